This design comes from an exercise in tuning for small area and a short achievable clock period on the open sky130 flow, not from production work. RTL that was checked went through simulation tests only; none was proved equivalent to the original. The runs stand in the order in which they began. Some may have run side by side, so a run need not build on the results above it, and the first need not be the original design. Some runs may be left out. An edit can pass the tests and still lose a function that they never use. Function not checked in runs 2, 4 to 7, 9 and 10: the RTL went through the layout flow alone. Power figures rest on the tool's default switching activity, not on a simulated workload.

## run.sh

```bash
#!/bin/bash
# synth_recipe.tcl (not shown) runs the flow's synth.tcl, then flattens the netlist and writes it again
# the make line also repeats each setting of config.mk as NAME=value (left out here)
make -C /OpenROAD-flow-scripts/flow DESIGN_CONFIG=/design/flow/config.mk WORK_HOME=/design/flow/orfs CLKGATE_MAP_FILE= SYNTH_SCRIPT=/design/flow/synth_recipe.tcl finish
```

## config.mk

```make
export PLATFORM = sky130hd
export DESIGN_NAME = slave_clock_hand_positioner
export DESIGN_NICKNAME = slave_clock_hand_positioner
export VERILOG_FILES = /design/flow/design.v
export SDC_FILE = /design/flow/constraint.sdc
export NUM_CORES = 4
export LEC_CHECK = 0
export CAP_MARGIN = 20
export CORE_MARGIN = 2
export CORE_UTILIZATION = 40
export SLEW_MARGIN = 20
```

## constraint.sdc

```tcl
create_clock -name core_clock -period 18.0 [get_ports {clk}]
set_input_delay 3.6000 -clock core_clock [delete_from_list [all_inputs] [get_ports {clk}]]
set_output_delay 3.6000 -clock core_clock [all_outputs]
set_load 0.01 [all_outputs]
```

## design.v

```verilog
package schp_pkg;
	localparam int HourW    = 4;
	localparam int MinW     = 6;
	localparam int RtcHourW = 5;
	localparam int StepW    = 10;
	localparam int MsW      = 16;
	localparam int CfgIdxW  = 2;
	localparam int DialW    = 11;
	localparam int DialMin  = 60;
	localparam int DialSpan = 720;
	localparam int MsPerMin = 60000;
	localparam int WaitW    = 26;
	localparam int RunW     = 27;
	localparam logic [MsW-1:0]   PulseMsRst      = 16'd4000;
	localparam logic [MsW-1:0]   AfterPulseMsRst = 16'd0;
	localparam logic [HourW-1:0] HourRst         = 4'd12;
	typedef enum logic [CfgIdxW-1:0] {
		CFG_PULSE_MS       = 2'd0,
		CFG_AFTER_PULSE_MS = 2'd1,
		CFG_MOTOR_BLOCK    = 2'd2
	} cfg_idx_t;
	typedef enum logic [2:0] {
		OP_MOVE  = 3'd0,
		OP_STEP  = 3'd1,
		OP_RTC   = 3'd2,
		OP_STOP  = 3'd3,
		OP_START = 3'd4
	} op_t;
	localparam logic [1:0] MODE_READY = 2'd0;
	localparam logic [1:0] MODE_WAIT  = 2'd1;
	localparam logic [1:0] MODE_MOVE  = 2'd2;
	localparam logic [1:0] MODE_STOP  = 2'd3;
	typedef enum logic [3:0] {
		ST_READY = 4'b0001,
		ST_WAIT  = 4'b0010,
		ST_MOVE  = 4'b0100,
		ST_STOP  = 4'b1000
	} mode_st_t;
	typedef struct packed {
		logic [MsW-1:0] pulse_ms;
		logic [MsW-1:0] after_pulse_ms;
		logic           motor_block;
	} cfg_t;
	typedef struct packed {
		logic [HourW-1:0] hours;
		logic [MinW-1:0]  minutes;
	} dial_t;
	typedef struct packed {
		logic [StepW-1:0] fwd;
		logic             at_target;
		logic             wait_rtc;
	} plan_t;
	typedef struct packed {
		logic [2:0]          op;
		logic [HourW-1:0]    target_hours;
		logic [MinW-1:0]     target_minutes;
		logic [RtcHourW-1:0] rtc_hours;
		logic [MinW-1:0]     rtc_minutes;
	} in_item_t;
	typedef struct packed {
		logic [1:0]       mode;
		logic             pulse_a;
		logic             pulse_b;
		logic [HourW-1:0] dial_hours;
		logic [MinW-1:0]  dial_minutes;
		logic             pulse_polarity;
		logic [StepW-1:0] steps_left;
		logic             move_done;
	} res_t;
	function automatic logic [1:0] mode_code(mode_st_t st);
		logic [1:0] code;
		case (st)
			schp_pkg::ST_READY: code = schp_pkg::MODE_READY;
			schp_pkg::ST_WAIT:  code = schp_pkg::MODE_WAIT;
			schp_pkg::ST_MOVE:  code = schp_pkg::MODE_MOVE;
			schp_pkg::ST_STOP:  code = schp_pkg::MODE_STOP;
			default:  code = schp_pkg::MODE_READY;
		endcase
		mode_code = code;
	endfunction
endpackage
module schp_cfg_regs (
	input  logic                          clk,
	input  logic                          arst_n,
	input  logic                          wr_en,
	input  logic [schp_pkg::CfgIdxW-1:0]  wr_index,
	input  logic [schp_pkg::MsW-1:0]      wr_data,
	output schp_pkg::cfg_t                cfg
);
	schp_pkg::cfg_t cfg_q;
	always_ff @(posedge clk or negedge arst_n) begin
		if (!arst_n) begin
			cfg_q.pulse_ms       <= schp_pkg::PulseMsRst;
			cfg_q.after_pulse_ms <= schp_pkg::AfterPulseMsRst;
			cfg_q.motor_block    <= 1'b0;
		end else if (wr_en) begin
			case (wr_index)
				schp_pkg::CFG_PULSE_MS:       cfg_q.pulse_ms       <= wr_data;
				schp_pkg::CFG_AFTER_PULSE_MS: cfg_q.after_pulse_ms <= wr_data;
				schp_pkg::CFG_MOTOR_BLOCK:    cfg_q.motor_block    <= wr_data[0];
				default: ;
			endcase
		end
	end
	assign cfg = cfg_q;
endmodule
module schp_move_plan (
	input  schp_pkg::dial_t                  dial,
	input  logic [schp_pkg::HourW-1:0]       target_hours,
	input  logic [schp_pkg::MinW-1:0]        target_minutes,
	input  schp_pkg::cfg_t                   cfg,
	output schp_pkg::plan_t                  plan
);
	localparam logic [schp_pkg::DialW-1:0] Min  = schp_pkg::DialW'(schp_pkg::DialMin);
	localparam logic [schp_pkg::DialW-1:0] Span = schp_pkg::DialW'(schp_pkg::DialSpan);
	logic [schp_pkg::DialW-1:0] cur_raw, end_raw, cur, tgt, fwd_raw, back_raw;
	logic [schp_pkg::StepW-1:0] fwd, back;
	logic [schp_pkg::MsW:0]     per_step_ms;
	logic [schp_pkg::WaitW-1:0] wait_ms;
	logic [schp_pkg::RunW-1:0]  run_ms;
	always_comb begin
		cur_raw = schp_pkg::DialW'(dial.hours) * Min + schp_pkg::DialW'(dial.minutes);
		end_raw = schp_pkg::DialW'(target_hours) * Min + schp_pkg::DialW'(target_minutes);
		cur     = (cur_raw >= Span) ? cur_raw - Span : cur_raw;
		tgt     = (end_raw >= Span) ? end_raw - Span : end_raw;
	end
	always_comb begin
		fwd_raw  = tgt + Span - cur;
		back_raw = cur + Span - tgt;
		fwd      = schp_pkg::StepW'((fwd_raw >= Span) ? fwd_raw - Span : fwd_raw);
		back     = schp_pkg::StepW'((back_raw >= Span) ? back_raw - Span : back_raw);
	end
	always_comb begin
		per_step_ms = {1'b0, cfg.pulse_ms} + {1'b0, cfg.after_pulse_ms};
		wait_ms     = schp_pkg::WaitW'(back) * schp_pkg::WaitW'(schp_pkg::MsPerMin);
		run_ms      = schp_pkg::RunW'(fwd) * schp_pkg::RunW'(per_step_ms);
	end
	assign plan.fwd       = fwd;
	assign plan.at_target = (fwd == '0);
	assign plan.wait_rtc  = ({1'b0, wait_ms} <= run_ms);
endmodule
module schp_core (
	input  logic                clk,
	input  logic                arst_n,
	input  logic                accept,
	input  schp_pkg::in_item_t  item,
	input  schp_pkg::cfg_t      cfg,
	output schp_pkg::res_t      res
);
	schp_pkg::mode_st_t         mode_q, mode_d;
	schp_pkg::dial_t            dial_q, dial_d;
	logic                       pol_q, pol_d;
	logic [schp_pkg::StepW-1:0] rem_q, rem_d;
	logic                       pa, pb, done;
	schp_pkg::plan_t            plan;
	logic [schp_pkg::RtcHourW-1:0] rtc_h12;
	schp_move_plan u_plan (
		.dial           (dial_q),
		.target_hours   (item.target_hours),
		.target_minutes (item.target_minutes),
		.cfg            (cfg),
		.plan           (plan)
	);
	always_comb begin
		if (item.rtc_hours == '0)
			rtc_h12 = schp_pkg::RtcHourW'(12);
		else if (item.rtc_hours > schp_pkg::RtcHourW'(12))
			rtc_h12 = item.rtc_hours - schp_pkg::RtcHourW'(12);
		else
			rtc_h12 = item.rtc_hours;
	end
	always_comb begin
		mode_d = mode_q;
		dial_d = dial_q;
		pol_d  = pol_q;
		rem_d  = rem_q;
		pa     = 1'b0;
		pb     = 1'b0;
		done   = 1'b0;
		case (item.op)
			schp_pkg::OP_MOVE: begin
				if (mode_q == schp_pkg::ST_READY) begin
					if (plan.at_target) begin
						done = 1'b1;
					end else if (plan.wait_rtc) begin
						mode_d = schp_pkg::ST_WAIT;
						rem_d  = '0;
					end else begin
						mode_d = schp_pkg::ST_MOVE;
						rem_d  = plan.fwd;
					end
				end
			end
			schp_pkg::OP_STEP: begin
				if (mode_q == schp_pkg::ST_MOVE) begin
					if (!cfg.motor_block) begin
						pa    = pol_q;
						pb    = !pol_q;
						pol_d = !pol_q;
					end
					if (dial_q.minutes == schp_pkg::MinW'(59)) begin
						dial_d.minutes = '0;
						dial_d.hours   = (dial_q.hours >= schp_pkg::HourW'(12)) ?
							schp_pkg::HourW'(1) : dial_q.hours + schp_pkg::HourW'(1);
					end else begin
						dial_d.minutes = dial_q.minutes + schp_pkg::MinW'(1);
					end
					if (rem_q != '0)
						rem_d = rem_q - schp_pkg::StepW'(1);
					if (rem_d == '0) begin
						mode_d = schp_pkg::ST_READY;
						done   = 1'b1;
					end
				end
			end
			schp_pkg::OP_RTC: begin
				if (mode_q == schp_pkg::ST_WAIT &&
				    rtc_h12 == {1'b0, dial_q.hours} && item.rtc_minutes == dial_q.minutes) begin
					mode_d = schp_pkg::ST_READY;
					done   = 1'b1;
				end
			end
			schp_pkg::OP_STOP: begin
				mode_d = schp_pkg::ST_STOP;
				rem_d  = '0;
			end
			schp_pkg::OP_START: begin
				if (mode_q == schp_pkg::ST_STOP)
					mode_d = schp_pkg::ST_READY;
			end
			default: ;
		endcase
	end
	always_ff @(posedge clk or negedge arst_n) begin
		if (!arst_n) begin
			mode_q         <= schp_pkg::ST_READY;
			dial_q.hours   <= schp_pkg::HourRst;
			dial_q.minutes <= '0;
			pol_q          <= 1'b0;
			rem_q          <= '0;
		end else if (accept) begin
			mode_q <= mode_d;
			dial_q <= dial_d;
			pol_q  <= pol_d;
			rem_q  <= rem_d;
		end
	end
	always_comb begin
		res.mode           = schp_pkg::mode_code(mode_d);
		res.pulse_a        = pa;
		res.pulse_b        = pb;
		res.dial_hours     = dial_d.hours;
		res.dial_minutes   = dial_d.minutes;
		res.pulse_polarity = pol_d;
		res.steps_left     = rem_d;
		res.move_done      = done;
	end
endmodule
module slave_clock_hand_positioner (
	input  logic                         clk,
	input  logic                         arst_n,
	input  logic                         s_axis_tvalid,
	output logic                         s_axis_tready,
	input  logic [23:0]                  s_axis_tdata,
	input  logic [2:0]                   s_axis_tuser,
	output logic                         m_axis_tvalid,
	input  logic                         m_axis_tready,
	output logic [31:0]                  m_axis_tdata,
	input  logic                         cfg_valid,
	output logic                         cfg_ready,
	input  logic [schp_pkg::CfgIdxW-1:0] cfg_index,
	input  logic [schp_pkg::MsW-1:0]     cfg_data
);
	schp_pkg::cfg_t     cfg;
	schp_pkg::in_item_t item;
	schp_pkg::res_t     res, res_q;
	logic               out_valid_q;
	logic               in_accept;
	assign cfg_ready = 1'b1;
	schp_cfg_regs u_cfg (
		.clk      (clk),
		.arst_n   (arst_n),
		.wr_en    (cfg_valid),
		.wr_index (cfg_index),
		.wr_data  (cfg_data),
		.cfg      (cfg)
	);
	always_comb begin
		item.op             = s_axis_tuser;
		item.target_hours   = s_axis_tdata[3:0];
		item.target_minutes = s_axis_tdata[9:4];
		item.rtc_hours      = s_axis_tdata[14:10];
		item.rtc_minutes    = s_axis_tdata[20:15];
	end
	assign s_axis_tready = !out_valid_q || m_axis_tready;
	assign in_accept     = s_axis_tvalid && s_axis_tready;
	schp_core u_core (
		.clk    (clk),
		.arst_n (arst_n),
		.accept (in_accept),
		.item   (item),
		.cfg    (cfg),
		.res    (res)
	);
	always_ff @(posedge clk or negedge arst_n) begin
		if (!arst_n)
			out_valid_q <= 1'b0;
		else if (s_axis_tready)
			out_valid_q <= s_axis_tvalid;
	end
	always_ff @(posedge clk) begin
		if (in_accept)
			res_q <= res;
	end
	assign m_axis_tvalid = out_valid_q;
	assign m_axis_tdata  = {6'd0, res_q.move_done, res_q.steps_left, res_q.pulse_polarity,
	                        res_q.dial_minutes, res_q.dial_hours, res_q.pulse_b,
	                        res_q.pulse_a, res_q.mode};
endmodule
```

==> results.sh, run 1 <==
export IMPL_postLayoutCellArea_um2=19400
export IMPL_synthArstFlopShare=0.694
export IMPL_ys_seq_area_frac=0.136
export IMPL_outcome="complete, no violations"
export IMPL_startpoint="s_axis_tdata[0]"
export IMPL_maxCapViolCount=0
export IMPL_critPathMaxFanout=10
export IMPL_n_fill_cell=3952
export IMPL_path_clk_slew_ns=0.06
export IMPL_die_h_um=208
export IMPL_cts_tree="done"
export IMPL_drt_iter0_markers=706
export IMPL_floorplan_rows=74
export IMPL_critPathKind="input port to flop"
export IMPL_cp_start_kind="input port"
export IMPL_layout_drive_gt1_share=0.136
export IMPL_skew_ns=0.00703
export IMPL_num_antenna_cells=0
export IMPL_layout_nets=2519
export IMPL_avgViaCountPerCell=5.24
export IMPL_cts_root_buf="clkbuf_16"
export IMPL_grt_max_degree=60
export IMPL_crit_required_ns=18.28
export IMPL_wl_per_cell_um=15.5
export IMPL_multi_input_comb_area_um2=13400
export IMPL_synth_seq_cells=85
export IMPL_drtPass1Iterations=5
export IMPL_num_vias=13609
export IMPL_antenna_found_initial=0
export IMPL_synth_ff_type="dfrtp_1"
export IMPL_layout_min_cycle_time_ns=17.29
export IMPL_cts_hold_buf=0
export IMPL_r2r_end="u_core.rem_q[1]"
export IMPL_gp_congestion=0.888
export IMPL_tightest_slew_ns=1.04
export IMPL_clk_path_buf_depth=2
export IMPL_cts_buffers=9
export IMPL_fin_util=0.474
export IMPL_clock_sinks=85
export IMPL_fmax_mhz=57.9
export IMPL_worst_slew_margin_rel=0.298
export IMPL_grt_pass1_wl_mm=67.0
export IMPL_final_antenna_net_count=0
export IMPL_dp_hpwl_mm=33.5
export IMPL_fin_crit_sh=0.960
export IMPL_yosysWarnings=4
export IMPL_hold_worst_slack_ns=0.514
export IMPL_cp_slowest_stage_delay_ns=0.56
export IMPL_gr_total_overflow=0
export IMPL_hold_class="flop to flop"
export IMPL_core_area_um2=41000
export IMPL_io_buffers=74
export IMPL_fp_dieArea_um2=43400
export IMPL_cp_arrival_ns=17.57
export IMPL_cp_slowest_cell="fa_1"
export IMPL_placed_cell_area_um2=18900
export IMPL_setup_violations=0
export IMPL_die_x_um=208
export IMPL_start_util=0.407
export IMPL_regArea_um2=2270
export IMPL_crit_end="u_core.rem_q[1]"
export IMPL_synth_distinct_cells=98
export IMPL_area_growth_syn_to_layout_pct=16.3
export IMPL_drv_slew=0
export IMPL_drcViolationCount=0
export IMPL_grt_pass1_vias=13766
export IMPL_regToRegStartpoint="u_core.dial_q[8]"
export IMPL_htree_levels=3
export IMPL_synth_cell_area_um2=16700
export IMPL_crit_buf_inv=16
export IMPL_synth_avg_cell_area_um2=8.88
export IMPL_ios=85
export IMPL_clock_latency_ns=0.37
export IMPL_wirelength_mm=40.2
export IMPL_hold_viol_final=0
export IMPL_ff2ff_setup_slack_ns=2.14
export IMPL_grt_usage=0.188
export IMPL_cp_depth=66
export IMPL_endpoint_kind="flop"
export IMPL_r2r_cells=66
export IMPL_synth_edff_count=26
export IMPL_netlist_instances=1881
export IMPL_crit_family="adder cells"
kinds of logic after synthesis:
| group | after synthesis | share of synthesized area |
|---|---|---|
| other cells | 2 | 0.000450 |
| flops | 85 | 0.136 |
| buf+inv | 329 | 0.0768 |
| simple gates | 528 | 0.154 |
| mux | 51 | 0.0338 |
| compound gates | 323 | 0.135 |
| xor+xnor | 146 | 0.0791 |
| fa+ha+maj | 417 | 0.385 |
cell type report:
type,count,area share
multi-input combinational,1472,0.688
clock inverter,7,0.00496
tap,532,0.0343
timing repair buffer,205,0.0895
clock buffer,9,0.0116
sequential,85,0.117
inverter,285,0.0551
worst reg2reg max path, delay by kind of cell, from the launching register on:
family,cells,cell delay [ns]
flip-flops,1,0.67
AND/OR/NAND/NOR,16,2.92
XOR/XNOR,5,1.02
AO/OA/AOI/OAI,16,3.80
adder cells (fa/ha/maj),14,5.54
buffers and inverters,14,1.66
multiplexers,1,0.20
sequential cells by signal (all words and copies together), names as in the netlist:
name,cells
u_core.mode_q,4
u_core.rem_q,10
u_core.pol_q,1
res_q,26
out_valid_q,1
u_cfg.cfg_q,33
u_core.dial_q,10
synth_stat cells, types with 8 or more instances:
cell type  instances  area (um^2)
clkbuf_1          33          124
nor2_1           170          638
nand2b_1          43          269
ha_1             247         3090
or2_2             13         81.3
fa_1             164         3280
edfxtp_1          26          781
a31oi_1           10         62.6
a211oi_1          12         90.1
or3_1             12         75.1
o22ai_1            9         56.3
nand3_1           29          145
nand2_1          129          484
o21bai_1          17          128
o31ai_1           11         82.6
inv_1            282         1060
o21ai_1           12         60.1
a21oi_1           77          385
o211ai_1           8         60.1
o21a_1            10         75.1
dfrtp_1           50         1250
mux2i_1            8         80.1
o21ai_0           49          245
nand4_1           12         75.1
a21o_1            33          248
and2_1            17          106
xnor2_1          101          885
dfstp_2            9          236
xor2_1            42          368
nor3_1            32          160
mux2_2            43          484
nor2b_1           26          163
per-layer routing:
layer  GRT usage  vias to the layer above  routed length [um]
li1            -                     6663                   -
met1       0.251                     6701               18600
met2       0.327                      211               19800
met3      0.0255                       34                1360
met4      0.0367                        0                 485
met5           0                        -                   0
repair_timing:
item,CTS,global route
endpoints found under the setup margin,20,24
setup buffers,0,4
pin swaps,0,26
gates resized for setup,4,39
cell usage in the layout (no fill, tap or decap), types with 6 or more instances in the layout:
cell             instances
xnor2_1                101
nor2_1                 165
or2_2                   13
inv_1                  282
o21ai_1                 13
mux2_2                  42
nand4_1                 12
ha_1                   244
a21oi_1                 71
o22ai_1                  9
o21ai_0                 47
buf_4                  130
dfrtp_1                 50
clkbuf_16                9
o31ai_1                 11
nor3_1                  30
edfxtp_1                26
nand3_1                 28
a21o_1                  33
fa_1                   164
o211ai_1                 8
a211oi_1                10
mux2i_1                  8
nand2_1                128
maj3_1                   6
and2_1                  17
conb_1                   7
dfstp_2                  9
a31oi_1                  9
or3_1                   11
nand2b_1                43
o21bai_1                17
a21oi_2                  6
o21a_1                  10
clkdlybuf4s50_1         70
xor2_1                  42
nor2b_1                 25
worst min path at each step:
stage,startpoint,endpoint,slack [ns],depth (start not counted)
after floorplan,u_cfg.cfg_q[17],u_cfg.cfg_q[17],0.48,1
after global routing,u_cfg.cfg_q[9],u_cfg.cfg_q[9],0.54,1
after detailed placement,u_cfg.cfg_q[16],u_cfg.cfg_q[16],0.50,1
final,u_cfg.cfg_q[8],u_cfg.cfg_q[8],0.51,1
after CTS,u_cfg.cfg_q[16],u_cfg.cfg_q[16],0.52,1
after global placement,u_cfg.cfg_q[4],u_cfg.cfg_q[4],0.49,1
through the flow:
stage	instances	setup WS [ns]	setup TNS (ns)
final	2595	0.715	0
after detailed placement	2575	-0.476	-9.41
after CTS	2591	0.0406	0
after global routing	2595	-0.0541	-0.172
after floorplan	1886	0.727	0
after global placement	2575	-0.314	-4.95
Power of run 1 is not shown: default switching activity piles up to over one toggle a cycle in this logic, so the estimate is an artifact.
==> run 2: changes to the inputs <==
==> design.v (replaced) <==
package schp_pkg;
	localparam logic [1:0] MODE_READY = 2'd0;
	localparam logic [1:0] MODE_WAIT  = 2'd1;
	localparam logic [1:0] MODE_MOVE  = 2'd2;
	localparam logic [1:0] MODE_STOP  = 2'd3;
	localparam logic [2:0] OP_MOVE  = 3'd0;
	localparam logic [2:0] OP_STEP  = 3'd1;
	localparam logic [2:0] OP_RTC   = 3'd2;
	localparam logic [2:0] OP_STOP  = 3'd3;
	localparam logic [2:0] OP_START = 3'd4;
endpackage
module schp_cfg_regs (
	input  logic        clk,
	input  logic        arst_n,
	input  logic        wr_en,
	input  logic [1:0]  wr_index,
	input  logic [15:0] wr_data,
	output logic [15:0] pulse_ms,
	output logic [15:0] after_pulse_ms,
	output logic        motor_block
);
	always_ff @(posedge clk or negedge arst_n) begin
		if (!arst_n) begin
			pulse_ms       <= 16'd4000;
			after_pulse_ms <= 16'd0;
			motor_block    <= 1'b0;
		end else if (wr_en) begin
			case (wr_index)
				2'd0: pulse_ms       <= wr_data;
				2'd1: after_pulse_ms <= wr_data;
				2'd2: motor_block    <= wr_data[0];
				default: ;
			endcase
		end
	end
endmodule
module schp_move_plan (
	input  logic [3:0]  dial_hours,
	input  logic [5:0]  dial_minutes,
	input  logic [3:0]  target_hours,
	input  logic [5:0]  target_minutes,
	input  logic [15:0] pulse_ms,
	input  logic [15:0] after_pulse_ms,
	output logic [9:0]  fwd,
	output logic        at_target,
	output logic        wait_rtc
);
	logic [9:0]  cur, tgt_raw, tgt;
	logic [10:0] diff;
	logic [17:0] k;
	logic [27:0] prod;
	always_comb begin
		cur     = ((dial_hours == 4'd12) ? 10'd0 : 10'(dial_hours) * 10'd60) + 10'(dial_minutes);
		tgt_raw = 10'(target_hours) * 10'd60 + 10'(target_minutes);
		tgt     = (tgt_raw >= 10'd720) ? tgt_raw - 10'd720 : tgt_raw;
		diff    = {1'b0, tgt} - {1'b0, cur};
		fwd     = diff[10] ? diff[9:0] + 10'd720 : diff[9:0];
		k       = 18'(pulse_ms) + 18'(after_pulse_ms) + 18'd60000;
		prod    = 28'(fwd) * 28'(k);
	end
	assign at_target = (fwd == 10'd0);
	assign wait_rtc  = (prod >= 28'd43200000);
endmodule
module schp_core (
	input  logic        clk,
	input  logic        arst_n,
	input  logic        accept,
	input  logic [2:0]  op,
	input  logic [3:0]  target_hours,
	input  logic [5:0]  target_minutes,
	input  logic [4:0]  rtc_hours,
	input  logic [5:0]  rtc_minutes,
	input  logic [15:0] pulse_ms,
	input  logic [15:0] after_pulse_ms,
	input  logic        motor_block,
	output logic [25:0] res
);
	logic [1:0] mode_q, mode_d;
	logic [3:0] hours_q, hours_d;
	logic [5:0] minutes_q, minutes_d;
	logic       pol_q, pol_d;
	logic [9:0] rem_q, rem_d;
	logic       fire_q, fire_d;
	logic       done_q, done_d;
	logic [9:0] fwd;
	logic       at_target, wait_rtc;
	logic [4:0] rtc_h12;
	schp_move_plan u_plan (
		.dial_hours     (hours_q),
		.dial_minutes   (minutes_q),
		.target_hours   (target_hours),
		.target_minutes (target_minutes),
		.pulse_ms       (pulse_ms),
		.after_pulse_ms (after_pulse_ms),
		.fwd            (fwd),
		.at_target      (at_target),
		.wait_rtc       (wait_rtc)
	);
	always_comb begin
		if (rtc_hours == 5'd0)
			rtc_h12 = 5'd12;
		else if (rtc_hours > 5'd12)
			rtc_h12 = rtc_hours - 5'd12;
		else
			rtc_h12 = rtc_hours;
	end
	always_comb begin
		mode_d    = mode_q;
		hours_d   = hours_q;
		minutes_d = minutes_q;
		pol_d     = pol_q;
		rem_d     = rem_q;
		fire_d    = 1'b0;
		done_d    = 1'b0;
		case (op)
			schp_pkg::OP_MOVE: begin
				if (mode_q == schp_pkg::MODE_READY) begin
					if (at_target) begin
						done_d = 1'b1;
					end else if (wait_rtc) begin
						mode_d = schp_pkg::MODE_WAIT;
						rem_d  = 10'd0;
					end else begin
						mode_d = schp_pkg::MODE_MOVE;
						rem_d  = fwd;
					end
				end
			end
			schp_pkg::OP_STEP: begin
				if (mode_q == schp_pkg::MODE_MOVE) begin
					fire_d = !motor_block;
					pol_d  = pol_q ^ !motor_block;
					if (minutes_q == 6'd59) begin
						minutes_d = 6'd0;
						hours_d   = (hours_q >= 4'd12) ? 4'd1 : hours_q + 4'd1;
					end else begin
						minutes_d = minutes_q + 6'd1;
					end
					if (rem_q != 10'd0)
						rem_d = rem_q - 10'd1;
					if (rem_q <= 10'd1) begin
						mode_d = schp_pkg::MODE_READY;
						done_d = 1'b1;
					end
				end
			end
			schp_pkg::OP_RTC: begin
				if (mode_q == schp_pkg::MODE_WAIT &&
				    rtc_h12 == {1'b0, hours_q} && rtc_minutes == minutes_q) begin
					mode_d = schp_pkg::MODE_READY;
					done_d = 1'b1;
				end
			end
			schp_pkg::OP_STOP: begin
				mode_d = schp_pkg::MODE_STOP;
				rem_d  = 10'd0;
			end
			schp_pkg::OP_START: begin
				if (mode_q == schp_pkg::MODE_STOP)
					mode_d = schp_pkg::MODE_READY;
			end
			default: ;
		endcase
	end
	always_ff @(posedge clk or negedge arst_n) begin
		if (!arst_n) begin
			mode_q    <= schp_pkg::MODE_READY;
			hours_q   <= 4'd12;
			minutes_q <= 6'd0;
			pol_q     <= 1'b0;
			rem_q     <= 10'd0;
		end else if (accept) begin
			mode_q    <= mode_d;
			hours_q   <= hours_d;
			minutes_q <= minutes_d;
			pol_q     <= pol_d;
			rem_q     <= rem_d;
		end
	end
	always_ff @(posedge clk) begin
		if (accept) begin
			fire_q <= fire_d;
			done_q <= done_d;
		end
	end
	assign res = {done_q, rem_q, pol_q, minutes_q, hours_q,
	              fire_q & pol_q, fire_q & !pol_q, mode_q};
endmodule
module slave_clock_hand_positioner (
	input  logic        clk,
	input  logic        arst_n,
	input  logic        s_axis_tvalid,
	output logic        s_axis_tready,
	input  logic [23:0] s_axis_tdata,
	input  logic [2:0]  s_axis_tuser,
	output logic        m_axis_tvalid,
	input  logic        m_axis_tready,
	output logic [31:0] m_axis_tdata,
	input  logic        cfg_valid,
	output logic        cfg_ready,
	input  logic [1:0]  cfg_index,
	input  logic [15:0] cfg_data
);
	logic [15:0] pulse_ms, after_pulse_ms;
	logic        motor_block;
	logic [25:0] res;
	logic        out_valid_q;
	logic        in_accept;
	assign cfg_ready = 1'b1;
	schp_cfg_regs u_cfg (
		.clk            (clk),
		.arst_n         (arst_n),
		.wr_en          (cfg_valid),
		.wr_index       (cfg_index),
		.wr_data        (cfg_data),
		.pulse_ms       (pulse_ms),
		.after_pulse_ms (after_pulse_ms),
		.motor_block    (motor_block)
	);
	assign s_axis_tready = !out_valid_q || m_axis_tready;
	assign in_accept     = s_axis_tvalid && s_axis_tready;
	schp_core u_core (
		.clk            (clk),
		.arst_n         (arst_n),
		.accept         (in_accept),
		.op             (s_axis_tuser),
		.target_hours   (s_axis_tdata[3:0]),
		.target_minutes (s_axis_tdata[9:4]),
		.rtc_hours      (s_axis_tdata[14:10]),
		.rtc_minutes    (s_axis_tdata[20:15]),
		.pulse_ms       (pulse_ms),
		.after_pulse_ms (after_pulse_ms),
		.motor_block    (motor_block),
		.res            (res)
	);
	always_ff @(posedge clk or negedge arst_n) begin
		if (!arst_n)
			out_valid_q <= 1'b0;
		else if (s_axis_tready)
			out_valid_q <= s_axis_tvalid;
	end
	assign m_axis_tvalid = out_valid_q;
	assign m_axis_tdata  = {6'd0, res};
endmodule
==> results.sh, run 2 <==
export IMPL_outcome="complete, no violations"
export IMPL_cts_resized=0
export IMPL_cts_tree="done"
export IMPL_hold_class="flop to flop"
export IMPL_avgViaCountPerCell=5.24
export IMPL_layout_nets=1784
export IMPL_htree_levels=3
export IMPL_fp_dieArea_um2=31400
export IMPL_yosys_cell_count_top_type="inv_1"
export IMPL_synth_cell_area_um2=12000
export IMPL_maxCapViolCount=0
export IMPL_drtPass1Iterations=5
export IMPL_cts_root_buf="clkbuf_16"
export IMPL_tightest_slew_ns=1.02
export IMPL_startpoint="s_axis_tdata[2]"
export IMPL_synthTopCellsByCount="243 x inv_1, 144 x ha_1, 140 x fa_1, 115 x nand2_1, 115 x nor2_1"
export IMPL_path_common_cell="fa_1"
export IMPL_yosys_area_top_type="fa_1"
export IMPL_num_vias=9671
export IMPL_post_cts_buffers=0
export IMPL_n_fill_cell=2989
export IMPL_critPathMaxFanout=11
export IMPL_rsz0062_at_grt="no"
export IMPL_start_util=0.405
export IMPL_final_antenna_net_count=0
export IMPL_synth_seq_cells=59
export IMPL_wl_per_cell_um=15.3
export IMPL_top_regs="u_cfg.after_pulse_ms (16), u_cfg.pulse_ms (16), u_core.rem_q (10)"
export IMPL_ff2ff_setup_slack_ns=6.13
export IMPL_drv_slew=0
export IMPL_final_cell_mix="243 x inv_1, 144 x ha_1, 140 x fa_1"
export IMPL_final_common_cell="inv_1"
export IMPL_layout_min_cycle_time_ns=16.37
export IMPL_regToRegStartpoint="u_core.hours_q[2]"
export IMPL_ios=85
export IMPL_synth_edff_count=2
export IMPL_drt_iter0_markers=411
export IMPL_netlist_instances=1390
export IMPL_core_area_um2=29600
export IMPL_clk_path_buf_depth=2
export IMPL_cts_hold_buf=0
export IMPL_setup_violations=0
export IMPL_gp_congestion=0.834
export IMPL_ys_seq_area_frac=0.125
export IMPL_cp_slowest_stage_delay_ns=0.67
export IMPL_grt_pass1_vias=9856
export IMPL_synth_avg_cell_area_um2=8.64
export IMPL_synth_distinct_cells=81
export IMPL_setup_tns_ns=0
export IMPL_gr_total_overflow=0
export IMPL_antenna_found_initial=0
export IMPL_cp_arrival_ns=16.60
export IMPL_clock_sinks=59
export IMPL_area_growth_syn_to_layout_pct=12.0
export IMPL_grt_max_degree=58
export IMPL_floorplan_rows=63
export IMPL_synthArstFlopShare=0.966
export IMPL_hold_viol_final=0
export IMPL_r2r_cells=35
export IMPL_layout_drive_gt1_share=0.0735
export IMPL_io_buffers=74
export IMPL_fmax_mhz=61.1
export IMPL_endpoint_kind="flop"
export IMPL_fin_crit_sh=0.910
export IMPL_yosys_area_top_type_share=0.233
export IMPL_clock_latency_ns=0.34
export IMPL_die_x_um=177
export IMPL_crit_required_ns=18.23
export IMPL_num_antenna_cells=0
export IMPL_die_h_um=177
export IMPL_drcViolationCount=0
export IMPL_r2r_end="u_core.rem_q[5]"
export IMPL_dp_hpwl_mm=22.8
export IMPL_hold_path_startpoint="u_cfg.after_pulse_ms[11]"
export IMPL_cp_start_kind="input port"
export IMPL_synth_ff_type="dfrtp_1"
export IMPL_skew_ns=0.0119
export IMPL_cp_slowest_cell="xor2_1"
export IMPL_grt_pass1_wl_mm=47.3
export IMPL_grt_usage=0.185
export IMPL_critPathKind="input port to flop"
export IMPL_worst_slew_margin_rel=0.319
export IMPL_crit_end="u_core.rem_q[5]"
export IMPL_yosysWarnings=4
export IMPL_hold_worst_slack_ns=0.505
export IMPL_path_clk_slew_ns=0.05
export IMPL_wirelength_mm=28.3
export IMPL_cts_buffers=9
export IMPL_synth_area_top_cells="fa_1 23%, ha_1 15%, dfrtp_1 10%, inv_1 7.6%, xnor2_1 4.3%"
run 2: changes by cell type in the layout (fill, tap and decap cells not counted), moves of 11 or more:
cell / delta
inv_1: -39
buf_4: -116
o21ai_0: -16
edfxtp_1: -24
nor2_1: -50
o21bai_1: -11
mux2_2: -15
a21oi_1: -13
xor2_1: -14
xnor2_1: -45
nand2b_1: -15
fa_1: -24
nand2_1: -13
ha_1: -100
run 2: worst min path at each step:
stage,to,slack [ns],cells past startpoint
2_1_floorplan,u_cfg.after_pulse_ms[11],0.48,1
3_3_place_gp,u_cfg.after_pulse_ms[11],0.49,1
3_5_place_dp,u_cfg.after_pulse_ms[15],0.50,1
4_1_cts,u_cfg.after_pulse_ms[11],0.51,1
5_1_grt,u_cfg.pulse_ms[0],0.53,1
6_report,u_cfg.after_pulse_ms[11],0.50,1
run 2: kinds of logic (layout without fill, tap and decap cells):
family / after synthesis / count (layout) / synth area share
other: 2 / 7 / 0.000625
AOI/OAI and AO/OA: 230 / 230 / 0.134
and+or+nand+nor: 405 / 405 / 0.165
xor gates and xnor gates: 89 / 89 / 0.0680
DFF: 59 / 59 / 0.125
muxes: 33 / 33 / 0.0303
adders and majority gates: 284 / 284 / 0.383
buffers and inverters: 288 / 348 / 0.0946
run 2: stage by stage:
stage,instances,util,setup slack [ns],instance area [um^2]
after global placement,1828,0.444,1.43,13200
after detailed placement,1829,0.444,1.34,13200
final,1845,0.454,1.63,13500
after CTS,1845,0.454,1.65,13400
after global routing,1845,0.454,0.922,13500
after floorplan,1395,-,3.56,12000
run 2: routing by layer:
metal,wire length [um],vias to the layer above,GRT usage
met5,0,-,0
met4,347,0,0.0335
met3,1280,24,0.0323
met2,14300,170,0.327
met1,12400,4821,0.239
li1,-,4656,-
run 2: cell type report:
| cell class | count | area [um^2] | area share |
|---|---|---|---|
| Inverter | 243 | 912 | 0.0678 |
| Multi-Input combinational cell | 1048 | 9440 | 0.701 |
| Clock buffer | 12 | 256 | 0.0191 |
| Timing Repair Buffer | 89 | 846 | 0.0628 |
| Sequential cell | 59 | 1500 | 0.111 |
| Clock inverter | 4 | 25.0 | 0.00186 |
| Tap cell | 390 | 488 | 0.0363 |
run 2: worst max-delay path: cells and delay by family:
kind | cells | cell delay [ns]
buffers and inverters | 7 | 0.90
adder cells (fa/ha/maj) | 12 | 5.42
AO/OA/AOI/OAI | 10 | 3.01
multiplexers | 1 | 0.40
AND/OR/NAND/NOR | 10 | 2.34
XOR/XNOR | 2 | 0.94
Power of run 2 is left out for the same reason.
==> run 3: changes to the inputs <==
--- a/design.v
+++ b/design.v
@@ -45,21 +45,71 @@
 	output logic        at_target,
 	output logic        wait_rtc
 );
-	logic [9:0]  cur, tgt_raw, tgt;
-	logic [10:0] diff;
-	logic [17:0] k;
-	logic [27:0] prod;
-	always_comb begin
-		cur     = ((dial_hours == 4'd12) ? 10'd0 : 10'(dial_hours) * 10'd60) + 10'(dial_minutes);
-		tgt_raw = 10'(target_hours) * 10'd60 + 10'(target_minutes);
-		tgt     = (tgt_raw >= 10'd720) ? tgt_raw - 10'd720 : tgt_raw;
-		diff    = {1'b0, tgt} - {1'b0, cur};
-		fwd     = diff[10] ? diff[9:0] + 10'd720 : diff[9:0];
-		k       = 18'(pulse_ms) + 18'(after_pulse_ms) + 18'd60000;
-		prod    = 28'(fwd) * 28'(k);
-	end
-	assign at_target = (fwd == 10'd0);
-	assign wait_rtc  = (prod >= 28'd43200000);
+	localparam logic [28:0] Bias = 29'd268435456 - 29'd43200000;
+	logic [3:0]  hc;
+	logic [6:0]  m0, mp, mn;
+	logic [6:0]  d0, dp, dn;
+	logic [5:0]  fm;
+	logic [3:0]  fh_m1, fh_0, fh_p1, fh;
+	logic        borrow, carry;
+	logic [17:0] k1;
+	logic [19:0] k3;
+	logic [23:0] k60;
+	logic [19:0] rm [3];
+	logic [25:0] rh [3];
+	logic [28:0] sum;
+	always_comb begin
+		m0 = 7'd0 - 7'(dial_minutes);
+		mp = 7'd60 - 7'(dial_minutes);
+		mn = 7'd68 - 7'(dial_minutes);    
+		d0 = 7'(target_minutes) + m0;
+		dp = 7'(target_minutes) + mp;
+		dn = 7'(target_minutes) + mn;
+		borrow = d0[6];                    
+		carry  = !dn[6];                   
+		fm     = borrow ? dp[5:0] : carry ? dn[5:0] : d0[5:0];
+	end
+	function automatic logic [3:0] mod12(input logic signed [5:0] v);
+		logic signed [5:0] r;
+		r = v;
+		if (r < 0)
+			r = r + 6'sd12;
+		if (r >= 6'sd12)
+			r = r - 6'sd12;
+		mod12 = r[3:0];
+	endfunction
+	always_comb begin
+		hc    = (dial_hours == 4'd12) ? 4'd0 : dial_hours;
+		fh_0  = mod12(6'(signed'({1'b0, target_hours}) - signed'({2'b0, hc})));
+		fh_m1 = (fh_0 == 4'd0) ? 4'd11 : fh_0 - 4'd1;
+		fh_p1 = (fh_0 == 4'd11) ? 4'd0 : fh_0 + 4'd1;
+		fh    = borrow ? fh_m1 : carry ? fh_p1 : fh_0;
+	end
+	always_comb begin
+		fwd = 10'(fh) * 10'd60 + 10'(fm);
+	end
+	always_comb begin
+		k1  = 18'(pulse_ms) + 18'(after_pulse_ms) + 18'd60000;
+		k3  = 20'(k1) + {1'b0, k1, 1'b0};
+		k60 = {k1, 6'd0} - {4'd0, k1, 2'd0};
+	end
+	always_comb begin
+		for (int i = 0; i < 3; i++) begin
+			case (fm[2*i +: 2])
+				2'd0: rm[i] = 20'd0;
+				2'd1: rm[i] = 20'(k1);
+				2'd2: rm[i] = {1'b0, k1, 1'b0};
+				default: rm[i] = k3;
+			endcase
+		end
+		rh[0] = fh[0] ? 26'(k60) : 26'd0;
+		rh[1] = fh[1] ? {1'b0, k60, 1'b0} : 26'd0;
+		rh[2] = fh[3] ? {1'b0, k60, 1'b0} : fh[2] ? 26'(k60) : 26'd0;    
+		sum = Bias + 29'(rm[0]) + (29'(rm[1]) << 2) + (29'(rm[2]) << 4) +
+		      29'(rh[0]) + 29'(rh[1]) + (29'(rh[2]) << 2);
+	end
+	assign at_target = (fh == 4'd0) && (fm == 6'd0);
+	assign wait_rtc  = sum[28];
 endmodule
 module schp_core (
 	input  logic        clk,
==> results.sh, run 3 <==
export IMPL_cts_root_buf="clkbuf_16"
export IMPL_grtUsageMet3=0.0139
export IMPL_setup_tns_ns=0
export IMPL_fmax_mhz=80.4
export IMPL_crit_end="u_core.rem_q[4]"
export IMPL_fp_dieArea_um2=31700
export IMPL_cts_hold_buf=0
export IMPL_antenna_found_initial=0
export IMPL_fin_util=0.456
export IMPL_htree_levels=3
export IMPL_drt_iter0_markers=595
export IMPL_ios=85
export IMPL_synth_edff_count=2
export IMPL_grt_max_degree=58
export IMPL_grtUsageMet1=0.280
export IMPL_hold_viol_final=0
export IMPL_busiest_layer="met2"
export IMPL_num_antenna_cells=0
export IMPL_setup_violations=0
export IMPL_grt_usage=0.191
export IMPL_area_growth_syn_to_layout_pct=12.0
export IMPL_outcome="complete, no violations"
export IMPL_yosys_cell_count_top_type="inv_1"
export IMPL_top_regs="u_cfg.after_pulse_ms (16), u_cfg.pulse_ms (16), u_core.rem_q (10)"
export IMPL_grt_pass1_vias=9889
export IMPL_cp_slowest_stage_delay_ns=0.53
export IMPL_yosys_area_top_type="ha_1"
export IMPL_crit_family="adder cells"
export IMPL_n_fill_cell=2909
export IMPL_post_cts_buffers=0
export IMPL_r2r_end="u_core.rem_q[4]"
export IMPL_cts_resized=0
export IMPL_netlist_instances=1461
export IMPL_gp_congestion=0.839
export IMPL_avgViaCountPerCell=5.36
export IMPL_hold_path_startpoint="u_cfg.pulse_ms[11]"
export IMPL_tightest_slew_ns=1.02
export IMPL_die_x_um=178
export IMPL_critPathKind="input port to flop"
export IMPL_final_antenna_net_count=0
export IMPL_synth_area_top_cells="ha_1 18%, fa_1 15%, dfrtp_1 10%, inv_1 6.5%, xnor2_1 3.7%"
export IMPL_final_common_cell="inv_1"
export IMPL_synth_cell_area_um2=12100
export IMPL_floorplan_rows=63
export IMPL_die_h_um=178
export IMPL_yosysWarnings=6
export IMPL_maxCapViolCount=0
export IMPL_core_area_um2=29700
export IMPL_dp_hpwl_mm=24.2
export IMPL_synth_distinct_cells=97
export IMPL_clock_latency_ns=0.33
export IMPL_critPathMaxFanout=25
export IMPL_skew_ns=0.00643
export IMPL_path_clk_slew_ns=0.06
export IMPL_clock_sinks=59
export IMPL_wl_per_cell_um=15.4
export IMPL_cp_slowest_cell="a221oi_1"
export IMPL_endpoint_kind="flop"
export IMPL_rsz0062_at_grt="no"
export IMPL_cp_arrival_ns=12.69
export IMPL_ys_seq_area_frac=0.124
export IMPL_cts_tree="done"
export IMPL_worst_slew_margin_rel=0.317
export IMPL_io_buffers=74
export IMPL_drcViolationCount=0
export IMPL_layout_min_cycle_time_ns=12.44
export IMPL_clk_path_buf_depth=2
export IMPL_synthTopCellsByCount="211 x inv_1, 172 x ha_1, 116 x nor2_1, 103 x nand2_1, 89 x fa_1"
export IMPL_final_cell_mix="211 x inv_1, 172 x ha_1, 116 x nor2_1"
export IMPL_use_met2=0.310
export IMPL_yosys_area_top_type_share=0.178
export IMPL_ff2ff_setup_slack_ns=8.25
export IMPL_path_common_cell="inv_1"
export IMPL_cp_start_kind="input port"
export IMPL_r2r_cells=36
export IMPL_grt_pass1_wl_mm=49.1
export IMPL_drv_slew=0
export IMPL_layout_nets=1830
export IMPL_start_util=0.407
export IMPL_hold_worst_slack_ns=0.504
export IMPL_cp_depth=35
export IMPL_layout_drive_gt1_share=0.0774
export IMPL_startpoint="s_axis_tdata[1]"
export IMPL_synth_seq_cells=59
export IMPL_regToRegStartpoint="u_core.hours_q[1]"
export IMPL_crit_required_ns=18.25
export IMPL_num_vias=10251
export IMPL_hold_class="flop to flop"
export IMPL_synth_ff_type="dfrtp_1"
export IMPL_crit_buf_inv=7
export IMPL_synthArstFlopShare=0.966
export IMPL_cts_buffers=9
export IMPL_drtPass1Iterations=5
export IMPL_wirelength_mm=29.6
export IMPL_gr_total_overflow=0
export IMPL_synth_avg_cell_area_um2=8.28
export IMPL_fin_crit_sh=0.691
## run 3: metrics by stage
step | setup slack, ns | cells | area (um^2)
2_1_floorplan | 7.09 | 1466 | 12100
3_3_place_gp | 5.24 | 1898 | 13200
3_5_place_dp | 5.13 | 1898 | 13200
4_1_cts | 5.47 | 1914 | 13600
5_1_grt | 4.85 | 1914 | 13600
6_report | 5.56 | 1914 | 13600
## run 3: how the worst min path moves through the flow
stage / to / slack, ns / depth (start not counted)
2_1_floorplan: u_core.pol_q / 0.48 / 1
3_3_place_gp: u_cfg.after_pulse_ms[15] / 0.49 / 1
3_5_place_dp: u_cfg.after_pulse_ms[15] / 0.49 / 1
4_1_cts: u_cfg.after_pulse_ms[15] / 0.51 / 1
5_1_grt: u_cfg.after_pulse_ms[1] / 0.52 / 1
6_report: u_cfg.pulse_ms[11] / 0.50 / 2
## run 3: layout make-up
class,count,area (um^2),share of cell area
well taps,390,488,0.0360
clock inverters,6,88.8,0.00655
multi-input cells,1149,9610,0.709
inverters,213,800,0.0590
repair buffers,87,833,0.0615
flip-flops and latches,59,1500,0.110
clock buffers,10,239,0.0176
## run 3: cell families (layout without fill, tap and decap cells)
family	after synthesis	in the layout	synth area share
compound gates	353	353	0.202
other cells	2	7	0.000621
fa+ha+maj	261	261	0.325
flops	59	59	0.124
mux	48	48	0.0429
xor+xnor	80	80	0.0591
buf+inv	258	316	0.0850
simple gates	400	400	0.162
## run 3: per-layer routing
metal | wire length [um] | vias up
met1 | 15000 | 4865
li1 | - | 5159
met3 | 1040 | 20
met5 | 0 | -
met4 | 289 | 0
met2 | 13300 | 207
## run 3: worst register-to-register path, delay by kind of cell, from the launching register on
family / cells / cell delay [ns]
XOR/XNOR: 2 / 0.81
AO/OA/AOI/OAI: 12 / 2.89
flip-flops: 1 / 0.43
AND/OR/NAND/NOR: 5 / 1.35
adder cells (fa/ha/maj): 10 / 3.49
buffers and inverters: 7 / 0.69
Power of run 3 is left out for the same reason.
==> run 4: changes to the inputs <==
--- a/design.v
+++ b/design.v
@@ -46,69 +46,44 @@
 	output logic        wait_rtc
 );
 	localparam logic [28:0] Bias = 29'd268435456 - 29'd43200000;
-	logic [3:0]  hc;
-	logic [6:0]  m0, mp, mn;
-	logic [6:0]  d0, dp, dn;
-	logic [5:0]  fm;
-	logic [3:0]  fh_m1, fh_0, fh_p1, fh;
-	logic        borrow, carry;
+	logic [9:0]  cur, ncur;
+	logic [10:0] x;
 	logic [17:0] k1;
+	logic [18:0] k2;
 	logic [19:0] k3;
-	logic [23:0] k60;
-	logic [19:0] rm [3];
-	logic [25:0] rh [3];
+	logic [19:0] row [5];
 	logic [28:0] sum;
 	always_comb begin
-		m0 = 7'd0 - 7'(dial_minutes);
-		mp = 7'd60 - 7'(dial_minutes);
-		mn = 7'd68 - 7'(dial_minutes);    
-		d0 = 7'(target_minutes) + m0;
-		dp = 7'(target_minutes) + mp;
-		dn = 7'(target_minutes) + mn;
-		borrow = d0[6];                    
-		carry  = !dn[6];                   
-		fm     = borrow ? dp[5:0] : carry ? dn[5:0] : d0[5:0];
-	end
-	function automatic logic [3:0] mod12(input logic signed [5:0] v);
-		logic signed [5:0] r;
-		r = v;
-		if (r < 0)
-			r = r + 6'sd12;
-		if (r >= 6'sd12)
-			r = r - 6'sd12;
-		mod12 = r[3:0];
-	endfunction
-	always_comb begin
-		hc    = (dial_hours == 4'd12) ? 4'd0 : dial_hours;
-		fh_0  = mod12(6'(signed'({1'b0, target_hours}) - signed'({2'b0, hc})));
-		fh_m1 = (fh_0 == 4'd0) ? 4'd11 : fh_0 - 4'd1;
-		fh_p1 = (fh_0 == 4'd11) ? 4'd0 : fh_0 + 4'd1;
-		fh    = borrow ? fh_m1 : carry ? fh_p1 : fh_0;
-	end
-	always_comb begin
-		fwd = 10'(fh) * 10'd60 + 10'(fm);
-	end
-	always_comb begin
-		k1  = 18'(pulse_ms) + 18'(after_pulse_ms) + 18'd60000;
-		k3  = 20'(k1) + {1'b0, k1, 1'b0};
-		k60 = {k1, 6'd0} - {4'd0, k1, 2'd0};
-	end
-	always_comb begin
-		for (int i = 0; i < 3; i++) begin
-			case (fm[2*i +: 2])
-				2'd0: rm[i] = 20'd0;
-				2'd1: rm[i] = 20'(k1);
-				2'd2: rm[i] = {1'b0, k1, 1'b0};
-				default: rm[i] = k3;
+		cur  = ((dial_hours == 4'd12) ? 10'd0 : 10'(dial_hours) * 10'd60) + 10'(dial_minutes);
+		ncur = 10'd720 - cur;
+	end
+	always_comb begin
+		x   = {1'b0, target_hours, target_minutes} - {5'd0, target_hours, 2'd0} + {1'b0, ncur};
+		if (x >= 11'd1440)
+			fwd = 10'(x - 11'd1440);
+		else if (x >= 11'd720)
+			fwd = 10'(x - 11'd720);
+		else
+			fwd = x[9:0];
+	end
+	always_comb begin
+		k1 = 18'(pulse_ms) + 18'(after_pulse_ms) + 18'd60000;
+		k2 = {k1, 1'b0};
+		k3 = 20'(k1) + 20'(k2);
+	end
+	always_comb begin
+		for (int i = 0; i < 5; i++) begin
+			case (fwd[2*i +: 2])
+				2'd0: row[i] = 20'd0;
+				2'd1: row[i] = 20'(k1);
+				2'd2: row[i] = 20'(k2);
+				default: row[i] = k3;
 			endcase
 		end
-		rh[0] = fh[0] ? 26'(k60) : 26'd0;
-		rh[1] = fh[1] ? {1'b0, k60, 1'b0} : 26'd0;
-		rh[2] = fh[3] ? {1'b0, k60, 1'b0} : fh[2] ? 26'(k60) : 26'd0;    
-		sum = Bias + 29'(rm[0]) + (29'(rm[1]) << 2) + (29'(rm[2]) << 4) +
-		      29'(rh[0]) + 29'(rh[1]) + (29'(rh[2]) << 2);
-	end
-	assign at_target = (fh == 4'd0) && (fm == 6'd0);
+		sum = Bias + 29'(row[0]) + (29'(row[1]) << 2) + (29'(row[2]) << 4) +
+		      (29'(row[3]) << 6) + (29'(row[4]) << 8);
+	end
+	assign at_target = (fwd == 10'd0);
 	assign wait_rtc  = sum[28];
 endmodule
 module schp_core (
==> results.sh, run 4 <==
export IMPL_die_x_um=166
export IMPL_synthArstFlopShare=0.966
export IMPL_cts_buffers=9
export IMPL_num_vias=9172
export IMPL_layout_nets=1609
export IMPL_multi_input_comb_area_um2=8170
export IMPL_hold_class="flop to flop"
export IMPL_drt_iter0_markers=572
export IMPL_final_antenna_net_count=0
export IMPL_layout_min_cycle_time_ns=13.51
export IMPL_antenna_found_initial=0
export IMPL_grt_pass1_wl_mm=45.9
export IMPL_cts_tree="done"
export IMPL_netlist_instances=1290
export IMPL_cp_start_kind="input port"
export IMPL_synth_edff_count=2
export IMPL_cts_hold_buf=0
export IMPL_tightest_slew_ns=1.11
export IMPL_die_h_um=166
export IMPL_core_area_um2=25900
export IMPL_path_common_cell="fa_1"
export IMPL_n_fill_cell=2601
export IMPL_synth_seq_cells=59
export IMPL_yosys_cell_count_top_type="ha_1"
export IMPL_cp_slowest_cell="fa_1"
export IMPL_cp_arrival_ns=13.76
export IMPL_synth_xor_area_frac=0.0547
export IMPL_synth_avg_cell_area_um2=8.14
export IMPL_cts_resized=0
export IMPL_yosysWarnings=5
export IMPL_final_common_cell="ha_1"
export IMPL_skew_ns=0.00737
export IMPL_synth_cell_area_um2=10500
export IMPL_synthTopCellsByCount="157 x ha_1, 155 x inv_1, 98 x nand2_1, 98 x o21ai_0, 85 x nor2_1"
export IMPL_area_growth_syn_to_layout_pct=13.4
export IMPL_synth_compound_area_frac=0.215
export IMPL_maxCapViolCount=0
export IMPL_gr_total_overflow=0
export IMPL_layout_drive_gt1_share=0.0801
export IMPL_clock_latency_ns=0.33
export IMPL_critPathKind="input port to flop"
export IMPL_wirelength_mm=27.1
export IMPL_ios=85
export IMPL_top_regs="u_cfg.after_pulse_ms (16), u_cfg.pulse_ms (16), u_core.rem_q (10)"
export IMPL_yosys_area_share_simple=0.144
export IMPL_outcome="complete, no violations"
export IMPL_yosys_area_top_type_share=0.187
export IMPL_fin_cells=1683
export IMPL_synth_ff_type="dfrtp_1"
export IMPL_htree_levels=3
export IMPL_num_antenna_cells=0
export IMPL_worst_slew_margin_rel=0.256
export IMPL_grt_max_degree=58
export IMPL_grt_usage=0.199
export IMPL_crit_required_ns=18.25
export IMPL_cts_root_buf="clkbuf_16"
export IMPL_drcViolationCount=0
export IMPL_fmax_mhz=74.0
export IMPL_synth_fa_ha_area_frac=0.300
export IMPL_setup_tns_ns=0
export IMPL_path_clk_slew_ns=0.05
export IMPL_yosys_area_top_type="ha_1"
export IMPL_final_cell_mix="157 x ha_1, 155 x inv_1, 98 x o21ai_0, 98 x nand2_1, 84 x nor2_1"
export IMPL_endpoint_kind="flop"
export IMPL_grt_pass1_vias=9119
export IMPL_cp_slowest_stage_delay_ns=0.55
export IMPL_fin_crit_sh=0.751
export IMPL_start_util=0.405
export IMPL_avgViaCountPerCell=5.45
export IMPL_place_inst=1667
export IMPL_drtPass1Iterations=5
export IMPL_regArea_um2=1500
export IMPL_synthMuxAreaShare=0.0615
export IMPL_dp_hpwl_mm=21.0
export IMPL_fp_dieArea_um2=27600
export IMPL_ys_seq_area_frac=0.143
export IMPL_hold_viol_final=0
export IMPL_critPathMaxFanout=24
export IMPL_clock_sinks=59
export IMPL_synth_area_top_cells="ha_1 19%, dfrtp_1 12%, fa_1 11%, inv_1 5.5%, o21ai_0 4.7%"
export IMPL_setup_violations=0
export IMPL_worst_slack_ns=4.49
export IMPL_gp_congestion=0.863
export IMPL_place_ws_ns=4.10
export IMPL_synth_comb_area_leader="adder cells"
export IMPL_fin_util=0.460
export IMPL_rsz0062_at_grt="no"
export IMPL_drv_slew=0
export IMPL_floorplan_rows=59
export IMPL_synth_distinct_cells=77
export IMPL_io_buffers=74
export IMPL_clk_path_buf_depth=2
export IMPL_post_cts_buffers=0
export IMPL_wl_per_cell_um=16.1
-- run 4: cell count changes after synthesis, sizes merged, moves of 13 or more --
cell    before  now
a22oi       23   38
clkbuf      25   49
fa          89   59
ha         172  157
inv        212  156
nor2       119   85
o21ai       75  112
o22ai       32   16
xnor2       53   40
-- run 4: stage by stage --
stage	hold slack (ns)	instance area [um^2]
detailed placement	0.495	11600
global route	0.513	11900
floorplan	0.477	10500
finish	0.505	11900
CTS	0.507	11900
global placement	0.490	11600
-- run 4: logic make-up (layout without fill, tap and decap cells) --
logic type      count (synthesis)  in the layout
mux                            60             60
xor+xnor                       63             63
flops                          59             59
buf+inv                       218            271
other cells                     2              7
compound gates                355            355
simple gates                  317            317
fa+ha+maj                     216            216
-- run 4: path summary, 6_finish.rpt --
kind                                     startpoint                  endpoint  slack (ns)  cells after the start
min in group asynchronous                    arst_n        u_cfg.pulse_ms[13]        3.40                      2
hold / removal             u_cfg.after_pulse_ms[15]  u_cfg.after_pulse_ms[15]        0.50                      1
max in group asynchronous                    arst_n           u_core.rem_q[4]       14.08                      2
hold reg to reg            u_cfg.after_pulse_ms[15]  u_cfg.after_pulse_ms[15]        0.50                      1
setup / recovery                    s_axis_tdata[0]           u_core.rem_q[7]        4.49                     36
setup reg to reg                  u_core.hours_q[2]           u_core.rem_q[7]        5.54                     40
-- run 4: final cells by class --
cell class,count,area share
clock buffers,11,0.0213
clock inverters,5,0.00504
inverters,157,0.0495
multi-input cells,1018,0.686
flip-flops and latches,59,0.126
well taps,335,0.0352
repair buffers,98,0.0769
-- run 4: worst max-delay path, delay by kind of cell --
kind,cells,cell delay [ns]
AOI/OAI and AO/OA,15,3.36
xor gates and xnor gates,2,0.77
adders and majority gates,7,2.89
buffers and inverters,5,1.02
and+or+nand+nor,7,2.11
-- run 4: metal layers --
layer,vias up,wire [um],track usage
met5,-,0,0
met4,0,371,0.0488
met3,30,1210,0.0217
met2,212,12400,0.327
met1,4322,13100,0.280
li1,4608,-,-
Power of run 4 is left out for the same reason.
==> run 5: changes to the inputs <==
--- a/design.v
+++ b/design.v
@@ -9,6 +9,37 @@
 	localparam logic [2:0] OP_STOP  = 3'd3;
 	localparam logic [2:0] OP_START = 3'd4;
 endpackage
+module schp_add #(
+	parameter int W = 8
+) (
+	input  logic [W-1:0] a,
+	input  logic [W-1:0] b,
+	input  logic         cin,
+	output logic [W-1:0] s,
+	output logic         cout
+);
+	localparam int N = W + 1;
+	logic [N-1:0] g, p;
+	always_comb begin
+		g[0] = cin;
+		p[0] = 1'b0;
+		for (int i = 0; i < W; i++) begin
+			g[i+1] = a[i] & b[i];
+			p[i+1] = a[i] ^ b[i];
+		end
+		for (int l = 0; (1 << l) < N; l++) begin
+			for (int i = 0; i < N; i++) begin
+				if ((i >> l) & 1) begin
+					g[i] = g[i] | (p[i] & g[((i >> l) << l) - 1]);
+					p[i] = p[i] & p[((i >> l) << l) - 1];
+				end
+			end
+		end
+		for (int i = 0; i < W; i++)
+			s[i] = a[i] ^ b[i] ^ g[i];
+		cout = g[W];
+	end
+endmodule
 module schp_cfg_regs (
 	input  logic        clk,
 	input  logic        arst_n,
@@ -46,45 +77,76 @@
 	output logic        wait_rtc
 );
 	localparam logic [28:0] Bias = 29'd268435456 - 29'd43200000;
-	logic [9:0]  cur, ncur;
-	logic [10:0] x;
+	localparam logic [15:0] K0   = 16'd60000;
+	logic [5:0]  tm, mm, mp, d0, dp, fm;
+	logic [1:0]  dc;
+	logic        no_borrow, borrow, carry;
+	logic [3:0]  hc, fh0, fh_m1, fh_p1, fh;
+	logic [4:0]  hd;
+	logic [16:0] kx, ky;
 	logic [17:0] k1;
-	logic [18:0] k2;
 	logic [19:0] k3;
-	logic [19:0] row [5];
+	logic [21:0] k15;
+	logic [23:0] k60;
+	logic [19:0] rm [3];
+	logic [25:0] rh [3];
 	logic [28:0] sum;
+	assign tm = target_minutes;
+	assign mm = ~dial_minutes;
+	assign mp = 6'd60 - dial_minutes;
+	schp_add #(.W(6)) u_m0 (.a(tm), .b(mm), .cin(1'b1), .s(d0), .cout(no_borrow));
+	schp_add #(.W(6)) u_mp (.a(tm), .b(mp), .cin(1'b0), .s(dp), .cout());
 	always_comb begin
-		cur  = ((dial_hours == 4'd12) ? 10'd0 : 10'(dial_hours) * 10'd60) + 10'(dial_minutes);
-		ncur = 10'd720 - cur;
+		borrow = !no_borrow;
+		carry  = (tm[5:2] == 4'b1111) && (dial_minutes[5:2] == 4'b0000) &&
+		         (dial_minutes[1:0] <= tm[1:0]);
+		dc     = tm[1:0] - dial_minutes[1:0];
+		fm     = borrow ? dp : carry ? {4'd0, dc} : d0;
 	end
 	always_comb begin
-		x   = {1'b0, target_hours, target_minutes} - {5'd0, target_hours, 2'd0} + {1'b0, ncur};
-		if (x >= 11'd1440)
-			fwd = 10'(x - 11'd1440);
-		else if (x >= 11'd720)
-			fwd = 10'(x - 11'd720);
+		hc    = (dial_hours == 4'd12) ? 4'd0 : dial_hours;
+		hd    = {1'b0, target_hours} - {1'b0, hc};
+		if (hd[4])
+			fh0 = hd[3:0] + 4'd12;
+		else if (hd >= 5'd12)
+			fh0 = hd[3:0] - 4'd12;
 		else
-			fwd = x[9:0];
+			fh0 = hd[3:0];
+		fh_m1 = (fh0 == 4'd0) ? 4'd11 : fh0 - 4'd1;
+		fh_p1 = (fh0 == 4'd11) ? 4'd0 : fh0 + 4'd1;
+		fh    = borrow ? fh_m1 : carry ? fh_p1 : fh0;
 	end
+	assign fwd       = {fh, 6'd0} - {4'd0, fh, 2'd0} + {4'd0, fm};
+	assign at_target = (fh == 4'd0) && (fm == 6'd0);
 	always_comb begin
-		k1 = 18'(pulse_ms) + 18'(after_pulse_ms) + 18'd60000;
-		k2 = {k1, 1'b0};
-		k3 = 20'(k1) + 20'(k2);
+		for (int i = 0; i < 16; i++) begin
+			kx[i]   = pulse_ms[i] ^ after_pulse_ms[i] ^ K0[i];
+			ky[i+1] = (pulse_ms[i] & after_pulse_ms[i]) | (pulse_ms[i] & K0[i]) |
+			          (after_pulse_ms[i] & K0[i]);
+		end
+		kx[16] = 1'b0;
+		ky[0]  = 1'b0;
 	end
+	schp_add #(.W(17)) u_k1  (.a(kx), .b(ky), .cin(1'b0), .s(k1[16:0]), .cout(k1[17]));
+	schp_add #(.W(19)) u_k3  (.a({1'b0, k1}), .b({k1, 1'b0}), .cin(1'b0), .s(k3[18:0]), .cout(k3[19]));
+	schp_add #(.W(22)) u_k15 (.a({k1, 4'd0}), .b(~{4'd0, k1}), .cin(1'b1), .s(k15), .cout());
+	assign k60 = {k15, 2'd0};
 	always_comb begin
-		for (int i = 0; i < 5; i++) begin
-			case (fwd[2*i +: 2])
-				2'd0: row[i] = 20'd0;
-				2'd1: row[i] = 20'(k1);
-				2'd2: row[i] = 20'(k2);
-				default: row[i] = k3;
+		for (int i = 0; i < 3; i++) begin
+			case (fm[2*i +: 2])
+				2'd0: rm[i] = 20'd0;
+				2'd1: rm[i] = 20'(k1);
+				2'd2: rm[i] = {1'b0, k1, 1'b0};
+				default: rm[i] = k3;
 			endcase
 		end
-		sum = Bias + 29'(row[0]) + (29'(row[1]) << 2) + (29'(row[2]) << 4) +
-		      (29'(row[3]) << 6) + (29'(row[4]) << 8);
+		rh[0] = fh[0] ? 26'(k60) : 26'd0;
+		rh[1] = fh[1] ? {1'b0, k60, 1'b0} : 26'd0;
+		rh[2] = fh[3] ? {1'b0, k60, 1'b0} : fh[2] ? 26'(k60) : 26'd0;
+		sum = Bias + 29'(rm[0]) + (29'(rm[1]) << 2) + (29'(rm[2]) << 4) +
+		      29'(rh[0]) + 29'(rh[1]) + (29'(rh[2]) << 2);
 	end
-	assign at_target = (fwd == 10'd0);
-	assign wait_rtc  = sum[28];
+	assign wait_rtc = sum[28];
 endmodule
 module schp_core (
 	input  logic        clk,
==> flow/run.sh (new file) <==
#!/bin/bash
# Standard layout, with timing repair aiming for extra setup slack at the design's clock.
set -euo pipefail
export SETUP_SLACK_MARGIN=9.5
bash standard.sh > standard.log 2>&1
==> standard.sh (new file) <==
#!/bin/bash
# synth_recipe.tcl (not shown) runs the flow's synth.tcl, then flattens the netlist and writes it again
# the make line also repeats each setting of config.mk as NAME=value (left out here)
make -C /OpenROAD-flow-scripts/flow DESIGN_CONFIG=/design/flow/config.mk WORK_HOME=/design/flow/orfs CLKGATE_MAP_FILE= SYNTH_SCRIPT=/design/flow/synth_recipe.tcl "${@:-finish}"
removed: run.sh
==> results.sh, run 5 <==
export IMPL_fin_crit_sh=0.570
export IMPL_final_antenna_net_count=0
export IMPL_n_fill_cell=2703
export IMPL_floorplan_rows=62
export IMPL_synth_seq_cells=59
export IMPL_netlist_instances=1408
export IMPL_regToRegStartpoint="u_cfg.pulse_ms[8]"
export IMPL_final_common_cell="inv_1"
export IMPL_fp_dieArea_um2=30300
export IMPL_num_antenna_cells=0
export IMPL_synth_avg_cell_area_um2=8.23
export IMPL_wirelength_mm=33.5
export IMPL_synthArstFlopShare=0.966
export IMPL_grt_pass1_vias=10537
export IMPL_ios=85
export IMPL_clock_sinks=59
export IMPL_area_growth_syn_to_layout_pct=20.9
export IMPL_setup_tns_ns=0
export IMPL_fin_util=0.489
export IMPL_ff2ff_setup_slack_ns=8.42
export IMPL_place_inst=1819
export IMPL_grt_pass1_wl_mm=54.2
export IMPL_clock_latency_ns=0.34
export IMPL_outcome="complete, no violations"
export IMPL_cp_slowest_cell="fa_1"
export IMPL_dp_hpwl_mm=24.2
export IMPL_rsz0062_at_grt="yes"
export IMPL_layout_drive_gt1_share=0.178
export IMPL_synth_edff_count=2
export IMPL_drcViolationCount=0
export IMPL_endpoint_kind="flop"
export IMPL_crit_required_ns=18.20
export IMPL_crit_end="u_core.rem_q[1]"
export IMPL_start_util=0.405
export IMPL_io_buffers=74
export IMPL_die_h_um=174
export IMPL_synth_area_top_cells="ha_1 16%, fa_1 16%, dfrtp_1 11%, inv_1 5.5%, nor2_1 4.1%"
export IMPL_synth_cell_area_um2=11600
export IMPL_yosys_area_top_type="ha_1"
export IMPL_yosys_area_top_type_share=0.159
export IMPL_multi_input_comb_area_um2=9760
export IMPL_cts_root_buf="clkbuf_16"
export IMPL_regArea_um2=1500
export IMPL_cts_buffers=9
export IMPL_worst_slew_margin_rel=0.386
export IMPL_grt_max_degree=58
export IMPL_cp_arrival_ns=10.45
export IMPL_synth_ff_type="dfrtp_1"
export IMPL_maxCapViolCount=0
export IMPL_top_regs="u_cfg.after_pulse_ms (16), u_cfg.pulse_ms (16), u_core.rem_q (10)"
export IMPL_num_vias=10533
export IMPL_r2r_cells=35
export IMPL_critPathKind="input port to flop"
export IMPL_cp_slowest_stage_delay_ns=0.56
export IMPL_hold_class="flop to flop"
export IMPL_startpoint="s_axis_tdata[0]"
export IMPL_avgViaCountPerCell=5.60
export IMPL_skew_ns=0.0129
export IMPL_gp_congestion=0.907
export IMPL_htree_levels=3
export IMPL_yosysWarnings=10
export IMPL_grt_usage=0.222
export IMPL_yosys_cell_count_top_type="inv_1"
export IMPL_cp_start_kind="input port"
export IMPL_synth_distinct_cells=101
export IMPL_core_area_um2=28600
export IMPL_final_cell_mix="160 x inv_1, 128 x ha_1, 120 x nor2_1"
export IMPL_antenna_found_initial=0
export IMPL_fin_cells=1881
export IMPL_clk_path_buf_depth=2
export IMPL_layout_min_cycle_time_ns=10.25
export IMPL_hold_worst_slack_ns=0.501
export IMPL_drtPass1Iterations=5
export IMPL_fmax_mhz=97.5
export IMPL_gr_total_overflow=0
export IMPL_wl_per_cell_um=17.8
export IMPL_ys_seq_area_frac=0.129
export IMPL_drt_iter0_markers=722
export IMPL_critPathMaxFanout=6
export IMPL_tightest_slew_ns=0.914
export IMPL_r2r_end="u_core.mode_q[0]"
export IMPL_synthTopCellsByCount="171 x inv_1, 147 x ha_1, 127 x nor2_1, 98 x nand2_1, 90 x fa_1"
export IMPL_layout_nets=1779
export IMPL_setup_violations=0
export IMPL_die_x_um=174
export IMPL_path_clk_slew_ns=0.06
export IMPL_cts_tree="done"
export IMPL_drv_slew=0
export IMPL_hold_viol_final=0
## run 5: changes by cell type after synthesis, sizes merged, moves of 17 or more
cell	before	now
a22oi	38	11
buf	12	29
fa	59	90
o21ai	112	93
inv	156	177
nor2	85	129
## run 5: per-layer routing
layer / share of wire / GRT usage
met1: 0.43 / 0.288
met5: 0 / 0
met3: 0.057 / 0.0287
met4: 0.037 / 0.0889
met2: 0.48 / 0.375
## run 5: kinds of logic (layout without fill, tap and decap cells)
family,count (synthesis),count (layout),synth area share
AO/OA/AOI/OAI,359,359,0.208
AND/OR/NAND/NOR,392,394,0.165
flip-flops,59,59,0.129
other,2,7,0.000648
XOR/XNOR,70,70,0.0549
multiplexers,44,44,0.0420
buffers and inverters,245,327,0.0861
adder cells (fa/ha/maj),237,237,0.314
## run 5: worst min path at each step
stage	cells after the start	to	startpoint	slack [ns]
global placement	1	u_cfg.after_pulse_ms[15]	u_cfg.after_pulse_ms[15]	0.49
floorplan	1	u_core.pol_q	u_core.pol_q	0.48
CTS	1	u_cfg.after_pulse_ms[6]	u_cfg.after_pulse_ms[6]	0.50
detailed placement	1	u_cfg.after_pulse_ms[6]	u_cfg.after_pulse_ms[6]	0.49
global route	1	u_cfg.after_pulse_ms[6]	u_cfg.after_pulse_ms[6]	0.51
finish	1	u_cfg.after_pulse_ms[6]	u_cfg.after_pulse_ms[6]	0.50
## run 5: through the flow
stage / worst slack [ns] / instance area, um^2
2_1_floorplan: 7.88 / 11700
3_3_place_gp: 5.50 / 12700
3_5_place_dp: 5.45 / 12700
4_1_cts: 7.73 / 13700
5_1_grt: 7.52 / 14000
6_report: 7.75 / 14000
## run 5: cell type report
class                   count  area share
clock buffers              12      0.0183
inverters                 181      0.0511
flip-flops and latches     59       0.107
clock inverters             4     0.00179
repair buffers            130      0.0907
well taps                 384      0.0343
multi-input cells        1111       0.697
## run 5: repair_timing
action                                 in CTS  in global routing
cloned                                      3                  1
setup endpoints to repair                  12                 12
setup buffers                              34                  8
endpoints found under the hold margin       0                  0
pin swaps                                  50                 28
resized for setup                         114                 39
hold buffers                                0                  0
## run 5: worst max-delay path, delay by kind of cell
| kind | cells | cell delay (ns) |
|---|---|---|
| AOI/OAI and AO/OA | 10 | 1.92 |
| xor gates and xnor gates | 2 | 0.35 |
| adders and majority gates | 8 | 2.81 |
| buffers and inverters | 9 | 0.78 |
| muxes | 1 | 0.16 |
| and+or+nand+nor | 6 | 0.83 |
Power of run 5 is left out for the same reason.
==> run 6: changes to the inputs <==
==> run.sh (new file) <==
#!/bin/bash
# synth_recipe.tcl (not shown) runs the flow's synth.tcl, then flattens the netlist and writes it again
# the make line also repeats each setting of config.mk as NAME=value (left out here)
make -C /OpenROAD-flow-scripts/flow DESIGN_CONFIG=/design/flow/config.mk WORK_HOME=/design/flow/orfs CLKGATE_MAP_FILE= SYNTH_SCRIPT=/design/flow/synth_recipe.tcl finish
removed: flow/run.sh
removed: standard.sh
==> results.sh, run 6 <==
export IMPL_cts_tree="done"
export IMPL_post_cts_buffers=0
export IMPL_cts_hold_buf=0
export IMPL_r2r_end="u_core.rem_q[7]"
export IMPL_layout_drive_gt1_share=0.0840
export IMPL_clock_sinks=59
export IMPL_yosys_area_top_type="ha_1"
export IMPL_yosysWarnings=10
export IMPL_synth_ff_type="dfrtp_1"
export IMPL_final_antenna_net_count=0
export IMPL_netlist_instances=1408
export IMPL_drt_iter0_markers=575
export IMPL_clk_path_buf_depth=2
export IMPL_floorplan_rows=62
export IMPL_gp_congestion=0.871
export IMPL_r2r_cells=34
export IMPL_cp_slowest_stage_delay_ns=0.53
export IMPL_crit_buf_inv=8
export IMPL_regToRegStartpoint="u_cfg.pulse_ms[8]"
export IMPL_ys_seq_area_frac=0.129
export IMPL_rsz0062_at_grt="no"
export IMPL_final_cell_mix="171 x inv_1, 147 x ha_1, 127 x nor2_1"
export IMPL_grt_pass1_wl_mm=49.9
export IMPL_endpoint_kind="flop"
export IMPL_gr_total_overflow=0
export IMPL_holdPathStages=1
export IMPL_synth_seq_cells=59
export IMPL_ios=85
export IMPL_hold_viol_final=0
export IMPL_worstHoldEndpoint="u_cfg.after_pulse_ms[2]"
export IMPL_fp_dieArea_um2=30300
export IMPL_avgViaCountPerCell=5.46
export IMPL_htree_levels=3
export IMPL_final_common_cell="inv_1"
export IMPL_cp_arrival_ns=12.21
export IMPL_area_growth_syn_to_layout_pct=11.6
export IMPL_cts_buffers=9
export IMPL_fmax_mhz=83.7
export IMPL_layout_nets=1734
export IMPL_path_common_cell="inv_1"
export IMPL_core_area_um2=28600
export IMPL_maxCapViolCount=0
export IMPL_critPathKind="input port to flop"
export IMPL_synth_distinct_cells=101
export IMPL_drtPass1Iterations=5
export IMPL_place_ws_ns=5.65
export IMPL_outcome="complete, no violations"
export IMPL_dp_hpwl_mm=23.8
export IMPL_wl_per_cell_um=16.4
export IMPL_crit_required_ns=18.26
export IMPL_grt_max_degree=58
export IMPL_drv_slew=0
export IMPL_io_buffers=74
export IMPL_cts_root_buf="clkbuf_16"
export IMPL_top_regs="u_cfg.after_pulse_ms (16), u_cfg.pulse_ms (16), u_core.rem_q (10)"
export IMPL_num_vias=10029
export IMPL_path_clk_slew_ns=0.06
export IMPL_hold_class="flop to flop"
export IMPL_grt_usage=0.201
export IMPL_layout_min_cycle_time_ns=11.95
export IMPL_clock_latency_ns=0.35
export IMPL_yosys_area_top_type_share=0.159
export IMPL_synth_cell_area_um2=11600
export IMPL_antenna_found_initial=0
export IMPL_num_antenna_cells=0
export IMPL_drcViolationCount=0
export IMPL_wirelength_mm=30.1
export IMPL_synth_edff_count=2
export IMPL_synth_avg_cell_area_um2=8.23
export IMPL_cp_depth=36
export IMPL_grt_pass1_vias=9662
export IMPL_critPathMaxFanout=33
export IMPL_synth_area_top_cells="ha_1 16%, fa_1 16%, dfrtp_1 11%, inv_1 5.5%, nor2_1 4.1%"
export IMPL_hold_path_startpoint="u_cfg.after_pulse_ms[2]"
export IMPL_fin_crit_sh=0.664
export IMPL_skew_ns=0.0152
export IMPL_start_util=0.405
export IMPL_setup_tns_ns=0
export IMPL_cp_slowest_cell="fa_1"
export IMPL_cts_resized=0
export IMPL_worst_slack_ns=6.05
export IMPL_setup_violations=0
export IMPL_worst_slew_margin_rel=0.304
export IMPL_cp_start_kind="input port"
export IMPL_die_x_um=174
export IMPL_synthArstFlopShare=0.966
export IMPL_yosys_cell_count_top_type="inv_1"
export IMPL_synthTopCellsByCount="171 x inv_1, 147 x ha_1, 127 x nor2_1, 98 x nand2_1, 90 x fa_1"
export IMPL_ff2ff_setup_slack_ns=8.20
export IMPL_die_h_um=174
export IMPL_tightest_slew_ns=1.04
export IMPL_crit_family="adder cells"
## run 6: through the flow
step / utilization / hold slack [ns] / cell area, um^2 / cells
floorplan: - / 0.477 / 11600 / 1413
global placement: 0.441 / 0.491 / 12600 / 1820
detailed placement: 0.441 / 0.497 / 12600 / 1820
CTS: 0.452 / 0.508 / 12900 / 1836
global route: 0.452 / 0.514 / 12900 / 1836
finish: 0.452 / 0.504 / 12900 / 1836
## run 6: worst max-delay path by stage
| stage | slack (ns) | from | to |
|---|---|---|---|
| finish | 6.05 | s_axis_tdata[0] | u_core.rem_q[7] |
| global route | 5.41 | s_axis_tdata[0] | u_core.rem_q[9] |
| CTS | 5.96 | s_axis_tdata[0] | u_core.rem_q[7] |
| detailed placement | 5.65 | s_axis_tdata[0] | u_core.rem_q[7] |
| global placement | 5.70 | s_axis_tdata[0] | u_core.rem_q[7] |
| floorplan | 7.52 | s_axis_tdata[0] | u_core.rem_q[7] |
## run 6: final cells by class
cell class	count	area, um^2
Inverter	181	682
Fill cell	2812	15700
Multi-Input combinational cell	1109	9130
Timing Repair Buffer	87	833
Clock inverter	2	35.0
Clock buffer	14	274
Sequential cell	59	1500
Tap cell	384	480
## run 6: cells by family (layout without fill, tap and decap cells)
logic type      after synthesis  count (layout)  synth area share
xor+xnor                     70              70            0.0549
flops                        59              59             0.129
simple gates                392             392             0.165
mux                          44              44            0.0420
compound gates              359             359             0.208
other cells                   2               7          0.000648
fa+ha+maj                   237             237             0.314
buf+inv                     245             284            0.0861
## run 6: layer usage
metal,track usage,vias up,part of all wire
met4,0.0476,0,0.016
met2,0.316,257,0.43
met3,0.0247,28,0.049
met1,0.295,4783,0.50
li1,-,4961,-
met5,0,-,0
## run 6: worst reg2reg max path: cells and delay by family (launching register included)
family | cells | cell delay, ns
adders and majority gates | 9 | 3.88
buffers and inverters | 2 | 0.34
xor gates and xnor gates | 2 | 0.46
DFF | 1 | 0.53
AOI/OAI and AO/OA | 12 | 2.31
and+or+nand+nor | 9 | 2.20
Power of run 6 is left out for the same reason.
==> run 7: changes to the inputs <==
--- a/design.v
+++ b/design.v
@@ -76,48 +76,341 @@
 	output logic        at_target,
 	output logic        wait_rtc
 );
+	localparam int          SW   = 29;
 	localparam logic [28:0] Bias = 29'd268435456 - 29'd43200000;
 	localparam logic [15:0] K0   = 16'd60000;
-	logic [5:0]  tm, mm, mp, d0, dp, fm;
-	logic [1:0]  dc;
-	logic        no_borrow, borrow, carry;
-	logic [3:0]  hc, fh0, fh_m1, fh_p1, fh;
-	logic [4:0]  hd;
-	logic [16:0] kx, ky;
-	logic [17:0] k1;
-	logic [19:0] k3;
-	logic [21:0] k15;
-	logic [23:0] k60;
-	logic [19:0] rm [3];
-	logic [25:0] rh [3];
-	logic [28:0] sum;
+	logic [5:0]    tm, mp, d0, dp;
+	logic [1:0]    dc;
+	logic          borrow, carry;
+	logic [3:0]    fh0, fh_m1, fh_p1;
+	logic [9:0]    fwd_0, fwd_b, fwd_c;
+	logic [16:0]   kx, ky;
+	logic [17:0]   k1;
+	logic [19:0]   k3;
+	logic [SW-1:0] row [5];
+	logic [SW-1:0] s1a, c1a, s1b, c1b, s2, c2, s3, c3;
+	logic [SW-1:0] g, t;
+	function automatic logic [SW-1:0] fa_s(input logic [SW-1:0] a, b, c);
+		fa_s = a ^ b ^ c;
+	endfunction
+	function automatic logic [SW-1:0] fa_c(input logic [SW-1:0] a, b, c);
+		fa_c = {((a & b) | (a & c) | (b & c)), 1'b0};
+	endfunction
+	function automatic logic [3:0] hour_diff(input logic [3:0] th, input logic [3:0] h);
+		case ({th, h})
+			8'd0: hour_diff = 4'd0;
+			8'd1: hour_diff = 4'd11;
+			8'd2: hour_diff = 4'd10;
+			8'd3: hour_diff = 4'd9;
+			8'd4: hour_diff = 4'd8;
+			8'd5: hour_diff = 4'd7;
+			8'd6: hour_diff = 4'd6;
+			8'd7: hour_diff = 4'd5;
+			8'd8: hour_diff = 4'd4;
+			8'd9: hour_diff = 4'd3;
+			8'd10: hour_diff = 4'd2;
+			8'd11: hour_diff = 4'd1;
+			8'd12: hour_diff = 4'd0;
+			8'd13: hour_diff = 4'd11;
+			8'd14: hour_diff = 4'd10;
+			8'd15: hour_diff = 4'd9;
+			8'd16: hour_diff = 4'd1;
+			8'd17: hour_diff = 4'd0;
+			8'd18: hour_diff = 4'd11;
+			8'd19: hour_diff = 4'd10;
+			8'd20: hour_diff = 4'd9;
+			8'd21: hour_diff = 4'd8;
+			8'd22: hour_diff = 4'd7;
+			8'd23: hour_diff = 4'd6;
+			8'd24: hour_diff = 4'd5;
+			8'd25: hour_diff = 4'd4;
+			8'd26: hour_diff = 4'd3;
+			8'd27: hour_diff = 4'd2;
+			8'd28: hour_diff = 4'd1;
+			8'd29: hour_diff = 4'd0;
+			8'd30: hour_diff = 4'd11;
+			8'd31: hour_diff = 4'd10;
+			8'd32: hour_diff = 4'd2;
+			8'd33: hour_diff = 4'd1;
+			8'd34: hour_diff = 4'd0;
+			8'd35: hour_diff = 4'd11;
+			8'd36: hour_diff = 4'd10;
+			8'd37: hour_diff = 4'd9;
+			8'd38: hour_diff = 4'd8;
+			8'd39: hour_diff = 4'd7;
+			8'd40: hour_diff = 4'd6;
+			8'd41: hour_diff = 4'd5;
+			8'd42: hour_diff = 4'd4;
+			8'd43: hour_diff = 4'd3;
+			8'd44: hour_diff = 4'd2;
+			8'd45: hour_diff = 4'd1;
+			8'd46: hour_diff = 4'd0;
+			8'd47: hour_diff = 4'd11;
+			8'd48: hour_diff = 4'd3;
+			8'd49: hour_diff = 4'd2;
+			8'd50: hour_diff = 4'd1;
+			8'd51: hour_diff = 4'd0;
+			8'd52: hour_diff = 4'd11;
+			8'd53: hour_diff = 4'd10;
+			8'd54: hour_diff = 4'd9;
+			8'd55: hour_diff = 4'd8;
+			8'd56: hour_diff = 4'd7;
+			8'd57: hour_diff = 4'd6;
+			8'd58: hour_diff = 4'd5;
+			8'd59: hour_diff = 4'd4;
+			8'd60: hour_diff = 4'd3;
+			8'd61: hour_diff = 4'd2;
+			8'd62: hour_diff = 4'd1;
+			8'd63: hour_diff = 4'd0;
+			8'd64: hour_diff = 4'd4;
+			8'd65: hour_diff = 4'd3;
+			8'd66: hour_diff = 4'd2;
+			8'd67: hour_diff = 4'd1;
+			8'd68: hour_diff = 4'd0;
+			8'd69: hour_diff = 4'd11;
+			8'd70: hour_diff = 4'd10;
+			8'd71: hour_diff = 4'd9;
+			8'd72: hour_diff = 4'd8;
+			8'd73: hour_diff = 4'd7;
+			8'd74: hour_diff = 4'd6;
+			8'd75: hour_diff = 4'd5;
+			8'd76: hour_diff = 4'd4;
+			8'd77: hour_diff = 4'd3;
+			8'd78: hour_diff = 4'd2;
+			8'd79: hour_diff = 4'd1;
+			8'd80: hour_diff = 4'd5;
+			8'd81: hour_diff = 4'd4;
+			8'd82: hour_diff = 4'd3;
+			8'd83: hour_diff = 4'd2;
+			8'd84: hour_diff = 4'd1;
+			8'd85: hour_diff = 4'd0;
+			8'd86: hour_diff = 4'd11;
+			8'd87: hour_diff = 4'd10;
+			8'd88: hour_diff = 4'd9;
+			8'd89: hour_diff = 4'd8;
+			8'd90: hour_diff = 4'd7;
+			8'd91: hour_diff = 4'd6;
+			8'd92: hour_diff = 4'd5;
+			8'd93: hour_diff = 4'd4;
+			8'd94: hour_diff = 4'd3;
+			8'd95: hour_diff = 4'd2;
+			8'd96: hour_diff = 4'd6;
+			8'd97: hour_diff = 4'd5;
+			8'd98: hour_diff = 4'd4;
+			8'd99: hour_diff = 4'd3;
+			8'd100: hour_diff = 4'd2;
+			8'd101: hour_diff = 4'd1;
+			8'd102: hour_diff = 4'd0;
+			8'd103: hour_diff = 4'd11;
+			8'd104: hour_diff = 4'd10;
+			8'd105: hour_diff = 4'd9;
+			8'd106: hour_diff = 4'd8;
+			8'd107: hour_diff = 4'd7;
+			8'd108: hour_diff = 4'd6;
+			8'd109: hour_diff = 4'd5;
+			8'd110: hour_diff = 4'd4;
+			8'd111: hour_diff = 4'd3;
+			8'd112: hour_diff = 4'd7;
+			8'd113: hour_diff = 4'd6;
+			8'd114: hour_diff = 4'd5;
+			8'd115: hour_diff = 4'd4;
+			8'd116: hour_diff = 4'd3;
+			8'd117: hour_diff = 4'd2;
+			8'd118: hour_diff = 4'd1;
+			8'd119: hour_diff = 4'd0;
+			8'd120: hour_diff = 4'd11;
+			8'd121: hour_diff = 4'd10;
+			8'd122: hour_diff = 4'd9;
+			8'd123: hour_diff = 4'd8;
+			8'd124: hour_diff = 4'd7;
+			8'd125: hour_diff = 4'd6;
+			8'd126: hour_diff = 4'd5;
+			8'd127: hour_diff = 4'd4;
+			8'd128: hour_diff = 4'd8;
+			8'd129: hour_diff = 4'd7;
+			8'd130: hour_diff = 4'd6;
+			8'd131: hour_diff = 4'd5;
+			8'd132: hour_diff = 4'd4;
+			8'd133: hour_diff = 4'd3;
+			8'd134: hour_diff = 4'd2;
+			8'd135: hour_diff = 4'd1;
+			8'd136: hour_diff = 4'd0;
+			8'd137: hour_diff = 4'd11;
+			8'd138: hour_diff = 4'd10;
+			8'd139: hour_diff = 4'd9;
+			8'd140: hour_diff = 4'd8;
+			8'd141: hour_diff = 4'd7;
+			8'd142: hour_diff = 4'd6;
+			8'd143: hour_diff = 4'd5;
+			8'd144: hour_diff = 4'd9;
+			8'd145: hour_diff = 4'd8;
+			8'd146: hour_diff = 4'd7;
+			8'd147: hour_diff = 4'd6;
+			8'd148: hour_diff = 4'd5;
+			8'd149: hour_diff = 4'd4;
+			8'd150: hour_diff = 4'd3;
+			8'd151: hour_diff = 4'd2;
+			8'd152: hour_diff = 4'd1;
+			8'd153: hour_diff = 4'd0;
+			8'd154: hour_diff = 4'd11;
+			8'd155: hour_diff = 4'd10;
+			8'd156: hour_diff = 4'd9;
+			8'd157: hour_diff = 4'd8;
+			8'd158: hour_diff = 4'd7;
+			8'd159: hour_diff = 4'd6;
+			8'd160: hour_diff = 4'd10;
+			8'd161: hour_diff = 4'd9;
+			8'd162: hour_diff = 4'd8;
+			8'd163: hour_diff = 4'd7;
+			8'd164: hour_diff = 4'd6;
+			8'd165: hour_diff = 4'd5;
+			8'd166: hour_diff = 4'd4;
+			8'd167: hour_diff = 4'd3;
+			8'd168: hour_diff = 4'd2;
+			8'd169: hour_diff = 4'd1;
+			8'd170: hour_diff = 4'd0;
+			8'd171: hour_diff = 4'd11;
+			8'd172: hour_diff = 4'd10;
+			8'd173: hour_diff = 4'd9;
+			8'd174: hour_diff = 4'd8;
+			8'd175: hour_diff = 4'd7;
+			8'd176: hour_diff = 4'd11;
+			8'd177: hour_diff = 4'd10;
+			8'd178: hour_diff = 4'd9;
+			8'd179: hour_diff = 4'd8;
+			8'd180: hour_diff = 4'd7;
+			8'd181: hour_diff = 4'd6;
+			8'd182: hour_diff = 4'd5;
+			8'd183: hour_diff = 4'd4;
+			8'd184: hour_diff = 4'd3;
+			8'd185: hour_diff = 4'd2;
+			8'd186: hour_diff = 4'd1;
+			8'd187: hour_diff = 4'd0;
+			8'd188: hour_diff = 4'd11;
+			8'd189: hour_diff = 4'd10;
+			8'd190: hour_diff = 4'd9;
+			8'd191: hour_diff = 4'd8;
+			8'd192: hour_diff = 4'd0;
+			8'd193: hour_diff = 4'd11;
+			8'd194: hour_diff = 4'd10;
+			8'd195: hour_diff = 4'd9;
+			8'd196: hour_diff = 4'd8;
+			8'd197: hour_diff = 4'd7;
+			8'd198: hour_diff = 4'd6;
+			8'd199: hour_diff = 4'd5;
+			8'd200: hour_diff = 4'd4;
+			8'd201: hour_diff = 4'd3;
+			8'd202: hour_diff = 4'd2;
+			8'd203: hour_diff = 4'd1;
+			8'd204: hour_diff = 4'd0;
+			8'd205: hour_diff = 4'd11;
+			8'd206: hour_diff = 4'd10;
+			8'd207: hour_diff = 4'd9;
+			8'd208: hour_diff = 4'd1;
+			8'd209: hour_diff = 4'd0;
+			8'd210: hour_diff = 4'd11;
+			8'd211: hour_diff = 4'd10;
+			8'd212: hour_diff = 4'd9;
+			8'd213: hour_diff = 4'd8;
+			8'd214: hour_diff = 4'd7;
+			8'd215: hour_diff = 4'd6;
+			8'd216: hour_diff = 4'd5;
+			8'd217: hour_diff = 4'd4;
+			8'd218: hour_diff = 4'd3;
+			8'd219: hour_diff = 4'd2;
+			8'd220: hour_diff = 4'd1;
+			8'd221: hour_diff = 4'd0;
+			8'd222: hour_diff = 4'd11;
+			8'd223: hour_diff = 4'd10;
+			8'd224: hour_diff = 4'd2;
+			8'd225: hour_diff = 4'd1;
+			8'd226: hour_diff = 4'd0;
+			8'd227: hour_diff = 4'd11;
+			8'd228: hour_diff = 4'd10;
+			8'd229: hour_diff = 4'd9;
+			8'd230: hour_diff = 4'd8;
+			8'd231: hour_diff = 4'd7;
+			8'd232: hour_diff = 4'd6;
+			8'd233: hour_diff = 4'd5;
+			8'd234: hour_diff = 4'd4;
+			8'd235: hour_diff = 4'd3;
+			8'd236: hour_diff = 4'd2;
+			8'd237: hour_diff = 4'd1;
+			8'd238: hour_diff = 4'd0;
+			8'd239: hour_diff = 4'd11;
+			8'd240: hour_diff = 4'd3;
+			8'd241: hour_diff = 4'd2;
+			8'd242: hour_diff = 4'd1;
+			8'd243: hour_diff = 4'd0;
+			8'd244: hour_diff = 4'd11;
+			8'd245: hour_diff = 4'd10;
+			8'd246: hour_diff = 4'd9;
+			8'd247: hour_diff = 4'd8;
+			8'd248: hour_diff = 4'd7;
+			8'd249: hour_diff = 4'd6;
+			8'd250: hour_diff = 4'd5;
+			8'd251: hour_diff = 4'd4;
+			8'd252: hour_diff = 4'd3;
+			8'd253: hour_diff = 4'd2;
+			8'd254: hour_diff = 4'd1;
+			8'd255: hour_diff = 4'd0;
+			default: hour_diff = 4'd0;
+		endcase
+	endfunction
+	function automatic logic [7:0] times15(input logic [3:0] h);
+		case (h)
+			4'd0: times15 = 8'd0;
+			4'd1: times15 = 8'd15;
+			4'd2: times15 = 8'd30;
+			4'd3: times15 = 8'd45;
+			4'd4: times15 = 8'd60;
+			4'd5: times15 = 8'd75;
+			4'd6: times15 = 8'd90;
+			4'd7: times15 = 8'd105;
+			4'd8: times15 = 8'd120;
+			4'd9: times15 = 8'd135;
+			4'd10: times15 = 8'd150;
+			4'd11: times15 = 8'd165;
+			4'd12: times15 = 8'd180;
+			4'd13: times15 = 8'd195;
+			4'd14: times15 = 8'd210;
+			4'd15: times15 = 8'd225;
+			default: times15 = 8'd0;
+		endcase
+	endfunction
 	assign tm = target_minutes;
-	assign mm = ~dial_minutes;
-	assign mp = 6'd60 - dial_minutes;
-	schp_add #(.W(6)) u_m0 (.a(tm), .b(mm), .cin(1'b1), .s(d0), .cout(no_borrow));
-	schp_add #(.W(6)) u_mp (.a(tm), .b(mp), .cin(1'b0), .s(dp), .cout());
 	always_comb begin
-		borrow = !no_borrow;
+		logic [6:0] gg, tt;
+		gg[0] = 1'b1;
+		tt[0] = 1'b1;
+		for (int i = 0; i < 6; i++) begin
+			gg[i+1] = tm[i] & !dial_minutes[i];
+			tt[i+1] = tm[i] | !dial_minutes[i];
+		end
+		for (int i = 1; i < 7; i++)
+			gg[i] = gg[i] | (tt[i] & gg[i-1]);
+		borrow = !gg[6];
 		carry  = (tm[5:2] == 4'b1111) && (dial_minutes[5:2] == 4'b0000) &&
 		         (dial_minutes[1:0] <= tm[1:0]);
-		dc     = tm[1:0] - dial_minutes[1:0];
-		fm     = borrow ? dp : carry ? {4'd0, dc} : d0;
 	end
 	always_comb begin
-		hc    = (dial_hours == 4'd12) ? 4'd0 : dial_hours;
-		hd    = {1'b0, target_hours} - {1'b0, hc};
-		if (hd[4])
-			fh0 = hd[3:0] + 4'd12;
-		else if (hd >= 5'd12)
-			fh0 = hd[3:0] - 4'd12;
-		else
-			fh0 = hd[3:0];
+		mp = 6'd60 - dial_minutes;
+		d0 = tm - dial_minutes;
+		dp = tm + mp;
+		dc = tm[1:0] - dial_minutes[1:0];
+	end
+	always_comb begin
+		fh0   = hour_diff(target_hours, dial_hours);
 		fh_m1 = (fh0 == 4'd0) ? 4'd11 : fh0 - 4'd1;
 		fh_p1 = (fh0 == 4'd11) ? 4'd0 : fh0 + 4'd1;
-		fh    = borrow ? fh_m1 : carry ? fh_p1 : fh0;
 	end
-	assign fwd       = {fh, 6'd0} - {4'd0, fh, 2'd0} + {4'd0, fm};
-	assign at_target = (fh == 4'd0) && (fm == 6'd0);
+	always_comb begin
+		fwd_0 = {times15(fh0) + {4'd0, d0[5:2]}, d0[1:0]};
+		fwd_b = {times15(fh_m1) + {4'd0, dp[5:2]}, dp[1:0]};
+		fwd_c = {times15(fh_p1), dc};
+		fwd   = borrow ? fwd_b : carry ? fwd_c : fwd_0;
+	end
+	assign at_target = (fwd == 10'd0);
 	always_comb begin
 		for (int i = 0; i < 16; i++) begin
 			kx[i]   = pulse_ms[i] ^ after_pulse_ms[i] ^ K0[i];
@@ -127,26 +420,41 @@
 		kx[16] = 1'b0;
 		ky[0]  = 1'b0;
 	end
-	schp_add #(.W(17)) u_k1  (.a(kx), .b(ky), .cin(1'b0), .s(k1[16:0]), .cout(k1[17]));
-	schp_add #(.W(19)) u_k3  (.a({1'b0, k1}), .b({k1, 1'b0}), .cin(1'b0), .s(k3[18:0]), .cout(k3[19]));
-	schp_add #(.W(22)) u_k15 (.a({k1, 4'd0}), .b(~{4'd0, k1}), .cin(1'b1), .s(k15), .cout());
-	assign k60 = {k15, 2'd0};
-	always_comb begin
-		for (int i = 0; i < 3; i++) begin
-			case (fm[2*i +: 2])
-				2'd0: rm[i] = 20'd0;
-				2'd1: rm[i] = 20'(k1);
-				2'd2: rm[i] = {1'b0, k1, 1'b0};
-				default: rm[i] = k3;
+	schp_add #(.W(17)) u_k1 (.a(kx), .b(ky), .cin(1'b0), .s(k1[16:0]), .cout(k1[17]));
+	schp_add #(.W(19)) u_k3 (.a({1'b0, k1}), .b({k1, 1'b0}), .cin(1'b0), .s(k3[18:0]), .cout(k3[19]));
+	always_comb begin
+		for (int i = 0; i < 5; i++) begin
+			case (fwd[2*i +: 2])
+				2'd0: row[i] = '0;
+				2'd1: row[i] = SW'(k1) << (2*i);
+				2'd2: row[i] = SW'(k1) << (2*i + 1);
+				default: row[i] = SW'(k3) << (2*i);
 			endcase
 		end
-		rh[0] = fh[0] ? 26'(k60) : 26'd0;
-		rh[1] = fh[1] ? {1'b0, k60, 1'b0} : 26'd0;
-		rh[2] = fh[3] ? {1'b0, k60, 1'b0} : fh[2] ? 26'(k60) : 26'd0;
-		sum = Bias + 29'(rm[0]) + (29'(rm[1]) << 2) + (29'(rm[2]) << 4) +
-		      29'(rh[0]) + 29'(rh[1]) + (29'(rh[2]) << 2);
+		s1a = fa_s(row[0], row[1], row[2]);
+		c1a = fa_c(row[0], row[1], row[2]);
+		s1b = fa_s(row[3], row[4], Bias);
+		c1b = fa_c(row[3], row[4], Bias);
+		s2  = fa_s(s1a, c1a, s1b);
+		c2  = fa_c(s1a, c1a, s1b);
+		s3  = fa_s(s2, c2, c1b);
+		c3  = fa_c(s2, c2, c1b);
+		g[0] = 1'b0;
+		t[0] = 1'b0;
+		for (int i = 0; i < SW - 1; i++) begin
+			g[i+1] = s3[i] & c3[i];
+			t[i+1] = s3[i] | c3[i];
+		end
+		for (int l = 0; (1 << l) < SW; l++) begin
+			for (int i = 0; i < SW; i++) begin
+				if (((i >> l) & 1) && (((i >> l) << l) - 1 >= 0)) begin
+					g[i] = g[i] | (t[i] & g[((i >> l) << l) - 1]);
+					t[i] = t[i] & t[((i >> l) << l) - 1];
+				end
+			end
+		end
+		wait_rtc = s3[SW-1] ^ c3[SW-1] ^ g[SW-1];
 	end
-	assign wait_rtc = sum[28];
 endmodule
 module schp_core (
 	input  logic        clk,
==> flow/run.sh (new file) <==
#!/bin/bash
# Standard layout, with timing repair aiming for extra setup slack at the design's clock.
set -euo pipefail
export SETUP_SLACK_MARGIN=9.5
bash standard.sh > standard.log 2>&1
==> standard.sh (new file) <==
#!/bin/bash
# synth_recipe.tcl (not shown) runs the flow's synth.tcl, then flattens the netlist and writes it again
# the make line also repeats each setting of config.mk as NAME=value (left out here)
make -C /OpenROAD-flow-scripts/flow DESIGN_CONFIG=/design/flow/config.mk WORK_HOME=/design/flow/orfs CLKGATE_MAP_FILE= SYNTH_SCRIPT=/design/flow/synth_recipe.tcl "${@:-finish}"
removed: run.sh
==> results.sh, run 7 <==
export IMPL_maxCapViolCount=0
export IMPL_gr_total_overflow=0
export IMPL_netlist_instances=1352
export IMPL_floorplan_rows=60
export IMPL_cp_slowest_stage_delay_ns=0.50
export IMPL_setup_violations=0
export IMPL_final_common_cell="inv_1"
export IMPL_avgViaCountPerCell=5.79
export IMPL_drv_slew=0
export IMPL_place_inst=1722
export IMPL_core_area_um2=27000
export IMPL_cts_buffers=9
export IMPL_fmax_mhz=95.4
export IMPL_top_regs="u_cfg.after_pulse_ms (16), u_cfg.pulse_ms (16), u_core.rem_q (10)"
export IMPL_endpoint_kind="flop"
export IMPL_die_x_um=170
export IMPL_cts_hold_buf=0
export IMPL_num_antenna_cells=0
export IMPL_dp_hpwl_mm=23.5
export IMPL_drtPass1Iterations=5
export IMPL_critPathMaxFanout=6
export IMPL_hold_viol_final=0
export IMPL_start_util=0.408
export IMPL_path_common_cell="buf_6"
export IMPL_crit_end="u_core.rem_q[4]"
export IMPL_setup_tns_ns=0
export IMPL_final_antenna_net_count=0
export IMPL_cts_root_buf="clkbuf_16"
export IMPL_grt_max_degree=58
export IMPL_die_h_um=170
export IMPL_clk_path_buf_depth=2
export IMPL_num_vias=10545
export IMPL_yosys_cell_count_top_type="inv_1"
export IMPL_synth_cell_area_um2=11000
export IMPL_htree_levels=3
export IMPL_yosys_area_top_type_share=0.146
export IMPL_worst_slew_margin_rel=0.418
export IMPL_r2r_end="u_core.rem_q[4]"
export IMPL_outcome="complete, no violations"
export IMPL_antenna_found_initial=1
export IMPL_layout_drive_gt1_share=0.201
export IMPL_r2r_cells=38
export IMPL_fin_cells=1821
export IMPL_drt_iter0_markers=785
export IMPL_path_clk_slew_ns=0.07
export IMPL_grt_pass1_wl_mm=54.0
export IMPL_synth_edff_count=2
export IMPL_wirelength_mm=33.5
export IMPL_ff2ff_setup_slack_ns=8.27
export IMPL_skew_ns=0.0117
export IMPL_yosys_area_top_type="ha_1"
export IMPL_ys_seq_area_frac=0.136
export IMPL_crit_required_ns=18.25
export IMPL_synth_avg_cell_area_um2=8.16
export IMPL_clock_latency_ns=0.35
export IMPL_cts_tree="done"
export IMPL_startpoint="s_axis_tdata[0]"
export IMPL_grt_usage=0.232
export IMPL_synth_seq_cells=59
export IMPL_final_cell_mix="160 x inv_1, 121 x ha_1, 98 x nor2_1"
export IMPL_regToRegStartpoint="u_cfg.pulse_ms[1]"
export IMPL_fin_crit_sh=0.583
export IMPL_rsz0062_at_grt="yes"
export IMPL_area_growth_syn_to_layout_pct=28.0
export IMPL_synth_area_top_cells="ha_1 15%, fa_1 11%, dfrtp_1 11%, inv_1 5.6%, mux2i_1 5.4%"
export IMPL_layout_nets=1716
export IMPL_io_buffers=74
export IMPL_cp_arrival_ns=10.74
export IMPL_wl_per_cell_um=18.4
export IMPL_layout_min_cycle_time_ns=10.49
export IMPL_clock_sinks=59
export IMPL_yosysWarnings=7
export IMPL_drcViolationCount=0
export IMPL_hold_class="flop to flop"
export IMPL_grt_pass1_vias=10370
export IMPL_critPathKind="input port to flop"
export IMPL_cp_start_kind="input port"
export IMPL_tightest_slew_ns=0.864
export IMPL_fp_dieArea_um2=28900
export IMPL_ios=85
export IMPL_synth_distinct_cells=90
export IMPL_synth_ff_type="dfrtp_1"
export IMPL_synthArstFlopShare=0.966
export IMPL_gp_congestion=0.862
export IMPL_synthTopCellsByCount="165 x inv_1, 129 x ha_1, 110 x nor2_1, 88 x nand2_1, 82 x a21oi_1"
export IMPL_cp_slowest_cell="fa_1"
-- run 7: logic make-up (layout without fill, tap and decap cells) --
kind of cell / count (synthesis) / after routing / share of synthesized area
AO/OA/AOI/OAI: 360 / 360 / 0.222
adder cells (fa/ha/maj): 195 / 195 / 0.263
AND/OR/NAND/NOR: 329 / 330 / 0.145
buffers and inverters: 241 / 363 / 0.0871
other: 2 / 7 / 0.000681
flip-flops: 59 / 59 / 0.136
XOR/XNOR: 70 / 70 / 0.0556
multiplexers: 96 / 96 / 0.0917
-- run 7: how the worst min path moves through the flow --
stage | startpoint | end | cells past startpoint
after floorplan | u_cfg.after_pulse_ms[11] | u_cfg.after_pulse_ms[11] | 1
after global placement | u_cfg.after_pulse_ms[9] | u_cfg.after_pulse_ms[9] | 1
after detailed placement | u_cfg.after_pulse_ms[13] | u_cfg.after_pulse_ms[13] | 1
after CTS | u_cfg.after_pulse_ms[15] | u_cfg.after_pulse_ms[15] | 1
after global routing | u_cfg.after_pulse_ms[13] | u_cfg.after_pulse_ms[13] | 1
final | u_cfg.after_pulse_ms[15] | u_cfg.after_pulse_ms[15] | 1
-- run 7: worst max-delay path, delay by kind of cell --
family          cells  cell delay [ns]
compound gates     14             2.38
fa+ha+maj           6             2.23
simple gates        8             1.41
buf+inv             6             0.80
xor+xnor            1             0.32
-- run 7: metrics by stage --
step                hold WS (ns)  instance area (um^2)   util  setup slack (ns)
floorplan                  0.479                 11300      -              7.39
global placement           0.491                 12200  0.451              4.31
detailed placement         0.494                 12200  0.451              4.35
CTS                        0.507                 13600  0.504              7.51
global route               0.513                 14100  0.522              7.23
finish                     0.502                 14100  0.522              7.51
-- run 7: cell type report --
class / instances / area [um^2]
multi-input combinational: 1058 / 9410
fill: 2516 / 12900
clock inverter: 7 / 76.3
sequential: 59 / 1500
clock buffer: 9 / 225
tap: 341 / 427
timing repair buffer: 175 / 1810
inverter: 172 / 668
-- run 7: timing repair --
action	CTS	global route
resized for setup	137	45
pin swaps	48	50
gates cloned	4	1
setup buffers	50	28
endpoints found under the setup margin	13	12
-- run 7: routing by layer --
layer | GRT usage | vias up | routed length [um]
met2 | 0.402 | 377 | 16300
met4 | 0.0799 | 2 | 1050
met5 | 0 | - | 13
met3 | 0.0265 | 76 | 1830
met1 | 0.300 | 5046 | 14300
li1 | - | 5044 | -
Power of run 7 is left out for the same reason.
==> run 8: changes to the inputs <==
==> design.v (replaced) <==
package schp_pkg;
	localparam logic [1:0] MODE_READY = 2'd0;
	localparam logic [1:0] MODE_WAIT  = 2'd1;
	localparam logic [1:0] MODE_MOVE  = 2'd2;
	localparam logic [1:0] MODE_STOP  = 2'd3;
	localparam logic [2:0] OP_MOVE  = 3'd0;
	localparam logic [2:0] OP_STEP  = 3'd1;
	localparam logic [2:0] OP_RTC   = 3'd2;
	localparam logic [2:0] OP_STOP  = 3'd3;
	localparam logic [2:0] OP_START = 3'd4;
endpackage
module schp_add #(
	parameter int W = 8
) (
	input  logic [W-1:0] a,
	input  logic [W-1:0] b,
	input  logic         cin,
	output logic [W-1:0] s,
	output logic         cout
);
	localparam int N = W + 1;
	logic [N-1:0] g, p;
	always_comb begin
		g[0] = cin;
		p[0] = 1'b0;
		for (int i = 0; i < W; i++) begin
			g[i+1] = a[i] & b[i];
			p[i+1] = a[i] ^ b[i];
		end
		for (int l = 0; (1 << l) < N; l++) begin
			for (int i = 0; i < N; i++) begin
				if ((i >> l) & 1) begin
					g[i] = g[i] | (p[i] & g[((i >> l) << l) - 1]);
					p[i] = p[i] & p[((i >> l) << l) - 1];
				end
			end
		end
		for (int i = 0; i < W; i++)
			s[i] = a[i] ^ b[i] ^ g[i];
		cout = g[W];
	end
endmodule
module schp_cfg_regs (
	input  logic        clk,
	input  logic        arst_n,
	input  logic        wr_en,
	input  logic [1:0]  wr_index,
	input  logic [15:0] wr_data,
	output logic [15:0] pulse_ms,
	output logic [15:0] after_pulse_ms,
	output logic        motor_block
);
	always_ff @(posedge clk or negedge arst_n) begin
		if (!arst_n) begin
			pulse_ms       <= 16'd4000;
			after_pulse_ms <= 16'd0;
			motor_block    <= 1'b0;
		end else if (wr_en) begin
			case (wr_index)
				2'd0: pulse_ms       <= wr_data;
				2'd1: after_pulse_ms <= wr_data;
				2'd2: motor_block    <= wr_data[0];
				default: ;
			endcase
		end
	end
endmodule
module schp_move_plan (
	input  logic [3:0]  dial_hours,
	input  logic [5:0]  dial_minutes,
	input  logic [3:0]  target_hours,
	input  logic [5:0]  target_minutes,
	input  logic [15:0] pulse_ms,
	input  logic [15:0] after_pulse_ms,
	output logic [9:0]  fwd,
	output logic        at_target,
	output logic        wait_rtc
);
	localparam int          SW   = 29;
	localparam logic [28:0] Bias = 29'd268435456 - 29'd43200000;
	localparam logic [15:0] K0   = 16'd60000;
	logic [5:0]    tm, mp, d0, dp, fm;
	logic [1:0]    dc;
	logic          no_borrow, borrow, carry;
	logic [3:0]    hc, fh0, fh_m1, fh_p1, fh;
	logic [4:0]    hd;
	logic [7:0]    fh15;
	logic [16:0]   kx, ky;
	logic [17:0]   k1;
	logic [19:0]   k3;
	logic [SW-1:0] row [5];
	logic [SW-1:0] s1a, c1a, s1b, c1b, s2, c2, s3, c3;
	logic [SW-1:0] g, t;
	function automatic logic [SW-1:0] fa_s(input logic [SW-1:0] a, b, c);
		fa_s = a ^ b ^ c;
	endfunction
	function automatic logic [SW-1:0] fa_c(input logic [SW-1:0] a, b, c);
		fa_c = {((a & b) | (a & c) | (b & c)), 1'b0};
	endfunction
	assign tm = target_minutes;
	assign mp = 6'd60 - dial_minutes;
	schp_add #(.W(6)) u_m0 (.a(tm), .b(~dial_minutes), .cin(1'b1), .s(d0), .cout(no_borrow));
	always_comb begin
		dp     = tm + mp;
		borrow = !no_borrow;
		carry  = (tm[5:2] == 4'b1111) && (dial_minutes[5:2] == 4'b0000) &&
		         (dial_minutes[1:0] <= tm[1:0]);
		dc     = tm[1:0] - dial_minutes[1:0];
		fm     = borrow ? dp : carry ? {4'd0, dc} : d0;
	end
	always_comb begin
		hc    = (dial_hours == 4'd12) ? 4'd0 : dial_hours;
		hd    = {1'b0, target_hours} - {1'b0, hc};
		if (hd[4])
			fh0 = hd[3:0] + 4'd12;
		else if (hd >= 5'd12)
			fh0 = hd[3:0] - 4'd12;
		else
			fh0 = hd[3:0];
		fh_m1 = (fh0 == 4'd0) ? 4'd11 : fh0 - 4'd1;
		fh_p1 = (fh0 == 4'd11) ? 4'd0 : fh0 + 4'd1;
		fh    = borrow ? fh_m1 : carry ? fh_p1 : fh0;
	end
	always_comb begin
		fh15 = {fh, 4'd0} - {4'd0, fh};
		fwd  = {fh15 + {4'd0, fm[5:2]}, fm[1:0]};
	end
	assign at_target = (fh == 4'd0) && (fm == 6'd0);
	always_comb begin
		for (int i = 0; i < 16; i++) begin
			kx[i]   = pulse_ms[i] ^ after_pulse_ms[i] ^ K0[i];
			ky[i+1] = (pulse_ms[i] & after_pulse_ms[i]) | (pulse_ms[i] & K0[i]) |
			          (after_pulse_ms[i] & K0[i]);
		end
		kx[16] = 1'b0;
		ky[0]  = 1'b0;
	end
	schp_add #(.W(17)) u_k1 (.a(kx), .b(ky), .cin(1'b0), .s(k1[16:0]), .cout(k1[17]));
	schp_add #(.W(19)) u_k3 (.a({1'b0, k1}), .b({k1, 1'b0}), .cin(1'b0), .s(k3[18:0]), .cout(k3[19]));
	always_comb begin
		for (int i = 0; i < 5; i++) begin
			case (fwd[2*i +: 2])
				2'd0: row[i] = '0;
				2'd1: row[i] = SW'(k1) << (2*i);
				2'd2: row[i] = SW'(k1) << (2*i + 1);
				default: row[i] = SW'(k3) << (2*i);
			endcase
		end
		s1a = fa_s(row[0], row[1], row[2]);
		c1a = fa_c(row[0], row[1], row[2]);
		s1b = fa_s(row[3], row[4], Bias);
		c1b = fa_c(row[3], row[4], Bias);
		s2  = fa_s(s1a, c1a, s1b);
		c2  = fa_c(s1a, c1a, s1b);
		s3  = fa_s(s2, c2, c1b);
		c3  = fa_c(s2, c2, c1b);
		g[0] = 1'b0;
		t[0] = 1'b0;
		for (int i = 0; i < SW - 1; i++) begin
			g[i+1] = s3[i] & c3[i];
			t[i+1] = s3[i] | c3[i];
		end
		for (int l = 0; (1 << l) < SW; l++) begin
			for (int i = 0; i < SW; i++) begin
				if (((i >> l) & 1) && (((i >> l) << l) - 1 >= 0)) begin
					g[i] = g[i] | (t[i] & g[((i >> l) << l) - 1]);
					t[i] = t[i] & t[((i >> l) << l) - 1];
				end
			end
		end
		wait_rtc = s3[SW-1] ^ c3[SW-1] ^ g[SW-1];
	end
endmodule
module schp_core (
	input  logic        clk,
	input  logic        arst_n,
	input  logic        accept,
	input  logic [2:0]  op,
	input  logic [3:0]  target_hours,
	input  logic [5:0]  target_minutes,
	input  logic [4:0]  rtc_hours,
	input  logic [5:0]  rtc_minutes,
	input  logic [15:0] pulse_ms,
	input  logic [15:0] after_pulse_ms,
	input  logic        motor_block,
	output logic [25:0] res
);
	logic [1:0] mode_q, mode_d;
	logic [3:0] hours_q, hours_d;
	logic [5:0] minutes_q, minutes_d;
	logic       pol_q, pol_d;
	logic [9:0] rem_q, rem_d;
	logic       fire_q, fire_d;
	logic       done_q, done_d;
	logic [9:0] fwd;
	logic       at_target, wait_rtc;
	logic [4:0] rtc_h12;
	schp_move_plan u_plan (
		.dial_hours     (hours_q),
		.dial_minutes   (minutes_q),
		.target_hours   (target_hours),
		.target_minutes (target_minutes),
		.pulse_ms       (pulse_ms),
		.after_pulse_ms (after_pulse_ms),
		.fwd            (fwd),
		.at_target      (at_target),
		.wait_rtc       (wait_rtc)
	);
	always_comb begin
		if (rtc_hours == 5'd0)
			rtc_h12 = 5'd12;
		else if (rtc_hours > 5'd12)
			rtc_h12 = rtc_hours - 5'd12;
		else
			rtc_h12 = rtc_hours;
	end
	always_comb begin
		mode_d    = mode_q;
		hours_d   = hours_q;
		minutes_d = minutes_q;
		pol_d     = pol_q;
		rem_d     = rem_q;
		fire_d    = 1'b0;
		done_d    = 1'b0;
		case (op)
			schp_pkg::OP_MOVE: begin
				if (mode_q == schp_pkg::MODE_READY) begin
					if (at_target) begin
						done_d = 1'b1;
					end else if (wait_rtc) begin
						mode_d = schp_pkg::MODE_WAIT;
						rem_d  = 10'd0;
					end else begin
						mode_d = schp_pkg::MODE_MOVE;
						rem_d  = fwd;
					end
				end
			end
			schp_pkg::OP_STEP: begin
				if (mode_q == schp_pkg::MODE_MOVE) begin
					fire_d = !motor_block;
					pol_d  = pol_q ^ !motor_block;
					if (minutes_q == 6'd59) begin
						minutes_d = 6'd0;
						hours_d   = (hours_q >= 4'd12) ? 4'd1 : hours_q + 4'd1;
					end else begin
						minutes_d = minutes_q + 6'd1;
					end
					if (rem_q != 10'd0)
						rem_d = rem_q - 10'd1;
					if (rem_q <= 10'd1) begin
						mode_d = schp_pkg::MODE_READY;
						done_d = 1'b1;
					end
				end
			end
			schp_pkg::OP_RTC: begin
				if (mode_q == schp_pkg::MODE_WAIT &&
				    rtc_h12 == {1'b0, hours_q} && rtc_minutes == minutes_q) begin
					mode_d = schp_pkg::MODE_READY;
					done_d = 1'b1;
				end
			end
			schp_pkg::OP_STOP: begin
				mode_d = schp_pkg::MODE_STOP;
				rem_d  = 10'd0;
			end
			schp_pkg::OP_START: begin
				if (mode_q == schp_pkg::MODE_STOP)
					mode_d = schp_pkg::MODE_READY;
			end
			default: ;
		endcase
	end
	always_ff @(posedge clk or negedge arst_n) begin
		if (!arst_n) begin
			mode_q    <= schp_pkg::MODE_READY;
			hours_q   <= 4'd12;
			minutes_q <= 6'd0;
			pol_q     <= 1'b0;
			rem_q     <= 10'd0;
		end else if (accept) begin
			mode_q    <= mode_d;
			hours_q   <= hours_d;
			minutes_q <= minutes_d;
			pol_q     <= pol_d;
			rem_q     <= rem_d;
		end
	end
	always_ff @(posedge clk) begin
		if (accept) begin
			fire_q <= fire_d;
			done_q <= done_d;
		end
	end
	assign res = {done_q, rem_q, pol_q, minutes_q, hours_q,
	              fire_q & pol_q, fire_q & !pol_q, mode_q};
endmodule
module slave_clock_hand_positioner (
	input  logic        clk,
	input  logic        arst_n,
	input  logic        s_axis_tvalid,
	output logic        s_axis_tready,
	input  logic [23:0] s_axis_tdata,
	input  logic [2:0]  s_axis_tuser,
	output logic        m_axis_tvalid,
	input  logic        m_axis_tready,
	output logic [31:0] m_axis_tdata,
	input  logic        cfg_valid,
	output logic        cfg_ready,
	input  logic [1:0]  cfg_index,
	input  logic [15:0] cfg_data
);
	logic [15:0] pulse_ms, after_pulse_ms;
	logic        motor_block;
	logic [25:0] res;
	logic        out_valid_q;
	logic        in_accept;
	assign cfg_ready = 1'b1;
	schp_cfg_regs u_cfg (
		.clk            (clk),
		.arst_n         (arst_n),
		.wr_en          (cfg_valid),
		.wr_index       (cfg_index),
		.wr_data        (cfg_data),
		.pulse_ms       (pulse_ms),
		.after_pulse_ms (after_pulse_ms),
		.motor_block    (motor_block)
	);
	assign s_axis_tready = !out_valid_q || m_axis_tready;
	assign in_accept     = s_axis_tvalid && s_axis_tready;
	schp_core u_core (
		.clk            (clk),
		.arst_n         (arst_n),
		.accept         (in_accept),
		.op             (s_axis_tuser),
		.target_hours   (s_axis_tdata[3:0]),
		.target_minutes (s_axis_tdata[9:4]),
		.rtc_hours      (s_axis_tdata[14:10]),
		.rtc_minutes    (s_axis_tdata[20:15]),
		.pulse_ms       (pulse_ms),
		.after_pulse_ms (after_pulse_ms),
		.motor_block    (motor_block),
		.res            (res)
	);
	always_ff @(posedge clk or negedge arst_n) begin
		if (!arst_n)
			out_valid_q <= 1'b0;
		else if (s_axis_tready)
			out_valid_q <= s_axis_tvalid;
	end
	assign m_axis_tvalid = out_valid_q;
	assign m_axis_tdata  = {6'd0, res};
endmodule
==> results.sh, run 8 <==
export IMPL_netlist_instances=1238
export IMPL_ff2ff_setup_slack_ns=8.55
export IMPL_fin_crit_sh=0.588
export IMPL_synthArstFlopShare=0.966
export IMPL_fmax_mhz=94.5
export IMPL_io_buffers=74
export IMPL_synth_distinct_cells=92
export IMPL_layout_nets=1565
export IMPL_hold_path_startpoint="u_cfg.after_pulse_ms[14]"
export IMPL_path_clk_slew_ns=0.06
export IMPL_synth_ff_type="dfrtp_1"
export IMPL_grt_pass1_wl_mm=47.3
export IMPL_final_antenna_net_count=0
export IMPL_synth_avg_cell_area_um2=7.98
export IMPL_grt_pass1_vias=9223
export IMPL_gr_total_overflow=0
export IMPL_synthTopCellsByCount="149 x inv_1, 110 x ha_1, 109 x nor2_1, 95 x a21oi_1, 88 x nand2_1"
export IMPL_wirelength_mm=28.7
export IMPL_dp_hpwl_mm=21.1
export IMPL_drtPass1Iterations=8
export IMPL_htree_levels=3
export IMPL_setup_tns_ns=0
export IMPL_hold_class="flop to flop"
export IMPL_core_area_um2=24300
export IMPL_rsz0062_at_grt="yes"
export IMPL_skew_ns=0.00843
export IMPL_ys_seq_area_frac=0.151
export IMPL_crit_required_ns=18.26
export IMPL_ios=85
export IMPL_start_util=0.406
export IMPL_cts_hold_buf=0
export IMPL_final_common_cell="inv_1"
export IMPL_synth_area_top_cells="ha_1 14%, fa_1 13%, dfrtp_1 12%, inv_1 5.7%, a21oi_1 4.8%"
export IMPL_cts_root_buf="clkbuf_16"
export IMPL_synth_seq_cells=59
export IMPL_cts_buffers=9
export IMPL_layout_min_cycle_time_ns=10.59
export IMPL_final_cell_mix="145 x inv_1, 105 x nor2_1, 99 x ha_1"
export IMPL_synth_edff_count=2
export IMPL_worstHoldEndpoint="u_cfg.after_pulse_ms[14]"
export IMPL_critPathKind="input port to flop"
export IMPL_layout_drive_gt1_share=0.180
export IMPL_setup_violations=0
export IMPL_floorplan_rows=57
export IMPL_num_vias=9425
export IMPL_critPathMaxFanout=14
export IMPL_cp_slowest_cell="fa_1"
export IMPL_fp_dieArea_um2=26000
export IMPL_yosys_area_top_type_share=0.139
export IMPL_yosysWarnings=8
export IMPL_clock_sinks=59
export IMPL_drv_slew=0
export IMPL_die_h_um=161
export IMPL_die_x_um=161
export IMPL_cp_arrival_ns=10.85
export IMPL_yosys_cell_count_top_type="inv_1"
export IMPL_clock_latency_ns=0.33
export IMPL_num_antenna_cells=0
export IMPL_maxCapViolCount=0
export IMPL_synth_cell_area_um2=9880
export IMPL_top_regs="u_cfg.after_pulse_ms (16), u_cfg.pulse_ms (16), u_core.rem_q (10)"
export IMPL_multi_input_comb_area_um2=8180
export IMPL_cts_tree="done"
export IMPL_hold_viol_final=0
export IMPL_area_growth_syn_to_layout_pct=25.5
export IMPL_regToRegStartpoint="u_cfg.pulse_ms[1]"
export IMPL_yosys_area_top_type="ha_1"
export IMPL_tightest_slew_ns=1.01
export IMPL_regArea_um2=1500
export IMPL_gp_congestion=0.823
export IMPL_r2r_end="u_core.rem_q[8]"
export IMPL_drcViolationCount=0
export IMPL_worst_slew_margin_rel=0.323
export IMPL_antenna_found_initial=0
export IMPL_outcome="complete, no violations"
export IMPL_drt_iter0_markers=708
export IMPL_grt_max_degree=58
export IMPL_wl_per_cell_um=17.2
export IMPL_holdPathStages=1
export IMPL_r2r_cells=36
export IMPL_n_fill_cell=2313
export IMPL_grt_usage=0.224
export IMPL_cp_start_kind="input port"
export IMPL_avgViaCountPerCell=5.64
export IMPL_clk_path_buf_depth=2
export IMPL_endpoint_kind="flop"
export IMPL_cp_slowest_stage_delay_ns=0.58
[run 8: stage by stage]
step	setup WS (ns)	cells	util	hold slack, ns	area, um^2
final	7.41	1671	0.510	0.509	12400
after global routing	7.09	1671	0.510	0.524	12400
after CTS	7.34	1659	0.503	0.508	12200
after detailed placement	5.28	1596	0.453	0.495	11000
after global placement	5.34	1596	0.453	0.489	11000
after floorplan	7.18	1243	-	0.477	10000
[run 8: cell type report]
type / instances / share of cell area
multi-input cells: 974 / 0.659
flip-flops and latches: 59 / 0.121
repair buffers: 147 / 0.116
inverters: 151 / 0.0469
well taps: 324 / 0.0327
clock buffers: 9 / 0.0182
clock inverters: 7 / 0.00625
[run 8: metal layers]
layer  global-route usage  wire length (um)  vias to the layer above
met4               0.0666               743                        0
met5                    0                 0                        -
met1                0.322             13400                     4480
met3               0.0316              1940                       48
met2                0.350             12600                      330
li1                     -                 -                     4567
[run 8: logic make-up after synthesis]
kind of cell,Yosys count,synth area share
mux,44,0.0485
xor+xnor,55,0.0522
simple gates,346,0.168
other cells,2,0.000760
compound gates,344,0.223
flops,59,0.151
fa+ha+maj,176,0.270
buf+inv,212,0.0866
[run 8: how the worst max path moves through the flow]
stage                               start          endpoint  slack (ns)  cells after the start
after floorplan           s_axis_tdata[0]   u_core.rem_q[6]        7.18                     34
after detailed placement  s_axis_tdata[0]  u_core.mode_q[0]        5.28                     37
after CTS                 s_axis_tdata[0]   u_core.rem_q[0]        7.34                     39
after global routing      s_axis_tdata[4]   u_core.rem_q[7]        7.09                     32
final                     s_axis_tdata[0]   u_core.rem_q[2]        7.41                     39
after global placement    s_axis_tdata[0]  u_core.mode_q[0]        5.34                     37
[run 8: timing repair]
action,CTS,global route
cloned,4,0
pin swaps,61,36
gates resized for setup,100,17
setup buffers,43,12
setup endpoints to repair,12,12
[run 8: worst max-delay path, delay by kind of cell]
family | cells | cell delay [ns]
adder cells (fa/ha/maj) | 10 | 2.83
AO/OA/AOI/OAI | 12 | 1.90
AND/OR/NAND/NOR | 5 | 1.15
XOR/XNOR | 1 | 0.16
buffers and inverters | 11 | 1.18
Power of run 8 is left out for the same reason.
==> run 9: changes to the inputs <==
--- a/design.v
+++ b/design.v
@@ -89,7 +89,7 @@
 	logic [17:0]   k1;
 	logic [19:0]   k3;
 	logic [SW-1:0] row [5];
-	logic [SW-1:0] s1a, c1a, s1b, c1b, s2, c2, s3, c3;
+	logic [SW-1:0] s1, c1, s2, c2, s3, c3, s4, c4;
 	logic [SW-1:0] g, t;
 	function automatic logic [SW-1:0] fa_s(input logic [SW-1:0] a, b, c);
 		fa_s = a ^ b ^ c;
@@ -146,19 +146,19 @@
 				default: row[i] = SW'(k3) << (2*i);
 			endcase
 		end
-		s1a = fa_s(row[0], row[1], row[2]);
-		c1a = fa_c(row[0], row[1], row[2]);
-		s1b = fa_s(row[3], row[4], Bias);
-		c1b = fa_c(row[3], row[4], Bias);
-		s2  = fa_s(s1a, c1a, s1b);
-		c2  = fa_c(s1a, c1a, s1b);
-		s3  = fa_s(s2, c2, c1b);
-		c3  = fa_c(s2, c2, c1b);
+		s1 = fa_s(row[0], row[1], Bias);
+		c1 = fa_c(row[0], row[1], Bias);
+		s2 = fa_s(s1, c1, row[2]);
+		c2 = fa_c(s1, c1, row[2]);
+		s3 = fa_s(s2, c2, row[3]);
+		c3 = fa_c(s2, c2, row[3]);
+		s4 = fa_s(s3, c3, row[4]);
+		c4 = fa_c(s3, c3, row[4]);
 		g[0] = 1'b0;
 		t[0] = 1'b0;
 		for (int i = 0; i < SW - 1; i++) begin
-			g[i+1] = s3[i] & c3[i];
-			t[i+1] = s3[i] | c3[i];
+			g[i+1] = s4[i] & c4[i];
+			t[i+1] = s4[i] | c4[i];
 		end
 		for (int l = 0; (1 << l) < SW; l++) begin
 			for (int i = 0; i < SW; i++) begin
@@ -168,7 +168,7 @@
 				end
 			end
 		end
-		wait_rtc = s3[SW-1] ^ c3[SW-1] ^ g[SW-1];
+		wait_rtc = s4[SW-1] ^ c4[SW-1] ^ g[SW-1];
 	end
 endmodule
 module schp_core (
@@ -225,15 +225,13 @@
 		case (op)
 			schp_pkg::OP_MOVE: begin
 				if (mode_q == schp_pkg::MODE_READY) begin
-					if (at_target) begin
+					rem_d = fwd;
+					if (at_target)
 						done_d = 1'b1;
-					end else if (wait_rtc) begin
+					else if (wait_rtc)
 						mode_d = schp_pkg::MODE_WAIT;
-						rem_d  = 10'd0;
-					end else begin
+					else
 						mode_d = schp_pkg::MODE_MOVE;
-						rem_d  = fwd;
-					end
 				end
 			end
 			schp_pkg::OP_STEP: begin
@@ -246,8 +244,7 @@
 					end else begin
 						minutes_d = minutes_q + 6'd1;
 					end
-					if (rem_q != 10'd0)
-						rem_d = rem_q - 10'd1;
+					rem_d = rem_q - 10'd1;
 					if (rem_q <= 10'd1) begin
 						mode_d = schp_pkg::MODE_READY;
 						done_d = 1'b1;
@@ -263,7 +260,6 @@
 			end
 			schp_pkg::OP_STOP: begin
 				mode_d = schp_pkg::MODE_STOP;
-				rem_d  = 10'd0;
 			end
 			schp_pkg::OP_START: begin
 				if (mode_q == schp_pkg::MODE_STOP)
@@ -278,22 +274,24 @@
 			hours_q   <= 4'd12;
 			minutes_q <= 6'd0;
 			pol_q     <= 1'b0;
-			rem_q     <= 10'd0;
 		end else if (accept) begin
 			mode_q    <= mode_d;
 			hours_q   <= hours_d;
 			minutes_q <= minutes_d;
 			pol_q     <= pol_d;
-			rem_q     <= rem_d;
 		end
 	end
 	always_ff @(posedge clk) begin
+		if (accept)
+			rem_q <= rem_d;
+	end
+	always_ff @(posedge clk) begin
 		if (accept) begin
 			fire_q <= fire_d;
 			done_q <= done_d;
 		end
 	end
-	assign res = {done_q, rem_q, pol_q, minutes_q, hours_q,
+	assign res = {done_q, (mode_q == schp_pkg::MODE_MOVE) ? rem_q : 10'd0, pol_q, minutes_q, hours_q,
 	              fire_q & pol_q, fire_q & !pol_q, mode_q};
 endmodule
 module slave_clock_hand_positioner (
==> results.sh, run 9 <==
export IMPL_endpoint_kind="flop"
export IMPL_top_regs="u_cfg.after_pulse_ms (16), u_cfg.pulse_ms (16), u_core.rem_q (10)"
export IMPL_setup_tns_ns=0
export IMPL_maxCapViolCount=0
export IMPL_yosysWarnings=8
export IMPL_core_area_um2=23500
export IMPL_gp_congestion=0.890
export IMPL_yosys_cell_count_top_type="inv_1"
export IMPL_crit_end="u_core.mode_q[1]"
export IMPL_fmax_mhz=94.1
export IMPL_netlist_instances=1152
export IMPL_place_inst=1504
export IMPL_start_util=0.409
export IMPL_grt_pass1_wl_mm=42.2
export IMPL_grtUsageMet1=0.280
export IMPL_fin_crit_sh=0.590
export IMPL_synth_seq_cells=59
export IMPL_num_vias=8583
export IMPL_r2r_end="u_core.mode_q[1]"
export IMPL_critPathMaxFanout=6
export IMPL_wl_per_cell_um=16.7
export IMPL_grtUsageMet3=0.0266
export IMPL_cp_slowest_stage_delay_ns=0.61
export IMPL_place_ws_ns=5.65
export IMPL_worst_slack_ns=7.37
export IMPL_setup_violations=0
export IMPL_antenna_found_initial=0
export IMPL_clock_sinks=59
export IMPL_cts_hold_buf=0
export IMPL_drt_iter0_markers=635
export IMPL_yosys_area_top_type="fa_1"
export IMPL_critPathKind="input port to flop"
export IMPL_gr_total_overflow=0
export IMPL_layout_min_cycle_time_ns=10.63
export IMPL_final_antenna_net_count=0
export IMPL_rsz0062_at_grt="yes"
export IMPL_yosys_area_top_type_share=0.139
export IMPL_avgViaCountPerCell=5.48
export IMPL_synth_edff_count=12
export IMPL_htree_levels=3
export IMPL_cts_tree="done"
export IMPL_use_met2=0.336
export IMPL_clk_path_buf_depth=2
export IMPL_tightest_slew_ns=1.07
export IMPL_grt_usage=0.203
export IMPL_grt_pass1_vias=8276
export IMPL_hold_viol_final=0
export IMPL_layout_drive_gt1_share=0.168
export IMPL_synth_distinct_cells=83
export IMPL_area_growth_syn_to_layout_pct=21.6
export IMPL_worst_slew_margin_rel=0.283
export IMPL_r2r_cells=38
export IMPL_io_buffers=74
export IMPL_cp_arrival_ns=10.85
export IMPL_clock_latency_ns=0.33
export IMPL_ios=85
export IMPL_wirelength_mm=26.2
export IMPL_drcViolationCount=0
export IMPL_synth_area_top_cells="fa_1 14%, ha_1 13%, dfrtp_1 10%, inv_1 4.7%, nand2_1 4.2%"
export IMPL_fp_dieArea_um2=25300
export IMPL_final_common_cell="inv_1"
export IMPL_drv_slew=0
export IMPL_hold_worst_slack_ns=0.505
export IMPL_synth_avg_cell_area_um2=8.35
export IMPL_ff2ff_setup_slack_ns=8.52
export IMPL_busiest_layer="met2"
export IMPL_floorplan_rows=56
export IMPL_crit_required_ns=18.22
export IMPL_fin_cells=1565
export IMPL_skew_ns=0.00609
export IMPL_synth_ff_type="dfrtp_1"
export IMPL_synthArstFlopShare=0.797
export IMPL_die_h_um=159
export IMPL_outcome="complete, no violations"
export IMPL_regToRegStartpoint="u_cfg.pulse_ms[1]"
export IMPL_startpoint="s_axis_tdata[0]"
export IMPL_die_x_um=159
export IMPL_cts_buffers=9
export IMPL_synth_cell_area_um2=9620
export IMPL_dp_hpwl_mm=19.1
export IMPL_path_clk_slew_ns=0.06
export IMPL_cp_start_kind="input port"
export IMPL_layout_nets=1460
export IMPL_cts_root_buf="clkbuf_16"
export IMPL_cp_slowest_cell="fa_2"
export IMPL_hold_class="flop to flop"
export IMPL_drtPass1Iterations=5
export IMPL_num_antenna_cells=0
export IMPL_final_cell_mix="112 x inv_1, 105 x nand2_1, 93 x ha_1"
export IMPL_grt_max_degree=48
export IMPL_ys_seq_area_frac=0.161
export IMPL_synthTopCellsByCount="121 x inv_1, 107 x nand2_1, 102 x ha_1, 79 x nor2_1, 78 x a21oi_1"
[run 9: cell families (layout without fill, tap and decap cells)]
group	after synthesis	in the layout	share of synthesized area
fa+ha+maj	172	172	0.275
simple gates	312	312	0.156
mux	56	56	0.0648
flops	59	59	0.161
compound gates	301	301	0.202
other cells	2	7	0.000781
buf+inv	187	276	0.0805
xor+xnor	63	63	0.0597
[run 9: repair_timing]
item,in CTS,in global routing
setup buffers,37,6
setup endpoints to repair,4,2
gates cloned,2,0
gates resized for setup,61,18
pin swaps,41,33
[run 9: area by class of cell]
cell class	count	area, um^2
clock buffer	9	225
multi-input combinational	911	7690
sequential	59	1550
clock inverter	7	51.3
fill	2287	11800
timing repair buffer	136	1310
inverter	124	468
tap	319	399
[run 9: worst min path at each step]
stage / from / slack, ns / endpoint / cells after the start
3_3_place_gp: u_cfg.after_pulse_ms[14] / 0.49 / u_cfg.after_pulse_ms[14] / 1
6_report: u_cfg.after_pulse_ms[5] / 0.51 / u_cfg.after_pulse_ms[5] / 1
5_1_grt: u_cfg.after_pulse_ms[15] / 0.51 / u_cfg.after_pulse_ms[15] / 1
3_5_place_dp: u_cfg.after_pulse_ms[13] / 0.49 / u_cfg.after_pulse_ms[13] / 1
2_1_floorplan: u_core.pol_q / 0.48 / u_core.pol_q / 1
4_1_cts: u_cfg.after_pulse_ms[13] / 0.50 / u_cfg.after_pulse_ms[13] / 1
[run 9: routing by layer]
| layer | share of wire | wire length, um | vias to the layer above |
|---|---|---|---|
| li1 | - | - | 4172 |
| met5 | 0 | 0 | - |
| met3 | 0.064 | 1670 | 36 |
| met4 | 0.018 | 472 | 0 |
| met2 | 0.46 | 12000 | 278 |
| met1 | 0.46 | 12100 | 4097 |
[run 9: worst max-delay path, delay by kind of cell]
family / cells / cell delay [ns]
AO/OA/AOI/OAI: 9 / 1.77
XOR/XNOR: 1 / 0.19
adder cells (fa/ha/maj): 10 / 3.68
buffers and inverters: 7 / 0.61
AND/OR/NAND/NOR: 6 / 0.98
[run 9: per-stage QoR]
stage | cell area, um^2 | util
6_report | 11700 | 0.497
5_1_grt | 11700 | 0.497
4_1_cts | 11600 | 0.492
3_5_place_dp | 10700 | 0.455
3_3_place_gp | 10700 | 0.455
2_1_floorplan | 9780 | -
Power of run 9 is left out for the same reason.
==> run 10: changes to the inputs <==
--- a/design.v
+++ b/design.v
@@ -89,7 +89,7 @@
 	logic [17:0]   k1;
 	logic [19:0]   k3;
 	logic [SW-1:0] row [5];
-	logic [SW-1:0] s1, c1, s2, c2, s3, c3, s4, c4;
+	logic [SW-1:0] s1a, c1a, s1b, c1b, s2, c2, s3, c3;
 	logic [SW-1:0] g, t;
 	function automatic logic [SW-1:0] fa_s(input logic [SW-1:0] a, b, c);
 		fa_s = a ^ b ^ c;
@@ -146,19 +146,19 @@
 				default: row[i] = SW'(k3) << (2*i);
 			endcase
 		end
-		s1 = fa_s(row[0], row[1], Bias);
-		c1 = fa_c(row[0], row[1], Bias);
-		s2 = fa_s(s1, c1, row[2]);
-		c2 = fa_c(s1, c1, row[2]);
-		s3 = fa_s(s2, c2, row[3]);
-		c3 = fa_c(s2, c2, row[3]);
-		s4 = fa_s(s3, c3, row[4]);
-		c4 = fa_c(s3, c3, row[4]);
+		s1a = fa_s(row[0], row[1], row[2]);
+		c1a = fa_c(row[0], row[1], row[2]);
+		s1b = fa_s(row[3], row[4], Bias);
+		c1b = fa_c(row[3], row[4], Bias);
+		s2  = fa_s(s1a, c1a, s1b);
+		c2  = fa_c(s1a, c1a, s1b);
+		s3  = fa_s(s2, c2, c1b);
+		c3  = fa_c(s2, c2, c1b);
 		g[0] = 1'b0;
 		t[0] = 1'b0;
 		for (int i = 0; i < SW - 1; i++) begin
-			g[i+1] = s4[i] & c4[i];
-			t[i+1] = s4[i] | c4[i];
+			g[i+1] = s3[i] & c3[i];
+			t[i+1] = s3[i] | c3[i];
 		end
 		for (int l = 0; (1 << l) < SW; l++) begin
 			for (int i = 0; i < SW; i++) begin
@@ -168,7 +168,7 @@
 				end
 			end
 		end
-		wait_rtc = s4[SW-1] ^ c4[SW-1] ^ g[SW-1];
+		wait_rtc = s3[SW-1] ^ c3[SW-1] ^ g[SW-1];
 	end
 endmodule
 module schp_core (
==> results.sh, run 10 <==
export IMPL_outcome="complete, no violations"
export IMPL_layout_drive_gt1_share=0.197
export IMPL_synth_fa_ha_area_frac=0.270
export IMPL_cts_root_buf="clkbuf_16"
export IMPL_maxCapViolCount=0
export IMPL_crit_required_ns=18.18
export IMPL_cp_arrival_ns=11.19
export IMPL_ios=85
export IMPL_synthArstFlopShare=0.797
export IMPL_synth_avg_cell_area_um2=8.25
export IMPL_worst_slew_margin_rel=0.269
export IMPL_netlist_instances=1208
export IMPL_endpoint_kind="flop"
export IMPL_yosysWarnings=8
export IMPL_gr_total_overflow=0
export IMPL_yosys_area_top_type="ha_1"
export IMPL_fin_crit_sh=0.612
export IMPL_final_cell_mix="136 x inv_1, 101 x ha_1, 90 x nand2_1"
export IMPL_hold_viol_final=0
export IMPL_synthTopCellsByCount="144 x inv_1, 110 x ha_1, 92 x nand2_1, 85 x nor2_1, 76 x a21oi_1"
export IMPL_gp_congestion=0.909
export IMPL_synth_ff_type="dfrtp_1"
export IMPL_synth_edff_count=12
export IMPL_area_growth_syn_to_layout_pct=26.2
export IMPL_grt_pass1_vias=9241
export IMPL_final_antenna_net_count=0
export IMPL_grt_max_degree=48
export IMPL_drcViolationCount=0
export IMPL_cts_tree="done"
export IMPL_synth_distinct_cells=85
export IMPL_antenna_found_initial=0
export IMPL_num_antenna_cells=0
export IMPL_setup_tns_ns=0
export IMPL_die_x_um=162
export IMPL_dp_hpwl_mm=21.3
export IMPL_core_area_um2=24400
export IMPL_critPathMaxFanout=7
export IMPL_final_common_cell="inv_1"
export IMPL_synthMuxAreaShare=0.0699
export IMPL_n_fill_cell=2282
export IMPL_yosys_area_share_simple=0.170
export IMPL_cp_slowest_cell="fa_1"
export IMPL_top_regs="u_cfg.after_pulse_ms (16), u_cfg.pulse_ms (16), u_core.rem_q (10)"
export IMPL_drtPass1Iterations=6
export IMPL_cp_start_kind="input port"
export IMPL_wl_per_cell_um=18.4
export IMPL_drt_iter0_markers=719
export IMPL_ys_seq_area_frac=0.155
export IMPL_die_h_um=162
export IMPL_fmax_mhz=90.8
export IMPL_htree_levels=3
export IMPL_drv_slew=0
export IMPL_regArea_um2=1550
export IMPL_cts_buffers=9
export IMPL_io_buffers=74
export IMPL_floorplan_rows=57
export IMPL_num_vias=9474
export IMPL_setup_violations=0
export IMPL_clock_sinks=59
export IMPL_multi_input_comb_area_um2=8250
export IMPL_synth_cell_area_um2=9970
export IMPL_avgViaCountPerCell=5.75
export IMPL_hold_class="flop to flop"
export IMPL_synth_area_top_cells="ha_1 14%, fa_1 13%, dfrtp_1 9.8%, inv_1 5.4%, mux2_2 4.5%"
export IMPL_synth_xor_area_frac=0.0545
export IMPL_ff2ff_setup_slack_ns=8.60
export IMPL_synth_comb_area_leader="adder cells"
export IMPL_grt_usage=0.232
export IMPL_clk_path_buf_depth=2
export IMPL_layout_nets=1541
export IMPL_skew_ns=0.00543
export IMPL_clock_latency_ns=0.33
export IMPL_critPathKind="input port to flop"
export IMPL_tightest_slew_ns=1.09
export IMPL_yosys_area_top_type_share=0.138
export IMPL_rsz0062_at_grt="yes"
export IMPL_grt_pass1_wl_mm=48.8
export IMPL_wirelength_mm=30.4
export IMPL_synth_compound_area_frac=0.194
export IMPL_cp_slowest_stage_delay_ns=0.52
export IMPL_cts_hold_buf=0
export IMPL_layout_min_cycle_time_ns=11.02
export IMPL_synth_seq_cells=59
export IMPL_fp_dieArea_um2=26200
export IMPL_start_util=0.409
export IMPL_yosys_cell_count_top_type="inv_1"
export IMPL_path_clk_slew_ns=0.05
-- run 10: cell types whose count changed in the layout (fill, tap and decap cells not counted), moves of 6 or more --
cell      previous run  this run
inv_1              112       136
buf_4               54        73
o21ai_0             67        50
a22oi_1             30        14
nand2_1            105        90
nor4_1               3        18
mux2_2              30        40
nand2b_1            15         6
a31oi_1              5        13
ha_1                93       101
nand4_1              5        12
o21ai_1             12         5
and2_1              21        15
fa_2                11         5
-- run 10: cell families (layout without fill, tap and decap cells) --
group	Yosys count	count (layout)
simple gates	339	339
compound gates	291	291
buf+inv	213	323
flops	59	59
other cells	2	7
mux	64	64
fa+ha+maj	178	178
xor+xnor	62	62
-- run 10: final cells by class --
cell class / count / share of cell area
Multi-Input combinational cell: 941 / 0.656
Sequential cell: 59 / 0.123
Timing Repair Buffer: 161 / 0.121
Inverter: 146 / 0.0438
Tap cell: 324 / 0.0322
Clock buffer: 12 / 0.0204
Clock inverter: 4 / 0.00378
-- run 10: repair_timing --
action | CTS | global route
gates cloned | 2 | 0
pin swaps | 42 | 43
setup endpoints to repair | 4 | 2
setup buffers | 51 | 18
gates resized for setup | 82 | 36
-- run 10: path summary, 6_finish.rpt --
kind	startpoint	endpoint	depth (start not counted)
hold reg to reg	u_cfg.after_pulse_ms[9]	u_cfg.after_pulse_ms[9]	1
max in group asynchronous	arst_n	u_cfg.pulse_ms[13]	1
setup reg to reg	u_cfg.pulse_ms[1]	u_core.mode_q[0]	39
hold / removal	u_cfg.after_pulse_ms[9]	u_cfg.after_pulse_ms[9]	1
setup / recovery	s_axis_tdata[2]	u_core.mode_q[0]	36
min in group asynchronous	arst_n	u_core.pol_q	1
-- run 10: metrics by stage --
step,cells,utilization,hold WS [ns],setup slack (ns),cell area (um^2)
finish,1647,0.516,0.507,6.98,12600
global route,1647,0.516,0.524,6.70,12600
CTS,1629,0.503,0.506,7.17,12300
detailed placement,1560,0.457,0.494,4.90,11200
global placement,1560,0.457,0.488,4.96,11200
floorplan,1213,-,0.477,7.18,10200
-- run 10: metal layers --
| layer | track usage | up-vias | part of all wire |
|---|---|---|---|
| met5 | 0 | - | 0 |
| met4 | 0.0728 | 0 | 0.026 |
| met3 | 0.0403 | 65 | 0.066 |
| met2 | 0.377 | 363 | 0.46 |
| met1 | 0.315 | 4571 | 0.45 |
| li1 | - | 4475 | - |
-- run 10: worst max-delay path, delay by kind of cell --
kind / cells / cell delay (ns)
AOI/OAI and AO/OA: 11 / 2.53
adders and majority gates: 6 / 1.88
buffers and inverters: 6 / 0.69
and+or+nand+nor: 13 / 2.46
Power of run 10 is left out for the same reason.
==> run 11: changes to the inputs <==
--- a/design.v
+++ b/design.v
@@ -46,10 +46,15 @@
 	input  logic        wr_en,
 	input  logic [1:0]  wr_index,
 	input  logic [15:0] wr_data,
-	output logic [15:0] pulse_ms,
-	output logic [15:0] after_pulse_ms,
-	output logic        motor_block
+	output logic        motor_block,
+	output logic [17:0] k1,
+	output logic [19:0] k3
 );
+	localparam logic [15:0] K0 = 16'd60000;
+	logic [15:0] pulse_ms, after_pulse_ms;
+	logic [16:0] kx, ky;
+	logic [17:0] k1_d;
+	logic [19:0] k3_d;
 	always_ff @(posedge clk or negedge arst_n) begin
 		if (!arst_n) begin
 			pulse_ms       <= 16'd4000;
@@ -64,45 +69,43 @@
 			endcase
 		end
 	end
+	always_comb begin
+		for (int i = 0; i < 16; i++) begin
+			kx[i]   = pulse_ms[i] ^ after_pulse_ms[i] ^ K0[i];
+			ky[i+1] = (pulse_ms[i] & after_pulse_ms[i]) | (pulse_ms[i] & K0[i]) |
+			          (after_pulse_ms[i] & K0[i]);
+		end
+		kx[16] = 1'b0;
+		ky[0]  = 1'b0;
+	end
+	schp_add #(.W(17)) u_k1 (.a(kx), .b(ky), .cin(1'b0), .s(k1_d[16:0]), .cout(k1_d[17]));
+	schp_add #(.W(19)) u_k3 (.a({1'b0, k1_d}), .b({k1_d, 1'b0}), .cin(1'b0), .s(k3_d[18:0]),
+	                         .cout(k3_d[19]));
+	always_ff @(posedge clk) begin
+		k1 <= k1_d;
+		k3 <= k3_d;
+	end
 endmodule
 module schp_move_plan (
 	input  logic [3:0]  dial_hours,
 	input  logic [5:0]  dial_minutes,
 	input  logic [3:0]  target_hours,
 	input  logic [5:0]  target_minutes,
-	input  logic [15:0] pulse_ms,
-	input  logic [15:0] after_pulse_ms,
 	output logic [9:0]  fwd,
-	output logic        at_target,
-	output logic        wait_rtc
+	output logic        at_target
 );
-	localparam int          SW   = 29;
-	localparam logic [28:0] Bias = 29'd268435456 - 29'd43200000;
-	localparam logic [15:0] K0   = 16'd60000;
 	logic [5:0]    tm, mp, d0, dp, fm;
 	logic [1:0]    dc;
-	logic          no_borrow, borrow, carry;
+	logic          borrow, carry;
 	logic [3:0]    hc, fh0, fh_m1, fh_p1, fh;
 	logic [4:0]    hd;
 	logic [7:0]    fh15;
-	logic [16:0]   kx, ky;
-	logic [17:0]   k1;
-	logic [19:0]   k3;
-	logic [SW-1:0] row [5];
-	logic [SW-1:0] s1a, c1a, s1b, c1b, s2, c2, s3, c3;
-	logic [SW-1:0] g, t;
-	function automatic logic [SW-1:0] fa_s(input logic [SW-1:0] a, b, c);
-		fa_s = a ^ b ^ c;
-	endfunction
-	function automatic logic [SW-1:0] fa_c(input logic [SW-1:0] a, b, c);
-		fa_c = {((a & b) | (a & c) | (b & c)), 1'b0};
-	endfunction
 	assign tm = target_minutes;
-	assign mp = 6'd60 - dial_minutes;
-	schp_add #(.W(6)) u_m0 (.a(tm), .b(~dial_minutes), .cin(1'b1), .s(d0), .cout(no_borrow));
 	always_comb begin
+		mp     = 6'd60 - dial_minutes;
+		d0     = tm - dial_minutes;
 		dp     = tm + mp;
-		borrow = !no_borrow;
+		borrow = tm < dial_minutes;
 		carry  = (tm[5:2] == 4'b1111) && (dial_minutes[5:2] == 4'b0000) &&
 		         (dial_minutes[1:0] <= tm[1:0]);
 		dc     = tm[1:0] - dial_minutes[1:0];
@@ -126,17 +129,24 @@
 		fwd  = {fh15 + {4'd0, fm[5:2]}, fm[1:0]};
 	end
 	assign at_target = (fh == 4'd0) && (fm == 6'd0);
-	always_comb begin
-		for (int i = 0; i < 16; i++) begin
-			kx[i]   = pulse_ms[i] ^ after_pulse_ms[i] ^ K0[i];
-			ky[i+1] = (pulse_ms[i] & after_pulse_ms[i]) | (pulse_ms[i] & K0[i]) |
-			          (after_pulse_ms[i] & K0[i]);
-		end
-		kx[16] = 1'b0;
-		ky[0]  = 1'b0;
-	end
-	schp_add #(.W(17)) u_k1 (.a(kx), .b(ky), .cin(1'b0), .s(k1[16:0]), .cout(k1[17]));
-	schp_add #(.W(19)) u_k3 (.a({1'b0, k1}), .b({k1, 1'b0}), .cin(1'b0), .s(k3[18:0]), .cout(k3[19]));
+endmodule
+module schp_wait_plan (
+	input  logic [9:0]  fwd,
+	input  logic [17:0] k1,
+	input  logic [19:0] k3,
+	output logic        wait_rtc
+);
+	localparam int          SW   = 29;
+	localparam logic [28:0] Bias = 29'd268435456 - 29'd43200000;
+	logic [SW-1:0] row [5];
+	logic [SW-1:0] s1a, c1a, s1b, c1b, s2, c2, s3, c3;
+	logic [SW-1:0] g, t;
+	function automatic logic [SW-1:0] fa_s(input logic [SW-1:0] a, b, c);
+		fa_s = a ^ b ^ c;
+	endfunction
+	function automatic logic [SW-1:0] fa_c(input logic [SW-1:0] a, b, c);
+		fa_c = {((a & b) | (a & c) | (b & c)), 1'b0};
+	endfunction
 	always_comb begin
 		for (int i = 0; i < 5; i++) begin
 			case (fwd[2*i +: 2])
@@ -180,12 +190,13 @@
 	input  logic [5:0]  target_minutes,
 	input  logic [4:0]  rtc_hours,
 	input  logic [5:0]  rtc_minutes,
-	input  logic [15:0] pulse_ms,
-	input  logic [15:0] after_pulse_ms,
 	input  logic        motor_block,
+	input  logic [17:0] k1,
+	input  logic [19:0] k3,
 	output logic [25:0] res
 );
-	logic [1:0] mode_q, mode_d;
+	logic [1:0] mode_q, mode_d, mode_eff;
+	logic       plan_q, plan_d;
 	logic [3:0] hours_q, hours_d;
 	logic [5:0] minutes_q, minutes_d;
 	logic       pol_q, pol_d;
@@ -200,12 +211,16 @@
 		.dial_minutes   (minutes_q),
 		.target_hours   (target_hours),
 		.target_minutes (target_minutes),
-		.pulse_ms       (pulse_ms),
-		.after_pulse_ms (after_pulse_ms),
 		.fwd            (fwd),
-		.at_target      (at_target),
-		.wait_rtc       (wait_rtc)
+		.at_target      (at_target)
+	);
+	schp_wait_plan u_wait (
+		.fwd      (rem_q),
+		.k1       (k1),
+		.k3       (k3),
+		.wait_rtc (wait_rtc)
 	);
+	assign mode_eff = plan_q ? (wait_rtc ? schp_pkg::MODE_WAIT : schp_pkg::MODE_MOVE) : mode_q;
 	always_comb begin
 		if (rtc_hours == 5'd0)
 			rtc_h12 = 5'd12;
@@ -215,7 +230,8 @@
 			rtc_h12 = rtc_hours;
 	end
 	always_comb begin
-		mode_d    = mode_q;
+		mode_d    = mode_eff;
+		plan_d    = 1'b0;
 		hours_d   = hours_q;
 		minutes_d = minutes_q;
 		pol_d     = pol_q;
@@ -224,18 +240,16 @@
 		done_d    = 1'b0;
 		case (op)
 			schp_pkg::OP_MOVE: begin
-				if (mode_q == schp_pkg::MODE_READY) begin
+				if (mode_eff == schp_pkg::MODE_READY) begin
 					rem_d = fwd;
 					if (at_target)
 						done_d = 1'b1;
-					else if (wait_rtc)
-						mode_d = schp_pkg::MODE_WAIT;
 					else
-						mode_d = schp_pkg::MODE_MOVE;
+						plan_d = 1'b1;
 				end
 			end
 			schp_pkg::OP_STEP: begin
-				if (mode_q == schp_pkg::MODE_MOVE) begin
+				if (mode_eff == schp_pkg::MODE_MOVE) begin
 					fire_d = !motor_block;
 					pol_d  = pol_q ^ !motor_block;
 					if (minutes_q == 6'd59) begin
@@ -252,7 +266,7 @@
 				end
 			end
 			schp_pkg::OP_RTC: begin
-				if (mode_q == schp_pkg::MODE_WAIT &&
+				if (mode_eff == schp_pkg::MODE_WAIT &&
 				    rtc_h12 == {1'b0, hours_q} && rtc_minutes == minutes_q) begin
 					mode_d = schp_pkg::MODE_READY;
 					done_d = 1'b1;
@@ -262,7 +276,7 @@
 				mode_d = schp_pkg::MODE_STOP;
 			end
 			schp_pkg::OP_START: begin
-				if (mode_q == schp_pkg::MODE_STOP)
+				if (mode_eff == schp_pkg::MODE_STOP)
 					mode_d = schp_pkg::MODE_READY;
 			end
 			default: ;
@@ -270,12 +284,22 @@
 	end
 	always_ff @(posedge clk or negedge arst_n) begin
 		if (!arst_n) begin
-			mode_q    <= schp_pkg::MODE_READY;
+			mode_q <= schp_pkg::MODE_READY;
+			plan_q <= 1'b0;
+		end else if (accept) begin
+			mode_q <= mode_d;
+			plan_q <= plan_d;
+		end else begin
+			mode_q <= mode_eff;
+			plan_q <= 1'b0;
+		end
+	end
+	always_ff @(posedge clk or negedge arst_n) begin
+		if (!arst_n) begin
 			hours_q   <= 4'd12;
 			minutes_q <= 6'd0;
 			pol_q     <= 1'b0;
 		end else if (accept) begin
-			mode_q    <= mode_d;
 			hours_q   <= hours_d;
 			minutes_q <= minutes_d;
 			pol_q     <= pol_d;
@@ -291,8 +315,8 @@
 			done_q <= done_d;
 		end
 	end
-	assign res = {done_q, (mode_q == schp_pkg::MODE_MOVE) ? rem_q : 10'd0, pol_q, minutes_q, hours_q,
-	              fire_q & pol_q, fire_q & !pol_q, mode_q};
+	assign res = {done_q, (mode_eff == schp_pkg::MODE_MOVE) ? rem_q : 10'd0, pol_q, minutes_q,
+	              hours_q, fire_q & pol_q, fire_q & !pol_q, mode_eff};
 endmodule
 module slave_clock_hand_positioner (
 	input  logic        clk,
@@ -309,8 +333,9 @@
 	input  logic [1:0]  cfg_index,
 	input  logic [15:0] cfg_data
 );
-	logic [15:0] pulse_ms, after_pulse_ms;
 	logic        motor_block;
+	logic [17:0] k1;
+	logic [19:0] k3;
 	logic [25:0] res;
 	logic        out_valid_q;
 	logic        in_accept;
@@ -321,9 +346,9 @@
 		.wr_en          (cfg_valid),
 		.wr_index       (cfg_index),
 		.wr_data        (cfg_data),
-		.pulse_ms       (pulse_ms),
-		.after_pulse_ms (after_pulse_ms),
-		.motor_block    (motor_block)
+		.motor_block    (motor_block),
+		.k1             (k1),
+		.k3             (k3)
 	);
 	assign s_axis_tready = !out_valid_q || m_axis_tready;
 	assign in_accept     = s_axis_tvalid && s_axis_tready;
@@ -336,9 +361,9 @@
 		.target_minutes (s_axis_tdata[9:4]),
 		.rtc_hours      (s_axis_tdata[14:10]),
 		.rtc_minutes    (s_axis_tdata[20:15]),
-		.pulse_ms       (pulse_ms),
-		.after_pulse_ms (after_pulse_ms),
 		.motor_block    (motor_block),
+		.k1             (k1),
+		.k3             (k3),
 		.res            (res)
 	);
 	always_ff @(posedge clk or negedge arst_n) begin
==> flow/run.sh (replaced) <==
#!/bin/bash
# Standard layout, with timing repair aiming for extra setup slack at the design's clock.
set -euo pipefail
export SETUP_SLACK_MARGIN=10
bash standard.sh > standard.log 2>&1
==> results.sh, run 11 <==
export IMPL_ios=85
export IMPL_regArea_um2=2310
export IMPL_path_cells="buf_4 > buf_4 > bufbuf_16 > mux2_2 > a22o_1 > ha_1 > inv_1 > fa_1 > inv_1 > fa_1 > o221ai_1 > a21oi_2 > o41a_1 > a21oi_2 > o211ai_4 > a21oi_4 > buf_12 > nor2b_4 > clkdlybuf4s15_2"
export IMPL_layout_drive_gt1_share=0.216
export IMPL_die_h_um=167
export IMPL_grt_usage=0.193
export IMPL_synth_area_top_cells="ha_1 13%, fa_1 12%, mux2_2 10%, dfrtp_1 9.4%, dfxtp_1 6.9%"
export IMPL_area_growth_syn_to_layout_pct=20.1
export IMPL_floorplan_rows=59
export IMPL_grtUsageMet1=0.270
export IMPL_crit_family="compound AO/OA/AOI/OAI gates"
export IMPL_clock_latency_ns=0.34
export IMPL_placed_cell_area_um2=11700
export IMPL_die_x_um=167
export IMPL_yosys_area_top_type_share=0.132
export IMPL_top_regs="u_cfg.k3 (20), u_cfg.k1 (17)"
export IMPL_setup_violations=0
export IMPL_worst_slack_ns=9.31
export IMPL_cts_hold_buf=0
export IMPL_fin_crit_sh=0.483
export IMPL_multi_input_comb_area_um2=7770
export IMPL_worst_slew_margin_rel=0.423
export IMPL_avgViaCountPerCell=5.45
export IMPL_rsz0062_at_grt="yes"
export IMPL_postLayoutCellArea_um2=12800
export IMPL_fin_util=0.491
export IMPL_regMostFlops="u_cfg.k3"
export IMPL_hold_viol_final=0
export IMPL_grt_max_degree=49
export IMPL_grt_pass1_wl_mm=44.0
export IMPL_synth_ff_type="dfrtp_1"
export IMPL_critPathMaxFanout=12
export IMPL_synth_avg_cell_area_um2=9.07
export IMPL_synth_seq_cells=97
export IMPL_synth_distinct_cells=78
export IMPL_layout_min_cycle_time_ns=8.69
export IMPL_netlist_instances=1179
export IMPL_ys_seq_area_frac=0.216
export IMPL_hold_class="flop to flop"
export IMPL_final_cell_mix="152 x inv_1, 108 x ha_1, 97 x mux2_2"
export IMPL_skew_ns=0.0110
export IMPL_final_common_cell="inv_1"
export IMPL_fmax_mhz=115
export IMPL_yosysWarnings=8
export IMPL_p_per_area_nw_per_um2=180
export IMPL_synthArstFlopShare=0.495
export IMPL_yosys_area_top_type="ha_1"
export IMPL_cts_buffers=9
export IMPL_drt_iter0_markers=664
export IMPL_cts_root_buf="clkbuf_16"
export IMPL_synthTopCellsByCount="157 x inv_1, 113 x ha_1, 97 x mux2_2, 64 x nand2_1, 62 x fa_1"
export IMPL_fp_dieArea_um2=28000
export IMPL_layout_nets=1495
export IMPL_crit_buf_inv=7
export IMPL_gp_congestion=0.827
export IMPL_critPathKind="flop to output pin"
export IMPL_wirelength_mm=27.1
export IMPL_crit_required_ns=14.40
export IMPL_wl_per_cell_um=16.8
export IMPL_cp_slowest_stage_delay_ns=0.54
export IMPL_start_util=0.409
export IMPL_p_leak_nw=5.66
export IMPL_path_clk_slew_ns=0.07
export IMPL_endpoint_kind="output pin"
export IMPL_ir_drop_mv=0.0702
export IMPL_htree_levels=3
export IMPL_final_antenna_net_count=0
export IMPL_clk_path_buf_depth=2
export IMPL_grt_pass1_vias=8443
export IMPL_setup_tns_ns=0
export IMPL_synth_cell_area_um2=10700
export IMPL_grtUsageMet3=0.0272
export IMPL_yosys_cell_count_top_type="inv_1"
export IMPL_tightest_slew_ns=0.863
export IMPL_drcViolationCount=0
export IMPL_cts_tree="done"
export IMPL_place_ws_ns=8.33
export IMPL_clock_sinks=97
export IMPL_cp_arrival_ns=5.09
export IMPL_largest_register_ff_count=20
export IMPL_cp_slowest_cell="fa_1"
export IMPL_maxCapViolCount=0
export IMPL_synth_edff_count=12
export IMPL_num_antenna_cells=0
export IMPL_num_vias=8777
export IMPL_drv_slew=0
export IMPL_outcome="complete, no violations"
export IMPL_antenna_found_initial=0
export IMPL_core_area_um2=26100
export IMPL_io_buffers=74
export IMPL_gr_total_overflow=0
export IMPL_busiest_layer="met2"
export IMPL_n_fill_cell=2499
export IMPL_dp_hpwl_mm=19.5
export IMPL_cp_start_kind="flop"
export IMPL_use_met2=0.309
export IMPL_drtPass1Iterations=5
-- run 11: cell types whose count changed after synthesis, moves of 23 or more --
cell,change
nor2_1,-31
o22ai_1,-23
a22o_1,+42
dfxtp_1,+37
nand2_1,-28
a21oi_1,-47
mux2_2,+57
-- run 11: layer usage --
metal  part of all wire  vias up
li1                   -     4264
met1               0.48     4238
met2               0.45      247
met3              0.047       28
met4              0.021        0
met5                  0        -
-- run 11: final timing paths --
kind / slack, ns / depth (start not counted) / end / from
max: 9.31 / 19 / m_axis_tdata[18] / u_core.rem_q[4]
max reg2reg: 12.19 / 22 / u_core.hours_q[0] / u_core.rem_q[4]
min in group asynchronous: 3.35 / 2 / u_cfg.pulse_ms[15] / arst_n
min reg2reg: 0.51 / 2 / u_cfg.pulse_ms[9] / u_cfg.pulse_ms[9]
min: 0.51 / 2 / u_cfg.pulse_ms[9] / u_cfg.pulse_ms[9]
max in group asynchronous: 14.21 / 2 / u_core.plan_q / arst_n
-- run 11: worst reg2reg max path: cells and delay by family, from the launching register on --
family / cells / cell delay (ns)
multiplexers: 1 / 0.27
flip-flops: 1 / 0.44
adder cells (fa/ha/maj): 3 / 1.32
AO/OA/AOI/OAI: 9 / 2.10
AND/OR/NAND/NOR: 1 / 0.44
buffers and inverters: 8 / 1.10
-- run 11: cell type report --
class                      instances  share of cell area
inverter                         157              0.0459
sequential                        97               0.180
tap                              335              0.0327
timing repair buffer             149               0.112
clock buffer                      11              0.0189
multi-input combinational        856               0.606
clock inverter                     5             0.00488
-- run 11: logic make-up (layout without fill, tap and decap cells) --
group,count (synthesis),in the layout,share of synthesized area
AOI/OAI and AO/OA,246,246,0.163
xor gates and xnor gates,43,43,0.0352
adders and majority gates,176,176,0.249
buffers and inverters,231,322,0.0863
DFF,97,97,0.216
muxes,109,109,0.114
other,2,7,0.000703
and+or+nand+nor,275,275,0.135
-- run 11: timing repair --
action,CTS,global route
setup buffers,43,14
gates resized for setup,97,22
pin swaps,24,15
setup endpoints to repair,15,17
cloned,4,0
-- run 11: power breakdown --
part	internal (mW)	switching (mW)
clock network	0.113	0.0816
logic	0.826	0.862
registers	0.308	0.119
-- run 11: stage by stage --
stage / hold slack (ns) / std cells / total power, mW
6_report: 0.511 / 1610 / 2.31
2_1_floorplan: 0.478 / 1184 / 1.61
3_5_place_dp: 0.496 / 1533 / 1.97
5_1_grt: 0.523 / 1610 / 2.56
4_1_cts: 0.512 / 1596 / 2.29
3_3_place_gp: 0.489 / 1533 / 1.92
==> run 12: changes to the inputs <==
==> flow/run.sh (replaced) <==
#!/bin/bash
# Standard layout, with timing repair aiming for extra setup slack at the design's clock.
set -euo pipefail
export SETUP_SLACK_MARGIN=9
bash standard.sh > standard.log 2>&1
==> results.sh, run 12 <==
export IMPL_outcome="complete, no violations"
export IMPL_antenna_found_initial=0
export IMPL_layout_nets=1468
export IMPL_drv_slew=0
export IMPL_ys_seq_area_frac=0.216
export IMPL_cp_arrival_ns=5.24
export IMPL_hold_class="flop to flop"
export IMPL_tightest_slew_ns=0.884
export IMPL_clk_path_buf_depth=2
export IMPL_endpoint_kind="output pin"
export IMPL_synth_area_top_cells="ha_1 13%, fa_1 12%, mux2_2 10%, dfrtp_1 9.4%, dfxtp_1 6.9%"
export IMPL_placed_cell_area_um2=11700
export IMPL_synth_comb_area_leader="adder cells"
export IMPL_clock_sinks=97
export IMPL_area_growth_syn_to_layout_pct=14.8
export IMPL_top_regs="u_cfg.k3 (20), u_cfg.k1 (17)"
export IMPL_netlist_instances=1179
export IMPL_p_per_area_nw_per_um2=175
export IMPL_yosys_area_top_type="ha_1"
export IMPL_synth_seq_cells=97
export IMPL_yosys_area_share_simple=0.135
export IMPL_grt_pass1_wl_mm=42.2
export IMPL_drcViolationCount=0
export IMPL_yosysWarnings=8
export IMPL_wirelength_mm=25.6
export IMPL_floorplan_rows=59
export IMPL_layout_min_cycle_time_ns=8.84
export IMPL_ios=85
export IMPL_crit_required_ns=14.40
export IMPL_fp_dieArea_um2=28000
export IMPL_fmax_mhz=113
export IMPL_place_inst=1535
export IMPL_num_antenna_cells=0
export IMPL_synth_xor_area_frac=0.0352
export IMPL_fin_cells=1583
export IMPL_final_common_cell="inv_1"
export IMPL_path_clk_slew_ns=0.07
export IMPL_synth_avg_cell_area_um2=9.07
export IMPL_drtPass1Iterations=16
export IMPL_drt_iter0_markers=528
export IMPL_worst_slew_margin_rel=0.409
export IMPL_yosys_cell_count_top_type="inv_1"
export IMPL_fin_util=0.470
export IMPL_synth_compound_area_frac=0.163
export IMPL_regArea_um2=2310
export IMPL_synthArstFlopShare=0.495
export IMPL_hold_viol_final=0
export IMPL_synth_fa_ha_area_frac=0.249
export IMPL_n_fill_cell=2568
export IMPL_synth_ff_type="dfrtp_1"
export IMPL_ir_drop_mv=0.0714
export IMPL_critPathKind="flop to output pin"
export IMPL_synth_distinct_cells=78
export IMPL_regMostFlops="u_cfg.k3"
export IMPL_cts_root_buf="clkbuf_16"
export IMPL_skew_ns=0.0138
export IMPL_cts_buffers=9
export IMPL_gp_congestion=0.816
export IMPL_htree_levels=3
export IMPL_largest_register_ff_count=20
export IMPL_synth_cell_area_um2=10700
export IMPL_gr_total_overflow=0
export IMPL_p_leak_nw=5.41
export IMPL_cts_tree="done"
export IMPL_io_buffers=74
export IMPL_dp_hpwl_mm=19.2
export IMPL_maxCapViolCount=0
export IMPL_cp_start_kind="flop"
export IMPL_clock_latency_ns=0.35
export IMPL_final_antenna_net_count=0
export IMPL_yosys_area_top_type_share=0.132
export IMPL_synth_edff_count=12
export IMPL_setup_tns_ns=0
export IMPL_num_vias=8532
export IMPL_core_area_um2=26100
export IMPL_cts_hold_buf=0
export IMPL_multi_input_comb_area_um2=7580
export IMPL_synthTopCellsByCount="157 x inv_1, 113 x ha_1, 97 x mux2_2, 64 x nand2_1, 62 x fa_1"
export IMPL_grt_usage=0.183
export IMPL_final_cell_mix="157 x inv_1, 111 x ha_1, 97 x mux2_2"
export IMPL_start_util=0.409
export IMPL_setup_violations=0
export IMPL_critPathMaxFanout=6
export IMPL_postLayoutCellArea_um2=12300
export IMPL_rsz0062_at_grt="yes"
export IMPL_ff2ff_setup_slack_ns=12.10
export IMPL_die_x_um=167
export IMPL_grt_pass1_vias=8219
export IMPL_die_h_um=167
export IMPL_avgViaCountPerCell=5.39
export IMPL_synthMuxAreaShare=0.114
export IMPL_wl_per_cell_um=16.2
export IMPL_grt_max_degree=49
export IMPL_layout_drive_gt1_share=0.166
export IMPL_fin_crit_sh=0.491
[run 12: cell counts after synthesis]
No cell type changed its count.
[run 12: final cells by class]
cell class / count / share of cell area
multi-input cells: 857 / 0.617
clock inverters: 6 / 0.00347
inverters: 157 / 0.0480
clock buffers: 10 / 0.0187
repair buffers: 121 / 0.0899
flip-flops and latches: 97 / 0.188
well taps: 335 / 0.0342
[run 12: stage by stage]
stage | power, mW | hold WS [ns] | setup WS [ns]
finish | 2.15 | 0.507 | 9.16
global placement | 1.91 | 0.492 | 8.54
CTS | 2.15 | 0.509 | 8.91
detailed placement | 1.94 | 0.499 | 8.45
floorplan | 1.59 | 0.478 | 9.76
global route | 2.42 | 0.527 | 8.97
[run 12: where the power goes]
group          total (mW)  internal, mW  switching [mW]  leakage [nW]
combinational        1.54         0.746           0.798          4.30
clock               0.181        0.0941          0.0869         0.130
sequential          0.426         0.308           0.119         0.983
total                2.15          1.15            1.00          5.41
[run 12: worst max-delay path, cell delays in order (launching register included)]
cell,delay [ns]
edfxtp_1,0.46
buf_12,0.18
nor2b_2,0.19
buf_6,0.16
buf_4,0.15
a22o_1,0.24
fa_1,0.49
inv_1,0.06
fa_1,0.50
fa_1,0.49
nand2b_1,0.16
maj3_1,0.35
a21oi_1,0.16
o41a_1,0.18
a211o_1,0.18
o211ai_4,0.19
nor2_4,0.19
clkdlybuf4s50_1,0.56
[run 12: per-layer routing]
layer | track usage | wire, um
met5 | 0 | 0
met3 | 0.0291 | 1110
met4 | 0.0450 | 372
met1 | 0.273 | 13100
met2 | 0.278 | 11000
[run 12: what timing repair did]
item / 4_1_cts / 5_1_grt
pin swaps: 2 / 11
endpoints found under the setup margin: 12 / 12
gates cloned: 1 / 1
setup buffers: 11 / 19
hold endpoints to repair: 0 / 0
gates resized for setup: 23 / 37
[run 12: logic make-up (layout without fill, tap and decap cells)]
logic type,count (synthesis),after routing
adders and majority gates,176,176
AOI/OAI and AO/OA,246,247
and+or+nand+nor,275,275
buffers and inverters,231,294
DFF,97,97
xor gates and xnor gates,43,43
muxes,109,109
other,2,7
[run 12: path summary, 6_finish.rpt]
kind / startpoint / to / cells past startpoint
max reg2reg: u_core.rem_q[4] / u_core.hours_q[0] / 22
min in group asynchronous: arst_n / u_cfg.after_pulse_ms[15] / 1
min reg2reg: u_cfg.pulse_ms[5] / u_cfg.pulse_ms[5] / 2
min: u_cfg.pulse_ms[5] / u_cfg.pulse_ms[5] / 2
max: u_core.rem_q[4] / m_axis_tdata[0] / 17
max in group asynchronous: arst_n / u_core.mode_q[0] / 1
==> run 13: changes to the inputs <==
==> flow/run.sh (replaced) <==
#!/bin/bash
# Standard layout, with timing repair aiming for extra setup slack at the design's clock.
set -euo pipefail
export SETUP_SLACK_MARGIN=9.5
bash standard.sh > standard.log 2>&1
==> results.sh, run 13 <==
export IMPL_maxCapViolCount=0
export IMPL_yosys_area_top_type="ha_1"
export IMPL_critPathKind="flop to output pin"
export IMPL_p_clk_frac=0.080
export IMPL_setup_violations=0
export IMPL_avgViaCountPerCell=5.44
export IMPL_cp_arrival_ns=5.05
export IMPL_synthTopCellsByCount="157 x inv_1, 113 x ha_1, 97 x mux2_2, 64 x nand2_1, 62 x fa_1"
export IMPL_drt_iter0_markers=590
export IMPL_p_switching_mw=1.06
export IMPL_crit_required_ns=14.40
export IMPL_grtUsageMet3=0.0262
export IMPL_critPathMaxFanout=6
export IMPL_p_comb_frac=0.731
export IMPL_grt_pass1_wl_mm=43.3
export IMPL_cp_start_kind="flop"
export IMPL_num_vias=8668
export IMPL_num_antenna_cells=0
export IMPL_hold_class="flop to flop"
export IMPL_grtUsageMet1=0.279
export IMPL_endpoint_kind="output pin"
export IMPL_clock_sinks=97
export IMPL_synthArstFlopShare=0.495
export IMPL_p_leak_nw=5.50
export IMPL_fin_crit_sh=0.480
export IMPL_io_buffers=74
export IMPL_final_antenna_net_count=0
export IMPL_use_met2=0.297
export IMPL_rsz0062_at_grt="yes"
export IMPL_p_per_area_nw_per_um2=181
export IMPL_fin_util=0.479
export IMPL_wl_per_cell_um=16.6
export IMPL_skew_ns=0.0142
export IMPL_cts_root_buf="clkbuf_16"
export IMPL_cell_internal_pwr_mw=1.21
export IMPL_yosys_area_top_type_share=0.132
export IMPL_synth_cell_area_um2=10700
export IMPL_gr_total_overflow=0
export IMPL_largest_register_ff_count=20
export IMPL_final_cell_mix="153 x inv_1, 110 x ha_1, 97 x mux2_2"
export IMPL_path_clk_slew_ns=0.07
export IMPL_synth_area_top_cells="ha_1 13%, fa_1 12%, mux2_2 10%, dfrtp_1 9.4%, dfxtp_1 6.9%"
export IMPL_synth_avg_cell_area_um2=9.07
export IMPL_top_regs="u_cfg.k3 (20), u_cfg.k1 (17)"
export IMPL_start_util=0.409
export IMPL_drtPass1Iterations=16
export IMPL_cts_buffers=9
export IMPL_fmax_mhz=116
export IMPL_synth_seq_cells=97
export IMPL_pwr_share_seq=0.189
export IMPL_layout_nets=1477
export IMPL_gp_congestion=0.816
export IMPL_yosysWarnings=8
export IMPL_antenna_found_initial=0
export IMPL_grt_max_degree=49
export IMPL_setup_tns_ns=0
export IMPL_synth_ff_type="dfrtp_1"
export IMPL_worst_slack_ns=9.35
export IMPL_htree_levels=3
export IMPL_worst_slew_margin_rel=0.407
export IMPL_fp_dieArea_um2=28000
export IMPL_layout_drive_gt1_share=0.191
export IMPL_final_common_cell="inv_1"
export IMPL_grt_usage=0.189
export IMPL_floorplan_rows=59
export IMPL_switching_share=0.468
export IMPL_tightest_slew_ns=0.887
export IMPL_die_x_um=167
export IMPL_busiest_layer="met2"
export IMPL_outcome="complete, no violations"
export IMPL_clock_latency_ns=0.35
export IMPL_yosys_cell_count_top_type="inv_1"
export IMPL_regMostFlops="u_cfg.k3"
export IMPL_synth_distinct_cells=78
export IMPL_ys_seq_area_frac=0.216
export IMPL_ir_drop_mv=0.0808
export IMPL_core_area_um2=26100
export IMPL_grt_pass1_vias=8389
export IMPL_hold_viol_final=0
export IMPL_place_ws_ns=8.45
export IMPL_ios=85
export IMPL_dp_hpwl_mm=19.2
export IMPL_p_total_mw=2.26
export IMPL_layout_min_cycle_time_ns=8.65
export IMPL_drv_slew=0
export IMPL_cts_tree="done"
export IMPL_netlist_instances=1179
export IMPL_die_h_um=167
export IMPL_area_growth_syn_to_layout_pct=17.2
export IMPL_wirelength_mm=26.4
export IMPL_synth_edff_count=12
export IMPL_clk_path_buf_depth=2
export IMPL_drcViolationCount=0
run 13: worst max-delay path, stage by stage (launching register included):
cell      delay [ns]
edfxtp_1        0.45
buf_12          0.17
buf_4           0.14
buf_12          0.12
mux2_2          0.26
a22o_1          0.19
fa_1            0.53
inv_2           0.05
fa_1            0.52
inv_1           0.05
fa_1            0.57
nand3_2         0.08
a211oi_2        0.18
and4bb_2        0.27
o21ai_4         0.09
a211o_1         0.23
o211ai_4        0.16
a21oi_4         0.23
buf_6           0.18
nor2b_1         0.05
buf_2           0.14
run 13: path summary, 6_finish.rpt:
check | endpoint | start | slack [ns] | cells after the start
max | m_axis_tdata[18] | u_core.rem_q[3] | 9.35 | 20
min | u_cfg.pulse_ms[5] | u_cfg.pulse_ms[5] | 0.51 | 2
max reg2reg | u_core.hours_q[0] | u_core.rem_q[3] | 12.16 | 24
min reg2reg | u_cfg.pulse_ms[5] | u_cfg.pulse_ms[5] | 0.51 | 2
max in group asynchronous | u_core.mode_q[0] | arst_n | 14.32 | 1
min in group asynchronous | u_cfg.after_pulse_ms[15] | arst_n | 3.25 | 1
run 13: cells by family (layout without fill, tap and decap cells):
group | Yosys count | in the layout | synth area share
simple gates | 275 | 275 | 0.135
compound gates | 246 | 247 | 0.163
buf+inv | 231 | 303 | 0.0863
fa+ha+maj | 176 | 176 | 0.249
mux | 109 | 109 | 0.114
flops | 97 | 97 | 0.216
xor+xnor | 43 | 43 | 0.0352
other cells | 2 | 7 | 0.000703
run 13: timing repair:
action                                 4_1_cts  5_1_grt
cloned                                       2        1
resized for setup                          116        6
setup buffers                               33        5
endpoints found under the hold margin        0        0
pin swaps                                   40        6
hold buffers                                 0        0
setup endpoints to repair                   12       14
run 13: layout make-up:
type	count	area, um^2
Multi-Input combinational cell	857	7690
Timing Repair Buffer	130	1240
Inverter	157	589
Tap cell	335	419
Clock buffer	10	229
Clock inverter	6	42.5
Fill cell	2559	13600
Sequential cell	97	2310
run 13: power by group through the flow:
stage | Sequential [mW] | Combinational [mW] | Clock (mW)
floorplan | 0.347 | 1.24 | 0
global placement | 0.422 | 1.49 | 0
detailed placement | 0.423 | 1.52 | 0
CTS | 0.421 | 1.66 | 0.185
global route | 0.439 | 1.89 | 0.194
finish | 0.428 | 1.66 | 0.181
run 13: metrics by stage:
| step | cell area [um^2] | instances | hold WS (ns) |
|---|---|---|---|
| 3_3_place_gp | 11700 | 1535 | 0.492 |
| 6_report | 12500 | 1592 | 0.507 |
| 5_1_grt | 12500 | 1592 | 0.527 |
| 2_1_floorplan | 10700 | 1184 | 0.478 |
| 4_1_cts | 12400 | 1586 | 0.509 |
| 3_5_place_dp | 11700 | 1535 | 0.499 |
run 13: per-layer routing:
layer / part of all wire / vias up
met3: 0.044 / 23
met5: 0 / -
met4: 0.0080 / 0
met1: 0.50 / 4192
met2: 0.45 / 213
li1: - / 4240
==> run 14: changes to the inputs <==
--- a/design.v
+++ b/design.v
@@ -40,6 +40,41 @@
 		cout = g[W];
 	end
 endmodule
+module schp_add_bk #(
+	parameter int W = 8
+) (
+	input  logic [W-1:0] a,
+	input  logic [W-1:0] b,
+	input  logic         cin,
+	output logic [W-1:0] s,
+	output logic         cout
+);
+	localparam int N = W + 1;
+	logic [N-1:0] g, p;
+	always_comb begin
+		g[0] = cin;
+		p[0] = 1'b0;
+		for (int i = 0; i < W; i++) begin
+			g[i+1] = a[i] & b[i];
+			p[i+1] = a[i] ^ b[i];
+		end
+		for (int l = 0; (1 << l) < N; l++) begin
+			for (int i = (2 << l) - 1; i < N; i += (2 << l)) begin
+				g[i] = g[i] | (p[i] & g[i - (1 << l)]);
+				p[i] = p[i] & p[i - (1 << l)];
+			end
+		end
+		for (int l = 5; l >= 0; l--) begin
+			for (int i = 3 * (1 << l) - 1; i < N; i += (2 << l)) begin
+				g[i] = g[i] | (p[i] & g[i - (1 << l)]);
+				p[i] = p[i] & p[i - (1 << l)];
+			end
+		end
+		for (int i = 0; i < W; i++)
+			s[i] = a[i] ^ b[i] ^ g[i];
+		cout = g[W];
+	end
+endmodule
 module schp_cfg_regs (
 	input  logic        clk,
 	input  logic        arst_n,
@@ -78,8 +113,8 @@
 		kx[16] = 1'b0;
 		ky[0]  = 1'b0;
 	end
-	schp_add #(.W(17)) u_k1 (.a(kx), .b(ky), .cin(1'b0), .s(k1_d[16:0]), .cout(k1_d[17]));
-	schp_add #(.W(19)) u_k3 (.a({1'b0, k1_d}), .b({k1_d, 1'b0}), .cin(1'b0), .s(k3_d[18:0]),
+	schp_add_bk #(.W(17)) u_k1 (.a(kx), .b(ky), .cin(1'b0), .s(k1_d[16:0]), .cout(k1_d[17]));
+	schp_add_bk #(.W(19)) u_k3 (.a({1'b0, k1_d}), .b({k1_d, 1'b0}), .cin(1'b0), .s(k3_d[18:0]),
 	                         .cout(k3_d[19]));
 	always_ff @(posedge clk) begin
 		k1 <= k1_d;
@@ -136,8 +171,9 @@
 	input  logic [19:0] k3,
 	output logic        wait_rtc
 );
-	localparam int          SW   = 29;
-	localparam logic [28:0] Bias = 29'd268435456 - 29'd43200000;
+	localparam int          SW   = 30;
+	localparam logic [29:0] Bias = 30'd222506836;
+	logic [19:0]   nq [5];
 	logic [SW-1:0] row [5];
 	logic [SW-1:0] s1a, c1a, s1b, c1b, s2, c2, s3, c3;
 	logic [SW-1:0] g, t;
@@ -149,12 +185,10 @@
 	endfunction
 	always_comb begin
 		for (int i = 0; i < 5; i++) begin
-			case (fwd[2*i +: 2])
-				2'd0: row[i] = '0;
-				2'd1: row[i] = SW'(k1) << (2*i);
-				2'd2: row[i] = SW'(k1) << (2*i + 1);
-				default: row[i] = SW'(k3) << (2*i);
-			endcase
+			nq[i] = ~(({20{fwd[2*i +: 2] == 2'd1}} & 20'(k1)) |
+			          ({20{fwd[2*i +: 2] == 2'd2}} & {1'b0, k1, 1'b0}) |
+			          ({20{fwd[2*i +: 2] == 2'd3}} & k3));
+			row[i] = SW'(nq[i]) << (2*i);
 		end
 		s1a = fa_s(row[0], row[1], row[2]);
 		c1a = fa_c(row[0], row[1], row[2]);
@@ -178,7 +212,7 @@
 				end
 			end
 		end
-		wait_rtc = s3[SW-1] ^ c3[SW-1] ^ g[SW-1];
+		wait_rtc = !(s3[SW-1] ^ c3[SW-1] ^ g[SW-1]);
 	end
 endmodule
 module schp_core (
--- a/config.mk
+++ b/config.mk
@@ -5,6 +5,7 @@
 export SDC_FILE = /design/flow/constraint.sdc
 export NUM_CORES = 4
 export LEC_CHECK = 0
+export ABC_AREA = 1
 export CAP_MARGIN = 20
 export CORE_MARGIN = 2
 export CORE_UTILIZATION = 40
==> results.sh, run 14 <==
export IMPL_outcome="complete, no violations"
export IMPL_critPathKind="flop to output pin"
export IMPL_cp_start_kind="flop"
export IMPL_drv_slew=0
export IMPL_gr_total_overflow=0
export IMPL_grt_usage=0.203
export IMPL_fin_crit_sh=0.467
export IMPL_synthTopCellsByCount="278 x inv_1, 276 x nand2_1, 115 x ha_1, 82 x o21ai_0, 77 x nor2_1"
export IMPL_synth_area_top_cells="fa_1 14%, ha_1 14%, inv_1 10%, nand2_1 10%, dfrtp_1 9.7%"
export IMPL_ys_seq_area_frac=0.225
export IMPL_grtUsageMet1=0.291
export IMPL_yosys_cell_count_top_type="inv_1"
export IMPL_start_util=0.408
export IMPL_cp_arrival_ns=4.81
export IMPL_htree_levels=3
export IMPL_synth_cell_area_um2=10300
export IMPL_crit_end="m_axis_tdata[18]"
export IMPL_clock_latency_ns=0.35
export IMPL_grt_max_degree=49
export IMPL_avgViaCountPerCell=5.12
export IMPL_cts_buffers=9
export IMPL_ios=85
export IMPL_grt_pass1_vias=8803
export IMPL_regToRegStartpoint="u_core.rem_q[0]"
export IMPL_floorplan_rows=58
export IMPL_rsz0062_at_grt="yes"
export IMPL_final_cell_mix="273 x inv_1, 269 x nand2_1, 112 x ha_1"
export IMPL_yosysWarnings=9
export IMPL_placed_cell_area_um2=11300
export IMPL_clock_sinks=97
export IMPL_regMostFlops="u_cfg.k3"
export IMPL_grt_pass1_wl_mm=43.7
export IMPL_r2r_cells=25
export IMPL_critPathMaxFanout=11
export IMPL_r2r_end="u_core.rem_q[9]"
export IMPL_die_h_um=164
export IMPL_holdPathStages=2
export IMPL_core_area_um2=25200
export IMPL_layout_min_cycle_time_ns=8.41
export IMPL_skew_ns=0.00857
export IMPL_netlist_instances=1353
export IMPL_yosys_area_top_type_share=0.140
export IMPL_cts_root_buf="clkbuf_16"
export IMPL_grtUsageMet3=0.0323
export IMPL_synthArstFlopShare=0.495
export IMPL_synth_distinct_cells=54
export IMPL_postLayoutCellArea_um2=12100
export IMPL_largest_register_ff_count=20
export IMPL_drt_iter0_markers=688
export IMPL_drtPass1Iterations=5
export IMPL_die_x_um=164
export IMPL_final_common_cell="inv_1"
export IMPL_crit_required_ns=14.40
export IMPL_setup_violations=0
export IMPL_clk_path_buf_depth=2
export IMPL_layout_nets=1686
export IMPL_maxCapViolCount=0
export IMPL_hold_path_startpoint="u_cfg.after_pulse_ms[14]"
export IMPL_use_met2=0.311
export IMPL_endpoint_kind="output pin"
export IMPL_worst_slew_margin_rel=0.395
export IMPL_drcViolationCount=0
export IMPL_synth_ff_type="dfrtp_1"
export IMPL_num_antenna_cells=0
export IMPL_final_antenna_net_count=0
export IMPL_cts_tree="done"
export IMPL_gp_congestion=0.934
export IMPL_fmax_mhz=119
export IMPL_synth_edff_count=12
export IMPL_setup_tns_ns=0
export IMPL_area_growth_syn_to_layout_pct=17.9
export IMPL_synth_seq_cells=97
export IMPL_hold_class="flop to flop"
export IMPL_wirelength_mm=26.3
export IMPL_dp_hpwl_mm=20.5
export IMPL_cts_hold_buf=0
export IMPL_startpoint="u_core.rem_q[0]"
export IMPL_hold_viol_final=0
export IMPL_antenna_found_initial=0
export IMPL_busiest_layer="met2"
export IMPL_path_clk_slew_ns=0.07
export IMPL_io_buffers=74
export IMPL_top_regs="u_cfg.k3 (20), u_cfg.k1 (17)"
export IMPL_yosys_area_top_type="fa_1"
export IMPL_synth_avg_cell_area_um2=7.60
export IMPL_ff2ff_setup_slack_ns=12.81
export IMPL_wl_per_cell_um=14.7
export IMPL_fp_dieArea_um2=27000
export IMPL_layout_drive_gt1_share=0.0880
export IMPL_hold_worst_slack_ns=0.489
export IMPL_tightest_slew_ns=0.906
export IMPL_num_vias=9136
[run 14: cell count changes after synthesis, sizes merged, moves of 31 or more]
cell / previous run / this run
mux2: 98 / 0
nor2b: 32 / 0
inv: 157 / 282
o221ai: 2 / 45
nand3: 21 / 52
a22o: 50 / 0
a22oi: 36 / 0
nand2: 64 / 280
[run 14: metal layers]
layer / routed length, um / up-vias
met2: 11200 / 349
met5: 0 / -
met3: 1940 / 47
met1: 12500 / 4148
li1: - / 4592
met4: 658 / 0
[run 14: kinds of logic (layout without fill, tap and decap cells)]
logic type,after synthesis,after routing,share of synthesized area
other,2,7,0.000730
AND/OR/NAND/NOR,446,446,0.180
multiplexers,1,1,0.000973
XOR/XNOR,36,36,0.0314
buffers and inverters,321,416,0.121
adder cells (fa/ha/maj),187,187,0.280
flip-flops,97,97,0.225
AO/OA/AOI/OAI,263,264,0.161
[run 14: critical path: stages (launching register included)]
cell	delay [ns]
edfxtp_1	0.41
inv_2	0.09
ha_2	0.19
clkinvlp_4	0.09
buf_12	0.15
buf_4	0.15
o211ai_1	0.29
fa_1	0.50
fa_1	0.52
fa_1	0.48
inv_1	0.08
nand2_1	0.05
o21ai_0	0.07
nand2_1	0.07
o21ai_1	0.08
nand2_1	0.06
nand3_1	0.14
nand3_1	0.11
nand2_2	0.13
nand2_4	0.08
o21ai_4	0.09
nand2_2	0.08
inv_1	0.05
clkdlybuf4s50_1	0.52
[run 14: timing repair]
item / 4_1_cts / 5_1_grt
gates cloned: 1 / 0
pin swaps: 7 / 9
setup endpoints to repair: 12 / 12
setup buffers: 23 / 13
gates resized for setup: 52 / 22
[run 14: worst min path at each step]
stage,to,slack [ns]
after floorplan,u_cfg.after_pulse_ms[11],0.45
after global placement,u_cfg.after_pulse_ms[6],0.46
after detailed placement,u_cfg.after_pulse_ms[14],0.48
after CTS,u_cfg.after_pulse_ms[14],0.49
after global routing,u_cfg.after_pulse_ms[10],0.51
final,u_cfg.after_pulse_ms[14],0.49
[run 14: cell type report]
type	count	area (um^2)
Clock inverter	5	42.5
Sequential cell	97	2310
Fill cell	2448	13100
Clock buffer	11	264
Tap cell	330	413
Inverter	284	1080
Multi-Input combinational cell	941	6940
Timing Repair Buffer	116	1080
[run 14: stage by stage]
step                cells  setup WS, ns  utilization
finish               1784          9.59        0.482
global route         1784          9.34        0.482
CTS                  1770          9.46        0.476
detailed placement   1730          8.69        0.449
global placement     1730          8.64        0.449
floorplan            1358         10.43            -
Power of run 14 is not shown: the default activity estimate is doubtful for this run.
==> run 15: changes to the inputs <==
==> design.v: back to that of run 11 <==
==> results.sh, run 15 <==
export IMPL_outcome="complete, no violations"
export IMPL_core_area_um2=26100
export IMPL_regMostFlops="u_cfg.k3"
export IMPL_synthMuxAreaShare=0.000942
export IMPL_die_h_um=167
export IMPL_htree_levels=3
export IMPL_synth_comb_area_leader="adder cells"
export IMPL_yosys_area_top_type_share=0.133
export IMPL_dp_hpwl_mm=22.3
export IMPL_critPathMaxFanout=3
export IMPL_cts_hold_buf=0
export IMPL_final_cell_mix="287 x inv_1, 252 x nand2_1, 110 x ha_1"
export IMPL_netlist_instances=1442
export IMPL_yosys_area_top_type="ha_1"
export IMPL_synth_cell_area_um2=10600
export IMPL_place_inst=1815
export IMPL_tightest_slew_ns=0.978
export IMPL_layout_nets=1772
export IMPL_setup_violations=0
export IMPL_crit_required_ns=14.40
export IMPL_multi_input_comb_area_um2=7170
export IMPL_cts_buffers=9
export IMPL_synth_fa_ha_area_frac=0.250
export IMPL_drv_slew=0
export IMPL_largest_register_ff_count=20
export IMPL_grt_pass1_vias=9113
export IMPL_hold_class="flop to flop"
export IMPL_endpoint_kind="output pin"
export IMPL_grt_max_degree=49
export IMPL_start_util=0.408
export IMPL_path_clk_slew_ns=0.07
export IMPL_layout_drive_gt1_share=0.123
export IMPL_synth_distinct_cells=57
export IMPL_worst_slew_margin_rel=0.347
export IMPL_gr_total_overflow=0
export IMPL_fin_crit_sh=0.463
export IMPL_critPathKind="input port to output pin"
export IMPL_cts_root_buf="clkbuf_16"
export IMPL_gp_congestion=0.913
export IMPL_die_x_um=167
export IMPL_fp_dieArea_um2=27900
export IMPL_maxCapViolCount=0
export IMPL_layout_min_cycle_time_ns=8.33
export IMPL_rsz0062_at_grt="no"
export IMPL_synth_compound_area_frac=0.162
export IMPL_ys_seq_area_frac=0.218
export IMPL_avgViaCountPerCell=5.12
export IMPL_synth_xor_area_frac=0.0371
export IMPL_clock_sinks=97
export IMPL_yosysWarnings=8
export IMPL_final_antenna_net_count=0
export IMPL_floorplan_rows=59
export IMPL_p_leak_nw=6.34
export IMPL_num_antenna_cells=0
export IMPL_synthArstFlopShare=0.495
export IMPL_area_growth_syn_to_layout_pct=17.5
export IMPL_n_fill_cell=2609
export IMPL_drt_iter0_markers=618
export IMPL_clock_latency_ns=0.35
export IMPL_io_buffers=74
export IMPL_cts_tree="done"
export IMPL_wirelength_mm=28.7
export IMPL_cp_arrival_ns=4.73
export IMPL_wl_per_cell_um=15.2
export IMPL_drcViolationCount=0
export IMPL_synth_area_top_cells="ha_1 13%, fa_1 12%, inv_1 10%, dfrtp_1 9.4%, nand2_1 9.4%"
export IMPL_clk_path_buf_depth=2
export IMPL_fin_cells=1887
export IMPL_synth_edff_count=12
export IMPL_synth_seq_cells=97
export IMPL_num_vias=9656
export IMPL_synth_avg_cell_area_um2=7.37
export IMPL_skew_ns=0.00894
export IMPL_synthTopCellsByCount="297 x inv_1, 266 x nand2_1, 113 x ha_1, 112 x nor2_1, 99 x o21ai_0"
export IMPL_cp_start_kind="input port"
export IMPL_regArea_um2=2310
export IMPL_top_regs="u_cfg.k3 (20), u_cfg.k1 (17)"
export IMPL_ir_drop_mv=0.251
export IMPL_yosys_area_share_simple=0.202
export IMPL_drtPass1Iterations=5
export IMPL_grt_pass1_wl_mm=46.8
export IMPL_grt_usage=0.206
export IMPL_p_per_area_nw_per_um2=172
export IMPL_synth_ff_type="dfrtp_1"
export IMPL_fmax_mhz=120
export IMPL_final_common_cell="inv_1"
export IMPL_yosys_cell_count_top_type="inv_1"
export IMPL_hold_viol_final=0
export IMPL_ios=85
export IMPL_antenna_found_initial=0
export IMPL_setup_tns_ns=0
## run 15: metal layers
metal  track usage  up-vias  part of all wire
li1              -     4848                 -
met1         0.287     4456              0.46
met2         0.317      294              0.44
met3        0.0250       58             0.052
met4        0.0993        0             0.042
met5             0        -                 0
## run 15: where the power goes
group          switching, mW  total, mW  internal (mW)
logic                  0.957       1.60          0.642
clock network         0.0800      0.178         0.0977
registers             0.0698      0.372          0.302
total                   1.11       2.15           1.04
## run 15: cell families after synthesis
kind of cell,count (synthesis)
AOI/OAI and AO/OA,278
DFF,97
muxes,1
adders and majority gates,175
other,2
and+or+nand+nor,491
buffers and inverters,353
xor gates and xnor gates,45
## run 15: path summary, 6_finish.rpt
path                                              start                  endpoint  slack [ns]  cells after the start
worst min register to register  u_cfg.after_pulse_ms[9]   u_cfg.after_pulse_ms[9]        0.49                      2
min in group asynchronous                        arst_n  u_cfg.after_pulse_ms[14]        3.35                      2
worst max register to register          u_core.rem_q[1]           u_core.rem_q[6]       12.62                     29
worst max-delay path                      m_axis_tready             s_axis_tready        9.67                      4
max in group asynchronous                        arst_n          u_core.mode_q[0]       14.20                      2
worst min-delay path            u_cfg.after_pulse_ms[9]   u_cfg.after_pulse_ms[9]        0.49                      2
## run 15: area by class of cell
class / instances / share of cell area
inverters: 310 / 0.0953
clock buffers: 12 / 0.0197
flip-flops and latches: 97 / 0.185
repair buffers: 128 / 0.0883
multi-input cells: 998 / 0.574
repair inverters: 3 / 0.00180
well taps: 335 / 0.0336
clock inverters: 4 / 0.00210
## run 15: per-stage QoR
| step | setup WS [ns] | total power [mW] | utilization | hold slack (ns) | instance area [um^2] |
|---|---|---|---|---|---|
| after floorplan | 10.07 | 1.50 | - | 0.453 | 10600 |
| after global placement | 8.62 | 1.83 | 0.445 | 0.466 | 11600 |
| after detailed placement | 8.57 | 1.87 | 0.445 | 0.473 | 11600 |
| after CTS | 9.40 | 2.08 | 0.470 | 0.491 | 12200 |
| after global routing | 9.43 | 2.44 | 0.479 | 0.507 | 12500 |
| final | 9.67 | 2.15 | 0.479 | 0.486 | 12500 |
## run 15: critical path: stages
cell	delay, ns
clkdlybuf4s50_1	0.46
inv_1	0.04
nand2_1	0.08
clkdlybuf4s50_1	0.55
## run 15: repair_timing
item                       4_1_cts  5_1_grt
pin swaps                        4       16
setup buffers                   31       21
gates cloned                     4        0
setup endpoints to repair       12       12
gates resized for setup         44       70
==> run 16: changes to the inputs <==
==> design.v: back to that of run 14 <==
==> flow/run.sh (replaced) <==
#!/bin/bash
# Standard layout, with port buffers of a faster cell and timing repair aiming for extra
# setup slack at the design's clock.
set -euo pipefail
export SETUP_SLACK_MARGIN=10
export BUFFER_PORTS_ARGS="-buffer_cell sky130_fd_sc_hd__buf_2"
bash standard.sh > standard.log 2>&1
==> results.sh, run 16 <==
export IMPL_synth_cell_area_um2=10300
export IMPL_die_x_um=164
export IMPL_num_antenna_cells=0
export IMPL_clock_sinks=97
export IMPL_core_area_um2=25200
export IMPL_synth_fa_ha_area_frac=0.280
export IMPL_layout_drive_gt1_share=0.167
export IMPL_synth_compound_area_frac=0.161
export IMPL_fin_crit_sh=0.445
export IMPL_floorplan_rows=58
export IMPL_cts_buffers=9
export IMPL_ios=85
export IMPL_synth_distinct_cells=54
export IMPL_final_antenna_net_count=0
export IMPL_antenna_found_initial=0
export IMPL_n_fill_cell=2457
export IMPL_yosys_area_top_type="fa_1"
export IMPL_grt_max_degree=49
export IMPL_grt_pass1_wl_mm=43.4
export IMPL_regToRegStartpoint="u_core.rem_q[8]"
export IMPL_rsz0062_at_grt="yes"
export IMPL_dp_hpwl_mm=20.2
export IMPL_synthArstFlopShare=0.495
export IMPL_r2r_end="u_core.rem_q[1]"
export IMPL_yosys_area_share_simple=0.180
export IMPL_hold_path_startpoint="u_cfg.after_pulse_ms[5]"
export IMPL_yosys_area_top_type_share=0.140
export IMPL_path_clk_slew_ns=0.07
export IMPL_outcome="complete, no violations"
export IMPL_ys_seq_area_frac=0.225
export IMPL_gr_total_overflow=0
export IMPL_wl_per_cell_um=15.0
export IMPL_layout_min_cycle_time_ns=8.01
export IMPL_clk_path_buf_depth=2
export IMPL_clock_latency_ns=0.34
export IMPL_synth_area_top_cells="fa_1 14%, ha_1 14%, inv_1 10%, nand2_1 10%, dfrtp_1 9.7%"
export IMPL_r2r_cells=23
export IMPL_setup_violations=0
export IMPL_layout_nets=1702
export IMPL_synth_ff_type="dfrtp_1"
export IMPL_hold_class="flop to flop"
export IMPL_fmax_mhz=125
export IMPL_fin_util=0.482
export IMPL_io_buffers=74
export IMPL_final_common_cell="inv_1"
export IMPL_worstHoldEndpoint="u_cfg.after_pulse_ms[5]"
export IMPL_synthMuxAreaShare=0.000973
export IMPL_synth_xor_area_frac=0.0314
export IMPL_start_util=0.408
export IMPL_regArea_um2=2310
export IMPL_multi_input_comb_area_um2=7110
export IMPL_avgViaCountPerCell=5.13
export IMPL_skew_ns=0.0104
export IMPL_synth_comb_area_leader="adder cells"
export IMPL_critPathKind="flop to output pin"
export IMPL_synth_seq_cells=97
export IMPL_cts_tree="done"
export IMPL_worst_slew_margin_rel=0.370
export IMPL_synth_edff_count=12
export IMPL_cts_root_buf="clkbuf_16"
export IMPL_drcViolationCount=0
export IMPL_die_h_um=164
export IMPL_grt_usage=0.202
export IMPL_area_growth_syn_to_layout_pct=18.1
export IMPL_cts_hold_buf=0
export IMPL_regMostFlops="u_cfg.k3"
export IMPL_drt_iter0_markers=760
export IMPL_largest_register_ff_count=20
export IMPL_grt_pass1_vias=8580
export IMPL_top_regs="u_cfg.k3 (20), u_cfg.k1 (17)"
export IMPL_endpoint_kind="output pin"
export IMPL_num_vias=9228
export IMPL_cp_start_kind="flop"
export IMPL_drv_slew=0
export IMPL_cp_arrival_ns=4.41
export IMPL_synthTopCellsByCount="278 x inv_1, 276 x nand2_1, 115 x ha_1, 82 x o21ai_0, 77 x nor2_1"
export IMPL_hold_viol_final=0
export IMPL_wirelength_mm=27.0
export IMPL_yosys_cell_count_top_type="inv_1"
export IMPL_crit_required_ns=14.40
export IMPL_htree_levels=3
export IMPL_final_cell_mix="263 x inv_1, 262 x nand2_1, 112 x ha_1"
export IMPL_fp_dieArea_um2=27000
export IMPL_setup_tns_ns=0
export IMPL_ff2ff_setup_slack_ns=13.02
export IMPL_synth_avg_cell_area_um2=7.60
export IMPL_critPathMaxFanout=9
export IMPL_maxCapViolCount=0
export IMPL_netlist_instances=1353
export IMPL_tightest_slew_ns=0.942
export IMPL_gp_congestion=0.956
export IMPL_yosysWarnings=9
export IMPL_drtPass1Iterations=5
export IMPL_holdPathStages=2
run 16: cells by family after synthesis:
kind of cell,Yosys count
mux,1
xor+xnor,36
flops,97
buf+inv,321
simple gates,446
other cells,2
compound gates,263
fa+ha+maj,187
run 16: worst max-delay path by stage:
stage	from	endpoint	slack, ns	cells after the start
after floorplan	u_core.rem_q[1]	m_axis_tdata[21]	10.43	23
after global routing	u_core.rem_q[0]	m_axis_tdata[20]	9.81	22
after global placement	u_core.rem_q[6]	m_axis_tdata[18]	9.32	21
final	u_core.rem_q[8]	m_axis_tdata[18]	9.99	22
after detailed placement	u_core.rem_q[6]	m_axis_tdata[18]	9.33	21
after CTS	u_core.rem_q[6]	m_axis_tdata[15]	10.00	22
run 16: per-layer routing:
metal / share of wire / vias to the layer above / wire length [um] / global-route usage
met1: 0.47 / 4217 / 12800 / 0.292
met3: 0.072 / 63 / 1940 / 0.0316
met5: 0 / - / 0 / 0
li1: - / 4609 / - / -
met4: 0.027 / 0 / 741 / 0.0694
met2: 0.43 / 339 / 11500 / 0.306
run 16: worst max-delay path: stages (launching register included):
cell,delay [ns]
edfxtp_1,0.51
nor2_4,0.20
clkinvlp_4,0.09
buf_4,0.18
buf_12,0.14
o221ai_1,0.33
ha_1,0.34
fa_1,0.56
fa_1,0.42
inv_2,0.08
nand2_1,0.05
nand2_1,0.05
o21ai_0,0.07
o21ai_1,0.14
nand2_1,0.08
nand2_2,0.10
a21oi_2,0.08
nand2_4,0.10
nand2_8,0.08
o21ai_4,0.16
nand2_2,0.11
inv_1,0.06
buf_2,0.12
run 16: area by class of cell:
cell class / instances / share of cell area
clock buffer: 15 / 0.0247
inverter: 284 / 0.0901
tap: 330 / 0.0340
sequential: 97 / 0.190
multi-input combinational: 942 / 0.586
timing repair buffer: 131 / 0.0748
clock inverter: 1 / 0.000412
run 16: metrics by stage:
step	instances	cell area [um^2]	setup WS (ns)	hold WS, ns
floorplan	1358	10300	10.43	0.453
global placement	1731	11000	9.32	0.466
detailed placement	1731	11000	9.33	0.475
CTS	1786	11900	10.00	0.490
global route	1800	12100	9.81	0.507
finish	1800	12100	9.99	0.482
run 16: repair_timing:
item,in CTS,in global routing
pin swaps,24,37
gates cloned,2,0
endpoints found under the hold margin,0,0
setup endpoints to repair,12,12
setup buffers,37,14
gates resized for setup,70,34
Power of run 16 is not shown: the default activity estimate is doubtful for this run.
==> run 17: changes to the inputs <==
==> flow/run.sh (replaced) <==
#!/bin/bash
# Standard layout, with port buffers of a faster cell and timing repair aiming for extra
# setup slack at the design's clock.
set -euo pipefail
export SETUP_SLACK_MARGIN=9.5
export BUFFER_PORTS_ARGS="-buffer_cell sky130_fd_sc_hd__buf_2"
bash standard.sh > standard.log 2>&1
==> results.sh, run 17 <==
export IMPL_drcViolationCount=0
export IMPL_cp_arrival_ns=4.69
export IMPL_clk_path_buf_depth=2
export IMPL_netlist_instances=1353
export IMPL_start_util=0.408
export IMPL_synth_ff_type="dfrtp_1"
export IMPL_setup_violations=0
export IMPL_yosys_cell_count_top_type="inv_1"
export IMPL_fp_dieArea_um2=27000
export IMPL_synth_edff_count=12
export IMPL_multi_input_comb_area_um2=6900
export IMPL_core_area_um2=25200
export IMPL_antenna_found_initial=0
export IMPL_layout_nets=1674
export IMPL_ff2ff_setup_slack_ns=12.87
export IMPL_drt_iter0_markers=720
export IMPL_die_x_um=164
export IMPL_cts_tree="done"
export IMPL_synth_area_top_cells="fa_1 14%, ha_1 14%, inv_1 10%, nand2_1 10%, dfrtp_1 9.7%"
export IMPL_yosys_area_top_type="fa_1"
export IMPL_top_regs="u_cfg.k3 (20), u_cfg.k1 (17)"
export IMPL_gr_total_overflow=0
export IMPL_final_common_cell="inv_1"
export IMPL_tightest_slew_ns=0.943
export IMPL_wirelength_mm=26.0
export IMPL_synthArstFlopShare=0.495
export IMPL_synth_seq_cells=97
export IMPL_layout_drive_gt1_share=0.125
export IMPL_critPathMaxFanout=15
export IMPL_io_buffers=74
export IMPL_grt_usage=0.194
export IMPL_fmax_mhz=121
export IMPL_yosysWarnings=9
export IMPL_crit_required_ns=14.40
export IMPL_outcome="complete, no violations"
export IMPL_avgViaCountPerCell=5.11
export IMPL_area_growth_syn_to_layout_pct=13.1
export IMPL_endpoint_kind="output pin"
export IMPL_htree_levels=3
export IMPL_largest_register_ff_count=20
export IMPL_hold_viol_final=0
export IMPL_path_cells="nor2_1 > buf_4 > inv_1 > o221ai_1 > fa_1 > fa_1 > fa_1 > inv_1 > o21ai_1 > o21ai_1 > nand2_1 > nand2_1 > a21oi_1 > nand2_2 > nand2_4 > o21ai_4 > nand2_1 > inv_1 > buf_2"
export IMPL_ys_seq_area_frac=0.225
export IMPL_clock_sinks=97
export IMPL_setup_tns_ns=0
export IMPL_num_vias=9047
export IMPL_regArea_um2=2310
export IMPL_cts_buffers=9
export IMPL_cts_hold_buf=0
export IMPL_n_fill_cell=2524
export IMPL_placed_cell_area_um2=11000
export IMPL_drv_slew=0
export IMPL_maxCapViolCount=0
export IMPL_drtPass1Iterations=5
export IMPL_hold_class="flop to flop"
export IMPL_regMostFlops="u_cfg.k3"
export IMPL_clock_latency_ns=0.34
export IMPL_path_clk_slew_ns=0.07
export IMPL_die_h_um=164
export IMPL_cp_start_kind="flop"
export IMPL_cp_slowest_cell="fa_1"
export IMPL_worst_slew_margin_rel=0.370
export IMPL_synth_cell_area_um2=10300
export IMPL_layout_min_cycle_time_ns=8.29
export IMPL_cp_slowest_stage_delay_ns=0.59
export IMPL_grt_max_degree=49
export IMPL_grt_pass1_vias=8319
export IMPL_dp_hpwl_mm=20.2
export IMPL_fin_crit_sh=0.461
export IMPL_critPathKind="flop to output pin"
export IMPL_cts_root_buf="clkbuf_16"
export IMPL_final_antenna_net_count=0
export IMPL_final_cell_mix="273 x inv_1, 270 x nand2_1, 112 x ha_1"
export IMPL_floorplan_rows=58
export IMPL_gp_congestion=0.956
export IMPL_postLayoutCellArea_um2=11600
export IMPL_skew_ns=0.00998
export IMPL_grt_pass1_wl_mm=41.9
export IMPL_synth_avg_cell_area_um2=7.60
export IMPL_synth_distinct_cells=54
export IMPL_ios=85
export IMPL_synthTopCellsByCount="278 x inv_1, 276 x nand2_1, 115 x ha_1, 82 x o21ai_0, 77 x nor2_1"
export IMPL_wl_per_cell_um=14.7
export IMPL_num_antenna_cells=0
export IMPL_yosys_area_top_type_share=0.140
export IMPL_rsz0062_at_grt="no"
==> run 17: final cells by class <==
type	instances	area share
Clock buffer	15	0.0258
Inverter	284	0.0930
Tap cell	330	0.0355
Timing Repair Buffer	104	0.0534
Multi-Input combinational cell	941	0.593
Clock inverter	1	0.000430
Sequential cell	97	0.199
==> run 17: cells by family (layout without fill, tap and decap cells) <==
family / count (synthesis) / count (layout) / share of synthesized area
AND/OR/NAND/NOR: 446 / 446 / 0.180
XOR/XNOR: 36 / 36 / 0.0314
multiplexers: 1 / 1 / 0.000973
adder cells (fa/ha/maj): 187 / 187 / 0.280
flip-flops: 97 / 97 / 0.225
other: 2 / 7 / 0.000730
buffers and inverters: 321 / 404 / 0.121
AO/OA/AOI/OAI: 263 / 264 / 0.161
==> run 17: what timing repair did <==
action,4_1_cts,5_1_grt
pin swaps,1,8
setup endpoints to repair,12,12
resized for setup,18,23
hold endpoints to repair,0,0
gates cloned,0,1
setup buffers,13,11
==> run 17: worst max-delay path: cells and delay by family (launching register included) <==
family          cells  cell delay, ns
fa+ha+maj           3            1.63
compound gates      5            0.91
simple gates        6            0.69
buf+inv             5            0.63
flops               1            0.48
==> run 17: final timing paths <==
path / from / end / cells after the start
min in group asynchronous: arst_n / u_cfg.pulse_ms[14] / 2
min: u_cfg.pulse_ms[15] / u_cfg.pulse_ms[15] / 2
min reg2reg: u_cfg.pulse_ms[15] / u_cfg.pulse_ms[15] / 2
max in group asynchronous: arst_n / u_core.plan_q / 2
max: u_core.rem_q[5] / m_axis_tdata[18] / 19
max reg2reg: u_core.rem_q[5] / u_core.rem_q[1] / 19
==> run 17: through the flow <==
stage	hold slack (ns)	worst slack [ns]	utilization	std cells
2_1_floorplan	0.453	10.43	-	1358
3_3_place_gp	0.466	9.32	0.435	1731
3_5_place_dp	0.475	9.33	0.435	1731
4_1_cts	0.490	9.53	0.454	1760
5_1_grt	0.507	9.48	0.462	1772
6_report	0.484	9.71	0.462	1772
==> run 17: metal layers <==
layer  up-vias  routed length (um)  part of all wire  global-route usage
met5         -                   0                 0                   0
met4         0                 624             0.024              0.0554
met3        46                1790             0.069              0.0280
met2       340               10900              0.42               0.297
met1      4115               12700              0.49               0.283
li1       4546                   -                 -                   -
Power of run 17 is not shown: the default activity estimate is doubtful for this run.
==> run 18: changes to the inputs <==
--- a/config.mk
+++ b/config.mk
@@ -8,5 +8,6 @@
 export ABC_AREA = 1
 export CAP_MARGIN = 20
 export CORE_MARGIN = 2
-export CORE_UTILIZATION = 40
+export CORE_UTILIZATION = 70
+export PLACE_DENSITY = 0.88
 export SLEW_MARGIN = 20
==> results.sh, run 18 <==
export IMPL_fmax_mhz=120
export IMPL_regToRegStartpoint="u_core.rem_q[0]"
export IMPL_grt_usage=0.344
export IMPL_path_cells="inv_1 > ha_1 > clkinvlp_4 > buf_12 > o211ai_1 > fa_1 > fa_1 > inv_1 > fa_1 > o22ai_1 > nor2_1 > nand3_1 > nand3_1 > nand3_1 > nand2_2 > nand2_4 > o21ai_2 > nand2_1 > inv_1 > buf_2"
export IMPL_wl_per_cell_um=16.7
export IMPL_clock_latency_ns=0.36
export IMPL_hold_viol_final=0
export IMPL_cts_root_buf="clkbuf_16"
export IMPL_largest_register_ff_count=20
export IMPL_hold_path_startpoint="u_cfg.after_pulse_ms[15]"
export IMPL_yosys_area_top_type="fa_1"
export IMPL_die_h_um=125
export IMPL_final_cell_mix="274 x inv_1, 271 x nand2_1, 113 x ha_1"
export IMPL_endpoint_kind="output pin"
export IMPL_area_growth_syn_to_layout_pct=10.7
export IMPL_synth_avg_cell_area_um2=7.60
export IMPL_drv_slew=0
export IMPL_layout_drive_gt1_share=0.123
export IMPL_num_vias=9554
export IMPL_synth_area_top_cells="fa_1 14%, ha_1 14%, inv_1 10%, nand2_1 10%, dfrtp_1 9.7%"
export IMPL_synth_edff_count=12
export IMPL_cp_arrival_ns=4.75
export IMPL_top_regs="u_cfg.k3 (20), u_cfg.k1 (17)"
export IMPL_tightest_slew_ns=0.937
export IMPL_r2r_cells=20
export IMPL_cp_start_kind="flop"
export IMPL_cp_slowest_stage_delay_ns=0.58
export IMPL_outcome="complete, no violations"
export IMPL_gp_congestion=1.02
export IMPL_final_common_cell="inv_1"
export IMPL_worst_slew_margin_rel=0.374
export IMPL_ff2ff_setup_slack_ns=12.70
export IMPL_synth_cell_area_um2=10300
export IMPL_layout_nets=1671
export IMPL_cts_buffers=9
export IMPL_met2WireLength_mm=12.5
export IMPL_floorplan_rows=44
export IMPL_wirelength_mm=27.0
export IMPL_io_buffers=74
export IMPL_synthArstFlopShare=0.495
export IMPL_ios=85
export IMPL_synth_seq_cells=97
export IMPL_crit_family="adder cells"
export IMPL_dp_hpwl_mm=20.4
export IMPL_met3_length_mm=2.69
export IMPL_hold_class="flop to flop"
export IMPL_worstHoldEndpoint="u_cfg.after_pulse_ms[15]"
export IMPL_setup_tns_ns=0
export IMPL_final_antenna_net_count=0
export IMPL_cts_hold_buf=0
export IMPL_die_x_um=125
export IMPL_netlist_instances=1353
export IMPL_grt_max_degree=49
export IMPL_yosys_cell_count_top_type="inv_1"
export IMPL_synth_ff_type="dfrtp_1"
export IMPL_clock_sinks=97
export IMPL_antenna_found_initial=0
export IMPL_path_clk_slew_ns=0.07
export IMPL_avgViaCountPerCell=5.89
export IMPL_fin_crit_sh=0.464
export IMPL_num_antenna_cells=0
export IMPL_htree_levels=3
export IMPL_drcViolationCount=0
export IMPL_n_fill_cell=1049
export IMPL_yosys_area_top_type_share=0.140
export IMPL_crit_required_ns=14.40
export IMPL_ys_seq_area_frac=0.225
export IMPL_clk_path_buf_depth=2
export IMPL_synth_distinct_cells=54
export IMPL_rsz0062_at_grt="no"
export IMPL_core_area_um2=14400
export IMPL_setup_violations=0
export IMPL_critPathMaxFanout=14
export IMPL_drt_iter0_markers=1008
export IMPL_drtPass1Iterations=6
export IMPL_start_util=0.713
export IMPL_gr_total_overflow=0
export IMPL_crit_buf_inv=6
export IMPL_synthTopCellsByCount="278 x inv_1, 276 x nand2_1, 115 x ha_1, 82 x o21ai_0, 77 x nor2_1"
export IMPL_critPathKind="flop to output pin"
export IMPL_grt_pass1_wl_mm=43.7
export IMPL_holdPathStages=2
export IMPL_r2r_end="u_core.rem_q[3]"
export IMPL_skew_ns=0.00818
export IMPL_layout_min_cycle_time_ns=8.35
export IMPL_fp_dieArea_um2=15700
export IMPL_maxCapViolCount=0
export IMPL_yosysWarnings=9
export IMPL_m1WireLength_mm=11.0
export IMPL_grt_pass1_vias=9164
export IMPL_top_layer="met4"
export IMPL_cts_tree="done"
export IMPL_cp_slowest_cell="fa_1"
export IMPL_regMostFlops="u_cfg.k3"
## run 18: worst reg2reg max path: stages (launching register included)
cell and delay, ns:
edfxtp_1 0.44, inv_1 0.16, ha_1 0.22, clkinvlp_4 0.11
buf_12 0.15, o211ai_1 0.29, fa_1 0.48, fa_1 0.54
inv_1 0.05, fa_1 0.58, o22ai_1 0.10, nor2_1 0.13
nand3_1 0.09, nand3_1 0.11, nand3_1 0.18, nand2_2 0.18
nand2_4 0.11, o21ai_2 0.17, buf_4 0.21, nand2_1 0.16
nand2_1 0.46
## run 18: metal layers
layer | vias to the layer above | global-route usage
li1 | 4559 | -
met1 | 4421 | 0.458
met2 | 486 | 0.558
met3 | 88 | 0.0762
met4 | 0 | 0.119
met5 | - | 0
## run 18: how the worst max path moves through the flow
stage                          startpoint                to  slack, ns  depth (start not counted)
after global routing      u_core.rem_q[4]  m_axis_tdata[22]       9.47                         23
final                     u_core.rem_q[0]  m_axis_tdata[24]       9.65                         20
after CTS                 u_core.rem_q[0]  m_axis_tdata[22]       9.55                         20
after detailed placement  u_core.rem_q[6]  m_axis_tdata[22]       9.22                         21
after global placement    u_core.rem_q[6]  m_axis_tdata[15]       9.28                         21
after floorplan           u_core.rem_q[1]  m_axis_tdata[21]      10.43                         23
## run 18: cell families (layout without fill, tap and decap cells)
group | after synthesis | in the layout | synth area share
adder cells (fa/ha/maj) | 187 | 187 | 0.280
other | 2 | 7 | 0.000730
multiplexers | 1 | 1 | 0.000973
AO/OA/AOI/OAI | 263 | 264 | 0.161
XOR/XNOR | 36 | 36 | 0.0314
buffers and inverters | 321 | 401 | 0.121
flip-flops | 97 | 97 | 0.225
AND/OR/NAND/NOR | 446 | 446 | 0.180
## run 18: metrics by stage
stage	hold slack [ns]	std cells	setup slack [ns]	cell area (um^2)	utilization
after global routing	0.518	1623	9.47	11400	0.789
after detailed placement	0.474	1583	9.22	10800	0.746
after global placement	0.467	1583	9.28	10800	0.746
final	0.489	1623	9.65	11400	0.789
after floorplan	0.453	1358	10.43	10300	-
after CTS	0.491	1604	9.55	11200	0.774
## run 18: layout make-up
cell class	count	area, um^2	share of cell area
Multi-Input combinational cell	941	6870	0.604
Sequential cell	97	2310	0.203
Inverter	284	1080	0.0949
Timing Repair Buffer	101	588	0.0516
Tap cell	184	230	0.0202
Clock buffer	9	225	0.0198
Clock inverter	7	75.1	0.00659
## run 18: what timing repair did
item,in CTS,in global routing
setup buffers,5,18
gates cloned,0,1
gates resized for setup,18,19
pin swaps,1,3
endpoints found under the hold margin,0,0
setup endpoints to repair,12,12
Power of run 18 is not shown: the default activity estimate is doubtful for this run.
==> run 19: changes to the inputs <==
==> flow/run.sh (replaced) <==
#!/bin/bash
# Standard layout, with port buffers of a faster cell and timing repair aiming for extra
# setup slack at the design's clock.
set -euo pipefail
export SETUP_SLACK_MARGIN=9.8
export BUFFER_PORTS_ARGS="-buffer_cell sky130_fd_sc_hd__buf_2"
bash standard.sh > standard.log 2>&1
--- a/config.mk
+++ b/config.mk
@@ -8,6 +8,6 @@
 export ABC_AREA = 1
 export CAP_MARGIN = 20
 export CORE_MARGIN = 2
-export CORE_UTILIZATION = 70
-export PLACE_DENSITY = 0.88
+export CORE_UTILIZATION = 55
+export PLACE_DENSITY = 0.75
 export SLEW_MARGIN = 20
==> results.sh, run 19 <==
export IMPL_grt_max_degree=49
export IMPL_fmax_mhz=122
export IMPL_floorplan_rows=50
export IMPL_hold_viol_final=0
export IMPL_hold_path_startpoint="u_cfg.after_pulse_ms[5]"
export IMPL_synth_area_top_cells="fa_1 14%, ha_1 14%, inv_1 10%, nand2_1 10%, dfrtp_1 9.7%"
export IMPL_regMostFlops="u_cfg.k3"
export IMPL_holdPathStages=2
export IMPL_antenna_found_initial=0
export IMPL_postLayoutCellArea_um2=11700
export IMPL_worstHoldEndpoint="u_cfg.after_pulse_ms[5]"
export IMPL_grt_pass1_wl_mm=42.8
export IMPL_cp_slowest_stage_delay_ns=0.57
export IMPL_worst_slew_margin_rel=0.300
export IMPL_critPathKind="flop to output pin"
export IMPL_maxCapViolCount=0
export IMPL_cp_slowest_cell="fa_1"
export IMPL_synth_avg_cell_area_um2=7.60
export IMPL_crit_buf_inv=6
export IMPL_cts_hold_buf=0
export IMPL_rsz0062_at_grt="yes"
export IMPL_num_antenna_cells=0
export IMPL_clock_latency_ns=0.35
export IMPL_layout_drive_gt1_share=0.136
export IMPL_ff2ff_setup_slack_ns=12.73
export IMPL_synth_cell_area_um2=10300
export IMPL_cp_arrival_ns=4.59
export IMPL_setup_violations=0
export IMPL_layout_nets=1690
export IMPL_synthArstFlopShare=0.495
export IMPL_netlist_instances=1353
export IMPL_yosysWarnings=9
export IMPL_core_area_um2=18500
export IMPL_gr_total_overflow=0
export IMPL_ios=85
export IMPL_yosys_area_top_type_share=0.140
export IMPL_drtPass1Iterations=6
export IMPL_area_growth_syn_to_layout_pct=13.6
export IMPL_drcViolationCount=0
export IMPL_drt_iter0_markers=678
export IMPL_cts_tree="done"
export IMPL_fin_crit_sh=0.455
export IMPL_synth_seq_cells=97
export IMPL_endpoint_kind="output pin"
export IMPL_cp_start_kind="flop"
export IMPL_yosys_cell_count_top_type="inv_1"
export IMPL_placed_cell_area_um2=10800
export IMPL_final_common_cell="inv_1"
export IMPL_critPathMaxFanout=8
export IMPL_layout_min_cycle_time_ns=8.19
export IMPL_cts_root_buf="clkbuf_16"
export IMPL_die_x_um=141
export IMPL_wirelength_mm=26.3
export IMPL_start_util=0.555
export IMPL_setup_tns_ns=0
export IMPL_grt_pass1_vias=8918
export IMPL_cts_buffers=9
export IMPL_skew_ns=0.0179
export IMPL_synth_distinct_cells=54
export IMPL_largest_register_ff_count=20
export IMPL_yosys_area_top_type="fa_1"
export IMPL_tightest_slew_ns=1.05
export IMPL_hold_class="flop to flop"
export IMPL_grt_usage=0.265
export IMPL_avgViaCountPerCell=5.53
export IMPL_gp_congestion=0.975
export IMPL_synth_ff_type="dfrtp_1"
export IMPL_wl_per_cell_um=15.5
export IMPL_final_antenna_net_count=0
export IMPL_dp_hpwl_mm=19.7
export IMPL_fp_dieArea_um2=19800
export IMPL_final_cell_mix="273 x inv_1, 271 x nand2_1, 112 x ha_1"
export IMPL_r2r_cells=21
export IMPL_htree_levels=3
export IMPL_crit_required_ns=14.40
export IMPL_r2r_end="u_core.rem_q[9]"
export IMPL_die_h_um=141
export IMPL_hold_worst_slack_ns=0.491
export IMPL_crit_family="adder cells"
export IMPL_synthTopCellsByCount="278 x inv_1, 276 x nand2_1, 115 x ha_1, 82 x o21ai_0, 77 x nor2_1"
export IMPL_regToRegStartpoint="u_core.rem_q[5]"
export IMPL_outcome="complete, no violations"
export IMPL_num_vias=9357
export IMPL_n_fill_cell=1615
export IMPL_synth_edff_count=12
export IMPL_clk_path_buf_depth=2
export IMPL_top_regs="u_cfg.k3 (20), u_cfg.k1 (17)"
export IMPL_io_buffers=74
export IMPL_clock_sinks=97
export IMPL_path_cells="inv_1 > nor2_4 > clkinvlp_4 > buf_4 > o221ai_1 > fa_1 > fa_1 > inv_1 > fa_1 > o22ai_2 > nor2_2 > nand3_2 > nand3_2 > nand3_2 > nand2_4 > nand2_8 > o21ai_4 > nand2_1 > inv_1 > buf_2"
export IMPL_drv_slew=0
export IMPL_path_clk_slew_ns=0.07
export IMPL_ys_seq_area_frac=0.225
==> run 19: worst max path at each step <==
stage / start / end / slack, ns / cells after the start
after floorplan: u_core.rem_q[1] / m_axis_tdata[21] / 10.43 / 23
after CTS: u_core.rem_q[0] / m_axis_tdata[17] / 9.81 / 20
final: u_core.rem_q[5] / m_axis_tdata[17] / 9.81 / 20
after detailed placement: u_core.rem_q[6] / m_axis_tdata[17] / 9.16 / 21
after global placement: u_core.rem_q[6] / m_axis_tdata[22] / 9.18 / 22
after global routing: u_core.rem_q[8] / m_axis_tdata[20] / 9.65 / 23
==> run 19: per-layer routing <==
layer	global-route usage	up-vias	part of all wire
met5	0	-	0
met4	0.0889	0	0.032
met3	0.0510	56	0.077
met2	0.429	379	0.44
met1	0.360	4335	0.45
li1	-	4587	-
==> run 19: final cells by class <==
| cell class | count | area, um^2 | area share |
|---|---|---|---|
| clock buffers | 9 | 225 | 0.0193 |
| flip-flops and latches | 97 | 2310 | 0.198 |
| clock inverters | 7 | 90.1 | 0.00771 |
| repair buffers | 120 | 739 | 0.0633 |
| well taps | 234 | 293 | 0.0251 |
| multi-input cells | 941 | 6940 | 0.594 |
| inverters | 284 | 1080 | 0.0925 |
==> run 19: logic make-up after synthesis <==
| family | count (synthesis) | share of synthesized area |
|---|---|---|
| mux | 1 | 0.000973 |
| buf+inv | 321 | 0.121 |
| fa+ha+maj | 187 | 0.280 |
| compound gates | 263 | 0.161 |
| flops | 97 | 0.225 |
| simple gates | 446 | 0.180 |
| xor+xnor | 36 | 0.0314 |
| other cells | 2 | 0.000730 |
==> run 19: worst min-delay path, delay by kind of cell, from the launching register on <==
family,cells,cell delay [ns]
AO/OA/AOI/OAI,1,0.06
flip-flops,1,0.35
AND/OR/NAND/NOR,1,0.05
==> run 19: metrics by stage <==
| stage | std cells | setup slack, ns | utilization |
|---|---|---|---|
| 2_1_floorplan | 1358 | 10.43 | - |
| 3_3_place_gp | 1634 | 9.18 | 0.585 |
| 3_5_place_dp | 1634 | 9.16 | 0.585 |
| 4_1_cts | 1672 | 9.81 | 0.619 |
| 5_1_grt | 1692 | 9.65 | 0.631 |
| 6_report | 1692 | 9.81 | 0.631 |
==> run 19: repair_timing <==
item | in CTS | in global routing
setup endpoints to repair | 12 | 12
setup buffers | 21 | 20
resized for setup | 37 | 21
gates cloned | 1 | 0
pin swaps | 8 | 31
Power of run 19 is not shown: the default activity estimate is doubtful for this run.
==> run 20: changes to the inputs <==
==> flow/run.sh (replaced) <==
#!/bin/bash
# Standard layout, with port buffers of a faster cell and timing repair aiming for extra
# setup slack at the design's clock.
set -euo pipefail
export SETUP_SLACK_MARGIN=9.5
export BUFFER_PORTS_ARGS="-buffer_cell sky130_fd_sc_hd__buf_2"
bash standard.sh > standard.log 2>&1
--- a/config.mk
+++ b/config.mk
@@ -9,5 +9,8 @@
 export CAP_MARGIN = 20
 export CORE_MARGIN = 2
 export CORE_UTILIZATION = 55
+export CTS_BUF_LIST = sky130_fd_sc_hd__clkbuf_8
+export CTS_CLUSTER_DIAMETER = 80
+export CTS_CLUSTER_SIZE = 40
 export PLACE_DENSITY = 0.75
 export SLEW_MARGIN = 20
==> results.sh, run 20 <==
export IMPL_outcome="complete, no violations"
export IMPL_critPathKind="flop to output pin"
export IMPL_fp_dieArea_um2=19800
export IMPL_critPathMaxFanout=14
export IMPL_ff2ff_setup_slack_ns=12.63
export IMPL_gr_total_overflow=0
export IMPL_grt_max_degree=49
export IMPL_core_area_um2=18500
export IMPL_multi_input_comb_area_um2=6880
export IMPL_worst_slew_margin_rel=0.314
export IMPL_place_ws_ns=9.16
export IMPL_fin_crit_sh=0.462
export IMPL_synth_seq_cells=97
export IMPL_layout_nets=1666
export IMPL_grt_pass1_wl_mm=41.6
export IMPL_drcViolationCount=0
export IMPL_worstHoldEndpoint="u_cfg.after_pulse_ms[5]"
export IMPL_grt_usage=0.256
export IMPL_dp_hpwl_mm=19.7
export IMPL_wirelength_mm=25.1
export IMPL_synth_distinct_cells=54
export IMPL_fin_cells=1668
export IMPL_regMostFlops="u_cfg.k3"
export IMPL_regArea_um2=2310
export IMPL_netlist_instances=1353
export IMPL_cp_arrival_ns=4.71
export IMPL_layout_drive_gt1_share=0.120
export IMPL_ys_seq_area_frac=0.225
export IMPL_yosys_area_top_type_share=0.140
export IMPL_yosys_area_top_type="fa_1"
export IMPL_hold_path_startpoint="u_cfg.after_pulse_ms[5]"
export IMPL_top_regs="u_cfg.k3 (20), u_cfg.k1 (17)"
export IMPL_maxCapViolCount=0
export IMPL_yosysWarnings=9
export IMPL_final_antenna_net_count=0
export IMPL_hold_viol_final=0
export IMPL_die_h_um=141
export IMPL_drt_iter0_markers=667
export IMPL_num_antenna_cells=0
export IMPL_n_fill_cell=1664
export IMPL_synth_edff_count=12
export IMPL_synth_cell_area_um2=10300
export IMPL_start_util=0.555
export IMPL_yosys_cell_count_top_type="inv_1"
export IMPL_die_x_um=141
export IMPL_place_inst=1634
export IMPL_worst_slack_ns=9.69
export IMPL_num_vias=9063
export IMPL_synthTopCellsByCount="278 x inv_1, 276 x nand2_1, 115 x ha_1, 82 x o21ai_0, 77 x nor2_1"
export IMPL_antenna_found_initial=0
export IMPL_path_common_cell="fa_1"
export IMPL_r2r_end="u_core.rem_q[9]"
export IMPL_regToRegStartpoint="u_core.rem_q[0]"
export IMPL_rsz0062_at_grt="no"
export IMPL_layout_min_cycle_time_ns=8.31
export IMPL_clk_path_buf_depth=2
export IMPL_r2r_cells=21
export IMPL_setup_violations=0
export IMPL_endpoint_kind="output pin"
export IMPL_synth_area_top_cells="fa_1 14%, ha_1 14%, inv_1 10%, nand2_1 10%, dfrtp_1 9.7%"
export IMPL_floorplan_rows=50
export IMPL_cp_slowest_cell="fa_1"
export IMPL_avgViaCountPerCell=5.43
export IMPL_grt_pass1_vias=8718
export IMPL_skew_ns=0.0181
export IMPL_setup_tns_ns=0
export IMPL_largest_register_ff_count=20
export IMPL_area_growth_syn_to_layout_pct=10.1
export IMPL_final_common_cell="inv_1"
export IMPL_clock_latency_ns=0.37
export IMPL_htree_levels=3
export IMPL_final_cell_mix="273 x inv_1, 271 x nand2_1, 112 x ha_1"
export IMPL_wl_per_cell_um=15.1
export IMPL_io_buffers=74
export IMPL_tightest_slew_ns=1.03
export IMPL_gp_congestion=0.975
export IMPL_cts_buffers=9
export IMPL_cts_tree="done"
export IMPL_path_clk_slew_ns=0.10
export IMPL_ios=85
export IMPL_path_cells="inv_2 > ha_2 > clkinvlp_4 > buf_12 > o211ai_1 > fa_1 > fa_1 > inv_1 > fa_1 > o22ai_2 > nor2_1 > nand3_1 > nand3_2 > nand3_1 > nand2_4 > nand2_4 > o21ai_2 > nand2_1 > inv_1 > buf_2"
export IMPL_cp_start_kind="flop"
export IMPL_drtPass1Iterations=5
export IMPL_crit_required_ns=14.40
export IMPL_synthArstFlopShare=0.495
export IMPL_cp_slowest_stage_delay_ns=0.59
export IMPL_synth_avg_cell_area_um2=7.60
export IMPL_hold_class="flop to flop"
export IMPL_fmax_mhz=120
export IMPL_holdPathStages=2
export IMPL_cts_hold_buf=0
export IMPL_drv_slew=0
export IMPL_cts_root_buf="clkbuf_8"
export IMPL_clock_sinks=97
export IMPL_synth_ff_type="dfrtp_1"
==> run 20: cell counts after synthesis <==
No cell type changed its count.
==> run 20: critical path, delay by kind of cell (launching register included) <==
family,cells,cell delay [ns]
buf+inv,6,0.61
simple gates,7,0.80
fa+ha+maj,4,1.84
flops,1,0.48
compound gates,3,0.61
==> run 20: worst max-delay path by stage <==
stage | startpoint | endpoint | slack [ns] | cells after the start
global placement | u_core.rem_q[6] | m_axis_tdata[22] | 9.18 | 22
floorplan | u_core.rem_q[1] | m_axis_tdata[21] | 10.43 | 23
global route | u_core.rem_q[5] | m_axis_tdata[20] | 9.46 | 20
detailed placement | u_core.rem_q[6] | m_axis_tdata[17] | 9.16 | 21
CTS | u_core.rem_q[0] | m_axis_tdata[17] | 9.54 | 20
finish | u_core.rem_q[0] | m_axis_tdata[18] | 9.69 | 20
==> run 20: routing by layer <==
metal	part of all wire	track usage	wire length, um
met4	0.024	0.0789	611
met2	0.44	0.414	11100
met5	0	0	0
met3	0.070	0.0510	1750
met1	0.46	0.350	11600
==> run 20: cells by family (layout without fill, tap and decap cells) <==
family                   Yosys count  in the layout  share of synthesized area
AO/OA/AOI/OAI                    263            264                      0.161
multiplexers                       1              1                   0.000973
flip-flops                        97             97                      0.225
buffers and inverters            321            396                      0.121
adder cells (fa/ha/maj)          187            187                      0.280
XOR/XNOR                          36             36                     0.0314
other                              2              7                   0.000730
AND/OR/NAND/NOR                  446            446                      0.180
==> run 20: layout make-up <==
type                            count  area share
Sequential cell                    97       0.204
Clock buffer                        9      0.0109
Inverter                          284      0.0953
Timing Repair Buffer               96      0.0487
Multi-Input combinational cell    941       0.607
Clock inverter                      7     0.00795
Tap cell                          234      0.0258
==> run 20: metrics by stage <==
step,util,hold slack (ns),area (um^2)
2_1_floorplan,-,0.453,10300
3_3_place_gp,0.585,0.466,10800
3_5_place_dp,0.585,0.473,10800
4_1_cts,0.602,0.497,11200
5_1_grt,0.612,0.520,11300
6_report,0.612,0.495,11300
==> run 20: timing repair <==
| action | in CTS | in global routing |
|---|---|---|
| cloned | 0 | 1 |
| setup endpoints to repair | 12 | 12 |
| setup buffers | 6 | 11 |
| pin swaps | 1 | 8 |
| gates resized for setup | 19 | 20 |
Power of run 20 is not shown: the default activity estimate is doubtful for this run.
==> run 21: changes to the inputs <==
--- a/config.mk
+++ b/config.mk
@@ -9,8 +9,5 @@
 export CAP_MARGIN = 20
 export CORE_MARGIN = 2
 export CORE_UTILIZATION = 55
-export CTS_BUF_LIST = sky130_fd_sc_hd__clkbuf_8
-export CTS_CLUSTER_DIAMETER = 80
-export CTS_CLUSTER_SIZE = 40
 export PLACE_DENSITY = 0.75
 export SLEW_MARGIN = 20
==> results.sh, run 21 <==
export IMPL_yosys_area_top_type_share=0.140
export IMPL_floorplan_rows=50
export IMPL_layout_drive_gt1_share=0.117
export IMPL_ys_seq_area_frac=0.225
export IMPL_gp_congestion=0.975
export IMPL_io_buffers=74
export IMPL_path_common_cell="fa_1"
export IMPL_cp_arrival_ns=4.68
export IMPL_path_cells="inv_2 > ha_1 > clkinvlp_4 > buf_12 > o211ai_1 > fa_1 > fa_1 > inv_1 > fa_1 > o22ai_2 > nor2_1 > nand3_1 > nand3_2 > nand3_1 > nand2_4 > nand2_4 > o21ai_2 > nand2_1 > inv_1 > buf_2"
export IMPL_drt_iter0_markers=669
export IMPL_cp_slowest_stage_delay_ns=0.59
export IMPL_synth_edff_count=12
export IMPL_fp_dieArea_um2=19800
export IMPL_hold_class="flop to flop"
export IMPL_crit_required_ns=14.40
export IMPL_fmax_mhz=121
export IMPL_layout_min_cycle_time_ns=8.28
export IMPL_netlist_instances=1353
export IMPL_crit_family="adder cells"
export IMPL_grt_usage=0.259
export IMPL_synth_seq_cells=97
export IMPL_drv_slew=0
export IMPL_yosys_area_top_type="fa_1"
export IMPL_synthArstFlopShare=0.495
export IMPL_hold_viol_final=0
export IMPL_synthTopCellsByCount="278 x inv_1, 276 x nand2_1, 115 x ha_1, 82 x o21ai_0, 77 x nor2_1"
export IMPL_synth_cell_area_um2=10300
export IMPL_worst_slew_margin_rel=0.308
export IMPL_top_layer="met4"
export IMPL_setup_tns_ns=0
export IMPL_grt_pass1_wl_mm=42.0
export IMPL_gr_total_overflow=0
export IMPL_critPathMaxFanout=14
export IMPL_yosys_cell_count_top_type="inv_1"
export IMPL_cp_slowest_cell="fa_1"
export IMPL_rsz0062_at_grt="no"
export IMPL_synth_ff_type="dfrtp_1"
export IMPL_drcViolationCount=0
export IMPL_cts_tree="done"
export IMPL_num_antenna_cells=0
export IMPL_cts_root_buf="clkbuf_16"
export IMPL_clock_latency_ns=0.35
export IMPL_synth_distinct_cells=54
export IMPL_area_growth_syn_to_layout_pct=10.8
export IMPL_met2WireLength_mm=11.4
export IMPL_critPathKind="flop to output pin"
export IMPL_outcome="complete, no violations"
export IMPL_antenna_found_initial=0
export IMPL_grt_pass1_vias=8799
export IMPL_synth_avg_cell_area_um2=7.60
export IMPL_layout_nets=1663
export IMPL_largest_register_ff_count=20
export IMPL_met3_length_mm=1.67
export IMPL_fin_crit_sh=0.460
export IMPL_htree_levels=3
export IMPL_skew_ns=0.0179
export IMPL_drtPass1Iterations=7
export IMPL_path_clk_slew_ns=0.07
export IMPL_core_area_um2=18500
export IMPL_top_regs="u_cfg.k3 (20), u_cfg.k1 (17)"
export IMPL_ios=85
export IMPL_grt_max_degree=49
export IMPL_setup_violations=0
export IMPL_crit_buf_inv=6
export IMPL_final_common_cell="inv_1"
export IMPL_final_antenna_net_count=0
export IMPL_maxCapViolCount=0
export IMPL_die_h_um=141
export IMPL_wl_per_cell_um=15.2
export IMPL_regMostFlops="u_cfg.k3"
export IMPL_yosysWarnings=9
export IMPL_synth_area_top_cells="fa_1 14%, ha_1 14%, inv_1 10%, nand2_1 10%, dfrtp_1 9.7%"
export IMPL_num_vias=9085
export IMPL_final_cell_mix="273 x inv_1, 271 x nand2_1, 113 x ha_1"
export IMPL_tightest_slew_ns=1.04
export IMPL_clock_sinks=97
export IMPL_cp_start_kind="flop"
export IMPL_cts_hold_buf=0
export IMPL_m1WireLength_mm=11.7
export IMPL_endpoint_kind="output pin"
export IMPL_dp_hpwl_mm=19.7
export IMPL_wirelength_mm=25.4
export IMPL_start_util=0.555
export IMPL_clk_path_buf_depth=2
export IMPL_avgViaCountPerCell=5.46
export IMPL_cts_buffers=9
export IMPL_die_x_um=141
-- run 21: cell counts after synthesis --
Identical to the previous run, type by type.
-- run 21: cells by family after synthesis --
| logic type | Yosys count | share of synthesized area |
|---|---|---|
| other | 2 | 0.000730 |
| muxes | 1 | 0.000973 |
| and+or+nand+nor | 446 | 0.180 |
| xor gates and xnor gates | 36 | 0.0314 |
| buffers and inverters | 321 | 0.121 |
| AOI/OAI and AO/OA | 263 | 0.161 |
| DFF | 97 | 0.225 |
| adders and majority gates | 187 | 0.280 |
-- run 21: path summary, 6_finish.rpt --
check	slack, ns	cells after the start	start	to
setup reg to reg	12.71	20	u_core.rem_q[0]	u_core.rem_q[9]
hold / removal	0.49	2	u_cfg.after_pulse_ms[5]	u_cfg.after_pulse_ms[5]
setup / recovery	9.72	20	u_core.rem_q[0]	m_axis_tdata[18]
min in group asynchronous	3.33	2	arst_n	u_cfg.pulse_ms[14]
max in group asynchronous	14.26	2	arst_n	out_valid_q
hold reg to reg	0.49	2	u_cfg.after_pulse_ms[5]	u_cfg.after_pulse_ms[5]
-- run 21: per-stage QoR --
stage / instance area [um^2] / hold WS [ns] / cells / utilization / setup WS (ns)
floorplan: 10300 / 0.453 / 1358 / - / 10.43
global placement: 10800 / 0.466 / 1634 / 0.585 / 9.18
detailed placement: 10800 / 0.473 / 1634 / 0.585 / 9.16
CTS: 11200 / 0.491 / 1655 / 0.607 / 9.53
global route: 11400 / 0.512 / 1665 / 0.615 / 9.50
finish: 11400 / 0.491 / 1665 / 0.615 / 9.72
-- run 21: per-layer routing --
layer  GRT usage  up-vias
met2       0.421      287
met5           0        -
met3      0.0503       40
met4      0.0847        0
met1       0.351     4223
li1            -     4535
-- run 21: area by class of cell --
type	instances	area (um^2)
clock buffers	9	225
clock inverters	7	90.1
fillers	1650	7120
inverters	284	1080
multi-input cells	941	6870
flip-flops and latches	97	2310
well taps	234	293
repair buffers	93	529
-- run 21: timing repair --
action	4_1_cts	5_1_grt
gates cloned	0	1
endpoints found under the setup margin	12	12
pin swaps	1	8
endpoints found under the hold margin	0	0
setup buffers	5	9
gates resized for setup	19	17
-- run 21: tightest hold or removal path: stages (launching register included) --
cell	delay, ns
dfrtp_1	0.35
nand2_1	0.05
o21ai_0	0.06
Power of run 21 is not shown: the default activity estimate is doubtful for this run.
==> run 22: changes to the inputs <==
==> flow/run.sh (replaced) <==
#!/bin/bash
# Standard layout, with port buffers of a faster cell and timing repair aiming for extra
# setup slack at the design's clock.
set -euo pipefail
export BUFFER_PORTS_ARGS="-buffer_cell sky130_fd_sc_hd__buf_2"
bash standard.sh > standard.log 2>&1
==> results.sh, run 22 <==
export IMPL_cp_slowest_cell="nor2_1"
export IMPL_core_area_um2=18500
export IMPL_synth_seq_cells=97
export IMPL_cts_root_buf="clkbuf_16"
export IMPL_path_cells="inv_1 > nor2_1 > clkinv_1 > o22ai_1 > a21oi_1 > ha_1 > inv_1 > fa_1 > fa_1 > nand2_1 > inv_1 > or2_1 > a21oi_1 > nand2_1 > nand2_1 > a21oi_1 > nand2_1 > nand2_2 > o21ai_2 > nand2_1 > inv_1 > buf_2"
export IMPL_synth_ff_type="dfrtp_1"
export IMPL_cp_start_kind="flop"
export IMPL_start_util=0.555
export IMPL_netlist_instances=1353
export IMPL_final_cell_mix="278 x inv_1, 276 x nand2_1, 115 x ha_1"
export IMPL_fin_crit_sh=0.518
export IMPL_synth_avg_cell_area_um2=7.60
export IMPL_cts_tree="done"
export IMPL_drcViolationCount=0
export IMPL_worst_slew_margin_rel=0.307
export IMPL_die_x_um=141
export IMPL_grt_pass1_wl_mm=41.9
export IMPL_hold_worst_slack_ns=0.491
export IMPL_gr_total_overflow=0
export IMPL_regMostFlops="u_cfg.k3"
export IMPL_fp_dieArea_um2=19800
export IMPL_layout_nets=1648
export IMPL_layout_min_cycle_time_ns=9.33
export IMPL_outcome="complete, no violations"
export IMPL_clock_sinks=97
export IMPL_setup_violations=0
export IMPL_setup_tns_ns=0
export IMPL_tightest_slew_ns=1.04
export IMPL_yosys_cell_count_top_type="inv_1"
export IMPL_io_buffers=74
export IMPL_path_clk_slew_ns=0.07
export IMPL_drtPass1Iterations=5
export IMPL_maxCapViolCount=0
export IMPL_die_h_um=141
export IMPL_wl_per_cell_um=15.1
export IMPL_endpoint_kind="output pin"
export IMPL_drv_slew=0
export IMPL_rsz0062_at_grt="no"
export IMPL_final_common_cell="inv_1"
export IMPL_critPathMaxFanout=14
export IMPL_synth_edff_count=12
export IMPL_hold_class="flop to flop"
export IMPL_placed_cell_area_um2=10800
export IMPL_crit_family="simple AND/OR/NAND/NOR gates"
export IMPL_synth_area_top_cells="fa_1 14%, ha_1 14%, inv_1 10%, nand2_1 10%, dfrtp_1 9.7%"
export IMPL_synth_cell_area_um2=10300
export IMPL_grt_pass1_vias=8773
export IMPL_crit_required_ns=14.40
export IMPL_grt_usage=0.259
export IMPL_postLayoutCellArea_um2=11100
export IMPL_post_cts_buffers=0
export IMPL_antenna_found_initial=0
export IMPL_ios=85
export IMPL_cts_buffers=9
export IMPL_hold_viol_final=0
export IMPL_crit_buf_inv=6
export IMPL_synth_distinct_cells=54
export IMPL_area_growth_syn_to_layout_pct=8.33
export IMPL_path_common_cell="nand2_1"
export IMPL_cp_arrival_ns=5.73
export IMPL_drt_iter0_markers=663
export IMPL_avgViaCountPerCell=5.48
export IMPL_critPathKind="flop to output pin"
export IMPL_grt_max_degree=49
export IMPL_synthArstFlopShare=0.495
export IMPL_gp_congestion=0.975
export IMPL_clock_latency_ns=0.35
export IMPL_yosysWarnings=9
export IMPL_skew_ns=0.0177
export IMPL_yosys_area_top_type_share=0.140
export IMPL_htree_levels=3
export IMPL_synthTopCellsByCount="278 x inv_1, 276 x nand2_1, 115 x ha_1, 82 x o21ai_0, 77 x nor2_1"
export IMPL_dp_hpwl_mm=19.7
export IMPL_fin_util=0.602
export IMPL_num_vias=9044
export IMPL_floorplan_rows=50
export IMPL_ys_seq_area_frac=0.225
export IMPL_cp_slowest_stage_delay_ns=0.72
export IMPL_wirelength_mm=24.9
export IMPL_final_antenna_net_count=0
export IMPL_cts_hold_buf=0
export IMPL_top_regs="u_cfg.k3 (20), u_cfg.k1 (17)"
export IMPL_num_antenna_cells=0
export IMPL_yosys_area_top_type="fa_1"
export IMPL_layout_drive_gt1_share=0.0918
export IMPL_fmax_mhz=107
export IMPL_clk_path_buf_depth=2
export IMPL_largest_register_ff_count=20
export IMPL_cts_resized=0
==> run 22: area by class of cell <==
type	instances	area, um^2
Clock buffer	9	225
Sequential cell	97	2310
Fill cell	1678	7380
Inverter	284	1070
Multi-Input combinational cell	940	6750
Timing Repair Buffer	79	408
Tap cell	234	293
Clock inverter	7	90.1
==> run 22: tightest hold or removal path, cell delays in order (launching register included) <==
cell and delay [ns]:
dfrtp_1 0.35, nand2_1 0.05, o21ai_0 0.06
==> run 22: through the flow <==
stage / worst slack (ns) / instances
global route: 8.34 / 1650
global placement: 9.18 / 1634
CTS: 8.77 / 1650
finish: 8.67 / 1650
detailed placement: 9.16 / 1634
floorplan: 10.43 / 1358
==> run 22: cells by family after synthesis <==
logic type / after synthesis / synth area share
fa+ha+maj: 187 / 0.280
other cells: 2 / 0.000730
mux: 1 / 0.000973
buf+inv: 321 / 0.121
simple gates: 446 / 0.180
flops: 97 / 0.225
compound gates: 263 / 0.161
xor+xnor: 36 / 0.0314
==> run 22: final timing paths <==
kind | start | endpoint | slack [ns] | cells after the start
min in group asynchronous | arst_n | u_cfg.pulse_ms[14] | 3.33 | 2
max reg2reg | u_core.rem_q[6] | u_core.rem_q[9] | 11.71 | 21
max | u_core.rem_q[6] | m_axis_tdata[17] | 8.67 | 22
min | u_cfg.after_pulse_ms[5] | u_cfg.after_pulse_ms[5] | 0.49 | 2
min reg2reg | u_cfg.after_pulse_ms[5] | u_cfg.after_pulse_ms[5] | 0.49 | 2
max in group asynchronous | arst_n | out_valid_q | 14.26 | 2
==> run 22: per-layer routing <==
layer	track usage	vias up	wire [um]
li1	-	4508	-
met1	0.351	4178	11500
met2	0.422	316	11100
met3	0.0496	42	1680
met4	0.0821	0	610
met5	0	-	0
Power of run 22 is not shown: the default activity estimate is doubtful for this run.
==> run 23: changes to the inputs <==
==> flow/run.sh (replaced) <==
#!/bin/bash
# Standard layout, with port buffers of a faster cell and timing repair aiming for extra
# setup slack at the design's clock.
set -euo pipefail
export SETUP_SLACK_MARGIN=9.5
export BUFFER_PORTS_ARGS="-buffer_cell sky130_fd_sc_hd__buf_1"
bash standard.sh > standard.log 2>&1
--- a/config.mk
+++ b/config.mk
@@ -6,8 +6,8 @@
 export NUM_CORES = 4
 export LEC_CHECK = 0
 export ABC_AREA = 1
-export CAP_MARGIN = 20
+export CAP_MARGIN = 0
 export CORE_MARGIN = 2
 export CORE_UTILIZATION = 55
 export PLACE_DENSITY = 0.75
-export SLEW_MARGIN = 20
+export SLEW_MARGIN = 0
==> results.sh, run 23 <==
export IMPL_synth_distinct_cells=54
export IMPL_setup_tns_ns=0
export IMPL_yosysWarnings=9
export IMPL_synth_avg_cell_area_um2=7.60
export IMPL_num_antenna_cells=0
export IMPL_r2r_cells=19
export IMPL_yosys_area_top_type="fa_1"
export IMPL_antenna_found_initial=0
export IMPL_num_vias=9172
export IMPL_cp_arrival_ns=4.70
export IMPL_worst_slew_margin_rel=0.292
export IMPL_synthTopCellsByCount="278 x inv_1, 276 x nand2_1, 115 x ha_1, 82 x o21ai_0, 77 x nor2_1"
export IMPL_drt_iter0_markers=779
export IMPL_synth_fa_ha_area_frac=0.280
export IMPL_critPathKind="flop to output pin"
export IMPL_final_cell_mix="273 x inv_1, 271 x nand2_1, 112 x ha_1"
export IMPL_clock_latency_ns=0.35
export IMPL_synth_seq_cells=97
export IMPL_cts_root_buf="clkbuf_16"
export IMPL_yosys_area_share_simple=0.180
export IMPL_die_x_um=141
export IMPL_grt_max_degree=49
export IMPL_path_clk_slew_ns=0.08
export IMPL_m1WireLength_mm=11.7
export IMPL_met2WireLength_mm=11.7
export IMPL_netlist_instances=1353
export IMPL_layout_drive_gt1_share=0.0618
export IMPL_ios=85
export IMPL_skew_ns=0.0154
export IMPL_avgViaCountPerCell=5.53
export IMPL_cp_start_kind="flop"
export IMPL_ys_seq_area_frac=0.225
export IMPL_clk_path_buf_depth=2
export IMPL_gr_total_overflow=0
export IMPL_critPathMaxFanout=16
export IMPL_htree_levels=3
export IMPL_hold_class="flop to flop"
export IMPL_wirelength_mm=25.6
export IMPL_drtPass1Iterations=5
export IMPL_top_layer="met4"
export IMPL_r2r_end="u_core.rem_q[7]"
export IMPL_cts_tree="done"
export IMPL_grt_pass1_vias=8737
export IMPL_synth_area_top_cells="fa_1 14%, ha_1 14%, inv_1 10%, nand2_1 10%, dfrtp_1 9.7%"
export IMPL_rsz0062_at_grt="no"
export IMPL_area_growth_syn_to_layout_pct=9.18
export IMPL_synth_xor_area_frac=0.0314
export IMPL_clock_sinks=97
export IMPL_regMostFlops="u_cfg.k3"
export IMPL_cts_buffers=9
export IMPL_grt_usage=0.257
export IMPL_final_antenna_net_count=0
export IMPL_holdPathStages=2
export IMPL_regToRegStartpoint="u_core.rem_q[5]"
export IMPL_die_h_um=141
export IMPL_cp_slowest_stage_delay_ns=0.55
export IMPL_layout_min_cycle_time_ns=8.30
export IMPL_synth_cell_area_um2=10300
export IMPL_drv_slew=0
export IMPL_setup_violations=0
export IMPL_synth_edff_count=12
export IMPL_met3_length_mm=1.74
export IMPL_synth_ff_type="dfrtp_1"
export IMPL_gp_congestion=0.957
export IMPL_cp_slowest_cell="fa_1"
export IMPL_floorplan_rows=50
export IMPL_endpoint_kind="output pin"
export IMPL_grt_pass1_wl_mm=41.7
export IMPL_start_util=0.555
export IMPL_tightest_slew_ns=1.06
export IMPL_synthMuxAreaShare=0.000973
export IMPL_drcViolationCount=0
export IMPL_synth_comb_area_leader="adder cells"
export IMPL_largest_register_ff_count=20
export IMPL_dp_hpwl_mm=19.8
export IMPL_layout_nets=1657
export IMPL_fp_dieArea_um2=19800
export IMPL_crit_required_ns=14.40
export IMPL_fmax_mhz=120
export IMPL_hold_viol_final=0
export IMPL_synth_compound_area_frac=0.161
export IMPL_yosys_cell_count_top_type="inv_1"
export IMPL_final_common_cell="inv_1"
export IMPL_core_area_um2=18500
export IMPL_fin_crit_sh=0.461
export IMPL_io_buffers=74
export IMPL_yosys_area_top_type_share=0.140
export IMPL_maxCapViolCount=0
export IMPL_outcome="complete, no violations"
export IMPL_hold_path_startpoint="u_cfg.pulse_ms[13]"
export IMPL_path_cells="inv_1 > nor2_2 > inv_2 > o221ai_1 > fa_1 > fa_1 > inv_1 > fa_1 > o22ai_1 > nor2_1 > nand3_1 > nand3_1 > nand3_1 > nand2_4 > nand2_4 > o21ai_2 > nand2_1 > inv_1 > buf_1"
export IMPL_ff2ff_setup_slack_ns=12.71
export IMPL_hold_worst_slack_ns=0.491
export IMPL_worstHoldEndpoint="u_cfg.pulse_ms[13]"
export IMPL_wl_per_cell_um=15.4
export IMPL_synthArstFlopShare=0.495
export IMPL_top_regs="u_cfg.k3 (20), u_cfg.k1 (17)"
[run 23: through the flow]
step           cells  setup WS (ns)  cell area (um^2)  utilization
5_1_grt         1659           9.50             11200        0.606
3_3_place_gp    1633           9.14             10700        0.579
6_report        1659           9.70             11200        0.606
3_5_place_dp    1633           9.09             10700        0.579
2_1_floorplan   1358          10.43             10300            -
4_1_cts         1654           9.52             11100        0.601
[run 23: worst max-delay path by stage]
stage | startpoint | endpoint
2_1_floorplan | u_core.rem_q[1] | m_axis_tdata[21]
3_3_place_gp | u_core.rem_q[6] | m_axis_tdata[22]
3_5_place_dp | u_core.rem_q[2] | m_axis_tdata[24]
4_1_cts | u_core.rem_q[0] | m_axis_tdata[24]
5_1_grt | u_core.rem_q[0] | m_axis_tdata[20]
6_report | u_core.rem_q[5] | m_axis_tdata[22]
[run 23: cell families after synthesis]
family | Yosys count
fa+ha+maj | 187
other cells | 2
mux | 1
xor+xnor | 36
buf+inv | 321
flops | 97
simple gates | 446
compound gates | 263
[run 23: repair_timing]
action,CTS,global route
gates cloned,1,1
pin swaps,1,10
gates resized for setup,18,14
hold buffers,0,0
setup endpoints to repair,12,12
setup buffers,4,4
[run 23: area by class of cell]
| type | count | area [um^2] |
|---|---|---|
| clock buffer | 9 | 225 |
| multi-input combinational | 941 | 6850 |
| tap | 234 | 293 |
| fill | 1742 | 7290 |
| clock inverter | 7 | 83.8 |
| inverter | 284 | 1080 |
| timing repair buffer | 86 | 382 |
| sequential | 97 | 2310 |
| timing repair inverter | 1 | 5.00 |
[run 23: critical path: cells and delay by family (launching register included)]
kind | cells | cell delay [ns]
compound gates | 3 | 0.59
buf+inv | 5 | 0.58
simple gates | 8 | 1.09
flops | 1 | 0.46
fa+ha+maj | 3 | 1.60
[run 23: per-layer routing]
layer	up-vias	track usage
li1	4528	-
met1	4269	0.356
met2	339	0.426
met3	36	0.0360
met4	0	0.0705
met5	-	0
Power of run 23 is not shown: the default activity estimate is doubtful for this run.
==> run 24: changes to the inputs <==
--- a/config.mk
+++ b/config.mk
@@ -6,8 +6,11 @@
 export NUM_CORES = 4
 export LEC_CHECK = 0
 export ABC_AREA = 1
-export CAP_MARGIN = 0
+export CAP_MARGIN = 20
 export CORE_MARGIN = 2
 export CORE_UTILIZATION = 55
+export CTS_BUF_LIST = sky130_fd_sc_hd__clkbuf_8
+export CTS_CLUSTER_DIAMETER = 80
+export CTS_CLUSTER_SIZE = 40
 export PLACE_DENSITY = 0.75
-export SLEW_MARGIN = 0
+export SLEW_MARGIN = 20
==> results.sh, run 24 <==
export IMPL_synth_edff_count=12
export IMPL_clock_sinks=97
export IMPL_top_regs="u_cfg.k3 (20), u_cfg.k1 (17)"
export IMPL_yosys_cell_count_top_type="inv_1"
export IMPL_hold_class="flop to flop"
export IMPL_yosysWarnings=9
export IMPL_htree_levels=3
export IMPL_crit_family="adder cells"
export IMPL_num_vias=9213
export IMPL_clock_latency_ns=0.37
export IMPL_regMostFlops="u_cfg.k3"
export IMPL_synth_cell_area_um2=10300
export IMPL_path_clk_slew_ns=0.11
export IMPL_cp_slowest_cell="edfxtp_1"
export IMPL_rsz0062_at_grt="no"
export IMPL_io_buffers=74
export IMPL_critPathKind="flop to output pin"
export IMPL_cts_tree="done"
export IMPL_yosys_area_top_type_share=0.140
export IMPL_setup_violations=0
export IMPL_synth_avg_cell_area_um2=7.60
export IMPL_outcome="complete, no violations"
export IMPL_ys_seq_area_frac=0.225
export IMPL_grt_usage=0.257
export IMPL_gr_total_overflow=0
export IMPL_layout_drive_gt1_share=0.0709
export IMPL_crit_buf_inv=6
export IMPL_die_h_um=141
export IMPL_avgViaCountPerCell=5.51
export IMPL_fin_crit_sh=0.465
export IMPL_drcViolationCount=0
export IMPL_cts_buffers=9
export IMPL_n_fill_cell=1747
export IMPL_netlist_instances=1353
export IMPL_regArea_um2=2310
export IMPL_final_antenna_net_count=0
export IMPL_dp_hpwl_mm=19.8
export IMPL_drt_iter0_markers=778
export IMPL_skew_ns=0.0199
export IMPL_cts_hold_buf=0
export IMPL_final_cell_mix="273 x inv_1, 271 x nand2_1, 112 x ha_1"
export IMPL_largest_register_ff_count=20
export IMPL_synth_seq_cells=97
export IMPL_postLayoutCellArea_um2=11300
export IMPL_fmax_mhz=120
export IMPL_path_cells="inv_1 > nor2_1 > buf_6 > inv_1 > o221ai_1 > fa_1 > fa_1 > fa_1 > inv_1 > o21ai_0 > nor4_1 > nand3_1 > nand2_4 > nand2_4 > o21ai_2 > nand2_1 > inv_1 > buf_1"
export IMPL_layout_nets=1671
export IMPL_start_util=0.555
export IMPL_yosys_area_top_type="fa_1"
export IMPL_cts_root_buf="clkbuf_8"
export IMPL_wirelength_mm=25.8
export IMPL_drv_slew=0
export IMPL_floorplan_rows=50
export IMPL_worst_slew_margin_rel=0.300
export IMPL_die_x_um=141
export IMPL_path_common_cell="inv_1"
export IMPL_tightest_slew_ns=1.05
export IMPL_synthArstFlopShare=0.495
export IMPL_ios=85
export IMPL_setup_tns_ns=0
export IMPL_synth_ff_type="dfrtp_1"
export IMPL_clk_path_buf_depth=2
export IMPL_final_common_cell="inv_1"
export IMPL_layout_min_cycle_time_ns=8.37
export IMPL_hold_viol_final=0
export IMPL_wl_per_cell_um=15.4
export IMPL_grt_pass1_wl_mm=41.8
export IMPL_num_antenna_cells=0
export IMPL_antenna_found_initial=0
export IMPL_grt_max_degree=49
export IMPL_crit_required_ns=14.40
export IMPL_area_growth_syn_to_layout_pct=9.45
export IMPL_maxCapViolCount=0
export IMPL_cp_start_kind="flop"
export IMPL_hold_worst_slack_ns=0.498
export IMPL_cp_arrival_ns=4.77
export IMPL_multi_input_comb_area_um2=6870
export IMPL_gp_congestion=0.957
export IMPL_synth_area_top_cells="fa_1 14%, ha_1 14%, inv_1 10%, nand2_1 10%, dfrtp_1 9.7%"
export IMPL_endpoint_kind="output pin"
export IMPL_core_area_um2=18500
export IMPL_synthTopCellsByCount="278 x inv_1, 276 x nand2_1, 115 x ha_1, 82 x o21ai_0, 77 x nor2_1"
export IMPL_fp_dieArea_um2=19800
export IMPL_grt_pass1_vias=8758
export IMPL_critPathMaxFanout=15
export IMPL_placed_cell_area_um2=10700
export IMPL_cp_slowest_stage_delay_ns=0.55
export IMPL_synth_distinct_cells=54
export IMPL_drtPass1Iterations=5
-- run 24: cell counts after synthesis --
Identical to the previous run, type by type.
-- run 24: per-layer routing --
| metal | vias up | global-route usage | part of all wire |
|---|---|---|---|
| li1 | 4547 | - | - |
| met1 | 4277 | 0.357 | 0.45 |
| met2 | 349 | 0.424 | 0.45 |
| met3 | 40 | 0.0397 | 0.070 |
| met4 | 0 | 0.0658 | 0.020 |
| met5 | - | 0 | 0 |
-- run 24: through the flow --
step	util	worst slack [ns]	cells
3_3_place_gp	0.579	9.14	1633
5_1_grt	0.608	9.47	1673
4_1_cts	0.596	9.52	1655
2_1_floorplan	-	10.43	1358
3_5_place_dp	0.579	9.09	1633
6_report	0.608	9.63	1673
-- run 24: repair_timing --
item,CTS,global route
pin swaps,1,8
gates resized for setup,19,17
setup endpoints to repair,12,12
setup buffers,5,17
gates cloned,1,1
-- run 24: final cells by class --
type | instances | share of cell area
clock inverters | 7 | 0.00745
repair inverters | 1 | 0.000445
clock buffers | 9 | 0.0110
repair buffers | 100 | 0.0436
flip-flops and latches | 97 | 0.205
multi-input cells | 941 | 0.611
inverters | 284 | 0.0956
well taps | 234 | 0.0260
-- run 24: cell families after synthesis --
family                   after synthesis  share of synthesized area
AND/OR/NAND/NOR                      446                      0.180
buffers and inverters                321                      0.121
AO/OA/AOI/OAI                        263                      0.161
adder cells (fa/ha/maj)              187                      0.280
flip-flops                            97                      0.225
XOR/XNOR                              36                     0.0314
other                                  2                   0.000730
multiplexers                           1                   0.000973
-- run 24: path summary, 6_finish.rpt --
path                            slack (ns)                  endpoint          startpoint  cells past startpoint
worst min register to register        0.50        u_cfg.pulse_ms[13]  u_cfg.pulse_ms[13]                      2
max in group asynchronous            14.28               out_valid_q              arst_n                      2
min in group asynchronous             3.29  u_cfg.after_pulse_ms[14]              arst_n                      2
worst max register to register       12.57           u_core.rem_q[7]     u_core.rem_q[4]                     21
worst max-delay path                  9.63          m_axis_tdata[22]     u_core.rem_q[4]                     18
worst min-delay path                  0.50        u_cfg.pulse_ms[13]  u_cfg.pulse_ms[13]                      2
-- run 24: worst min-delay path: cells and delay by family (launching register included) --
family | cells | cell delay, ns
AOI/OAI and AO/OA | 1 | 0.06
DFF | 1 | 0.35
and+or+nand+nor | 1 | 0.05
Power of run 24 is not shown: the default activity estimate is doubtful for this run.
==> run 25: changes to the inputs <==
--- a/config.mk
+++ b/config.mk
@@ -9,8 +9,5 @@
 export CAP_MARGIN = 20
 export CORE_MARGIN = 2
 export CORE_UTILIZATION = 55
-export CTS_BUF_LIST = sky130_fd_sc_hd__clkbuf_8
-export CTS_CLUSTER_DIAMETER = 80
-export CTS_CLUSTER_SIZE = 40
 export PLACE_DENSITY = 0.75
 export SLEW_MARGIN = 20
==> results.sh, run 25 <==
export IMPL_netlist_instances=1353
export IMPL_final_cell_mix="273 x inv_1, 271 x nand2_1, 112 x ha_1"
export IMPL_htree_levels=3
export IMPL_layout_min_cycle_time_ns=8.30
export IMPL_synth_avg_cell_area_um2=7.60
export IMPL_rsz0062_at_grt="no"
export IMPL_ios=85
export IMPL_synth_edff_count=12
export IMPL_yosysWarnings=9
export IMPL_ys_seq_area_frac=0.225
export IMPL_final_common_cell="inv_1"
export IMPL_synthArstFlopShare=0.495
export IMPL_cts_tree="done"
export IMPL_endpoint_kind="output pin"
export IMPL_avgViaCountPerCell=5.53
export IMPL_grtUsageMet3=0.0360
export IMPL_dp_hpwl_mm=19.8
export IMPL_synth_ff_type="dfrtp_1"
export IMPL_floorplan_rows=50
export IMPL_grt_max_degree=49
export IMPL_maxCapViolCount=0
export IMPL_outcome="complete, no violations"
export IMPL_synth_area_top_cells="fa_1 14%, ha_1 14%, inv_1 10%, nand2_1 10%, dfrtp_1 9.7%"
export IMPL_layout_nets=1657
export IMPL_cts_hold_buf=0
export IMPL_place_inst=1633
export IMPL_critPathMaxFanout=16
export IMPL_die_x_um=141
export IMPL_cts_root_buf="clkbuf_16"
export IMPL_grt_usage=0.257
export IMPL_wl_per_cell_um=15.4
export IMPL_hold_viol_final=0
export IMPL_r2r_cells=19
export IMPL_setup_tns_ns=0
export IMPL_synthTopCellsByCount="278 x inv_1, 276 x nand2_1, 115 x ha_1, 82 x o21ai_0, 77 x nor2_1"
export IMPL_yosys_area_top_type_share=0.140
export IMPL_antenna_found_initial=0
export IMPL_critPathKind="flop to output pin"
export IMPL_gp_congestion=0.957
export IMPL_ff2ff_setup_slack_ns=12.71
export IMPL_fin_crit_sh=0.461
export IMPL_clk_path_buf_depth=2
export IMPL_cp_start_kind="flop"
export IMPL_drtPass1Iterations=5
export IMPL_use_met2=0.426
export IMPL_hold_class="flop to flop"
export IMPL_regMostFlops="u_cfg.k3"
export IMPL_start_util=0.555
export IMPL_largest_register_ff_count=20
export IMPL_num_vias=9172
export IMPL_grt_pass1_vias=8737
export IMPL_core_area_um2=18500
export IMPL_clock_latency_ns=0.35
export IMPL_clock_sinks=97
export IMPL_wirelength_mm=25.6
export IMPL_setup_violations=0
export IMPL_regToRegStartpoint="u_core.rem_q[5]"
export IMPL_cts_buffers=9
export IMPL_synth_seq_cells=97
export IMPL_io_buffers=74
export IMPL_final_antenna_net_count=0
export IMPL_top_regs="u_cfg.k3 (20), u_cfg.k1 (17)"
export IMPL_cp_arrival_ns=4.70
export IMPL_tightest_slew_ns=1.06
export IMPL_synth_distinct_cells=54
export IMPL_area_growth_syn_to_layout_pct=9.18
export IMPL_grt_pass1_wl_mm=41.7
export IMPL_crit_end="m_axis_tdata[22]"
export IMPL_worst_slew_margin_rel=0.292
export IMPL_r2r_end="u_core.rem_q[7]"
export IMPL_die_h_um=141
export IMPL_path_clk_slew_ns=0.08
export IMPL_hold_worst_slack_ns=0.491
export IMPL_drv_slew=0
export IMPL_gr_total_overflow=0
export IMPL_synth_cell_area_um2=10300
export IMPL_grtUsageMet1=0.356
export IMPL_layout_drive_gt1_share=0.0618
export IMPL_crit_required_ns=14.40
export IMPL_yosys_cell_count_top_type="inv_1"
export IMPL_startpoint="u_core.rem_q[5]"
export IMPL_busiest_layer="met2"
export IMPL_fin_cells=1659
export IMPL_yosys_area_top_type="fa_1"
export IMPL_fp_dieArea_um2=19800
export IMPL_drcViolationCount=0
export IMPL_skew_ns=0.0154
export IMPL_num_antenna_cells=0
export IMPL_drt_iter0_markers=779
export IMPL_fmax_mhz=120
-- run 25: area by class of cell --
class / count / area [um^2]
Timing Repair inverter: 1 / 5.00
Fill cell: 1742 / 7290
Clock buffer: 9 / 225
Multi-Input combinational cell: 941 / 6850
Tap cell: 234 / 293
Clock inverter: 7 / 83.8
Inverter: 284 / 1080
Timing Repair Buffer: 86 / 382
Sequential cell: 97 / 2310
-- run 25: worst min-delay path by stage --
| stage | from | endpoint | slack [ns] | cells past startpoint |
|---|---|---|---|---|
| final | u_cfg.pulse_ms[13] | u_cfg.pulse_ms[13] | 0.49 | 2 |
| after global routing | u_cfg.after_pulse_ms[13] | u_cfg.after_pulse_ms[13] | 0.51 | 2 |
| after CTS | u_cfg.after_pulse_ms[15] | u_cfg.after_pulse_ms[15] | 0.49 | 2 |
| after detailed placement | u_cfg.after_pulse_ms[15] | u_cfg.after_pulse_ms[15] | 0.47 | 2 |
| after global placement | u_cfg.after_pulse_ms[11] | u_cfg.after_pulse_ms[11] | 0.47 | 2 |
| after floorplan | u_cfg.after_pulse_ms[11] | u_cfg.after_pulse_ms[11] | 0.45 | 2 |
-- run 25: critical path, stage by stage, from the launching register on --
cell,delay (ns)
edfxtp_1,0.46
inv_1,0.10
nor2_2,0.26
inv_2,0.23
o221ai_1,0.33
fa_1,0.51
fa_1,0.54
inv_1,0.05
fa_1,0.55
o22ai_1,0.09
nor2_1,0.14
nand3_1,0.09
nand3_1,0.13
nand3_1,0.13
nand2_4,0.14
nand2_4,0.11
o21ai_2,0.17
nand2_1,0.09
inv_1,0.06
buf_1,0.14
-- run 25: kinds of logic after synthesis --
| kind of cell | count (synthesis) | share of synthesized area |
|---|---|---|
| other cells | 2 | 0.000730 |
| xor+xnor | 36 | 0.0314 |
| compound gates | 263 | 0.161 |
| fa+ha+maj | 187 | 0.280 |
| simple gates | 446 | 0.180 |
| flops | 97 | 0.225 |
| mux | 1 | 0.000973 |
| buf+inv | 321 | 0.121 |
-- run 25: metal layers --
metal,wire (um),vias to the layer above,share of wire
li1,-,4528,-
met1,11700,4269,0.46
met2,11700,339,0.46
met3,1740,36,0.068
met4,493,0,0.019
met5,0,-,0
-- run 25: through the flow --
stage	area (um^2)	setup WS, ns	util
2_1_floorplan	10300	10.43	-
3_3_place_gp	10700	9.14	0.579
3_5_place_dp	10700	9.09	0.579
4_1_cts	11100	9.52	0.601
5_1_grt	11200	9.50	0.606
6_report	11200	9.70	0.606
-- run 25: timing repair --
| action | in CTS | in global routing |
|---|---|---|
| gates resized for setup | 18 | 14 |
| gates cloned | 1 | 1 |
| pin swaps | 1 | 10 |
| endpoints found under the setup margin | 12 | 12 |
| setup buffers | 4 | 4 |
Power of run 25 is not shown: the default activity estimate is doubtful for this run.
==> run 26: changes to the inputs <==
--- a/design.v
+++ b/design.v
@@ -166,7 +166,7 @@
 	assign at_target = (fh == 4'd0) && (fm == 6'd0);
 endmodule
 module schp_wait_plan (
-	input  logic [9:0]  fwd,
+	input  logic [13:0] sel,
 	input  logic [17:0] k1,
 	input  logic [19:0] k3,
 	output logic        wait_rtc
@@ -184,12 +184,14 @@
 		fa_c = {((a & b) | (a & c) | (b & c)), 1'b0};
 	endfunction
 	always_comb begin
-		for (int i = 0; i < 5; i++) begin
-			nq[i] = ~(({20{fwd[2*i +: 2] == 2'd1}} & 20'(k1)) |
-			          ({20{fwd[2*i +: 2] == 2'd2}} & {1'b0, k1, 1'b0}) |
-			          ({20{fwd[2*i +: 2] == 2'd3}} & k3));
+		for (int i = 0; i < 4; i++) begin
+			nq[i] = ~(({20{sel[3*i]}} & 20'(k1)) |
+			          ({20{sel[3*i+1]}} & {1'b0, k1, 1'b0}) |
+			          ({20{sel[3*i+2]}} & k3));
 			row[i] = SW'(nq[i]) << (2*i);
 		end
+		nq[4]  = ~(({20{sel[12]}} & 20'(k1)) | ({20{sel[13]}} & {1'b0, k1, 1'b0}));
+		row[4] = SW'(nq[4]) << 8;
 		s1a = fa_s(row[0], row[1], row[2]);
 		c1a = fa_c(row[0], row[1], row[2]);
 		s1b = fa_s(row[3], row[4], Bias);
@@ -238,6 +240,7 @@
 	logic       fire_q, fire_d;
 	logic       done_q, done_d;
 	logic [9:0] fwd;
+	logic [13:0] sel_q, sel_d;
 	logic       at_target, wait_rtc;
 	logic [4:0] rtc_h12;
 	schp_move_plan u_plan (
@@ -249,7 +252,7 @@
 		.at_target      (at_target)
 	);
 	schp_wait_plan u_wait (
-		.fwd      (rem_q),
+		.sel      (sel_q),
 		.k1       (k1),
 		.k3       (k3),
 		.wait_rtc (wait_rtc)
@@ -339,6 +342,17 @@
 			pol_q     <= pol_d;
 		end
 	end
+	always_comb begin
+		for (int i = 0; i < 4; i++) begin
+			sel_d[3*i]   = (fwd[2*i +: 2] == 2'd1);
+			sel_d[3*i+1] = (fwd[2*i +: 2] == 2'd2);
+			sel_d[3*i+2] = (fwd[2*i +: 2] == 2'd3);
+		end
+		sel_d[12] = (fwd[9:8] == 2'd1);
+		sel_d[13] = (fwd[9:8] == 2'd2);
+	end
+	always_ff @(posedge clk)
+		sel_q <= sel_d;
 	always_ff @(posedge clk) begin
 		if (accept)
 			rem_q <= rem_d;
==> results.sh, run 26 <==
export IMPL_synthTopCellsByCount="307 x nand2_1, 261 x inv_1, 112 x ha_1, 82 x o21ai_0, 74 x nor2_1"
export IMPL_use_met2=0.367
export IMPL_final_common_cell="nand2_1"
export IMPL_crit_required_ns=14.40
export IMPL_regMostFlops="u_cfg.k3"
export IMPL_gp_congestion=0.930
export IMPL_wirelength_mm=22.3
export IMPL_grt_usage=0.232
export IMPL_synth_ff_type="dfxtp_1"
export IMPL_path_cells="inv_1 > o211ai_1 > fa_1 > inv_1 > fa_1 > fa_1 > inv_1 > nor3_1 > a21oi_1 > o21ai_0 > nand2_1 > nand3_1 > nand2_1 > nand2_1 > nand2_1 > o21ai_2 > nand2_1 > inv_1 > buf_1"
export IMPL_area_growth_syn_to_layout_pct=6.51
export IMPL_synth_distinct_cells=54
export IMPL_synth_cell_area_um2=10500
export IMPL_worst_slack_ns=9.87
export IMPL_hold_class="flop to flop"
export IMPL_avgViaCountPerCell=5.27
export IMPL_setup_violations=0
export IMPL_cp_slowest_stage_delay_ns=0.57
export IMPL_yosys_area_top_type="fa_1"
export IMPL_num_antenna_cells=0
export IMPL_core_area_um2=18800
export IMPL_grt_max_degree=49
export IMPL_floorplan_rows=50
export IMPL_ys_seq_area_frac=0.246
export IMPL_critPathKind="flop to output pin"
export IMPL_fmax_mhz=123
export IMPL_synth_area_top_cells="fa_1 14%, ha_1 13%, nand2_1 11%, dfxtp_1 9.7%, dfrtp_1 9.5%"
export IMPL_rsz0062_at_grt="no"
export IMPL_die_x_um=142
export IMPL_drcViolationCount=0
export IMPL_layout_min_cycle_time_ns=8.13
export IMPL_ff2ff_setup_slack_ns=13.02
export IMPL_holdPathStages=2
export IMPL_synth_edff_count=12
export IMPL_clock_sinks=111
export IMPL_die_h_um=142
export IMPL_layout_drive_gt1_share=0.0435
export IMPL_critPathMaxFanout=17
export IMPL_worst_slew_margin_rel=0.363
export IMPL_cp_slowest_cell="fa_1"
export IMPL_cp_arrival_ns=4.53
export IMPL_synthArstFlopShare=0.432
export IMPL_hold_path_startpoint="u_cfg.after_pulse_ms[15]"
export IMPL_wl_per_cell_um=13.4
export IMPL_fin_crit_sh=0.452
export IMPL_fp_dieArea_um2=20300
export IMPL_antenna_found_initial=0
export IMPL_io_buffers=74
export IMPL_clk_path_buf_depth=2
export IMPL_grtUsageMet1=0.336
export IMPL_setup_tns_ns=0
export IMPL_final_antenna_net_count=0
export IMPL_path_clk_slew_ns=0.07
export IMPL_yosys_cell_count_top_type="nand2_1"
export IMPL_final_cell_mix="307 x nand2_1, 261 x inv_1, 112 x ha_1"
export IMPL_synth_avg_cell_area_um2=7.69
export IMPL_cts_root_buf="clkbuf_16"
export IMPL_busiest_layer="met2"
export IMPL_drv_slew=0
export IMPL_hold_viol_final=0
export IMPL_num_vias=8743
export IMPL_dp_hpwl_mm=18.0
export IMPL_maxCapViolCount=0
export IMPL_outcome="complete, no violations"
export IMPL_regArea_um2=2590
export IMPL_netlist_instances=1371
export IMPL_cts_tree="done"
export IMPL_cts_hold_buf=0
export IMPL_drtPass1Iterations=5
export IMPL_grt_pass1_wl_mm=38.9
export IMPL_gr_total_overflow=0
export IMPL_n_fill_cell=1689
export IMPL_ios=85
export IMPL_yosys_area_top_type_share=0.137
export IMPL_top_regs="u_cfg.k3 (20), u_cfg.k1 (17)"
export IMPL_skew_ns=0.0105
export IMPL_synth_seq_cells=111
export IMPL_grtUsageMet3=0.0316
export IMPL_cp_start_kind="flop"
export IMPL_cts_buffers=9
export IMPL_layout_nets=1655
export IMPL_r2r_end="u_core.rem_q[3]"
export IMPL_path_common_cell="nand2_1"
export IMPL_tightest_slew_ns=0.953
export IMPL_regToRegStartpoint="u_core.sel_q[1]"
export IMPL_drt_iter0_markers=735
export IMPL_largest_register_ff_count=20
export IMPL_htree_levels=3
export IMPL_grt_pass1_vias=8457
export IMPL_clock_latency_ns=0.36
export IMPL_r2r_cells=18
export IMPL_start_util=0.562
export IMPL_endpoint_kind="output pin"
export IMPL_post_cts_buffers=0
export IMPL_worstHoldEndpoint="u_cfg.after_pulse_ms[15]"
export IMPL_yosysWarnings=9
export IMPL_place_ws_ns=10.13
export IMPL_multi_input_comb_area_um2=6770
-- run 26: cell count changes in the layout (fill, tap and decap cells not counted), sizes merged, moves of 7 or more --
| cell | before | now |
|---|---|---|
| a21oi | 58 | 48 |
| buf | 85 | 75 |
| dfxtp | 37 | 51 |
| inv | 284 | 264 |
| nand2 | 280 | 320 |
| nand3 | 52 | 60 |
| nand4 | 9 | 16 |
| o211ai | 15 | 25 |
| o221ai | 45 | 14 |
-- run 26: cell families after synthesis --
kind of cell    after synthesis  share of synthesized area
compound gates              232                      0.135
xor+xnor                     41                     0.0348
fa+ha+maj                   184                      0.270
buf+inv                     309                      0.113
flops                       111                      0.246
other cells                   2                   0.000713
simple gates                492                      0.200
-- run 26: worst max-delay path by stage --
stage	start	endpoint	slack [ns]	cells past startpoint
finish	u_core.sel_q[1]	m_axis_tdata[23]	9.87	19
floorplan	u_core.sel_q[2]	m_axis_tdata[15]	10.63	21
global route	u_core.sel_q[6]	m_axis_tdata[17]	9.52	19
global placement	u_core.sel_q[6]	m_axis_tdata[15]	10.15	19
detailed placement	u_core.sel_q[6]	m_axis_tdata[23]	10.13	19
CTS	u_core.sel_q[6]	m_axis_tdata[23]	9.74	19
-- run 26: final cells by class --
type,instances,share of cell area
Multi-Input combinational cell,956,0.603
Sequential cell,111,0.231
Inverter,267,0.0903
Timing Repair Buffer,76,0.0262
Tap cell,234,0.0261
Clock buffer,13,0.0214
Clock inverter,3,0.00189
-- run 26: per-layer routing --
layer | wire length [um] | part of all wire | up-vias
met3 | 1100 | 0.049 | 20
met2 | 9780 | 0.44 | 221
met5 | 0 | 0 | -
met1 | 11000 | 0.49 | 4013
met4 | 407 | 0.018 | 0
li1 | - | - | 4489
-- run 26: stage by stage --
step,area (um^2),hold WS [ns],utilization,cells
final,11200,0.488,0.598,1660
after global routing,11200,0.511,0.598,1660
after CTS,11200,0.491,0.597,1660
after detailed placement,11000,0.473,0.583,1644
after global placement,11000,0.466,0.583,1644
after floorplan,10600,0.453,-,1376
-- run 26: worst max-delay path: cells and delay by family (launching register included) --
kind / cells / cell delay (ns)
AOI/OAI and AO/OA: 4 / 0.67
DFF: 1 / 0.30
adders and majority gates: 3 / 1.64
and+or+nand+nor: 7 / 0.83
buffers and inverters: 5 / 0.74
-- run 26: timing repair --
item	CTS	global route
resized for setup	0	4
endpoints found under the hold margin	0	0
endpoints found under the setup margin	0	10
Power of run 26 is left out: the tool's default activity adds up to more than one toggle a clock period on the data nets, which glitch-free logic cannot reach.
==> run 27: changes to the inputs <==
==> flow/run.sh (replaced) <==
#!/bin/bash
# Standard layout, with port buffers of a faster cell and timing repair aiming for extra
# setup slack at the design's clock.
set -euo pipefail
export SETUP_SLACK_MARGIN=10
export BUFFER_PORTS_ARGS="-buffer_cell sky130_fd_sc_hd__buf_1"
bash standard.sh > standard.log 2>&1
==> results.sh, run 27 <==
export IMPL_core_area_um2=18800
export IMPL_hold_class="flop to flop"
export IMPL_final_antenna_net_count=0
export IMPL_layout_drive_gt1_share=0.0606
export IMPL_skew_ns=0.0101
export IMPL_crit_required_ns=14.40
export IMPL_worst_slew_margin_rel=0.359
export IMPL_clk_path_buf_depth=2
export IMPL_area_growth_syn_to_layout_pct=7.55
export IMPL_clock_latency_ns=0.36
export IMPL_yosysWarnings=9
export IMPL_dp_hpwl_mm=18.0
export IMPL_drv_slew=0
export IMPL_synthArstFlopShare=0.432
export IMPL_wirelength_mm=22.6
export IMPL_die_x_um=142
export IMPL_ys_seq_area_frac=0.246
export IMPL_path_cells="clkinvlp_4 > o211ai_1 > fa_1 > fa_1 > inv_1 > fa_1 > nand2_1 > o21ai_0 > nand2_1 > o22ai_1 > nand2_1 > a31oi_1 > nor2_1 > nand2_2 > nand2_4 > o21ai_2 > nand2_1 > inv_1 > buf_1"
export IMPL_avgViaCountPerCell=5.30
export IMPL_synth_area_top_cells="fa_1 14%, ha_1 13%, nand2_1 11%, dfxtp_1 9.7%, dfrtp_1 9.5%"
export IMPL_cp_slowest_cell="fa_1"
export IMPL_gp_congestion=0.930
export IMPL_synth_distinct_cells=54
export IMPL_grt_pass1_wl_mm=39.0
export IMPL_regMostFlops="u_cfg.k3"
export IMPL_num_antenna_cells=0
export IMPL_synth_ff_type="dfxtp_1"
export IMPL_layout_nets=1664
export IMPL_start_util=0.562
export IMPL_maxCapViolCount=0
export IMPL_endpoint_kind="output pin"
export IMPL_netlist_instances=1371
export IMPL_cp_arrival_ns=4.15
export IMPL_yosys_area_top_type_share=0.137
export IMPL_cp_slowest_stage_delay_ns=0.56
export IMPL_layout_min_cycle_time_ns=7.75
export IMPL_gr_total_overflow=0
export IMPL_synth_edff_count=12
export IMPL_synth_cell_area_um2=10500
export IMPL_cts_buffers=9
export IMPL_antenna_found_initial=0
export IMPL_yosys_cell_count_top_type="nand2_1"
export IMPL_critPathMaxFanout=7
export IMPL_floorplan_rows=50
export IMPL_critPathKind="flop to output pin"
export IMPL_cp_start_kind="flop"
export IMPL_synth_avg_cell_area_um2=7.69
export IMPL_largest_register_ff_count=20
export IMPL_grt_max_degree=49
export IMPL_ios=85
export IMPL_rsz0062_at_grt="no"
export IMPL_clock_sinks=111
export IMPL_hold_viol_final=0
export IMPL_io_buffers=74
export IMPL_cts_root_buf="clkbuf_16"
export IMPL_synth_seq_cells=111
export IMPL_top_regs="u_cfg.k3 (20), u_cfg.k1 (17)"
export IMPL_grt_pass1_vias=8475
export IMPL_num_vias=8843
export IMPL_htree_levels=3
export IMPL_path_common_cell="nand2_1"
export IMPL_synthTopCellsByCount="307 x nand2_1, 261 x inv_1, 112 x ha_1, 82 x o21ai_0, 74 x nor2_1"
export IMPL_final_cell_mix="305 x nand2_1, 257 x inv_1, 112 x ha_1"
export IMPL_die_h_um=142
export IMPL_fin_crit_sh=0.431
export IMPL_wl_per_cell_um=13.6
export IMPL_fmax_mhz=129
export IMPL_yosys_area_top_type="fa_1"
export IMPL_fp_dieArea_um2=20300
export IMPL_drtPass1Iterations=7
export IMPL_cts_tree="done"
export IMPL_final_common_cell="nand2_1"
export IMPL_grt_usage=0.233
export IMPL_setup_tns_ns=0
export IMPL_drt_iter0_markers=709
export IMPL_setup_violations=0
export IMPL_outcome="complete, no violations"
export IMPL_path_clk_slew_ns=0.07
export IMPL_drcViolationCount=0
export IMPL_tightest_slew_ns=0.960
run 27: what timing repair did:
item,4_1_cts,5_1_grt
pin swaps,1,3
hold buffers,0,0
gates cloned,0,2
gates resized for setup,10,16
endpoints found under the setup margin,10,10
setup buffers,2,5
run 27: worst max-delay path: cells and delay by family, from the launching register on:
family | cells | cell delay [ns]
adder cells (fa/ha/maj) | 3 | 1.62
buffers and inverters | 4 | 0.45
AO/OA/AOI/OAI | 5 | 0.79
AND/OR/NAND/NOR | 7 | 0.56
flip-flops | 1 | 0.39
run 27: final cells by class:
| cell class | count | area [um^2] |
|---|---|---|
| timing repair buffer | 83 | 347 |
| timing repair inverter | 1 | 7.51 |
| inverter | 267 | 1020 |
| clock inverter | 3 | 21.3 |
| fill | 1685 | 7430 |
| multi-input combinational | 957 | 6800 |
| clock buffer | 13 | 240 |
| sequential | 111 | 2600 |
| tap | 234 | 293 |
run 27: kinds of logic (layout without fill, tap and decap cells):
family	count (synthesis)	count (layout)	share of synthesized area
fa+ha+maj	184	184	0.270
simple gates	492	492	0.200
other cells	2	7	0.000713
buf+inv	309	367	0.113
compound gates	232	233	0.135
flops	111	111	0.246
xor+xnor	41	41	0.0348
run 27: per-layer routing:
| layer | track usage | vias up | wire length, um |
|---|---|---|---|
| li1 | - | 4510 | - |
| met3 | 0.0330 | 24 | 1010 |
| met4 | 0.0657 | 0 | 423 |
| met5 | 0 | - | 0 |
| met1 | 0.335 | 4098 | 11300 |
| met2 | 0.367 | 211 | 9940 |
run 27: path summary, 6_finish.rpt:
path	startpoint	to	slack, ns	depth (start not counted)
min reg2reg	u_cfg.after_pulse_ms[15]	u_cfg.after_pulse_ms[15]	0.49	2
max in group asynchronous	arst_n	u_core.plan_q	14.20	2
max	u_core.sel_q[1]	m_axis_tdata[23]	10.25	19
min in group asynchronous	arst_n	u_cfg.after_pulse_ms[1]	3.35	2
min	u_cfg.after_pulse_ms[15]	u_cfg.after_pulse_ms[15]	0.49	2
max reg2reg	u_core.hours_q[0]	u_core.rem_q[7]	13.10	30
run 27: stage by stage:
step	util	std cells	area (um^2)	hold WS, ns	worst slack, ns
after floorplan	-	1376	10600	0.453	10.63
after global placement	0.583	1644	11000	0.466	10.15
after detailed placement	0.583	1644	11000	0.473	10.13
after CTS	0.599	1662	11200	0.491	10.01
after global routing	0.604	1669	11300	0.511	10.04
final	0.604	1669	11300	0.487	10.25
Power of run 27 is left out for the same reason.
==> run 28: changes to the inputs <==
==> flow/run.sh (replaced) <==
#!/bin/bash
# Standard layout, with port buffers of a faster cell and timing repair aiming for extra
# setup slack at the design's clock.
set -euo pipefail
export SETUP_SLACK_MARGIN=10.7
export BUFFER_PORTS_ARGS="-buffer_cell sky130_fd_sc_hd__buf_1"
bash standard.sh > standard.log 2>&1
==> results.sh, run 28 <==
export IMPL_outcome="complete, no violations"
export IMPL_startpoint="u_core.sel_q[1]"
export IMPL_final_antenna_net_count=0
export IMPL_wl_per_cell_um=13.8
export IMPL_regMostFlops="u_cfg.k3"
export IMPL_hold_viol_final=0
export IMPL_drv_slew=0
export IMPL_regToRegStartpoint="u_cfg.after_pulse_ms[1]"
export IMPL_floorplan_rows=50
export IMPL_cts_hold_buf=0
export IMPL_worst_slew_margin_rel=0.397
export IMPL_cp_arrival_ns=3.90
export IMPL_fp_dieArea_um2=20300
export IMPL_cp_start_kind="flop"
export IMPL_synth_seq_cells=111
export IMPL_yosys_area_top_type_share=0.137
export IMPL_multi_input_comb_area_um2=6920
export IMPL_drtPass1Iterations=5
export IMPL_netlist_instances=1371
export IMPL_drcViolationCount=0
export IMPL_cp_slowest_cell="fa_1"
export IMPL_wirelength_mm=23.4
export IMPL_critPathMaxFanout=6
export IMPL_synth_cell_area_um2=10500
export IMPL_fin_crit_sh=0.417
export IMPL_final_common_cell="nand2_1"
export IMPL_antenna_found_initial=0
export IMPL_synth_ff_type="dfxtp_1"
export IMPL_synth_edff_count=12
export IMPL_layout_drive_gt1_share=0.112
export IMPL_grt_max_degree=49
export IMPL_path_clk_slew_ns=0.07
export IMPL_core_area_um2=18800
export IMPL_setup_tns_ns=0
export IMPL_num_vias=9028
export IMPL_start_util=0.562
export IMPL_endpoint_kind="output pin"
export IMPL_synth_distinct_cells=54
export IMPL_synthTopCellsByCount="307 x nand2_1, 261 x inv_1, 112 x ha_1, 82 x o21ai_0, 74 x nor2_1"
export IMPL_fmax_mhz=133
export IMPL_die_x_um=142
export IMPL_n_fill_cell=1650
export IMPL_hold_class="flop to flop"
export IMPL_final_cell_mix="302 x nand2_1, 252 x inv_1, 111 x ha_1"
export IMPL_io_buffers=74
export IMPL_clock_latency_ns=0.36
export IMPL_skew_ns=0.0130
export IMPL_avgViaCountPerCell=5.33
export IMPL_cts_root_buf="clkbuf_16"
export IMPL_crit_family="adder cells"
export IMPL_rsz0062_at_grt="yes"
export IMPL_gr_total_overflow=0
export IMPL_path_common_cell="fa_1"
export IMPL_hold_path_startpoint="u_cfg.pulse_ms[13]"
export IMPL_yosys_area_top_type="fa_1"
export IMPL_area_growth_syn_to_layout_pct=11.4
export IMPL_crit_required_ns=14.40
export IMPL_htree_levels=3
export IMPL_die_h_um=142
export IMPL_yosysWarnings=9
export IMPL_gp_congestion=0.934
export IMPL_maxCapViolCount=0
export IMPL_tightest_slew_ns=0.903
export IMPL_grt_pass1_wl_mm=39.4
export IMPL_synth_area_top_cells="fa_1 14%, ha_1 13%, nand2_1 11%, dfxtp_1 9.7%, dfrtp_1 9.5%"
export IMPL_crit_buf_inv=5
export IMPL_layout_min_cycle_time_ns=7.50
export IMPL_layout_nets=1690
export IMPL_grt_usage=0.236
export IMPL_drt_iter0_markers=687
export IMPL_setup_violations=0
export IMPL_top_regs="u_cfg.k3 (20), u_cfg.k1 (17)"
export IMPL_regArea_um2=2640
export IMPL_ys_seq_area_frac=0.246
export IMPL_synth_avg_cell_area_um2=7.69
export IMPL_clk_path_buf_depth=2
export IMPL_grt_pass1_vias=8553
export IMPL_cts_tree="done"
export IMPL_synthArstFlopShare=0.432
export IMPL_dp_hpwl_mm=17.7
export IMPL_critPathKind="flop to output pin"
export IMPL_path_cells="clkinvlp_4 > buf_6 > o211ai_1 > fa_1 > inv_2 > fa_1 > fa_1 > nor2_1 > nor3_2 > a21oi_1 > o21ai_1 > nand2_1 > nand3_2 > nand2_2 > nand2_4 > nand2_4 > o21ai_4 > nand2_1 > inv_1 > buf_2"
export IMPL_largest_register_ff_count=20
export IMPL_clock_sinks=111
export IMPL_cts_buffers=9
export IMPL_ios=85
export IMPL_yosys_cell_count_top_type="nand2_1"
export IMPL_cp_slowest_stage_delay_ns=0.46
export IMPL_num_antenna_cells=0
==> run 28: repair_timing <==
item | in CTS | in global routing
pin swaps | 41 | 21
endpoints found under the setup margin | 15 | 24
gates cloned | 4 | 1
setup buffers | 19 | 11
resized for setup | 75 | 17
==> run 28: cells by family after synthesis <==
family / Yosys count / share of synthesized area
simple gates: 492 / 0.200
buf+inv: 309 / 0.113
compound gates: 232 / 0.135
fa+ha+maj: 184 / 0.270
flops: 111 / 0.246
xor+xnor: 41 / 0.0348
other cells: 2 / 0.000713
==> run 28: metal layers <==
| metal | GRT usage | vias up | wire (um) |
|---|---|---|---|
| li1 | - | 4561 | - |
| met1 | 0.333 | 4163 | 11000 |
| met2 | 0.381 | 265 | 10600 |
| met3 | 0.0333 | 39 | 1290 |
| met4 | 0.0709 | 0 | 531 |
| met5 | 0 | - | 0 |
==> run 28: worst paths after layout <==
check / endpoint / slack, ns / cells after the start
worst min-delay path: u_cfg.pulse_ms[13] / 0.49 / 2
max in group asynchronous: u_core.pol_q / 14.22 / 2
worst max-delay path: m_axis_tdata[24] / 10.50 / 20
min in group asynchronous: u_cfg.pulse_ms[2] / 3.34 / 2
worst max register to register: u_cfg.k3[18] / 13.21 / 23
worst min register to register: u_cfg.pulse_ms[13] / 0.49 / 2
==> run 28: cell type report <==
type	instances	share of cell area
multi-input combinational	957	0.589
sequential	111	0.224
clock inverter	3	0.00224
clock buffer	13	0.0230
timing repair inverter	4	0.00192
inverter	267	0.0875
timing repair buffer	106	0.0468
tap	234	0.0249
==> run 28: metrics by stage <==
| stage | utilization | cells | instance area (um^2) | hold slack (ns) | worst slack [ns] |
|---|---|---|---|---|---|
| global route | 0.626 | 1695 | 11700 | 0.498 | 10.28 |
| CTS | 0.618 | 1683 | 11600 | 0.490 | 10.45 |
| detailed placement | 0.584 | 1644 | 11000 | 0.473 | 10.09 |
| global placement | 0.584 | 1644 | 11000 | 0.467 | 10.16 |
| floorplan | - | 1376 | 10600 | 0.453 | 10.71 |
| finish | 0.626 | 1695 | 11700 | 0.487 | 10.50 |
==> run 28: worst min-delay path, stage by stage, from the launching register on <==
cell and delay, ns:
dfrtp_1 0.35, nand2_1 0.05, o21ai_0 0.05
Power of run 28 is left out for the same reason.
==> run 29: changes to the inputs <==
==> flow/run.sh (replaced) <==
#!/bin/bash
# Standard layout, with port buffers of a faster cell and timing repair aiming for extra
# setup slack at the design's clock.
set -euo pipefail
export SETUP_SLACK_MARGIN=10.4
export BUFFER_PORTS_ARGS="-buffer_cell sky130_fd_sc_hd__buf_1"
bash standard.sh > standard.log 2>&1
==> results.sh, run 29 <==
export IMPL_critPathMaxFanout=7
export IMPL_synth_seq_cells=111
export IMPL_wl_per_cell_um=13.8
export IMPL_die_h_um=142
export IMPL_cp_start_kind="flop"
export IMPL_yosys_cell_count_top_type="nand2_1"
export IMPL_io_buffers=74
export IMPL_regArea_um2=2630
export IMPL_synth_comb_area_leader="adder cells"
export IMPL_yosys_area_top_type="fa_1"
export IMPL_clock_sinks=111
export IMPL_fp_dieArea_um2=20300
export IMPL_crit_required_ns=14.40
export IMPL_path_clk_slew_ns=0.07
export IMPL_synth_area_top_cells="fa_1 14%, ha_1 13%, nand2_1 11%, dfxtp_1 9.7%, dfrtp_1 9.5%"
export IMPL_cp_slowest_stage_delay_ns=0.50
export IMPL_crit_family="adder cells"
export IMPL_critPathKind="flop to output pin"
export IMPL_drv_slew=0
export IMPL_layout_nets=1671
export IMPL_fin_crit_sh=0.418
export IMPL_tightest_slew_ns=0.953
export IMPL_cts_buffers=9
export IMPL_synth_distinct_cells=54
export IMPL_hold_class="flop to flop"
export IMPL_met3_length_mm=1.29
export IMPL_synthTopCellsByCount="307 x nand2_1, 261 x inv_1, 112 x ha_1, 82 x o21ai_0, 74 x nor2_1"
export IMPL_avgViaCountPerCell=5.33
export IMPL_top_regs="u_cfg.k3 (20), u_cfg.k1 (17)"
export IMPL_fmax_mhz=133
export IMPL_htree_levels=3
export IMPL_floorplan_rows=50
export IMPL_m1WireLength_mm=11.1
export IMPL_drtPass1Iterations=5
export IMPL_grt_pass1_vias=8579
export IMPL_synth_compound_area_frac=0.135
export IMPL_endpoint_kind="output pin"
export IMPL_dp_hpwl_mm=18.0
export IMPL_synth_fa_ha_area_frac=0.270
export IMPL_maxCapViolCount=0
export IMPL_final_antenna_net_count=0
export IMPL_gr_total_overflow=0
export IMPL_crit_buf_inv=5
export IMPL_worst_slew_margin_rel=0.363
export IMPL_drcViolationCount=0
export IMPL_synthMuxAreaShare=0
export IMPL_core_area_um2=18800
export IMPL_cts_tree="done"
export IMPL_drt_iter0_markers=703
export IMPL_num_vias=8933
export IMPL_die_x_um=142
export IMPL_wirelength_mm=23.1
export IMPL_ios=85
export IMPL_synth_edff_count=12
export IMPL_synth_ff_type="dfxtp_1"
export IMPL_clk_path_buf_depth=2
export IMPL_multi_input_comb_area_um2=6910
export IMPL_synth_avg_cell_area_um2=7.69
export IMPL_netlist_instances=1371
export IMPL_clock_latency_ns=0.36
export IMPL_start_util=0.562
export IMPL_area_growth_syn_to_layout_pct=9.70
export IMPL_synth_xor_area_frac=0.0348
export IMPL_ys_seq_area_frac=0.246
export IMPL_cts_root_buf="clkbuf_16"
export IMPL_skew_ns=0.0108
export IMPL_largest_register_ff_count=20
export IMPL_cp_arrival_ns=3.93
export IMPL_yosys_area_share_simple=0.200
export IMPL_path_cells="clkinvlp_4 > o211ai_1 > fa_1 > fa_1 > inv_1 > fa_1 > o22ai_2 > inv_1 > a31oi_1 > nand3_2 > nand2_2 > nand2_4 > nand2_8 > o21ai_4 > nand2_1 > inv_1 > buf_2"
export IMPL_final_cell_mix="303 x nand2_1, 253 x inv_1, 112 x ha_1"
export IMPL_regMostFlops="u_cfg.k3"
export IMPL_grt_pass1_wl_mm=39.6
export IMPL_layout_drive_gt1_share=0.0985
export IMPL_setup_violations=0
export IMPL_num_antenna_cells=0
export IMPL_cp_slowest_cell="fa_1"
export IMPL_grt_max_degree=49
export IMPL_synth_cell_area_um2=10500
export IMPL_top_layer="met4"
export IMPL_antenna_found_initial=0
export IMPL_setup_tns_ns=0
export IMPL_n_fill_cell=1659
export IMPL_hold_viol_final=0
export IMPL_met2WireLength_mm=10.2
export IMPL_grt_usage=0.237
export IMPL_yosysWarnings=9
export IMPL_rsz0062_at_grt="yes"
export IMPL_layout_min_cycle_time_ns=7.53
export IMPL_yosys_area_top_type_share=0.137
export IMPL_final_common_cell="nand2_1"
export IMPL_outcome="complete, no violations"
export IMPL_synthArstFlopShare=0.432
export IMPL_gp_congestion=0.930
[run 29: cell count changes in the layout (fill, tap and decap cells not counted), sizes merged]
cell / delta
inv: -1
clkbuf: +1
clkinvlp: -2
buf: -19
clkinv: +2
[run 29: tightest hold or removal path, stage by stage, from the launching register on]
cell	delay [ns]
dfrtp_1	0.34
nand2_1	0.05
o21ai_0	0.06
[run 29: routing by layer]
layer  global-route usage  up-vias
li1                     -     4525
met1                0.343     4102
met2                0.374      278
met3               0.0296       28
met4               0.0693        0
met5                    0        -
[run 29: cell type report]
cell class,count,share of cell area
Multi-Input combinational cell,957,0.598
Sequential cell,111,0.228
Inverter,267,0.0887
Timing Repair Buffer,88,0.0359
Tap cell,234,0.0253
Clock buffer,13,0.0208
Clock inverter,3,0.00184
Timing Repair inverter,3,0.00152
[run 29: logic make-up after synthesis]
group | after synthesis
other | 2
buffers and inverters | 309
AOI/OAI and AO/OA | 232
adders and majority gates | 184
DFF | 111
xor gates and xnor gates | 41
and+or+nand+nor | 492
[run 29: what timing repair did]
item / CTS / global route
hold buffers: 0 / 0
gates resized for setup: 48 / 47
setup buffers: 7 / 5
endpoints found under the setup margin: 12 / 15
cloned: 2 / 2
pin swaps: 18 / 39
[run 29: worst paths after layout]
check / from / end / slack (ns) / depth (start not counted)
worst max-delay path: u_core.sel_q[1] / m_axis_tdata[18] / 10.47 / 17
worst min-delay path: u_cfg.after_pulse_ms[15] / u_cfg.after_pulse_ms[15] / 0.49 / 2
max in group asynchronous: arst_n / u_core.plan_q / 14.20 / 2
worst max register to register: u_core.hours_q[0] / u_core.rem_q[7] / 13.18 / 30
min in group asynchronous: arst_n / u_cfg.after_pulse_ms[2] / 3.35 / 2
worst min register to register: u_cfg.after_pulse_ms[15] / u_cfg.after_pulse_ms[15] / 0.49 / 2
[run 29: per-stage QoR]
stage	setup slack [ns]	hold slack (ns)	utilization	cells	instance area (um^2)
after floorplan	10.63	0.453	-	1376	10600
after global placement	10.15	0.466	0.583	1644	11000
after detailed placement	10.13	0.473	0.583	1644	11000
after CTS	10.40	0.491	0.608	1669	11400
after global routing	10.29	0.511	0.616	1676	11600
final	10.47	0.487	0.616	1676	11600
Power of run 29 is left out for the same reason.
==> run 30: changes to the inputs <==
--- a/config.mk
+++ b/config.mk
@@ -8,6 +8,6 @@
 export ABC_AREA = 1
 export CAP_MARGIN = 20
 export CORE_MARGIN = 2
-export CORE_UTILIZATION = 55
-export PLACE_DENSITY = 0.75
+export CORE_UTILIZATION = 45
+export PLACE_DENSITY = 0.65
 export SLEW_MARGIN = 20
==> results.sh, run 30 <==
export IMPL_synth_avg_cell_area_um2=7.69
export IMPL_clock_sinks=111
export IMPL_synth_edff_count=12
export IMPL_yosys_area_top_type_share=0.137
export IMPL_die_h_um=157
export IMPL_wl_per_cell_um=13.1
export IMPL_cts_tree="done"
export IMPL_io_buffers=74
export IMPL_gr_total_overflow=0
export IMPL_fp_dieArea_um2=24700
export IMPL_cp_start_kind="flop"
export IMPL_synthMuxAreaShare=0
export IMPL_final_cell_mix="302 x nand2_1, 251 x inv_1, 111 x ha_1"
export IMPL_floorplan_rows=55
export IMPL_endpoint_kind="output pin"
export IMPL_final_common_cell="nand2_1"
export IMPL_maxCapViolCount=0
export IMPL_ys_seq_area_frac=0.246
export IMPL_drv_slew=0
export IMPL_num_vias=8848
export IMPL_fin_crit_sh=0.420
export IMPL_yosys_area_top_type="fa_1"
export IMPL_regToRegStartpoint="u_core.hours_q[0]"
export IMPL_ios=85
export IMPL_layout_nets=1675
export IMPL_synth_compound_area_frac=0.135
export IMPL_netlist_instances=1371
export IMPL_startpoint="u_core.sel_q[10]"
export IMPL_antenna_found_initial=0
export IMPL_cts_root_buf="clkbuf_16"
export IMPL_cp_arrival_ns=3.96
export IMPL_yosys_cell_count_top_type="nand2_1"
export IMPL_synth_comb_area_leader="adder cells"
export IMPL_synth_cell_area_um2=10500
export IMPL_avgViaCountPerCell=5.03
export IMPL_cts_buffers=9
export IMPL_clk_path_buf_depth=2
export IMPL_layout_min_cycle_time_ns=7.56
export IMPL_num_antenna_cells=0
export IMPL_dp_hpwl_mm=18.0
export IMPL_wirelength_mm=23.1
export IMPL_gp_congestion=0.877
export IMPL_fmax_mhz=132
export IMPL_tightest_slew_ns=0.959
export IMPL_synthArstFlopShare=0.432
export IMPL_synth_fa_ha_area_frac=0.270
export IMPL_critPathKind="flop to output pin"
export IMPL_r2r_end="u_core.rem_q[7]"
export IMPL_path_common_cell="inv_1"
export IMPL_htree_levels=3
export IMPL_synth_ff_type="dfxtp_1"
export IMPL_hold_viol_final=0
export IMPL_skew_ns=0.0141
export IMPL_synth_seq_cells=111
export IMPL_top_regs="u_cfg.k3 (20), u_cfg.k1 (17)"
export IMPL_crit_end="m_axis_tdata[22]"
export IMPL_grt_max_degree=49
export IMPL_grt_pass1_vias=8231
export IMPL_synth_xor_area_frac=0.0348
export IMPL_n_fill_cell=2286
export IMPL_core_area_um2=22800
export IMPL_critPathMaxFanout=6
export IMPL_hold_class="flop to flop"
export IMPL_drtPass1Iterations=5
export IMPL_drcViolationCount=0
export IMPL_setup_tns_ns=0
export IMPL_layout_drive_gt1_share=0.106
export IMPL_synth_area_top_cells="fa_1 14%, ha_1 13%, nand2_1 11%, dfxtp_1 9.7%, dfrtp_1 9.5%"
export IMPL_clock_latency_ns=0.36
export IMPL_regMostFlops="u_cfg.k3"
export IMPL_largest_register_ff_count=20
export IMPL_drt_iter0_markers=642
export IMPL_rsz0062_at_grt="yes"
export IMPL_worst_slew_margin_rel=0.359
export IMPL_final_antenna_net_count=0
export IMPL_r2r_cells=30
export IMPL_die_x_um=157
export IMPL_outcome="complete, no violations"
export IMPL_grt_pass1_wl_mm=38.7
export IMPL_path_cells="clkinvlp_4 > buf_4 > o211ai_1 > ha_1 > fa_1 > inv_1 > fa_2 > o22ai_2 > nor2_2 > nand4_1 > nand3_2 > nand2_2 > nand2_4 > nand2_8 > o21ai_4 > nand2_1 > inv_1 > buf_2"
export IMPL_setup_violations=0
export IMPL_area_growth_syn_to_layout_pct=11.5
export IMPL_yosys_area_share_simple=0.200
export IMPL_synth_distinct_cells=54
export IMPL_crit_required_ns=14.40
export IMPL_grt_usage=0.191
export IMPL_yosysWarnings=9
export IMPL_ff2ff_setup_slack_ns=13.11
export IMPL_start_util=0.461
export IMPL_cp_slowest_cell="fa_2"
export IMPL_path_clk_slew_ns=0.08
export IMPL_cp_slowest_stage_delay_ns=0.58
export IMPL_synthTopCellsByCount="307 x nand2_1, 261 x inv_1, 112 x ha_1, 82 x o21ai_0, 74 x nor2_1"
run 30: area by class of cell:
| cell class | instances | area, um^2 | area share |
|---|---|---|---|
| Tap cell | 313 | 392 | 0.0333 |
| Inverter | 267 | 1030 | 0.0873 |
| Sequential cell | 111 | 2630 | 0.224 |
| Clock inverter | 6 | 66.3 | 0.00564 |
| Clock buffer | 10 | 229 | 0.0195 |
| Timing Repair Buffer | 93 | 462 | 0.0393 |
| Multi-Input combinational cell | 957 | 6940 | 0.590 |
| Timing Repair inverter | 2 | 10.0 | 0.000852 |
run 30: cells by family after synthesis:
kind of cell,Yosys count
AND/OR/NAND/NOR,492
buffers and inverters,309
AO/OA/AOI/OAI,232
adder cells (fa/ha/maj),184
flip-flops,111
XOR/XNOR,41
other,2
run 30: repair_timing:
action,4_1_cts,5_1_grt
hold buffers,0,0
pin swaps,33,50
endpoints found under the setup margin,12,14
gates resized for setup,64,31
setup buffers,13,4
gates cloned,1,2
endpoints found under the hold margin,0,0
run 30: layer usage:
layer  GRT usage  wire (um)  vias up
met5           0          0        -
met4      0.0481        325        0
met3      0.0223        931       22
met2       0.301      10400      200
met1       0.279      11400     4097
li1            -          -     4529
run 30: worst max-delay path, delay by kind of cell, from the launching register on:
| kind | cells | cell delay [ns] |
|---|---|---|
| DFF | 1 | 0.38 |
| AOI/OAI and AO/OA | 3 | 0.44 |
| adders and majority gates | 3 | 1.43 |
| buffers and inverters | 5 | 0.60 |
| and+or+nand+nor | 7 | 0.76 |
run 30: worst min-delay path by stage:
| stage | from | endpoint | slack, ns | depth (start not counted) |
|---|---|---|---|---|
| after CTS | u_cfg.pulse_ms[13] | u_cfg.pulse_ms[13] | 0.49 | 2 |
| after detailed placement | u_cfg.pulse_ms[13] | u_cfg.pulse_ms[13] | 0.47 | 2 |
| after floorplan | u_cfg.after_pulse_ms[11] | u_cfg.after_pulse_ms[11] | 0.45 | 2 |
| final | u_cfg.pulse_ms[13] | u_cfg.pulse_ms[13] | 0.49 | 2 |
| after global routing | u_cfg.after_pulse_ms[9] | u_cfg.after_pulse_ms[9] | 0.52 | 2 |
| after global placement | u_cfg.after_pulse_ms[9] | u_cfg.after_pulse_ms[9] | 0.47 | 2 |
run 30: per-stage QoR:
stage / worst slack (ns) / utilization / hold WS (ns) / cells / cell area (um^2)
6_report: 10.44 / 0.514 / 0.487 / 1759 / 11800
5_1_grt: 10.27 / 0.514 / 0.516 / 1759 / 11800
4_1_cts: 10.40 / 0.508 / 0.492 / 1753 / 11600
3_5_place_dp: 10.05 / 0.484 / 0.475 / 1723 / 11000
3_3_place_gp: 10.07 / 0.484 / 0.467 / 1723 / 11000
2_1_floorplan: 10.63 / - / 0.453 / 1376 / 10600
Power of run 30 is left out for the same reason.
==> run 31: changes to the inputs <==
--- a/config.mk
+++ b/config.mk
@@ -8,6 +8,6 @@
 export ABC_AREA = 1
 export CAP_MARGIN = 20
 export CORE_MARGIN = 2
-export CORE_UTILIZATION = 45
-export PLACE_DENSITY = 0.65
+export CORE_UTILIZATION = 65
+export PLACE_DENSITY = 0.8
 export SLEW_MARGIN = 20
==> results.sh, run 31 <==
export IMPL_yosys_cell_count_top_type="nand2_1"
export IMPL_top_regs="u_cfg.k3 (20), u_cfg.k1 (17)"
export IMPL_final_antenna_net_count=0
export IMPL_synth_edff_count=12
export IMPL_wl_per_cell_um=14.0
export IMPL_hold_class="flop to flop"
export IMPL_antenna_found_initial=0
export IMPL_cp_start_kind="flop"
export IMPL_htree_levels=3
export IMPL_skew_ns=0.0157
export IMPL_synth_avg_cell_area_um2=7.69
export IMPL_layout_nets=1686
export IMPL_placed_cell_area_um2=10900
export IMPL_rsz0062_at_grt="yes"
export IMPL_synthArstFlopShare=0.432
export IMPL_cp_slowest_stage_delay_ns=0.56
export IMPL_core_area_um2=15900
export IMPL_start_util=0.663
export IMPL_outcome="complete, no violations"
export IMPL_cts_tree="done"
export IMPL_drtPass1Iterations=8
export IMPL_cp_slowest_cell="fa_1"
export IMPL_drv_slew=0
export IMPL_setup_tns_ns=0
export IMPL_wirelength_mm=23.3
export IMPL_grt_pass1_vias=8528
export IMPL_n_fill_cell=1278
export IMPL_largest_register_ff_count=20
export IMPL_io_buffers=74
export IMPL_tightest_slew_ns=0.927
export IMPL_die_x_um=131
export IMPL_fp_dieArea_um2=17200
export IMPL_ios=85
export IMPL_synthTopCellsByCount="307 x nand2_1, 261 x inv_1, 112 x ha_1, 82 x o21ai_0, 74 x nor2_1"
export IMPL_critPathMaxFanout=6
export IMPL_layout_min_cycle_time_ns=7.59
export IMPL_avgViaCountPerCell=5.51
export IMPL_worst_slack_ns=10.41
export IMPL_maxCapViolCount=0
export IMPL_netlist_instances=1371
export IMPL_worst_slew_margin_rel=0.381
export IMPL_yosysWarnings=9
export IMPL_final_cell_mix="303 x nand2_1, 253 x inv_1, 112 x ha_1"
export IMPL_critPathKind="flop to output pin"
export IMPL_clock_sinks=111
export IMPL_path_clk_slew_ns=0.08
export IMPL_synth_cell_area_um2=10500
export IMPL_floorplan_rows=46
export IMPL_num_vias=9214
export IMPL_cts_buffers=9
export IMPL_gp_congestion=0.910
export IMPL_place_ws_ns=10.08
export IMPL_drt_iter0_markers=800
export IMPL_postLayoutCellArea_um2=11700
export IMPL_path_common_cell="fa_1"
export IMPL_cts_root_buf="clkbuf_16"
export IMPL_fin_crit_sh=0.421
export IMPL_setup_violations=0
export IMPL_layout_drive_gt1_share=0.108
export IMPL_grt_pass1_wl_mm=39.0
export IMPL_synth_area_top_cells="fa_1 14%, ha_1 13%, nand2_1 11%, dfxtp_1 9.7%, dfrtp_1 9.5%"
export IMPL_gr_total_overflow=0
export IMPL_hold_viol_final=0
export IMPL_path_cells="clkinvlp_4 > buf_12 > o211ai_1 > fa_1 > fa_1 > inv_2 > fa_2 > o22ai_2 > nor2_2 > nand4_1 > nand3_2 > nand2_2 > nand2_4 > nand2_8 > o21ai_4 > nand2_1 > inv_1 > buf_2"
export IMPL_crit_required_ns=14.40
export IMPL_synth_ff_type="dfxtp_1"
export IMPL_endpoint_kind="output pin"
export IMPL_final_common_cell="nand2_1"
export IMPL_clock_latency_ns=0.36
export IMPL_area_growth_syn_to_layout_pct=11.0
export IMPL_ys_seq_area_frac=0.246
export IMPL_cp_arrival_ns=3.99
export IMPL_clk_path_buf_depth=2
export IMPL_yosys_area_top_type_share=0.137
export IMPL_drcViolationCount=0
export IMPL_dp_hpwl_mm=17.7
export IMPL_synth_seq_cells=111
export IMPL_synth_distinct_cells=54
export IMPL_yosys_area_top_type="fa_1"
export IMPL_grt_max_degree=49
export IMPL_grt_usage=0.271
export IMPL_num_antenna_cells=0
export IMPL_regMostFlops="u_cfg.k3"
export IMPL_fmax_mhz=132
export IMPL_die_h_um=131
## run 31: cell counts after synthesis
No cell type changed its count.
## run 31: cell type report
| cell class | count | area (um^2) | area share |
|---|---|---|---|
| Timing Repair inverter | 2 | 12.5 | 0.00107 |
| Clock buffer | 10 | 239 | 0.0204 |
| Clock inverter | 6 | 53.8 | 0.00460 |
| Tap cell | 216 | 270 | 0.0231 |
| Inverter | 267 | 1030 | 0.0877 |
| Multi-Input combinational cell | 957 | 6900 | 0.590 |
| Sequential cell | 111 | 2640 | 0.225 |
| Timing Repair Buffer | 104 | 561 | 0.0479 |
## run 31: final timing paths
path / start / to / slack, ns / depth (start not counted)
worst min-delay path: u_cfg.after_pulse_ms[11] / u_cfg.after_pulse_ms[11] / 0.49 / 2
worst max register to register: u_core.hours_q[0] / u_core.rem_q[9] / 13.14 / 30
max in group asynchronous: arst_n / u_core.plan_q / 14.21 / 2
worst min register to register: u_cfg.after_pulse_ms[11] / u_cfg.after_pulse_ms[11] / 0.49 / 2
min in group asynchronous: arst_n / u_cfg.after_pulse_ms[2] / 3.34 / 2
worst max-delay path: u_core.sel_q[1] / m_axis_tdata[22] / 10.41 / 18
## run 31: cells by family (layout without fill, tap and decap cells)
kind of cell,count (synthesis),after routing,share of synthesized area
compound gates,232,233,0.135
simple gates,492,492,0.200
fa+ha+maj,184,184,0.270
xor+xnor,41,41,0.0348
other cells,2,7,0.000713
flops,111,111,0.246
buf+inv,309,389,0.113
## run 31: critical path, delay by kind of cell (launching register included)
family / cells / cell delay (ns)
flops: 1 / 0.38
compound gates: 3 / 0.44
buf+inv: 5 / 0.50
simple gates: 7 / 0.71
fa+ha+maj: 3 / 1.60
## run 31: per-layer routing
layer / wire, um / track usage / up-vias
met5: 0 / 0 / -
met4: 433 / 0.0707 / 0
met3: 1650 / 0.0405 / 38
met2: 10600 / 0.441 / 372
met1: 10700 / 0.381 / 4256
li1: - / - / 4548
## run 31: what timing repair did
| action | CTS | global route |
|---|---|---|
| hold buffers | 0 | 0 |
| gates resized for setup | 59 | 36 |
| pin swaps | 31 | 38 |
| gates cloned | 2 | 1 |
| setup buffers | 16 | 12 |
| setup endpoints to repair | 12 | 15 |
## run 31: per-stage QoR
step / std cells / utilization / hold slack (ns)
after CTS: 1660 / 0.723 / 0.491
after floorplan: 1376 / - / 0.453
after detailed placement: 1626 / 0.688 / 0.473
after global routing: 1673 / 0.736 / 0.509
final: 1673 / 0.736 / 0.489
after global placement: 1626 / 0.688 / 0.468
Power of run 31 is left out for the same reason.
==> run 32: changes to the inputs <==
--- a/config.mk
+++ b/config.mk
@@ -5,9 +5,8 @@
 export SDC_FILE = /design/flow/constraint.sdc
 export NUM_CORES = 4
 export LEC_CHECK = 0
-export ABC_AREA = 1
 export CAP_MARGIN = 20
 export CORE_MARGIN = 2
-export CORE_UTILIZATION = 65
-export PLACE_DENSITY = 0.8
+export CORE_UTILIZATION = 55
+export PLACE_DENSITY = 0.75
 export SLEW_MARGIN = 20
==> results.sh, run 32 <==
export IMPL_cts_root_buf="clkbuf_16"
export IMPL_layout_drive_gt1_share=0.181
export IMPL_wirelength_mm=23.3
export IMPL_layout_nets=1420
export IMPL_gp_congestion=0.908
export IMPL_hold_path_startpoint="u_cfg.pulse_ms[11]"
export IMPL_hold_class="flop to flop"
export IMPL_place_ws_ns=9.72
export IMPL_outcome="complete, no violations"
export IMPL_wl_per_cell_um=16.4
export IMPL_grt_max_degree=49
export IMPL_die_h_um=142
export IMPL_core_area_um2=18700
export IMPL_drtPass1Iterations=11
export IMPL_use_met2=0.370
export IMPL_final_common_cell="inv_1"
export IMPL_synthArstFlopShare=0.432
export IMPL_cp_arrival_ns=4.36
export IMPL_final_antenna_net_count=0
export IMPL_critPathMaxFanout=6
export IMPL_drcViolationCount=0
export IMPL_busiest_layer="met2"
export IMPL_avgViaCountPerCell=6.01
export IMPL_regMostFlops="u_cfg.k3"
export IMPL_floorplan_rows=50
export IMPL_ios=85
export IMPL_path_clk_slew_ns=0.07
export IMPL_drt_iter0_markers=1200
export IMPL_top_regs="u_cfg.k3 (20), u_cfg.k1 (17)"
export IMPL_antenna_found_initial=0
export IMPL_synth_area_top_cells="fa_1 14%, ha_1 13%, dfxtp_1 9.8%, dfrtp_1 9.6%, inv_1 6.7%"
export IMPL_netlist_instances=1111
export IMPL_clk_path_buf_depth=2
export IMPL_start_util=0.559
export IMPL_yosysWarnings=9
export IMPL_grt_usage=0.228
export IMPL_r2r_cells=17
export IMPL_rsz0062_at_grt="yes"
export IMPL_holdPathStages=2
export IMPL_htree_levels=3
export IMPL_fp_dieArea_um2=20100
export IMPL_r2r_end="u_core.hours_q[0]"
export IMPL_clock_sinks=111
export IMPL_startpoint="u_core.sel_q[3]"
export IMPL_setup_violations=0
export IMPL_yosys_cell_count_top_type="inv_1"
export IMPL_area_growth_syn_to_layout_pct=12.6
export IMPL_synth_avg_cell_area_um2=9.41
export IMPL_synth_ff_type="dfxtp_1"
export IMPL_n_fill_cell=1478
export IMPL_worstHoldEndpoint="u_cfg.pulse_ms[11]"
export IMPL_grt_pass1_vias=7924
export IMPL_cp_start_kind="flop"
export IMPL_layout_min_cycle_time_ns=7.96
export IMPL_endpoint_kind="output pin"
export IMPL_regToRegStartpoint="u_core.sel_q[0]"
export IMPL_synth_seq_cells=111
export IMPL_synth_edff_count=12
export IMPL_io_buffers=74
export IMPL_die_x_um=142
export IMPL_grtUsageMet3=0.0439
export IMPL_grt_pass1_wl_mm=37.8
export IMPL_fin_crit_sh=0.442
export IMPL_dp_hpwl_mm=16.9
export IMPL_fmax_mhz=126
export IMPL_yosys_area_top_type="fa_1"
export IMPL_worst_slack_ns=10.04
export IMPL_clock_latency_ns=0.36
export IMPL_final_cell_mix="186 x inv_1, 108 x ha_1, 67 x a222oi_1"
export IMPL_ys_seq_area_frac=0.248
export IMPL_critPathKind="flop to output pin"
export IMPL_cts_buffers=9
export IMPL_worst_slew_margin_rel=0.428
export IMPL_tightest_slew_ns=0.855
export IMPL_largest_register_ff_count=20
export IMPL_ff2ff_setup_slack_ns=12.87
export IMPL_gr_total_overflow=0
export IMPL_crit_required_ns=14.40
export IMPL_hold_viol_final=0
export IMPL_drv_slew=0
export IMPL_setup_tns_ns=0
export IMPL_num_vias=8561
export IMPL_num_antenna_cells=0
export IMPL_synth_distinct_cells=90
export IMPL_yosys_area_top_type_share=0.138
export IMPL_synth_cell_area_um2=10500
export IMPL_maxCapViolCount=0
export IMPL_cts_tree="done"
export IMPL_synthTopCellsByCount="188 x inv_1, 112 x ha_1, 72 x fa_1, 67 x a222oi_1, 58 x nand2_1"
export IMPL_grtUsageMet1=0.319
export IMPL_skew_ns=0.0143
==> run 32: cell count changes after synthesis, sizes merged, moves of 23 or more <==
cell	previous run	this run
nor2	77	43
clkbuf	31	54
nand3	60	19
o21ai	88	39
mux2	0	31
inv	263	189
a222oi	0	67
nand2	320	59
==> run 32: worst max-delay path by stage <==
stage | endpoint | slack (ns)
after floorplan | m_axis_tdata[20] | 10.39
after global placement | m_axis_tdata[19] | 9.79
after detailed placement | m_axis_tdata[17] | 9.72
after CTS | m_axis_tdata[21] | 10.03
after global routing | m_axis_tdata[19] | 9.88
final | m_axis_tdata[19] | 10.04
==> run 32: worst max-delay path, stage by stage, from the launching register on <==
cell and delay, ns:
dfxtp_4 0.38, buf_2 0.18, buf_4 0.14, a222oi_1 0.33, inv_1 0.10, fa_1 0.47
fa_1 0.54, inv_1 0.06, fa_2 0.46, a22o_1 0.22, a31oi_1 0.15, o21ai_1 0.09
a211o_2 0.37, o21ba_4 0.26, and2_4 0.16, buf_6 0.11
==> run 32: through the flow <==
step	cell area, um^2	instances	hold slack [ns]	util
after floorplan	10500	1116	0.477	-
after global placement	10800	1358	0.490	0.575
after detailed placement	10800	1358	0.495	0.575
after CTS	11400	1401	0.510	0.610
after global routing	11800	1425	0.514	0.630
final	11800	1425	0.506	0.630
==> run 32: final cells by class <==
class                      count  area (um^2)  share of cell area
sequential                   111         2650               0.225
multi-input combinational    747         7100               0.603
timing repair buffer         128          748              0.0635
tap                          234          293              0.0249
clock buffer                  12          248              0.0210
inverter                     189          709              0.0602
clock inverter                 4         30.0             0.00255
==> run 32: metal layers <==
| layer | wire length (um) | share of wire |
|---|---|---|
| met1 | 10300 | 0.44 |
| met4 | 414 | 0.018 |
| met5 | 0 | 0 |
| met3 | 1640 | 0.070 |
| met2 | 10900 | 0.47 |
==> run 32: cells by family after synthesis <==
| logic type | Yosys count | share of synthesized area |
|---|---|---|
| xor+xnor | 46 | 0.0385 |
| fa+ha+maj | 187 | 0.275 |
| flops | 111 | 0.248 |
| compound gates | 246 | 0.187 |
| mux | 38 | 0.0401 |
| buf+inv | 259 | 0.101 |
| other cells | 2 | 0.000718 |
| simple gates | 222 | 0.110 |
==> run 32: repair_timing <==
item / in CTS / in global routing
setup buffers: 26 / 24
hold buffers: 0 / 0
gates resized for setup: 66 / 50
pin swaps: 44 / 39
cloned: 1 / 0
endpoints found under the setup margin: 20 / 22
Power of run 32 is left out for the same reason.

## re-timing with driven ports
The flow's constraints put no driver on any port. The routed layouts listed below were extracted and timed again, unchanged, in two steps. Step 1: set_driving_cell puts a clkbuf_16 on clk and a buf_2 on each other input, an assumption about the parent block. Step 2 times the ports against the registers' clock, not the clock port: input delays grow and output delays shrink by t, the midpoint of the rising clock arrivals with the driver on. Three values: no drivers, after step 1, after step 2; two values: the first two.
run | t, ns | setup WS [ns] | worst register clock-pin slew, ns | cell pins on the clock port's net
run 1 | 0.412 | 0.715 / 0.747 / 0.335 | 0.07 / 0.07 | 1
run 2 | 0.372 | 1.625 / 1.645 / 1.273 | 0.06 / 0.06 | 1
run 3 | 0.372 | 5.562 / 5.584 / 5.212 | 0.06 / 0.06 | 1
run 4 | 0.360 | 4.487 / 4.501 / 4.141 | 0.06 / 0.06 | 1
run 5 | 0.382 | 7.749 / 7.757 / 7.375 | 0.06 / 0.06 | 1
run 6 | 0.388 | 6.048 / 6.077 / 5.689 | 0.06 / 0.06 | 1
run 7 | 0.389 | 7.515 / 7.500 / 7.111 | 0.07 / 0.07 | 1
run 8 | 0.371 | 7.414 / 7.418 / 7.047 | 0.06 / 0.06 | 1
run 9 | 0.366 | 7.372 / 7.375 / 7.009 | 0.06 / 0.06 | 1
run 10 | 0.367 | 6.985 / 6.993 / 6.626 | 0.05 / 0.05 | 1
run 11 | 0.382 | 9.315 / 9.273 / 9.654 | 0.07 / 0.07 | 1
run 12 | 0.393 | 9.156 / 9.108 / 9.406 | 0.07 / 0.07 | 1
run 13 | 0.393 | 9.352 / 9.305 / 9.502 | 0.07 / 0.07 | 1
run 14 | 0.385 | 9.587 / 9.545 / 9.652 | 0.07 / 0.07 | 1
run 15 | 0.387 | 9.673 / 9.651 / 9.651 | 0.07 / 0.07 | 1
run 16 | 0.386 | 9.993 / 9.947 / 10.332 | 0.07 / 0.07 | 1
run 17 | 0.378 | 9.708 / 9.668 / 10.046 | 0.07 / 0.07 | 1
run 18 | 0.397 | 9.654 / 9.611 / 10.007 | 0.07 / 0.07 | 1
run 19 | 0.381 | 9.812 / 9.774 / 10.155 | 0.08 / 0.08 | 1
run 20 | 0.398 | 9.688 / 9.653 / 10.051 | 0.11 / 0.11 | 1
run 21 | 0.378 | 9.724 / 9.685 / 10.063 | 0.08 / 0.08 | 1
run 22 | 0.378 | 8.674 / 8.636 / 9.014 | 0.08 / 0.08 | 1
run 23 | 0.382 | 9.700 / 9.658 / 10.040 | 0.08 / 0.08 | 1
run 24 | 0.397 | 9.634 / 9.597 / 9.994 | 0.11 / 0.11 | 1
run 25 | 0.382 | 9.700 / 9.658 / 10.040 | 0.08 / 0.08 | 1
run 26 | 0.389 | 9.868 / 9.830 / 10.219 | 0.07 / 0.07 | 1
run 27 | 0.388 | 10.245 / 10.208 / 10.280 | 0.07 / 0.07 | 1
run 28 | 0.394 | 10.499 / 10.458 / 10.494 | 0.08 / 0.08 | 1
run 29 | 0.390 | 10.470 / 10.432 / 10.410 | 0.07 / 0.07 | 1
run 30 | 0.391 | 10.435 / 10.394 / 10.380 | 0.08 / 0.08 | 1
run 31 | 0.391 | 10.413 / 10.371 / 10.358 | 0.08 / 0.08 | 1
run 32 | 0.393 | 10.037 / 9.994 / 10.198 | 0.08 / 0.08 | 1
After both steps setup and hold are still met in every run listed. For run 7, which loses most, drivers alone change the setup slack by -0.015 ns; drivers and shift together by -0.404 ns.
